Context: an optimization exercise on an open-source flow, tuned for small area and a short achievable clock period. The choices shown serve that exercise and are no tape-out recipe.
Only simulation tests tie the RTL to the original design; equivalence was not proved.
Runs are listed by start time; runs that overlapped did not see each other's results, and the first one shown may already differ from the original design.
Some runs may be left out. An edit can pass the tests and still lose a function that they never use.
Power figures rest on the tool's default switching activity, not on a simulated workload.

==> flow/design.v <==
module ram_2port_bist #(
    parameter int DATA_W = 8,
    parameter int ADDR_W = 8,
    parameter int RD_LAT = 1
) (
    input  logic              clk,
    input  logic              rst_n,
    input  logic              start,
    input  logic [1:0]        mode,
    input  logic              err_inj,
    output logic              busy,
    output logic              done,
    output logic              pass,
    output logic [ADDR_W:0]   err_cnt,
    output logic [ADDR_W-1:0] first_err_addr,
    input  logic              wr_en,
    input  logic [ADDR_W-1:0] wr_addr,
    input  logic [DATA_W-1:0] wr_data,
    input  logic [ADDR_W-1:0] rd_addr,
    output logic [DATA_W-1:0] rd_data
);
    localparam int DEPTH = 2 ** ADDR_W;
    typedef enum logic [2:0] {
        S_IDLE,
        S_WRITE,
        S_READ,
        S_FLUSH,
        S_DONE
    } state_t;
    state_t              state;
    state_t              state_nxt;
    logic [ADDR_W-1:0]   addr;
    logic [1:0]          flush_cnt;
    logic [1:0]          mode_q;
    logic                accept;
    logic                wren;
    logic                rden;
    logic                addr_last;
    logic                flush_last;
    logic                flush_end;
    logic [DATA_W-1:0]   wdata;
    logic [DATA_W-1:0]   exp_now;
    logic [ADDR_W-1:0]   rdaddress;
    logic [DATA_W-1:0]   mem [DEPTH];
    logic [ADDR_W-1:0]   rd_addr_q;
    logic [DATA_W-1:0]   q;
    logic [RD_LAT-1:0]   vld_d;
    logic [DATA_W-1:0]   exp_d  [RD_LAT];
    logic [ADDR_W-1:0]   addr_d [RD_LAT];
    logic                mismatch;
    function automatic logic [DATA_W-1:0] pattern(input logic [1:0] m,
                                                  input logic [ADDR_W-1:0] a);
        logic [DATA_W-1:0] base;
        logic [DATA_W-1:0] cb;
        base = DATA_W'(a);
        cb   = {(DATA_W/2){2'b01}};
        if (a[0]) begin
            cb = ~cb;
        end
        case (m)
            2'd0:    pattern = base;
            2'd1:    pattern = ~base;
            2'd2:    pattern = cb;
            default: pattern = a[0] ? '0 : '1;
        endcase
    endfunction
    assign addr_last  = (addr == {ADDR_W{1'b1}});
    assign flush_last = (flush_cnt == 2'(RD_LAT - 1));
    assign flush_end  = (state == S_FLUSH) && flush_last;
    always_comb begin
        state_nxt = state;
        accept    = 1'b0;
        wren      = 1'b0;
        rden      = 1'b0;
        case (state)
            S_IDLE, S_DONE: begin
                if (start) begin
                    accept    = 1'b1;
                    state_nxt = S_WRITE;
                end
            end
            S_WRITE: begin
                wren = 1'b1;
                if (addr_last) begin
                    state_nxt = S_READ;
                end
            end
            S_READ: begin
                rden = 1'b1;
                if (addr_last) begin
                    state_nxt = S_FLUSH;
                end
            end
            S_FLUSH: begin
                if (flush_last) begin
                    state_nxt = S_DONE;
                end
            end
            default: state_nxt = S_IDLE;
        endcase
    end
    assign busy = (state == S_WRITE) || (state == S_READ) || (state == S_FLUSH);
    always_ff @(posedge clk or negedge rst_n) begin
        if (!rst_n) begin
            state     <= S_IDLE;
            addr      <= '0;
            flush_cnt <= '0;
            mode_q    <= '0;
        end else begin
            state <= state_nxt;
            if (accept) begin
                addr   <= '0;
                mode_q <= mode;
            end else if (wren || rden) begin
                addr <= addr + 1'b1;
            end
            if (state == S_FLUSH) begin
                flush_cnt <= flush_cnt + 1'b1;
            end else begin
                flush_cnt <= '0;
            end
        end
    end
    assign exp_now   = pattern(mode_q, addr);
    assign rdaddress = busy ? addr : rd_addr;
    logic inj_q;
    always_ff @(posedge clk or negedge rst_n) begin
        if (!rst_n) begin
            inj_q <= 1'b0;
        end else if (accept) begin
            inj_q <= err_inj;
        end
    end
    assign wdata = exp_now ^ DATA_W'(inj_q && (addr == '0));
    always_ff @(posedge clk) begin
        if (wr_en) begin
            mem[wr_addr] <= wr_data;
        end else if (wren) begin
            mem[addr] <= wdata;
        end
        rd_addr_q <= rdaddress;
    end
    generate
        if (RD_LAT == 2) begin : g_out_reg
            logic [DATA_W-1:0] q_r;
            always_ff @(posedge clk) begin
                q_r <= mem[rd_addr_q];
            end
            assign q = q_r;
        end else begin : g_no_out_reg
            assign q = mem[rd_addr_q];
        end
    endgenerate
    always_ff @(posedge clk or negedge rst_n) begin
        if (!rst_n) begin
            vld_d <= '0;
            for (int i = 0; i < RD_LAT; i++) begin
                exp_d[i]  <= '0;
                addr_d[i] <= '0;
            end
        end else begin
            vld_d[0]  <= rden;
            exp_d[0]  <= exp_now;
            addr_d[0] <= addr;
            for (int i = 1; i < RD_LAT; i++) begin
                vld_d[i]  <= vld_d[i-1];
                exp_d[i]  <= exp_d[i-1];
                addr_d[i] <= addr_d[i-1];
            end
        end
    end
    assign rd_data  = q;
    assign mismatch = vld_d[RD_LAT-1] && (q != exp_d[RD_LAT-1]);
    always_ff @(posedge clk or negedge rst_n) begin
        if (!rst_n) begin
            err_cnt        <= '0;
            first_err_addr <= '0;
            done           <= 1'b0;
            pass           <= 1'b0;
        end else begin
            if (accept) begin
                err_cnt        <= '0;
                first_err_addr <= '0;
            end else if (mismatch) begin
                err_cnt <= err_cnt + 1'b1;
                if (err_cnt == '0) begin
                    first_err_addr <= addr_d[RD_LAT-1];
                end
            end
            done <= flush_end;
            if (flush_end) begin
                pass <= (err_cnt == '0) && !mismatch;
            end
        end
    end
endmodule
==> flow/run.sh <==
#!/bin/bash
# synth_recipe.tcl (not shown) runs the flow's synth.tcl, then flattens the netlist and writes it again
# the make line also repeats each setting of config.mk as NAME=value (left out here)
make -C /OpenROAD-flow-scripts/flow DESIGN_CONFIG=/design/flow/config.mk WORK_HOME=/design/flow/orfs CLKGATE_MAP_FILE= SYNTH_SCRIPT=/design/flow/synth_recipe.tcl finish
==> flow/config.mk <==
export PLATFORM = sky130hd
export DESIGN_NAME = ram_2port_bist
export DESIGN_NICKNAME = ram_2port_bist
export VERILOG_FILES = /design/flow/design.v
export SDC_FILE = /design/flow/constraint.sdc
export NUM_CORES = 4
export LEC_CHECK = 0
export CAP_MARGIN = 20
export CORE_MARGIN = 2
export CORE_UTILIZATION = 40
export SETUP_SLACK_MARGIN = 2.5
export SLEW_MARGIN = 20
==> flow/constraint.sdc <==
create_clock -name core_clock -period 6.5 [get_ports {clk}]
set_input_delay 1.3000 -clock core_clock [delete_from_list [all_inputs] [get_ports {clk}]]
set_output_delay 1.3000 -clock core_clock [all_outputs]
set_load 0.01 [all_outputs]
==> run summary, run 1 <==
- Post-synth top flop: edfxtp_1
- Yosys top cell by area: edfxtp_1
- Fill count: 17,000
- Clock share of power: 26.0%
- Largest net degree at the start of global routing: 217
- Crit end category: output pin
- Reg2reg end: first_err_addr[5]
- P_int: 30.0 mW
- Simple-gate portion of the synthesized area: 4.30%
- GRT Util Overall: 24.2%
- RSZ-0062 raised after global routing: yes
- Reg power frac: 36.7%
- Most numerous cell in the Yosys netlist: edfxtp_1
- Std cell rows: 167
- Worst setup path end: rd_data[3]
- Cell Area, Synth: 0.0836 sq mm
- CTS tree: built
- Worst-Margin Slew: 1.09 ns
- Top cells by count, synth: edfxtp_1, mux4_2, nor2_1, mux2i_1, nand2_1
- Clock latency on the worst-skew pair: 0.87 ns
- VDD IR max: 0.426 mV
- Post-synthesis instance total: 4,314
- Final Max Slew Viols: 0
- Worst min path class: register to register
- Fin crit share: 82.1%
- Ys Warns: 3
- Share of cells above drive strength 1: 30.0%
- Run status: complete, no violations
- Share of the synthesized area in the top cell type: 73.6%
- Hold_buf cts: 0
- WP data arrival: 4.04 ns
- Fmax: 187 MHz
- Routed via count: 46,600
- Ports: 59
- Asr flop ratio synth: 2.47%
- DIE AREA: 0.213 sq mm
- Final Hold Fails: 0
- Clock slew at reported path FFs: 0.06 ns
- Adder-Cell Fraction of Synth Area: 0.0748%
- Mux share of post-synthesis cell area: 14.8%
- TritonCTS Buffers: 210
- Slew headroom: 27.4%
- Lkg Pwr: 32.2 nW
- Syn Area/Cell: 19.4 sq um
- XOR/XNOR share of the synthesized area: 0.283%
- Gpl congestion: 0.909
- Final worst slack: 1.16 ns
- Final Hold Slack: 0.432 ns
- Crit path max fanout: 16
- Fin Clk Skew: 0.0772 ns
- Post-synthesis compound-gate area fraction: 3.34%
- CP startpoint kind: register
- Avg WL per Cell: 33.3 um
- Switching pwr: 16.0 mW
- Initial DRC count: 6,730
- Max_cap viols: 0
- Initial antenna violation count: 8
- Vias/cell: 5.99
- Vias in the first global route: 45,600
- CTS root buf: clkbuf_16
- Antenna-violating nets left: 0
- Post-synth cell types: 89
- Reg2reg setup slack: 1.82 ns
- Cell area power density: 462 mW/mm^2
- Remaining DRCs: 0
- Nets: 4,857
- Setup TNS Final: 0 ns
- Routed WL: 259,000 um
- # port buffers: 58
- Die W: 461 um
- Die Ht: 461 um
- Required time worst endpoint: 5.20 ns
- Worst R2R Path Depth: 19
- Pre-CTS WS: 0.312 ns
- Core area: 0.207 sq mm
- Area grow syn2layout: 19.4%
- Fraction of the yosys area taken by sequential cells: 75.3%
- Final setup fails: 0
- First-pass GRT wire length: 359,000 um
- Hpwl dp: 158,000 um
- Starting Density: 40.3%
- Clock tree buffer depth: 3
- EDFF count, synth: 2,048
- Max H-tree Level: 4
- Syn Nets: 4,350
- Grt total ovfl: 0
- TritonRoute pass-1 iters: 5
- Share of total power in combinational logic: 37.3%
- Fin crit period: 5.34 ns
- Clk sink count: 2,108
- Switching fraction of total power: 34.8%
- Synth area leaders: edfxtp_1, mux4_2, mux2i_1
- Synth Register Bits: 2,108
- Largest family of logic cells by synthesized area: multiplexers
- Crit path kind: register to output pin
kinds of logic (layout without fill, tap and decap cells):
family,count (synthesis),after routing
simple gates,810,810
xor+xnor,27,27
compound gates,388,391
other cells,0,5
flops,2108,2108
mux,704,704
fa+ha+maj,5,5
buf+inv,272,943
routing by layer:
metal	vias up	GRT usage (%)	part of all wire, %
met3	543	6.44	11
met2	2764	36.1	45
met1	24700	33.6	39
met4	6	9.89	4.5
met5	-	0.299	0.044
li1	18600	-	-
worst max-delay path, cell delays in order (launching register included):
cell      delay [ns]
dfxtp_4         0.36
buf_12          0.14
buf_16          0.15
buf_4           0.15
inv_4           0.22
buf_6           0.30
mux2i_1         0.15
a32oi_1         0.41
nand3_1         0.24
o211ai_1        0.37
nor2_1          0.14
a21oi_4         0.28
buf_6           0.15
buf_6           0.09
worst min path at each step:
stage                 startpoint      endpoint  depth (start not counted)
finish              flush_cnt[0]  flush_cnt[0]                          1
global route        flush_cnt[0]  flush_cnt[0]                          1
CTS                 flush_cnt[0]  flush_cnt[0]                          1
detailed placement  flush_cnt[0]  flush_cnt[0]                          1
global placement    flush_cnt[0]  flush_cnt[0]                          1
floorplan                addr[2]  addr_d[0][2]                          0
through the flow:
step	instances	utilization, %	cell area (sq um)	total power, mW
2_1_floorplan	4314	-	83600	24.9
6_report	7781	48.1	99800	46.0
5_1_grt	7777	48.1	99800	47.0
3_3_place_gp	7222	42.9	88900	30.6
3_5_place_dp	7223	42.9	88900	30.7
4_1_cts	7732	47.7	99000	45.3
power by group through the flow:
stage / Combinational, mW / Clock (mW) / Sequential (mW)
floorplan: 7.85 / 0 / 17.0
global placement: 13.3 / 0 / 17.3
detailed placement: 13.4 / 0 / 17.3
CTS: 16.4 / 12.1 / 16.9
global route: 17.6 / 12.6 / 16.9
finish: 17.2 / 12.0 / 16.9
layout by cell type, fill, tap and decap left out, types with 47 or more instances in the layout:
cell,n
buf_12,47
clkinv_1,51
clkbuf_16,212
o22ai_1,56
a22oi_1,55
mux4_2,407
nand2_1,230
nand3_1,48
buf_4,350
mux2i_1,235
clkdlybuf4s50_1,49
edfxtp_1,2048
nor2_1,275
nor2_2,59
dfrtp_1,51
timing repair:
item,CTS,global route
setup buffers,109,40
setup endpoints to repair,282,501
endpoints found under the hold margin,0,0
pin swaps,54,33
gates resized for setup,389,100
gates cloned,21,3
state kept, by name (all words and copies together), names as in the netlist, named ones only:
name,count
done,1
first_err_addr,8
inj_q,1
mem,2048
addr,8
vld_d,1
state,3
pass,1
err_cnt,9
mode_q,2
flush_cnt,2
addr_d,8
exp_d,8
cell type report:
cell class / instances / area (sq um) / area share (%)
diodes: 5 / 12.5 / 0.0125
clock inverters: 116 / 1170 / 1.17
well taps: 2788 / 3490 / 3.50
clock buffers: 263 / 5560 / 5.57
repair buffers: 544 / 5950 / 5.96
flip-flops and latches: 2108 / 63000 / 63.1
multi-input cells: 1937 / 20500 / 20.6
inverters: 20 / 87.6 / 0.0878
==> run 2, diff against run 1 <==
==> flow/design.v (replaced) <==
module ram_2port_bist #(
    parameter int DATA_W = 8,
    parameter int ADDR_W = 8,
    parameter int RD_LAT = 1
) (
    input  logic              clk,
    input  logic              rst_n,
    input  logic              start,
    input  logic [1:0]        mode,
    input  logic              err_inj,
    output logic              busy,
    output logic              done,
    output logic              pass,
    output logic [ADDR_W:0]   err_cnt,
    output logic [ADDR_W-1:0] first_err_addr,
    input  logic              wr_en,
    input  logic [ADDR_W-1:0] wr_addr,
    input  logic [DATA_W-1:0] wr_data,
    input  logic [ADDR_W-1:0] rd_addr,
    output logic [DATA_W-1:0] rd_data
);
    localparam int DEPTH = 2 ** ADDR_W;
    typedef enum logic [2:0] {
        S_IDLE,
        S_WRITE,
        S_READ,
        S_FLUSH,
        S_DONE
    } state_t;
    state_t              state;
    state_t              state_nxt;
    logic [ADDR_W-1:0]   addr;
    logic [1:0]          mode_q;
    logic                accept;
    logic                wren;
    logic                rden;
    logic                addr_last;
    logic                flush_end;
    logic [DATA_W-1:0]   wdata;
    logic [DATA_W-1:0]   exp_now;
    logic [ADDR_W-1:0]   rdaddress;
    logic [DATA_W-1:0]   mem [DEPTH];
    logic [DATA_W-1:0]   q;
    logic                vld_d;
    logic [DATA_W-1:0]   exp_d;
    logic [ADDR_W-1:0]   addr_d;
    logic                mismatch;
    function automatic logic [DATA_W-1:0] pattern(input logic [1:0] m,
                                                  input logic [ADDR_W-1:0] a);
        case (m)
            2'd0:    pattern = a;
            2'd1:    pattern = ~a;
            2'd2:    pattern = a[0] ? 8'haa : 8'h55;
            default: pattern = a[0] ? 8'h00 : 8'hff;
        endcase
    endfunction
    assign addr_last = (addr == {ADDR_W{1'b1}});
    assign flush_end = (state == S_FLUSH);
    always_comb begin
        state_nxt = state;
        accept    = 1'b0;
        wren      = 1'b0;
        rden      = 1'b0;
        case (state)
            S_IDLE, S_DONE: begin
                if (start) begin
                    accept    = 1'b1;
                    state_nxt = S_WRITE;
                end
            end
            S_WRITE: begin
                wren = 1'b1;
                if (addr_last) begin
                    state_nxt = S_READ;
                end
            end
            S_READ: begin
                rden = 1'b1;
                if (addr_last) begin
                    state_nxt = S_FLUSH;
                end
            end
            S_FLUSH: begin
                state_nxt = S_DONE;
            end
            default: state_nxt = S_IDLE;
        endcase
    end
    assign busy = (state == S_WRITE) || (state == S_READ) || (state == S_FLUSH);
    always_ff @(posedge clk or negedge rst_n) begin
        if (!rst_n) begin
            state  <= S_IDLE;
            addr   <= '0;
            mode_q <= '0;
        end else begin
            state <= state_nxt;
            if (accept) begin
                addr   <= '0;
                mode_q <= mode;
            end else if (wren || rden) begin
                addr <= addr + 1'b1;
            end
        end
    end
    assign exp_now   = pattern(mode_q, addr);
    assign rdaddress = busy ? addr : rd_addr;
    logic inj_q;
    always_ff @(posedge clk or negedge rst_n) begin
        if (!rst_n) begin
            inj_q <= 1'b0;
        end else if (accept) begin
            inj_q <= err_inj;
        end
    end
    assign wdata = exp_now ^ DATA_W'(inj_q && (addr == '0));
    logic              mem_we;
    logic [ADDR_W-1:0] mem_waddr;
    logic [DATA_W-1:0] mem_wdata;
    assign mem_we    = wr_en || wren;
    assign mem_waddr = wr_en ? wr_addr : addr;
    assign mem_wdata = wr_en ? wr_data : wdata;
    always_ff @(posedge clk) begin
        if (mem_we) begin
            mem[mem_waddr] <= mem_wdata;
        end
    end
    logic [15:0]       rhi, rlo;
    logic [DATA_W-1:0] rgrp [16];
    logic [DATA_W-1:0] rword;
    always_comb begin
        for (int i = 0; i < 16; i++) begin
            rhi[i] = (rdaddress[7:4] == 4'(i));
            rlo[i] = (rdaddress[3:0] == 4'(i));
        end
        rword = '0;
        for (int h = 0; h < 16; h++) begin
            rgrp[h] = '0;
            for (int l = 0; l < 16; l++) begin
                rgrp[h] = rgrp[h] | ({DATA_W{rlo[l]}} & mem[h*16+l]);
            end
            rword = rword | ({DATA_W{rhi[h]}} & rgrp[h]);
        end
    end
    always_ff @(posedge clk) begin
        if (mem_we && (mem_waddr == rdaddress)) begin
            q <= mem_wdata;
        end else begin
            q <= rword;
        end
    end
    always_ff @(posedge clk or negedge rst_n) begin
        if (!rst_n) begin
            vld_d  <= 1'b0;
            exp_d  <= '0;
            addr_d <= '0;
        end else begin
            vld_d  <= rden;
            exp_d  <= exp_now;
            addr_d <= addr;
        end
    end
    assign rd_data  = q;
    assign mismatch = vld_d && (q != exp_d);
    always_ff @(posedge clk or negedge rst_n) begin
        if (!rst_n) begin
            err_cnt        <= '0;
            first_err_addr <= '0;
            done           <= 1'b0;
            pass           <= 1'b0;
        end else begin
            if (accept) begin
                err_cnt        <= '0;
                first_err_addr <= '0;
            end else if (mismatch) begin
                err_cnt <= err_cnt + 1'b1;
                if (err_cnt == '0) begin
                    first_err_addr <= addr_d;
                end
            end
            done <= flush_end;
            if (flush_end) begin
                pass <= (err_cnt == '0) && !mismatch;
            end
        end
    end
endmodule
==> run 2 against run 1 <==
Net effect:
- still clean on timing, DRC and antenna
- clock power down 5%
- via count up 2.4%
- synthesized area down 5.9%
- maximum frequency up 28%
- count of clock-buffer cells in the layout up 5
- sequential share of layout area up 5.7 points
- final cell count down 5.2%
==> run summary, run 2 <==
- Clock latency on the worst-skew pair: 0.87 ns (about the same)
- Core area: 0.195 sq mm (was 0.207 sq mm)
- Mux share of post-synthesis cell area: 0.551% (was 14.8%)
- Top reg by flops: mem (unchanged)
- Crit path kind: register to register (was register to output pin)
- Run status: complete, no violations (unchanged)
- CP top delay family: simple AND/OR/NAND/NOR gates (was buffers and inverters)
- Ports: 59 (unchanged)
- CP startpoint kind: register (unchanged)
- Ys Warns: 2 (was 3)
- P_int: 26.3 mW (was 30.0 mW)
- Post-placement cell count: 6,946 (was 7,223)
- Simple-gate portion of the synthesized area: 4.17% (was 4.30%)
- Synth area leaders: edfxtp_1, a22o_1, a221oi_1 (was edfxtp_1, mux4_2, mux2i_1)
- Most frequent cells in the layout: edfxtp_1, a22o_1, a221oi_1 (was edfxtp_1, mux4_2, buf_4)
- Final Max Slew Viols: 0 (unchanged)
- Most numerous cell in the Yosys netlist: edfxtp_1 (unchanged)
- Reg2Reg Launch Point: addr[3]
- Syn Nets: 4,322 (was 4,350)
- Final design utilization: 46.8% (was 48.1%)
- Share of total power in combinational logic: 26.7% (was 37.3%)
- Routed via count: 47,700 (was 46,600)
- Clk sink count: 2,106 (was 2,108)
- Adder-Cell Fraction of Synth Area: 0.0637% (was 0.0748%)
- Hpwl dp: 141,000 um (was 158,000 um)
- XOR/XNOR share of the synthesized area: 0.412% (was 0.283%)
- Worst Path Buf+Inv: 1 (was 7)
- Switching fraction of total power: 33.3% (was 34.8%)
- CTS root buf: clkbuf_16 (unchanged)
- Number of flip-flops in the largest register: 2,048 (unchanged)
- Crit-path max cell delay: 0.90 ns (was 0.41 ns)
- Fin Clk Skew: 0.0424 ns (was 0.0772 ns)
- Cell Area, Synth: 0.0786 sq mm (was 0.0836 sq mm)
- Switching pwr: 13.1 mW (was 16.0 mW)
- Largest net degree at the start of global routing: 153 (was 217)
- Post-synth cell types: 53 (was 89)
- Hold Crit Start: pass (was flush_cnt[0])
- First-pass GRT wire length: 347,000 um (was 359,000 um)
- Required time worst endpoint: 7.27 ns (was 5.20 ns)
- Fraction of the yosys area taken by sequential cells: 80.0% (was 75.3%)
- Antenna-violating nets left: 0 (unchanged)
- Clock tree buffer depth: 3 (unchanged)
- Fin crit period: 4.18 ns (was 5.34 ns)
- Nets: 4,621 (was 4,857)
- Clock share of power: 28.9% (was 26.0%)
- Max_cap viols: 0 (unchanged)
- Final setup fails: 0 (unchanged)
- Avg WL per Cell: 36.1 um (was 33.3 um)
- Die Ht: 447 um (was 461 um)
- Fin crit share: 64.3% (was 82.1%)
- Fmax: 239 MHz (was 187 MHz)
- Syn Area/Cell: 18.3 sq um (was 19.4 sq um)
- GRT Util Overall: 24.6% (was 24.2%)
- Final Hold Fails: 0 (unchanged)
- # port buffers: 58 (unchanged)
- Largest family of logic cells by synthesized area: compound AO/OA/AOI/OAI gates (was multiplexers)
- Post-synthesis compound-gate area fraction: 12.7% (was 3.34%)
- DIE AREA: 0.200 sq mm (was 0.213 sq mm)
- Non-Filler Instances: 7,380 (was 7,781)
- Commonest non-fill, non-tap cell in the layout: edfxtp_1 (unchanged)
- RSZ-0062 raised after global routing: yes (unchanged)
- Lkg Pwr: 28.3 nW (was 32.2 nW)
- EDFF count, synth: 2,048 (unchanged)
- Crit-path cells: nor4bb_4 -> mux2_8 -> buf_4 -> a22o_1 -> a221oi_1 -> and4_1 -> o22ai_1 -> nor4_1 -> a31oi_1 (was buf_12 -> buf_16 -> buf_4 -> inv_4 -> buf_6 -> mux2i_1 -> a32oi_1 -> nand3_1 -> o211ai_1 -> nor2_1 -> a21oi_4 -> buf_6 -> buf_6)
- Largest registers: mem x2048, err_cnt x9 (unchanged)
- Grt total ovfl: 0 (unchanged)
- Share of cells above drive strength 1: 16.1% (was 30.0%)
- Worst setup path startpoint: addr[3]
- Vias/cell: 6.46 (was 5.99)
- Max H-tree Level: 4 (unchanged)
- TritonRoute pass-1 iters: 14 (was 5)
- Worst min path class: register to register (unchanged)
- Cell area power density: 432 mW/mm^2 (was 462 mW/mm^2)
- Initial antenna violation count: 19 (was 8)
- Share of the synthesized area in the top cell type: 78.2% (was 73.6%)
- Routed WL: 266,000 um (was 259,000 um)
- Remaining DRCs: 0 (unchanged)
- Area grow syn2layout: 16.3% (was 19.4%)
- Slew headroom: 21.2% (was 27.4%)
- Worst-Margin Slew: 1.17 ns (was 1.09 ns)
- Crit end category: register (was output pin)
- Worst path slowest cell: nor4bb_4 (was a32oi_1)
- Gpl congestion: 0.908 (was 0.909)
- Clock slew at reported path FFs: 0.06 ns (about the same)
- Synth Register Bits: 2,106 (was 2,108)
- Std cell rows: 162 (was 167)
- Vias in the first global route: 43,800 (was 45,600)
- Asr flop ratio synth: 2.37% (was 2.47%)
- Starting Density: 40.3% (about the same)
- Post-synth top flop: edfxtp_1 (unchanged)
- CTS tree: built (unchanged)
- Reg power frac: 44.4% (was 36.7%)
- VDD IR max: 0.474 mV (was 0.426 mV)
- TritonCTS Buffers: 204 (was 210)
- Setup TNS Final: 0 ns (unchanged)
- Crit path max fanout: 25 (was 16)
- WP data arrival: 4.95 ns (was 4.04 ns)
- Yosys top cell by area: edfxtp_1 (unchanged)
- Post-synthesis instance total: 4,287 (was 4,314)
- Top cells by count, synth: edfxtp_1, a22o_1, a221oi_1, nor2_1, buf_2 (was edfxtp_1, mux4_2, nor2_1, mux2i_1, nand2_1)
- Die W: 447 um (was 461 um)
- Hold_buf cts: 0 (unchanged)
- Total power: 39.5 mW (was 46.0 mW)
- Initial DRC count: 8,032 (was 6,730)
## run 2: per-layer routing
metal	GRT usage, %	routed length (um)	vias to the layer above	share of wire [%]
met5	0	80	-	0.030
met3	6.01	36800	556	14
met1	34.9	101000	24700	38
met2	37.0	118000	3613	44
met4	8.47	10900	10	4.1
li1	-	-	18800	-
## run 2: cells by family (layout without fill, tap and decap cells)
kind of cell               Yosys count  count (layout)
xor gates and xnor gates            37              37
and+or+nand+nor                    609             609
adders and majority gates            4               4
buffers and inverters              315             759
muxes                               37              56
other                                0               5
AOI/OAI and AO/OA                 1179            1180
DFF                               2106            2106
## run 2: final cells by class
class | count | area (sq um)
multi-input cells | 1886 | 15400
inverters | 15 | 60.1
fillers | 16100 | 104000
repair buffers | 373 | 3380
diodes | 5 | 12.5
flip-flops and latches | 2106 | 62900
well taps | 2624 | 3280
clock buffers | 268 | 5390
clock inverters | 103 | 943
## run 2: timing repair
action / 4_1_cts / 5_1_grt
pin swaps: 4 / 14
endpoints found under the setup margin: 255 / 472
cloned: 6 / 15
resized for setup: 63 / 112
setup buffers: 10 / 25
## run 2: power by group through the flow
stage / Clock (mW) / Sequential (mW) / Combinational, mW
4_1_cts: 11.4 / 17.5 / 9.73
6_report: 11.4 / 17.5 / 10.5
3_5_place_dp: 0 / 17.7 / 9.53
3_3_place_gp: 0 / 17.7 / 9.41
2_1_floorplan: 0 / 17.8 / 4.85
5_1_grt: 11.9 / 17.5 / 10.7
## run 2: path summary, 6_finish.rpt
| path | slack (ns) | endpoint | depth (start not counted) |
|---|---|---|---|
| min | 0.48 | pass | 2 |
| min reg2reg | 0.48 | pass | 2 |
| min in group asynchronous | 0.56 | addr[1] | 2 |
| max in group asynchronous | 5.44 | addr[0] | 2 |
| max reg2reg | 2.32 | q[1] | 9 |
| max | 2.32 | q[1] | 9 |
## run 2: per-stage QoR
stage / cell area, sq um / hold slack (ns) / setup WS [ns]
2_1_floorplan: 78600 / 0.373 / 1.87
3_3_place_gp: 83600 / 0.462 / 0.721
3_5_place_dp: 83700 / 0.466 / 0.712
4_1_cts: 90400 / 0.479 / 2.30
5_1_grt: 91400 / 0.501 / 2.28
6_report: 91400 / 0.477 / 2.32
## run 2: worst reg2reg max path, cell delays in order (launching register included)
cell and delay, ns:
dfrtp_2 0.81, nor4bb_4 0.92, mux2_8 0.61, buf_4 0.35, a22o_1 0.17, a221oi_1 0.09, and4_1 0.30, o22ai_1 0.52
nor4_1 0.13, a31oi_1 0.23
==> run 3, diff against run 2 <==
--- a/flow/config.mk
+++ b/flow/config.mk
@@ -8,5 +8,5 @@
 export CAP_MARGIN = 20
 export CORE_MARGIN = 2
 export CORE_UTILIZATION = 40
-export SETUP_SLACK_MARGIN = 2.5
+export SETUP_SLACK_MARGIN = 3.9
 export SLEW_MARGIN = 20
==> run 3 against run 2 <==
Net effect:
- worst setup slack better by 0.48 ns
- synthesized cell count unchanged
- power up 12%
- first-iteration DRC count up 15%
- sequential share of layout area down 8.0 points
- critical endpoint is now q[0]
- combinational power up 44%
- now fails the layout checks on max-capacitance violations, max-slew violations
- clock skew up 0.014 ns
- die area unchanged
- largest power group unchanged
- hold slack better by 0.0076 ns
- routed wire length up 19%
==> run summary, run 3 <==
- Run status: failed layout checks (was complete, no violations)
- SO Faults: max-capacitance violations, max-slew violations
- Hold path cells: 2 (unchanged)
- Placement Cell Area: 0.0852 sq mm (was 0.0837 sq mm)
- Vias/cell: 6.72 (was 6.46)
- Met1 Use GR: 40.6% (was 34.9%)
- DIE AREA: 0.200 sq mm (unchanged)
- Die Ht: 447 um (unchanged)
- Initial DRC count: 9,231 (was 8,032)
- Total power: 44.1 mW (was 39.5 mW)
- Syn Area/Cell: 18.3 sq um (unchanged)
- Antenna-violating nets left: 0 (unchanged)
- Starting Density: 40.3% (unchanged)
- Crit path max fanout: 8 (was 25)
- CP startpoint kind: primary input (was register)
- Reg2reg end: q[0] (was q[1])
- Reg area: 0.0630 sq mm (was 0.0629 sq mm)
- Reg2Reg Launch Point: state[1] (was addr[3])
- Fill count: 14,800 (was 16,100)
- Clk sink count: 2,106 (unchanged)
- Post-synth cell types: 53 (unchanged)
- Final design utilization: 53.0% (was 46.8%)
- Max H-tree Level: 4 (unchanged)
- Fin crit period: 3.70 ns (was 4.18 ns)
- Largest net degree at the start of global routing: 125 (was 153)
- Post-placement cell count: 6,792 (was 6,946)
- Clock tree buffer depth: 3 (unchanged)
- Synth Register Bits: 2,106 (unchanged)
- Max_cap viols: 1 (was 0)
- Remaining DRCs: 0 (unchanged)
- Reg2reg setup slack: 2.82 ns (was 2.32 ns)
- Routed via count: 52,900 (was 47,700)
- CTS tree: built (unchanged)
- Final setup fails: 0 (unchanged)
- Pre-CTS WS: 0.714 ns (was 0.712 ns)
- Final worst slack: 2.80 ns (was 2.32 ns)
- RSZ-0062 raised after global routing: yes (unchanged)
- Clock latency on the worst-skew pair: 0.89 ns (was 0.87 ns)
- Final Hold Fails: 0 (unchanged)
- Hold Crit Start: addr_d[4] (was pass)
- Final Hold Slack: 0.485 ns (was 0.477 ns)
- Worst R2R Path Depth: 9 (unchanged)
- CTS root buf: clkbuf_16 (unchanged)
- Fin Clk Skew: 0.0560 ns (was 0.0424 ns)
- Nets: 5,103 (was 4,621)
- Slew headroom: -4.15% (was 21.2%)
- Most numerous cell in the Yosys netlist: edfxtp_1 (unchanged)
- Die W: 447 um (unchanged)
- Routed WL: 318,000 um (was 266,000 um)
- Most frequent cells in the layout: edfxtp_1, a22o_1, buf_4 (was edfxtp_1, a22o_1, a221oi_1)
- TritonCTS Buffers: 204 (unchanged)
- Commonest non-fill, non-tap cell in the layout: edfxtp_1 (unchanged)
- Initial antenna violation count: 21 (was 19)
- Fraction of the yosys area taken by sequential cells: 80.0% (unchanged)
- Top cells by count, synth: edfxtp_1, a22o_1, a221oi_1, nor2_1, buf_2 (unchanged)
- Gpl congestion: 0.851 (was 0.908)
- Worst-Margin Slew: 1.56 ns (was 1.17 ns)
- Avg WL per Cell: 40.3 um (was 36.1 um)
- Syn Nets: 4,322 (unchanged)
- Area grow syn2layout: 31.7% (was 16.3%)
- Cell Area, Synth: 0.0786 sq mm (unchanged)
- Post-synth top flop: edfxtp_1 (unchanged)
- Share of cells above drive strength 1: 34.2% (was 16.1%)
- Setup TNS Final: 0 ns (unchanged)
- # port buffers: 58 (unchanged)
- Lkg Pwr: 33.0 nW (was 28.3 nW)
- Cell area power density: 426 mW/mm^2 (was 432 mW/mm^2)
- Multi-input combinational cell area: 0.0202 sq mm (was 0.0154 sq mm)
- Fin crit share: 57.0% (was 64.3%)
- Post-synthesis instance total: 4,287 (unchanged)
- Busiest grt layer: met2 (unchanged)
- Largest registers: mem x2048, err_cnt x9 (unchanged)
- TritonRoute pass-1 iters: 6 (was 14)
- Synth area leaders: edfxtp_1, a22o_1, a221oi_1 (unchanged)
- GRT Util Overall: 30.4% (was 24.6%)
- Hpwl dp: 143,000 um (was 141,000 um)
- Final Max Slew Viols: 16 (was 0)
- Grt total ovfl: 0 (unchanged)
- Crit end category: register (unchanged)
- M2 GR Usage: 43.8% (was 37.0%)
- Hold_buf cts: 0 (unchanged)
- First-pass GRT wire length: 416,000 um (was 347,000 um)
- EDFF count, synth: 2,048 (unchanged)
- Ys Warns: 2 (unchanged)
- Number of flip-flops in the largest register: 2,048 (unchanged)
- Vias in the first global route: 48,200 (was 43,800)
- M3 GR Usage: 10.8% (was 6.01%)
- Core area: 0.195 sq mm (unchanged)
- Hold Crit Endpoint: first_err_addr[4] (was pass)
- Ports: 59 (unchanged)
- VDD IR max: 0.295 mV (was 0.474 mV)
- Top reg by flops: mem (unchanged)
- Clock slew at reported path FFs: 0.06 ns (about the same)
- Asr flop ratio synth: 2.37% (unchanged)
- Non-Filler Instances: 7,880 (was 7,380)
- Std cell rows: 162 (unchanged)
- Worst min path class: register to register (unchanged)
- Required time worst endpoint: 7.29 ns (was 7.27 ns)
- Share of the synthesized area in the top cell type: 78.2% (unchanged)
- Fmax: 270 MHz (was 239 MHz)
- Finished Cell Area: 0.104 sq mm (was 0.0914 sq mm)
- Crit path kind: primary input to register (was register to register)
- Yosys top cell by area: edfxtp_1 (unchanged)
- WP data arrival: 4.49 ns (was 4.95 ns)
==> run 3: kinds of logic (layout without fill, tap and decap cells) <==
kind of cell / Yosys count / after routing / synth area share [%]
muxes: 37 / 102 / 0.551
other: 0 / 17 / 0
AOI/OAI and AO/OA: 1179 / 1179 / 12.7
DFF: 2106 / 2106 / 80.0
buffers and inverters: 315 / 1201 / 2.08
xor gates and xnor gates: 37 / 37 / 0.412
and+or+nand+nor: 609 / 610 / 4.17
adders and majority gates: 4 / 4 / 0.0637
==> run 3: timing repair <==
item | 4_1_cts | 5_1_grt
gates cloned | 67 | 30
setup buffers | 512 | 85
endpoints found under the setup margin | 3681 | 2918
pin swaps | 290 | 58
resized for setup | 582 | 133
==> run 3: layout make-up <==
class	instances	area share, %
Sequential cell	2106	60.8
Multi-Input combinational cell	1932	19.6
Timing Repair Buffer	809	10.1
Clock buffer	265	5.20
Tap cell	2624	3.17
Clock inverter	112	0.987
Inverter	15	0.0810
Antenna cell	17	0.0411
==> run 3: critical path, cell delays in order <==
cell             delay [ns]
clkdlybuf4s50_1        0.62
o31ai_2                0.79
nand2_1                0.68
a31oi_1                0.68
nor4_4                 0.17
a41oi_2                0.23
==> run 3: metal layers <==
layer	routed length, um	share of wire [%]
met5	92	0.029
met4	21900	6.9
met3	50100	16
met2	133000	42
met1	112000	35
==> run 3: worst max-delay path by stage <==
stage / start / end / slack, ns / depth (start not counted)
finish: rd_addr[4] / q[0] / 2.80 / 6
global route: state[1] / q[3] / 2.87 / 13
CTS: rd_addr[4] / q[0] / 3.06 / 6
detailed placement: rd_addr[3] / q[3] / 0.71 / 10
global placement: rd_addr[1] / q[3] / 0.67 / 10
floorplan: rd_addr[0] / q[6] / 3.14 / 12
==> run 3: report_power, final <==
| group | total [mW] | internal (mW) | switching, mW |
|---|---|---|---|
| registers | 17.4 | 17.2 | 0.243 |
| clock network | 11.6 | 6.34 | 5.24 |
| logic | 15.1 | 4.95 | 10.1 |
| total | 44.1 | 28.5 | 15.6 |
==> run 4, diff against run 3 <==
--- a/flow/design.v
+++ b/flow/design.v
@@ -29,24 +29,25 @@
     } state_t;
     state_t              state;
     state_t              state_nxt;
-    logic [ADDR_W-1:0]   addr;
+    logic                busy_q;
+    logic                busy_nxt;
+    logic [7:0]          addr;
     logic [1:0]          mode_q;
+    logic                inj_q;
     logic                accept;
     logic                wren;
     logic                rden;
     logic                addr_last;
     logic                flush_end;
-    logic [DATA_W-1:0]   wdata;
-    logic [DATA_W-1:0]   exp_now;
-    logic [ADDR_W-1:0]   rdaddress;
-    logic [DATA_W-1:0]   mem [DEPTH];
-    logic [DATA_W-1:0]   q;
+    logic [7:0]          wdata;
+    logic [7:0]          exp_now;
+    logic [7:0]          mem [DEPTH];
+    logic [7:0]          q;
     logic                vld_d;
-    logic [DATA_W-1:0]   exp_d;
-    logic [ADDR_W-1:0]   addr_d;
+    logic [7:0]          exp_d;
+    logic [7:0]          addr_d;
     logic                mismatch;
-    function automatic logic [DATA_W-1:0] pattern(input logic [1:0] m,
-                                                  input logic [ADDR_W-1:0] a);
+    function automatic logic [7:0] pattern(input logic [1:0] m, input logic [7:0] a);
         case (m)
             2'd0:    pattern = a;
             2'd1:    pattern = ~a;
@@ -54,7 +55,7 @@
             default: pattern = a[0] ? 8'h00 : 8'hff;
         endcase
     endfunction
-    assign addr_last = (addr == {ADDR_W{1'b1}});
+    assign addr_last = (addr == 8'hff);
     assign flush_end = (state == S_FLUSH);
     always_comb begin
         state_nxt = state;
@@ -86,68 +87,69 @@
             default: state_nxt = S_IDLE;
         endcase
     end
-    assign busy = (state == S_WRITE) || (state == S_READ) || (state == S_FLUSH);
+    assign busy_nxt = (state_nxt == S_WRITE) || (state_nxt == S_READ) || (state_nxt == S_FLUSH);
+    assign busy     = busy_q;
     always_ff @(posedge clk or negedge rst_n) begin
         if (!rst_n) begin
             state  <= S_IDLE;
+            busy_q <= 1'b0;
             addr   <= '0;
             mode_q <= '0;
-        end else begin
-            state <= state_nxt;
+            inj_q  <= 1'b0;
+        end else begin
+            state  <= state_nxt;
+            busy_q <= busy_nxt;
             if (accept) begin
                 addr   <= '0;
                 mode_q <= mode;
+                inj_q  <= err_inj;
             end else if (wren || rden) begin
                 addr <= addr + 1'b1;
             end
         end
     end
-    assign exp_now   = pattern(mode_q, addr);
-    assign rdaddress = busy ? addr : rd_addr;
-    logic inj_q;
-    always_ff @(posedge clk or negedge rst_n) begin
-        if (!rst_n) begin
-            inj_q <= 1'b0;
-        end else if (accept) begin
-            inj_q <= err_inj;
-        end
-    end
-    assign wdata = exp_now ^ DATA_W'(inj_q && (addr == '0));
-    logic              mem_we;
-    logic [ADDR_W-1:0] mem_waddr;
-    logic [DATA_W-1:0] mem_wdata;
+    assign exp_now = pattern(mode_q, addr);
+    assign wdata   = exp_now ^ {7'b0, inj_q && (addr == 8'h00)};
+    logic       mem_we;
+    logic [7:0] mem_waddr;
+    logic [7:0] mem_wdata;
     assign mem_we    = wr_en || wren;
     assign mem_waddr = wr_en ? wr_addr : addr;
     assign mem_wdata = wr_en ? wr_data : wdata;
     always_ff @(posedge clk) begin
-        if (mem_we) begin
-            mem[mem_waddr] <= mem_wdata;
-        end
-    end
-    logic [15:0]       rhi, rlo;
-    logic [DATA_W-1:0] rgrp [16];
-    logic [DATA_W-1:0] rword;
+        for (int i = 0; i < DEPTH; i++) begin
+            if (mem_we && (mem_waddr == 8'(i))) begin
+                mem[i] <= mem_wdata;
+            end
+        end
+    end
+    logic [15:0]      hi_n, lo_n;
+    logic [DEPTH-1:0] rsel;
+    logic [7:0]       rword;
     always_comb begin
         for (int i = 0; i < 16; i++) begin
-            rhi[i] = (rdaddress[7:4] == 4'(i));
-            rlo[i] = (rdaddress[3:0] == 4'(i));
-        end
-        rword = '0;
-        for (int h = 0; h < 16; h++) begin
-            rgrp[h] = '0;
-            for (int l = 0; l < 16; l++) begin
-                rgrp[h] = rgrp[h] | ({DATA_W{rlo[l]}} & mem[h*16+l]);
-            end
-            rword = rword | ({DATA_W{rhi[h]}} & rgrp[h]);
-        end
+            hi_n[i] = !(busy_q ? (addr[7:4] == 4'(i)) : (rd_addr[7:4] == 4'(i)));
+            lo_n[i] = !(busy_q ? (addr[3:0] == 4'(i)) : (rd_addr[3:0] == 4'(i)));
+        end
+    end
+    for (genvar w = 0; w < DEPTH; w++) begin : g_rsel
+        ram_2port_bist_nor2 u_sel (.a(hi_n[w/16]), .b(lo_n[w%16]), .y(rsel[w]));
+    end
+    for (genvar b = 0; b < 8; b++) begin : g_rbit
+        logic [DEPTH-1:0] col;
+        for (genvar w = 0; w < DEPTH; w++) begin : g_col
+            assign col[w] = mem[w][b];
+        end
+        ram_2port_bist_sel256 u_sel (.sel(rsel), .d(col), .y(rword[b]));
     end
     always_ff @(posedge clk) begin
-        if (mem_we && (mem_waddr == rdaddress)) begin
+        if (mem_we && (mem_waddr == (busy_q ? addr : rd_addr))) begin
             q <= mem_wdata;
         end else begin
             q <= rword;
         end
     end
+    assign rd_data = q;
     always_ff @(posedge clk or negedge rst_n) begin
         if (!rst_n) begin
             vld_d  <= 1'b0;
@@ -159,7 +161,6 @@
             addr_d <= addr;
         end
     end
-    assign rd_data  = q;
     assign mismatch = vld_d && (q != exp_d);
     always_ff @(posedge clk or negedge rst_n) begin
         if (!rst_n) begin
@@ -184,3 +185,68 @@
         end
     end
 endmodule
+module ram_2port_bist_sel256 (
+    input  logic [255:0] sel,
+    input  logic [255:0] d,
+    output logic         y
+);
+    logic [85:0] l1_n;    
+    logic [21:0] l2;      
+    logic [5:0]  l3_n;    
+    logic [1:0]  l4;      
+    for (genvar k = 0; k < 85; k++) begin : g_l1
+        ram_2port_bist_a222oi u (
+            .a1(sel[3*k]),   .a2(d[3*k]),
+            .b1(sel[3*k+1]), .b2(d[3*k+1]),
+            .c1(sel[3*k+2]), .c2(d[3*k+2]),
+            .y(l1_n[k]));
+    end
+    ram_2port_bist_nand2 u_l1_last (.a(sel[255]), .b(d[255]), .y(l1_n[85]));
+    for (genvar k = 0; k < 21; k++) begin : g_l2
+        ram_2port_bist_nand4 u (.a(l1_n[4*k]), .b(l1_n[4*k+1]), .c(l1_n[4*k+2]), .d(l1_n[4*k+3]), .y(l2[k]));
+    end
+    ram_2port_bist_nand2 u_l2_last (.a(l1_n[84]), .b(l1_n[85]), .y(l2[21]));
+    for (genvar k = 0; k < 5; k++) begin : g_l3
+        ram_2port_bist_nor4 u (.a(l2[4*k]), .b(l2[4*k+1]), .c(l2[4*k+2]), .d(l2[4*k+3]), .y(l3_n[k]));
+    end
+    ram_2port_bist_nor2 u_l3_last (.a(l2[20]), .b(l2[21]), .y(l3_n[5]));
+    ram_2port_bist_nand3 u_l4_0 (.a(l3_n[0]), .b(l3_n[1]), .c(l3_n[2]), .y(l4[0]));
+    ram_2port_bist_nand3 u_l4_1 (.a(l3_n[3]), .b(l3_n[4]), .c(l3_n[5]), .y(l4[1]));
+    assign y = l4[0] | l4[1];
+endmodule
+module ram_2port_bist_a222oi (
+    input  logic a1, a2, b1, b2, c1, c2,
+    output logic y
+);
+    assign y = !((a1 && a2) || (b1 && b2) || (c1 && c2));
+endmodule
+module ram_2port_bist_nand2 (
+    input  logic a, b,
+    output logic y
+);
+    assign y = !(a && b);
+endmodule
+module ram_2port_bist_nand3 (
+    input  logic a, b, c,
+    output logic y
+);
+    assign y = !(a && b && c);
+endmodule
+module ram_2port_bist_nand4 (
+    input  logic a, b, c, d,
+    output logic y
+);
+    assign y = !(a && b && c && d);
+endmodule
+module ram_2port_bist_nor2 (
+    input  logic a, b,
+    output logic y
+);
+    assign y = !(a || b);
+endmodule
+module ram_2port_bist_nor4 (
+    input  logic a, b, c, d,
+    output logic y
+);
+    assign y = !(a || b || c || d);
+endmodule
--- a/flow/config.mk
+++ b/flow/config.mk
@@ -8,5 +8,10 @@
 export CAP_MARGIN = 20
 export CORE_MARGIN = 2
 export CORE_UTILIZATION = 40
-export SETUP_SLACK_MARGIN = 3.9
+export CTS_BUF_LIST = sky130_fd_sc_hd__clkbuf_8
+export CTS_CLUSTER_DIAMETER = 50
+export CTS_CLUSTER_SIZE = 12
+export SETUP_SLACK_MARGIN = 3.3
 export SLEW_MARGIN = 20
+export SYNTH_HIERARCHICAL = 1
+export SYNTH_MINIMUM_KEEP_SIZE = 0
==> run 4 against run 3 <==
Net effect:
- the run now finishes clean
- hold slack got worse by 0.062 ns
- combinational power fell by 57%
- count of clock-buffer cells in the layout down 58
- worst setup slack got worse by 0.37 ns
- sequential share of layout area up 11 points
- synthesized cell count is 7.5% lower
- sequential power about the same
- via count down 14%
- power decreased by 29%
- die area down 3.4%
==> run summary, run 4 <==
- Lkg Pwr: 26.4 nW (was 33.0 nW)
- VDD IR max: 0.396 mV (was 0.295 mV)
- Fin crit share: 62.6% (was 57.0%)
- Synth area leaders: edfxtp_1, a222oi_1, nor2_1 (was edfxtp_1, a22o_1, a221oi_1)
- Placement Cell Area: 0.0802 sq mm (was 0.0852 sq mm)
- Slew headroom: 22.4% (was -4.15%)
- Core area: 0.188 sq mm (was 0.195 sq mm)
- Ports: 59 (unchanged)
- Starting Density: 40.3% (about the same)
- Initial DRC count: 9,052 (was 9,231)
- Post-synthesis instance total: 3,964 (was 4,287)
- Initial antenna violation count: 10 (was 21)
- Nets: 4,380 (was 5,103)
- CTS root buf: clkbuf_8 (was clkbuf_16)
- Required time worst endpoint: 7.37 ns (was 7.29 ns)
- DR WL met2: 111,000 um (was 133,000 um)
- Clock tree buffer depth: 3 (unchanged)
- RSZ-0062 raised after global routing: yes (unchanged)
- # port buffers: 58 (unchanged)
- Syn Nets: 3,999 (was 4,322)
- Clk sink count: 2,107 (was 2,106)
- Synth Register Bits: 2,107 (was 2,106)
- DIE AREA: 0.193 sq mm (was 0.200 sq mm)
- Non-Filler Instances: 6,950 (was 7,880)
- Reg2reg end: q[0] (unchanged)
- Crit path kind: primary input to register (unchanged)
- Post-synth cell types: 55 (was 53)
- CTS tree: built (unchanged)
- WL met1: 88,800 um (was 112,000 um)
- Worst-Margin Slew: 1.16 ns (was 1.56 ns)
- Routed via count: 45,600 (was 52,900)
- Fin Clk Skew: 0.0616 ns (was 0.0560 ns)
- Share of the synthesized area in the top cell type: 81.0% (was 78.2%)
- Vias in the first global route: 43,000 (was 48,200)
- EDFF count, synth: 2,048 (unchanged)
- Final worst slack: 2.43 ns (was 2.80 ns)
- Final Hold Slack: 0.423 ns (was 0.485 ns)
- Final Max Slew Viols: 0 (was 16)
- Pre-CTS WS: 0.190 ns (was 0.714 ns)
- Clock slew at reported path FFs: 0.09 ns (was 0.06 ns)
- Post-synth top flop: edfxtp_1 (unchanged)
- Clock latency on the worst-skew pair: 1.01 ns (was 0.89 ns)
- Fill count: 15,900 (was 14,800)
- Share of cells above drive strength 1: 20.9% (was 34.2%)
- Vias/cell: 6.56 (was 6.72)
- Fmax: 246 MHz (was 270 MHz)
- Commonest non-fill, non-tap cell in the layout: edfxtp_1 (unchanged)
- Max_cap viols: 0 (was 1)
- Die Ht: 440 um (was 447 um)
- Largest registers: mem x2048, err_cnt x9 (unchanged)
- Post-placement cell count: 6,536 (was 6,792)
- WP data arrival: 4.94 ns (was 4.49 ns)
- Largest net degree at the start of global routing: 169 (was 125)
- Yosys top cell by area: edfxtp_1 (unchanged)
- Final setup fails: 0 (unchanged)
- Grt total ovfl: 0 (unchanged)
- Routed WL: 236,000 um (was 318,000 um)
- Gpl congestion: 0.938 (was 0.851)
- Run status: complete, no violations (was failed layout checks)
- Cell area power density: 359 mW/mm^2 (was 426 mW/mm^2)
- Std cell rows: 159 (was 162)
- Worst min path class: primary input to async pin (was register to register)
- Fin crit period: 4.07 ns (was 3.70 ns)
- CP startpoint kind: primary input (unchanged)
- Top cells by count, synth: edfxtp_1, a222oi_1, nor2_1, nand4_1, nand2_1 (was edfxtp_1, a22o_1, a221oi_1, nor2_1, buf_2)
- Crit end category: register (unchanged)
- Cell Area, Synth: 0.0759 sq mm (was 0.0786 sq mm)
- Fraction of the yosys area taken by sequential cells: 82.9% (was 80.0%)
- Final design utilization: 46.3% (was 53.0%)
- Remaining DRCs: 0 (unchanged)
- Total power: 31.3 mW (was 44.1 mW)
- Max H-tree Level: 4 (unchanged)
- GRT Util Overall: 23.4% (was 30.4%)
- Asr flop ratio synth: 2.42% (was 2.37%)
- Met3 routed WL: 25,700 um (was 50,100 um)
- Antenna-violating nets left: 0 (unchanged)
- Setup TNS Final: 0 ns (unchanged)
- Finished Cell Area: 0.0871 sq mm (was 0.104 sq mm)
- Die W: 440 um (was 447 um)
- Most frequent cells in the layout: edfxtp_1, a222oi_1, nor2_1 (was edfxtp_1, a22o_1, buf_4)
- Hold_buf cts: 0 (unchanged)
- Final Hold Fails: 0 (unchanged)
- Area grow syn2layout: 14.8% (was 31.7%)
- Top reg by flops: mem (unchanged)
- Syn Area/Cell: 19.1 sq um (was 18.3 sq um)
- Number of flip-flops in the largest register: 2,048 (unchanged)
- Worst R2R Path Depth: 12 (was 9)
- Reg2Reg Launch Point: addr[1] (was state[1])
- First-pass GRT wire length: 323,000 um (was 416,000 um)
- Ys Warns: 8 (was 2)
- TritonRoute pass-1 iters: 8 (was 6)
- TritonCTS Buffers: 204 (unchanged)
- Hpwl dp: 141,000 um (was 143,000 um)
- Crit path max fanout: 7 (was 8)
- Avg WL per Cell: 34.0 um (was 40.3 um)
- Most numerous cell in the Yosys netlist: edfxtp_1 (unchanged)
- Top Layer Used: met5 (unchanged)
- Reg2reg setup slack: 2.49 ns (was 2.82 ns)
[run 4: cell types whose count changed after synthesis, moves of 29 or more]
cell,before,now
a221oi_1,499,0
nand4_1,9,178
and4_1,120,0
a22o_1,507,0
a222oi_1,0,680
buf_6,39,2
buf_2,122,10
clkbuf_1,99,48
nand2_1,72,101
o22ai_1,70,6
nor2_1,296,566
nor4_2,3,40
buf_1,37,0
[run 4: cell type report]
class                           count  area [sq um]  area share, %
Tap cell                         2495          3120           3.58
Timing Repair Buffer              228          2200           2.52
Clock buffer                      207          2850           3.27
Multi-Input combinational cell   1785         15300           17.5
Sequential cell                  2107         63000           72.3
Clock inverter                    103           618          0.709
Antenna cell                        6          15.0         0.0172
Inverter                           19          90.1          0.103
[run 4: what timing repair did]
| action | CTS | global route |
|---|---|---|
| pin swaps | 109 | 90 |
| endpoints found under the setup margin | 2587 | 2319 |
| gates resized for setup | 414 | 318 |
| cloned | 2 | 6 |
| setup buffers | 58 | 32 |
[run 4: kinds of logic (layout without fill, tap and decap cells)]
family          after synthesis  count (layout)  synth area share (%)
fa+ha+maj                     4               4                0.0659
compound gates              742             742                  9.59
mux                          31              39                 0.480
buf+inv                      80             557                 0.437
simple gates                955             955                  5.98
flops                      2107            2107                  82.9
other cells                   0               6                     0
xor+xnor                     45              45                 0.519
[run 4: modules after synthesis, one instance, submodules excluded]
module	cell area (sq um)	cells
ram_2port_bist	66400	2772
ram_2port_bist_a222oi	10.0	1
ram_2port_bist_nand2	3.75	1
ram_2port_bist_nand3	5.00	1
ram_2port_bist_nand4	6.26	1
ram_2port_bist_nor2	3.75	1
ram_2port_bist_nor4	12.5	1
ram_2port_bist_sel256	6.26	1
[run 4: how the worst max path moves through the flow]
stage,startpoint,end,cells past startpoint,slack [ns]
floorplan,wr_en,mem[0][0],5,1.76
global placement,rd_addr[7],q[6],11,0.11
detailed placement,rd_addr[7],q[6],11,0.19
CTS,addr[7],q[7],11,2.50
global route,busy_q,q[1],13,2.46
finish,rd_addr[7],q[6],13,2.43
[run 4: worst max-delay path, cell delays in order]
cell and delay, ns:
clkdlybuf4s18_2 0.35, inv_1 0.11, a32o_2 0.31, nand2_4 0.12, buf_12 0.14, nor2_4 0.07, buf_4 0.14, a222oi_1 0.70
nand4_1 0.32, nor4_4 0.60, nand3_4 0.22, or2_1 0.26, mux2_4 0.26
[run 4: power by group]
group | total, mW | leakage, nW | internal [mW] | switching (mW)
clock | 7.52 | 1.98 | 3.10 | 4.42
sequential | 17.3 | 19.1 | 17.1 | 0.193
combinational | 6.49 | 5.34 | 1.45 | 5.04
total | 31.3 | 26.4 | 21.6 | 9.65
[run 4: routing by layer]
| metal | GRT usage [%] | vias up |
|---|---|---|
| li1 | - | 18200 |
| met1 | 32.0 | 23600 |
| met2 | 36.7 | 3188 |
| met3 | 4.26 | 537 |
| met4 | 10.3 | 4 |
| met5 | 0 | - |
==> run 5, diff against run 4 <==
--- a/flow/design.v
+++ b/flow/design.v
@@ -123,24 +123,24 @@
             end
         end
     end
-    logic [15:0]      hi_n, lo_n;
-    logic [DEPTH-1:0] rsel;
+    logic [15:0]      hi, lo;
+    logic [DEPTH-1:0] rsel_n;
     logic [7:0]       rword;
     always_comb begin
         for (int i = 0; i < 16; i++) begin
-            hi_n[i] = !(busy_q ? (addr[7:4] == 4'(i)) : (rd_addr[7:4] == 4'(i)));
-            lo_n[i] = !(busy_q ? (addr[3:0] == 4'(i)) : (rd_addr[3:0] == 4'(i)));
+            hi[i] = busy_q ? (addr[7:4] == 4'(i)) : (rd_addr[7:4] == 4'(i));
+            lo[i] = busy_q ? (addr[3:0] == 4'(i)) : (rd_addr[3:0] == 4'(i));
         end
     end
     for (genvar w = 0; w < DEPTH; w++) begin : g_rsel
-        ram_2port_bist_nor2 u_sel (.a(hi_n[w/16]), .b(lo_n[w%16]), .y(rsel[w]));
+        ram_2port_bist_nand2 u_sel (.a(hi[w/16]), .b(lo[w%16]), .y(rsel_n[w]));
     end
     for (genvar b = 0; b < 8; b++) begin : g_rbit
         logic [DEPTH-1:0] col;
         for (genvar w = 0; w < DEPTH; w++) begin : g_col
             assign col[w] = mem[w][b];
         end
-        ram_2port_bist_sel256 u_sel (.sel(rsel), .d(col), .y(rword[b]));
+        ram_2port_bist_sel256 u_sel (.sel_n(rsel_n), .d(col), .y(rword[b]));
     end
     always_ff @(posedge clk) begin
         if (mem_we && (mem_waddr == (busy_q ? addr : rd_addr))) begin
@@ -186,39 +186,40 @@
     end
 endmodule
 module ram_2port_bist_sel256 (
-    input  logic [255:0] sel,
+    input  logic [255:0] sel_n,
     input  logic [255:0] d,
     output logic         y
 );
-    logic [85:0] l1_n;    
-    logic [21:0] l2;      
-    logic [5:0]  l3_n;    
-    logic [1:0]  l4;      
-    for (genvar k = 0; k < 85; k++) begin : g_l1
-        ram_2port_bist_a222oi u (
-            .a1(sel[3*k]),   .a2(d[3*k]),
-            .b1(sel[3*k+1]), .b2(d[3*k+1]),
-            .c1(sel[3*k+2]), .c2(d[3*k+2]),
-            .y(l1_n[k]));
-    end
-    ram_2port_bist_nand2 u_l1_last (.a(sel[255]), .b(d[255]), .y(l1_n[85]));
-    for (genvar k = 0; k < 21; k++) begin : g_l2
-        ram_2port_bist_nand4 u (.a(l1_n[4*k]), .b(l1_n[4*k+1]), .c(l1_n[4*k+2]), .d(l1_n[4*k+3]), .y(l2[k]));
-    end
-    ram_2port_bist_nand2 u_l2_last (.a(l1_n[84]), .b(l1_n[85]), .y(l2[21]));
-    for (genvar k = 0; k < 5; k++) begin : g_l3
-        ram_2port_bist_nor4 u (.a(l2[4*k]), .b(l2[4*k+1]), .c(l2[4*k+2]), .d(l2[4*k+3]), .y(l3_n[k]));
-    end
-    ram_2port_bist_nor2 u_l3_last (.a(l2[20]), .b(l2[21]), .y(l3_n[5]));
-    ram_2port_bist_nand3 u_l4_0 (.a(l3_n[0]), .b(l3_n[1]), .c(l3_n[2]), .y(l4[0]));
-    ram_2port_bist_nand3 u_l4_1 (.a(l3_n[3]), .b(l3_n[4]), .c(l3_n[5]), .y(l4[1]));
-    assign y = l4[0] | l4[1];
-endmodule
-module ram_2port_bist_a222oi (
-    input  logic a1, a2, b1, b2, c1, c2,
-    output logic y
-);
-    assign y = !((a1 && a2) || (b1 && b2) || (c1 && c2));
+    logic [127:0] l1;     
+    logic [63:0]  l2_n;   
+    logic [15:0]  l3;     
+    logic [7:0]   l4_n;   
+    logic [1:0]   l5;     
+    for (genvar k = 0; k < 128; k++) begin : g_l1
+        ram_2port_bist_o22ai u (
+            .a1(sel_n[2*k]),   .a2(d[2*k]),
+            .b1(sel_n[2*k+1]), .b2(d[2*k+1]),
+            .y(l1[k]));
+    end
+    for (genvar k = 0; k < 64; k++) begin : g_l2
+        ram_2port_bist_nor2 u (.a(l1[2*k]), .b(l1[2*k+1]), .y(l2_n[k]));
+    end
+    for (genvar k = 0; k < 16; k++) begin : g_l3
+        ram_2port_bist_nand4 u (.a(l2_n[4*k]), .b(l2_n[4*k+1]), .c(l2_n[4*k+2]), .d(l2_n[4*k+3]), .y(l3[k]));
+    end
+    for (genvar k = 0; k < 8; k++) begin : g_l4
+        ram_2port_bist_nor2 u (.a(l3[2*k]), .b(l3[2*k+1]), .y(l4_n[k]));
+    end
+    for (genvar k = 0; k < 2; k++) begin : g_l5
+        ram_2port_bist_nand4 u (.a(l4_n[4*k]), .b(l4_n[4*k+1]), .c(l4_n[4*k+2]), .d(l4_n[4*k+3]), .y(l5[k]));
+    end
+    ram_2port_bist_nor2 u_l6 (.a(l5[0]), .b(l5[1]), .y(y));
+endmodule
+module ram_2port_bist_o22ai (
+    input  logic a1, a2, b1, b2,
+    output logic y
+);
+    assign y = !((a1 || a2) && (b1 || b2));
 endmodule
 module ram_2port_bist_nand2 (
     input  logic a, b,
@@ -226,12 +227,6 @@
 );
     assign y = !(a && b);
 endmodule
-module ram_2port_bist_nand3 (
-    input  logic a, b, c,
-    output logic y
-);
-    assign y = !(a && b && c);
-endmodule
 module ram_2port_bist_nand4 (
     input  logic a, b, c, d,
     output logic y
@@ -244,9 +239,3 @@
 );
     assign y = !(a || b);
 endmodule
-module ram_2port_bist_nor4 (
-    input  logic a, b, c, d,
-    output logic y
-);
-    assign y = !(a || b || c || d);
-endmodule
==> run 5 against run 4 <==
Net effect:
- maximum frequency up 13%
- synthesized area up 1.2%
- via count up 3.0%
- critical path depth up 2
- combinational power down 6.2%
- final cell count up 12%
- sequential power about the same
- worst setup slack better by 0.47 ns
- critical endpoint is now q[2]
- largest cell class unchanged
- largest power group unchanged
- highest routed layer is now met4
==> run summary, run 5 <==
- VDD IR max: 0.462 mV (was 0.396 mV)
- Antenna-violating nets left: 0 (unchanged)
- Clock share of power: 24.8% (was 24.0%)
- Final Hold Fails: 0 (unchanged)
- Core area: 0.191 sq mm (was 0.188 sq mm)
- Most numerous cell in the Yosys netlist: edfxtp_1 (unchanged)
- Share of the synthesized area in the top cell type: 80.1% (was 81.0%)
- Post-synthesis instance total: 4,784 (was 3,964)
- Synth area leaders: edfxtp_1, o22ai_1, nor2_1 (was edfxtp_1, a222oi_1, nor2_1)
- Area grow syn2layout: 15.6% (was 14.8%)
- Post-synth cell types: 52 (was 55)
- Reg power frac: 55.4% (was 55.2%)
- Worst path slowest cell: nand4_1 (was a222oi_1)
- DIE AREA: 0.196 sq mm (was 0.193 sq mm)
- TritonRoute pass-1 iters: 5 (was 8)
- Post-synth top flop: edfxtp_1 (unchanged)
- Largest net degree at the start of global routing: 141 (was 169)
- Met1 Use GR: 30.6% (was 32.0%)
- Fin Clk Skew: 0.0644 ns (was 0.0616 ns)
- Vias/cell: 6.02 (was 6.56)
- Crit path max fanout: 8 (was 7)
- Clock latency on the worst-skew pair: 1.00 ns (was 1.01 ns)
- Number of flip-flops in the largest register: 2,048 (unchanged)
- Routed WL: 233,000 um (was 236,000 um)
- Std cell rows: 160 (was 159)
- # port buffers: 58 (unchanged)
- Clock slew at reported path FFs: 0.09 ns (about the same)
- Clock tree buffer depth: 3 (unchanged)
- Ys Warns: 8 (unchanged)
- Reg2Reg Launch Point: busy_q (was addr[1])
- Hold_buf cts: 0 (unchanged)
- Final Max Slew Viols: 0 (unchanged)
- Required time worst endpoint: 7.44 ns (was 7.37 ns)
- Crit-path max cell delay: 0.55 ns (was 0.70 ns)
- M2 GR Usage: 36.5% (was 36.7%)
- RSZ-0062 raised after global routing: yes (unchanged)
- Worst-Margin Slew: 1.12 ns (was 1.16 ns)
- GRT Util Overall: 23.0% (was 23.4%)
- Vias in the first global route: 45,100 (was 43,000)
- Routed via count: 46,900 (was 45,600)
- Busiest grt layer: met2 (unchanged)
- Max_cap viols: 0 (unchanged)
- TritonCTS Buffers: 206 (was 204)
- Switching fraction of total power: 30.5% (was 30.8%)
- Crit-path cells: buf_6 -> buf_12 -> clkbuf_16 -> a31oi_4 -> nor2_4 -> buf_4 -> buf_6 -> nand2_8 -> o22ai_1 -> nor2_1 -> nand4_1 -> nor2_2 -> nand4_1 -> nor2_1 -> mux2_4 (was clkdlybuf4s18_2 -> inv_1 -> a32o_2 -> nand2_4 -> buf_12 -> nor2_4 -> buf_4 -> a222oi_1 -> nand4_1 -> nor4_4 -> nand3_4 -> or2_1 -> mux2_4)
- Most frequent cells in the layout: edfxtp_1, o22ai_1, nor2_1 (was edfxtp_1, a222oi_1, nor2_1)
- Asr flop ratio synth: 2.42% (unchanged)
- Remaining DRCs: 0 (unchanged)
- Die W: 442 um (was 440 um)
- Fin crit share: 55.4% (was 62.6%)
- Worst Path Buf+Inv: 5 (was 4)
- Total power: 30.8 mW (was 31.3 mW)
- Reg2reg setup slack: 2.90 ns (was 2.49 ns)
- Run status: complete, no violations (unchanged)
- Placement Cell Area: 0.0813 sq mm (was 0.0802 sq mm)
- Top cells by count, synth: edfxtp_1, o22ai_1, nor2_1, nand2_1, nand4_1 (was edfxtp_1, a222oi_1, nor2_1, nand4_1, nand2_1)
- CTS tree: built (unchanged)
- Commonest non-fill, non-tap cell in the layout: edfxtp_1 (unchanged)
- Initial DRC count: 6,311 (was 9,052)
- Lkg Pwr: 27.0 nW (was 26.4 nW)
- Avg WL per Cell: 29.9 um (was 34.0 um)
- Reg2reg end: q[2] (was q[0])
- Worst R2R Path Depth: 15 (was 12)
- Setup TNS Final: 0 ns (unchanged)
- Crit path kind: register to register (was primary input to register)
- Synth Register Bits: 2,107 (unchanged)
- Share of cells above drive strength 1: 18.1% (was 20.9%)
- CTS root buf: clkbuf_8 (unchanged)
- CP startpoint kind: register (was primary input)
- Fraction of the yosys area taken by sequential cells: 81.9% (was 82.9%)
- Final setup fails: 0 (unchanged)
- Finished Cell Area: 0.0888 sq mm (was 0.0871 sq mm)
- Cell Area, Synth: 0.0768 sq mm (was 0.0759 sq mm)
- Worst min path class: primary input to async pin (unchanged)
- EDFF count, synth: 2,048 (unchanged)
- Switching pwr: 9.40 mW (was 9.65 mW)
- Largest registers: mem x2048, err_cnt x9 (unchanged)
- Final design utilization: 46.6% (was 46.3%)
- Yosys top cell by area: edfxtp_1 (unchanged)
- Non-Filler Instances: 7,796 (was 6,950)
- Cell area power density: 347 mW/mm^2 (was 359 mW/mm^2)
- Max H-tree Level: 4 (unchanged)
- Starting Density: 40.3% (about the same)
- Fmax: 278 MHz (was 246 MHz)
- Top reg by flops: mem (unchanged)
- M3 GR Usage: 4.60% (was 4.26%)
- Nets: 5,200 (was 4,380)
- Gpl congestion: 0.934 (was 0.938)
- Post-placement cell count: 7,366 (was 6,536)
- Die Ht: 442 um (was 440 um)
- Share of total power in combinational logic: 19.8% (was 20.7%)
- Initial antenna violation count: 16 (was 10)
- First-pass GRT wire length: 325,000 um (was 323,000 um)
- Syn Area/Cell: 16.1 sq um (was 19.1 sq um)
- Hpwl dp: 141,000 um (about the same)
- P_int: 21.4 mW (was 21.6 mW)
- Crit end category: register (unchanged)
- Syn Nets: 4,819 (was 3,999)
- Ports: 59 (unchanged)
- Grt total ovfl: 0 (unchanged)
- Slew headroom: 25.2% (was 22.4%)
- CP top delay family: simple AND/OR/NAND/NOR gates (unchanged)
- Clk sink count: 2,107 (unchanged)
- Fin crit period: 3.60 ns (was 4.07 ns)
- WP data arrival: 4.54 ns (was 4.94 ns)
## run 5: area by class of cell
cell class,count,area [sq um]
Clock buffer,213,2930
Clock inverter,80,561
Inverter,15,80.1
Antenna cell,35,87.6
Sequential cell,2107,63000
Timing Repair Buffer,232,2540
Fill cell,16200,102000
Tap cell,2511,3140
Multi-Input combinational cell,2603,16500
## run 5: worst register-to-register path: cells and delay by family, from the launching register on
family / cells / cell delay [ns]
AO/OA/AOI/OAI: 2 / 0.40
buffers and inverters: 5 / 0.79
flip-flops: 1 / 0.46
multiplexers: 1 / 0.17
AND/OR/NAND/NOR: 7 / 1.74
## run 5: metrics by stage
stage	setup slack, ns	hold slack (ns)
final	2.90	0.411
after global routing	2.95	0.434
after CTS	3.07	0.359
after detailed placement	0.896	0.487
after global placement	0.922	0.475
after floorplan	1.89	0.349
## run 5: cell families after synthesis
family,synth area share (%)
compound gates,8.92
xor+xnor,0.524
fa+ha+maj,0.0651
buf+inv,0.422
flops,81.9
mux,0.456
simple gates,7.70
## run 5: per-layer routing
| layer | up-vias | routed length (um) |
|---|---|---|
| met4 | 0 | 11700 |
| met2 | 2559 | 109000 |
| met5 | - | 0 |
| met1 | 23900 | 89500 |
| li1 | 19900 | - |
| met3 | 535 | 23100 |
## run 5: repair_timing
| action | in CTS | in global routing |
|---|---|---|
| endpoints found under the setup margin | 2331 | 1616 |
| resized for setup | 608 | 175 |
| setup buffers | 83 | 11 |
| cloned | 4 | 4 |
| pin swaps | 70 | 49 |
## run 5: modules after synthesis (local to each module, per instance), a selection
module | cells | flip-flops and latches | cell area (sq um)
ram_2port_bist | 2776 | 2107 | 66400
ram_2port_bist_nand4 | 1 | 0 | 6.26
ram_2port_bist_o22ai | 1 | 0 | 6.26
ram_2port_bist_nand2 | 1 | 0 | 3.75
ram_2port_bist_nor2 | 1 | 0 | 3.75
## run 5: worst max path at each step
stage | start | end | slack, ns | cells past startpoint
after floorplan | wr_en | mem[0][0] | 1.89 | 4
after global placement | rd_addr[2] | q[7] | 0.92 | 13
after detailed placement | rd_addr[2] | q[2] | 0.90 | 13
after CTS | busy_q | q[2] | 3.07 | 14
after global routing | busy_q | q[2] | 2.95 | 15
final | busy_q | q[2] | 2.90 | 15
## run 5: power by group through the flow
| stage | logic [mW] | clock network (mW) | registers (mW) |
|---|---|---|---|
| 3_5_place_dp | 5.06 | 0 | 17.4 |
| 5_1_grt | 6.22 | 8.25 | 17.0 |
| 6_report | 6.09 | 7.64 | 17.0 |
| 4_1_cts | 5.72 | 7.75 | 17.0 |
| 3_3_place_gp | 4.97 | 0 | 17.4 |
| 2_1_floorplan | 2.04 | 0 | 17.4 |
==> run 6, diff against run 5 <==
--- a/flow/design.v
+++ b/flow/design.v
@@ -89,6 +89,16 @@
     end
     assign busy_nxt = (state_nxt == S_WRITE) || (state_nxt == S_READ) || (state_nxt == S_FLUSH);
     assign busy     = busy_q;
+    logic [7:0] addr_nxt;
+    always_comb begin
+        addr_nxt = addr;
+        if (accept) begin
+            addr_nxt = '0;
+        end else if (wren || rden) begin
+            addr_nxt = addr + 1'b1;
+        end
+    end
+    logic [15:0] bhi, blo;
     always_ff @(posedge clk or negedge rst_n) begin
         if (!rst_n) begin
             state  <= S_IDLE;
@@ -96,15 +106,19 @@
             addr   <= '0;
             mode_q <= '0;
             inj_q  <= 1'b0;
+            bhi    <= '0;
+            blo    <= '0;
         end else begin
             state  <= state_nxt;
             busy_q <= busy_nxt;
+            addr   <= addr_nxt;
             if (accept) begin
-                addr   <= '0;
                 mode_q <= mode;
                 inj_q  <= err_inj;
-            end else if (wren || rden) begin
-                addr <= addr + 1'b1;
+            end
+            for (int i = 0; i < 16; i++) begin
+                bhi[i] <= busy_nxt && (addr_nxt[7:4] == 4'(i));
+                blo[i] <= busy_nxt && (addr_nxt[3:0] == 4'(i));
             end
         end
     end
@@ -128,8 +142,8 @@
     logic [7:0]       rword;
     always_comb begin
         for (int i = 0; i < 16; i++) begin
-            hi[i] = busy_q ? (addr[7:4] == 4'(i)) : (rd_addr[7:4] == 4'(i));
-            lo[i] = busy_q ? (addr[3:0] == 4'(i)) : (rd_addr[3:0] == 4'(i));
+            hi[i] = bhi[i] || (!busy_q && (rd_addr[7:4] == 4'(i)));
+            lo[i] = blo[i] || (!busy_q && (rd_addr[3:0] == 4'(i)));
         end
     end
     for (genvar w = 0; w < DEPTH; w++) begin : g_rsel
==> run 6 against run 5 <==
Net effect:
- design area rose by 0.57%
- flip-flop and latch count rose by 32
- global-route usage up 0.14 points
- largest cell class unchanged
==> run summary, run 6 <==
- Hpwl dp: 141,000 um (about the same)
- Grt total ovfl: 0 (unchanged)
- Largest net degree at the start of global routing: 144 (was 141)
- Antenna-violating nets left: 0 (unchanged)
- Syn Nets: 4,905 (was 4,819)
- Non-Filler Instances: 7,872 (was 7,796)
- Top cells by count, synth: edfxtp_1, o22ai_1, nor2_1, nand2_1, nand4_1 (unchanged)
- EDFF count, synth: 2,048 (unchanged)
- Synth Register Bits: 2,139 (was 2,107)
- Final Hold Fails: 0 (unchanged)
- Final Max Slew Viols: 0 (unchanged)
- Lkg Pwr: 27.5 nW (was 27.0 nW)
- Largest registers: mem x2048, bhi x16, blo x16 (was mem x2048, err_cnt x9)
- Ports: 59 (unchanged)
- Final setup fails: 0 (unchanged)
- Crit-path cells: clkdlybuf4s50_1 -> inv_1 -> o32ai_1 -> and2_1 -> nand2_2 -> buf_4 -> nor2_2 (was buf_6 -> buf_12 -> clkbuf_16 -> a31oi_4 -> nor2_4 -> buf_4 -> buf_6 -> nand2_8 -> o22ai_1 -> nor2_1 -> nand4_1 -> nor2_2 -> nand4_1 -> nor2_1 -> mux2_4)
- Nets: 5,256 (was 5,200)
- Vias/cell: 6.04 (was 6.02)
- Area grow syn2layout: 14.3% (was 15.6%)
- Clock latency on the worst-skew pair: 1.00 ns (about the same)
- Core area: 0.194 sq mm (was 0.191 sq mm)
- Ys Warns: 8 (unchanged)
- Initial DRC count: 6,129 (was 6,311)
- Number of flip-flops in the largest register: 2,048 (unchanged)
- Routed WL: 236,000 um (was 233,000 um)
- Commonest non-fill, non-tap cell in the layout: edfxtp_1 (unchanged)
- Routed via count: 47,600 (was 46,900)
- Post-synth cell types: 60 (was 52)
- Required time worst endpoint: 7.12 ns (was 7.44 ns)
- Clk sink count: 2,139 (was 2,107)
- Die W: 446 um (was 442 um)
- CTS root buf: clkbuf_8 (unchanged)
- Cell Area, Synth: 0.0781 sq mm (was 0.0768 sq mm)
- Share of the synthesized area in the top cell type: 78.7% (was 80.1%)
- Final worst slack: 3.14 ns (was 2.90 ns)
- VDD IR max: 0.303 mV (was 0.462 mV)
- Pre-CTS WS: 1.07 ns (was 0.896 ns)
- Crit-path max cell delay: 0.73 ns (was 0.55 ns)
- Worst path slowest cell: clkdlybuf4s50_1 (was nand4_1)
- Max_cap viols: 0 (unchanged)
- WP data arrival: 3.98 ns (was 4.54 ns)
- Remaining DRCs: 0 (unchanged)
- Syn Area/Cell: 16.0 sq um (was 16.1 sq um)
- Std cell rows: 162 (was 160)
- Fin crit share: 51.7% (was 55.4%)
- Most frequent cells in the layout: edfxtp_1, o22ai_1, nor2_1 (unchanged)
- Yosys top cell by area: edfxtp_1 (unchanged)
- # port buffers: 58 (unchanged)
- Fin Clk Skew: 0.0567 ns (was 0.0644 ns)
- TritonRoute pass-1 iters: 5 (unchanged)
- Slew headroom: 34.3% (was 25.2%)
- Hold_buf cts: 0 (unchanged)
- Avg WL per Cell: 30.0 um (was 29.9 um)
- Cell area power density: 386 mW/mm^2 (was 347 mW/mm^2)
- Initial antenna violation count: 10 (was 16)
- DIE AREA: 0.199 sq mm (was 0.196 sq mm)
- Post-placement cell count: 7,473 (was 7,366)
- Top reg by flops: mem (unchanged)
- Fmax: 298 MHz (was 278 MHz)
- Synth area leaders: edfxtp_1, o22ai_1, nor2_1 (unchanged)
- Setup TNS Final: 0 ns (unchanged)
- Fin crit period: 3.36 ns (was 3.60 ns)
- TritonCTS Buffers: 205 (was 206)
- Share of cells above drive strength 1: 17.0% (was 18.1%)
- Clock slew at reported path FFs: 0.08 ns (was 0.09 ns)
- Fraction of the yosys area taken by sequential cells: 81.6% (was 81.9%)
- CTS tree: built (unchanged)
- Post-synthesis instance total: 4,870 (was 4,784)
- Gpl congestion: 0.945 (was 0.934)
- Die Ht: 446 um (was 442 um)
- Worst-Margin Slew: 0.986 ns (was 1.12 ns)
- Max H-tree Level: 4 (unchanged)
- Vias in the first global route: 45,500 (was 45,100)
- RSZ-0062 raised after global routing: yes (unchanged)
- Asr flop ratio synth: 3.88% (was 2.42%)
- Final design utilization: 45.9% (was 46.6%)
- CP startpoint kind: primary input (was register)
- First-pass GRT wire length: 329,000 um (was 325,000 um)
- Most numerous cell in the Yosys netlist: edfxtp_1 (unchanged)
- Run status: complete, no violations (unchanged)
- Crit end category: register (unchanged)
- Starting Density: 40.2% (was 40.3%)
- Crit path kind: primary input to register (was register to register)
- Post-synth top flop: edfxtp_1 (unchanged)
- Worst min path class: primary input to async pin (unchanged)
- Total power: 34.5 mW (was 30.8 mW)
- Clock tree buffer depth: 3 (unchanged)
- GRT Util Overall: 23.1% (was 23.0%)
- Crit path max fanout: 15 (was 8)
==> run 6: cell count changes after synthesis, moves of 11 or more <==
| cell | change |
|---|---|
| dfrtp_1 | +32 |
| clkbuf_1 | -28 |
| buf_2 | +24 |
| a21o_1 | +15 |
| nor2b_1 | +13 |
| a31o_2 | +12 |
| nor2_1 | -11 |
==> run 6: worst paths after layout <==
check,startpoint,to,slack (ns),depth (start not counted)
max in group asynchronous,rst_n,busy_q,4.99,2
setup reg to reg,addr[7],mem[57][7],3.24,5
setup / recovery,wr_addr[1],mem[154][3],3.14,7
hold reg to reg,addr_d[6],first_err_addr[6],0.50,2
hold / removal,rst_n,first_err_addr[0],0.18,1
min in group core_clock,addr_d[6],first_err_addr[6],0.50,2
==> run 6: cell families (layout without fill, tap and decap cells) <==
group,count (synthesis),count (layout),synth area share [%]
AO/OA/AOI/OAI,1123,1126,9.21
XOR/XNOR,45,45,0.514
adder cells (fa/ha/maj),4,4,0.0641
buffers and inverters,81,524,0.501
flip-flops,2139,2139,81.6
multiplexers,28,34,0.425
other,0,8,0
AND/OR/NAND/NOR,1450,1450,7.68
==> run 6: stage by stage <==
step           hold slack [ns]  cell area, sq um
2_1_floorplan            0.372             78500
3_3_place_gp             0.465             82500
3_5_place_dp             0.479             82500
4_1_cts                  0.110             87900
5_1_grt                  0.144             89300
6_report                 0.182             89300
==> run 6: where the power goes <==
group          leakage, nW  internal [mW]  switching (mW)
Combinational         5.94           1.87            6.78
Clock                 2.00           3.12            4.50
Sequential            19.6           17.8           0.401
Total                 27.5           22.8            11.7
==> run 6: worst max-delay path, delay by kind of cell <==
family	cells	cell delay [ns]
AO/OA/AOI/OAI	1	0.38
AND/OR/NAND/NOR	3	0.99
buffers and inverters	3	1.26
==> run 6: timing repair <==
action                     in CTS  in global routing
pin swaps                      19                 34
gates cloned                    5                  5
setup endpoints to repair    2632               2266
setup buffers                  50                 21
gates resized for setup       436                265
==> run 6: layer usage <==
layer	share of wire, %	vias to the layer above	routed length (um)	GRT usage, %
li1	-	20200	-	-
met1	39	24200	92100	31.9
met2	46	2757	108000	35.5
met3	11	485	25100	4.67
met4	4.4	0	10400	10.2
met5	0	-	0	0
==> run 6: Yosys stat by module (local to each module, per instance), a selection <==
module / copies in the design / cells inside / area [sq um] / flip-flops and latches
ram_2port_bist_nand4: 144 / 1 / 6.26 / 0
ram_2port_bist_o22ai: 1024 / 1 / 6.26 / 0
ram_2port_bist: 1 / 2862 / 67600 / 2139
ram_2port_bist_nor2: 584 / 1 / 3.75 / 0
ram_2port_bist_nand2: 256 / 1 / 3.75 / 0
==> run 6: final cells by class <==
cell class,instances,area (sq um)
diodes,8,20.0
clock buffers,212,2920
clock inverters,96,558
fillers,16500,105000
inverters,20,75.1
multi-input cells,2659,16800
flip-flops and latches,2139,63800
well taps,2542,3180
repair buffers,196,2010
==> run 7, diff against run 6 <==
--- a/flow/config.mk
+++ b/flow/config.mk
@@ -11,7 +11,7 @@
 export CTS_BUF_LIST = sky130_fd_sc_hd__clkbuf_8
 export CTS_CLUSTER_DIAMETER = 50
 export CTS_CLUSTER_SIZE = 12
-export SETUP_SLACK_MARGIN = 3.3
+export SETUP_SLACK_MARGIN = 3.6
 export SLEW_MARGIN = 20
 export SYNTH_HIERARCHICAL = 1
 export SYNTH_MINIMUM_KEEP_SIZE = 0
==> run 7 against run 6 <==
Net effect:
- still clean on timing, DRC and antenna
- synthesized cell count stayed put
- die area unchanged
- critical path depth up 6
- non-clock buffer count rose by 77
- synthesized area is the same
- register-to-register slack better by 0.15 ns
- flip-flop and latch count stayed put
- core utilization is 2.3 points higher
- highest routed layer is now met5
==> run summary, run 7 <==
- CP startpoint kind: primary input (unchanged)
- Worst R2R Path Depth: 14 (was 5)
- Final worst slack: 3.39 ns (was 3.14 ns)
- Crit end category: register (unchanged)
- Max H-tree Level: 4 (unchanged)
- Grt total ovfl: 0 (unchanged)
- Synth area leaders: edfxtp_1, o22ai_1, nor2_1 (unchanged)
- Hold_buf cts: 0 (unchanged)
- Commonest non-fill, non-tap cell in the layout: edfxtp_1 (unchanged)
- Number of flip-flops in the largest register: 2,048 (unchanged)
- Setup TNS Final: 0 ns (unchanged)
- Gpl congestion: 0.916 (was 0.945)
- Multi-input combinational cell area: 0.0201 sq mm (was 0.0168 sq mm)
- Crit-path cells: buf_4 -> nor2b_4 -> nor2b_2 -> a21o_4 -> buf_12 -> nand2_4 -> o22ai_1 -> nor2_1 -> nand4_1 -> nor2_4 -> nand4_1 -> nor2_1 -> mux2_4 (was clkdlybuf4s50_1 -> inv_1 -> o32ai_1 -> and2_1 -> nand2_2 -> buf_4 -> nor2_2)
- CP top delay family: simple AND/OR/NAND/NOR gates (was buffers and inverters)
- Worst setup path startpoint: rd_addr[3] (was wr_addr[1])
- Largest net degree at the start of global routing: 114 (was 144)
- Routed WL: 253,000 um (was 236,000 um)
- First-pass GRT wire length: 344,000 um (was 329,000 um)
- Stages on the worst setup path: 13 (was 7)
- Avg WL per Cell: 31.8 um (was 30.0 um)
- Largest registers: mem x2048, bhi x16, blo x16 (unchanged)
- Area grow syn2layout: 20.1% (was 14.3%)
- Top reg by flops: mem (unchanged)
- Run status: complete, no violations (unchanged)
- Final setup fails: 0 (unchanged)
- Share of cells above drive strength 1: 25.3% (was 17.0%)
- Pre-CTS WS: 1.09 ns (was 1.07 ns)
- GRT Util Overall: 24.3% (was 23.1%)
- Crit path kind: primary input to register (unchanged)
- Reg2reg end: q[1] (was mem[57][7])
- Vias/cell: 6.12 (was 6.04)
- Reg area: 0.0638 sq mm (about the same)
- Die W: 446 um (unchanged)
- Synth Register Bits: 2,139 (unchanged)
- Crit path max fanout: 12 (was 15)
- Required time worst endpoint: 7.41 ns (was 7.12 ns)
- Final Hold Fails: 0 (unchanged)
- Initial DRC count: 7,204 (was 6,129)
- Post-synth cell types: 60 (unchanged)
- Yosys top cell by area: edfxtp_1 (unchanged)
- Share of the synthesized area in the top cell type: 78.7% (unchanged)
- Fin crit period: 3.11 ns (was 3.36 ns)
- Most numerous cell in the Yosys netlist: edfxtp_1 (unchanged)
- Met3 routed WL: 27,200 um (was 25,100 um)
- Slew headroom: 36.6% (was 34.3%)
- Fin Clk Skew: 0.0660 ns (was 0.0567 ns)
- Antenna-violating nets left: 0 (unchanged)
- Worst-Margin Slew: 0.951 ns (was 0.986 ns)
- Fmax: 322 MHz (was 298 MHz)
- WP data arrival: 4.02 ns (was 3.98 ns)
- TritonCTS Buffers: 209 (was 205)
- # port buffers: 58 (unchanged)
- Std cell rows: 162 (unchanged)
- Vias in the first global route: 46,300 (was 45,500)
- Ports: 59 (unchanged)
- Post-synthesis instance total: 4,870 (unchanged)
- Crit-path max cell delay: 0.31 ns (was 0.73 ns)
- WL met1: 96,900 um (was 92,100 um)
- Top Layer Used: met5 (was met4)
- VDD IR max: 0.385 mV (was 0.303 mV)
- Asr flop ratio synth: 3.88% (unchanged)
- Cell area power density: 387 mW/mm^2 (was 386 mW/mm^2)
- Post-synth top flop: edfxtp_1 (unchanged)
- Fin crit share: 47.8% (was 51.7%)
- Syn Nets: 4,905 (unchanged)
- Syn Area/Cell: 16.0 sq um (unchanged)
- Initial antenna violation count: 19 (was 10)
- Die Ht: 446 um (unchanged)
- Clock tree buffer depth: 3 (unchanged)
- Core area: 0.194 sq mm (unchanged)
- RSZ-0062 raised after global routing: yes (unchanged)
- CTS root buf: clkbuf_8 (unchanged)
- DR WL met2: 116,000 um (was 108,000 um)
- Clock slew at reported path FFs: 0.09 ns (was 0.08 ns)
- CTS tree: built (unchanged)
- Clk sink count: 2,139 (unchanged)
- Final Max Slew Viols: 0 (unchanged)
- Worst min path class: primary input to async pin (unchanged)
- Cell Area, Synth: 0.0781 sq mm (unchanged)
- DIE AREA: 0.199 sq mm (unchanged)
- Ys Warns: 8 (unchanged)
- Starting Density: 40.2% (unchanged)
- Fill count: 16,000 (was 16,500)
- Nets: 5,353 (was 5,256)
- Routed via count: 48,800 (was 47,600)
- Reg2reg setup slack: 3.39 ns (was 3.24 ns)
- Clock latency on the worst-skew pair: 1.00 ns (about the same)
- Most frequent cells in the layout: edfxtp_1, o22ai_1, nor2_1 (unchanged)
- Hpwl dp: 145,000 um (was 141,000 um)
- Max_cap viols: 0 (unchanged)
- Lkg Pwr: 29.3 nW (was 27.5 nW)
- Worst Path Buf+Inv: 2 (was 3)
- Worst setup path end: q[2] (was mem[154][3])
- Top cells by count, synth: edfxtp_1, o22ai_1, nor2_1, nand2_1, nand4_1 (unchanged)
- Remaining DRCs: 0 (unchanged)
- Worst path slowest cell: a21o_4 (was clkdlybuf4s50_1)
- EDFF count, synth: 2,048 (unchanged)
- TritonRoute pass-1 iters: 5 (unchanged)
- Fraction of the yosys area taken by sequential cells: 81.6% (unchanged)
- Reg2Reg Launch Point: busy_q (was addr[7])
## run 7: cell counts after synthesis
No cell type changed its count.
## run 7: area by class of cell
type,count,area share (%)
Inverter,20,0.0880
Clock buffer,218,3.20
Timing Repair Buffer,273,3.24
Multi-Input combinational cell,2675,21.4
Antenna cell,11,0.0293
Sequential cell,2139,68.0
Clock inverter,92,0.689
Tap cell,2542,3.39
## run 7: per-stage QoR
step	cells	instance area, sq um	util (%)	total power, mW	hold WS [ns]
3_3_place_gp	7464	84400	43.4	26.2	0.459
4_1_cts	7905	92100	47.4	35.6	0.168
3_5_place_dp	7464	84400	43.4	26.3	0.461
2_1_floorplan	4870	80700	-	21.9	0.372
6_report	7970	93800	48.3	36.3	0.266
5_1_grt	7970	93800	48.3	37.1	0.237
## run 7: routing by layer
layer	vias up	track usage, %
met4	4	11.0
met1	24800	33.3
met5	-	0
met3	611	4.74
met2	2946	37.7
li1	20500	-
## run 7: logic make-up (layout without fill, tap and decap cells)
kind of cell | Yosys count | after routing | synth area share [%]
flip-flops | 2139 | 2139 | 81.6
adder cells (fa/ha/maj) | 4 | 4 | 0.0641
AND/OR/NAND/NOR | 1450 | 1450 | 7.68
XOR/XNOR | 45 | 45 | 0.514
other | 0 | 11 | 0
buffers and inverters | 81 | 603 | 0.501
multiplexers | 28 | 42 | 0.425
AO/OA/AOI/OAI | 1123 | 1134 | 9.21
## run 7: worst min path at each step
stage,endpoint,slack (ns)
finish,first_err_addr[5],0.27
global route,first_err_addr[5],0.24
CTS,first_err_addr[5],0.17
detailed placement,addr_d[4],0.46
global placement,addr_d[4],0.46
floorplan,addr_d[3],0.37
## run 7: modules after synthesis, one instance, submodules excluded, excerpt
| module | area (sq um) | flip-flops and latches | cells |
|---|---|---|---|
| ram_2port_bist_o22ai | 6.26 | 0 | 1 |
| ram_2port_bist_nand2 | 3.75 | 0 | 1 |
| ram_2port_bist_nor2 | 3.75 | 0 | 1 |
| ram_2port_bist_nand4 | 6.26 | 0 | 1 |
| ram_2port_bist | 67600 | 2139 | 2862 |
## run 7: timing repair
action	CTS	global route
setup buffers	114	44
resized for setup	799	257
cloned	17	10
pin swaps	118	102
setup endpoints to repair	3430	1915
## run 7: power by group
part	internal, mW	switching [mW]	total, mW
logic	2.46	7.80	10.3
clock network	3.29	4.57	7.86
registers	17.8	0.358	18.2
## run 7: worst reg2reg max path: stages, from the launching register on
cell and delay [ns]:
dfrtp_4 0.49, buf_12 0.16, buf_12 0.15, buf_4 0.14, nor3_4 0.14, buf_4 0.23, a21o_4 0.28, nand2_2 0.17
o22ai_1 0.28, nor2_2 0.11, nand4_1 0.39, nor2_2 0.08, nand4_1 0.10, nor2_1 0.05, mux2_4 0.26
==> run 8, diff against run 7 <==
==> flow/flow/run.sh (new file) <==
#!/bin/bash
# The standard layout, except that the port buffers are made from a plain
# buffer cell (buf_4) rather than the cell buffer_ports picks on its own.
# make's full output goes to flow.log here; each ORFS step also keeps its
# own log under orfs/logs/.
set -euo pipefail
export BUFFER_PORTS_ARGS="-buffer_cell sky130_fd_sc_hd__buf_4"
bash standard.sh finish > flow.log 2>&1
==> flow/standard.sh (new file) <==
#!/bin/bash
# synth_recipe.tcl (not shown) runs the flow's synth.tcl, then flattens the netlist and writes it again
# the make line also repeats each setting of config.mk as NAME=value (left out here)
make -C /OpenROAD-flow-scripts/flow DESIGN_CONFIG=/design/flow/config.mk WORK_HOME=/design/flow/orfs CLKGATE_MAP_FILE= SYNTH_SCRIPT=/design/flow/synth_recipe.tcl "${@:-finish}"
--- a/flow/config.mk
+++ b/flow/config.mk
@@ -11,7 +11,7 @@
 export CTS_BUF_LIST = sky130_fd_sc_hd__clkbuf_8
 export CTS_CLUSTER_DIAMETER = 50
 export CTS_CLUSTER_SIZE = 12
-export SETUP_SLACK_MARGIN = 3.6
+export SETUP_SLACK_MARGIN = 3.3
 export SLEW_MARGIN = 20
 export SYNTH_HIERARCHICAL = 1
 export SYNTH_MINIMUM_KEEP_SIZE = 0
removed: flow/run.sh
==> run 8 against run 7 <==
Net effect:
- core utilization decreased by 3.0 points
- flip-flop and latch count unchanged
- combinational power decreased by 17%
- register-to-register slack got worse by 0.17 ns
- clock power decreased by 0.9%
- first-iteration DRC count decreased by 2.6%
- count of clock-buffer cells in the layout decreased by 7
- global-route usage decreased by 1.7 points
==> run summary, run 8 <==
- Top reg by flops: mem (unchanged)
- Clock latency on the worst-skew pair: 1.01 ns (was 1.00 ns)
- Share of total power in combinational logic: 24.7% (was 28.3%)
- Avg WL per Cell: 29.7 um (was 31.8 um)
- VDD IR max: 0.420 mV (was 0.385 mV)
- Post-synth cell types: 60 (unchanged)
- TritonRoute pass-1 iters: 5 (unchanged)
- Worst path slowest cell: nand4_1 (was a21o_4)
- DIE AREA: 0.199 sq mm (unchanged)
- Crit end category: register (unchanged)
- Gpl congestion: 0.903 (was 0.916)
- Cell Area, Synth: 0.0781 sq mm (unchanged)
- Clock slew at reported path FFs: 0.09 ns (about the same)
- Total power: 34.5 mW (was 36.3 mW)
- Fill count: 16,700 (was 16,000)
- Std cell rows: 162 (unchanged)
- Syn Nets: 4,905 (unchanged)
- Switching pwr: 11.7 mW (was 12.7 mW)
- Switching fraction of total power: 33.8% (was 35.1%)
- Die Ht: 446 um (unchanged)
- GRT Util Overall: 22.7% (was 24.3%)
- Synth Register Bits: 2,139 (unchanged)
- Share of the synthesized area in the top cell type: 78.7% (unchanged)
- Worst-Margin Slew: 1.05 ns (was 0.951 ns)
- Initial antenna violation count: 12 (was 19)
- Post-synthesis instance total: 4,870 (unchanged)
- Core area: 0.194 sq mm (unchanged)
- RSZ-0062 raised after global routing: yes (unchanged)
- Syn Area/Cell: 16.0 sq um (unchanged)
- Die W: 446 um (unchanged)
- CTS tree: built (unchanged)
- CP startpoint kind: primary input (unchanged)
- Fin crit period: 3.31 ns (was 3.11 ns)
- Post-synth top flop: edfxtp_1 (unchanged)
- Largest family of logic cells by synthesized area: compound AO/OA/AOI/OAI gates (unchanged)
- Post-placement cell count: 7,469 (was 7,464)
- Fraction of the yosys area taken by sequential cells: 81.6% (unchanged)
- Synth area leaders: edfxtp_1, o22ai_1, nor2_1 (unchanged)
- Crit path kind: primary input to register (unchanged)
- Mux share of post-synthesis cell area: 0.425% (unchanged)
- Ys Warns: 8 (unchanged)
- EDFF count, synth: 2,048 (unchanged)
- TritonCTS Buffers: 205 (was 209)
- Clock tree buffer depth: 3 (unchanged)
- Grt total ovfl: 0 (unchanged)
- Run status: complete, no violations (unchanged)
- Top cells by count, synth: edfxtp_1, o22ai_1, nor2_1, nand2_1, nand4_1 (unchanged)
- Area grow syn2layout: 12.6% (was 20.1%)
- Routed via count: 47,400 (was 48,800)
- CTS root buf: clkbuf_8 (unchanged)
- Most numerous cell in the Yosys netlist: edfxtp_1 (unchanged)
- Vias in the first global route: 44,700 (was 46,300)
- Required time worst endpoint: 7.45 ns (was 7.41 ns)
- Simple-gate portion of the synthesized area: 7.68% (unchanged)
- Hold_buf cts: 0 (unchanged)
- Final Hold Slack: 0.128 ns (was 0.266 ns)
- CP top delay family: simple AND/OR/NAND/NOR gates (unchanged)
- Starting Density: 40.2% (unchanged)
- Max_cap viols: 0 (unchanged)
- Vias/cell: 6.02 (was 6.12)
- Clk sink count: 2,139 (unchanged)
- Max H-tree Level: 4 (unchanged)
- Asr flop ratio synth: 3.88% (unchanged)
- Post-synthesis compound-gate area fraction: 9.21% (unchanged)
- Hpwl dp: 140,000 um (was 145,000 um)
- Largest registers: mem x2048, bhi x16, blo x16 (unchanged)
- Routed WL: 234,000 um (was 253,000 um)
- Largest net degree at the start of global routing: 145 (was 114)
- Worst Path Buf+Inv: 2 (unchanged)
- Number of flip-flops in the largest register: 2,048 (unchanged)
- Worst min path class: primary input to async pin (unchanged)
- Cell area power density: 392 mW/mm^2 (was 387 mW/mm^2)
- Fin crit share: 51.0% (was 47.8%)
- P_int: 22.8 mW (was 23.6 mW)
- Crit path max fanout: 12 (unchanged)
- Remaining DRCs: 0 (unchanged)
- # port buffers: 58 (unchanged)
- WP data arrival: 4.26 ns (was 4.02 ns)
- Nets: 5,234 (was 5,353)
- Initial DRC count: 7,020 (was 7,204)
- Lkg Pwr: 27.1 nW (was 29.3 nW)
- Non-Filler Instances: 7,868 (was 7,970)
- Ports: 59 (unchanged)
- Reg power frac: 52.8% (was 50.1%)
- Antenna-violating nets left: 0 (unchanged)
- Clock share of power: 22.6% (was 21.7%)
- Slew headroom: 29.8% (was 36.6%)
- Crit-path cells: buf_4 -> nor2b_2 -> a31o_4 -> buf_4 -> nand2_2 -> o22ai_1 -> nor2_1 -> nand4_1 -> nor2_4 -> nand4_1 -> nor2_1 -> mux2_4 (was buf_4 -> nor2b_4 -> nor2b_2 -> a21o_4 -> buf_12 -> nand2_4 -> o22ai_1 -> nor2_1 -> nand4_1 -> nor2_4 -> nand4_1 -> nor2_1 -> mux2_4)
- Commonest non-fill, non-tap cell in the layout: edfxtp_1 (unchanged)
- Final Hold Fails: 0 (unchanged)
- Multi-input combinational cell area: 0.0157 sq mm (was 0.0201 sq mm)
- XOR/XNOR share of the synthesized area: 0.514% (unchanged)
- Adder-Cell Fraction of Synth Area: 0.0641% (unchanged)
- Fin Clk Skew: 0.0610 ns (was 0.0660 ns)
- Crit-path max cell delay: 0.44 ns (was 0.31 ns)
- Final setup fails: 0 (unchanged)
- Final Max Slew Viols: 0 (unchanged)
- First-pass GRT wire length: 323,000 um (was 344,000 um)
- Reg area: 0.0637 sq mm (was 0.0638 sq mm)
- Yosys top cell by area: edfxtp_1 (unchanged)
- Share of cells above drive strength 1: 15.6% (was 25.3%)
- Most frequent cells in the layout: edfxtp_1, o22ai_1, nor2_1 (unchanged)
- Fmax: 302 MHz (was 322 MHz)
- Setup TNS Final: 0 ns (unchanged)
[run 8: cell counts after synthesis]
Identical to the previous run, type by type.
[run 8: worst paths after layout]
check                                start                 to  slack [ns]  depth (start not counted)
worst max-delay path            rd_addr[3]               q[4]        3.19                         12
worst min-delay path                 rst_n         err_cnt[3]        0.13                          1
worst max register to register     addr[5]         mem[62][6]        3.22                          4
worst min register to register   addr_d[6]  first_err_addr[6]        0.47                          2
max in group asynchronous            rst_n            addr[4]        5.08                          2
min in group core_clock          addr_d[6]  first_err_addr[6]        0.47                          2
[run 8: routing by layer]
metal	wire, um	share of wire [%]	GRT usage [%]
met3	25500	11	5.07
met4	9370	4.0	9.40
met5	13	0.0056	0
met2	106000	45	34.2
met1	93200	40	31.8
[run 8: cell families (layout without fill, tap and decap cells)]
group,after synthesis,count (layout)
flip-flops,2139,2139
AND/OR/NAND/NOR,1450,1450
AO/OA/AOI/OAI,1123,1125
buffers and inverters,81,520
XOR/XNOR,45,45
multiplexers,28,35
adder cells (fa/ha/maj),4,4
other,0,8
[run 8: metrics by stage]
step / utilization, % / setup slack, ns / instance area, sq um
finish: 45.2 / 3.19 / 88000
CTS: 44.8 / 3.07 / 87200
global route: 45.2 / 3.18 / 87900
global placement: 42.3 / 1.62 / 82300
floorplan: - / 3.23 / 78500
detailed placement: 42.3 / 1.61 / 82300
[run 8: cell type report]
type	count	share of cell area, %
sequential	2139	72.5
multi-input combinational	2659	17.8
tap	2542	3.62
clock buffer	211	3.30
timing repair buffer	174	1.85
clock inverter	115	0.828
inverter	20	0.0854
antenna	8	0.0228
[run 8: power by group through the flow]
stage	Sequential, mW	Combinational [mW]	Clock [mW]
3_5_place_dp	18.5	7.50	0
4_1_cts	18.2	7.99	7.90
2_1_floorplan	18.3	3.23	0
6_report	18.2	8.51	7.79
5_1_grt	18.2	8.75	8.43
3_3_place_gp	18.5	7.41	0
[run 8: modules after synthesis (local to each module, per instance), a selection]
module | times used | cell area (sq um) | cells
ram_2port_bist_nor2 | 584 | 3.75 | 1
ram_2port_bist_nand2 | 256 | 3.75 | 1
ram_2port_bist_o22ai | 1024 | 6.26 | 1
ram_2port_bist | 1 | 67600 | 2862
ram_2port_bist_nand4 | 144 | 6.26 | 1
[run 8: timing repair]
| action | 4_1_cts | 5_1_grt |
|---|---|---|
| setup endpoints to repair | 2120 | 1789 |
| pin swaps | 18 | 27 |
| gates cloned | 2 | 7 |
| setup buffers | 41 | 15 |
| gates resized for setup | 207 | 142 |
[run 8: worst register-to-register path, delay by kind of cell, from the launching register on]
family | cells | cell delay [ns]
AND/OR/NAND/NOR | 3 | 1.56
flip-flops | 1 | 0.83
AO/OA/AOI/OAI | 1 | 0.52
==> run 9, diff against run 8 <==
--- a/flow/config.mk
+++ b/flow/config.mk
@@ -11,7 +11,7 @@
 export CTS_BUF_LIST = sky130_fd_sc_hd__clkbuf_8
 export CTS_CLUSTER_DIAMETER = 50
 export CTS_CLUSTER_SIZE = 12
-export SETUP_SLACK_MARGIN = 3.3
+export SETUP_SLACK_MARGIN = 3.6
 export SLEW_MARGIN = 20
 export SYNTH_HIERARCHICAL = 1
 export SYNTH_MINIMUM_KEEP_SIZE = 0
==> run 9 against run 8 <==
Net effect:
- sequential share of layout area fell by 2.7 points
- register-to-register slack improved by 0.02 ns
- final cell count rose by 0.42%
- largest power group unchanged
- highest routed layer unchanged
==> run summary, run 9 <==
- Final Hold Fails: 0 (unchanged)
- Vias in the first global route: 46,200 (was 44,700)
- Grt total ovfl: 0 (unchanged)
- Reg2reg end: q[7] (was mem[62][6])
- Final worst slack: 3.18 ns (was 3.19 ns)
- Clock latency on the worst-skew pair: 0.98 ns (was 1.01 ns)
- Max H-tree Level: 4 (unchanged)
- Crit path max fanout: 12 (unchanged)
- Avg WL per Cell: 31.3 um (was 29.7 um)
- Fill count: 16,300 (was 16,700)
- Top reg by flops: mem (unchanged)
- Crit-path cells: buf_4 -> nor2b_4 -> nor2b_2 -> a21o_4 -> buf_4 -> nand2_2 -> o22ai_1 -> nor2_1 -> nand4_1 -> nor2_2 -> nand4_1 -> nor2_1 -> mux2_4 (was buf_4 -> nor2b_2 -> a31o_4 -> buf_4 -> nand2_2 -> o22ai_1 -> nor2_1 -> nand4_1 -> nor2_4 -> nand4_1 -> nor2_1 -> mux2_4)
- Pre-CTS WS: 1.49 ns (was 1.61 ns)
- CP startpoint kind: primary input (unchanged)
- Adder-Cell Fraction of Synth Area: 0.0641% (unchanged)
- Most numerous cell in the Yosys netlist: edfxtp_1 (unchanged)
- Crit-path max cell delay: 0.50 ns (was 0.44 ns)
- Hold_buf cts: 0 (unchanged)
- CTS tree: built (unchanged)
- Vias/cell: 6.09 (was 6.02)
- First-pass GRT wire length: 344,000 um (was 323,000 um)
- Final setup fails: 0 (unchanged)
- CTS root buf: clkbuf_8 (unchanged)
- Fmax: 301 MHz (was 302 MHz)
- DIE AREA: 0.199 sq mm (unchanged)
- Final Hold Slack: 0.246 ns (was 0.128 ns)
- Routed via count: 48,100 (was 47,400)
- Worst setup path startpoint: rd_addr[3] (unchanged)
- Ports: 59 (unchanged)
- Largest net degree at the start of global routing: 130 (was 145)
- Required time worst endpoint: 7.41 ns (was 7.45 ns)
- Remaining DRCs: 0 (unchanged)
- Setup TNS Final: 0 ns (unchanged)
- Placement Cell Area: 0.0841 sq mm (was 0.0823 sq mm)
- Post-synth cell types: 60 (unchanged)
- Fin Clk Skew: 0.0550 ns (was 0.0610 ns)
- Worst setup path end: q[2] (was q[4])
- Post-synthesis instance total: 4,870 (unchanged)
- Worst path slowest cell: nand4_1 (unchanged)
- Area grow syn2layout: 17.1% (was 12.6%)
- Run status: complete, no violations (unchanged)
- Antenna-violating nets left: 0 (unchanged)
- GRT Util Overall: 24.3% (was 22.7%)
- Fraction of the yosys area taken by sequential cells: 81.6% (unchanged)
- Top cells by count, synth: edfxtp_1, o22ai_1, nor2_1, nand2_1, nand4_1 (unchanged)
- Number of flip-flops in the largest register: 2,048 (unchanged)
- Largest family of logic cells by synthesized area: compound AO/OA/AOI/OAI gates (unchanged)
- Worst-Margin Slew: 1.03 ns (was 1.05 ns)
- Final Max Slew Viols: 0 (unchanged)
- Starting Density: 40.2% (unchanged)
- Clock tree buffer depth: 3 (unchanged)
- TritonRoute pass-1 iters: 5 (unchanged)
- Synth area leaders: edfxtp_1, o22ai_1, nor2_1 (unchanged)
- Reg2Reg Launch Point: busy_q (was addr[5])
- Slew headroom: 30.9% (was 29.8%)
- Asr flop ratio synth: 3.88% (unchanged)
- Core area: 0.194 sq mm (unchanged)
- Clock slew at reported path FFs: 0.09 ns (about the same)
- RSZ-0062 raised after global routing: yes (unchanged)
- WP data arrival: 4.23 ns (was 4.26 ns)
- Commonest non-fill, non-tap cell in the layout: edfxtp_1 (unchanged)
- Crit end category: register (unchanged)
- VDD IR max: 0.342 mV (was 0.420 mV)
- Most frequent cells in the layout: edfxtp_1, o22ai_1, nor2_1 (unchanged)
- Std cell rows: 162 (unchanged)
- Fin crit share: 51.1% (was 51.0%)
- Syn Area/Cell: 16.0 sq um (unchanged)
- Cell Area, Synth: 0.0781 sq mm (unchanged)
- EDFF count, synth: 2,048 (unchanged)
- Die W: 446 um (unchanged)
- Largest registers: mem x2048, bhi x16, blo x16 (unchanged)
- Post-synthesis compound-gate area fraction: 9.21% (unchanged)
- Share of cells above drive strength 1: 21.1% (was 15.6%)
- Ys Warns: 8 (unchanged)
- Final design utilization: 47.0% (was 45.2%)
- Worst min path class: primary input to async pin (unchanged)
- Die Ht: 446 um (unchanged)
- Crit path kind: primary input to register (unchanged)
- Post-synth top flop: edfxtp_1 (unchanged)
- Synth Register Bits: 2,139 (unchanged)
- XOR/XNOR share of the synthesized area: 0.514% (unchanged)
- Max_cap viols: 0 (unchanged)
- Clk sink count: 2,139 (unchanged)
- # port buffers: 58 (unchanged)
- Simple-gate portion of the synthesized area: 7.68% (unchanged)
- Cell area power density: 394 mW/mm^2 (was 392 mW/mm^2)
- Mux share of post-synthesis cell area: 0.425% (unchanged)
- Initial antenna violation count: 31 (was 12)
- Worst R2R Path Depth: 13 (was 4)
- Share of the synthesized area in the top cell type: 78.7% (unchanged)
- Hpwl dp: 143,000 um (was 140,000 um)
- Reg2reg setup slack: 3.24 ns (was 3.22 ns)
- Routed WL: 247,000 um (was 234,000 um)
- Gpl congestion: 0.966 (was 0.903)
- Fin crit period: 3.32 ns (was 3.31 ns)
- Lkg Pwr: 28.0 nW (was 27.1 nW)
- Syn Nets: 4,905 (unchanged)
- TritonCTS Buffers: 206 (was 205)
- Initial DRC count: 6,728 (was 7,020)
- Yosys top cell by area: edfxtp_1 (unchanged)
- Nets: 5,296 (was 5,234)
- Finished Cell Area: 0.0914 sq mm (was 0.0880 sq mm)
## run 9: cell counts after synthesis
Identical to the previous run, type by type.
## run 9: logic make-up (layout without fill, tap and decap cells)
kind of cell	Yosys count	after routing
buffers and inverters	81	542
multiplexers	28	43
AO/OA/AOI/OAI	1123	1126
AND/OR/NAND/NOR	1450	1450
other	0	10
XOR/XNOR	45	45
adder cells (fa/ha/maj)	4	4
flip-flops	2139	2139
## run 9: layer usage
layer,vias to the layer above,share of wire (%),routed length [um],GRT usage [%]
li1,20300,-,-,-
met1,24500,39,95800,33.1
met2,2754,45,112000,37.1
met3,546,11,26100,5.81
met4,12,5.3,13100,11.2
met5,-,0.033,82,0
## run 9: through the flow
step                      std cells  total power [mW]
after floorplan                4870              21.9
after global placement         7455              26.2
after detailed placement       7455              26.3
after CTS                      7875              35.7
after global routing           7899              36.8
final                          7901              36.1
## run 9: worst max-delay path, delay by kind of cell
family          cells  cell delay, ns
compound gates      2            0.41
buf+inv             2            0.39
mux                 1            0.18
simple gates        8            1.93
## run 9: cell type report
type	count	area [sq um]	area share, %
clock buffers	213	2930	3.21
multi-input cells	2668	18400	20.1
diodes	10	25.0	0.0274
clock inverters	83	594	0.650
inverters	20	82.6	0.0903
well taps	2542	3180	3.48
flip-flops and latches	2139	63800	69.8
repair buffers	226	2450	2.68
## run 9: power breakdown
| part | total [mW] | internal [mW] | switching [mW] |
|---|---|---|---|
| clock | 7.78 | 3.28 | 4.50 |
| combinational | 10.1 | 2.35 | 7.75 |
| sequential | 18.2 | 17.8 | 0.370 |
## run 9: how the worst min path moves through the flow
stage / end / slack (ns) / cells past startpoint / startpoint
floorplan: addr_d[3] / 0.37 / 0 / addr[3]
global placement: pass / 0.47 / 2 / pass
detailed placement: inj_q / 0.48 / 2 / inj_q
CTS: done / 0.18 / 1 / rst_n
global route: done / 0.22 / 1 / rst_n
finish: addr_d[4] / 0.25 / 1 / rst_n
## run 9: modules after synthesis, one instance, submodules excluded, a selection
module,flops+latches,copies in the design,cells inside,cell area [sq um]
ram_2port_bist,2139,1,2862,67600
ram_2port_bist_nand4,0,144,1,6.26
ram_2port_bist_o22ai,0,1024,1,6.26
ram_2port_bist_nand2,0,256,1,3.75
ram_2port_bist_nor2,0,584,1,3.75
## run 9: timing repair
item | 4_1_cts | 5_1_grt
resized for setup | 455 | 70
setup buffers | 107 | 14
pin swaps | 103 | 30
endpoints found under the hold margin | 0 | 0
gates cloned | 17 | 2
setup endpoints to repair | 3301 | 1051
==> run 10, diff against run 9 <==
--- a/flow/design.v
+++ b/flow/design.v
@@ -98,27 +98,35 @@
             addr_nxt = addr + 1'b1;
         end
     end
-    logic [15:0] bhi, blo;
+    logic        idle_q;
+    logic [15:0] bhi_n, blo_n;
+    logic [15:0] bwlo_n;    
+    logic        wren_nxt;
+    assign wren_nxt = (state_nxt == S_WRITE);
     always_ff @(posedge clk or negedge rst_n) begin
         if (!rst_n) begin
             state  <= S_IDLE;
             busy_q <= 1'b0;
+            idle_q <= 1'b1;
             addr   <= '0;
             mode_q <= '0;
             inj_q  <= 1'b0;
-            bhi    <= '0;
-            blo    <= '0;
+            bhi_n  <= '1;
+            blo_n  <= '1;
+            bwlo_n <= '1;
         end else begin
             state  <= state_nxt;
             busy_q <= busy_nxt;
+            idle_q <= !busy_nxt;
             addr   <= addr_nxt;
             if (accept) begin
                 mode_q <= mode;
                 inj_q  <= err_inj;
             end
             for (int i = 0; i < 16; i++) begin
-                bhi[i] <= busy_nxt && (addr_nxt[7:4] == 4'(i));
-                blo[i] <= busy_nxt && (addr_nxt[3:0] == 4'(i));
+                bhi_n[i] <= !(busy_nxt && (addr_nxt[7:4] == 4'(i)));
+                blo_n[i] <= !(busy_nxt && (addr_nxt[3:0] == 4'(i)));
+                bwlo_n[i] <= !(wren_nxt && (addr_nxt[3:0] == 4'(i)));
             end
         end
     end
@@ -130,9 +138,28 @@
     assign mem_we    = wr_en || wren;
     assign mem_waddr = wr_en ? wr_addr : addr;
     assign mem_wdata = wr_en ? wr_data : wdata;
+    logic [15:0]      whi_n, wlo_n;
+    logic [DEPTH-1:0] we;
+    logic [3:0]       wp [4];    
+    for (genvar k = 0; k < 4; k++) begin : g_wpre
+        ram_2port_bist_nor2  u_0 (.a(wr_addr[2*k+1]), .b(wr_addr[2*k]), .y(wp[k][0]));
+        ram_2port_bist_andn  u_1 (.a(wr_addr[2*k+1]), .b(wr_addr[2*k]), .y(wp[k][1]));
+        ram_2port_bist_andn  u_2 (.a(wr_addr[2*k]), .b(wr_addr[2*k+1]), .y(wp[k][2]));
+        ram_2port_bist_and2  u_3 (.a(wr_addr[2*k+1]), .b(wr_addr[2*k]), .y(wp[k][3]));
+    end
+    for (genvar i = 0; i < 16; i++) begin : g_wdec
+        logic hi_p_n, lo_p_n;
+        ram_2port_bist_nand3 u_hp (.a(wr_en), .b(wp[3][i/4]), .c(wp[2][i%4]), .y(hi_p_n));
+        ram_2port_bist_nand3 u_lp (.a(wr_en), .b(wp[1][i/4]), .c(wp[0][i%4]), .y(lo_p_n));
+        ram_2port_bist_o21a  u_h  (.a1(wr_en), .a2(bhi_n[i]),  .b1(hi_p_n), .y(whi_n[i]));
+        ram_2port_bist_o21a  u_l  (.a1(wr_en), .a2(bwlo_n[i]), .b1(lo_p_n), .y(wlo_n[i]));
+    end
+    for (genvar w = 0; w < DEPTH; w++) begin : g_we
+        ram_2port_bist_nor2 u_we (.a(whi_n[w/16]), .b(wlo_n[w%16]), .y(we[w]));
+    end
     always_ff @(posedge clk) begin
         for (int i = 0; i < DEPTH; i++) begin
-            if (mem_we && (mem_waddr == 8'(i))) begin
+            if (we[i]) begin
                 mem[i] <= mem_wdata;
             end
         end
@@ -140,11 +167,19 @@
     logic [15:0]      hi, lo;
     logic [DEPTH-1:0] rsel_n;
     logic [7:0]       rword;
-    always_comb begin
-        for (int i = 0; i < 16; i++) begin
-            hi[i] = bhi[i] || (!busy_q && (rd_addr[7:4] == 4'(i)));
-            lo[i] = blo[i] || (!busy_q && (rd_addr[3:0] == 4'(i)));
-        end
+    logic [3:0]       rp [4];    
+    for (genvar k = 0; k < 4; k++) begin : g_rpre
+        ram_2port_bist_nor2  u_0 (.a(rd_addr[2*k+1]), .b(rd_addr[2*k]), .y(rp[k][0]));
+        ram_2port_bist_andn  u_1 (.a(rd_addr[2*k+1]), .b(rd_addr[2*k]), .y(rp[k][1]));
+        ram_2port_bist_andn  u_2 (.a(rd_addr[2*k]), .b(rd_addr[2*k+1]), .y(rp[k][2]));
+        ram_2port_bist_and2  u_3 (.a(rd_addr[2*k+1]), .b(rd_addr[2*k]), .y(rp[k][3]));
+    end
+    for (genvar i = 0; i < 16; i++) begin : g_rdec
+        logic hi_p_n, lo_p_n;
+        ram_2port_bist_nand3 u_hp (.a(idle_q), .b(rp[3][i/4]), .c(rp[2][i%4]), .y(hi_p_n));
+        ram_2port_bist_nand3 u_lp (.a(idle_q), .b(rp[1][i/4]), .c(rp[0][i%4]), .y(lo_p_n));
+        ram_2port_bist_nand2 u_h  (.a(hi_p_n), .b(bhi_n[i]), .y(hi[i]));
+        ram_2port_bist_nand2 u_l  (.a(lo_p_n), .b(blo_n[i]), .y(lo[i]));
     end
     for (genvar w = 0; w < DEPTH; w++) begin : g_rsel
         ram_2port_bist_nand2 u_sel (.a(hi[w/16]), .b(lo[w%16]), .y(rsel_n[w]));
@@ -157,7 +192,7 @@
         ram_2port_bist_sel256 u_sel (.sel_n(rsel_n), .d(col), .y(rword[b]));
     end
     always_ff @(posedge clk) begin
-        if (mem_we && (mem_waddr == (busy_q ? addr : rd_addr))) begin
+        if (mem_we && (mem_waddr == (idle_q ? rd_addr : addr))) begin
             q <= mem_wdata;
         end else begin
             q <= rword;
@@ -241,6 +276,30 @@
 );
     assign y = !(a && b);
 endmodule
+module ram_2port_bist_nand3 (
+    input  logic a, b, c,
+    output logic y
+);
+    assign y = !(a && b && c);
+endmodule
+module ram_2port_bist_and2 (
+    input  logic a, b,
+    output logic y
+);
+    assign y = a && b;
+endmodule
+module ram_2port_bist_o21a (
+    input  logic a1, a2, b1,
+    output logic y
+);
+    assign y = (a1 || a2) && b1;
+endmodule
+module ram_2port_bist_andn (
+    input  logic a, b,
+    output logic y
+);
+    assign y = !a && b;
+endmodule
 module ram_2port_bist_nand4 (
     input  logic a, b, c, d,
     output logic y
==> run 10 against run 9 <==
Net effect:
- still clean on timing, DRC and antenna
- combinational power shrank 4%
- non-clock buffer count shrank 3
- hold slack gained 0.22 ns
- first-iteration DRC count grew 8.4%
- sequential share of layout area grew 1.2 points
- clock power shrank 2.7%
- register-to-register slack gained 0.14 ns
- design area shrank 0.93%
- count of clock-buffer cells in the layout shrank 4
- final cell count grew 2.2%
- synthesized cell count grew 1.1%
- largest power group unchanged
- highest routed layer is now met4
==> run summary, run 10 <==
- VDD IR max: 0.392 mV (was 0.342 mV)
- Setup TNS Final: 0 ns (unchanged)
- Fin crit share: 48.1% (was 51.1%)
- Clock share of power: 21.1% (was 21.6%)
- Syn Nets: 4,958 (was 4,905)
- Ys Warns: 11 (was 8)
- # port buffers: 58 (unchanged)
- Synth Register Bits: 2,156 (was 2,139)
- Share of total power in combinational logic: 27.0% (was 28.0%)
- TritonCTS Buffers: 206 (unchanged)
- Switching fraction of total power: 34.8% (was 35.0%)
- Routed WL: 243,000 um (was 247,000 um)
- Number of flip-flops in the largest register: 2,048 (unchanged)
- Fin crit period: 3.13 ns (was 3.32 ns)
- Die W: 448 um (was 446 um)
- Post-synth top flop: edfxtp_1 (unchanged)
- Avg WL per Cell: 30.1 um (was 31.3 um)
- Largest net degree at the start of global routing: 146 (was 130)
- Max H-tree Level: 4 (unchanged)
- RSZ-0062 raised after global routing: yes (unchanged)
- Reg2reg setup slack: 3.38 ns (was 3.24 ns)
- Most frequent cells in the layout: edfxtp_1, o22ai_1, nor2_1 (unchanged)
- Clk sink count: 2,156 (was 2,139)
- Antenna-violating nets left: 0 (unchanged)
- Crit path max fanout: 8 (was 12)
- Routed via count: 48,400 (was 48,100)
- Worst R2R Path Depth: 12 (was 13)
- Required time worst endpoint: 7.44 ns (was 7.41 ns)
- Share of cells above drive strength 1: 17.8% (was 21.1%)
- Max_cap viols: 0 (unchanged)
- Run status: complete, no violations (unchanged)
- Synth area leaders: edfxtp_1, o22ai_1, nor2_1 (unchanged)
- Top reg by flops: mem (unchanged)
- Syn Area/Cell: 16.0 sq um (about the same)
- First-pass GRT wire length: 342,000 um (was 344,000 um)
- Gpl congestion: 0.882 (was 0.966)
- Final setup fails: 0 (unchanged)
- Commonest non-fill, non-tap cell in the layout: edfxtp_1 (unchanged)
- Total power: 35.9 mW (was 36.1 mW)
- Hpwl dp: 137,000 um (was 143,000 um)
- Fraction of the yosys area taken by sequential cells: 81.5% (was 81.6%)
- Clock latency on the worst-skew pair: 1.02 ns (was 0.98 ns)
- Initial antenna violation count: 11 (was 31)
- Crit path kind: primary input to register (unchanged)
- Grt total ovfl: 0 (unchanged)
- Stages on the worst setup path: 13 (unchanged)
- P_int: 23.4 mW (about the same)
- GRT Util Overall: 23.9% (was 24.3%)
- Cell area power density: 396 mW/mm^2 (was 394 mW/mm^2)
- Slew headroom: 16.6% (was 30.9%)
- Post-synthesis instance total: 4,923 (was 4,870)
- Multi-input combinational cell area: 0.0171 sq mm (was 0.0184 sq mm)
- Top cells by count, synth: edfxtp_1, o22ai_1, nor2_1, nand2_1, nand4_1 (unchanged)
- Worst path slowest cell: nand4_1 (unchanged)
- Yosys top cell by area: edfxtp_1 (unchanged)
- WP data arrival: 4.07 ns (was 4.23 ns)
- Vias/cell: 5.99 (was 6.09)
- Die Ht: 448 um (was 446 um)
- Final Hold Fails: 0 (unchanged)
- Asr flop ratio synth: 4.64% (was 3.88%)
- Final worst slack: 3.37 ns (was 3.18 ns)
- Vias in the first global route: 46,600 (was 46,200)
- Reg power frac: 51.9% (was 50.4%)
- Fin Clk Skew: 0.0617 ns (was 0.0550 ns)
- Cell Area, Synth: 0.0788 sq mm (was 0.0781 sq mm)
- Crit-path cells: buf_4 -> and2_1 -> nand3_1 -> nand2_4 -> buf_12 -> nand2_8 -> o22ai_1 -> nor2_1 -> nand4_1 -> nor2_2 -> nand4_1 -> nor2_1 -> mux2_4 (was buf_4 -> nor2b_4 -> nor2b_2 -> a21o_4 -> buf_4 -> nand2_2 -> o22ai_1 -> nor2_1 -> nand4_1 -> nor2_2 -> nand4_1 -> nor2_1 -> mux2_4)
- CTS tree: built (unchanged)
- Worst-Margin Slew: 1.25 ns (was 1.03 ns)
- Hold_buf cts: 0 (unchanged)
- Pre-CTS WS: 1.51 ns (was 1.49 ns)
- Final Hold Slack: 0.464 ns (was 0.246 ns)
- Reg area: 0.0643 sq mm (was 0.0638 sq mm)
- Worst min path class: primary input to async pin (unchanged)
- Final design utilization: 46.4% (was 47.0%)
- Initial DRC count: 7,291 (was 6,728)
- Crit-path max cell delay: 0.50 ns (about the same)
- Fill count: 16,800 (was 16,300)
- Fmax: 320 MHz (was 301 MHz)
- Nets: 5,386 (was 5,296)
- EDFF count, synth: 2,048 (unchanged)
- Post-placement cell count: 7,631 (was 7,455)
- Lkg Pwr: 28.2 nW (was 28.0 nW)
- DIE AREA: 0.201 sq mm (was 0.199 sq mm)
- Worst Path Buf+Inv: 2 (unchanged)
- Share of the synthesized area in the top cell type: 78.0% (was 78.7%)
- CP top delay family: simple AND/OR/NAND/NOR gates (unchanged)
- Most numerous cell in the Yosys netlist: edfxtp_1 (unchanged)
- Std cell rows: 162 (unchanged)
- Switching pwr: 12.5 mW (was 12.6 mW)
- Placement Cell Area: 0.0831 sq mm (was 0.0841 sq mm)
- Non-Filler Instances: 8,078 (was 7,901)
- CP startpoint kind: primary input (unchanged)
- Remaining DRCs: 0 (unchanged)
- Crit end category: register (unchanged)
- Core area: 0.195 sq mm (was 0.194 sq mm)
- Reg2Reg Launch Point: idle_q (was busy_q)
- Final Max Slew Viols: 0 (unchanged)
- Reg2reg end: q[6] (was q[7])
- Clock slew at reported path FFs: 0.09 ns (about the same)
- CTS root buf: clkbuf_8 (unchanged)
- Starting Density: 40.3% (was 40.2%)
- Post-synth cell types: 60 (unchanged)
- TritonRoute pass-1 iters: 6 (was 5)
- Clock tree buffer depth: 3 (unchanged)
- Area grow syn2layout: 14.9% (was 17.1%)
- Ports: 59 (unchanged)
- Finished Cell Area: 0.0906 sq mm (was 0.0914 sq mm)
run 10: cell types whose count changed after synthesis, sizes merged, moves of 15 or more:
cell / previous run / this run
nand2: 323 / 360
nor2: 905 / 890
buf: 44 / 17
nand3: 10 / 72
o21a: 9 / 38
dfrtp: 83 / 51
dfstp: 0 / 49
run 10: layout make-up:
| type | instances | area share, % |
|---|---|---|
| Multi-Input combinational cell | 2748 | 18.9 |
| Clock inverter | 99 | 0.572 |
| Clock buffer | 209 | 3.18 |
| Sequential cell | 2156 | 71.0 |
| Inverter | 16 | 0.0663 |
| Timing Repair Buffer | 223 | 2.72 |
| Tap cell | 2624 | 3.62 |
| Antenna cell | 3 | 0.00829 |
run 10: worst max-delay path by stage:
stage | from | endpoint
2_1_floorplan | wr_en | mem[0][2]
3_3_place_gp | rd_addr[3] | q[6]
3_5_place_dp | rd_addr[3] | q[6]
4_1_cts | q[1] | rd_data[1]
5_1_grt | idle_q | q[5]
6_report | rd_addr[1] | q[6]
run 10: worst reg2reg max path: stages, from the launching register on:
cell and delay [ns]:
dfstp_4 0.54, buf_4 0.17, nand3_4 0.16, nand2_8 0.14, buf_4 0.20, nand2_8 0.08
o22ai_1 0.09, nor2_1 0.17, nand4_1 0.32, nor2_2 0.29, nand4_1 0.50, nor2_1 0.27
mux2_4 0.16
run 10: per-module statistics from Yosys (local to each module, per instance), a selection:
| module | flops+latches | copies in the design |
|---|---|---|
| ram_2port_bist | 2156 | 1 |
| ram_2port_bist_and2 | 0 | 8 |
| ram_2port_bist_andn | 0 | 16 |
| ram_2port_bist_nand2 | 0 | 288 |
| ram_2port_bist_nand3 | 0 | 64 |
| ram_2port_bist_nand4 | 0 | 144 |
| ram_2port_bist_nor2 | 0 | 848 |
| ram_2port_bist_o21a | 0 | 32 |
| ram_2port_bist_o22ai | 0 | 1024 |
run 10: logic make-up (layout without fill, tap and decap cells):
group,Yosys count,in the layout,synth area share [%]
AO/OA/AOI/OAI,1105,1105,8.86
XOR/XNOR,51,51,0.591
adder cells (fa/ha/maj),4,4,0.0635
buffers and inverters,41,547,0.244
flip-flops,2156,2156,81.5
multiplexers,30,41,0.445
other,0,3,0
AND/OR/NAND/NOR,1536,1547,8.32
run 10: metal layers:
layer  global-route usage (%)  share of wire [%]  up-vias
li1                         -                  -    20500
met5                        0                  0        -
met4                     10.8                5.0        0
met2                     36.7                 46     2868
met3                     4.88                 11      549
met1                     32.8                 38    24400
run 10: power by group through the flow:
stage / Combinational (mW) / Clock (mW) / Sequential [mW]
2_1_floorplan: 3.18 / 0 / 18.7
3_3_place_gp: 7.51 / 0 / 18.8
3_5_place_dp: 7.60 / 0 / 18.8
4_1_cts: 9.32 / 7.65 / 18.6
5_1_grt: 9.85 / 8.20 / 18.7
6_report: 9.68 / 7.57 / 18.6
run 10: repair_timing:
item / in CTS / in global routing
endpoints found under the hold margin: 0 / 0
gates resized for setup: 463 / 141
setup buffers: 93 / 18
cloned: 24 / 1
setup endpoints to repair: 894 / 800
pin swaps: 71 / 42
==> run 11, diff against run 10 <==
--- a/flow/config.mk
+++ b/flow/config.mk
@@ -8,9 +8,9 @@
 export CAP_MARGIN = 20
 export CORE_MARGIN = 2
 export CORE_UTILIZATION = 40
-export CTS_BUF_LIST = sky130_fd_sc_hd__clkbuf_8
-export CTS_CLUSTER_DIAMETER = 50
-export CTS_CLUSTER_SIZE = 12
+export CTS_BUF_LIST = sky130_fd_sc_hd__clkbuf_16
+export CTS_CLUSTER_DIAMETER = 60
+export CTS_CLUSTER_SIZE = 24
 export SETUP_SLACK_MARGIN = 3.6
 export SLEW_MARGIN = 20
 export SYNTH_HIERARCHICAL = 1
==> run 11 against run 10 <==
Net effect:
- still clean
- maximum frequency shrank 1.1%
- power is 4.7% higher
- count of clock-buffer cells in the layout down 70
- core utilization grew 0.89 points
- routed wire length decreased by 0.73%
- register-to-register slack about the same
- largest power group unchanged
==> run summary, run 11 <==
- Remaining DRCs: 0 (unchanged)
- Top cells by count, synth: edfxtp_1, o22ai_1, nor2_1, nand2_1, nand4_1 (unchanged)
- Final worst slack: 3.34 ns (was 3.37 ns)
- DIE AREA: 0.201 sq mm (unchanged)
- CTS tree: built (unchanged)
- Worst min path class: register to register (was primary input to async pin)
- TritonCTS Buffers: 133 (was 206)
- TritonRoute pass-1 iters: 6 (unchanged)
- EDFF count, synth: 2,048 (unchanged)
- Simple-gate portion of the synthesized area: 8.32% (unchanged)
- Area grow syn2layout: 17.1% (was 14.9%)
- Cell Area, Synth: 0.0788 sq mm (unchanged)
- Slew headroom: 12.6% (was 16.6%)
- Most frequent cells in the layout: edfxtp_1, o22ai_1, nor2_1 (unchanged)
- Std cell rows: 162 (unchanged)
- Clk sink count: 2,156 (unchanged)
- M3 GR Usage: 4.16% (was 4.88%)
- Antenna-violating nets left: 0 (unchanged)
- VDD IR max: 0.378 mV (was 0.392 mV)
- Starting Density: 40.3% (unchanged)
- Initial antenna violation count: 14 (was 11)
- Share of cells above drive strength 1: 19.0% (was 17.8%)
- WP data arrival: 3.91 ns (was 4.07 ns)
- Post-synth cell types: 60 (unchanged)
- Vias/cell: 6.05 (was 5.99)
- Clock slew at reported path FFs: 0.09 ns (about the same)
- Hold Crit Start: addr_d[3]
- Initial DRC count: 7,484 (was 7,291)
- RSZ-0062 raised after global routing: yes (unchanged)
- Fin crit share: 48.7% (was 48.1%)
- Reg2reg end: q[1] (was q[6])
- Share of total power in combinational logic: 26.0% (was 27.0%)
- Avg WL per Cell: 30.1 um (about the same)
- Clock latency on the worst-skew pair: 0.82 ns (was 1.02 ns)
- Lkg Pwr: 28.6 nW (was 28.2 nW)
- Post-synth top flop: edfxtp_1 (unchanged)
- Reg2Reg Launch Point: idle_q (unchanged)
- Fill count: 16,500 (was 16,800)
- Hold path cells: 2
- Most numerous cell in the Yosys netlist: edfxtp_1 (unchanged)
- Adder-Cell Fraction of Synth Area: 0.0635% (unchanged)
- Yosys top cell by area: edfxtp_1 (unchanged)
- Routed via count: 48,500 (was 48,400)
- Ports: 59 (unchanged)
- Die W: 448 um (unchanged)
- Final Max Slew Viols: 0 (unchanged)
- Mux share of post-synthesis cell area: 0.445% (unchanged)
- Top reg by flops: mem (unchanged)
- Final setup fails: 0 (unchanged)
- Cell area power density: 407 mW/mm^2 (was 396 mW/mm^2)
- GRT Util Overall: 23.4% (was 23.9%)
- Routed WL: 241,000 um (was 243,000 um)
- Number of flip-flops in the largest register: 2,048 (unchanged)
- Fin crit period: 3.16 ns (was 3.13 ns)
- Grt total ovfl: 0 (unchanged)
- Ys Warns: 11 (unchanged)
- Commonest non-fill, non-tap cell in the layout: edfxtp_1 (unchanged)
- Fin Clk Skew: 0.0443 ns (was 0.0617 ns)
- Required time worst endpoint: 7.25 ns (was 7.44 ns)
- First-pass GRT wire length: 336,000 um (was 342,000 um)
- Pre-CTS WS: 1.51 ns (unchanged)
- Crit end category: register (unchanged)
- Post-synthesis compound-gate area fraction: 8.86% (unchanged)
- XOR/XNOR share of the synthesized area: 0.591% (unchanged)
- Fraction of the yosys area taken by sequential cells: 81.5% (unchanged)
- Share of the synthesized area in the top cell type: 78.0% (unchanged)
- Final Hold Fails: 0 (unchanged)
- M2 GR Usage: 36.3% (was 36.7%)
- Core area: 0.195 sq mm (unchanged)
- Final design utilization: 47.2% (was 46.4%)
- Synth Register Bits: 2,156 (unchanged)
- Largest net degree at the start of global routing: 147 (was 146)
- CP startpoint kind: primary input (unchanged)
- Hold Crit Endpoint: first_err_addr[3]
- Reg power frac: 49.7% (was 51.9%)
- P_int: 24.7 mW (was 23.4 mW)
- Worst R2R Path Depth: 12 (unchanged)
- Hold_buf cts: 0 (unchanged)
- Busiest grt layer: met2 (unchanged)
- Gpl congestion: 0.882 (unchanged)
- Max H-tree Level: 4 (unchanged)
- Switching fraction of total power: 34.3% (was 34.8%)
- Hpwl dp: 137,000 um (unchanged)
- CTS root buf: clkbuf_16 (was clkbuf_8)
- Met1 Use GR: 32.4% (was 32.8%)
- Syn Nets: 4,958 (unchanged)
- Max_cap viols: 0 (unchanged)
- Nets: 5,323 (was 5,386)
- Crit path kind: primary input to register (unchanged)
- Largest family of logic cells by synthesized area: compound AO/OA/AOI/OAI gates (unchanged)
- # port buffers: 58 (unchanged)
- Synth area leaders: edfxtp_1, o22ai_1, nor2_1 (unchanged)
- Die Ht: 448 um (unchanged)
- Vias in the first global route: 46,100 (was 46,600)
- Setup TNS Final: 0 ns (unchanged)
- Clock tree buffer depth: 3 (unchanged)
- Run status: complete, no violations (unchanged)
- Worst-Margin Slew: 1.31 ns (was 1.25 ns)
- Switching pwr: 12.9 mW (was 12.5 mW)
- Reg2reg setup slack: 3.38 ns (about the same)
- Fmax: 316 MHz (was 320 MHz)
- Post-synthesis instance total: 4,923 (unchanged)
- Clock share of power: 24.4% (was 21.1%)
- Asr flop ratio synth: 4.64% (unchanged)
- Crit path max fanout: 8 (unchanged)
- Syn Area/Cell: 16.0 sq um (unchanged)
run 11: changes by cell type in the layout (fill, tap and decap cells not counted), moves of 17 or more:
| cell | before | now |
|---|---|---|
| clkbuf_16 | 0 | 141 |
| nand2_2 | 114 | 131 |
| nor2_2 | 63 | 92 |
| nand2_1 | 164 | 127 |
| o22ai_2 | 59 | 37 |
| nor2_1 | 812 | 771 |
| inv_1 | 86 | 27 |
| clkbuf_8 | 209 | 0 |
run 11: per-module statistics from Yosys (local to each module, per instance), a selection:
module	area (sq um)	times used	flip-flops and latches
ram_2port_bist_o22ai	6.26	1024	0
ram_2port_bist_o21a	7.51	32	0
ram_2port_bist_nor2	3.75	848	0
ram_2port_bist_nand4	6.26	144	0
ram_2port_bist_nand3	5.00	64	0
ram_2port_bist	66400	1	2156
ram_2port_bist_and2	6.26	8	0
ram_2port_bist_andn	13.8	16	0
ram_2port_bist_nand2	3.75	288	0
run 11: final cells by class:
cell class | count | area, sq um | share of cell area [%]
sequential | 2156 | 64300 | 69.6
clock buffer | 139 | 3480 | 3.77
inverter | 16 | 60.1 | 0.0651
tap | 2624 | 3280 | 3.56
timing repair buffer | 234 | 2710 | 2.94
multi-input combinational | 2747 | 17500 | 19.0
clock inverter | 96 | 965 | 1.04
antenna | 7 | 17.5 | 0.0190
run 11: how the worst max path moves through the flow:
stage                     from   endpoint  cells after the start
floorplan                wr_en  mem[0][2]                      3
global placement    rd_addr[3]       q[6]                     12
detailed placement  rd_addr[3]       q[6]                     12
CTS                 rd_addr[6]       q[6]                     13
global route        rd_addr[6]       q[3]                     14
finish              rd_addr[4]       q[6]                     12
run 11: power by group through the flow:
stage | combinational [mW] | sequential (mW) | clock (mW)
6_report | 9.75 | 18.6 | 9.15
5_1_grt | 9.93 | 18.7 | 9.73
4_1_cts | 9.15 | 18.6 | 9.23
3_5_place_dp | 7.60 | 18.8 | 0
3_3_place_gp | 7.51 | 18.8 | 0
2_1_floorplan | 3.18 | 18.7 | 0
run 11: worst max-delay path: stages:
cell and delay [ns]:
buf_4 0.18, nor2_4 0.09, nand3_4 0.19, nand2_8 0.16
nand2_4 0.17, o22ai_1 0.09, nor2_1 0.19, nand4_1 0.30
nor2_2 0.28, nand4_1 0.49, nor2_1 0.27, mux2_4 0.17
run 11: logic make-up after synthesis:
| logic type | count (synthesis) |
|---|---|
| multiplexers | 30 |
| AND/OR/NAND/NOR | 1536 |
| flip-flops | 2156 |
| adder cells (fa/ha/maj) | 4 |
| buffers and inverters | 41 |
| AO/OA/AOI/OAI | 1105 |
| XOR/XNOR | 51 |
run 11: per-layer routing:
layer  share of wire [%]  routed length (um)
met1                  38               91300
met2                  46              110000
met3                  11               26900
met4                 5.2               12500
met5                   0                   0
run 11: timing repair:
item	in CTS	in global routing
pin swaps	133	75
setup buffers	99	23
gates resized for setup	540	189
cloned	18	6
endpoints found under the setup margin	2219	2227
run 11: metrics by stage:
| step | instance area, sq um | hold slack (ns) | total power [mW] | cells |
|---|---|---|---|---|
| final | 92300 | 0.498 | 37.5 | 8019 |
| after global routing | 92300 | 0.515 | 38.3 | 8012 |
| after CTS | 91200 | 0.498 | 37.0 | 7983 |
| after detailed placement | 83100 | 0.476 | 26.4 | 7631 |
| after global placement | 83100 | 0.469 | 26.3 | 7631 |
| after floorplan | 78800 | 0.349 | 21.8 | 4923 |
==> run 12, diff against run 11 <==
==> flow/flow/run.sh (replaced) <==
#!/bin/bash
# The standard layout, except that the port buffers are made from a plain
# buffer cell (buf_4) rather than the cell buffer_ports picks on its own,
# and timing repair may resize a cell to one of a different width (the
# platform otherwise keeps each cell's footprint when resizing).
# make's full output goes to flow.log here; each ORFS step also keeps its
# own log under orfs/logs/.
set -euo pipefail
export BUFFER_PORTS_ARGS="-buffer_cell sky130_fd_sc_hd__buf_4"
bash standard.sh MATCH_CELL_FOOTPRINT=0 finish > flow.log 2>&1
--- a/flow/config.mk
+++ b/flow/config.mk
@@ -8,9 +8,9 @@
 export CAP_MARGIN = 20
 export CORE_MARGIN = 2
 export CORE_UTILIZATION = 40
-export CTS_BUF_LIST = sky130_fd_sc_hd__clkbuf_16
-export CTS_CLUSTER_DIAMETER = 60
-export CTS_CLUSTER_SIZE = 24
+export CTS_BUF_LIST = sky130_fd_sc_hd__clkbuf_8
+export CTS_CLUSTER_DIAMETER = 50
+export CTS_CLUSTER_SIZE = 12
 export SETUP_SLACK_MARGIN = 3.6
 export SLEW_MARGIN = 20
 export SYNTH_HIERARCHICAL = 1
==> run 12 against run 11 <==
Net effect:
- sequential power about the same
- worst setup slack better by 0.0033 ns
- clock skew up 0.016 ns
- synthesized cell count unchanged
- critical path depth up 1
- via count up 0.28%
- count of clock-buffer cells in the layout up 70
- first-iteration DRC count down 2.1%
- final cell count up 0.64%
- still clean on timing, DRC and antenna
==> run summary, run 12 <==
- Run status: complete, no violations (unchanged)
- Top Layer Used: met5 (was met4)
- WP data arrival: 4.10 ns (was 3.91 ns)
- RSZ-0062 raised after global routing: yes (unchanged)
- Vias in the first global route: 46,700 (was 46,100)
- First-pass GRT wire length: 341,000 um (was 336,000 um)
- Pre-CTS WS: 1.51 ns (unchanged)
- DIE AREA: 0.201 sq mm (unchanged)
- Vias/cell: 6.02 (was 6.05)
- Cell Area, Synth: 0.0788 sq mm (unchanged)
- Hpwl dp: 137,000 um (unchanged)
- Synth area leaders: edfxtp_1, o22ai_1, nor2_1 (unchanged)
- Required time worst endpoint: 7.44 ns (was 7.25 ns)
- Top reg by flops: mem (unchanged)
- # port buffers: 58 (unchanged)
- Clock slew at reported path FFs: 0.09 ns (about the same)
- CTS root buf: clkbuf_8 (was clkbuf_16)
- Max H-tree Level: 4 (unchanged)
- Post-synthesis instance total: 4,923 (unchanged)
- Lkg Pwr: 28.1 nW (was 28.6 nW)
- Worst R2R Path Depth: 12 (unchanged)
- Die Ht: 448 um (unchanged)
- Worst path slowest cell: nand4_1 (unchanged)
- Fmax: 316 MHz (about the same)
- Worst min path class: primary input to async pin (was register to register)
- Reg2reg setup slack: 3.37 ns (was 3.38 ns)
- Fin crit share: 48.6% (was 48.7%)
- Worst setup path startpoint: rd_addr[2] (was rd_addr[4])
- Final Hold Fails: 0 (unchanged)
- Std cell rows: 162 (unchanged)
- Asr flop ratio synth: 4.64% (unchanged)
- Area grow syn2layout: 14.6% (was 17.1%)
- Nets: 5,375 (was 5,323)
- Setup TNS Final: 0 ns (unchanged)
- Reg power frac: 52.0% (was 49.7%)
- Switching fraction of total power: 34.8% (was 34.3%)
- Switching pwr: 12.5 mW (was 12.9 mW)
- Reg2reg end: q[6] (was q[1])
- Die W: 448 um (unchanged)
- Clk sink count: 2,156 (unchanged)
- Syn Area/Cell: 16.0 sq um (unchanged)
- Antenna-violating nets left: 0 (unchanged)
- Grt total ovfl: 0 (unchanged)
- Worst-Margin Slew: 1.27 ns (was 1.31 ns)
- Routed WL: 242,000 um (was 241,000 um)
- Worst Path Buf+Inv: 2 (was 1)
- Ports: 59 (unchanged)
- Ys Warns: 11 (unchanged)
- Slew headroom: 15.0% (was 12.6%)
- Synth Register Bits: 2,156 (unchanged)
- Share of cells above drive strength 1: 17.4% (was 19.0%)
- Final setup fails: 0 (unchanged)
- VDD IR max: 0.391 mV (was 0.378 mV)
- DR WL met2: 111,000 um (was 110,000 um)
- TritonCTS Buffers: 206 (was 133)
- Crit path kind: primary input to register (unchanged)
- TritonRoute pass-1 iters: 5 (was 6)
- Reg2Reg Launch Point: idle_q (unchanged)
- Yosys top cell by area: edfxtp_1 (unchanged)
- Fin Clk Skew: 0.0606 ns (was 0.0443 ns)
- WL met1: 92,400 um (was 91,300 um)
- Largest net degree at the start of global routing: 146 (was 147)
- GRT Util Overall: 23.9% (was 23.4%)
- P_int: 23.3 mW (was 24.7 mW)
- Worst setup path end: q[6] (unchanged)
- Syn Nets: 4,958 (unchanged)
- Most frequent cells in the layout: edfxtp_1, o22ai_1, nor2_1 (unchanged)
- Met3 routed WL: 27,200 um (was 26,900 um)
- CP startpoint kind: primary input (unchanged)
- Clock latency on the worst-skew pair: 1.02 ns (was 0.82 ns)
- Avg WL per Cell: 30.0 um (was 30.1 um)
- Share of total power in combinational logic: 26.9% (was 26.0%)
- Commonest non-fill, non-tap cell in the layout: edfxtp_1 (unchanged)
- CP top delay family: simple AND/OR/NAND/NOR gates (unchanged)
- Clock share of power: 21.1% (was 24.4%)
- Most numerous cell in the Yosys netlist: edfxtp_1 (unchanged)
- Stages on the worst setup path: 13 (was 12)
- Core area: 0.195 sq mm (unchanged)
- Starting Density: 40.3% (unchanged)
- Crit-path max cell delay: 0.52 ns (was 0.49 ns)
- Share of the synthesized area in the top cell type: 78.0% (unchanged)
- Routed via count: 48,600 (was 48,500)
- CTS tree: built (unchanged)
- Initial antenna violation count: 12 (was 14)
- Crit path max fanout: 8 (unchanged)
- Cell area power density: 396 mW/mm^2 (was 407 mW/mm^2)
- Hold_buf cts: 0 (unchanged)
- Crit-path cells: buf_4 -> nor2b_4 -> nand3_1 -> nand2_8 -> buf_6 -> nand2_4 -> o22ai_2 -> nor2_2 -> nand4_1 -> nor2_2 -> nand4_1 -> nor2_1 -> mux2_4 (was buf_4 -> nor2_4 -> nand3_4 -> nand2_8 -> nand2_4 -> o22ai_1 -> nor2_1 -> nand4_1 -> nor2_2 -> nand4_1 -> nor2_1 -> mux2_4)
- Max_cap viols: 0 (unchanged)
- Fin crit period: 3.16 ns (about the same)
- Post-synth cell types: 60 (unchanged)
- Final Max Slew Viols: 0 (unchanged)
- Initial DRC count: 7,326 (was 7,484)
- Top cells by count, synth: edfxtp_1, o22ai_1, nor2_1, nand2_1, nand4_1 (unchanged)
- Final worst slack: 3.34 ns (about the same)
- Gpl congestion: 0.882 (unchanged)
- Post-synth top flop: edfxtp_1 (unchanged)
- Fraction of the yosys area taken by sequential cells: 81.5% (unchanged)
- EDFF count, synth: 2,048 (unchanged)
- Crit end category: register (unchanged)
- Number of flip-flops in the largest register: 2,048 (unchanged)
- Clock tree buffer depth: 3 (unchanged)
- Remaining DRCs: 0 (unchanged)
==> run 12: cell counts after synthesis <==
Identical to the previous run, type by type.
==> run 12: kinds of logic (layout without fill, tap and decap cells) <==
| logic type | count (synthesis) | after routing | share of synthesized area, % |
|---|---|---|---|
| AOI/OAI and AO/OA | 1105 | 1105 | 8.86 |
| other | 0 | 6 | 0 |
| buffers and inverters | 41 | 537 | 0.244 |
| adders and majority gates | 4 | 4 | 0.0635 |
| muxes | 30 | 41 | 0.445 |
| and+or+nand+nor | 1536 | 1546 | 8.32 |
| DFF | 2156 | 2156 | 81.5 |
| xor gates and xnor gates | 51 | 51 | 0.591 |
==> run 12: final cells by class <==
type,count,area [sq um]
sequential,2156,64300
clock inverter,99,518
antenna,6,15.0
fill,16800,105000
inverter,16,60.1
multi-input combinational,2747,17000
clock buffer,209,2880
tap,2624,3280
timing repair buffer,213,2340
==> run 12: through the flow <==
stage | hold WS, ns | util [%] | power [mW] | instance area (sq um) | instances
floorplan | 0.349 | - | 21.8 | 78800 | 4923
global placement | 0.469 | 42.5 | 26.3 | 83100 | 7631
detailed placement | 0.476 | 42.5 | 26.4 | 83100 | 7631
CTS | 0.427 | 46.0 | 35.5 | 89800 | 8054
global route | 0.472 | 46.2 | 36.7 | 90300 | 8066
finish | 0.467 | 46.2 | 35.8 | 90300 | 8070
==> run 12: timing repair <==
item / 4_1_cts / 5_1_grt
setup endpoints to repair: 894 / 936
setup buffers: 91 / 9
cloned: 24 / 1
pin swaps: 70 / 39
gates resized for setup: 457 / 125
==> run 12: metal layers <==
metal,vias up,track usage [%]
met5,-,0
met4,4,10.9
met3,524,5.19
met2,2940,36.7
met1,24600,32.5
li1,20500,-
==> run 12: power groups by stage <==
stage               combinational [mW]  clock [mW]  sequential [mW]
floorplan                         3.18           0             18.7
global route                      9.81        8.20             18.7
global placement                  7.51           0             18.8
detailed placement                7.60           0             18.8
CTS                               9.28        7.65             18.6
finish                            9.64        7.55             18.6
==> run 12: worst min-delay path by stage <==
| stage | startpoint | slack [ns] | to |
|---|---|---|---|
| finish | rst_n | 0.47 | bwlo_n[1] |
| global route | rst_n | 0.47 | bhi_n[1] |
| CTS | rst_n | 0.43 | blo_n[13] |
| detailed placement | addr_d[6] | 0.48 | first_err_addr[6] |
| global placement | addr_d[6] | 0.47 | first_err_addr[6] |
| floorplan | addr[3] | 0.35 | addr_d[3] |
==> run 12: worst register-to-register path, stage by stage (launching register included) <==
cell	delay [ns]
dfstp_4	0.54
buf_12	0.17
nand3_4	0.11
nand2_8	0.12
buf_12	0.18
nand2_4	0.11
o22ai_1	0.10
nor2_1	0.21
nand4_1	0.31
nor2_4	0.25
nand4_1	0.52
nor2_1	0.30
mux2_4	0.18
==> run 12: per-module statistics from Yosys (local to each module, per instance), excerpt <==
module	flip-flops and latches	copies in the design	cells	cell area, sq um
ram_2port_bist_nand3	0	64	1	5.00
ram_2port_bist_andn	0	16	1	13.8
ram_2port_bist_nand4	0	144	1	6.26
ram_2port_bist	2156	1	2499	66400
ram_2port_bist_and2	0	8	1	6.26
ram_2port_bist_o21a	0	32	1	7.51
ram_2port_bist_nor2	0	848	1	3.75
ram_2port_bist_o22ai	0	1024	1	6.26
ram_2port_bist_nand2	0	288	1	3.75
==> run 13, diff against run 12 <==
==> flow/flow/run.sh (replaced) <==
#!/bin/bash
# The standard layout, except that the port buffers are made from a plain
# buffer cell (buf_4) rather than the cell buffer_ports picks on its own.
# make's full output goes to flow.log here; each ORFS step also keeps its
# own log under orfs/logs/.
set -euo pipefail
export BUFFER_PORTS_ARGS="-buffer_cell sky130_fd_sc_hd__buf_4"
bash standard.sh finish > flow.log 2>&1
--- a/flow/config.mk
+++ b/flow/config.mk
@@ -11,7 +11,7 @@
 export CTS_BUF_LIST = sky130_fd_sc_hd__clkbuf_8
 export CTS_CLUSTER_DIAMETER = 50
 export CTS_CLUSTER_SIZE = 12
-export SETUP_SLACK_MARGIN = 3.6
+export SETUP_SLACK_MARGIN = 3.8
 export SLEW_MARGIN = 20
 export SYNTH_HIERARCHICAL = 1
 export SYNTH_MINIMUM_KEEP_SIZE = 0
==> run 13 against run 12 <==
Net effect:
- design area rose by 0.67%
- hold slack got worse by 0.16 ns
- die area is the same
- still clean on timing, DRC and antenna
- worst setup slack lost 0.13 ns
- register-to-register slack got worse by 0.16 ns
- largest cell class unchanged
- power increased by 1.8%
- critical path type is now register to register
==> run summary, run 13 <==
- XOR/XNOR share of the synthesized area: 0.591% (unchanged)
- Top reg by flops: mem (unchanged)
- Ys Warns: 11 (unchanged)
- Die Ht: 448 um (unchanged)
- Share of cells above drive strength 1: 18.6% (was 17.4%)
- Asr flop ratio synth: 4.64% (unchanged)
- Initial DRC count: 7,392 (was 7,326)
- Routed via count: 48,900 (was 48,600)
- Fraction of the yosys area taken by sequential cells: 81.5% (unchanged)
- Hpwl dp: 134,000 um (was 137,000 um)
- TritonRoute pass-1 iters: 8 (was 5)
- Lkg Pwr: 28.4 nW (was 28.1 nW)
- Crit path kind: register to register (was primary input to register)
- Setup TNS Final: 0 ns (unchanged)
- Post-synthesis compound-gate area fraction: 8.86% (unchanged)
- Synth area leaders: edfxtp_1, o22ai_1, nor2_1 (unchanged)
- Initial antenna violation count: 16 (was 12)
- Final Hold Slack: 0.312 ns (was 0.467 ns)
- Top cells by count, synth: edfxtp_1, o22ai_1, nor2_1, nand2_1, nand4_1 (unchanged)
- Fmax: 304 MHz (was 316 MHz)
- Number of flip-flops in the largest register: 2,048 (unchanged)
- Vias/cell: 6.06 (was 6.02)
- Yosys top cell by area: edfxtp_1 (unchanged)
- RSZ-0062 raised after global routing: yes (unchanged)
- GRT Util Overall: 23.4% (was 23.9%)
- Max H-tree Level: 4 (unchanged)
- Final setup fails: 0 (unchanged)
- Area grow syn2layout: 15.4% (was 14.6%)
- Ports: 59 (unchanged)
- Clock slew at reported path FFs: 0.08 ns (was 0.09 ns)
- Core area: 0.195 sq mm (unchanged)
- Cell area power density: 401 mW/mm^2 (was 396 mW/mm^2)
- Pre-CTS WS: 1.58 ns (was 1.51 ns)
- Final worst slack: 3.21 ns (was 3.34 ns)
- TritonCTS Buffers: 207 (was 206)
- Worst R2R Path Depth: 13 (was 12)
- Std cell rows: 162 (unchanged)
- Starting Density: 40.3% (unchanged)
- Worst setup path startpoint: idle_q (was rd_addr[2])
- Largest family of logic cells by synthesized area: compound AO/OA/AOI/OAI gates (unchanged)
- Most frequent cells in the layout: edfxtp_1, o22ai_1, nor2_1 (unchanged)
- WP data arrival: 4.24 ns (was 4.10 ns)
- Worst-Margin Slew: 1.39 ns (was 1.27 ns)
- Post-synthesis instance total: 4,923 (unchanged)
- Reg2Reg Launch Point: idle_q (unchanged)
- Post-synth top flop: edfxtp_1 (unchanged)
- Die W: 448 um (unchanged)
- Slew headroom: 7.17% (was 15.0%)
- Clk sink count: 2,156 (unchanged)
- Share of the synthesized area in the top cell type: 78.0% (unchanged)
- Reg2reg setup slack: 3.21 ns (was 3.37 ns)
- Clock tree buffer depth: 3 (unchanged)
- CTS root buf: clkbuf_8 (unchanged)
- Most numerous cell in the Yosys netlist: edfxtp_1 (unchanged)
- CP startpoint kind: register (was primary input)
- CTS tree: built (unchanged)
- Reg2reg end: q[2] (was q[6])
- Required time worst endpoint: 7.45 ns (was 7.44 ns)
- First-pass GRT wire length: 334,000 um (was 341,000 um)
- Final Max Slew Viols: 0 (unchanged)
- # port buffers: 58 (unchanged)
- Largest net degree at the start of global routing: 127 (was 146)
- Antenna-violating nets left: 0 (unchanged)
- Adder-Cell Fraction of Synth Area: 0.0635% (unchanged)
- Simple-gate portion of the synthesized area: 8.32% (unchanged)
- Cell Area, Synth: 0.0788 sq mm (unchanged)
- Worst setup path end: q[2] (was q[6])
- Final Hold Fails: 0 (unchanged)
- Avg WL per Cell: 30.5 um (was 30.0 um)
- Fin crit share: 50.7% (was 48.6%)
- Crit end category: register (unchanged)
- Run status: complete, no violations (unchanged)
- Gpl congestion: 0.896 (was 0.882)
- Fin crit period: 3.29 ns (was 3.16 ns)
- Max_cap viols: 0 (unchanged)
- DIE AREA: 0.201 sq mm (unchanged)
- Total power: 36.4 mW (was 35.8 mW)
- Worst min path class: primary input to async pin (unchanged)
- Synth Register Bits: 2,156 (unchanged)
- Commonest non-fill, non-tap cell in the layout: edfxtp_1 (unchanged)
- Nets: 5,393 (was 5,375)
- Remaining DRCs: 0 (unchanged)
- Vias in the first global route: 46,100 (was 46,700)
- Post-synth cell types: 60 (unchanged)
- EDFF count, synth: 2,048 (unchanged)
- Routed WL: 246,000 um (was 242,000 um)
- Clock latency on the worst-skew pair: 1.01 ns (was 1.02 ns)
- Grt total ovfl: 0 (unchanged)
- Crit path max fanout: 8 (unchanged)
- Fin Clk Skew: 0.0688 ns (was 0.0606 ns)
- Syn Nets: 4,958 (unchanged)
- VDD IR max: 0.401 mV (was 0.391 mV)
- Mux share of post-synthesis cell area: 0.445% (unchanged)
- Syn Area/Cell: 16.0 sq um (unchanged)
run 13: cell counts after synthesis:
No cell type changed its count.
run 13: cell families (layout without fill, tap and decap cells):
kind of cell / Yosys count / after routing
flip-flops: 2156 / 2156
AO/OA/AOI/OAI: 1105 / 1105
adder cells (fa/ha/maj): 4 / 4
other: 0 / 7
AND/OR/NAND/NOR: 1536 / 1544
XOR/XNOR: 51 / 51
multiplexers: 30 / 43
buffers and inverters: 41 / 536
run 13: layer usage:
layer	up-vias	wire (um)	GRT usage [%]
li1	20600	-	-
met1	24900	93600	31.8
met2	2916	115000	37.3
met3	507	26100	4.44
met4	4	11400	9.02
met5	-	86	0
run 13: how the worst min path moves through the flow:
stage,end,slack (ns)
6_report,addr[1],0.31
3_5_place_dp,inj_q,0.45
2_1_floorplan,addr_d[3],0.35
4_1_cts,addr[6],0.25
5_1_grt,addr[6],0.33
3_3_place_gp,inj_q,0.46
run 13: power breakdown:
group          internal [mW]  switching [mW]
combinational           2.42            7.78
clock                   3.09            4.52
sequential              18.1           0.510
run 13: through the flow:
| stage | instances | utilization [%] | cell area [sq um] |
|---|---|---|---|
| after CTS | 7974 | 45.2 | 88300 |
| after floorplan | 4923 | - | 79300 |
| after global routing | 8065 | 46.5 | 90900 |
| after detailed placement | 7612 | 42.6 | 83300 |
| after global placement | 7611 | 42.6 | 83200 |
| final | 8070 | 46.5 | 91000 |
run 13: final cells by class:
class                           instances  area, sq um
Fill cell                           16700       104000
Timing Repair Buffer                  230         2660
Antenna cell                            7         17.5
Sequential cell                      2156        64300
Multi-Input combinational cell       2747        17300
Tap cell                             2624         3280
Clock inverter                         79          490
Inverter                               16         60.1
Clock buffer                          211         2900
run 13: what timing repair did:
item                                   4_1_cts  5_1_grt
resized for setup                          199      396
hold buffers                                 0        0
setup buffers                               53       77
pin swaps                                   41       87
endpoints found under the hold margin        0        0
cloned                                      19       12
setup endpoints to repair                 3202      679
run 13: modules after synthesis (local to each module, per instance), a selection:
module | cells inside | flops+latches
ram_2port_bist_nand3 | 1 | 0
ram_2port_bist | 2499 | 2156
ram_2port_bist_and2 | 1 | 0
ram_2port_bist_nand4 | 1 | 0
ram_2port_bist_nor2 | 1 | 0
ram_2port_bist_o21a | 1 | 0
ram_2port_bist_andn | 1 | 0
ram_2port_bist_nand2 | 1 | 0
ram_2port_bist_o22ai | 1 | 0
run 13: worst max-delay path, stage by stage, from the launching register on:
cell and delay (ns):
dfstp_4 0.54, buf_12 0.17, nand3_4 0.10, nand2_8 0.11
buf_4 0.16, buf_4 0.13, nand2_4 0.10, o22ai_1 0.10
nor2_1 0.20, nand4_1 0.31, nor2_2 0.30, nand4_1 0.54
nor2_1 0.29, mux2_4 0.18
==> run 14, diff against run 13 <==
==> flow/flow/run.sh (replaced) <==
#!/bin/bash
# The standard layout, except that the port buffers are made from a plain
# buffer cell (buf_4) rather than the cell buffer_ports picks on its own,
# and clock tree synthesis adds no dummy loads. make's full output goes to
# flow.log here; each ORFS step also keeps its own log under orfs/logs/.
set -euo pipefail
export BUFFER_PORTS_ARGS="-buffer_cell sky130_fd_sc_hd__buf_4"
export CTS_ARGS="-sink_clustering_enable -repair_clock_nets -sink_clustering_size 12 -sink_clustering_max_diameter 50 -buf_list sky130_fd_sc_hd__clkbuf_8 -dont_use_dummy_load"
bash standard.sh finish > flow.log 2>&1
--- a/flow/config.mk
+++ b/flow/config.mk
@@ -11,7 +11,7 @@
 export CTS_BUF_LIST = sky130_fd_sc_hd__clkbuf_8
 export CTS_CLUSTER_DIAMETER = 50
 export CTS_CLUSTER_SIZE = 12
-export SETUP_SLACK_MARGIN = 3.8
+export SETUP_SLACK_MARGIN = 3.6
 export SLEW_MARGIN = 20
 export SYNTH_HIERARCHICAL = 1
 export SYNTH_MINIMUM_KEEP_SIZE = 0
==> run 14 against run 13 <==
Net effect:
- still clean
- combinational power barely moved
- sequential share of layout area increased by 0.58 points
- worst setup slack gained 0.14 ns
- global-route usage grew 0.65 points
- routed wire length decreased by 0.31%
- count of clock-buffer cells in the layout down 5
- critical path type is now primary input to register
- largest cell class unchanged
==> run summary, run 14 <==
- Share of the synthesized area in the top cell type: 78.0% (unchanged)
- Reg power frac: 52.3% (was 51.1%)
- Clock slew at reported path FFs: 0.08 ns (about the same)
- Final Max Slew Viols: 0 (unchanged)
- P_int: 23.2 mW (was 23.6 mW)
- Top reg by flops: mem (unchanged)
- Slew headroom: 13.3% (was 7.17%)
- Most frequent cells in the layout: edfxtp_1, o22ai_1, nor2_1 (unchanged)
- Area grow syn2layout: 14.5% (was 15.4%)
- WP data arrival: 4.10 ns (was 4.24 ns)
- Std cell rows: 162 (unchanged)
- Switching fraction of total power: 34.9% (was 35.2%)
- Synth area leaders: edfxtp_1, o22ai_1, nor2_1 (unchanged)
- Remaining DRCs: 0 (unchanged)
- CP startpoint kind: primary input (was register)
- Antenna-violating nets left: 0 (unchanged)
- Crit path max fanout: 8 (unchanged)
- Required time worst endpoint: 7.44 ns (was 7.45 ns)
- Post-synth cell types: 60 (unchanged)
- Vias in the first global route: 46,400 (was 46,100)
- Max H-tree Level: 4 (unchanged)
- Hpwl dp: 137,000 um (was 134,000 um)
- VDD IR max: 0.326 mV (was 0.401 mV)
- Initial antenna violation count: 19 (was 16)
- Yosys top cell by area: edfxtp_1 (unchanged)
- Nets: 5,388 (was 5,393)
- Starting Density: 40.3% (unchanged)
- RSZ-0062 raised after global routing: yes (unchanged)
- Routed WL: 245,000 um (was 246,000 um)
- Core area: 0.195 sq mm (unchanged)
- Grt total ovfl: 0 (unchanged)
- Syn Nets: 4,958 (unchanged)
- Reg2Reg Launch Point: idle_q (unchanged)
- Die W: 448 um (unchanged)
- Clk sink count: 2,156 (unchanged)
- Run status: complete, no violations (unchanged)
- Non-Filler Instances: 7,998 (was 8,070)
- Final Hold Slack: 0.468 ns (was 0.312 ns)
- Post-synthesis instance total: 4,923 (unchanged)
- Post-synth top flop: edfxtp_1 (unchanged)
- Fin Clk Skew: 0.0905 ns (was 0.0688 ns)
- Finished Cell Area: 0.0902 sq mm (was 0.0910 sq mm)
- Clock share of power: 19.9% (was 20.9%)
- Largest net degree at the start of global routing: 147 (was 127)
- Placement Cell Area: 0.0831 sq mm (was 0.0833 sq mm)
- Switching pwr: 12.4 mW (was 12.8 mW)
- Gpl congestion: 0.882 (was 0.896)
- Initial DRC count: 8,065 (was 7,392)
- DIE AREA: 0.201 sq mm (unchanged)
- Ys Warns: 11 (unchanged)
- Commonest non-fill, non-tap cell in the layout: edfxtp_1 (unchanged)
- Crit-path cells: buf_4 -> and2_2 -> nand3_2 -> nand2_8 -> nand2_1 -> o22ai_1 -> nor2_1 -> nand4_1 -> nor2_2 -> nand4_1 -> nor2_1 -> mux2_4 (was buf_12 -> nand3_4 -> nand2_8 -> buf_4 -> buf_4 -> nand2_4 -> o22ai_1 -> nor2_1 -> nand4_1 -> nor2_2 -> nand4_1 -> nor2_1 -> mux2_4)
- Syn Area/Cell: 16.0 sq um (unchanged)
- Final Hold Fails: 0 (unchanged)
- Asr flop ratio synth: 4.64% (unchanged)
- Final setup fails: 0 (unchanged)
- Die Ht: 448 um (unchanged)
- Post-placement cell count: 7,631 (was 7,612)
- EDFF count, synth: 2,048 (unchanged)
- First-pass GRT wire length: 343,000 um (was 334,000 um)
- Ports: 59 (unchanged)
- # port buffers: 58 (unchanged)
- Worst-Margin Slew: 1.30 ns (was 1.39 ns)
- TritonCTS Buffers: 206 (was 207)
- Clock tree buffer depth: 3 (unchanged)
- Synth Register Bits: 2,156 (unchanged)
- Crit path kind: primary input to register (was register to register)
- Final design utilization: 46.2% (was 46.5%)
- TritonRoute pass-1 iters: 6 (was 8)
- Fmax: 317 MHz (was 304 MHz)
- Fin crit period: 3.16 ns (was 3.29 ns)
- Worst setup path startpoint: rd_addr[3] (was idle_q)
- Share of cells above drive strength 1: 17.7% (was 18.6%)
- Share of total power in combinational logic: 27.8% (was 28.0%)
- Cell area power density: 394 mW/mm^2 (was 401 mW/mm^2)
- Crit end category: register (unchanged)
- Number of flip-flops in the largest register: 2,048 (unchanged)
- Fin crit share: 48.6% (was 50.7%)
- Lkg Pwr: 27.8 nW (was 28.4 nW)
- Clock latency on the worst-skew pair: 1.01 ns (about the same)
- Avg WL per Cell: 30.6 um (was 30.5 um)
- Crit-path max cell delay: 0.52 ns (was 0.54 ns)
- Vias/cell: 6.12 (was 6.06)
- Top cells by count, synth: edfxtp_1, o22ai_1, nor2_1, nand2_1, nand4_1 (unchanged)
- CTS root buf: clkbuf_8 (unchanged)
- Worst min path class: primary input to async pin (unchanged)
- Cell Area, Synth: 0.0788 sq mm (unchanged)
- Routed via count: 48,900 (about the same)
- Worst path slowest cell: nand4_1 (was dfstp_4)
- Fraction of the yosys area taken by sequential cells: 81.5% (unchanged)
- Max_cap viols: 0 (unchanged)
- GRT Util Overall: 24.0% (was 23.4%)
- Hold_buf cts: 0 (unchanged)
- CTS tree: built (unchanged)
- Setup TNS Final: 0 ns (unchanged)
- Most numerous cell in the Yosys netlist: edfxtp_1 (unchanged)
-- run 14: cell type report --
| cell class | instances | area [sq um] |
|---|---|---|
| repair buffers | 223 | 2410 |
| multi-input cells | 2750 | 17300 |
| well taps | 2624 | 3280 |
| flip-flops and latches | 2156 | 64300 |
| clock buffers | 206 | 2840 |
| fillers | 16800 | 105000 |
| inverters | 16 | 60.1 |
| diodes | 23 | 57.6 |
-- run 14: critical path: cells and delay by family --
family | cells | cell delay [ns]
compound gates | 1 | 0.18
buf+inv | 1 | 0.15
mux | 1 | 0.17
simple gates | 9 | 2.26
-- run 14: timing repair --
item,in CTS,in global routing
pin swaps,74,86
setup buffers,91,21
cloned,24,2
resized for setup,412,202
setup endpoints to repair,804,572
-- run 14: Yosys stat by module, one instance, submodules excluded, a selection --
| module | flip-flops and latches | area (sq um) | cells inside |
|---|---|---|---|
| ram_2port_bist | 2156 | 66400 | 2499 |
| ram_2port_bist_andn | 0 | 13.8 | 1 |
| ram_2port_bist_o21a | 0 | 7.51 | 1 |
| ram_2port_bist_and2 | 0 | 6.26 | 1 |
| ram_2port_bist_nand4 | 0 | 6.26 | 1 |
| ram_2port_bist_o22ai | 0 | 6.26 | 1 |
| ram_2port_bist_nand3 | 0 | 5.00 | 1 |
| ram_2port_bist_nand2 | 0 | 3.75 | 1 |
| ram_2port_bist_nor2 | 0 | 3.75 | 1 |
-- run 14: metal layers --
layer,GRT usage [%],up-vias,part of all wire [%]
met4,9.95,2,4.3
met1,33.1,24800,38
met5,0,-,0.0045
met3,5.23,559,11
met2,37.1,3101,46
li1,-,20500,-
-- run 14: logic make-up after synthesis --
kind of cell	count (synthesis)	synth area share, %
and+or+nand+nor	1536	8.32
buffers and inverters	41	0.244
AOI/OAI and AO/OA	1105	8.86
muxes	30	0.445
adders and majority gates	4	0.0635
xor gates and xnor gates	51	0.591
DFF	2156	81.5
-- run 14: metrics by stage --
stage	worst slack [ns]	total power, mW
finish	3.34	35.6
detailed placement	1.51	26.4
global placement	1.46	26.3
CTS	3.51	35.2
global route	3.34	36.4
floorplan	3.24	21.8
-- run 14: path summary, 6_finish.rpt --
| kind | slack (ns) | cells past startpoint | endpoint |
|---|---|---|---|
| setup / recovery | 3.34 | 12 | q[6] |
| hold / removal | 0.47 | 1 | blo_n[13] |
| setup reg to reg | 3.39 | 12 | q[6] |
| hold reg to reg | 0.49 | 2 | first_err_addr[2] |
| max in group asynchronous | 4.91 | 2 | err_cnt[8] |
| min in group core_clock | 0.49 | 2 | first_err_addr[2] |
-- run 14: power groups by stage --
stage / sequential, mW / combinational [mW] / clock (mW)
after floorplan: 18.7 / 3.18 / 0
after global placement: 18.8 / 7.51 / 0
after detailed placement: 18.8 / 7.60 / 0
after CTS: 18.6 / 9.39 / 7.17
after global routing: 18.7 / 10.0 / 7.69
final: 18.6 / 9.89 / 7.07
==> run 15, diff against run 14 <==
==> flow/flow/run.sh (replaced) <==
#!/bin/bash
# The standard layout, except that the port buffers are made from a plain
# buffer cell (buf_4) rather than the cell buffer_ports picks on its own,
# and clock tree synthesis adds no dummy loads. make's full output goes to
# flow.log here; each ORFS step also keeps its own log under orfs/logs/.
set -euo pipefail
export BUFFER_PORTS_ARGS="-buffer_cell sky130_fd_sc_hd__buf_4"
export CTS_ARGS="-sink_clustering_enable -repair_clock_nets -sink_clustering_size 10 -sink_clustering_max_diameter 40 -buf_list {sky130_fd_sc_hd__clkbuf_4 sky130_fd_sc_hd__clkbuf_8} -dont_use_dummy_load"
bash standard.sh finish > flow.log 2>&1
==> run 15 against run 14 <==
Net effect:
- still clean
- clock power grew 19%
- critical path depth is the same
- power grew 3.5%
- maximum frequency is essentially flat
- core utilization grew 0.61 points
- non-clock buffer count grew 11
- routed wire length grew 0.18%
- critical path type is now register to register
- largest power group unchanged
- highest routed layer unchanged
==> run summary, run 15 <==
- Most numerous cell in the Yosys netlist: edfxtp_1 (unchanged)
- Routed WL: 245,000 um (about the same)
- Reg2reg end: q[6] (unchanged)
- Clock share of power: 22.8% (was 19.9%)
- Nets: 5,474 (was 5,388)
- Reg2reg setup slack: 3.34 ns (was 3.39 ns)
- Clock latency on the worst-skew pair: 1.05 ns (was 1.01 ns)
- EDFF count, synth: 2,048 (unchanged)
- Hpwl dp: 137,000 um (unchanged)
- P_int: 24.2 mW (was 23.2 mW)
- Largest net degree at the start of global routing: 146 (was 147)
- CTS tree: built (unchanged)
- Share of the synthesized area in the top cell type: 78.0% (unchanged)
- Synth Register Bits: 2,156 (unchanged)
- Final Hold Fails: 0 (unchanged)
- Worst min path class: primary input to async pin (unchanged)
- Syn Area/Cell: 16.0 sq um (unchanged)
- First-pass GRT wire length: 344,000 um (was 343,000 um)
- Final Max Slew Viols: 0 (unchanged)
- RSZ-0062 raised after global routing: yes (unchanged)
- Top reg by flops: mem (unchanged)
- Gpl congestion: 0.882 (unchanged)
- Post-placement cell count: 7,631 (unchanged)
- Placement Cell Area: 0.0831 sq mm (unchanged)
- Slew headroom: 16.5% (was 13.3%)
- Hold_buf cts: 0 (unchanged)
- Ports: 59 (unchanged)
- Yosys top cell by area: edfxtp_1 (unchanged)
- Clk sink count: 2,156 (unchanged)
- Number of flip-flops in the largest register: 2,048 (unchanged)
- Top cells by count, synth: edfxtp_1, o22ai_1, nor2_1, nand2_1, nand4_1 (unchanged)
- Final worst slack: 3.34 ns (about the same)
- Vias/cell: 6.10 (was 6.12)
- Die W: 448 um (unchanged)
- Crit end category: register (unchanged)
- Remaining DRCs: 0 (unchanged)
- Cell area power density: 403 mW/mm^2 (was 394 mW/mm^2)
- # port buffers: 58 (unchanged)
- Run status: complete, no violations (unchanged)
- Finished Cell Area: 0.0914 sq mm (was 0.0902 sq mm)
- TritonCTS Buffers: 282 (was 206)
- Post-synth top flop: edfxtp_1 (unchanged)
- Fraction of the yosys area taken by sequential cells: 81.5% (unchanged)
- Core area: 0.195 sq mm (unchanged)
- Grt total ovfl: 0 (unchanged)
- Worst-Margin Slew: 1.25 ns (was 1.30 ns)
- Starting Density: 40.3% (unchanged)
- Clock tree buffer depth: 4 (was 3)
- Fin crit share: 48.6% (about the same)
- Setup TNS Final: 0 ns (unchanged)
- Asr flop ratio synth: 4.64% (unchanged)
- Area grow syn2layout: 16.0% (was 14.5%)
- Synth area leaders: edfxtp_1, o22ai_1, nor2_1 (unchanged)
- Post-synthesis instance total: 4,923 (unchanged)
- Share of cells above drive strength 1: 19.4% (was 17.7%)
- Fmax: 317 MHz (about the same)
- Pre-CTS WS: 1.51 ns (unchanged)
- Fin crit period: 3.16 ns (about the same)
- Avg WL per Cell: 30.4 um (was 30.6 um)
- Total power: 36.8 mW (was 35.6 mW)
- Std cell rows: 162 (unchanged)
- TritonRoute pass-1 iters: 6 (unchanged)
- Clock slew at reported path FFs: 0.07 ns (was 0.08 ns)
- Worst R2R Path Depth: 12 (unchanged)
- GRT Util Overall: 24.0% (about the same)
- Share of total power in combinational logic: 26.5% (was 27.8%)
- Required time worst endpoint: 7.47 ns (was 7.44 ns)
- CP startpoint kind: register (was primary input)
- Die Ht: 448 um (unchanged)
- VDD IR max: 0.366 mV (was 0.326 mV)
- Switching pwr: 12.6 mW (was 12.4 mW)
- Crit path max fanout: 8 (unchanged)
- Initial antenna violation count: 18 (was 19)
- CTS root buf: clkbuf_8 (unchanged)
- Syn Nets: 4,958 (unchanged)
- Fill count: 16,600 (was 16,800)
- Initial DRC count: 7,192 (was 8,065)
- Reg2Reg Launch Point: idle_q (unchanged)
- Reg power frac: 50.7% (was 52.3%)
- Non-Filler Instances: 8,072 (was 7,998)
- Final setup fails: 0 (unchanged)
- Antenna-violating nets left: 0 (unchanged)
- Routed via count: 49,200 (was 48,900)
- Lkg Pwr: 28.4 nW (was 27.8 nW)
- Ys Warns: 11 (unchanged)
- Post-synth cell types: 60 (unchanged)
- Max H-tree Level: 5 (was 4)
- Max_cap viols: 0 (unchanged)
- Final Hold Slack: 0.405 ns (was 0.468 ns)
- Switching fraction of total power: 34.2% (was 34.9%)
- Final design utilization: 46.8% (was 46.2%)
- Commonest non-fill, non-tap cell in the layout: edfxtp_1 (unchanged)
- Fin Clk Skew: 0.0815 ns (was 0.0905 ns)
- WP data arrival: 4.12 ns (was 4.10 ns)
- Cell Area, Synth: 0.0788 sq mm (unchanged)
- Crit path kind: register to register (was primary input to register)
- DIE AREA: 0.201 sq mm (unchanged)
- Most frequent cells in the layout: edfxtp_1, o22ai_1, nor2_1 (unchanged)
- Vias in the first global route: 47,100 (was 46,400)
## run 15: cell counts after synthesis
Identical to the previous run, type by type.
## run 15: per-module statistics from Yosys, one instance, submodules excluded, a selection
module | flip-flops and latches | copies in the design | area, sq um | cells inside
ram_2port_bist | 2156 | 1 | 66400 | 2499
ram_2port_bist_and2 | 0 | 8 | 6.26 | 1
ram_2port_bist_andn | 0 | 16 | 13.8 | 1
ram_2port_bist_nand2 | 0 | 288 | 3.75 | 1
ram_2port_bist_nand3 | 0 | 64 | 5.00 | 1
ram_2port_bist_nand4 | 0 | 144 | 6.26 | 1
ram_2port_bist_nor2 | 0 | 848 | 3.75 | 1
ram_2port_bist_o21a | 0 | 32 | 7.51 | 1
ram_2port_bist_o22ai | 0 | 1024 | 6.26 | 1
## run 15: critical path, cell delays in order (launching register included)
cell     delay (ns)
dfstp_4        0.54
buf_12         0.17
nand3_4        0.13
buf_12         0.13
nand2_8        0.15
nand2_8        0.16
o22ai_1        0.07
nor2_1         0.15
nand4_1        0.32
nor2_2         0.29
nand4_1        0.52
nor2_1         0.27
mux2_4         0.17
## run 15: per-layer routing
| metal | part of all wire [%] | vias up | track usage [%] |
|---|---|---|---|
| met4 | 5.3 | 2 | 11.3 |
| met1 | 38 | 24800 | 33.0 |
| li1 | - | 20600 | - |
| met2 | 46 | 3157 | 36.7 |
| met5 | 0.0077 | - | 0 |
| met3 | 11 | 635 | 4.99 |
## run 15: area by class of cell
cell class	instances	area [sq um]	share of cell area [%]
flip-flops and latches	2156	64300	70.3
repair buffers	234	2530	2.77
well taps	2624	3280	3.59
diodes	11	27.5	0.0301
multi-input cells	2749	17300	19.0
clock buffers	282	3880	4.25
inverters	16	60.1	0.0657
## run 15: what timing repair did
item / 4_1_cts / 5_1_grt
pin swaps: 65 / 68
gates resized for setup: 436 / 216
gates cloned: 23 / 3
setup buffers: 89 / 32
endpoints found under the setup margin: 813 / 939
## run 15: power by group through the flow
stage / clock network (mW) / registers [mW] / logic, mW
2_1_floorplan: 0 / 18.7 / 3.18
3_3_place_gp: 0 / 18.8 / 7.51
3_5_place_dp: 0 / 18.8 / 7.60
4_1_cts: 8.52 / 18.6 / 9.21
5_1_grt: 9.06 / 18.7 / 9.92
6_report: 8.41 / 18.7 / 9.76
## run 15: logic make-up after synthesis
logic type / after synthesis / share of synthesized area, %
AO/OA/AOI/OAI: 1105 / 8.86
buffers and inverters: 41 / 0.244
flip-flops: 2156 / 81.5
multiplexers: 30 / 0.445
XOR/XNOR: 51 / 0.591
adder cells (fa/ha/maj): 4 / 0.0635
AND/OR/NAND/NOR: 1536 / 8.32
## run 15: worst max path at each step
| stage | slack (ns) | depth (start not counted) | from | to |
|---|---|---|---|---|
| 2_1_floorplan | 3.24 | 3 | wr_en | mem[0][2] |
| 3_3_place_gp | 1.46 | 12 | rd_addr[3] | q[6] |
| 3_5_place_dp | 1.51 | 12 | rd_addr[3] | q[6] |
| 4_1_cts | 3.47 | 1 | q[1] | rd_data[1] |
| 5_1_grt | 3.43 | 12 | idle_q | q[3] |
| 6_report | 3.34 | 12 | idle_q | q[6] |
==> run 16, diff against run 15 <==
--- a/flow/design.v
+++ b/flow/design.v
@@ -98,11 +98,7 @@
             addr_nxt = addr + 1'b1;
         end
     end
-    logic        idle_q;
-    logic [15:0] bhi_n, blo_n;
-    logic [15:0] bwlo_n;    
-    logic        wren_nxt;
-    assign wren_nxt = (state_nxt == S_WRITE);
+    logic idle_q;
     always_ff @(posedge clk or negedge rst_n) begin
         if (!rst_n) begin
             state  <= S_IDLE;
@@ -111,9 +107,6 @@
             addr   <= '0;
             mode_q <= '0;
             inj_q  <= 1'b0;
-            bhi_n  <= '1;
-            blo_n  <= '1;
-            bwlo_n <= '1;
         end else begin
             state  <= state_nxt;
             busy_q <= busy_nxt;
@@ -123,13 +116,23 @@
                 mode_q <= mode;
                 inj_q  <= err_inj;
             end
-            for (int i = 0; i < 16; i++) begin
-                bhi_n[i] <= !(busy_nxt && (addr_nxt[7:4] == 4'(i)));
-                blo_n[i] <= !(busy_nxt && (addr_nxt[3:0] == 4'(i)));
-                bwlo_n[i] <= !(wren_nxt && (addr_nxt[3:0] == 4'(i)));
-            end
         end
     end
+    logic [15:0] bhi_n, blo_n, bwlo_n;
+    logic [3:0]  bp [4];    
+    logic        busy_i;
+    assign busy_i = !idle_q;
+    for (genvar k = 0; k < 4; k++) begin : g_bpre
+        ram_2port_bist_nor2  u_0 (.a(addr[2*k+1]), .b(addr[2*k]), .y(bp[k][0]));
+        ram_2port_bist_andn  u_1 (.a(addr[2*k+1]), .b(addr[2*k]), .y(bp[k][1]));
+        ram_2port_bist_andn  u_2 (.a(addr[2*k]), .b(addr[2*k+1]), .y(bp[k][2]));
+        ram_2port_bist_and2  u_3 (.a(addr[2*k+1]), .b(addr[2*k]), .y(bp[k][3]));
+    end
+    for (genvar i = 0; i < 16; i++) begin : g_bdec
+        ram_2port_bist_nand3 u_h  (.a(busy_i), .b(bp[3][i/4]), .c(bp[2][i%4]), .y(bhi_n[i]));
+        ram_2port_bist_nand3 u_l  (.a(busy_i), .b(bp[1][i/4]), .c(bp[0][i%4]), .y(blo_n[i]));
+        ram_2port_bist_nand3 u_wl (.a(wren),   .b(bp[1][i/4]), .c(bp[0][i%4]), .y(bwlo_n[i]));
+    end
     assign exp_now = pattern(mode_q, addr);
     assign wdata   = exp_now ^ {7'b0, inj_q && (addr == 8'h00)};
     logic       mem_we;
==> flow/flow/run.sh (replaced) <==
#!/bin/bash
# The standard layout, except that the port buffers are made from a plain
# buffer cell (buf_4) rather than the cell buffer_ports picks on its own.
# make's full output goes to flow.log here; each ORFS step also keeps its
# own log under orfs/logs/.
set -euo pipefail
export BUFFER_PORTS_ARGS="-buffer_cell sky130_fd_sc_hd__buf_4"
bash standard.sh finish > flow.log 2>&1
==> run 16 against run 15 <==
Net effect:
- largest power group unchanged
- combinational power shrank 25%
- routed wire length fell by 0.11%
- via count is 2.1% lower
- sequential power fell by 5%
- non-clock buffer count shrank 17
- critical endpoint is now q[5]
- highest routed layer is now met4
- global-route usage grew 0.15 points
==> run summary, run 16 <==
- Run status: complete, no violations (unchanged)
- Top cells by count, synth: edfxtp_1, o22ai_1, nor2_1, nand2_1, nand4_1 (unchanged)
- Cell area power density: 367 mW/mm^2 (was 403 mW/mm^2)
- Clock slew at reported path FFs: 0.08 ns (was 0.07 ns)
- Clock latency on the worst-skew pair: 0.97 ns (was 1.05 ns)
- Routed via count: 48,200 (was 49,200)
- Ys Warns: 12 (was 11)
- Final Hold Fails: 0 (unchanged)
- Die W: 444 um (was 448 um)
- Max H-tree Level: 4 (was 5)
- Reg power frac: 54.5% (was 50.7%)
- EDFF count, synth: 2,048 (unchanged)
- Syn Area/Cell: 16.1 sq um (was 16.0 sq um)
- Most frequent cells in the layout: edfxtp_1, o22ai_1, nor2_1 (unchanged)
- Cell Area, Synth: 0.0774 sq mm (was 0.0788 sq mm)
- VDD IR max: 0.353 mV (was 0.366 mV)
- First-pass GRT wire length: 340,000 um (was 344,000 um)
- Most numerous cell in the Yosys netlist: edfxtp_1 (unchanged)
- CTS tree: built (unchanged)
- Std cell rows: 161 (was 162)
- Antenna-violating nets left: 0 (unchanged)
- Fill count: 16,400 (was 16,600)
- Fmax: 274 MHz (was 317 MHz)
- Setup TNS Final: 0 ns (unchanged)
- Share of total power in combinational logic: 22.4% (was 26.5%)
- Switching pwr: 10.6 mW (was 12.6 mW)
- Gpl congestion: 0.923 (was 0.882)
- Final design utilization: 46.2% (was 46.8%)
- Clock share of power: 23.1% (was 22.8%)
- Core area: 0.192 sq mm (was 0.195 sq mm)
- Top reg by flops: mem (unchanged)
- Crit-path cells: clkinvlp_4 -> buf_12 -> buf_4 -> nand3_4 -> nand2_8 -> nand2_4 -> o22ai_1 -> nor2_2 -> nand4_1 -> nor2_1 -> nand4_1 -> nor2_1 -> mux2_4 (was buf_12 -> nand3_4 -> buf_12 -> nand2_8 -> nand2_8 -> o22ai_1 -> nor2_1 -> nand4_1 -> nor2_2 -> nand4_1 -> nor2_1 -> mux2_4)
- CP top delay family: simple AND/OR/NAND/NOR gates (unchanged)
- Worst min path class: primary input to async pin (unchanged)
- TritonRoute pass-1 iters: 6 (unchanged)
- Clock tree buffer depth: 3 (was 4)
- Vias/cell: 6.13 (was 6.10)
- Post-synth cell types: 51 (was 60)
- Largest registers: mem x2048, err_cnt x9
- GRT Util Overall: 24.2% (was 24.0%)
- Pre-CTS WS: 1.39 ns (was 1.51 ns)
- Commonest non-fill, non-tap cell in the layout: edfxtp_1 (unchanged)
- Remaining DRCs: 0 (unchanged)
- Routed WL: 245,000 um (about the same)
- Fraction of the yosys area taken by sequential cells: 81.4% (was 81.5%)
- Synth Register Bits: 2,108 (was 2,156)
- Nets: 5,282 (was 5,474)
- Fin Clk Skew: 0.0698 ns (was 0.0815 ns)
- Crit end category: register (unchanged)
- Starting Density: 40.2% (was 40.3%)
- Syn Nets: 4,853 (was 4,958)
- Switching fraction of total power: 32.6% (was 34.2%)
- Required time worst endpoint: 7.39 ns (was 7.47 ns)
- Crit path kind: register to register (unchanged)
- Lkg Pwr: 27.5 nW (was 28.4 nW)
- Asr flop ratio synth: 2.47% (was 4.64%)
- Final setup fails: 0 (unchanged)
- Final worst slack: 2.85 ns (was 3.34 ns)
- Worst Path Buf+Inv: 3 (was 2)
- Vias in the first global route: 45,800 (was 47,100)
- Fin crit share: 56.1% (was 48.6%)
- Share of the synthesized area in the top cell type: 79.5% (was 78.0%)
- Fin crit period: 3.65 ns (was 3.16 ns)
- Crit-path max cell delay: 0.64 ns (was 0.54 ns)
- Slew headroom: 14.2% (was 16.5%)
- Hold_buf cts: 0 (unchanged)
- Final Hold Slack: 0.397 ns (was 0.405 ns)
- Clk sink count: 2,108 (was 2,156)
- Worst path slowest cell: dfstp_2 (was dfstp_4)
- Worst-Margin Slew: 1.29 ns (was 1.25 ns)
- Synth area leaders: edfxtp_1, o22ai_1, nor2_1 (unchanged)
- Crit path max fanout: 10 (was 8)
- Final Max Slew Viols: 0 (unchanged)
- RSZ-0062 raised after global routing: yes (unchanged)
- Hpwl dp: 145,000 um (was 137,000 um)
- Initial antenna violation count: 19 (was 18)
- Initial DRC count: 7,816 (was 7,192)
- P_int: 22.0 mW (was 24.2 mW)
- WP data arrival: 4.54 ns (was 4.12 ns)
- Post-synth top flop: edfxtp_1 (unchanged)
- Share of cells above drive strength 1: 19.5% (was 19.4%)
- Number of flip-flops in the largest register: 2,048 (unchanged)
- Grt total ovfl: 0 (unchanged)
- Avg WL per Cell: 31.2 um (was 30.4 um)
- DIE AREA: 0.197 sq mm (was 0.201 sq mm)
- Largest net degree at the start of global routing: 93 (was 146)
- # port buffers: 58 (unchanged)
- Total power: 32.6 mW (was 36.8 mW)
- Die Ht: 444 um (was 448 um)
- Area grow syn2layout: 14.8% (was 16.0%)
- Ports: 59 (unchanged)
- Post-synthesis instance total: 4,818 (was 4,923)
- TritonCTS Buffers: 205 (was 282)
- Yosys top cell by area: edfxtp_1 (unchanged)
- CTS root buf: clkbuf_8 (unchanged)
- CP startpoint kind: register (unchanged)
- Max_cap viols: 0 (unchanged)
## run 16: power by group through the flow
stage	Sequential, mW	Clock [mW]	Combinational (mW)
after global placement	18.0	0	5.83
after floorplan	18.0	0	2.37
after global routing	17.8	8.12	7.43
after CTS	17.8	7.65	6.98
after detailed placement	18.0	0	5.95
final	17.8	7.54	7.30
## run 16: cells by family after synthesis
group / count (synthesis) / share of synthesized area [%]
xor gates and xnor gates: 39 / 0.442
AOI/OAI and AO/OA: 1098 / 8.99
DFF: 2108 / 81.4
adders and majority gates: 4 / 0.0647
and+or+nand+nor: 1517 / 8.52
muxes: 30 / 0.458
buffers and inverters: 22 / 0.136
## run 16: per-stage QoR
step / cell area [sq um] / cells
after floorplan: 77400 / 4818
after global placement: 81700 / 7458
after detailed placement: 81700 / 7458
after CTS: 87900 / 7841
after global routing: 88800 / 7866
final: 88800 / 7867
## run 16: path summary, 6_finish.rpt
path,cells after the start,from,slack (ns),endpoint
max,13,idle_q,2.85,q[5]
min,1,rst_n,0.40,err_cnt[5]
max reg2reg,13,idle_q,2.85,q[5]
min reg2reg,2,addr_d[3],0.49,first_err_addr[3]
max in group asynchronous,1,rst_n,5.46,addr[0]
min in group core_clock,2,addr_d[3],0.49,first_err_addr[3]
## run 16: layer usage
| metal | vias up | GRT usage, % | wire length, um |
|---|---|---|---|
| li1 | 20300 | - | - |
| met1 | 24300 | 33.4 | 93500 |
| met2 | 3081 | 37.1 | 112000 |
| met3 | 518 | 5.26 | 28300 |
| met4 | 0 | 10.3 | 11300 |
| met5 | - | 0 | 0 |
## run 16: area by class of cell
type | count | area (sq um) | share of cell area (%)
Antenna cell | 11 | 27.5 | 0.0310
Clock buffer | 207 | 2850 | 3.21
Clock inverter | 83 | 568 | 0.640
Inverter | 8 | 37.5 | 0.0423
Multi-Input combinational cell | 2707 | 17100 | 19.2
Sequential cell | 2108 | 63000 | 70.9
Tap cell | 2526 | 3160 | 3.56
Timing Repair Buffer | 217 | 2090 | 2.35
## run 16: modules after synthesis (local to each module, per instance), a selection
module / cells / area [sq um] / copies in the design
ram_2port_bist_nand3: 1 / 5.00 / 112
ram_2port_bist_o22ai: 1 / 6.26 / 1024
ram_2port_bist_nand2: 1 / 3.75 / 288
ram_2port_bist_and2: 1 / 6.26 / 12
ram_2port_bist_nand4: 1 / 6.26 / 144
ram_2port_bist_o21a: 1 / 7.51 / 32
ram_2port_bist: 2330 / 64600 / 1
## run 16: what timing repair did
action	4_1_cts	5_1_grt
cloned	17	3
setup buffers	76	12
pin swaps	73	39
gates resized for setup	498	194
endpoints found under the setup margin	3056	1309
==> run 17, diff against run 16 <==
--- a/flow/design.v
+++ b/flow/design.v
@@ -98,7 +98,11 @@
             addr_nxt = addr + 1'b1;
         end
     end
-    logic idle_q;
+    logic        idle_q;
+    logic [15:0] bhi_n, blo_n;
+    logic [15:0] bwlo_n;    
+    logic        wren_nxt;
+    assign wren_nxt = (state_nxt == S_WRITE);
     always_ff @(posedge clk or negedge rst_n) begin
         if (!rst_n) begin
             state  <= S_IDLE;
@@ -107,6 +111,9 @@
             addr   <= '0;
             mode_q <= '0;
             inj_q  <= 1'b0;
+            bhi_n  <= '1;
+            blo_n  <= '1;
+            bwlo_n <= '1;
         end else begin
             state  <= state_nxt;
             busy_q <= busy_nxt;
@@ -116,23 +123,13 @@
                 mode_q <= mode;
                 inj_q  <= err_inj;
             end
+            for (int i = 0; i < 16; i++) begin
+                bhi_n[i] <= !(busy_nxt && (addr_nxt[7:4] == 4'(i)));
+                blo_n[i] <= !(busy_nxt && (addr_nxt[3:0] == 4'(i)));
+                bwlo_n[i] <= !(wren_nxt && (addr_nxt[3:0] == 4'(i)));
+            end
         end
     end
-    logic [15:0] bhi_n, blo_n, bwlo_n;
-    logic [3:0]  bp [4];    
-    logic        busy_i;
-    assign busy_i = !idle_q;
-    for (genvar k = 0; k < 4; k++) begin : g_bpre
-        ram_2port_bist_nor2  u_0 (.a(addr[2*k+1]), .b(addr[2*k]), .y(bp[k][0]));
-        ram_2port_bist_andn  u_1 (.a(addr[2*k+1]), .b(addr[2*k]), .y(bp[k][1]));
-        ram_2port_bist_andn  u_2 (.a(addr[2*k]), .b(addr[2*k+1]), .y(bp[k][2]));
-        ram_2port_bist_and2  u_3 (.a(addr[2*k+1]), .b(addr[2*k]), .y(bp[k][3]));
-    end
-    for (genvar i = 0; i < 16; i++) begin : g_bdec
-        ram_2port_bist_nand3 u_h  (.a(busy_i), .b(bp[3][i/4]), .c(bp[2][i%4]), .y(bhi_n[i]));
-        ram_2port_bist_nand3 u_l  (.a(busy_i), .b(bp[1][i/4]), .c(bp[0][i%4]), .y(blo_n[i]));
-        ram_2port_bist_nand3 u_wl (.a(wren),   .b(bp[1][i/4]), .c(bp[0][i%4]), .y(bwlo_n[i]));
-    end
     assign exp_now = pattern(mode_q, addr);
     assign wdata   = exp_now ^ {7'b0, inj_q && (addr == 8'h00)};
     logic       mem_we;
@@ -246,7 +243,8 @@
     logic [63:0]  l2_n;   
     logic [15:0]  l3;     
     logic [7:0]   l4_n;   
-    logic [1:0]   l5;     
+    logic [3:0]   l5;     
+    logic [1:0]   l6_n;   
     for (genvar k = 0; k < 128; k++) begin : g_l1
         ram_2port_bist_o22ai u (
             .a1(sel_n[2*k]),   .a2(d[2*k]),
@@ -262,10 +260,13 @@
     for (genvar k = 0; k < 8; k++) begin : g_l4
         ram_2port_bist_nor2 u (.a(l3[2*k]), .b(l3[2*k+1]), .y(l4_n[k]));
     end
-    for (genvar k = 0; k < 2; k++) begin : g_l5
-        ram_2port_bist_nand4 u (.a(l4_n[4*k]), .b(l4_n[4*k+1]), .c(l4_n[4*k+2]), .d(l4_n[4*k+3]), .y(l5[k]));
+    for (genvar k = 0; k < 4; k++) begin : g_l5
+        ram_2port_bist_nand2 u (.a(l4_n[2*k]), .b(l4_n[2*k+1]), .y(l5[k]));
+    end
+    for (genvar k = 0; k < 2; k++) begin : g_l6
+        ram_2port_bist_nor2 u (.a(l5[2*k]), .b(l5[2*k+1]), .y(l6_n[k]));
     end
-    ram_2port_bist_nor2 u_l6 (.a(l5[0]), .b(l5[1]), .y(y));
+    assign y = l6_n[0] && l6_n[1];
 endmodule
 module ram_2port_bist_o22ai (
     input  logic a1, a2, b1, b2,
==> run 17 against run 16 <==
Net effect:
- still clean on timing, DRC and antenna
- design area grew 1.9%
- maximum frequency grew 18%
- hold slack lost 0.059 ns
- core utilization shrank 0.12 points
- global-route usage shrank 0.67 points
- worst setup slack gained 0.57 ns
- die area grew 2.0%
- largest cell class unchanged
==> run summary, run 17 <==
- Std cell rows: 163 (was 161)
- Number of flip-flops in the largest register: 2,048 (unchanged)
- Max H-tree Level: 4 (unchanged)
- RSZ-0062 raised after global routing: yes (unchanged)
- Fmax: 325 MHz (was 274 MHz)
- Synth Register Bits: 2,156 (was 2,108)
- EDFF count, synth: 2,048 (unchanged)
- Adder-Cell Fraction of Synth Area: 0.0634% (was 0.0647%)
- Gpl congestion: 0.899 (was 0.923)
- Clock tree buffer depth: 3 (unchanged)
- Most numerous cell in the Yosys netlist: edfxtp_1 (unchanged)
- Final Max Slew Viols: 0 (unchanged)
- Vias in the first global route: 46,700 (was 45,800)
- Clk sink count: 2,156 (was 2,108)
- Crit end category: register (unchanged)
- Max_cap viols: 0 (unchanged)
- TritonRoute pass-1 iters: 7 (was 6)
- Required time worst endpoint: 7.45 ns (was 7.39 ns)
- Largest family of logic cells by synthesized area: compound AO/OA/AOI/OAI gates (unchanged)
- Fin crit period: 3.08 ns (was 3.65 ns)
- CP top delay family: simple AND/OR/NAND/NOR gates (unchanged)
- CTS root buf: clkbuf_8 (unchanged)
- Final Hold Fails: 0 (unchanged)
- Fraction of the yosys area taken by sequential cells: 81.4% (about the same)
- Worst Path Buf+Inv: 3 (unchanged)
- Reg2reg setup slack: 3.49 ns (was 2.85 ns)
- Slew headroom: 17.5% (was 14.2%)
- Placement Cell Area: 0.0831 sq mm (was 0.0817 sq mm)
- Remaining DRCs: 0 (unchanged)
- Antenna-violating nets left: 0 (unchanged)
- Initial antenna violation count: 11 (was 19)
- Top cells by count, synth: edfxtp_1, o22ai_1, nor2_1, nand2_1, nand4_1 (unchanged)
- Pre-CTS WS: 1.51 ns (was 1.39 ns)
- DIE AREA: 0.201 sq mm (was 0.197 sq mm)
- First-pass GRT wire length: 338,000 um (was 340,000 um)
- Post-synthesis instance total: 4,955 (was 4,818)
- Crit path max fanout: 8 (was 10)
- Yosys top cell by area: edfxtp_1 (unchanged)
- Crit-path cells: buf_4 -> and2_1 -> nand3_1 -> nand2_4 -> buf_16 -> buf_12 -> nand2_2 -> o22ai_2 -> nor2_1 -> nand4_1 -> nor2_1 -> nand2_1 -> nor2_4 -> and2_1 -> mux2_4 (was clkinvlp_4 -> buf_12 -> buf_4 -> nand3_4 -> nand2_8 -> nand2_4 -> o22ai_1 -> nor2_2 -> nand4_1 -> nor2_1 -> nand4_1 -> nor2_1 -> mux2_4)
- Top reg by flops: mem (unchanged)
- CTS tree: built (unchanged)
- Post-synth top flop: edfxtp_1 (unchanged)
- Asr flop ratio synth: 4.64% (was 2.47%)
- Synth area leaders: edfxtp_1, o22ai_1, nor2_1 (unchanged)
- Syn Area/Cell: 15.9 sq um (was 16.1 sq um)
- Largest net degree at the start of global routing: 158 (was 93)
- Crit path kind: primary input to register (was register to register)
- Worst-Margin Slew: 1.24 ns (was 1.29 ns)
- Initial DRC count: 7,356 (was 7,816)
- Ys Warns: 11 (was 12)
- Core area: 0.197 sq mm (was 0.192 sq mm)
- Lkg Pwr: 28.1 nW (was 27.5 nW)
- Commonest non-fill, non-tap cell in the layout: edfxtp_1 (unchanged)
- WP data arrival: 4.03 ns (was 4.54 ns)
- XOR/XNOR share of the synthesized area: 0.590% (was 0.442%)
- Starting Density: 40.1% (was 40.2%)
- Setup TNS Final: 0 ns (unchanged)
- Run status: complete, no violations (unchanged)
- Hpwl dp: 135,000 um (was 145,000 um)
- Final design utilization: 46.0% (was 46.2%)
- Crit-path max cell delay: 0.29 ns (was 0.64 ns)
- Mux share of post-synthesis cell area: 0.444% (was 0.458%)
- Fill count: 16,900 (was 16,400)
- Worst setup path startpoint: rd_addr[3] (was idle_q)
- GRT Util Overall: 23.5% (was 24.2%)
- Post-synthesis compound-gate area fraction: 8.84% (was 8.99%)
- Clock slew at reported path FFs: 0.08 ns (about the same)
- Vias/cell: 5.99 (was 6.13)
- Avg WL per Cell: 30.0 um (was 31.2 um)
- Finished Cell Area: 0.0905 sq mm (was 0.0888 sq mm)
- Clock latency on the worst-skew pair: 1.01 ns (was 0.97 ns)
- Most frequent cells in the layout: edfxtp_1, o22ai_1, nor2_1 (unchanged)
- TritonCTS Buffers: 210 (was 205)
- Area grow syn2layout: 14.7% (was 14.8%)
- Fin Clk Skew: 0.0796 ns (was 0.0698 ns)
- VDD IR max: 0.370 mV (was 0.353 mV)
- Worst R2R Path Depth: 14 (was 13)
- Worst min path class: primary input to async pin (unchanged)
- Routed WL: 243,000 um (was 245,000 um)
- Cell Area, Synth: 0.0789 sq mm (was 0.0774 sq mm)
- Share of cells above drive strength 1: 17.9% (was 19.5%)
- Syn Nets: 4,990 (was 4,853)
- Cell area power density: 398 mW/mm^2 (was 367 mW/mm^2)
- Final Hold Slack: 0.338 ns (was 0.397 ns)
- Hold_buf cts: 0 (unchanged)
- Nets: 5,412 (was 5,282)
- Reg2Reg Launch Point: idle_q (unchanged)
- CP startpoint kind: primary input (was register)
- Final worst slack: 3.42 ns (was 2.85 ns)
- # port buffers: 58 (unchanged)
- Share of the synthesized area in the top cell type: 77.9% (was 79.5%)
- Ports: 59 (unchanged)
- Final setup fails: 0 (unchanged)
- Die Ht: 448 um (was 444 um)
- Stages on the worst setup path: 15 (was 13)
- Fin crit share: 47.3% (was 56.1%)
- Routed via count: 48,600 (was 48,200)
- Worst path slowest cell: nor2_1 (was dfstp_2)
- Die W: 448 um (was 444 um)
- Grt total ovfl: 0 (unchanged)
- Simple-gate portion of the synthesized area: 8.43% (was 8.52%)
- Post-synth cell types: 60 (was 51)
-- run 17: cell count changes in the layout (fill, tap and decap cells not counted), sizes merged, moves of 11 or more --
cell / delta
nand3: -43
nand4: -15
dfstp: +48
nand2: +95
inv: +12
xnor2: +11
-- run 17: cell type report --
type / instances / area [sq um] / share of cell area (%)
Antenna cell: 3 / 7.51 / 0.00829
Clock buffer: 211 / 2900 / 3.21
Clock inverter: 92 / 628 / 0.694
Inverter: 16 / 60.1 / 0.0664
Multi-Input combinational cell: 2778 / 16800 / 18.6
Sequential cell: 2156 / 64300 / 71.0
Tap cell: 2640 / 3300 / 3.65
Timing Repair Buffer: 215 / 2530 / 2.80
-- run 17: kinds of logic (layout without fill, tap and decap cells) --
| logic type | count (synthesis) | count (layout) |
|---|---|---|
| AO/OA/AOI/OAI | 1105 | 1105 |
| XOR/XNOR | 51 | 51 |
| adder cells (fa/ha/maj) | 4 | 4 |
| buffers and inverters | 41 | 534 |
| flip-flops | 2156 | 2156 |
| multiplexers | 30 | 40 |
| other | 0 | 3 |
| AND/OR/NAND/NOR | 1568 | 1578 |
-- run 17: path summary, 6_finish.rpt --
kind	end
setup / recovery	q[5]
hold / removal	err_cnt[7]
setup reg to reg	q[5]
hold reg to reg	inj_q
max in group asynchronous	addr[0]
min in group core_clock	inj_q
-- run 17: repair_timing --
item                                     CTS  global route
cloned                                    21             7
resized for setup                        396           156
pin swaps                                 32            15
endpoints found under the setup margin  1166           535
setup buffers                             83            23
hold endpoints to repair                   0             0
-- run 17: report_power, final --
part	internal [mW]	switching, mW
sequential	18.1	0.425
combinational	2.38	7.36
clock	3.14	4.58
total	23.6	12.4
-- run 17: through the flow --
step                      instances  total power [mW]
final                          8111              36.0
after global routing           8109              36.8
after CTS                      8078              35.5
after detailed placement       7671              26.2
after global placement         7671              26.2
after floorplan                4955              21.9
-- run 17: modules after synthesis (local to each module, per instance) --
module	cells inside	flip-flops and latches	area [sq um]
ram_2port_bist	2499	2156	66400
ram_2port_bist_and2	1	0	6.26
ram_2port_bist_andn	1	0	13.8
ram_2port_bist_nand2	1	0	3.75
ram_2port_bist_nand3	1	0	5.00
ram_2port_bist_nand4	1	0	6.26
ram_2port_bist_nor2	1	0	3.75
ram_2port_bist_o21a	1	0	7.51
ram_2port_bist_o22ai	1	0	6.26
ram_2port_bist_sel256	1	0	6.26
-- run 17: worst reg2reg max path: cells and delay by family (launching register included) --
| kind | cells | cell delay, ns |
|---|---|---|
| buf+inv | 3 | 0.48 |
| flops | 1 | 0.52 |
| mux | 1 | 0.14 |
| compound gates | 1 | 0.14 |
| simple gates | 9 | 1.71 |
-- run 17: routing by layer --
layer	GRT usage, %	up-vias	part of all wire (%)
li1	-	20600	-
met1	31.6	24700	38
met4	10.5	6	5.1
met2	36.6	2810	46
met5	0	-	0.052
met3	5.34	528	11
==> run 18, diff against run 17 <==
==> flow/flow/run.sh (replaced) <==
#!/bin/bash
# The standard layout, except that the port buffers are made from a plain
# buffer cell (buf_4) rather than the cell buffer_ports picks on its own,
# and clock tree synthesis adds no dummy loads. make's full output goes to
# flow.log here; each ORFS step also keeps its own log under orfs/logs/.
set -euo pipefail
export BUFFER_PORTS_ARGS="-buffer_cell sky130_fd_sc_hd__buf_4"
export CTS_ARGS="-sink_clustering_enable -repair_clock_nets -sink_clustering_size 12 -sink_clustering_max_diameter 50 -buf_list sky130_fd_sc_hd__clkbuf_8 -dont_use_dummy_load"
bash standard.sh finish > flow.log 2>&1
==> run 18 against run 17 <==
Net effect:
- register-to-register slack improved by 0.02 ns
- worst setup slack improved by 0.060 ns
- hold slack better by 0.0031 ns
- sequential share of layout area is 0.25 points higher
- critical path depth shrank 1
- critical path type unchanged
- still clean on timing, DRC and antenna
- clock power decreased by 8.2%
- synthesized cell count is the same
==> run summary, run 18 <==
- Non-Filler Instances: 8,030 (was 8,111)
- Fill count: 16,900 (about the same)
- Fmax: 332 MHz (was 325 MHz)
- Final Hold Slack: 0.341 ns (was 0.338 ns)
- Grt total ovfl: 0 (unchanged)
- Synth Register Bits: 2,156 (unchanged)
- Post-synth cell types: 60 (unchanged)
- Most frequent cells in the layout: edfxtp_1, o22ai_1, nor2_1 (unchanged)
- Clk sink count: 2,156 (unchanged)
- Final setup fails: 0 (unchanged)
- Hold_buf cts: 0 (unchanged)
- Vias in the first global route: 46,400 (was 46,700)
- Clock tree buffer depth: 3 (unchanged)
- Core area: 0.197 sq mm (unchanged)
- EDFF count, synth: 2,048 (unchanged)
- Total power: 35.6 mW (was 36.0 mW)
- GRT Util Overall: 23.3% (was 23.5%)
- Crit path max fanout: 8 (unchanged)
- Largest net degree at the start of global routing: 158 (unchanged)
- VDD IR max: 0.348 mV (was 0.370 mV)
- Hpwl dp: 135,000 um (unchanged)
- Post-synth top flop: edfxtp_1 (unchanged)
- Post-placement cell count: 7,671 (unchanged)
- Fraction of the yosys area taken by sequential cells: 81.4% (unchanged)
- Final Max Slew Viols: 0 (unchanged)
- Remaining DRCs: 0 (unchanged)
- Share of the synthesized area in the top cell type: 77.9% (unchanged)
- Setup TNS Final: 0 ns (unchanged)
- Cell area power density: 395 mW/mm^2 (was 398 mW/mm^2)
- WP data arrival: 3.88 ns (was 4.03 ns)
- Most numerous cell in the Yosys netlist: edfxtp_1 (unchanged)
- DIE AREA: 0.201 sq mm (unchanged)
- Worst-Margin Slew: 1.18 ns (was 1.24 ns)
- Multi-input combinational cell area: 0.0171 sq mm (was 0.0168 sq mm)
- Antenna-violating nets left: 0 (unchanged)
- Ports: 59 (unchanged)
- Gpl congestion: 0.899 (unchanged)
- Top cells by count, synth: edfxtp_1, o22ai_1, nor2_1, nand2_1, nand4_1 (unchanged)
- Clock latency on the worst-skew pair: 1.01 ns (about the same)
- Worst min path class: primary input to async pin (unchanged)
- Max_cap viols: 0 (unchanged)
- Final Hold Fails: 0 (unchanged)
- Avg WL per Cell: 30.8 um (was 30.0 um)
- Slew headroom: 21.3% (was 17.5%)
- Reg area: 0.0643 sq mm (about the same)
- Die W: 448 um (unchanged)
- TritonCTS Buffers: 210 (unchanged)
- CP startpoint kind: primary input (unchanged)
- Routed via count: 48,900 (was 48,600)
- Final worst slack: 3.48 ns (was 3.42 ns)
- Required time worst endpoint: 7.36 ns (was 7.45 ns)
- Syn Area/Cell: 15.9 sq um (unchanged)
- TritonRoute pass-1 iters: 5 (was 7)
- Crit path kind: primary input to register (unchanged)
- Fin crit period: 3.02 ns (was 3.08 ns)
- Lkg Pwr: 27.9 nW (was 28.1 nW)
- Nets: 5,420 (was 5,412)
- Starting Density: 40.1% (unchanged)
- Initial DRC count: 7,573 (was 7,356)
- Cell Area, Synth: 0.0789 sq mm (unchanged)
- Asr flop ratio synth: 4.64% (unchanged)
- Ys Warns: 11 (unchanged)
- Std cell rows: 163 (unchanged)
- Fin crit share: 46.4% (was 47.3%)
- Crit end category: register (unchanged)
- CTS root buf: clkbuf_8 (unchanged)
- Die Ht: 448 um (unchanged)
- CTS tree: built (unchanged)
- Area grow syn2layout: 14.3% (was 14.7%)
- Commonest non-fill, non-tap cell in the layout: edfxtp_1 (unchanged)
- Pre-CTS WS: 1.51 ns (unchanged)
- Synth area leaders: edfxtp_1, o22ai_1, nor2_1 (unchanged)
- First-pass GRT wire length: 334,000 um (was 338,000 um)
- Syn Nets: 4,990 (unchanged)
- Fin Clk Skew: 0.150 ns (was 0.0796 ns)
- Vias/cell: 6.09 (was 5.99)
- Share of cells above drive strength 1: 18.1% (was 17.9%)
- Yosys top cell by area: edfxtp_1 (unchanged)
- # port buffers: 58 (unchanged)
- RSZ-0062 raised after global routing: yes (unchanged)
- Clock slew at reported path FFs: 0.08 ns (about the same)
- Max H-tree Level: 4 (unchanged)
- Post-synthesis instance total: 4,955 (unchanged)
- Top reg by flops: mem (unchanged)
- Initial antenna violation count: 10 (was 11)
- Number of flip-flops in the largest register: 2,048 (unchanged)
- Run status: complete, no violations (unchanged)
- Routed WL: 247,000 um (was 243,000 um)
[run 18: power by group]
group | total, mW | internal, mW | switching, mW
combinational | 9.99 | 2.37 | 7.63
sequential | 18.5 | 18.1 | 0.424
clock | 7.09 | 2.85 | 4.24
total | 35.6 | 23.3 | 12.3
[run 18: what timing repair did]
action / CTS / global route
pin swaps: 21 / 31
endpoints found under the setup margin: 1266 / 746
cloned: 18 / 13
resized for setup: 200 / 394
setup buffers: 49 / 62
[run 18: cell families after synthesis]
group,count (synthesis),synth area share [%]
fa+ha+maj,4,0.0634
mux,30,0.444
compound gates,1105,8.84
simple gates,1568,8.43
buf+inv,41,0.244
flops,2156,81.4
xor+xnor,51,0.590
[run 18: path summary, 6_finish.rpt]
path / endpoint / depth (start not counted) / slack (ns) / from
worst min register to register: inj_q / 2 / 0.48 / inj_q
max in group asynchronous: addr[0] / 2 / 4.96 / rst_n
worst max register to register: q[0] / 13 / 3.51 / idle_q
worst max-delay path: q[0] / 14 / 3.48 / rd_addr[1]
min in group core_clock: inj_q / 2 / 0.48 / inj_q
worst min-delay path: addr[5] / 1 / 0.34 / rst_n
[run 18: routing by layer]
layer	track usage [%]	vias to the layer above	part of all wire, %	wire length [um]
li1	-	20500	-	-
met1	31.6	24800	38	94100
met2	36.1	3031	45	112000
met3	4.82	575	11	27600
met4	11.0	4	5.4	13400
met5	0	-	0.043	107
[run 18: critical path, cell delays in order]
cell and delay (ns):
buf_4 0.15, and2_2 0.25, nand3_4 0.18, nand2_8 0.18, buf_12 0.20, nand2_2 0.13, o22ai_1 0.10, nor2_1 0.24
nand4_1 0.21, nor2_1 0.35, nand2_1 0.19, nor2_1 0.11, and2_1 0.13, mux2_4 0.13
[run 18: stage by stage]
step,cell area (sq um),utilization [%]
global placement,83100,42.3
finish,90200,45.9
global route,90200,45.9
detailed placement,83100,42.3
floorplan,78900,-
CTS,87700,44.6
[run 18: layout make-up]
cell class,instances,share of cell area [%]
Timing Repair Buffer,221,2.85
Antenna cell,7,0.0194
Inverter,16,0.0666
Multi-Input combinational cell,2780,18.9
Tap cell,2640,3.66
Sequential cell,2156,71.3
Clock buffer,210,3.21
[run 18: modules after synthesis (local to each module, per instance)]
module / flops+latches / times used / area [sq um] / cells
ram_2port_bist_o21a: 0 / 32 / 7.51 / 1
ram_2port_bist_nand2: 0 / 320 / 3.75 / 1
ram_2port_bist_o22ai: 0 / 1024 / 6.26 / 1
ram_2port_bist: 2156 / 1 / 66400 / 2499
ram_2port_bist_nor2: 0 / 856 / 3.75 / 1
ram_2port_bist_sel256: 0 / 8 / 6.26 / 1
ram_2port_bist_nand4: 0 / 128 / 6.26 / 1
ram_2port_bist_and2: 0 / 8 / 6.26 / 1
ram_2port_bist_andn: 0 / 16 / 13.8 / 1
ram_2port_bist_nand3: 0 / 64 / 5.00 / 1
==> run 19, diff against run 18 <==
--- a/flow/config.mk
+++ b/flow/config.mk
@@ -11,7 +11,7 @@
 export CTS_BUF_LIST = sky130_fd_sc_hd__clkbuf_8
 export CTS_CLUSTER_DIAMETER = 50
 export CTS_CLUSTER_SIZE = 12
-export SETUP_SLACK_MARGIN = 3.6
+export SETUP_SLACK_MARGIN = 3.4
 export SLEW_MARGIN = 20
 export SYNTH_HIERARCHICAL = 1
 export SYNTH_MINIMUM_KEEP_SIZE = 0
==> run 19 against run 18 <==
Net effect:
- global-route usage shrank 0.59 points
- hold slack gained 0.0085 ns
- register-to-register slack lost 0.24 ns
==> run summary, run 19 <==
- Worst R2R Path Depth: 13 (unchanged)
- Die Ht: 448 um (unchanged)
- Clk sink count: 2,156 (unchanged)
- Syn Nets: 4,990 (unchanged)
- EDFF count, synth: 2,048 (unchanged)
- Most frequent cells in the layout: edfxtp_1, o22ai_1, nor2_1 (unchanged)
- Synth Register Bits: 2,156 (unchanged)
- Share of the synthesized area in the top cell type: 77.9% (unchanged)
- Share of total power in combinational logic: 25.6% (was 28.1%)
- Clock latency on the worst-skew pair: 1.00 ns (was 1.01 ns)
- Required time worst endpoint: 7.45 ns (was 7.36 ns)
- VDD IR max: 0.397 mV (was 0.348 mV)
- Yosys top cell by area: edfxtp_1 (unchanged)
- # port buffers: 58 (unchanged)
- TritonRoute pass-1 iters: 6 (was 5)
- Final design utilization: 44.5% (was 45.9%)
- Cell Area, Synth: 0.0789 sq mm (unchanged)
- Syn Area/Cell: 15.9 sq um (unchanged)
- Fin crit share: 51.2% (was 46.4%)
- Final Hold Fails: 0 (unchanged)
- Post-synth cell types: 60 (unchanged)
- Worst-Margin Slew: 1.13 ns (was 1.18 ns)
- Met1 Use GR: 31.1% (was 31.6%)
- Core area: 0.197 sq mm (unchanged)
- Vias in the first global route: 46,000 (was 46,400)
- Run status: complete, no violations (unchanged)
- Lkg Pwr: 26.6 nW (was 27.9 nW)
- Crit end category: register (unchanged)
- RSZ-0062 raised after global routing: yes (unchanged)
- Fraction of the yosys area taken by sequential cells: 81.4% (unchanged)
- Share of cells above drive strength 1: 11.0% (was 18.1%)
- Crit path kind: primary input to register (unchanged)
- Switching fraction of total power: 33.8% (was 34.5%)
- Die W: 448 um (unchanged)
- Avg WL per Cell: 29.8 um (was 30.8 um)
- Remaining DRCs: 0 (unchanged)
- DIE AREA: 0.201 sq mm (unchanged)
- WP data arrival: 4.27 ns (was 3.88 ns)
- Asr flop ratio synth: 4.64% (unchanged)
- Post-synth top flop: edfxtp_1 (unchanged)
- Slew headroom: 24.8% (was 21.3%)
- Ports: 59 (unchanged)
- Max_cap viols: 0 (unchanged)
- Reg2reg end: q[2] (was q[0])
- Top cells by count, synth: edfxtp_1, o22ai_1, nor2_1, nand2_1, nand4_1 (unchanged)
- Antenna-violating nets left: 0 (unchanged)
- Worst min path class: primary input to async pin (unchanged)
- Setup TNS Final: 0 ns (unchanged)
- Commonest non-fill, non-tap cell in the layout: edfxtp_1 (unchanged)
- Largest net degree at the start of global routing: 180 (was 158)
- Fill count: 17,200 (was 16,900)
- First-pass GRT wire length: 327,000 um (was 334,000 um)
- Hold_buf cts: 0 (unchanged)
- Number of flip-flops in the largest register: 2,048 (unchanged)
- Area grow syn2layout: 10.8% (was 14.3%)
- Reg area: 0.0642 sq mm (was 0.0643 sq mm)
- Clock tree buffer depth: 3 (unchanged)
- Vias/cell: 6.02 (was 6.09)
- Crit path max fanout: 16 (was 8)
- Synth area leaders: edfxtp_1, o22ai_1, nor2_1 (unchanged)
- Reg power frac: 53.8% (was 52.0%)
- Initial antenna violation count: 11 (was 10)
- Clock share of power: 20.6% (was 19.9%)
- Crit-path cells: buf_4 -> and2_1 -> nand3_1 -> nand2_8 -> nand2_1 -> o22ai_1 -> nor2_1 -> nand4_1 -> nor2_1 -> nand2_1 -> nor2_2 -> and2_1 -> mux2_4 (was buf_4 -> and2_2 -> nand3_4 -> nand2_8 -> buf_12 -> nand2_2 -> o22ai_1 -> nor2_1 -> nand4_1 -> nor2_1 -> nand2_1 -> nor2_1 -> and2_1 -> mux2_4)
- Clock slew at reported path FFs: 0.07 ns (was 0.08 ns)
- Std cell rows: 163 (unchanged)
- GRT Util Overall: 22.7% (was 23.3%)
- Initial DRC count: 7,317 (was 7,573)
- Max H-tree Level: 4 (unchanged)
- Nets: 5,326 (was 5,420)
- Most numerous cell in the Yosys netlist: edfxtp_1 (unchanged)
- TritonCTS Buffers: 210 (unchanged)
- Post-synthesis instance total: 4,955 (unchanged)
- Final setup fails: 0 (unchanged)
- CTS root buf: clkbuf_8 (unchanged)
- Fin crit period: 3.33 ns (was 3.02 ns)
- M3 GR Usage: 4.72% (was 4.82%)
- Fin Clk Skew: 0.129 ns (was 0.150 ns)
- Final Max Slew Viols: 0 (unchanged)
- Top reg by flops: mem (unchanged)
- Routed via count: 47,800 (was 48,900)
- Crit-path max cell delay: 0.35 ns (about the same)
- Reg2reg setup slack: 3.27 ns (was 3.51 ns)
- Fmax: 300 MHz (was 332 MHz)
- P_int: 22.8 mW (was 23.3 mW)
- M2 GR Usage: 35.1% (was 36.1%)
- Busiest grt layer: met2 (unchanged)
- Hpwl dp: 135,000 um (unchanged)
- Routed WL: 236,000 um (was 247,000 um)
- CP startpoint kind: primary input (unchanged)
- Multi-input combinational cell area: 0.0155 sq mm (was 0.0171 sq mm)
- Gpl congestion: 0.899 (unchanged)
- Worst path slowest cell: nor2_2 (was nor2_1)
- Switching pwr: 11.6 mW (was 12.3 mW)
- Reg2Reg Launch Point: idle_q (unchanged)
- Ys Warns: 11 (unchanged)
- Starting Density: 40.1% (unchanged)
- CTS tree: built (unchanged)
- Grt total ovfl: 0 (unchanged)
- Cell area power density: 393 mW/mm^2 (was 395 mW/mm^2)
## run 19: changes by cell type in the layout (fill, tap and decap cells not counted), moves of 16 or more
cell and delta:
o22ai_2 -71, buf_6 -16, buf_12 -24, nand2_1 +156, nand3_2 -17, nand3_1 +25, o22ai_1 +73, nor2_1 +29
buf_4 -34, nand2_2 -128, nand2_4 -27
## run 19: layer usage
metal  vias to the layer above  part of all wire, %
met5                         -                0.052
met2                      2793                   46
met1                     24200                   39
li1                      20300                    -
met3                       506                   11
met4                         8                  4.8
## run 19: worst max path at each step
stage / from / endpoint / slack [ns] / cells after the start
CTS: rd_addr[1] / q[0] / 3.27 / 13
floorplan: wr_en / mem[0][2] / 3.24 / 3
global placement: rd_addr[0] / q[2] / 1.45 / 14
global route: rd_addr[1] / q[7] / 3.23 / 13
finish: rd_addr[1] / q[7] / 3.17 / 13
detailed placement: rd_addr[1] / q[0] / 1.51 / 13
## run 19: layout make-up
type | count | area share [%]
diodes | 8 | 0.0229
clock buffers | 210 | 3.30
inverters | 16 | 0.0687
multi-input cells | 2769 | 17.7
flip-flops and latches | 2156 | 73.4
well taps | 2640 | 3.78
repair buffers | 138 | 1.66
## run 19: Yosys stat by module (local to each module, per instance)
module / copies in the design / area (sq um) / cells inside
ram_2port_bist_nor2: 856 / 3.75 / 1
ram_2port_bist_nand4: 128 / 6.26 / 1
ram_2port_bist_nand3: 64 / 5.00 / 1
ram_2port_bist_nand2: 320 / 3.75 / 1
ram_2port_bist_andn: 16 / 13.8 / 1
ram_2port_bist_and2: 8 / 6.26 / 1
ram_2port_bist_sel256: 8 / 6.26 / 1
ram_2port_bist_o21a: 32 / 7.51 / 1
ram_2port_bist: 1 / 66400 / 2499
ram_2port_bist_o22ai: 1024 / 6.26 / 1
## run 19: timing repair
action	CTS	global route
cloned	9	7
gates resized for setup	125	53
setup buffers	26	6
endpoints found under the setup margin	477	713
endpoints found under the hold margin	0	0
pin swaps	16	3
## run 19: through the flow
step | power, mW | instances | hold slack, ns | setup slack, ns | cell area (sq um)
after floorplan | 21.9 | 4955 | 0.349 | 3.24 | 78900
after global placement | 26.2 | 7671 | 0.464 | 1.45 | 83100
after detailed placement | 26.2 | 7671 | 0.459 | 1.51 | 83100
after CTS | 33.9 | 7916 | 0.256 | 3.27 | 87000
after global routing | 35.2 | 7932 | 0.351 | 3.23 | 87500
final | 34.4 | 7937 | 0.350 | 3.17 | 87500
## run 19: power groups by stage
stage | registers, mW | logic (mW) | clock network [mW]
floorplan | 18.7 | 3.26 | 0
global placement | 18.8 | 7.39 | 0
detailed placement | 18.8 | 7.48 | 0
CTS | 18.5 | 8.21 | 7.20
global route | 18.5 | 8.99 | 7.70
finish | 18.5 | 8.79 | 7.09
## run 19: kinds of logic after synthesis
kind of cell,after synthesis,share of synthesized area [%]
buffers and inverters,41,0.244
AOI/OAI and AO/OA,1105,8.84
adders and majority gates,4,0.0634
xor gates and xnor gates,51,0.590
muxes,30,0.444
and+or+nand+nor,1568,8.43
DFF,2156,81.4
## run 19: critical path, delay by kind of cell
kind	cells	cell delay, ns
mux	1	0.13
buf+inv	1	0.15
compound gates	1	0.13
simple gates	10	2.53
==> run 20, diff against run 19 <==
--- a/flow/config.mk
+++ b/flow/config.mk
@@ -11,7 +11,7 @@
 export CTS_BUF_LIST = sky130_fd_sc_hd__clkbuf_8
 export CTS_CLUSTER_DIAMETER = 50
 export CTS_CLUSTER_SIZE = 12
-export SETUP_SLACK_MARGIN = 3.4
+export SETUP_SLACK_MARGIN = 3.8
 export SLEW_MARGIN = 20
 export SYNTH_HIERARCHICAL = 1
 export SYNTH_MINIMUM_KEEP_SIZE = 0
==> run 20 against run 19 <==
Net effect:
- combinational power rose by 21%
- sequential share of layout area down 3.8 points
- worst setup slack gained 0.35 ns
- sequential power barely moved
- hold slack worse by 0.16 ns
- via count grew 3.4%
- non-clock buffer count increased by 144
- first-iteration DRC count rose by 0.98%
- critical path type unchanged
==> run summary, run 20 <==
- Most frequent cells in the layout: edfxtp_1, o22ai_1, nor2_1 (unchanged)
- Setup TNS Final: 0 ns (unchanged)
- Fmax: 336 MHz (was 300 MHz)
- Synth Register Bits: 2,156 (unchanged)
- Routed via count: 49,400 (was 47,800)
- Commonest non-fill, non-tap cell in the layout: edfxtp_1 (unchanged)
- EDFF count, synth: 2,048 (unchanged)
- Vias in the first global route: 47,300 (was 46,000)
- Fin crit period: 2.98 ns (was 3.33 ns)
- Syn Area/Cell: 15.9 sq um (unchanged)
- Final setup fails: 0 (unchanged)
- GRT Util Overall: 24.6% (was 22.7%)
- Final design utilization: 47.0% (was 44.5%)
- CTS root buf: clkbuf_8 (unchanged)
- Vias/cell: 6.10 (was 6.02)
- Gpl congestion: 0.876 (was 0.899)
- Clock tree buffer depth: 3 (unchanged)
- Crit path max fanout: 8 (was 16)
- Top cells by count, synth: edfxtp_1, o22ai_1, nor2_1, nand2_1, nand4_1 (unchanged)
- P_int: 23.7 mW (was 22.8 mW)
- Fin Clk Skew: 0.0832 ns (was 0.129 ns)
- CTS tree: built (unchanged)
- Clock share of power: 19.5% (was 20.6%)
- Worst min path class: primary input to async pin (unchanged)
- Required time worst endpoint: 7.43 ns (was 7.45 ns)
- Ys Warns: 11 (unchanged)
- Reg power frac: 51.3% (was 53.8%)
- CP startpoint kind: primary input (unchanged)
- Avg WL per Cell: 31.1 um (was 29.8 um)
- Initial DRC count: 7,389 (was 7,317)
- Fill count: 16,700 (was 17,200)
- Fraction of the yosys area taken by sequential cells: 81.4% (unchanged)
- Core area: 0.197 sq mm (unchanged)
- Initial antenna violation count: 20 (was 11)
- TritonCTS Buffers: 205 (was 210)
- Crit end category: register (unchanged)
- Max_cap viols: 0 (unchanged)
- Yosys top cell by area: edfxtp_1 (unchanged)
- DIE AREA: 0.201 sq mm (unchanged)
- Starting Density: 40.1% (unchanged)
- Clock latency on the worst-skew pair: 0.99 ns (was 1.00 ns)
- Remaining DRCs: 0 (unchanged)
- Std cell rows: 163 (unchanged)
- Share of cells above drive strength 1: 23.0% (was 11.0%)
- Crit-path max cell delay: 0.26 ns (was 0.35 ns)
- Number of flip-flops in the largest register: 2,048 (unchanged)
- Worst-Margin Slew: 1.27 ns (was 1.13 ns)
- Switching fraction of total power: 34.8% (was 33.8%)
- VDD IR max: 0.319 mV (was 0.397 mV)
- Clk sink count: 2,156 (unchanged)
- Share of total power in combinational logic: 29.1% (was 25.6%)
- Nets: 5,486 (was 5,326)
- # port buffers: 58 (unchanged)
- Run status: complete, no violations (unchanged)
- Final Max Slew Viols: 0 (unchanged)
- Share of the synthesized area in the top cell type: 77.9% (unchanged)
- Die Ht: 448 um (unchanged)
- Cell Area, Synth: 0.0789 sq mm (unchanged)
- CP most frequent cell: nor2_4
- Largest net degree at the start of global routing: 118 (was 180)
- Syn Nets: 4,990 (unchanged)
- Area grow syn2layout: 17.0% (was 10.8%)
- Post-synthesis instance total: 4,955 (unchanged)
- First-pass GRT wire length: 351,000 um (was 327,000 um)
- Top reg by flops: mem (unchanged)
- Switching pwr: 12.6 mW (was 11.6 mW)
- Crit-path cells: buf_4 -> and2_2 -> nand3_2 -> nand2_8 -> buf_16 -> nand2_4 -> o22ai_1 -> nor2_1 -> nand4_1 -> nor2_4 -> nand2_2 -> nor2_4 -> and2_1 -> mux2_4 (was buf_4 -> and2_1 -> nand3_1 -> nand2_8 -> nand2_1 -> o22ai_1 -> nor2_1 -> nand4_1 -> nor2_1 -> nand2_1 -> nor2_2 -> and2_1 -> mux2_4)
- RSZ-0062 raised after global routing: yes (unchanged)
- Worst path slowest cell: and2_2 (was nor2_2)
- Synth area leaders: edfxtp_1, o22ai_1, nor2_1 (unchanged)
- Crit path kind: primary input to register (unchanged)
- TritonRoute pass-1 iters: 6 (unchanged)
- Ports: 59 (unchanged)
- Routed WL: 252,000 um (was 236,000 um)
- Post-synth cell types: 60 (unchanged)
- Lkg Pwr: 29.2 nW (was 26.6 nW)
- Asr flop ratio synth: 4.64% (unchanged)
- Die W: 448 um (unchanged)
- Cell area power density: 393 mW/mm^2 (about the same)
- Most numerous cell in the Yosys netlist: edfxtp_1 (unchanged)
- WP data arrival: 3.91 ns (was 4.27 ns)
- Hpwl dp: 133,000 um (was 135,000 um)
- Hold_buf cts: 0 (unchanged)
- Final Hold Fails: 0 (unchanged)
- Post-synth top flop: edfxtp_1 (unchanged)
- Fin crit share: 45.8% (was 51.2%)
- Grt total ovfl: 0 (unchanged)
- Antenna-violating nets left: 0 (unchanged)
- Max H-tree Level: 4 (unchanged)
- Slew headroom: 15.5% (was 24.8%)
- Clock slew at reported path FFs: 0.08 ns (was 0.07 ns)
-- run 20: cell counts after synthesis --
No cell type changed its count.
-- run 20: power by group through the flow --
stage / combinational (mW) / clock, mW / sequential, mW
floorplan: 3.40 / 0 / 18.6
global placement: 7.56 / 0 / 18.8
detailed placement: 7.67 / 0 / 18.8
CTS: 10.0 / 7.15 / 18.6
global route: 10.7 / 7.68 / 18.7
finish: 10.6 / 7.08 / 18.6
-- run 20: modules after synthesis, one instance, submodules excluded, a selection --
module                 area (sq um)  cells inside  copies in the design  flip-flops and latches
ram_2port_bist_nand2           3.75             1                   320                       0
ram_2port_bist                66400          2499                     1                    2156
ram_2port_bist_nor2            3.75             1                   856                       0
ram_2port_bist_nand4           6.26             1                   128                       0
ram_2port_bist_sel256          6.26             1                     8                       0
ram_2port_bist_o22ai           6.26             1                  1024                       0
-- run 20: worst paths after layout --
kind                            startpoint           endpoint  slack, ns  cells after the start
worst max-delay path            rd_addr[5]               q[0]       3.52                     14
worst min-delay path                 rst_n         err_cnt[7]       0.19                      1
worst max register to register      idle_q               q[0]       3.59                     14
worst min register to register   addr_d[1]  first_err_addr[1]       0.47                      2
max in group asynchronous            rst_n            addr[0]       5.17                      2
min in group core_clock          addr_d[1]  first_err_addr[1]       0.47                      2
-- run 20: kinds of logic after synthesis --
| kind of cell | synth area share [%] |
|---|---|
| buffers and inverters | 0.244 |
| adders and majority gates | 0.0634 |
| DFF | 81.4 |
| and+or+nand+nor | 8.43 |
| muxes | 0.444 |
| xor gates and xnor gates | 0.590 |
| AOI/OAI and AO/OA | 8.84 |
-- run 20: final cells by class --
type                    instances  area [sq um]  share of cell area [%]
diodes                          7          17.5                  0.0190
clock buffers                 205          2820                    3.06
inverters                      16          60.1                  0.0650
multi-input cells            2790         18500                    20.0
flip-flops and latches       2156         64300                    69.6
well taps                    2640          3300                    3.58
repair buffers                282          3400                    3.68
-- run 20: timing repair --
item                                     CTS  global route
setup buffers                            149            27
pin swaps                                 75            45
cloned                                    34             3
endpoints found under the setup margin  2852          1022
resized for setup                        554           238
hold endpoints to repair                   0             0
-- run 20: routing by layer --
layer  share of wire (%)  track usage (%)
met5              0.0052                0
met4                 5.0             10.2
met3                  12             5.55
met2                  46             38.4
met1                  37             33.4
-- run 20: critical path: cells and delay by family --
kind                   cells  cell delay, ns
AOI/OAI and AO/OA          1            0.09
muxes                      1            0.13
buffers and inverters      2            0.35
and+or+nand+nor           10            1.98
-- run 20: stage by stage --
step / power, mW / hold WS (ns) / std cells / cell area [sq um] / worst slack, ns
after floorplan: 22.0 / 0.349 / 4955 / 79400 / 3.65
after global placement: 26.3 / 0.454 / 7671 / 83500 / 1.35
after detailed placement: 26.5 / 0.461 / 7671 / 83500 / 1.63
after CTS: 35.8 / 0.139 / 8059 / 91100 / 3.60
after global routing: 37.1 / 0.182 / 8093 / 92300 / 3.58
final: 36.3 / 0.193 / 8096 / 92300 / 3.52
==> run 21, diff against run 20 <==
--- a/flow/design.v
+++ b/flow/design.v
@@ -149,10 +149,10 @@
     end
     for (genvar i = 0; i < 16; i++) begin : g_wdec
         logic hi_p_n, lo_p_n;
-        ram_2port_bist_nand3 u_hp (.a(wr_en), .b(wp[3][i/4]), .c(wp[2][i%4]), .y(hi_p_n));
-        ram_2port_bist_nand3 u_lp (.a(wr_en), .b(wp[1][i/4]), .c(wp[0][i%4]), .y(lo_p_n));
-        ram_2port_bist_o21a  u_h  (.a1(wr_en), .a2(bhi_n[i]),  .b1(hi_p_n), .y(whi_n[i]));
-        ram_2port_bist_o21a  u_l  (.a1(wr_en), .a2(bwlo_n[i]), .b1(lo_p_n), .y(wlo_n[i]));
+        ram_2port_bist_nand2 u_hp (.a(wp[3][i/4]), .b(wp[2][i%4]), .y(hi_p_n));
+        ram_2port_bist_nand2 u_lp (.a(wp[1][i/4]), .b(wp[0][i%4]), .y(lo_p_n));
+        ram_2port_bist_mux2  u_h  (.s(wr_en), .a(hi_p_n), .b(bhi_n[i]),  .y(whi_n[i]));
+        ram_2port_bist_mux2  u_l  (.s(wr_en), .a(lo_p_n), .b(bwlo_n[i]), .y(wlo_n[i]));
     end
     for (genvar w = 0; w < DEPTH; w++) begin : g_we
         ram_2port_bist_nor2 u_we (.a(whi_n[w/16]), .b(wlo_n[w%16]), .y(we[w]));
@@ -292,11 +292,11 @@
 );
     assign y = a && b;
 endmodule
-module ram_2port_bist_o21a (
-    input  logic a1, a2, b1,
+module ram_2port_bist_mux2 (
+    input  logic s, a, b,
     output logic y
 );
-    assign y = (a1 || a2) && b1;
+    assign y = s ? a : b;
 endmodule
 module ram_2port_bist_andn (
     input  logic a, b,
--- a/flow/config.mk
+++ b/flow/config.mk
@@ -11,7 +11,7 @@
 export CTS_BUF_LIST = sky130_fd_sc_hd__clkbuf_8
 export CTS_CLUSTER_DIAMETER = 50
 export CTS_CLUSTER_SIZE = 12
-export SETUP_SLACK_MARGIN = 3.8
+export SETUP_SLACK_MARGIN = 3.6
 export SLEW_MARGIN = 20
 export SYNTH_HIERARCHICAL = 1
 export SYNTH_MINIMUM_KEEP_SIZE = 0
==> run 21 against run 20 <==
Net effect:
- combinational power fell by 13%
- design area down 2.8%
- register-to-register slack lost 0.20 ns
- synthesized cell count did not move
- power is 3.7% lower
- die area grew 0.25%
- flip-flop and latch count stayed put
- critical path depth is 1 higher
- synthesized area increased by 0.25%
- hold slack gained 0.18 ns
- sequential share of layout area is 2.0 points higher
- via count fell by 1.8%
- critical path type unchanged
- critical endpoint is now q[5]
- largest power group unchanged
- highest routed layer unchanged
==> run summary, run 21 <==
- Run status: complete, no violations (unchanged)
- Post-placement cell count: 7,671 (unchanged)
- Die W: 449 um (was 448 um)
- Fmax: 321 MHz (was 336 MHz)
- EDFF count, synth: 2,048 (unchanged)
- Crit path kind: primary input to register (unchanged)
- Top reg by flops: mem (unchanged)
- Initial DRC count: 7,102 (was 7,389)
- Post-synth cell types: 60 (unchanged)
- TritonRoute pass-1 iters: 6 (unchanged)
- Non-Filler Instances: 8,012 (was 8,096)
- Worst-Margin Slew: 1.09 ns (was 1.27 ns)
- Routed via count: 48,500 (was 49,400)
- Share of cells above drive strength 1: 17.4% (was 23.0%)
- Switching pwr: 11.8 mW (was 12.6 mW)
- Clock latency on the worst-skew pair: 1.00 ns (was 0.99 ns)
- Max H-tree Level: 4 (unchanged)
- TritonCTS Buffers: 208 (was 205)
- VDD IR max: 0.412 mV (was 0.319 mV)
- Initial antenna violation count: 20 (unchanged)
- Routed WL: 243,000 um (was 252,000 um)
- Final setup fails: 0 (unchanged)
- Post-synth top flop: edfxtp_1 (unchanged)
- Std cell rows: 163 (unchanged)
- Slew headroom: 27.7% (was 15.5%)
- Vias/cell: 6.05 (was 6.10)
- Synth area leaders: edfxtp_1, o22ai_1, nor2_1 (unchanged)
- Die Ht: 449 um (was 448 um)
- Avg WL per Cell: 30.3 um (was 31.1 um)
- Required time worst endpoint: 7.40 ns (was 7.43 ns)
- Switching fraction of total power: 33.9% (was 34.8%)
- RSZ-0062 raised after global routing: yes (unchanged)
- Worst R2R Path Depth: 14 (unchanged)
- Ports: 59 (unchanged)
- DIE AREA: 0.201 sq mm (about the same)
- WP data arrival: 4.02 ns (was 3.91 ns)
- Fin crit period: 3.12 ns (was 2.98 ns)
- Cell area power density: 389 mW/mm^2 (was 393 mW/mm^2)
- Synth Register Bits: 2,156 (unchanged)
- Ys Warns: 11 (unchanged)
- Setup TNS Final: 0 ns (unchanged)
- Worst min path class: primary input to async pin (unchanged)
- Lkg Pwr: 27.9 nW (was 29.2 nW)
- First-pass GRT wire length: 339,000 um (was 351,000 um)
- Final Hold Fails: 0 (unchanged)
- Asr flop ratio synth: 4.64% (unchanged)
- Most frequent cells in the layout: edfxtp_1, o22ai_1, nor2_1 (unchanged)
- P_int: 23.1 mW (was 23.7 mW)
- Hold_buf cts: 0 (unchanged)
- CTS tree: built (unchanged)
- Largest net degree at the start of global routing: 137 (was 118)
- Core area: 0.197 sq mm (about the same)
- Post-synthesis instance total: 4,955 (unchanged)
- Share of the synthesized area in the top cell type: 77.7% (was 77.9%)
- Hpwl dp: 140,000 um (was 133,000 um)
- GRT Util Overall: 23.3% (was 24.6%)
- Clock share of power: 20.2% (was 19.5%)
- Starting Density: 40.2% (was 40.1%)
- # port buffers: 58 (unchanged)
- Fraction of the yosys area taken by sequential cells: 81.2% (was 81.4%)
- Area grow syn2layout: 13.5% (was 17.0%)
- Grt total ovfl: 0 (unchanged)
- Most numerous cell in the Yosys netlist: edfxtp_1 (unchanged)
- Reg power frac: 53.3% (was 51.3%)
- Commonest non-fill, non-tap cell in the layout: edfxtp_1 (unchanged)
- Crit path max fanout: 8 (unchanged)
- Share of total power in combinational logic: 26.5% (was 29.1%)
- Crit end category: register (unchanged)
- Fin Clk Skew: 0.131 ns (was 0.0832 ns)
- Remaining DRCs: 0 (unchanged)
- Vias in the first global route: 46,500 (was 47,300)
- Gpl congestion: 0.877 (was 0.876)
- Cell Area, Synth: 0.0791 sq mm (was 0.0789 sq mm)
- CTS root buf: clkbuf_8 (unchanged)
- Syn Nets: 4,990 (unchanged)
- Fin crit share: 48.0% (was 45.8%)
- Clk sink count: 2,156 (unchanged)
- Clock tree buffer depth: 3 (unchanged)
- Top cells by count, synth: edfxtp_1, o22ai_1, nor2_1, nand2_1, nand4_1 (unchanged)
- Syn Area/Cell: 16.0 sq um (was 15.9 sq um)
- Nets: 5,397 (was 5,486)
- Max_cap viols: 0 (unchanged)
- Final Max Slew Viols: 0 (unchanged)
- Yosys top cell by area: edfxtp_1 (unchanged)
- Antenna-violating nets left: 0 (unchanged)
- Number of flip-flops in the largest register: 2,048 (unchanged)
- Clock slew at reported path FFs: 0.08 ns (about the same)
- CP startpoint kind: primary input (unchanged)
==> run 21: cell types whose count changed in the layout (fill, tap and decap cells not counted), sizes merged <==
cell and delta:
buf -82, nand3 -32, diode +5, mux2 +29, bufbuf -2, clkbuf +4, o21a -32, nand2 +26
==> run 21: worst max-delay path: stages <==
cell and delay (ns):
buf_4 0.15, and2_1 0.25, nand3_1 0.19, nand2_4 0.18, buf_12 0.18, buf_12 0.15, nand2_4 0.14, o22ai_2 0.10
nor2_1 0.17, nand4_1 0.24, nor2_1 0.34, nand2_1 0.13, nor2_1 0.20, and2_1 0.15, mux2_4 0.13
==> run 21: per-stage QoR <==
| step | util [%] | setup slack, ns | total power [mW] | hold WS (ns) | instance area (sq um) |
|---|---|---|---|---|---|
| 3_5_place_dp | 42.3 | 1.67 | 26.4 | 0.483 | 83300 |
| 3_3_place_gp | 42.3 | 1.68 | 26.3 | 0.475 | 83300 |
| 2_1_floorplan | - | 3.24 | 22.0 | 0.349 | 79100 |
| 6_report | 45.6 | 3.38 | 34.9 | 0.378 | 89800 |
| 4_1_cts | 45.1 | 3.51 | 34.6 | 0.319 | 88800 |
| 5_1_grt | 45.6 | 3.40 | 35.8 | 0.391 | 89800 |
==> run 21: logic make-up (layout without fill, tap and decap cells) <==
kind of cell / count (synthesis) / after routing / share of synthesized area [%]
flops: 2156 / 2156 / 81.2
simple gates: 1568 / 1579 / 8.36
compound gates: 1073 / 1073 / 8.52
mux: 62 / 74 / 1.05
xor+xnor: 51 / 51 / 0.588
buf+inv: 41 / 423 / 0.244
fa+ha+maj: 4 / 4 / 0.0633
other cells: 0 / 12 / 0
==> run 21: power groups by stage <==
stage / Clock (mW) / Sequential (mW) / Combinational, mW
final: 7.05 / 18.6 / 9.26
after global routing: 7.68 / 18.7 / 9.43
after CTS: 7.19 / 18.6 / 8.76
after detailed placement: 0 / 18.9 / 7.50
after global placement: 0 / 18.9 / 7.39
after floorplan: 0 / 18.7 / 3.29
==> run 21: path summary, 6_finish.rpt <==
check                           start                end  slack [ns]
min reg2reg                 addr_d[7]  first_err_addr[7]        0.49
min                             rst_n             busy_q        0.38
max                        rd_addr[1]               q[5]        3.38
min in group core_clock     addr_d[7]  first_err_addr[7]        0.49
max reg2reg                    idle_q               q[0]        3.39
max in group asynchronous       rst_n         err_cnt[2]        4.75
==> run 21: final cells by class <==
| class | count | area [sq um] |
|---|---|---|
| repair buffers | 199 | 2160 |
| diodes | 12 | 30.0 |
| fillers | 17000 | 107000 |
| multi-input cells | 2781 | 17100 |
| clock buffers | 208 | 2860 |
| inverters | 16 | 60.1 |
| well taps | 2640 | 3300 |
| flip-flops and latches | 2156 | 64300 |
==> run 21: Yosys stat by module, one instance, submodules excluded <==
module | copies in the design | cell area, sq um
ram_2port_bist | 1 | 66400
ram_2port_bist_mux2 | 32 | 15.0
ram_2port_bist_andn | 16 | 13.8
ram_2port_bist_and2 | 8 | 6.26
ram_2port_bist_nand4 | 128 | 6.26
ram_2port_bist_o22ai | 1024 | 6.26
ram_2port_bist_sel256 | 8 | 6.26
ram_2port_bist_nand3 | 32 | 5.00
ram_2port_bist_nand2 | 352 | 3.75
ram_2port_bist_nor2 | 856 | 3.75
==> run 21: routing by layer <==
| metal | vias to the layer above | global-route usage (%) | part of all wire (%) | routed length [um] |
|---|---|---|---|---|
| met4 | 8 | 10.6 | 4.9 | 11900 |
| met3 | 558 | 5.14 | 11 | 26700 |
| met2 | 2894 | 36.2 | 46 | 112000 |
| met5 | - | 0 | 0.022 | 53 |
| li1 | 20400 | - | - | - |
| met1 | 24600 | 31.5 | 38 | 92500 |
==> run 21: what timing repair did <==
item / CTS / global route
pin swaps: 38 / 27
setup buffers: 77 / 19
gates resized for setup: 411 / 137
cloned: 19 / 5
setup endpoints to repair: 1100 / 196
==> run 22, diff against run 21 <==
--- a/flow/design.v
+++ b/flow/design.v
@@ -149,10 +149,10 @@
     end
     for (genvar i = 0; i < 16; i++) begin : g_wdec
         logic hi_p_n, lo_p_n;
-        ram_2port_bist_nand2 u_hp (.a(wp[3][i/4]), .b(wp[2][i%4]), .y(hi_p_n));
-        ram_2port_bist_nand2 u_lp (.a(wp[1][i/4]), .b(wp[0][i%4]), .y(lo_p_n));
-        ram_2port_bist_mux2  u_h  (.s(wr_en), .a(hi_p_n), .b(bhi_n[i]),  .y(whi_n[i]));
-        ram_2port_bist_mux2  u_l  (.s(wr_en), .a(lo_p_n), .b(bwlo_n[i]), .y(wlo_n[i]));
+        ram_2port_bist_nand3 u_hp (.a(wr_en), .b(wp[3][i/4]), .c(wp[2][i%4]), .y(hi_p_n));
+        ram_2port_bist_nand3 u_lp (.a(wr_en), .b(wp[1][i/4]), .c(wp[0][i%4]), .y(lo_p_n));
+        ram_2port_bist_o21a  u_h  (.a1(wr_en), .a2(bhi_n[i]),  .b1(hi_p_n), .y(whi_n[i]));
+        ram_2port_bist_o21a  u_l  (.a1(wr_en), .a2(bwlo_n[i]), .b1(lo_p_n), .y(wlo_n[i]));
     end
     for (genvar w = 0; w < DEPTH; w++) begin : g_we
         ram_2port_bist_nor2 u_we (.a(whi_n[w/16]), .b(wlo_n[w%16]), .y(we[w]));
@@ -292,11 +292,11 @@
 );
     assign y = a && b;
 endmodule
-module ram_2port_bist_mux2 (
-    input  logic s, a, b,
+module ram_2port_bist_o21a (
+    input  logic a1, a2, b1,
     output logic y
 );
-    assign y = s ? a : b;
+    assign y = (a1 || a2) && b1;
 endmodule
 module ram_2port_bist_andn (
     input  logic a, b,
--- a/flow/config.mk
+++ b/flow/config.mk
@@ -15,3 +15,4 @@
 export SLEW_MARGIN = 20
 export SYNTH_HIERARCHICAL = 1
 export SYNTH_MINIMUM_KEEP_SIZE = 0
+export TNS_END_PERCENT = 20
==> run 22 against run 21 <==
Net effect:
- flip-flop and latch count is the same
- highest routed layer unchanged
- sequential share of layout area shrank 0.29 points
- critical path type unchanged
- via count grew 0.75%
- largest power group unchanged
- synthesized area shrank 0.25%
- count of clock-buffer cells in the layout grew 2
==> run summary, run 22 <==
- Run status: complete, no violations (unchanged)
- Most frequent cells in the layout: edfxtp_1, o22ai_1, nor2_1 (unchanged)
- Nets: 5,409 (was 5,397)
- Die Ht: 448 um (was 449 um)
- Avg WL per Cell: 30.8 um (was 30.3 um)
- Final design utilization: 45.8% (was 45.6%)
- Worst Path Buf+Inv: 2 (was 3)
- Worst R2R Path Depth: 13 (was 14)
- Syn Nets: 4,990 (unchanged)
- Post-synth top flop: edfxtp_1 (unchanged)
- Most numerous cell in the Yosys netlist: edfxtp_1 (unchanged)
- TritonCTS Buffers: 210 (was 208)
- Top cells by count, synth: edfxtp_1, o22ai_1, nor2_1, nand2_1, nand4_1 (unchanged)
- Std cell rows: 163 (unchanged)
- Cell Area, Synth: 0.0789 sq mm (was 0.0791 sq mm)
- # port buffers: 58 (unchanged)
- DIE AREA: 0.201 sq mm (about the same)
- Crit path max fanout: 8 (unchanged)
- Fmax: 324 MHz (was 321 MHz)
- Vias/cell: 6.09 (was 6.05)
- Ys Warns: 11 (unchanged)
- GRT Util Overall: 22.9% (was 23.3%)
- VDD IR max: 0.433 mV (was 0.412 mV)
- Ports: 59 (unchanged)
- Hpwl dp: 135,000 um (was 140,000 um)
- Grt total ovfl: 0 (unchanged)
- Routed WL: 247,000 um (was 243,000 um)
- Final Hold Fails: 0 (unchanged)
- Setup TNS Final: 0 ns (unchanged)
- Number of flip-flops in the largest register: 2,048 (unchanged)
- Post-synth cell types: 60 (unchanged)
- WP data arrival: 4.05 ns (was 4.02 ns)
- Vias in the first global route: 46,100 (was 46,500)
- Core area: 0.197 sq mm (about the same)
- Slew headroom: 24.4% (was 27.7%)
- Mux share of post-synthesis cell area: 0.444% (was 1.05%)
- CTS root buf: clkbuf_8 (unchanged)
- Antenna-violating nets left: 0 (unchanged)
- Synth area leaders: edfxtp_1, o22ai_1, nor2_1 (unchanged)
- Crit-path cells: buf_4 -> and2_1 -> nand3_1 -> nand2_4 -> buf_16 -> nand2_2 -> o22ai_2 -> nor2_1 -> nand4_1 -> nor2_1 -> nand2_1 -> nor2_4 -> and2_1 -> mux2_4 (was buf_4 -> and2_1 -> nand3_1 -> nand2_4 -> buf_12 -> buf_12 -> nand2_4 -> o22ai_2 -> nor2_1 -> nand4_1 -> nor2_1 -> nand2_1 -> nor2_1 -> and2_1 -> mux2_4)
- Fraction of the yosys area taken by sequential cells: 81.4% (was 81.2%)
- Clock tree buffer depth: 3 (unchanged)
- Fin crit share: 47.5% (was 48.0%)
- Final Max Slew Viols: 0 (unchanged)
- Commonest non-fill, non-tap cell in the layout: edfxtp_1 (unchanged)
- Largest family of logic cells by synthesized area: compound AO/OA/AOI/OAI gates (unchanged)
- Max_cap viols: 0 (unchanged)
- XOR/XNOR share of the synthesized area: 0.590% (was 0.588%)
- Fin crit period: 3.09 ns (was 3.12 ns)
- Remaining DRCs: 0 (unchanged)
- CTS tree: built (unchanged)
- Largest net degree at the start of global routing: 180 (was 137)
- Share of cells above drive strength 1: 17.9% (was 17.4%)
- Crit end category: register (unchanged)
- Crit path kind: primary input to register (unchanged)
- Worst-Margin Slew: 1.13 ns (was 1.09 ns)
- CP startpoint kind: primary input (unchanged)
- Synth Register Bits: 2,156 (unchanged)
- EDFF count, synth: 2,048 (unchanged)
- Worst path slowest cell: nor2_1 (unchanged)
- Area grow syn2layout: 14.2% (was 13.5%)
- Clk sink count: 2,156 (unchanged)
- Initial DRC count: 7,476 (was 7,102)
- Lkg Pwr: 28.0 nW (was 27.9 nW)
- CP top delay family: simple AND/OR/NAND/NOR gates (unchanged)
- Crit-path max cell delay: 0.28 ns (was 0.34 ns)
- Max H-tree Level: 4 (unchanged)
- Initial antenna violation count: 12 (was 20)
- Fin Clk Skew: 0.142 ns (was 0.131 ns)
- Cell area power density: 395 mW/mm^2 (was 389 mW/mm^2)
- Adder-Cell Fraction of Synth Area: 0.0634% (was 0.0633%)
- RSZ-0062 raised after global routing: yes (unchanged)
- First-pass GRT wire length: 329,000 um (was 339,000 um)
- Clock slew at reported path FFs: 0.07 ns (was 0.08 ns)
- Post-synthesis compound-gate area fraction: 8.84% (was 8.52%)
- Share of the synthesized area in the top cell type: 77.9% (was 77.7%)
- Starting Density: 40.1% (was 40.2%)
- Gpl congestion: 0.899 (was 0.877)
- Clock latency on the worst-skew pair: 1.02 ns (was 1.00 ns)
- Syn Area/Cell: 15.9 sq um (was 16.0 sq um)
- Placement Cell Area: 0.0831 sq mm (was 0.0833 sq mm)
- Post-synthesis instance total: 4,955 (unchanged)
- Top reg by flops: mem (unchanged)
- Finished Cell Area: 0.0901 sq mm (was 0.0898 sq mm)
- Final setup fails: 0 (unchanged)
- Routed via count: 48,800 (was 48,500)
- TritonRoute pass-1 iters: 8 (was 6)
- Die W: 448 um (was 449 um)
- Yosys top cell by area: edfxtp_1 (unchanged)
- Asr flop ratio synth: 4.64% (unchanged)
- Stages on the worst setup path: 14 (was 15)
- Hold_buf cts: 0 (unchanged)
- Simple-gate portion of the synthesized area: 8.43% (was 8.36%)
- Required time worst endpoint: 7.46 ns (was 7.40 ns)
- Final Hold Slack: 0.333 ns (was 0.378 ns)
- Worst min path class: primary input to async pin (unchanged)
run 22: cell types whose count changed after synthesis:
| cell | change |
|---|---|
| mux2_4 | -32 |
| nand3_1 | +32 |
| o21a_1 | +32 |
| nand2_1 | -32 |
run 22: cell families after synthesis:
kind of cell / after synthesis
mux: 30
fa+ha+maj: 4
xor+xnor: 51
compound gates: 1105
flops: 2156
buf+inv: 41
simple gates: 1568
run 22: repair_timing:
action / CTS / global route
endpoints found under the hold margin: 0 / 0
pin swaps: 21 / 35
setup buffers: 37 / 60
endpoints found under the setup margin: 1266 / 1993
gates resized for setup: 167 / 418
cloned: 12 / 22
run 22: path summary, 6_finish.rpt:
kind / start / endpoint / slack, ns
min in group core_clock: inj_q / inj_q / 0.48
hold / removal: rst_n / addr[5] / 0.33
setup / recovery: rd_addr[1] / q[5] / 3.41
setup reg to reg: idle_q / q[5] / 3.43
hold reg to reg: inj_q / inj_q / 0.48
max in group asynchronous: rst_n / addr[0] / 4.94
run 22: modules after synthesis, one instance, submodules excluded:
| module | copies in the design | flip-flops and latches |
|---|---|---|
| ram_2port_bist_nand4 | 128 | 0 |
| ram_2port_bist_o21a | 32 | 0 |
| ram_2port_bist_nor2 | 856 | 0 |
| ram_2port_bist_nand3 | 64 | 0 |
| ram_2port_bist_andn | 16 | 0 |
| ram_2port_bist_and2 | 8 | 0 |
| ram_2port_bist_o22ai | 1024 | 0 |
| ram_2port_bist_sel256 | 8 | 0 |
| ram_2port_bist_nand2 | 320 | 0 |
| ram_2port_bist | 1 | 2156 |
run 22: final cells by class:
cell class,count,area [sq um]
flip-flops and latches,2156,64200
repair buffers,207,2380
diodes,11,27.5
clock buffers,210,2890
well taps,2640,3300
fillers,16900,107000
multi-input cells,2783,17200
inverters,16,60.1
run 22: through the flow:
stage	setup WS (ns)	total power [mW]	std cells
CTS	3.42	34.1	7930
finish	3.41	35.6	8023
global route	3.40	36.3	8015
global placement	1.45	26.2	7671
floorplan	3.24	21.9	4955
detailed placement	1.51	26.2	7671
run 22: layer usage:
layer | wire [um] | vias to the layer above | global-route usage (%) | share of wire (%)
met5 | 13 | - | 0 | 0.0053
met4 | 12800 | 2 | 9.89 | 5.2
met3 | 28000 | 540 | 4.80 | 11
met2 | 113000 | 3092 | 35.6 | 46
met1 | 93300 | 24700 | 31.2 | 38
li1 | - | 20500 | - | -
run 22: report_power, final:
part	internal [mW]	total, mW	switching, mW
Sequential	18.1	18.5	0.447
Clock	2.85	7.11	4.25
Combinational	2.27	9.91	7.64
==> run 23, diff against run 22 <==
--- a/flow/config.mk
+++ b/flow/config.mk
@@ -7,7 +7,7 @@
 export LEC_CHECK = 0
 export CAP_MARGIN = 20
 export CORE_MARGIN = 2
-export CORE_UTILIZATION = 40
+export CORE_UTILIZATION = 50
 export CTS_BUF_LIST = sky130_fd_sc_hd__clkbuf_8
 export CTS_CLUSTER_DIAMETER = 50
 export CTS_CLUSTER_SIZE = 12
@@ -15,4 +15,3 @@
 export SLEW_MARGIN = 20
 export SYNTH_HIERARCHICAL = 1
 export SYNTH_MINIMUM_KEEP_SIZE = 0
-export TNS_END_PERCENT = 20
==> run 23 against run 22 <==
Net effect:
- flip-flop and latch count unchanged
- register-to-register slack better by 0.08 ns
- die area down 20%
- final cell count down 7.4%
- still clean on timing, DRC and antenna
- first-iteration DRC count down 8.2%
- synthesized area unchanged
- core utilization up 11 points
==> run summary, run 23 <==
- Post-synth top flop: edfxtp_1 (unchanged)
- Ys Warns: 11 (unchanged)
- Vias in the first global route: 46,300 (was 46,100)
- Slew headroom: 21.0% (was 24.4%)
- Crit path max fanout: 9 (was 8)
- DIE AREA: 0.161 sq mm (was 0.201 sq mm)
- Syn Nets: 4,990 (unchanged)
- Area grow syn2layout: 12.6% (was 14.2%)
- Reg2reg setup slack: 3.51 ns (was 3.43 ns)
- Initial DRC count: 6,864 (was 7,476)
- Grt total ovfl: 0 (unchanged)
- Max_cap viols: 0 (unchanged)
- Cell area power density: 399 mW/mm^2 (was 395 mW/mm^2)
- Most frequent cells in the layout: edfxtp_1, o22ai_1, nor2_1 (unchanged)
- Top cells by count, synth: edfxtp_1, o22ai_1, nor2_1, nand2_1, nand4_1 (unchanged)
- Routed WL: 244,000 um (was 247,000 um)
- Worst Path Buf+Inv: 1 (was 2)
- Setup TNS Final: 0 ns (unchanged)
- Final setup fails: 0 (unchanged)
- Fin crit period: 3.07 ns (was 3.09 ns)
- Fin Clk Skew: 0.101 ns (was 0.142 ns)
- Hpwl dp: 136,000 um (was 135,000 um)
- Fill count: 12,200 (was 16,900)
- Clock tree buffer depth: 3 (unchanged)
- Die Ht: 401 um (was 448 um)
- Core area: 0.156 sq mm (was 0.197 sq mm)
- Final Hold Slack: 0.466 ns (was 0.333 ns)
- Crit end category: register (unchanged)
- Worst path slowest cell: nand2_1 (was nor2_1)
- Share of cells above drive strength 1: 17.4% (was 17.9%)
- Nets: 5,411 (was 5,409)
- Commonest non-fill, non-tap cell in the layout: edfxtp_1 (unchanged)
- CP startpoint kind: primary input (unchanged)
- Fmax: 325 MHz (was 324 MHz)
- RSZ-0062 raised after global routing: yes (unchanged)
- Routed via count: 48,800 (about the same)
- Final worst slack: 3.43 ns (was 3.41 ns)
- Crit path kind: primary input to register (unchanged)
- Required time worst endpoint: 7.37 ns (was 7.46 ns)
- Final design utilization: 56.8% (was 45.8%)
- Reg2reg end: q[2] (was q[5])
- Asr flop ratio synth: 4.64% (unchanged)
- Remaining DRCs: 0 (unchanged)
- Final Hold Fails: 0 (unchanged)
- Worst-Margin Slew: 1.18 ns (was 1.13 ns)
- Worst setup path end: q[6] (was q[5])
- Reg2Reg Launch Point: idle_q (unchanged)
- Synth area leaders: edfxtp_1, o22ai_1, nor2_1 (unchanged)
- Fin crit share: 47.3% (was 47.5%)
- Post-synthesis instance total: 4,955 (unchanged)
- Worst setup path startpoint: rd_addr[3] (was rd_addr[1])
- # port buffers: 58 (unchanged)
- Post-synth cell types: 60 (unchanged)
- Gpl congestion: 0.886 (was 0.899)
- VDD IR max: 0.372 mV (was 0.433 mV)
- WP data arrival: 3.95 ns (was 4.05 ns)
- Share of the synthesized area in the top cell type: 77.9% (unchanged)
- Clock latency on the worst-skew pair: 0.94 ns (was 1.02 ns)
- Yosys top cell by area: edfxtp_1 (unchanged)
- CTS root buf: clkbuf_8 (unchanged)
- Antenna-violating nets left: 0 (unchanged)
- Lkg Pwr: 27.5 nW (was 28.0 nW)
- EDFF count, synth: 2,048 (unchanged)
- Multi-input combinational cell area: 0.0167 sq mm (was 0.0172 sq mm)
- CP most frequent cell: nor2_2
- Worst R2R Path Depth: 13 (unchanged)
- Cell Area, Synth: 0.0789 sq mm (unchanged)
- Stages on the worst setup path: 13 (was 14)
- Pre-CTS WS: 1.47 ns (was 1.51 ns)
- Avg WL per Cell: 32.9 um (was 30.8 um)
- Final Max Slew Viols: 0 (unchanged)
- Fraction of the yosys area taken by sequential cells: 81.4% (unchanged)
- TritonCTS Buffers: 208 (was 210)
- Clk sink count: 2,156 (unchanged)
- Reg area: 0.0643 sq mm (was 0.0642 sq mm)
- Std cell rows: 145 (was 163)
- Crit-path cells: buf_4 -> and2_2 -> nand3_1 -> nand2_8 -> nand2_1 -> o22ai_1 -> nor2_1 -> nand4_1 -> nor2_2 -> nand2_2 -> nor2_2 -> and2_1 -> mux2_4 (was buf_4 -> and2_1 -> nand3_1 -> nand2_4 -> buf_16 -> nand2_2 -> o22ai_2 -> nor2_1 -> nand4_1 -> nor2_1 -> nand2_1 -> nor2_4 -> and2_1 -> mux2_4)
- Starting Density: 50.5% (was 40.1%)
- Syn Area/Cell: 15.9 sq um (unchanged)
- CTS tree: built (unchanged)
- Top reg by flops: mem (unchanged)
- First-pass GRT wire length: 335,000 um (was 329,000 um)
- Number of flip-flops in the largest register: 2,048 (unchanged)
- Vias/cell: 6.57 (was 6.09)
- Clock slew at reported path FFs: 0.08 ns (was 0.07 ns)
- Largest net degree at the start of global routing: 142 (was 180)
- Max H-tree Level: 4 (unchanged)
- Crit-path max cell delay: 0.30 ns (was 0.28 ns)
- TritonRoute pass-1 iters: 6 (was 8)
- Die W: 401 um (was 448 um)
- Initial antenna violation count: 8 (was 12)
- Most numerous cell in the Yosys netlist: edfxtp_1 (unchanged)
- Synth Register Bits: 2,156 (unchanged)
- Worst min path class: primary input to async pin (unchanged)
- CP top delay family: simple AND/OR/NAND/NOR gates (unchanged)
- Run status: complete, no violations (unchanged)
- Ports: 59 (unchanged)
- Hold_buf cts: 0 (unchanged)
- GRT Util Overall: 29.2% (was 22.9%)
-- run 23: cell counts after synthesis --
Identical to the previous run, type by type.
-- run 23: logic make-up (layout without fill, tap and decap cells) --
family          Yosys count  count (layout)  share of synthesized area [%]
flops                  2156            2156                           81.4
simple gates           1568            1578                           8.43
compound gates         1105            1105                           8.84
xor+xnor                 51              51                          0.590
buf+inv                  41             437                          0.244
mux                      30              43                          0.444
fa+ha+maj                 4               4                         0.0634
other cells               0               1                              0
-- run 23: power by group --
group / leakage [nW] / internal [mW] / switching, mW
sequential: 19.6 / 18.1 / 0.442
combinational: 6.40 / 2.29 / 7.49
clock: 1.50 / 2.83 / 4.25
total: 27.5 / 23.2 / 12.2
-- run 23: metal layers --
layer / vias to the layer above / part of all wire (%) / GRT usage, %
li1: 20500 / - / -
met1: 25000 / 38 / 41.0
met2: 2893 / 46 / 45.4
met3: 484 / 11 / 5.66
met4: 0 / 4.4 / 11.3
met5: - / 0 / 0
-- run 23: layout make-up --
type | count | area share [%]
diodes | 1 | 0.00282
clock buffers | 208 | 3.22
inverters | 16 | 0.0676
multi-input cells | 2781 | 18.8
flip-flops and latches | 2156 | 72.3
well taps | 2058 | 2.90
repair buffers | 213 | 2.65
-- run 23: timing repair --
action / in CTS / in global routing
gates resized for setup: 251 / 275
pin swaps: 17 / 20
setup buffers: 67 / 37
cloned: 18 / 11
endpoints found under the setup margin: 1822 / 833
-- run 23: worst min path at each step --
stage | cells after the start | start | to
final | 1 | rst_n | err_cnt[3]
after global placement | 2 | inj_q | inj_q
after detailed placement | 2 | inj_q | inj_q
after global routing | 1 | rst_n | err_cnt[3]
after floorplan | 0 | addr[3] | addr_d[3]
after CTS | 1 | rst_n | err_cnt[5]
-- run 23: per-module statistics from Yosys, one instance, submodules excluded, excerpt --
module	cells inside	copies in the design
ram_2port_bist_nand4	1	128
ram_2port_bist_andn	1	16
ram_2port_bist_nor2	1	856
ram_2port_bist_o22ai	1	1024
ram_2port_bist_nand3	1	64
ram_2port_bist_o21a	1	32
ram_2port_bist	2499	1
ram_2port_bist_sel256	1	8
ram_2port_bist_and2	1	8
-- run 23: worst register-to-register path, delay by kind of cell (launching register included) --
kind,cells,cell delay [ns]
simple gates,9,1.32
flops,1,0.62
mux,1,0.27
compound gates,1,0.21
buf+inv,2,0.48
-- run 23: stage by stage --
stage / area (sq um) / power [mW] / cells
2_1_floorplan: 78900 / 21.9 / 4955
4_1_cts: 87300 / 34.7 / 7384
5_1_grt: 88800 / 36.2 / 7433
6_report: 88800 / 35.4 / 7433
3_5_place_dp: 82400 / 26.4 / 7091
3_3_place_gp: 82400 / 26.3 / 7091
==> run 24, diff against run 23 <==
--- a/flow/config.mk
+++ b/flow/config.mk
@@ -7,10 +7,11 @@
 export LEC_CHECK = 0
 export CAP_MARGIN = 20
 export CORE_MARGIN = 2
-export CORE_UTILIZATION = 50
+export CORE_UTILIZATION = 40
 export CTS_BUF_LIST = sky130_fd_sc_hd__clkbuf_8
 export CTS_CLUSTER_DIAMETER = 50
 export CTS_CLUSTER_SIZE = 12
+export PLACE_DENSITY = 0.7
 export SETUP_SLACK_MARGIN = 3.6
 export SLEW_MARGIN = 20
 export SYNTH_HIERARCHICAL = 1
==> run 24 against run 23 <==
Net effect:
- critical path depth is 1 higher
- critical path type unchanged
- design area is 2.1% higher
- core utilization is 11 points lower
- hold slack worse by 0.079 ns
- register-to-register slack hardly changed
- sequential power hardly changed
- largest cell class unchanged
- routed wire length is 2.1% lower
- largest power group unchanged
- power is 0.36% higher
==> run summary, run 24 <==
- Simple-gate portion of the synthesized area: 8.43% (unchanged)
- Largest family of logic cells by synthesized area: compound AO/OA/AOI/OAI gates (unchanged)
- Max_cap viols: 0 (unchanged)
- Crit path kind: primary input to register (unchanged)
- Routed WL: 239,000 um (was 244,000 um)
- Setup TNS Final: 0 ns (unchanged)
- Post-synthesis instance total: 4,955 (unchanged)
- Fraction of the yosys area taken by sequential cells: 81.4% (unchanged)
- Cell Area, Synth: 0.0789 sq mm (unchanged)
- Worst min path class: primary input to async pin (unchanged)
- Gpl congestion: 0.949 (was 0.886)
- Remaining DRCs: 0 (unchanged)
- Most frequent cells in the layout: edfxtp_1, o22ai_1, nor2_1 (unchanged)
- XOR/XNOR share of the synthesized area: 0.590% (unchanged)
- Std cell rows: 163 (was 145)
- Reg area: 0.0643 sq mm (about the same)
- Grt total ovfl: 0 (unchanged)
- Fin crit share: 47.0% (was 47.3%)
- Final Max Slew Viols: 0 (unchanged)
- Worst setup path startpoint: rd_addr[1] (was rd_addr[3])
- Top reg by flops: mem (unchanged)
- Run status: complete, no violations (unchanged)
- Die Ht: 448 um (was 401 um)
- Cell area power density: 392 mW/mm^2 (was 399 mW/mm^2)
- Non-Filler Instances: 8,056 (was 7,433)
- Routed via count: 50,200 (was 48,800)
- Clock share of power: 19.6% (was 20.0%)
- Synth Register Bits: 2,156 (unchanged)
- Post-placement cell count: 7,666 (was 7,091)
- Ports: 59 (unchanged)
- Number of flip-flops in the largest register: 2,048 (unchanged)
- WP data arrival: 3.91 ns (was 3.95 ns)
- EDFF count, synth: 2,048 (unchanged)
- Clk sink count: 2,156 (unchanged)
- Vias in the first global route: 46,900 (was 46,300)
- Crit end category: register (unchanged)
- # port buffers: 58 (unchanged)
- Syn Area/Cell: 15.9 sq um (unchanged)
- Ys Warns: 11 (unchanged)
- Switching pwr: 12.2 mW (about the same)
- Pre-CTS WS: 1.65 ns (was 1.47 ns)
- Post-synthesis compound-gate area fraction: 8.84% (unchanged)
- Max H-tree Level: 4 (unchanged)
- P_int: 23.3 mW (was 23.2 mW)
- Antenna-violating nets left: 0 (unchanged)
- Crit path max fanout: 8 (was 9)
- TritonCTS Buffers: 206 (was 208)
- Reg power frac: 52.4% (about the same)
- Die W: 448 um (was 401 um)
- Fin crit period: 3.06 ns (was 3.07 ns)
- Post-synth top flop: edfxtp_1 (unchanged)
- Hpwl dp: 127,000 um (was 136,000 um)
- Slew headroom: 4.90% (was 21.0%)
- Starting Density: 40.1% (was 50.5%)
- Nets: 5,437 (was 5,411)
- Post-synth cell types: 60 (unchanged)
- Share of the synthesized area in the top cell type: 77.9% (unchanged)
- Switching fraction of total power: 34.4% (about the same)
- Mux share of post-synthesis cell area: 0.444% (unchanged)
- Worst-Margin Slew: 1.43 ns (was 1.18 ns)
- Vias/cell: 6.23 (was 6.57)
- Initial DRC count: 8,522 (was 6,864)
- Reg2Reg Launch Point: idle_q (unchanged)
- Syn Nets: 4,990 (unchanged)
- Most numerous cell in the Yosys netlist: edfxtp_1 (unchanged)
- Largest net degree at the start of global routing: 147 (was 142)
- Lkg Pwr: 28.2 nW (was 27.5 nW)
- DIE AREA: 0.201 sq mm (was 0.161 sq mm)
- CTS root buf: clkbuf_8 (unchanged)
- Final design utilization: 46.1% (was 56.8%)
- Top cells by count, synth: edfxtp_1, o22ai_1, nor2_1, nand2_1, nand4_1 (unchanged)
- Yosys top cell by area: edfxtp_1 (unchanged)
- Clock slew at reported path FFs: 0.08 ns (about the same)
- Required time worst endpoint: 7.35 ns (was 7.37 ns)
- Fill count: 16,400 (was 12,200)
- Multi-input combinational cell area: 0.0176 sq mm (was 0.0167 sq mm)
- VDD IR max: 0.412 mV (was 0.372 mV)
- Final worst slack: 3.44 ns (was 3.43 ns)
- TritonRoute pass-1 iters: 8 (was 6)
- Adder-Cell Fraction of Synth Area: 0.0634% (unchanged)
- Final setup fails: 0 (unchanged)
- CP startpoint kind: primary input (unchanged)
- Clock tree buffer depth: 3 (unchanged)
- Synth area leaders: edfxtp_1, o22ai_1, nor2_1 (unchanged)
- Share of total power in combinational logic: 28.0% (was 27.6%)
- Initial antenna violation count: 8 (unchanged)
- Avg WL per Cell: 29.7 um (was 32.9 um)
- Commonest non-fill, non-tap cell in the layout: edfxtp_1 (unchanged)
- Core area: 0.197 sq mm (was 0.156 sq mm)
- Area grow syn2layout: 15.0% (was 12.6%)
- Asr flop ratio synth: 4.64% (unchanged)
- CTS tree: built (unchanged)
- Fmax: 327 MHz (was 325 MHz)
- Clock latency on the worst-skew pair: 0.97 ns (was 0.94 ns)
- RSZ-0062 raised after global routing: yes (unchanged)
- Final Hold Fails: 0 (unchanged)
- Share of cells above drive strength 1: 19.6% (was 17.4%)
- First-pass GRT wire length: 327,000 um (was 335,000 um)
- Fin Clk Skew: 0.159 ns (was 0.101 ns)
- GRT Util Overall: 22.6% (was 29.2%)
## run 24: cell counts after synthesis
No cell type changed its count.
## run 24: Yosys stat by module (local to each module, per instance), a selection
module                 cells inside  cell area, sq um  times used
ram_2port_bist                 2499             66400           1
ram_2port_bist_andn               1              13.8          16
ram_2port_bist_o21a               1              7.51          32
ram_2port_bist_o22ai              1              6.26        1024
ram_2port_bist_sel256             1              6.26           8
ram_2port_bist_nand3              1              5.00          64
ram_2port_bist_nand2              1              3.75         320
ram_2port_bist_nor2               1              3.75         856
## run 24: worst max-delay path: stages
cell,delay [ns]
buf_4,0.15
and2_1,0.24
nand3_2,0.19
nand2_8,0.12
buf_12,0.19
nand2_2,0.16
o22ai_2,0.11
nor2_1,0.18
nand4_1,0.27
nor2_4,0.34
nand2_1,0.16
nor2_2,0.17
and2_1,0.16
mux2_4,0.14
## run 24: area by class of cell
class                      instances  share of cell area, %
tap                             2640                   3.64
sequential                      2156                   70.8
inverter                          16                 0.0662
clock buffer                     206                   3.13
antenna                           16                 0.0441
multi-input combinational       2788                   19.4
timing repair buffer             234                   2.92
## run 24: what timing repair did
action	in CTS	in global routing
hold buffers	0	0
gates resized for setup	295	365
pin swaps	25	45
setup buffers	70	62
cloned	25	11
setup endpoints to repair	1338	1253
## run 24: cell families after synthesis
| logic type | count (synthesis) |
|---|---|
| AND/OR/NAND/NOR | 1568 |
| buffers and inverters | 41 |
| XOR/XNOR | 51 |
| adder cells (fa/ha/maj) | 4 |
| AO/OA/AOI/OAI | 1105 |
| flip-flops | 2156 |
| multiplexers | 30 |
## run 24: worst paths after layout
path,end,slack (ns),depth (start not counted)
worst min register to register,inj_q,0.47,2
worst max-delay path,q[7],3.44,14
worst max register to register,q[7],3.50,13
max in group asynchronous,err_cnt[4],4.98,2
min in group core_clock,inj_q,0.47,2
worst min-delay path,exp_d[0],0.39,1
## run 24: power groups by stage
stage / logic (mW) / clock network, mW / registers, mW
6_report: 9.94 / 6.98 / 18.6
2_1_floorplan: 3.26 / 0 / 18.7
5_1_grt: 9.94 / 7.51 / 18.6
4_1_cts: 8.82 / 7.02 / 18.5
3_3_place_gp: 7.11 / 0 / 18.8
3_5_place_dp: 7.26 / 0 / 18.8
## run 24: metal layers
| layer | GRT usage, % | part of all wire [%] | wire length [um] |
|---|---|---|---|
| met2 | 34.2 | 44 | 106000 |
| met3 | 5.45 | 14 | 32400 |
| met4 | 12.4 | 7.0 | 16700 |
| met5 | 0 | 0.0054 | 13 |
| met1 | 30.0 | 35 | 83700 |
## run 24: stage by stage
stage	hold WS (ns)	cell area (sq um)	total power, mW
CTS	0.324	88400	34.4
finish	0.387	90700	35.5
global route	0.384	90700	36.1
detailed placement	0.455	83100	26.1
floorplan	0.349	78900	21.9
global placement	0.455	83100	25.9
==> run 25, diff against run 24 <==
--- a/flow/design.v
+++ b/flow/design.v
@@ -166,7 +166,6 @@
     end
     logic [15:0]      hi, lo;
     logic [DEPTH-1:0] rsel_n;
-    logic [7:0]       rword;
     logic [3:0]       rp [4];    
     for (genvar k = 0; k < 4; k++) begin : g_rpre
         ram_2port_bist_nor2  u_0 (.a(rd_addr[2*k+1]), .b(rd_addr[2*k]), .y(rp[k][0]));
@@ -184,19 +183,24 @@
     for (genvar w = 0; w < DEPTH; w++) begin : g_rsel
         ram_2port_bist_nand2 u_sel (.a(hi[w/16]), .b(lo[w%16]), .y(rsel_n[w]));
     end
+    logic [1:0] rhalf [8];    
     for (genvar b = 0; b < 8; b++) begin : g_rbit
         logic [DEPTH-1:0] col;
         for (genvar w = 0; w < DEPTH; w++) begin : g_col
             assign col[w] = mem[w][b];
         end
-        ram_2port_bist_sel256 u_sel (.sel_n(rsel_n), .d(col), .y(rword[b]));
+        ram_2port_bist_sel256 u_sel (.sel_n(rsel_n), .d(col), .y(rhalf[b]));
+    end
+    logic       byp;
+    logic [7:0] q_nxt;
+    assign byp = mem_we && (mem_waddr == (idle_q ? rd_addr : addr));
+    for (genvar b = 0; b < 8; b++) begin : g_qnxt
+        logic rword_n;
+        ram_2port_bist_nand2 u_n (.a(rhalf[b][0]), .b(rhalf[b][1]), .y(rword_n));
+        ram_2port_bist_mux2i u_m (.s(byp), .a(!mem_wdata[b]), .b(rword_n), .y(q_nxt[b]));
     end
     always_ff @(posedge clk) begin
-        if (mem_we && (mem_waddr == (idle_q ? rd_addr : addr))) begin
-            q <= mem_wdata;
-        end else begin
-            q <= rword;
-        end
+        q <= q_nxt;
     end
     assign rd_data = q;
     always_ff @(posedge clk or negedge rst_n) begin
@@ -237,7 +241,7 @@
 module ram_2port_bist_sel256 (
     input  logic [255:0] sel_n,
     input  logic [255:0] d,
-    output logic         y
+    output logic [1:0]   y
 );
     logic [127:0] l1;     
     logic [63:0]  l2_n;   
@@ -266,7 +270,7 @@
     for (genvar k = 0; k < 2; k++) begin : g_l6
         ram_2port_bist_nor2 u (.a(l5[2*k]), .b(l5[2*k+1]), .y(l6_n[k]));
     end
-    assign y = l6_n[0] && l6_n[1];
+    assign y = l6_n;
 endmodule
 module ram_2port_bist_o22ai (
     input  logic a1, a2, b1, b2,
@@ -298,6 +302,12 @@
 );
     assign y = (a1 || a2) && b1;
 endmodule
+module ram_2port_bist_mux2i (
+    input  logic s, a, b,
+    output logic y
+);
+    assign y = !(s ? a : b);
+endmodule
 module ram_2port_bist_andn (
     input  logic a, b,
     output logic y
--- a/flow/config.mk
+++ b/flow/config.mk
@@ -11,7 +11,6 @@
 export CTS_BUF_LIST = sky130_fd_sc_hd__clkbuf_8
 export CTS_CLUSTER_DIAMETER = 50
 export CTS_CLUSTER_SIZE = 12
-export PLACE_DENSITY = 0.7
 export SETUP_SLACK_MARGIN = 3.6
 export SLEW_MARGIN = 20
 export SYNTH_HIERARCHICAL = 1
==> run 25 against run 24 <==
Net effect:
- still clean
- critical path depth stayed put
- first-iteration DRC count down 17%
- synthesized cell count unchanged
- design area decreased by 2.1%
- register-to-register slack hardly changed
- maximum frequency up 0.70%
- synthesized area is 0.10% lower
- non-clock buffer count down 60
- largest cell class unchanged
- largest power group unchanged
- highest routed layer is now met4
==> run summary, run 25 <==
- Vias/cell: 6.05 (was 6.23)
- Crit path kind: primary input to register (unchanged)
- Ys Warns: 12 (was 11)
- Synth area leaders: edfxtp_1, o22ai_1, nor2_1 (unchanged)
- Post-synthesis instance total: 4,955 (unchanged)
- Fraction of the yosys area taken by sequential cells: 81.5% (was 81.4%)
- Setup TNS Final: 0 ns (unchanged)
- Hold_buf cts: 0 (unchanged)
- Die Ht: 448 um (about the same)
- Max H-tree Level: 4 (unchanged)
- Die W: 448 um (about the same)
- Multi-input combinational cell area: 0.0163 sq mm (was 0.0176 sq mm)
- Crit path max fanout: 10 (was 8)
- Yosys top cell by area: edfxtp_1 (unchanged)
- Std cell rows: 162 (was 163)
- CTS root buf: clkbuf_8 (unchanged)
- Worst-Margin Slew: 1.22 ns (was 1.43 ns)
- Vias in the first global route: 46,200 (was 46,900)
- Crit end category: register (unchanged)
- Clk sink count: 2,156 (unchanged)
- Area grow syn2layout: 12.6% (was 15.0%)
- GRT Util Overall: 23.1% (was 22.6%)
- Asr flop ratio synth: 4.64% (unchanged)
- Worst min path class: primary input to async pin (unchanged)
- Number of flip-flops in the largest register: 2,048 (unchanged)
- Worst R2R Path Depth: 13 (unchanged)
- Fin crit period: 3.03 ns (was 3.06 ns)
- Final design utilization: 45.4% (was 46.1%)
- Crit-path cells: buf_4 -> and2_2 -> nand3_4 -> nand2_8 -> buf_8 -> nand2_4 -> o22ai_1 -> nor2_1 -> nand4_1 -> nor2_4 -> nand2_1 -> nor2_4 -> nand2_1 -> mux2i_1 (was buf_4 -> and2_1 -> nand3_2 -> nand2_8 -> buf_12 -> nand2_2 -> o22ai_2 -> nor2_1 -> nand4_1 -> nor2_4 -> nand2_1 -> nor2_2 -> and2_1 -> mux2_4)
- Nets: 5,363 (was 5,437)
- Avg WL per Cell: 29.9 um (was 29.7 um)
- Syn Area/Cell: 15.9 sq um (about the same)
- Top cells by count, synth: edfxtp_1, o22ai_1, nor2_1, nand2_1, nand4_1 (unchanged)
- Clock slew at reported path FFs: 0.08 ns (about the same)
- Remaining DRCs: 0 (unchanged)
- Commonest non-fill, non-tap cell in the layout: edfxtp_1 (unchanged)
- Antenna-violating nets left: 0 (unchanged)
- TritonRoute pass-1 iters: 8 (unchanged)
- Clock tree buffer depth: 3 (unchanged)
- Initial antenna violation count: 7 (was 8)
- Worst Path Buf+Inv: 2 (unchanged)
- Share of cells above drive strength 1: 17.9% (was 19.6%)
- Fill count: 17,100 (was 16,400)
- Largest net degree at the start of global routing: 158 (was 147)
- Gpl congestion: 0.899 (was 0.949)
- RSZ-0062 raised after global routing: yes (unchanged)
- Post-synth top flop: edfxtp_1 (unchanged)
- Top reg by flops: mem (unchanged)
- TritonCTS Buffers: 209 (was 206)
- Fin crit share: 46.7% (was 47.0%)
- Routed via count: 48,100 (was 50,200)
- Share of the synthesized area in the top cell type: 78.0% (was 77.9%)
- Crit-path max cell delay: 0.29 ns (was 0.34 ns)
- Fin Clk Skew: 0.123 ns (was 0.159 ns)
- Syn Nets: 4,990 (unchanged)
- Most numerous cell in the Yosys netlist: edfxtp_1 (unchanged)
- Most frequent cells in the layout: edfxtp_1, o22ai_1, nor2_1 (unchanged)
- Reg2reg end: q[4] (was q[7])
- EDFF count, synth: 2,048 (unchanged)
- Initial DRC count: 7,074 (was 8,522)
- CP startpoint kind: primary input (unchanged)
- CP top delay family: simple AND/OR/NAND/NOR gates (unchanged)
- Cell area power density: 389 mW/mm^2 (was 392 mW/mm^2)
- Routed WL: 238,000 um (was 239,000 um)
- # port buffers: 58 (unchanged)
- Fmax: 330 MHz (was 327 MHz)
- Final Hold Fails: 0 (unchanged)
- Cell Area, Synth: 0.0788 sq mm (was 0.0789 sq mm)
- Hpwl dp: 142,000 um (was 127,000 um)
- First-pass GRT wire length: 333,000 um (was 327,000 um)
- Core area: 0.195 sq mm (was 0.197 sq mm)
- Worst path slowest cell: nand4_1 (was nor2_4)
- WP data arrival: 3.93 ns (was 3.91 ns)
- Starting Density: 40.3% (was 40.1%)
- Grt total ovfl: 0 (unchanged)
- Lkg Pwr: 27.0 nW (was 28.2 nW)
- Required time worst endpoint: 7.39 ns (was 7.35 ns)
- DIE AREA: 0.201 sq mm (about the same)
- Final Max Slew Viols: 0 (unchanged)
- VDD IR max: 0.490 mV (was 0.412 mV)
- CTS tree: built (unchanged)
- Synth Register Bits: 2,156 (unchanged)
- Reg2reg setup slack: 3.49 ns (was 3.50 ns)
- Reg area: 0.0643 sq mm (unchanged)
- Post-synth cell types: 60 (unchanged)
- Run status: complete, no violations (unchanged)
- Reg2Reg Launch Point: idle_q (unchanged)
- Clock latency on the worst-skew pair: 0.97 ns (about the same)
- Slew headroom: 18.6% (was 4.90%)
- Ports: 59 (unchanged)
- Final setup fails: 0 (unchanged)
- Max_cap viols: 0 (unchanged)
[run 25: cell types whose count changed after synthesis, moves of 7 or more]
| cell | change |
|---|---|
| inv_1 | +8 |
| nor2_1 | -24 |
| mux2_4 | -8 |
| mux2_2 | -7 |
| xor2_1 | -10 |
| o21ai_0 | +7 |
| mux2i_1 | +11 |
| nand2_1 | +25 |
| buf_2 | -7 |
[run 25: cell families after synthesis]
group           share of synthesized area, %
fa+ha+maj                             0.0635
compound gates                          8.96
flops                                   81.5
buf+inv                                0.268
mux                                    0.332
simple gates                            8.45
xor+xnor                               0.457
[run 25: layout make-up]
| cell class | count | area share (%) |
|---|---|---|
| Sequential cell | 2156 | 72.4 |
| Multi-Input combinational cell | 2757 | 18.4 |
| Tap cell | 2624 | 3.70 |
| Clock buffer | 209 | 3.24 |
| Timing Repair Buffer | 174 | 2.09 |
| Inverter | 25 | 0.152 |
| Timing Repair inverter | 5 | 0.0395 |
| Antenna cell | 5 | 0.0141 |
[run 25: repair_timing]
action                      CTS  global route
setup buffers                38             9
setup endpoints to repair  1853          2179
gates resized for setup     312           295
cloned                       10             3
pin swaps                    24            29
[run 25: report_power, final]
group          switching (mW)  leakage [nW]  internal [mW]
Clock                    4.25          1.50           2.84
Sequential              0.393          19.7           18.0
Combinational            7.16          5.83           1.90
[run 25: worst register-to-register path: stages (launching register included)]
cell	delay, ns
dfstp_4	0.71
clkbuf_4	0.23
nand3_2	0.15
nand2_8	0.22
buf_6	0.26
nand2_1	0.22
o22ai_1	0.26
nor2_1	0.10
nand4_1	0.24
nor2_1	0.08
nand2_1	0.16
nor2_4	0.10
nand2_1	0.09
mux2i_1	0.07
[run 25: worst max-delay path by stage]
stage,start,endpoint,slack [ns],cells after the start
2_1_floorplan,wr_en,mem[0][1],2.29,4
3_3_place_gp,rd_addr[1],q[4],1.38,14
3_5_place_dp,rd_addr[1],q[4],1.40,14
4_1_cts,idle_q,q[4],3.42,13
5_1_grt,idle_q,q[4],3.47,13
6_report,rd_addr[1],q[4],3.47,14
[run 25: through the flow]
step           power, mW  setup WS (ns)  hold WS [ns]  cell area [sq um]  std cells
4_1_cts             34.1           3.42         0.222              87700       7938
6_report            34.5           3.47         0.291              88800       7955
2_1_floorplan       21.9           2.29         0.349              79000       4955
3_5_place_dp        26.2           1.40         0.499              83300       7681
3_3_place_gp        26.1           1.38         0.491              83300       7679
5_1_grt             35.3           3.47         0.276              88800       7952
[run 25: layer usage]
metal | routed length (um) | vias up | track usage [%]
met2 | 113000 | 2743 | 37.2
met1 | 91100 | 24600 | 31.5
met5 | 0 | - | 0
met3 | 24700 | 448 | 4.19
met4 | 8750 | 0 | 8.63
li1 | - | 20400 | -
[run 25: Yosys stat by module, one instance, submodules excluded, a selection]
module,flip-flops and latches,area [sq um]
ram_2port_bist,2156,66300
ram_2port_bist_and2,0,6.26
ram_2port_bist_andn,0,13.8
ram_2port_bist_mux2i,0,10.0
ram_2port_bist_nand2,0,3.75
ram_2port_bist_nand3,0,5.00
ram_2port_bist_nand4,0,6.26
ram_2port_bist_o21a,0,7.51
ram_2port_bist_o22ai,0,6.26
==> run 26, diff against run 25 <==
--- a/flow/design.v
+++ b/flow/design.v
@@ -149,10 +149,10 @@
     end
     for (genvar i = 0; i < 16; i++) begin : g_wdec
         logic hi_p_n, lo_p_n;
-        ram_2port_bist_nand3 u_hp (.a(wr_en), .b(wp[3][i/4]), .c(wp[2][i%4]), .y(hi_p_n));
-        ram_2port_bist_nand3 u_lp (.a(wr_en), .b(wp[1][i/4]), .c(wp[0][i%4]), .y(lo_p_n));
-        ram_2port_bist_o21a  u_h  (.a1(wr_en), .a2(bhi_n[i]),  .b1(hi_p_n), .y(whi_n[i]));
-        ram_2port_bist_o21a  u_l  (.a1(wr_en), .a2(bwlo_n[i]), .b1(lo_p_n), .y(wlo_n[i]));
+        ram_2port_bist_nand2 u_hp (.a(wp[3][i/4]), .b(wp[2][i%4]), .y(hi_p_n));
+        ram_2port_bist_nand2 u_lp (.a(wp[1][i/4]), .b(wp[0][i%4]), .y(lo_p_n));
+        ram_2port_bist_mux2  u_h  (.s(wr_en), .a(hi_p_n), .b(bhi_n[i]),  .y(whi_n[i]));
+        ram_2port_bist_mux2  u_l  (.s(wr_en), .a(lo_p_n), .b(bwlo_n[i]), .y(wlo_n[i]));
     end
     for (genvar w = 0; w < DEPTH; w++) begin : g_we
         ram_2port_bist_nor2 u_we (.a(whi_n[w/16]), .b(wlo_n[w%16]), .y(we[w]));
@@ -296,11 +296,11 @@
 );
     assign y = a && b;
 endmodule
-module ram_2port_bist_o21a (
-    input  logic a1, a2, b1,
+module ram_2port_bist_mux2 (
+    input  logic s, a, b,
     output logic y
 );
-    assign y = (a1 || a2) && b1;
+    assign y = s ? a : b;
 endmodule
 module ram_2port_bist_mux2i (
     input  logic s, a, b,
==> run 26 against run 25 <==
Net effect:
- hold slack got worse by 0.020 ns
- combinational power decreased by 3.4%
- flip-flop and latch count unchanged
- synthesized cell count unchanged
- critical path type unchanged
- largest cell class unchanged
==> run summary, run 26 <==
- Gpl congestion: 0.901 (was 0.899)
- Vias in the first global route: 46,000 (was 46,200)
- Die Ht: 449 um (was 448 um)
- TritonCTS Buffers: 212 (was 209)
- DIE AREA: 0.201 sq mm (about the same)
- Number of flip-flops in the largest register: 2,048 (unchanged)
- Fraction of the yosys area taken by sequential cells: 81.3% (was 81.5%)
- Initial DRC count: 6,748 (was 7,074)
- Top reg by flops: mem (unchanged)
- Asr flop ratio synth: 4.64% (unchanged)
- Yosys top cell by area: edfxtp_1 (unchanged)
- Die W: 449 um (was 448 um)
- EDFF count, synth: 2,048 (unchanged)
- Hpwl dp: 139,000 um (was 142,000 um)
- Share of cells above drive strength 1: 19.4% (was 17.9%)
- # port buffers: 58 (unchanged)
- Antenna-violating nets left: 0 (unchanged)
- Lkg Pwr: 27.2 nW (was 27.0 nW)
- Final Hold Fails: 0 (unchanged)
- Syn Nets: 4,990 (unchanged)
- Fmax: 325 MHz (was 330 MHz)
- Cell area power density: 383 mW/mm^2 (was 389 mW/mm^2)
- Run status: complete, no violations (unchanged)
- CP startpoint kind: primary input (unchanged)
- Core area: 0.197 sq mm (was 0.195 sq mm)
- CP most frequent cell: buf_4
- Crit path max fanout: 27 (was 10)
- Final Max Slew Viols: 0 (unchanged)
- Grt total ovfl: 0 (unchanged)
- Crit end category: register (unchanged)
- Ports: 59 (unchanged)
- Area grow syn2layout: 13.2% (was 12.6%)
- Largest net degree at the start of global routing: 208 (was 158)
- Clock slew at reported path FFs: 0.08 ns (about the same)
- Synth area leaders: edfxtp_1, o22ai_1, nor2_1 (unchanged)
- Setup TNS Final: 0 ns (unchanged)
- Post-synth top flop: edfxtp_1 (unchanged)
- Clock tree buffer depth: 3 (unchanged)
- Final setup fails: 0 (unchanged)
- Starting Density: 40.2% (was 40.3%)
- Required time worst endpoint: 7.08 ns (was 7.39 ns)
- Top cells by count, synth: edfxtp_1, o22ai_1, nor2_1, nand2_1, nand4_1 (unchanged)
- VDD IR max: 0.376 mV (was 0.490 mV)
- Post-placement cell count: 7,670 (was 7,681)
- Most frequent cells in the layout: edfxtp_1, o22ai_1, nor2_1 (unchanged)
- Fill count: 16,900 (was 17,100)
- Nets: 5,383 (was 5,363)
- Vias/cell: 5.96 (was 6.05)
- Fin crit share: 47.3% (was 46.7%)
- Std cell rows: 163 (was 162)
- Fin crit period: 3.07 ns (was 3.03 ns)
- Crit-path cells: buf_4 -> buf_4 -> mux2_4 -> nor2_1 (was buf_4 -> and2_2 -> nand3_4 -> nand2_8 -> buf_8 -> nand2_4 -> o22ai_1 -> nor2_1 -> nand4_1 -> nor2_4 -> nand2_1 -> nor2_4 -> nand2_1 -> mux2i_1)
- TritonRoute pass-1 iters: 6 (was 8)
- CTS tree: built (unchanged)
- Share of the synthesized area in the top cell type: 77.8% (was 78.0%)
- Syn Area/Cell: 15.9 sq um (about the same)
- Worst min path class: primary input to async pin (unchanged)
- Max_cap viols: 0 (unchanged)
- Fin Clk Skew: 0.0908 ns (was 0.123 ns)
- Most numerous cell in the Yosys netlist: edfxtp_1 (unchanged)
- Slew headroom: 32.0% (was 18.6%)
- Remaining DRCs: 0 (unchanged)
- Multi-input combinational cell area: 0.0166 sq mm (was 0.0163 sq mm)
- GRT Util Overall: 22.8% (was 23.1%)
- Ys Warns: 12 (unchanged)
- Clock latency on the worst-skew pair: 0.97 ns (about the same)
- Crit path kind: primary input to register (unchanged)
- Synth Register Bits: 2,156 (unchanged)
- First-pass GRT wire length: 331,000 um (was 333,000 um)
- Post-synth cell types: 61 (was 60)
- Max H-tree Level: 4 (unchanged)
- RSZ-0062 raised after global routing: yes (unchanged)
- CTS root buf: clkbuf_8 (unchanged)
- Non-Filler Instances: 7,996 (was 7,955)
- Routed via count: 47,700 (was 48,100)
- Routed WL: 238,000 um (about the same)
- Initial antenna violation count: 15 (was 7)
- Post-synthesis instance total: 4,955 (unchanged)
- Crit-path max cell delay: 0.69 ns (was 0.29 ns)
- Hold_buf cts: 0 (unchanged)
- Commonest non-fill, non-tap cell in the layout: edfxtp_1 (unchanged)
- Avg WL per Cell: 29.7 um (was 29.9 um)
- Cell Area, Synth: 0.0790 sq mm (was 0.0788 sq mm)
- Reg area: 0.0643 sq mm (about the same)
- Worst-Margin Slew: 1.02 ns (was 1.22 ns)
- Clk sink count: 2,156 (unchanged)
- Worst path slowest cell: nor2_1 (was nand4_1)
- WP data arrival: 3.66 ns (was 3.93 ns)
## run 26: critical path: cells and delay by family
kind,cells,cell delay [ns]
simple gates,1,0.69
mux,1,0.67
buf+inv,2,0.91
## run 26: metrics by stage
step | instance area [sq um] | setup slack [ns] | util (%) | hold slack (ns) | power (mW)
2_1_floorplan | 79200 | 2.29 | - | 0.349 | 21.9
3_3_place_gp | 83200 | 1.71 | 42.3 | 0.467 | 25.8
3_5_place_dp | 83200 | 1.74 | 42.3 | 0.482 | 25.9
4_1_cts | 88100 | 3.49 | 44.8 | 0.177 | 33.9
5_1_grt | 89500 | 3.42 | 45.5 | 0.251 | 35.1
6_report | 89500 | 3.43 | 45.5 | 0.271 | 34.3
## run 26: modules after synthesis (local to each module, per instance), a selection
| module | cells | flops+latches |
|---|---|---|
| ram_2port_bist | 2491 | 2156 |
| ram_2port_bist_mux2 | 1 | 0 |
| ram_2port_bist_andn | 1 | 0 |
| ram_2port_bist_mux2i | 1 | 0 |
| ram_2port_bist_and2 | 1 | 0 |
| ram_2port_bist_nand4 | 1 | 0 |
| ram_2port_bist_o22ai | 1 | 0 |
| ram_2port_bist_nand3 | 1 | 0 |
| ram_2port_bist_nand2 | 1 | 0 |
| ram_2port_bist_nor2 | 1 | 0 |
## run 26: kinds of logic after synthesis
logic type	synth area share, %
buffers and inverters	0.268
DFF	81.3
xor gates and xnor gates	0.456
AOI/OAI and AO/OA	8.63
muxes	0.939
adders and majority gates	0.0633
and+or+nand+nor	8.38
## run 26: power by group
part	switching (mW)	leakage (nW)	internal (mW)
clock network	4.25	1.52	2.88
registers	0.420	19.7	18.0
logic	6.85	5.99	1.90
## run 26: timing repair
action,in CTS,in global routing
cloned,12,2
resized for setup,327,317
setup buffers,61,29
setup endpoints to repair,2017,1590
pin swaps,17,26
## run 26: area by class of cell
cell class                      instances  share of cell area [%]
Tap cell                             2640                    3.69
Clock buffer                          212                    3.26
Timing Repair Buffer                  188                    2.42
Multi-Input combinational cell       2758                    18.6
Inverter                               25                   0.151
Sequential cell                      2156                    71.8
Antenna cell                           10                  0.0280
Timing Repair inverter                  7                  0.0559
## run 26: layer usage
layer	global-route usage (%)	up-vias	share of wire (%)
met4	11.9	2	5.4
met1	30.0	24300	38
met2	36.3	2505	48
li1	-	20400	-
met3	4.11	486	9.1
met5	0	-	0.0067
## run 26: path summary, 6_finish.rpt
check / from / end / slack (ns) / depth (start not counted)
max reg2reg: idle_q / q[3] / 3.50 / 14
min in group core_clock: inj_q / inj_q / 0.51 / 2
max: wr_en / mem[84][2] / 3.43 / 4
max in group asynchronous: rst_n / first_err_addr[7] / 4.89 / 2
min: rst_n / pass / 0.27 / 1
min reg2reg: inj_q / inj_q / 0.51 / 2
==> run 27, diff against run 26 <==
--- a/flow/design.v
+++ b/flow/design.v
@@ -149,10 +149,10 @@
     end
     for (genvar i = 0; i < 16; i++) begin : g_wdec
         logic hi_p_n, lo_p_n;
-        ram_2port_bist_nand2 u_hp (.a(wp[3][i/4]), .b(wp[2][i%4]), .y(hi_p_n));
-        ram_2port_bist_nand2 u_lp (.a(wp[1][i/4]), .b(wp[0][i%4]), .y(lo_p_n));
-        ram_2port_bist_mux2  u_h  (.s(wr_en), .a(hi_p_n), .b(bhi_n[i]),  .y(whi_n[i]));
-        ram_2port_bist_mux2  u_l  (.s(wr_en), .a(lo_p_n), .b(bwlo_n[i]), .y(wlo_n[i]));
+        ram_2port_bist_nand3 u_hp (.a(wr_en), .b(wp[3][i/4]), .c(wp[2][i%4]), .y(hi_p_n));
+        ram_2port_bist_nand3 u_lp (.a(wr_en), .b(wp[1][i/4]), .c(wp[0][i%4]), .y(lo_p_n));
+        ram_2port_bist_o21a  u_h  (.a1(wr_en), .a2(bhi_n[i]),  .b1(hi_p_n), .y(whi_n[i]));
+        ram_2port_bist_o21a  u_l  (.a1(wr_en), .a2(bwlo_n[i]), .b1(lo_p_n), .y(wlo_n[i]));
     end
     for (genvar w = 0; w < DEPTH; w++) begin : g_we
         ram_2port_bist_nor2 u_we (.a(whi_n[w/16]), .b(wlo_n[w%16]), .y(we[w]));
@@ -296,11 +296,11 @@
 );
     assign y = a && b;
 endmodule
-module ram_2port_bist_mux2 (
-    input  logic s, a, b,
+module ram_2port_bist_o21a (
+    input  logic a1, a2, b1,
     output logic y
 );
-    assign y = s ? a : b;
+    assign y = (a1 || a2) && b1;
 endmodule
 module ram_2port_bist_mux2i (
     input  logic s, a, b,
--- a/flow/config.mk
+++ b/flow/config.mk
@@ -11,7 +11,7 @@
 export CTS_BUF_LIST = sky130_fd_sc_hd__clkbuf_8
 export CTS_CLUSTER_DIAMETER = 50
 export CTS_CLUSTER_SIZE = 12
-export SETUP_SLACK_MARGIN = 3.6
+export SETUP_SLACK_MARGIN = 3.7
 export SLEW_MARGIN = 20
 export SYNTH_HIERARCHICAL = 1
 export SYNTH_MINIMUM_KEEP_SIZE = 0
==> run 27 against run 26 <==
Net effect:
- final cell count hardly changed
- hold slack better by 0.019 ns
- critical path depth is 3 lower
- worst setup slack better by 0.19 ns
- synthesized area is 0.25% lower
- register-to-register slack better by 0.12 ns
- via count is 1.6% higher
- count of clock-buffer cells in the layout is 3 lower
- global-route usage is 0.59 points higher
- core utilization is 0.62 points higher
- design area is 0.63% higher
- critical endpoint is now rd_data[3]
==> run summary, run 27 <==
- Clock latency on the worst-skew pair: 0.97 ns (about the same)
- GRT Util Overall: 23.4% (was 22.8%)
- Remaining DRCs: 0 (unchanged)
- Area grow syn2layout: 14.2% (was 13.2%)
- Commonest non-fill, non-tap cell in the layout: edfxtp_1 (unchanged)
- Ys Warns: 12 (unchanged)
- Reg power frac: 52.6% (was 53.7%)
- Worst-Margin Slew: 1.22 ns (was 1.02 ns)
- First-pass GRT wire length: 336,000 um (was 331,000 um)
- Slew headroom: 18.5% (was 32.0%)
- Largest net degree at the start of global routing: 179 (was 208)
- Final Max Slew Viols: 0 (unchanged)
- TritonCTS Buffers: 209 (was 212)
- Required time worst endpoint: 5.20 ns (was 7.08 ns)
- EDFF count, synth: 2,048 (unchanged)
- Crit end category: output pin (was register)
- Fin crit period: 2.89 ns (was 3.07 ns)
- DIE AREA: 0.201 sq mm (about the same)
- Final setup fails: 0 (unchanged)
- TritonRoute pass-1 iters: 8 (was 6)
- Worst path slowest cell: dfxtp_4 (was nor2_1)
- Clock slew at reported path FFs: 0.08 ns (about the same)
- Number of flip-flops in the largest register: 2,048 (unchanged)
- Routed WL: 240,000 um (was 238,000 um)
- Yosys top cell by area: edfxtp_1 (unchanged)
- Non-Filler Instances: 8,003 (was 7,996)
- Grt total ovfl: 0 (unchanged)
- Fin Clk Skew: 0.118 ns (was 0.0908 ns)
- Worst Path Buf+Inv: 1 (was 2)
- Cell area power density: 388 mW/mm^2 (was 383 mW/mm^2)
- # port buffers: 58 (unchanged)
- Fill count: 16,900 (about the same)
- Crit-path max cell delay: 0.47 ns (was 0.69 ns)
- Syn Area/Cell: 15.9 sq um (about the same)
- Switching fraction of total power: 34.4% (was 33.6%)
- Fraction of the yosys area taken by sequential cells: 81.5% (was 81.3%)
- Clock share of power: 20.3% (was 20.8%)
- Max_cap viols: 0 (unchanged)
- Most numerous cell in the Yosys netlist: edfxtp_1 (unchanged)
- Fin crit share: 44.4% (was 47.3%)
- Crit-path cells: buf_6 (was buf_4 -> buf_4 -> mux2_4 -> nor2_1)
- Share of cells above drive strength 1: 20.1% (was 19.4%)
- Clk sink count: 2,156 (unchanged)
- Switching pwr: 12.0 mW (was 11.5 mW)
- Top reg by flops: mem (unchanged)
- RSZ-0062 raised after global routing: yes (unchanged)
- CP top delay family: flip-flops (was buffers and inverters)
- Cell Area, Synth: 0.0788 sq mm (was 0.0790 sq mm)
- Fmax: 346 MHz (was 325 MHz)
- Nets: 5,411 (was 5,383)
- Share of total power in combinational logic: 27.1% (was 25.5%)
- Initial DRC count: 7,362 (was 6,748)
- Initial antenna violation count: 7 (was 15)
- Gpl congestion: 0.899 (was 0.901)
- Hpwl dp: 142,000 um (was 139,000 um)
- Hold_buf cts: 0 (unchanged)
- Die Ht: 448 um (was 449 um)
- Setup TNS Final: 0 ns (unchanged)
- P_int: 22.9 mW (was 22.8 mW)
- Std cell rows: 162 (was 163)
- CP startpoint kind: register (was primary input)
- Run status: complete, no violations (unchanged)
- Clock tree buffer depth: 3 (unchanged)
- Avg WL per Cell: 30.0 um (was 29.7 um)
- WP data arrival: 1.59 ns (was 3.66 ns)
- Max H-tree Level: 4 (unchanged)
- VDD IR max: 0.477 mV (was 0.376 mV)
- Vias in the first global route: 46,600 (was 46,000)
- Post-synthesis instance total: 4,955 (unchanged)
- Vias/cell: 6.06 (was 5.96)
- Syn Nets: 4,990 (unchanged)
- Post-synth top flop: edfxtp_1 (unchanged)
- Routed via count: 48,500 (was 47,700)
- Top cells by count, synth: edfxtp_1, o22ai_1, nor2_1, nand2_1, nand4_1 (unchanged)
- CTS root buf: clkbuf_8 (unchanged)
- Asr flop ratio synth: 4.64% (unchanged)
- Most frequent cells in the layout: edfxtp_1, o22ai_1, nor2_1 (unchanged)
- Post-placement cell count: 7,681 (was 7,670)
- Share of the synthesized area in the top cell type: 78.0% (was 77.8%)
- Antenna-violating nets left: 0 (unchanged)
- Final Hold Fails: 0 (unchanged)
- Starting Density: 40.3% (was 40.2%)
- Worst min path class: primary input to async pin (unchanged)
- CTS tree: built (unchanged)
- Post-synth cell types: 60 (was 61)
- Ports: 59 (unchanged)
- Crit path max fanout: 2 (was 27)
- Core area: 0.195 sq mm (was 0.197 sq mm)
- Die W: 448 um (was 449 um)
- Lkg Pwr: 28.0 nW (was 27.2 nW)
- Crit path kind: register to output pin (was primary input to register)
- Synth area leaders: edfxtp_1, o22ai_1, nor2_1 (unchanged)
- Synth Register Bits: 2,156 (unchanged)
==> run 27: timing repair <==
item | CTS | global route
gates cloned | 14 | 3
resized for setup | 506 | 290
pin swaps | 43 | 60
endpoints found under the setup margin | 2793 | 1954
setup buffers | 64 | 26
==> run 27: cells by family (layout without fill, tap and decap cells) <==
kind of cell / after synthesis / count (layout) / synth area share [%]
AND/OR/NAND/NOR: 1567 / 1571 / 8.45
flip-flops: 2156 / 2156 / 81.5
AO/OA/AOI/OAI: 1116 / 1116 / 8.96
buffers and inverters: 47 / 459 / 0.268
XOR/XNOR: 39 / 39 / 0.457
multiplexers: 26 / 29 / 0.332
other: 0 / 5 / 0
adder cells (fa/ha/maj): 4 / 4 / 0.0635
==> run 27: power by group through the flow <==
stage	clock (mW)	combinational, mW	sequential [mW]
6_report	7.10	9.48	18.4
2_1_floorplan	0	3.08	18.8
5_1_grt	7.69	9.69	18.4
3_5_place_dp	0	7.56	18.6
4_1_cts	7.19	8.85	18.4
3_3_place_gp	0	7.46	18.6
==> run 27: final timing paths <==
path / from / to / slack (ns) / cells past startpoint
max: q[3] / rd_data[3] / 3.61 / 1
min: rst_n / first_err_addr[1] / 0.29 / 1
max reg2reg: idle_q / q[2] / 3.62 / 13
min reg2reg: addr_d[3] / first_err_addr[3] / 0.51 / 2
max in group asynchronous: rst_n / addr[1] / 4.86 / 2
min in group core_clock: addr_d[3] / first_err_addr[3] / 0.51 / 2
==> run 27: layer usage <==
metal,track usage (%),vias to the layer above,share of wire [%]
met3,4.57,504,11
li1,-,20500,-
met4,10.1,2,4.5
met1,31.7,24700,38
met2,37.0,2735,47
met5,0,-,0.0054
==> run 27: cell type report <==
class | count | area (sq um) | area share (%)
Timing Repair Buffer | 220 | 2410 | 2.68
Multi-Input combinational cell | 2759 | 17000 | 18.9
Sequential cell | 2156 | 64300 | 71.4
Timing Repair inverter | 5 | 35.0 | 0.0389
Inverter | 25 | 135 | 0.150
Antenna cell | 5 | 12.5 | 0.0139
Tap cell | 2624 | 3280 | 3.65
Clock buffer | 209 | 2880 | 3.19
==> run 27: modules after synthesis, one instance, submodules excluded, a selection <==
| module | flops+latches | copies in the design | cell area [sq um] |
|---|---|---|---|
| ram_2port_bist | 2156 | 1 | 66300 |
| ram_2port_bist_and2 | 0 | 8 | 6.26 |
| ram_2port_bist_andn | 0 | 16 | 13.8 |
| ram_2port_bist_mux2i | 0 | 8 | 10.0 |
| ram_2port_bist_nand2 | 0 | 328 | 3.75 |
| ram_2port_bist_nand3 | 0 | 64 | 5.00 |
| ram_2port_bist_nand4 | 0 | 128 | 6.26 |
| ram_2port_bist_nor2 | 0 | 856 | 3.75 |
| ram_2port_bist_o21a | 0 | 32 | 7.51 |
| ram_2port_bist_o22ai | 0 | 1024 | 6.26 |
==> run 27: stage by stage <==
step | hold WS (ns) | area, sq um | worst slack, ns | power, mW | util (%)
2_1_floorplan | 0.349 | 79000 | 2.29 | 21.9 | -
3_3_place_gp | 0.491 | 83300 | 1.38 | 26.1 | 42.6
3_5_place_dp | 0.499 | 83300 | 1.40 | 26.2 | 42.6
4_1_cts | 0.222 | 88600 | 3.40 | 34.4 | 45.3
5_1_grt | 0.276 | 90000 | 3.56 | 35.8 | 46.1
6_report | 0.290 | 90000 | 3.61 | 35.0 | 46.1
==> run 28, diff against run 27 <==
--- a/flow/config.mk
+++ b/flow/config.mk
@@ -11,7 +11,7 @@
 export CTS_BUF_LIST = sky130_fd_sc_hd__clkbuf_8
 export CTS_CLUSTER_DIAMETER = 50
 export CTS_CLUSTER_SIZE = 12
-export SETUP_SLACK_MARGIN = 3.7
+export SETUP_SLACK_MARGIN = 3.8
 export SLEW_MARGIN = 20
 export SYNTH_HIERARCHICAL = 1
 export SYNTH_MINIMUM_KEEP_SIZE = 0
==> run 28 against run 27 <==
Net effect:
- still clean
- routed wire length shrank 0.88%
- combinational power shrank 1%
- non-clock buffer count grew 18
- count of clock-buffer cells in the layout shrank 3
==> run summary, run 28 <==
- Required time worst endpoint: 5.20 ns (about the same)
- Post-synth top flop: edfxtp_1 (unchanged)
- Worst-Margin Slew: 1.34 ns (was 1.22 ns)
- Post-synthesis compound-gate area fraction: 8.96% (unchanged)
- Final setup fails: 0 (unchanged)
- Fraction of the yosys area taken by sequential cells: 81.5% (unchanged)
- Largest net degree at the start of global routing: 172 (was 179)
- Pre-CTS WS: 1.62 ns (was 1.40 ns)
- WP data arrival: 1.56 ns (was 1.59 ns)
- Grt total ovfl: 0 (unchanged)
- Initial DRC count: 6,339 (was 7,362)
- Reg2reg setup slack: 3.71 ns (was 3.62 ns)
- Std cell rows: 162 (unchanged)
- EDFF count, synth: 2,048 (unchanged)
- Setup TNS Final: 0 ns (unchanged)
- Crit path max fanout: 2 (unchanged)
- First-pass GRT wire length: 329,000 um (was 336,000 um)
- Antenna-violating nets left: 0 (unchanged)
- Area grow syn2layout: 14.6% (was 14.2%)
- Most numerous cell in the Yosys netlist: edfxtp_1 (unchanged)
- Fin crit share: 44.0% (was 44.4%)
- DIE AREA: 0.201 sq mm (unchanged)
- Mux share of post-synthesis cell area: 0.332% (unchanged)
- Fill count: 16,800 (was 16,900)
- Final design utilization: 46.2% (was 46.1%)
- Post-synthesis instance total: 4,955 (unchanged)
- Routed via count: 48,000 (was 48,500)
- Clock slew at reported path FFs: 0.08 ns (about the same)
- Number of flip-flops in the largest register: 2,048 (unchanged)
- Ys Warns: 12 (unchanged)
- Vias in the first global route: 46,300 (was 46,600)
- CTS tree: built (unchanged)
- Yosys top cell by area: edfxtp_1 (unchanged)
- Cell Area, Synth: 0.0788 sq mm (unchanged)
- Syn Nets: 4,990 (unchanged)
- Routed WL: 238,000 um (was 240,000 um)
- Crit-path cells: buf_6 (unchanged)
- TritonRoute pass-1 iters: 5 (was 8)
- Core area: 0.195 sq mm (unchanged)
- Max_cap viols: 0 (unchanged)
- Worst path slowest cell: dfxtp_4 (unchanged)
- Run status: complete, no violations (unchanged)
- Simple-gate portion of the synthesized area: 8.45% (unchanged)
- Reg area: 0.0643 sq mm (about the same)
- CP top delay family: flip-flops (unchanged)
- Hpwl dp: 140,000 um (was 142,000 um)
- Synth Register Bits: 2,156 (unchanged)
- Clock latency on the worst-skew pair: 1.03 ns (was 0.97 ns)
- GRT Util Overall: 22.8% (was 23.4%)
- Adder-Cell Fraction of Synth Area: 0.0635% (unchanged)
- Crit-path max cell delay: 0.46 ns (was 0.47 ns)
- Lkg Pwr: 28.2 nW (was 28.0 nW)
- Final worst slack: 3.64 ns (was 3.61 ns)
- Max H-tree Level: 4 (unchanged)
- Total power: 34.8 mW (was 35.0 mW)
- Most frequent cells in the layout: edfxtp_1, o22ai_1, nor2_1 (unchanged)
- VDD IR max: 0.465 mV (was 0.477 mV)
- Fin Clk Skew: 0.0795 ns (was 0.118 ns)
- Fin crit period: 2.86 ns (was 2.89 ns)
- CP startpoint kind: register (unchanged)
- # port buffers: 58 (unchanged)
- Fmax: 349 MHz (was 346 MHz)
- Share of cells above drive strength 1: 19.8% (was 20.1%)
- Clock tree buffer depth: 3 (unchanged)
- Asr flop ratio synth: 4.64% (unchanged)
- Top reg by flops: mem (unchanged)
- Remaining DRCs: 0 (unchanged)
- Starting Density: 40.3% (unchanged)
- Crit end category: output pin (unchanged)
- CTS root buf: clkbuf_8 (unchanged)
- Die W: 448 um (unchanged)
- Syn Area/Cell: 15.9 sq um (unchanged)
- Initial antenna violation count: 10 (was 7)
- Final Hold Slack: 0.327 ns (was 0.290 ns)
- Final Hold Fails: 0 (unchanged)
- Worst Path Buf+Inv: 1 (unchanged)
- Multi-input combinational cell area: 0.0170 sq mm (about the same)
- Die Ht: 448 um (unchanged)
- Largest family of logic cells by synthesized area: compound AO/OA/AOI/OAI gates (unchanged)
- Vias/cell: 5.99 (was 6.06)
- Synth area leaders: edfxtp_1, o22ai_1, nor2_1 (unchanged)
- Share of the synthesized area in the top cell type: 78.0% (unchanged)
- Crit path kind: register to output pin (unchanged)
- Gpl congestion: 0.882 (was 0.899)
- Clk sink count: 2,156 (unchanged)
- Cell area power density: 386 mW/mm^2 (was 388 mW/mm^2)
- RSZ-0062 raised after global routing: yes (unchanged)
- Worst min path class: primary input to async pin (unchanged)
- Finished Cell Area: 0.0903 sq mm (was 0.0900 sq mm)
- Slew headroom: 10.4% (was 18.5%)
- Final Max Slew Viols: 0 (unchanged)
- XOR/XNOR share of the synthesized area: 0.457% (unchanged)
- Avg WL per Cell: 29.7 um (was 30.0 um)
- Nets: 5,425 (was 5,411)
- TritonCTS Buffers: 206 (was 209)
- Post-synth cell types: 60 (unchanged)
- Commonest non-fill, non-tap cell in the layout: edfxtp_1 (unchanged)
- Top cells by count, synth: edfxtp_1, o22ai_1, nor2_1, nand2_1, nand4_1 (unchanged)
- Placement Cell Area: 0.0834 sq mm (was 0.0833 sq mm)
- Ports: 59 (unchanged)
- Non-Filler Instances: 8,022 (was 8,003)
- Post-placement cell count: 7,674 (was 7,681)
[run 28: changes by cell type in the layout (fill, tap and decap cells not counted), moves of 7 or more]
cell / delta
nor2_1: +78
nor2_2: -66
nand2_2: +56
nand2_1: -53
nor2_4: -12
nand2_8: +10
o21a_1: +10
o21a_2: -10
nand2_4: -9
buf_6: +8
nand3_1: -7
nand3_2: +7
[run 28: path summary, 6_finish.rpt]
kind                       startpoint                 to  cells after the start
max                              q[1]         rd_data[1]                      1
min                             rst_n  first_err_addr[2]                      1
max reg2reg                    idle_q               q[1]                     12
min reg2reg                     inj_q              inj_q                      2
max in group asynchronous       rst_n            addr[0]                      2
min in group core_clock         inj_q              inj_q                      2
[run 28: metal layers]
metal / up-vias / track usage, % / part of all wire, %
met3: 477 / 4.27 / 9.8
met4: 0 / 9.54 / 4.4
li1: 20500 / - / -
met5: - / 0 / 0
met1: 24500 / 30.8 / 39
met2: 2608 / 36.2 / 47
[run 28: repair_timing]
action | CTS | global route
cloned | 6 | 11
setup buffers | 55 | 59
endpoints found under the setup margin | 2395 | 1391
gates resized for setup | 336 | 334
hold buffers | 0 | 0
hold endpoints to repair | 0 | 0
pin swaps | 32 | 58
[run 28: cell type report]
cell class | count | share of cell area (%)
Inverter | 25 | 0.150
Antenna cell | 10 | 0.0277
Sequential cell | 2156 | 71.2
Clock buffer | 206 | 3.14
Multi-Input combinational cell | 2762 | 18.9
Tap cell | 2624 | 3.64
Timing Repair inverter | 1 | 0.00831
Timing Repair Buffer | 238 | 3.01
[run 28: kinds of logic (layout without fill, tap and decap cells)]
family          after synthesis  count (layout)
fa+ha+maj                     4               4
xor+xnor                     39              39
buf+inv                      47             470
other cells                   0              10
flops                      2156            2156
compound gates             1116            1116
simple gates               1567            1575
mux                          26              28
[run 28: modules after synthesis, one instance, submodules excluded, excerpt]
module                copies in the design  cells inside  flip-flops and latches
ram_2port_bist                           1          2491                    2156
ram_2port_bist_andn                     16             1                       0
ram_2port_bist_mux2i                     8             1                       0
ram_2port_bist_o21a                     32             1                       0
ram_2port_bist_and2                      8             1                       0
ram_2port_bist_nand4                   128             1                       0
ram_2port_bist_o22ai                  1024             1                       0
ram_2port_bist_nand3                    64             1                       0
ram_2port_bist_nand2                   328             1                       0
ram_2port_bist_nor2                    856             1                       0
[run 28: where the power goes]
| part | switching (mW) | total [mW] | internal (mW) |
|---|---|---|---|
| registers | 0.439 | 18.4 | 18.0 |
| clock network | 4.25 | 7.06 | 2.80 |
| logic | 7.22 | 9.38 | 2.16 |
==> run 29, diff against run 28 <==
--- a/flow/config.mk
+++ b/flow/config.mk
@@ -11,7 +11,7 @@
 export CTS_BUF_LIST = sky130_fd_sc_hd__clkbuf_8
 export CTS_CLUSTER_DIAMETER = 50
 export CTS_CLUSTER_SIZE = 12
-export SETUP_SLACK_MARGIN = 3.8
+export SETUP_SLACK_MARGIN = 3.9
 export SLEW_MARGIN = 20
 export SYNTH_HIERARCHICAL = 1
 export SYNTH_MINIMUM_KEEP_SIZE = 0
==> run 29 against run 28 <==
Net effect:
- routed wire length rose by 1.7%
- clock power barely moved
- critical path depth rose by 14
- sequential power barely moved
- still clean on timing, DRC and antenna
- synthesized area did not move
==> run summary, run 29 <==
- Commonest non-fill, non-tap cell in the layout: edfxtp_1 (unchanged)
- Post-synthesis instance total: 4,955 (unchanged)
- Synth Register Bits: 2,156 (unchanged)
- Most frequent cells in the layout: edfxtp_1, o22ai_1, nor2_1 (unchanged)
- Clock latency on the worst-skew pair: 0.96 ns (was 1.03 ns)
- Max_cap viols: 0 (unchanged)
- Area grow syn2layout: 15.3% (was 14.6%)
- Synth area leaders: edfxtp_1, o22ai_1, nor2_1 (unchanged)
- Reg2reg end: q[1] (unchanged)
- Post-synth cell types: 60 (unchanged)
- Antenna-violating nets left: 0 (unchanged)
- P_int: 23.0 mW (was 22.9 mW)
- Clock share of power: 20.2% (about the same)
- Number of flip-flops in the largest register: 2,048 (unchanged)
- Clk sink count: 2,156 (unchanged)
- Max H-tree Level: 4 (unchanged)
- Lkg Pwr: 28.1 nW (was 28.2 nW)
- Die Ht: 448 um (unchanged)
- Cell area power density: 384 mW/mm^2 (was 386 mW/mm^2)
- Fraction of the yosys area taken by sequential cells: 81.5% (unchanged)
- Starting Density: 40.3% (unchanged)
- Reg2Reg Launch Point: idle_q (unchanged)
- Largest family of logic cells by synthesized area: compound AO/OA/AOI/OAI gates (unchanged)
- Syn Nets: 4,990 (unchanged)
- Final worst slack: 3.51 ns (was 3.64 ns)
- RSZ-0062 raised after global routing: yes (unchanged)
- First-pass GRT wire length: 339,000 um (was 329,000 um)
- Adder-Cell Fraction of Synth Area: 0.0635% (unchanged)
- Crit end category: register (was output pin)
- Clock slew at reported path FFs: 0.08 ns (about the same)
- Routed WL: 242,000 um (was 238,000 um)
- Hold_buf cts: 0 (unchanged)
- Finished Cell Area: 0.0909 sq mm (was 0.0903 sq mm)
- Ports: 59 (unchanged)
- Share of total power in combinational logic: 27.1% (was 26.9%)
- TritonCTS Buffers: 206 (unchanged)
- XOR/XNOR share of the synthesized area: 0.457% (unchanged)
- Remaining DRCs: 0 (unchanged)
- Final Hold Fails: 0 (unchanged)
- Post-synth top flop: edfxtp_1 (unchanged)
- Final Max Slew Viols: 0 (unchanged)
- Routed via count: 48,600 (was 48,000)
- Total power: 34.9 mW (was 34.8 mW)
- Hpwl dp: 142,000 um (was 140,000 um)
- Final Hold Slack: 0.332 ns (was 0.327 ns)
- Final setup fails: 0 (unchanged)
- Post-placement cell count: 7,681 (was 7,674)
- Fin Clk Skew: 0.164 ns (was 0.0795 ns)
- CTS tree: built (unchanged)
- Crit path kind: primary input to register (was register to output pin)
- Most numerous cell in the Yosys netlist: edfxtp_1 (unchanged)
- Fmax: 334 MHz (was 349 MHz)
- Run status: complete, no violations (unchanged)
- DIE AREA: 0.201 sq mm (unchanged)
- # port buffers: 58 (unchanged)
- Clock tree buffer depth: 3 (unchanged)
- Gpl congestion: 0.910 (was 0.882)
- CP startpoint kind: primary input (was register)
- EDFF count, synth: 2,048 (unchanged)
- Avg WL per Cell: 30.1 um (was 29.7 um)
- Fin crit share: 46.1% (was 44.0%)
- Final design utilization: 46.5% (was 46.2%)
- Initial antenna violation count: 8 (was 10)
- Crit path max fanout: 8 (was 2)
- Worst min path class: primary input to async pin (unchanged)
- Initial DRC count: 6,881 (was 6,339)
- Yosys top cell by area: edfxtp_1 (unchanged)
- VDD IR max: 0.339 mV (was 0.465 mV)
- Simple-gate portion of the synthesized area: 8.45% (unchanged)
- Fin crit period: 2.99 ns (was 2.86 ns)
- Ys Warns: 12 (unchanged)
- Slew headroom: 22.6% (was 10.4%)
- Worst-Margin Slew: 1.16 ns (was 1.34 ns)
- Share of cells above drive strength 1: 21.8% (was 19.8%)
- Reg2reg setup slack: 3.56 ns (was 3.71 ns)
- Cell Area, Synth: 0.0788 sq mm (unchanged)
- Std cell rows: 162 (unchanged)
- WP data arrival: 3.84 ns (was 1.56 ns)
- Vias in the first global route: 46,200 (was 46,300)
- Die W: 448 um (unchanged)
- Top cells by count, synth: edfxtp_1, o22ai_1, nor2_1, nand2_1, nand4_1 (unchanged)
- Pre-CTS WS: 1.63 ns (was 1.62 ns)
- Non-Filler Instances: 8,034 (was 8,022)
- GRT Util Overall: 23.6% (was 22.8%)
- Post-synthesis compound-gate area fraction: 8.96% (unchanged)
- Core area: 0.195 sq mm (unchanged)
- Largest net degree at the start of global routing: 137 (was 172)
- Top reg by flops: mem (unchanged)
- Setup TNS Final: 0 ns (unchanged)
- Worst R2R Path Depth: 14 (was 12)
- Switching fraction of total power: 34.1% (was 34.2%)
- Vias/cell: 6.05 (was 5.99)
- CTS root buf: clkbuf_8 (unchanged)
- Switching pwr: 11.9 mW (about the same)
- Asr flop ratio synth: 4.64% (unchanged)
- Nets: 5,441 (was 5,425)
- Syn Area/Cell: 15.9 sq um (unchanged)
- Mux share of post-synthesis cell area: 0.332% (unchanged)
- Placement Cell Area: 0.0839 sq mm (was 0.0834 sq mm)
- Grt total ovfl: 0 (unchanged)
- Share of the synthesized area in the top cell type: 78.0% (unchanged)
- Reg power frac: 52.6% (was 52.9%)
- Required time worst endpoint: 7.35 ns (was 5.20 ns)
- TritonRoute pass-1 iters: 6 (was 5)
## run 29: cell counts after synthesis
No cell type changed its count.
## run 29: power groups by stage
stage          Combinational [mW]  Clock [mW]  Sequential, mW
2_1_floorplan                3.20           0            18.8
3_3_place_gp                 7.23           0            18.6
3_5_place_dp                 7.35           0            18.7
4_1_cts                      8.80        7.19            18.4
5_1_grt                      9.71        7.68            18.4
6_report                     9.47        7.07            18.4
## run 29: critical path, cell delays in order
cell	delay, ns
buf_4	0.17
and2_4	0.21
nand3_4	0.14
buf_12	0.15
nand2_8	0.19
nand2_8	0.15
buf_4	0.11
o22ai_1	0.09
nor2_1	0.18
nand4_1	0.32
nor2_4	0.29
nand2_2	0.12
nor2_4	0.19
nand2_1	0.07
mux2i_1	0.13
## run 29: area by class of cell
cell class	count	area [sq um]
antenna	6	15.0
clock buffer	206	2840
fill	16700	105000
inverter	25	135
multi-input combinational	2759	17400
sequential	2156	64300
tap	2624	3280
timing repair buffer	254	2880
timing repair inverter	4	25.0
## run 29: logic make-up (layout without fill, tap and decap cells)
| logic type | count (synthesis) | in the layout |
|---|---|---|
| fa+ha+maj | 4 | 4 |
| flops | 2156 | 2156 |
| compound gates | 1116 | 1116 |
| buf+inv | 47 | 489 |
| simple gates | 1567 | 1571 |
| xor+xnor | 39 | 39 |
| other cells | 0 | 6 |
| mux | 26 | 29 |
## run 29: per-layer routing
layer | global-route usage [%] | vias to the layer above | wire [um]
li1 | - | 20500 | -
met1 | 33.2 | 24900 | 95800
met4 | 9.76 | 4 | 10500
met5 | 0 | - | 22
met2 | 36.5 | 2737 | 112000
met3 | 4.06 | 444 | 24100
## run 29: worst max path at each step
| stage | start | end | slack [ns] | depth (start not counted) |
|---|---|---|---|---|
| floorplan | wr_en | mem[0][1] | 2.29 | 4 |
| global placement | rd_addr[1] | q[7] | 1.46 | 13 |
| detailed placement | rd_addr[2] | q[5] | 1.63 | 13 |
| CTS | idle_q | q[7] | 3.58 | 12 |
| global route | idle_q | q[2] | 3.57 | 14 |
| finish | rd_addr[5] | q[1] | 3.51 | 15 |
## run 29: repair_timing
item,CTS,global route
cloned,14,4
pin swaps,30,59
setup buffers,81,42
gates resized for setup,386,263
endpoints found under the setup margin,3104,1587
## run 29: modules after synthesis, one instance, submodules excluded, excerpt
module	flip-flops and latches	cells
ram_2port_bist_nand4	0	1
ram_2port_bist_o21a	0	1
ram_2port_bist_o22ai	0	1
ram_2port_bist_and2	0	1
ram_2port_bist_nand2	0	1
ram_2port_bist_nand3	0	1
ram_2port_bist_nor2	0	1
ram_2port_bist_mux2i	0	1
ram_2port_bist	2156	2491
ram_2port_bist_andn	0	1

static timing again, ports no longer ideal:
The flow's constraints put no driver on any port. The routed layouts listed below were extracted and timed again, unchanged, in two steps.
Step 1: set_driving_cell puts a clkbuf_16 on clk and a buf_2 on each other input, an assumption about the parent block.
Step 2 times the ports against the registers' clock, not the clock port: input delays grow and output delays shrink by t, the midpoint of the rising clock arrivals with the driver on.
Three values: no drivers, after step 1, after step 2; two values: the first two.
| run | t, ns | setup slack, ns | latest minus earliest clock arrival (ns) | worst data-port slew with drivers (ns) | pins driven straight from the clock port |
|---|---|---|---|---|---|
| run 1 | 0.919 | 1.162 / 1.074 / 1.649 | 0.079 / 0.078 | 0.06 | 1 |
| run 2 | 0.927 | 2.321 / 2.321 / 1.464 | 0.045 / 0.045 | 0.06 | 1 |
| run 3 | 0.949 | 2.796 / 2.819 / 1.904 | 0.057 / 0.057 | 0.06 | 1 |
| run 4 | 1.069 | 2.430 / 2.429 / 1.360 | 0.070 / 0.070 | 0.16 | 1 |
| run 5 | 1.051 | 2.899 / 2.764 / 1.713 | 0.067 / 0.066 | 0.32 | 1 |
| run 6 | 1.039 | 3.139 / 3.123 / 2.084 | 0.088 / 0.088 | 0.09 | 1 |
| run 7 | 1.044 | 3.390 / 3.305 / 2.260 | 0.074 / 0.073 | 0.23 | 1 |
| run 8 | 1.056 | 3.188 / 3.203 / 2.147 | 0.063 / 0.063 | 0.14 | 1 |
| run 9 | 1.035 | 3.181 / 3.100 / 2.065 | 0.056 / 0.056 | 0.34 | 1 |
| run 10 | 1.059 | 3.371 / 3.380 / 2.357 | 0.066 / 0.066 | 0.05 | 1 |
| run 11 | 0.881 | 3.335 / 3.372 / 2.490 | 0.046 / 0.045 | 0.07 | 1 |
| run 12 | 1.062 | 3.338 / 3.375 / 2.322 | 0.065 / 0.064 | 0.05 | 1 |
| run 13 | 1.058 | 3.208 / 3.208 / 2.249 | 0.072 / 0.072 | 0.07 | 1 |
| run 14 | 1.050 | 3.344 / 3.386 / 2.353 | 0.106 / 0.105 | 0.06 | 1 |
| run 15 | 1.095 | 3.343 / 3.343 / 2.328 | 0.110 / 0.111 | 0.06 | 1 |
| run 16 | 1.023 | 2.855 / 2.855 / 2.040 | 0.070 / 0.070 | 0.21 | 1 |
| run 17 | 1.052 | 3.424 / 3.465 / 2.413 | 0.085 / 0.085 | 0.06 | 1 |
| run 18 | 1.014 | 3.484 / 3.512 / 2.509 | 0.150 / 0.150 | 0.07 | 1 |
| run 19 | 1.015 | 3.172 / 3.208 / 2.193 | 0.131 / 0.132 | 0.05 | 1 |
| run 20 | 1.039 | 3.524 / 3.563 / 2.543 | 0.088 / 0.087 | 0.08 | 1 |
| run 21 | 1.022 | 3.380 / 3.358 / 2.336 | 0.151 / 0.150 | 0.20 | 1 |
| run 22 | 1.026 | 3.411 / 3.428 / 2.428 | 0.147 / 0.146 | 0.05 | 1 |
| run 23 | 0.974 | 3.426 / 3.479 / 2.505 | 0.124 / 0.124 | 0.06 | 1 |
| run 24 | 0.968 | 3.444 / 3.491 / 2.523 | 0.159 / 0.159 | 0.07 | 1 |
| run 25 | 1.005 | 3.465 / 3.458 / 2.453 | 0.147 / 0.146 | 0.12 | 1 |
| run 26 | 1.018 | 3.427 / 3.477 / 2.459 | 0.129 / 0.129 | 0.26 | 1 |
| run 27 | 1.012 | 3.613 / 3.529 / 2.630 | 0.150 / 0.150 | 0.12 | 1 |
| run 28 | 1.048 | 3.638 / 3.553 / 2.505 | 0.117 / 0.117 | 0.28 | 1 |
| run 29 | 0.960 | 3.505 / 3.548 / 2.588 | 0.167 / 0.167 | 0.07 | 1 |
The setup slack of run 5, which loses most, moves by -0.135 ns with the drivers and by -1.186 ns with both steps.
